This design comes from an exercise in tuning for small area, a short achievable clock period and few clock cycles per item on the open sky130 flow, not from production work. At most, simulation tests tie the RTL to the original design; equivalence was not proved. The runs stand in the order in which they began. Some may have run side by side, so a run need not build on the results above it, and the first need not be the original design. The series may have gaps, and a smaller design here may also do less where the tests do not look. No functional check of the RTL was part of runs 1 to 4, 11, 13 to 20, 22, 23 and 33. Power figures rest on the tool's default switching activity, not on a simulated workload.

### flow/run.sh
#!/bin/bash
# synth_recipe.tcl (not shown) runs the flow's synth.tcl, then flattens the netlist and writes it again
# the make line also repeats each setting of config.mk as NAME=value (left out here)
make -C /OpenROAD-flow-scripts/flow DESIGN_CONFIG=/design/flow/config.mk WORK_HOME=/design/flow/orfs CLKGATE_MAP_FILE= SYNTH_SCRIPT=/design/flow/synth_recipe.tcl finish
### flow/design.v
package mult_stage_pkg;
  localparam int DWD     = 16;
  localparam int PSUMDWD = 32;
  localparam int PEROW   = 4;
  localparam int SLW     = 4;
  localparam int NSL     = DWD / SLW;
  localparam int SIW     = $clog2(NSL);
  localparam int NTW     = 3;
  typedef enum logic [2:0] {XNOR = 3'd0, P1, P2, P3, P4} ms_mode_e;
  typedef enum logic [1:0] {MS_IDLE, MS_CALC, MS_HOLD} ms_fsm_e;
  typedef struct packed {
    logic [3:0] ssctl;
    logic [3:0] ssppctl;
  } ms_out_ctl_t;
  typedef struct packed {
    logic [2:0]     mode;
    logic [NTW-1:0] inumt;
    logic [NTW-1:0] wnumt;
    logic [DWD-1:0] au_mask;
    ms_out_ctl_t    pass;
  } ms_ctl_t;
endpackage
import mult_stage_pkg::*;
module mult_slice_lane
(
  input  logic               is_mul,    
  input  logic               is_x,      
  input  logic [3:0]         si,        
  input  logic [3:0]         sw,        
  input  logic [DWD-1:0]     a,
  input  logic [DWD-1:0]     w,
  input  logic [DWD-1:0]     mask,
  output logic [PSUMDWD-1:0] prod
);
  logic [DWD-1:0] ae, we;
  logic signed [PSUMDWD-1:0] p;
  logic [5:0] pc, pm;
  logic signed [PSUMDWD-1:0] xv;
  always_comb begin
    ae = ({DWD{si[0]}} & {{12{a[3]}},  a[3:0]})
       | ({DWD{si[1]}} & {{8{a[7]}},   a[7:0]})
       | ({DWD{si[2]}} & {{4{a[11]}},  a[11:0]})
       | ({DWD{si[3]}} & a);
    we = ({DWD{sw[0]}} & {{12{w[3]}},  w[3:0]})
       | ({DWD{sw[1]}} & {{8{w[7]}},   w[7:0]})
       | ({DWD{sw[2]}} & {{4{w[11]}},  w[11:0]})
       | ({DWD{sw[3]}} & w);
    if (!is_mul) ae = '0;
  end
  assign p  = $signed(ae) * $signed(we);
  assign pc = $countones(~(a ^ w) & mask);
  assign pm = $countones(mask);
  assign xv = PSUMDWD'($signed({pc, 1'b0}) - $signed({1'b0, pm}));
  assign prod = is_x ? xv : p;
endmodule
import mult_stage_pkg::*;
module mult_stage
(
  input  logic                            i_clk,
  input  logic                            i_rst,
  input  logic                            FS_rdy,
  output logic                            FS_ack,
  input  logic [32:0]                     i_ctl,
  input  logic [PEROW*DWD-1:0]            i_input,
  input  logic [PEROW*DWD-1:0]            i_weight,
  input  logic [PEROW*PSUMDWD-1:0]        i_psum,
  output logic                            MS_rdy,
  input  logic                            MS_ack,
  output logic [PEROW*PSUMDWD-1:0]        o_prod,
  output logic [PEROW*PSUMDWD-1:0]        o_psum,
  output logic [7:0]                      o_ctl
);
  mult_stage_pkg::ms_ctl_t ctl;
  assign ctl = i_ctl;
  function automatic [3:0] numt_oh(input [NTW-1:0] n);
    case (n)
      3'd0, 3'd1: numt_oh = 4'b0001;
      3'd2:       numt_oh = 4'b0010;
      3'd3:       numt_oh = 4'b0100;
      default:    numt_oh = 4'b1000;
    endcase
  endfunction
  logic full, is_mul, is_x;
  logic [3:0] si, sw;
  logic [PEROW*PSUMDWD-1:0] prod;
  assign MS_rdy = full;
  assign FS_ack = FS_rdy && (!full || MS_ack);
  assign is_x   = ctl.mode == XNOR;
  assign is_mul = (ctl.mode != XNOR) && (ctl.mode <= P4);
  assign si     = numt_oh(ctl.inumt);
  assign sw     = numt_oh(ctl.wnumt);
  always_ff @(posedge i_clk) begin
    if (i_rst)       full <= 1'b0;
    else if (FS_ack) full <= 1'b1;
    else if (MS_ack) full <= 1'b0;
  end
  always_ff @(posedge i_clk) begin
    if (FS_ack) begin
      o_prod <= prod;
      o_psum <= i_psum;
      o_ctl  <= ctl.pass;
    end
  end
  for (genvar r = 0; r < PEROW; r++) begin : g_lane
    mult_slice_lane u_lane (
      .is_mul (is_mul),
      .is_x   (is_x),
      .si     (si),
      .sw     (sw),
      .a      (i_input[DWD*r +: DWD]),
      .w      (i_weight[DWD*r +: DWD]),
      .mask   (ctl.au_mask),
      .prod   (prod[PSUMDWD*r +: PSUMDWD])
    );
  end
endmodule
### flow/config.mk
export PLATFORM = sky130hd
export DESIGN_NAME = mult_stage
export DESIGN_NICKNAME = mult_stage
export VERILOG_FILES = /design/flow/design.v
export SDC_FILE = /design/flow/constraint.sdc
export NUM_CORES = 4
export LEC_CHECK = 0
export CAP_MARGIN = 20
export CORE_MARGIN = 2
export CORE_UTILIZATION = 40
export SLEW_MARGIN = 20
### flow/constraint.sdc
create_clock -name core_clock -period 10.0 [get_ports {i_clk}]
set_input_delay 2.0000 -clock core_clock [delete_from_list [all_inputs] [get_ports {i_clk}]]
set_output_delay 2.0000 -clock core_clock [all_outputs]
set_load 0.01 [all_outputs]
==> results of run 1 <==
==> cell type report <==
| class | instances | area, um2 | area share |
|---|---|---|---|
| Timing Repair Buffer | 952 | 8700 | 0.137 |
| Sequential cell | 265 | 7950 | 0.125 |
| Antenna cell | 14 | 35.0 | 0.000550 |
| Tap cell | 1742 | 2180 | 0.0342 |
| Clock inverter | 18 | 228 | 0.00358 |
| Clock buffer | 45 | 913 | 0.0143 |
| Multi-Input combinational cell | 3765 | 39100 | 0.614 |
| Inverter | 1230 | 4620 | 0.0725 |
==> registers in the layout, indices dropped and copies added, names as in the netlist <==
signal / count
o_prod: 128
o_psum: 128
o_ctl: 8
full: 1
==> cells in the mapped netlist (all sizes together) (6+ instances only) <==
cell	n
a211oi	11
a21o	104
a21oi	152
a221o	7
a221oi	6
a31oi	9
and2	110
and3	159
buf	9
clkbuf	207
edfxtp	264
fa	1102
ha	370
inv	1230
mux2	13
nand2	569
nand2b	56
nand3	32
nand3b	8
nand4	8
nor2	474
nor2b	37
nor3	24
o21a	23
o21ai	159
o21bai	23
o22ai	9
or2	7
xnor2	175
xor2	61
==> stage by stage <==
stage	utilization	std cells	setup TNS (ps)	setup WS, ps
after floorplan	-	5476	0	633
after global placement	0.482	7954	-397	-138
after detailed placement	0.482	7954	-664	-178
after CTS	0.490	8017	0	458
after global routing	0.490	8022	0	64.3
final	0.491	8031	0	425
==> critical path, cell delays in order <==
cell and delay [ps]:
clkdlybuf4s50_1 460, nor2_1 70, ha_4 760, o21ai_0 610, nor2_1 280, fa_1 440
inv_1 80, fa_1 430, fa_1 490, fa_1 550, inv_1 50, fa_1 480
inv_1 50, fa_1 480, inv_1 50, ha_1 320, a21o_1 170, a21oi_1 140
o32ai_1 110, buf_4 160, a21boi_0 570, o21bai_1 240, a211oi_1 410, buf_4 180
xor2_1 130, o21ai_0 80
==> logic make-up (layout without fill, tap and decap cells) <==
kind of cell / Yosys count / after routing
AND/OR/NAND/NOR: 1500 / 1500
adder cells (fa/ha/maj): 1472 / 1472
buffers and inverters: 1446 / 2245
other: 0 / 14
XOR/XNOR: 236 / 236
multiplexers: 17 / 17
AO/OA/AOI/OAI: 540 / 540
flip-flops: 265 / 265
==> routing by layer <==
| layer | wire (um) | track usage | vias up | part of all wire |
|---|---|---|---|---|
| met5 | 185 | 0 | - | 0.0010 |
| li1 | - | - | 18214 | - |
| met4 | 8010 | 0.109 | 30 | 0.045 |
| met1 | 73000 | 0.349 | 20533 | 0.41 |
| met2 | 84000 | 0.445 | 1317 | 0.47 |
| met3 | 14300 | 0.0660 | 278 | 0.080 |
==> worst paths after layout <==
check / start / endpoint / cells after the start
worst max register to register: full$_SDFFE_PP0P_ / o_prod[79]$_DFFE_PP_ / 4
worst min register to register: full$_SDFFE_PP0P_ / full$_SDFFE_PP0P_ / 2
worst max-delay path: i_ctl[31] / o_prod[28]$_DFFE_PP_ / 26
worst min-delay path: full$_SDFFE_PP0P_ / full$_SDFFE_PP0P_ / 2
==> summary.txt, run 1 <==
Outcome
  – Status: finished clean

Synthesis
  – Synth Flop Type: edfxtp_1
  – Ys Warns: 2
  – Biggest area consumer among synthesized cells: fa_1
  – Main combinational cell family by area after synthesis: adder cells
  – Synth top area share: 0.421
  – Ys async rst share: 0
  – Seq/Total Area, Yosys: 0.152
  – Post-synthesis simple-gate area fraction: 0.129
  – Seq cells post-synth: 265
  – Synthesized cell area: approximately 52000 um2
  – Synthesized instance count: 5476
  – Synth unique cells: between 60 and 70
  – Top cells by area, synth: fa_1, edfxtp_1, ha_1
  – EDFF count, synth: approximately 260
  – Mean Syn Cell Area: roughly 9.6 um2
  – Multiplexer area fraction after synthesis: 0.00356
  – Fraction of synthesized cell area in xor and xnor cells: 0.0394
  – Compound-Gate Fraction of Synth Area: 0.0641
  – Adder-Cell Fraction of Synth Area: 0.509

Detailed routing
  – Routed Antenna Nets: 0
  – Vias: 40372
  – 1st-iter DRT viols: roughly 2600
  – Vias per Instance: between 5 and 6
  – Residual DRC count: 0
  – Total Routed Length: approximately 180000 um
  – TritonRoute pass-1 iters: 6
  – WL/cell: ~22 um

Clocking
  – Reg clk slew, reported paths: 60 ps
  – Root Driver: clkbuf_16
  – Clock latency on the worst-skew pair: between 600 and 700 ps
  – Hold Buf Count CTS: 0
  – Clock sink total: 265
  – TritonCTS clock tree: done
  – H-tree levels: 2
  – Max clock buf depth: 3
  – Num CTS Buffers: 35
  – Postcts setup bufs: 0
  – PostCTS Resize Cnt: 0

Critical path
  – Crit path kind: in2reg
  – Worst Path Required: between 10000 and 15000 ps
  – Worst Setup End Kind: flop
  – Max FO, Critical Path: between 70 and 80
  – CP arrival: between 9000 and 10000 ps
  – Critical Path Source Type: input pin
  – R2r setup slk: approximately 6900 ps

Timing
  – Slew margin rel.: 0.288
  – Part of the cycle the worst path needs: 0.957
  – Slew @ Worst Pin: 1060 ps
  – Worst hold slack: 566 ps
  – Unrepaired setup endpoints after global routing: false
  – Pins Over Slew Limit: 0
  – Post-route minimum period: between 9000 and 10000 ps
  – Achievable clock frequency: roughly 100 MHz
  – Final setup fails: 0
  – Setup Skew: ~45 ps
  – Final-report hold violation count: 0

Floorplan
  – Row count: roughly 130
  – Die height: approximately 370 um
  – Initial Util: 0.404
  – Width of the die: between 300 and 400 um
  – # IOs: between 500 and 600
  – Die area: roughly 130000 um2
  – Core area: between 100000 and 150000 um2

Layout
  – Most frequent cells in the layout: inv_1, fa_1, nand2_1
  – Post-layout instance area: 63700 um2
  – Commonest non-fill, non-tap cell in the layout: inv_1
  – # fillers: between 10000 and 15000
  – Share of layout cells above drive strength 1: 0.0773
  – NumNets Final: around 8000
  – Layout area overhead: 21.5%

Hold path
  – Hold WC Path Type: reg2reg

Place
  – PortBufs: 558
  – Post-DP HPWL: approximately 160000 um
  – Placed instance area: 62500 um2
  – Final Wtd Congestion: roughly 0.97

Global routing
  – Initial antenna violation count: 34
  – Total GRT Usage: 0.273
  – Total gr overflow: 0
  – Largest net degree at the start of global routing: ~130
  – First-pass GRT wire length: between 200000 and 300000 um
  – Vias in the first global route: around 44000

Job
  – Max_cap viols: 0
Power of run 1 is not shown: the default activity estimate is doubtful for this run.
==> run 2, diff against run 1 <==
--- a/flow/design.v
+++ b/flow/design.v
@@ -34,4 +34,9 @@
 );
+  localparam logic [31:0] SEXT_C = 32'hAAAB0000;
   logic [DWD-1:0] ae, we;
-  logic signed [PSUMDWD-1:0] p;
+  logic [16:0] ax;
+  logic [PSUMDWD-1:0] p;
+  logic [PSUMDWD-1:0] row [8];
+  logic [7:0] neg;
+  logic [16:0] pp [8];
   logic [5:0] pc, pm;
@@ -49,3 +54,21 @@
   end
-  assign p  = $signed(ae) * $signed(we);
+  assign ax = {ae[15], ae};
+  always_comb begin
+    for (int j = 0; j < 8; j++) begin
+      logic b2, b1, b0, one, two;
+      b2 = we[2*j+1];
+      b1 = we[2*j];
+      b0 = (j == 0) ? 1'b0 : we[2*j-1];
+      one    = b1 ^ b0;
+      two    = (b2 & ~b1 & ~b0) | (~b2 & b1 & b0);
+      neg[j] = b2 & ~(b1 & b0);
+      for (int k = 0; k < 17; k++)
+        pp[j][k] = ((one & ax[k]) | (two & ((k == 0) ? 1'b0 : ax[k-1]))) ^ neg[j];
+    end
+    row[0] = {15'b0, ~pp[0][16], pp[0][15:0]};
+    for (int j = 1; j < 8; j++)
+      row[j] = PSUMDWD'({~pp[j][16], pp[j][15:0], 1'b0, neg[j-1]} << (2*j-2));
+  end
+  assign p = row[0] + row[1] + row[2] + row[3] + row[4] + row[5] + row[6] + row[7]
+           + (SEXT_C | (PSUMDWD'(neg[7]) << 14));
   assign pc = $countones(~(a ^ w) & mask);
==> run 2 against run 1 <==
Compared with the run above: still clean on timing, DRC and antenna; hold slack better by 6.9 ps; non-clock buffer count shrank 92; synthesized area shrank 20%; flip-flop and latch count unchanged; die area is 20% lower.
==> summary.txt, run 2 <==
Clocking
  – Clock sink total: 265 (unchanged)
  – Hold Buf Count CTS: 0 (unchanged)
  – TritonCTS clock tree: done
  – Postcts setup bufs: 0 (unchanged)
  – Max clock buf depth: 3 (unchanged)
  – Clock latency on the worst-skew pair: 640 ps (about the same)
  – H-tree levels: 2 (unchanged)
  – Num CTS Buffers: 35 (unchanged)
  – Root Driver: clkbuf_16
  – Reg clk slew, reported paths: 60 ps (about the same)

Critical path
  – Logic depth of the worst register-to-register path: 5 (+1)
  – Critical Path Source Type: input pin
  – CP max stage delay: 520 ps (-240 ps)
  – Worst r2r src: full$_SDFFE_PP0P_
  – Max FO, Critical Path: 33 (-54%)
  – Slowest cell on the critical path: fa_1
  – Setup crit start: i_ctl[30]
  – Crit path kind: in2reg
  – R2r setup slk: 6160 ps (-730 ps)
  – Family with the most delay on the worst path: adder cells
  – Worst Path Required: 10290 ps (-60 ps)
  – Crit path buffers/inverters: 4 (-3)
  – CP arrival: 9700 ps (-220 ps)
  – Critical path endpoint: o_prod[127]$_DFFE_PP_
  – R2R Path End: o_prod[7]$_DFFE_PP_
  – Worst Setup End Kind: flop
  – CP Depth: 31 (+19%)
  – Worst path most repeated cell: fa_1

Synthesis
  – Mean Syn Cell Area: 9.18 um2 (-4.1%)
  – Synth top area share: 0.189 (-0.232)
  – Ys async rst share: 0 (unchanged)
  – Biggest area consumer among synthesized cells: edfxtp_1
  – Top cells by area, synth: edfxtp_1, fa_1, ha_1
  – EDFF count, synth: 264 (unchanged)
  – Top cells by count, synth: xnor2_1, ha_1, a22oi_1
  – Multiplexer area fraction after synthesis: 0.0116 (+0.00805)
  – Synth Flop Type: edfxtp_1
  – Synthesized cell area: 42100 um2 (-20%)
  – Compound-Gate Fraction of Synth Area: 0.209 (+0.145)
  – Main combinational cell family by area after synthesis: adder cells
  – Seq/Total Area, Yosys: 0.189 (+0.0374)
  – Synthesized instance count: 4579 (-16%)
  – Post-synthesis simple-gate area fraction: 0.0768 (-0.0518)
  – Synth unique cells: 91 (+42%)
  – Fraction of synthesized cell area in xor and xnor cells: 0.155 (+0.115)
  – Most common cell in the netlist: xnor2_1
  – Ys Warns: 4 (+2)
  – Adder-Cell Fraction of Synth Area: 0.288 (-0.221)
  – Seq cells post-synth: 265 (unchanged)

Global routing
  – Vias in the first global route: 35913 (-17%)
  – Total gr overflow: 0 (unchanged)
  – First-pass GRT wire length: 223000 um (-18%)
  – Total GRT Usage: 0.272 (-0.000635)
  – Initial antenna violation count: 37 (+8.8%)
  – Largest net degree at the start of global routing: 66 (-50%)

Detailed routing
  – Vias: 36673 (-9.2%)
  – Total Routed Length: 150000 um (-17%)
  – Vias per Instance: 5.58 (+11%)
  – WL/cell: 22.8 um (+1.9%)
  – Residual DRC count: 0 (unchanged)
  – 1st-iter DRT viols: 3066 (+19%)
  – TritonRoute pass-1 iters: 5 (-1)
  – Routed Antenna Nets: 0 (unchanged)

Timing
  – Part of the cycle the worst path needs: 0.940 (-0.0170)
  – Achievable clock frequency: 106 MHz (+1.8%)
  – Unrepaired setup endpoints after global routing: false
  – Post-route minimum period: 9400 ps (-170 ps)
  – Setup Skew: 59.1 ps (+13.9 ps)
  – Final setup fails: 0 (unchanged)
  – Pins Over Slew Limit: 0 (unchanged)
  – Slew @ Worst Pin: 1070 ps (+14.8 ps)
  – Final-report hold violation count: 0 (unchanged)
  – Slew margin rel.: 0.283 (-0.00505)

Outcome
  – Status: finished clean

Layout
  – Post-layout instance area: 51500 um2 (-19%)
  – Multi-input logic area: 31200 um2 (-20%)
  – Commonest non-fill, non-tap cell in the layout: clkdlybuf4s50_1
  – Most frequent cells in the layout: clkdlybuf4s50_1, xnor2_1, ha_1
  – NumNets Final: 6215 (-22%)
  – Register Area: 7950 um2 (unchanged)
  – Layout area overhead: 22.4%
  – Share of layout cells above drive strength 1: 0.0883 (+0.0110)
  – # fillers: 9882 (-20%)

Hold path
  – Hold WC Path Type: reg2reg

Floorplan
  – Core area: 104000 um2 (-20%)
  – Die area: 108000 um2 (-20%)
  – Die height: 328 um (-10%)
  – Row count: 118 (-11%)
  – Initial Util: 0.405 (+0.000707)
  – # IOs: 559 (unchanged)
  – Width of the die: 328 um (-10%)

Place
  – Placed instance area: 50300 um2 (-19%)
  – Post-DP HPWL: 121000 um (-22%)
  – Final Wtd Congestion: 0.929 (-4.3%)
  – PortBufs: 558 (unchanged)

Job
  – Max_cap viols: 0 (unchanged)
run 2: cell count changes after synthesis, sizes merged, moves of 91 or more:
cell   change
inv      -810
nand2    -305
nor2     -312
buf      +110
a21oi    +151
xor2     +228
a22oi    +411
o21ai     +91
xnor2    +279
and3     -151
fa       -776
run 2: cell type report:
class	count	share of cell area
Inverter	420	0.0306
Clock buffer	40	0.0174
Multi-Input combinational cell	3568	0.606
Sequential cell	265	0.154
Clock inverter	21	0.00411
Antenna cell	13	0.000632
Timing Repair Buffer	860	0.154
Tap cell	1380	0.0335
run 2: cells by family (layout without fill, tap and decap cells):
| logic type | after synthesis | count (layout) |
|---|---|---|
| adder cells (fa/ha/maj) | 772 | 772 |
| AND/OR/NAND/NOR | 685 | 685 |
| buffers and inverters | 746 | 1341 |
| flip-flops | 265 | 265 |
| AO/OA/AOI/OAI | 1322 | 1322 |
| multiplexers | 46 | 46 |
| XOR/XNOR | 743 | 743 |
| other | 0 | 13 |
run 2: how the worst min path moves through the flow:
stage                           start           endpoint  slack [ps]  depth (start not counted)
finish              full$_SDFFE_PP0P_  full$_SDFFE_PP0P_         570                          2
global route        full$_SDFFE_PP0P_  full$_SDFFE_PP0P_         600                          2
CTS                 full$_SDFFE_PP0P_  full$_SDFFE_PP0P_         570                          2
detailed placement  full$_SDFFE_PP0P_  full$_SDFFE_PP0P_         560                          2
global placement    full$_SDFFE_PP0P_  full$_SDFFE_PP0P_         550                          2
floorplan           full$_SDFFE_PP0P_  full$_SDFFE_PP0P_         570                          2
run 2: tightest hold or removal path: cells and delay by family (launching register included):
| kind | cells | cell delay, ps |
|---|---|---|
| simple gates | 1 | 50 |
| compound gates | 1 | 130 |
| flops | 1 | 350 |
run 2: metrics by stage:
step	utilization	setup TNS, ps	hold WS [ps]	setup slack [ps]	cells
5_1_grt	0.495	0	604	2.79	6561
4_1_cts	0.495	0	571	476	6554
3_5_place_dp	0.484	-257	563	-152	6493
3_3_place_gp	0.484	-47.9	546	-41.7	6493
6_report	0.495	0	573	595	6567
2_1_floorplan	-	0	568	469	4579
run 2: routing by layer:
layer  vias to the layer above  GRT usage  wire length, um
met2                      1381      0.446            68800
li1                      17180          -                -
met3                       202     0.0644            12800
met4                        34     0.0735             4040
met5                         -          0              210
met1                     17876      0.360            63800
run 2: timing repair:
item | 4_1_cts | 5_1_grt
hold endpoints to repair | 0 | 0
setup endpoints to repair | 0 | 2
gates resized for setup | 0 | 2
Power of run 2 is not shown: default switching activity piles up to over one toggle a cycle in this logic, so the estimate is an artifact.
==> run 3, diff against run 2 <==
==> flow/design.v (replaced) <==
package mult_stage_pkg;
  localparam int DWD     = 16;
  localparam int PSUMDWD = 32;
  localparam int PEROW   = 4;
  localparam int SLW     = 4;
  localparam int NSL     = DWD / SLW;
  localparam int SIW     = $clog2(NSL);
  localparam int NTW     = 3;
  typedef enum logic [2:0] {XNOR = 3'd0, P1, P2, P3, P4} ms_mode_e;
  typedef enum logic [1:0] {MS_IDLE, MS_CALC, MS_HOLD} ms_fsm_e;
  typedef struct packed {
    logic [3:0] ssctl;
    logic [3:0] ssppctl;
  } ms_out_ctl_t;
  typedef struct packed {
    logic [2:0]     mode;
    logic [NTW-1:0] inumt;
    logic [NTW-1:0] wnumt;
    logic [DWD-1:0] au_mask;
    ms_out_ctl_t    pass;
  } ms_ctl_t;
endpackage
import mult_stage_pkg::*;
module mult_fa (input logic a, b, c, output logic s, co);
  assign s  = a ^ b ^ c;
  assign co = (a & b) | (a & c) | (b & c);
endmodule
module mult_fa1 (input logic a, b, output logic s, co);
  assign s  = ~(a ^ b);
  assign co = a | b;
endmodule
module mult_ha (input logic a, b, output logic s, co);
  assign s  = a ^ b;
  assign co = a & b;
endmodule
module mult_slice_lane
(
  input  logic               is_x,      
  input  logic [3:0]         sa,        
  input  logic [3:0]         wen,       
  input  logic [DWD-1:0]     a,
  input  logic [DWD-1:0]     w,
  input  logic [DWD-1:0]     mx,        
  input  logic [4:0]         npc,       
  output logic [PSUMDWD-1:0] cs_s,
  output logic [PSUMDWD-1:0] cs_c
);
  logic [DWD-1:0] ae;
  logic [16:0] ax;
  logic [16:0] pp [8];
  logic [7:0]  nb;
  logic [15:0] xb;
  assign ae = ({DWD{sa[0]}} & {{12{a[3]}},  a[3:0]})
            | ({DWD{sa[1]}} & {{8{a[7]}},   a[7:0]})
            | ({DWD{sa[2]}} & {{4{a[11]}},  a[11:0]})
            | ({DWD{sa[3]}} & a);
  assign ax = {ae[15], ae};
  always_comb begin
    for (int j = 0; j < 8; j++) begin
      logic b2, b1, b0, en, one, two, ng, nx;
      b2  = w[2*j+1];
      b1  = w[2*j];
      b0  = (j == 0) ? 1'b0 : w[2*j-1];
      en  = wen[j/2];
      one = en & (b1 ^ b0);
      two = en & ((b2 & ~b1 & ~b0) | (~b2 & b1 & b0));
      ng  = en & b2 & ~(b1 & b0);
      nx  = (j == 2) ? (ng | is_x) : ng;
      nb[j] = (j == 2) ? (ng & ~is_x) : ng;
      for (int k = 0; k < 17; k++)
        pp[j][k] = ((one & ax[k]) | (two & ((k == 0) ? 1'b0 : ax[k-1]))) ^ nx;
      if (j == 0)
        for (int k = 0; k < 5; k++) pp[j][k] = pp[j][k] | npc[k];
    end
  end
  assign xb = ~(a ^ w) & mx;
  logic s1, c1;
  logic s2, c2;
  logic s3, c3;
  logic s4, c4;
  logic s5, c5;
  logic s6, c6;
  logic s7, c7;
  logic s8, c8;
  logic s9, c9;
  logic s10, c10;
  logic s11, c11;
  logic s12, c12;
  logic s13, c13;
  logic s14, c14;
  logic s15, c15;
  logic s16, c16;
  logic s17, c17;
  logic s18, c18;
  logic s19, c19;
  logic s20, c20;
  logic s21, c21;
  logic s22, c22;
  logic s23, c23;
  logic s24, c24;
  logic s25, c25;
  logic s26, c26;
  logic s27, c27;
  logic s28, c28;
  logic s29, c29;
  logic s30, c30;
  logic s31, c31;
  logic s32, c32;
  logic s33, c33;
  logic s34, c34;
  logic s35, c35;
  logic s36, c36;
  logic s37, c37;
  logic s38, c38;
  logic s39, c39;
  logic s40, c40;
  logic s41, c41;
  logic s42, c42;
  logic s43, c43;
  logic s44, c44;
  logic s45, c45;
  logic s46, c46;
  logic s47, c47;
  logic s48, c48;
  logic s49, c49;
  logic s50, c50;
  logic s51, c51;
  logic s52, c52;
  logic s53, c53;
  logic s54, c54;
  logic s55, c55;
  logic s56, c56;
  logic s57, c57;
  logic s58, c58;
  logic s59, c59;
  logic s60, c60;
  logic s61, c61;
  logic s62, c62;
  logic s63, c63;
  logic s64, c64;
  logic s65, c65;
  logic s66, c66;
  logic s67, c67;
  logic s68, c68;
  logic s69, c69;
  logic s70, c70;
  logic s71, c71;
  logic s72, c72;
  logic s73, c73;
  logic s74, c74;
  logic s75, c75;
  logic s76, c76;
  logic s77, c77;
  logic s78, c78;
  logic s79, c79;
  logic s80, c80;
  logic s81, c81;
  logic s82, c82;
  logic s83, c83;
  logic s84, c84;
  logic s85, c85;
  logic s86, c86;
  logic s87, c87;
  logic s88, c88;
  logic s89, c89;
  logic s90, c90;
  logic s91, c91;
  logic s92, c92;
  logic s93, c93;
  logic s94, c94;
  logic s95, c95;
  logic s96, c96;
  logic s97, c97;
  logic s98, c98;
  logic s99, c99;
  logic s100, c100;
  logic s101, c101;
  logic s102, c102;
  logic s103, c103;
  logic s104, c104;
  logic s105, c105;
  logic s106, c106;
  logic s107, c107;
  logic s108, c108;
  logic s109, c109;
  logic s110, c110;
  logic s111, c111;
  logic s112, c112;
  logic s113, c113;
  logic s114, c114;
  logic s115, c115;
  logic s116, c116;
  logic s117, c117;
  logic s118, c118;
  logic s119, c119;
  logic s120, c120;
  logic s121, c121;
  logic s122, c122;
  logic s123, c123;
  logic s124, c124;
  logic s125, c125;
  mult_fa u1 (.a(xb[0]), .b(xb[1]), .c(xb[2]), .s(s1), .co(c1));
  mult_fa u2 (.a(xb[3]), .b(xb[4]), .c(xb[5]), .s(s2), .co(c2));
  mult_fa u3 (.a(xb[6]), .b(xb[7]), .c(xb[8]), .s(s3), .co(c3));
  mult_fa u4 (.a(xb[9]), .b(xb[10]), .c(xb[11]), .s(s4), .co(c4));
  mult_fa u5 (.a(xb[12]), .b(xb[13]), .c(xb[14]), .s(s5), .co(c5));
  mult_ha u6 (.a(xb[15]), .b(s3), .s(s6), .co(c6));
  mult_fa u7 (.a(nb[1]), .b(c3), .c(c4), .s(s7), .co(c7));
  mult_ha u8 (.a(c1), .b(c2), .s(s8), .co(c8));
  mult_ha u9 (.a(nb[5]), .b(pp[0][10]), .s(s9), .co(c9));
  mult_ha u10 (.a(pp[0][11]), .b(pp[1][9]), .s(s10), .co(c10));
  mult_fa u11 (.a(nb[6]), .b(pp[0][12]), .c(pp[1][10]), .s(s11), .co(c11));
  mult_ha u12 (.a(pp[2][8]), .b(pp[3][6]), .s(s12), .co(c12));
  mult_fa u13 (.a(pp[0][13]), .b(pp[1][11]), .c(pp[2][9]), .s(s13), .co(c13));
  mult_ha u14 (.a(pp[3][7]), .b(pp[4][5]), .s(s14), .co(c14));
  mult_fa u15 (.a(nb[7]), .b(pp[0][14]), .c(pp[1][12]), .s(s15), .co(c15));
  mult_fa u16 (.a(pp[2][10]), .b(pp[3][8]), .c(pp[4][6]), .s(s16), .co(c16));
  mult_ha u17 (.a(pp[5][4]), .b(pp[6][2]), .s(s17), .co(c17));
  mult_fa u18 (.a(pp[0][15]), .b(pp[1][13]), .c(pp[2][11]), .s(s18), .co(c18));
  mult_fa u19 (.a(pp[3][9]), .b(pp[4][7]), .c(pp[5][5]), .s(s19), .co(c19));
  mult_ha u20 (.a(pp[6][3]), .b(pp[7][1]), .s(s20), .co(c20));
  mult_fa1 u21 (.a(~pp[0][16]), .b(pp[1][14]), .s(s21), .co(c21));
  mult_fa u22 (.a(pp[2][12]), .b(pp[3][10]), .c(pp[4][8]), .s(s22), .co(c22));
  mult_fa u23 (.a(pp[5][6]), .b(pp[6][4]), .c(pp[7][2]), .s(s23), .co(c23));
  mult_fa1 u24 (.a(pp[1][15]), .b(pp[2][13]), .s(s24), .co(c24));
  mult_fa u25 (.a(pp[3][11]), .b(pp[4][9]), .c(pp[5][7]), .s(s25), .co(c25));
  mult_ha u26 (.a(pp[6][5]), .b(pp[7][3]), .s(s26), .co(c26));
  mult_fa u27 (.a(~pp[1][16]), .b(pp[2][14]), .c(pp[3][12]), .s(s27), .co(c27));
  mult_fa u28 (.a(pp[4][10]), .b(pp[5][8]), .c(pp[6][6]), .s(s28), .co(c28));
  mult_fa1 u29 (.a(pp[2][15]), .b(pp[3][13]), .s(s29), .co(c29));
  mult_ha u30 (.a(pp[4][11]), .b(pp[5][9]), .s(s30), .co(c30));
  mult_fa u31 (.a(~pp[2][16]), .b(pp[3][14]), .c(pp[4][12]), .s(s31), .co(c31));
  mult_fa u32 (.a(s5), .b(s4), .c(s1), .s(s32), .co(c32));
  mult_fa u33 (.a(c5), .b(pp[0][2]), .c(pp[1][0]), .s(s33), .co(c33));
  mult_ha u34 (.a(c6), .b(s8), .s(s34), .co(c34));
  mult_fa u35 (.a(pp[0][3]), .b(pp[1][1]), .c(c8), .s(s35), .co(c35));
  mult_ha u36 (.a(nb[2]), .b(pp[0][4]), .s(s36), .co(c36));
  mult_ha u37 (.a(nb[3]), .b(pp[0][6]), .s(s37), .co(c37));
  mult_ha u38 (.a(pp[0][7]), .b(pp[1][5]), .s(s38), .co(c38));
  mult_fa u39 (.a(nb[4]), .b(pp[0][8]), .c(pp[1][6]), .s(s39), .co(c39));
  mult_ha u40 (.a(pp[2][4]), .b(pp[3][2]), .s(s40), .co(c40));
  mult_fa u41 (.a(pp[0][9]), .b(pp[1][7]), .c(pp[2][5]), .s(s41), .co(c41));
  mult_ha u42 (.a(pp[3][3]), .b(pp[4][1]), .s(s42), .co(c42));
  mult_fa u43 (.a(pp[1][8]), .b(pp[2][6]), .c(pp[3][4]), .s(s43), .co(c43));
  mult_fa u44 (.a(pp[4][2]), .b(pp[5][0]), .c(s9), .s(s44), .co(c44));
  mult_fa u45 (.a(pp[2][7]), .b(pp[3][5]), .c(pp[4][3]), .s(s45), .co(c45));
  mult_fa u46 (.a(pp[5][1]), .b(c9), .c(s10), .s(s46), .co(c46));
  mult_fa u47 (.a(pp[4][4]), .b(pp[5][2]), .c(pp[6][0]), .s(s47), .co(c47));
  mult_fa u48 (.a(c10), .b(s12), .c(s11), .s(s48), .co(c48));
  mult_fa u49 (.a(pp[5][3]), .b(pp[6][1]), .c(c12), .s(s49), .co(c49));
  mult_fa u50 (.a(s14), .b(c11), .c(s13), .s(s50), .co(c50));
  mult_fa u51 (.a(pp[7][0]), .b(c14), .c(s17), .s(s51), .co(c51));
  mult_fa u52 (.a(c13), .b(s15), .c(s16), .s(s52), .co(c52));
  mult_fa u53 (.a(c17), .b(s20), .c(c15), .s(s53), .co(c53));
  mult_fa u54 (.a(c16), .b(s18), .c(s19), .s(s54), .co(c54));
  mult_fa u55 (.a(c20), .b(c18), .c(c19), .s(s55), .co(c55));
  mult_fa u56 (.a(s21), .b(s22), .c(s23), .s(s56), .co(c56));
  mult_fa u57 (.a(s26), .b(c21), .c(c22), .s(s57), .co(c57));
  mult_fa u58 (.a(c23), .b(s24), .c(s25), .s(s58), .co(c58));
  mult_fa u59 (.a(pp[7][4]), .b(c26), .c(c24), .s(s59), .co(c59));
  mult_fa u60 (.a(c25), .b(s27), .c(s28), .s(s60), .co(c60));
  mult_fa u61 (.a(pp[6][7]), .b(pp[7][5]), .c(s30), .s(s61), .co(c61));
  mult_fa u62 (.a(c27), .b(c28), .c(s29), .s(s62), .co(c62));
  mult_fa u63 (.a(pp[5][10]), .b(pp[6][8]), .c(pp[7][6]), .s(s63), .co(c63));
  mult_fa u64 (.a(c30), .b(c29), .c(s31), .s(s64), .co(c64));
  mult_fa u65 (.a(pp[4][13]), .b(pp[5][11]), .c(pp[6][9]), .s(s65), .co(c65));
  mult_fa u66 (.a(pp[7][7]), .b(~pp[3][15]), .c(c31), .s(s66), .co(c66));
  mult_fa u67 (.a(pp[3][15]), .b(~pp[3][16]), .c(pp[4][14]), .s(s67), .co(c67));
  mult_fa u68 (.a(pp[5][12]), .b(pp[6][10]), .c(pp[7][8]), .s(s68), .co(c68));
  mult_fa1 u69 (.a(pp[4][15]), .b(pp[5][13]), .s(s69), .co(c69));
  mult_ha u70 (.a(pp[6][11]), .b(pp[7][9]), .s(s70), .co(c70));
  mult_fa u71 (.a(~pp[4][16]), .b(pp[5][14]), .c(pp[6][12]), .s(s71), .co(c71));
  mult_ha u72 (.a(s2), .b(pp[0][1]), .s(s72), .co(c72));
  mult_fa u73 (.a(s7), .b(c32), .c(s33), .s(s73), .co(c73));
  mult_fa u74 (.a(c7), .b(c33), .c(c34), .s(s74), .co(c74));
  mult_fa u75 (.a(pp[1][2]), .b(pp[2][0]), .c(s36), .s(s75), .co(c75));
  mult_fa u76 (.a(pp[0][5]), .b(pp[1][3]), .c(pp[2][1]), .s(s76), .co(c76));
  mult_fa u77 (.a(pp[1][4]), .b(pp[2][2]), .c(pp[3][0]), .s(s77), .co(c77));
  mult_fa u78 (.a(pp[2][3]), .b(pp[3][1]), .c(c37), .s(s78), .co(c78));
  mult_fa u79 (.a(pp[4][0]), .b(c38), .c(s40), .s(s79), .co(c79));
  mult_fa u80 (.a(c40), .b(s42), .c(c39), .s(s80), .co(c80));
  mult_fa u81 (.a(c42), .b(c41), .c(s43), .s(s81), .co(c81));
  mult_fa u82 (.a(c43), .b(s45), .c(c44), .s(s82), .co(c82));
  mult_fa u83 (.a(c45), .b(s47), .c(c46), .s(s83), .co(c83));
  mult_fa u84 (.a(c47), .b(s49), .c(c48), .s(s84), .co(c84));
  mult_fa u85 (.a(c49), .b(s51), .c(c50), .s(s85), .co(c85));
  mult_fa u86 (.a(c51), .b(c52), .c(s53), .s(s86), .co(c86));
  mult_fa u87 (.a(c53), .b(c54), .c(s55), .s(s87), .co(c87));
  mult_fa u88 (.a(c55), .b(c56), .c(s57), .s(s88), .co(c88));
  mult_fa u89 (.a(c57), .b(c58), .c(s59), .s(s89), .co(c89));
  mult_fa u90 (.a(c59), .b(s61), .c(c60), .s(s90), .co(c90));
  mult_fa u91 (.a(s63), .b(c61), .c(c62), .s(s91), .co(c91));
  mult_fa u92 (.a(c63), .b(s65), .c(c64), .s(s92), .co(c92));
  mult_fa u93 (.a(c65), .b(s67), .c(s68), .s(s93), .co(c93));
  mult_fa u94 (.a(s70), .b(c67), .c(c68), .s(s94), .co(c94));
  mult_fa u95 (.a(pp[7][10]), .b(c70), .c(c69), .s(s95), .co(c95));
  mult_fa u96 (.a(pp[6][13]), .b(pp[7][11]), .c(~pp[5][15]), .s(s96), .co(c96));
  mult_fa u97 (.a(pp[5][15]), .b(~pp[5][16]), .c(pp[6][14]), .s(s97), .co(c97));
  mult_ha u98 (.a(s6), .b(s72), .s(s98), .co(c98));
  mult_fa u99 (.a(c72), .b(s34), .c(s73), .s(s99), .co(c99));
  mult_fa u100 (.a(s35), .b(c73), .c(s74), .s(s100), .co(c100));
  mult_fa u101 (.a(c35), .b(s75), .c(c74), .s(s101), .co(c101));
  mult_fa u102 (.a(c36), .b(s76), .c(c75), .s(s102), .co(c102));
  mult_fa u103 (.a(s37), .b(c76), .c(s77), .s(s103), .co(c103));
  mult_fa u104 (.a(s38), .b(c77), .c(s78), .s(s104), .co(c104));
  mult_fa u105 (.a(s39), .b(c78), .c(s79), .s(s105), .co(c105));
  mult_fa u106 (.a(s41), .b(c79), .c(s80), .s(s106), .co(c106));
  mult_fa u107 (.a(c80), .b(s44), .c(s81), .s(s107), .co(c107));
  mult_fa u108 (.a(s46), .b(c81), .c(s82), .s(s108), .co(c108));
  mult_fa u109 (.a(s48), .b(c82), .c(s83), .s(s109), .co(c109));
  mult_fa u110 (.a(s50), .b(c83), .c(s84), .s(s110), .co(c110));
  mult_fa u111 (.a(s52), .b(c84), .c(s85), .s(s111), .co(c111));
  mult_fa u112 (.a(s54), .b(c85), .c(s86), .s(s112), .co(c112));
  mult_fa u113 (.a(s56), .b(c86), .c(s87), .s(s113), .co(c113));
  mult_fa u114 (.a(s58), .b(c87), .c(s88), .s(s114), .co(c114));
  mult_fa u115 (.a(s60), .b(c88), .c(s89), .s(s115), .co(c115));
  mult_fa u116 (.a(s62), .b(c89), .c(s90), .s(s116), .co(c116));
  mult_fa u117 (.a(s64), .b(c90), .c(s91), .s(s117), .co(c117));
  mult_fa u118 (.a(s66), .b(c91), .c(s92), .s(s118), .co(c118));
  mult_fa u119 (.a(c66), .b(s93), .c(c92), .s(s119), .co(c119));
  mult_fa u120 (.a(s69), .b(c93), .c(s94), .s(s120), .co(c120));
  mult_fa u121 (.a(s71), .b(c94), .c(s95), .s(s121), .co(c121));
  mult_fa u122 (.a(c71), .b(s96), .c(c95), .s(s122), .co(c122));
  mult_fa u123 (.a(pp[7][12]), .b(c96), .c(s97), .s(s123), .co(c123));
  mult_fa u124 (.a(pp[7][13]), .b(~pp[6][15]), .c(c97), .s(s124), .co(c124));
  mult_fa u125 (.a(pp[6][15]), .b(~pp[6][16]), .c(pp[7][14]), .s(s125), .co(c125));
  assign cs_s = {1'b1, pp[7][15], ~pp[7][15], s125, c123, s123, c121, c120, s120, c118, c117, c116, c115, c114, c113, c112, c111, c110, c109, c108, c107, c106, c105, c104, c103, s103, s102, c100, c99, c98, s32, nb[0]};
  assign cs_c = {1'b0, ~pp[7][16], c125, c124, s124, c122, s122, s121, c119, s119, s118, s117, s116, s115, s114, s113, s112, s111, s110, s109, s108, s107, s106, s105, s104, c102, c101, s101, s100, s99, s98, pp[0][0]};
endmodule
import mult_stage_pkg::*;
module mult_stage
(
  input  logic                            i_clk,
  input  logic                            i_rst,
  input  logic                            FS_rdy,
  output logic                            FS_ack,
  input  logic [32:0]                     i_ctl,
  input  logic [PEROW*DWD-1:0]            i_input,
  input  logic [PEROW*DWD-1:0]            i_weight,
  input  logic [PEROW*PSUMDWD-1:0]        i_psum,
  output logic                            MS_rdy,
  input  logic                            MS_ack,
  output logic [PEROW*PSUMDWD-1:0]        o_prod,
  output logic [PEROW*PSUMDWD-1:0]        o_psum,
  output logic [7:0]                      o_ctl
);
  mult_stage_pkg::ms_ctl_t ctl;
  assign ctl = i_ctl;
  function automatic [3:0] numt_oh(input [NTW-1:0] n);
    case (n)
      3'd0, 3'd1: numt_oh = 4'b0001;
      3'd2:       numt_oh = 4'b0010;
      3'd3:       numt_oh = 4'b0100;
      default:    numt_oh = 4'b1000;
    endcase
  endfunction
  logic full, is_mul, is_x;
  logic [3:0] sa, wen;
  logic [DWD-1:0] mx;
  logic [4:0] npc;
  logic [PEROW*PSUMDWD-1:0] cs_s, cs_c, s_q, c_q;
  assign MS_rdy = full;
  assign FS_ack = FS_rdy && (!full || MS_ack);
  assign is_x   = ctl.mode == XNOR;
  assign is_mul = (ctl.mode != XNOR) && (ctl.mode <= P4);
  assign sa     = {4{is_mul}} & numt_oh(ctl.inumt);
  assign wen    = {ctl.wnumt >= 3'd4, ctl.wnumt >= 3'd3, ctl.wnumt >= 3'd2, !is_x};
  assign mx     = {DWD{is_x}} & ctl.au_mask;
  assign npc    = is_x ? 5'($countones(~ctl.au_mask)) : 5'd0;
  always_ff @(posedge i_clk) begin
    if (i_rst)       full <= 1'b0;
    else if (FS_ack) full <= 1'b1;
    else if (MS_ack) full <= 1'b0;
  end
  always_ff @(posedge i_clk) begin
    if (FS_ack) begin
      s_q    <= cs_s;
      c_q    <= cs_c;
      o_psum <= i_psum;
      o_ctl  <= ctl.pass;
    end
  end
  for (genvar r = 0; r < PEROW; r++) begin : g_lane
    mult_slice_lane u_lane (
      .is_x   (is_x),
      .sa     (sa),
      .wen    (wen),
      .a      (i_input[DWD*r +: DWD]),
      .w      (i_weight[DWD*r +: DWD]),
      .mx     (mx),
      .npc    (npc),
      .cs_s   (cs_s[PSUMDWD*r +: PSUMDWD]),
      .cs_c   (cs_c[PSUMDWD*r +: PSUMDWD])
    );
    assign o_prod[PSUMDWD*r +: PSUMDWD] = s_q[PSUMDWD*r +: PSUMDWD] + c_q[PSUMDWD*r +: PSUMDWD];
  end
endmodule
==> run 3 against run 2 <==
Compared with the run above: still clean on timing, DRC and antenna; die area fell by 1.7%; global-route usage fell by 0.75 points; utilization fell by 0.43 points; flip-flop and latch count rose by 120; first-iteration DRC count rose by 0.98%; register-to-register slack improved by 220 ps; count of clock-buffer cells in the layout rose by 16; highest routed layer unchanged; cell count fell by 8.5%; hold slack improved by 1.5 ps; sequential share of layout area rose by 7.6 points; wire length fell by 5.0%; synthesized area fell by 1.8%.
==> summary.txt, run 3 <==
Floorplan
  – # IOs: 559 (unchanged)
  – Width of the die: 325 um (-0.87%)
  – Die area: 106000 um2 (-1.7%)
  – Die height: 325 um (-0.87%)
  – Row count: 117 (-0.85%)
  – Core area: 102000 um2 (-1.8%)
  – Initial Util: 0.405 (about the same)

Layout
  – Core Util, Final: 0.491 (-0.00435)
  – Share of layout cells above drive strength 1: 0.0544 (-0.0339)
  – Largest register FFs: 128
  – Most frequent cells in the layout: clkdlybuf4s50_1, inv_1, xnor2_1
  – Post-layout instance area: 50100 um2 (-2.7%)
  – Layout area overhead: 21.3%
  – NumNets Final: 5559 (-11%)
  – Reg with most FFs: o_psum
  – Commonest non-fill, non-tap cell in the layout: clkdlybuf4s50_1

Place
  – Final Wtd Congestion: 0.924 (-0.52%)
  – Post-DP HPWL: 110000 um (-9.1%)
  – PortBufs: 558 (unchanged)
  – Placed instance area: 48500 um2 (-3.6%)

Critical path
  – CP arrival: 8030 ps (-1670 ps)
  – Worst Path Required: 10380 ps (+90 ps)
  – Critical Path Source Type: input pin
  – Max FO, Critical Path: 5 (-85%)
  – Worst r2r src: full$_SDFFE_PP0P_
  – Setup crit start: i_ctl[22]
  – Crit path kind: in2reg
  – Worst Setup End Kind: flop

Synthesis
  – Biggest area consumer among synthesized cells: edfxtp_1
  – Synth top area share: 0.279 (+0.0906)
  – Synth Flop Type: edfxtp_1
  – EDFF count, synth: 384 (+45%)
  – Top cells by area, synth: edfxtp_1, fa_1, xnor2_1
  – Ys Warns: 4 (unchanged)
  – Top cells by count, synth: inv_1, xnor2_1, fa_1
  – Synthesized instance count: 4135 (-9.7%)
  – Seq cells post-synth: 385 (+45%)
  – Seq/Total Area, Yosys: 0.280 (+0.0906)
  – Synthesized cell area: 41300 um2 (-1.8%)
  – Ys async rst share: 0 (unchanged)
  – Mean Syn Cell Area: 9.99 um2 (+8.8%)
  – Synth unique cells: 73 (-20%)
  – Most common cell in the netlist: inv_1

Hold path
  – Hold path start: full$_SDFFE_PP0P_
  – Hold WC Path Type: reg2reg

Timing
  – Final-report hold violation count: 0 (unchanged)
  – Part of the cycle the worst path needs: 0.765 (-0.176)
  – Slew margin rel.: 0.216 (-0.0665)
  – Setup TNS: 0 ps (unchanged)
  – Pins Over Slew Limit: 0 (unchanged)
  – Final setup fails: 0 (unchanged)
  – Achievable clock frequency: 131 MHz (+23%)
  – Unrepaired setup endpoints after global routing: false
  – Slew @ Worst Pin: 1180 ps (+104 ps)
  – Post-route minimum period: 7650 ps (-1760 ps)
  – Setup Skew: 19.0 ps (-40.2 ps)

Clocking
  – H-tree levels: 2 (unchanged)
  – Root Driver: clkbuf_16
  – Hold Buf Count CTS: 0 (unchanged)
  – PostCTS Resize Cnt: 0 (unchanged)
  – Num CTS Buffers: 48 (+37%)
  – Postcts setup bufs: 0 (unchanged)
  – Max clock buf depth: 3 (unchanged)
  – TritonCTS clock tree: done
  – Reg clk slew, reported paths: 60 ps (about the same)
  – Clock latency on the worst-skew pair: 640 ps (about the same)
  – Clock sink total: 385 (+45%)

Global routing
  – Total GRT Usage: 0.265 (-0.00748)
  – Vias in the first global route: 32816 (-8.6%)
  – First-pass GRT wire length: 213000 um (-4.6%)
  – Largest net degree at the start of global routing: 130 (+97%)
  – Total gr overflow: 0 (unchanged)
  – Initial antenna violation count: 39 (+5.4%)

Outcome
  – Status: finished clean

Power
  – Worst VDD drop: 0.392 mV
  – P per Cell Area: between 200 and 300 nW/um2
  – Static Leakage: just over 20 nW

Detailed routing
  – Vias: 33294 (-9.2%)
  – Total Routed Length: 142000 um (-5.0%)
  – Vias per Instance: 5.54 (-0.83%)
  – 1st-iter DRT viols: 3096 (+0.98%)
  – TritonRoute pass-1 iters: 6 (+1)
  – WL/cell: 23.7 um (+3.8%)
  – Routed Antenna Nets: 0 (unchanged)
  – Residual DRC count: 0 (unchanged)

Job
  – Max_cap viols: 0 (unchanged)
run 3: cell types whose count changed in the layout (fill, tap and decap cells not counted), moves of 34 or more:
cell      delta
a21o_1      -34
a21oi_1    -100
a22oi_1    -387
and2_1      -34
buf_4      -200
edfxtp_1   +120
fa_1        +96
ha_1       -196
inv_1       +93
nand2_1     -72
nor2_1      +46
o21ai_0    -110
o22ai_1    +407
xor2_1      -75
run 3: final cells by class:
type / instances / area (um2)
Clock inverter: 33 / 328
Inverter: 512 / 1920
Antenna cell: 11 / 27.5
Timing Repair Buffer: 655 / 6330
Tap cell: 1368 / 1710
Fill cell: 9587 / 51900
Clock buffer: 56 / 1230
Multi-Input combinational cell: 2992 / 27000
Sequential cell: 385 / 11600
run 3: worst paths after layout:
kind                                     endpoint  slack [ps]  depth (start not counted)
worst max-delay path            c_q[34]$_DFFE_PP_        2350                         17
worst min-delay path            full$_SDFFE_PP0P_         570                          2
worst max register to register  c_q[30]$_DFFE_PP_        6380                          4
worst min register to register  full$_SDFFE_PP0P_         570                          2
run 3: kinds of logic (layout without fill, tap and decap cells):
logic type / count (synthesis) / count (layout) / synth area share
flip-flops: 385 / 385 / 0.280
multiplexers: 14 / 14 / 0.00379
adder cells (fa/ha/maj): 672 / 672 / 0.280
AO/OA/AOI/OAI: 993 / 993 / 0.152
other: 0 / 11 / 0
AND/OR/NAND/NOR: 647 / 647 / 0.0737
buffers and inverters: 758 / 1256 / 0.0695
XOR/XNOR: 666 / 666 / 0.141
run 3: critical path, cell delays in order:
cell,delay (ps)
clkdlybuf4s50_1,880
inv_1,130
fa_1,510
inv_1,50
fa_1,450
fa_1,510
fa_1,410
inv_1,70
ha_1,160
inv_1,60
fa_1,450
xnor2_1,150
nand2_1,410
o21ai_0,230
fa_1,540
fa_1,530
fa_1,480
run 3: per-stage QoR:
| step | cells | setup slack, ps | power (mW) | hold WS [ps] |
|---|---|---|---|---|
| finish | 6012 | 2350 | 12.6 | 574 |
| global route | 6007 | 2260 | 13.7 | 616 |
| CTS | 6001 | 2480 | 12.8 | 576 |
| detailed placement | 5912 | 1790 | 11.0 | 565 |
| global placement | 5912 | 1890 | 10.9 | 557 |
| floorplan | 4135 | -185 | 7.59 | 568 |
run 3: power breakdown:
part | internal [mW] | switching [mW]
Combinational | 3.80 | 4.43
Sequential | 2.49 | 0.142
Clock | 0.971 | 0.757
run 3: routing by layer:
| layer | global-route usage | wire [um] |
|---|---|---|
| met5 | 0 | 401 |
| met4 | 0.0734 | 3920 |
| met3 | 0.0821 | 15600 |
| met2 | 0.413 | 64100 |
| met1 | 0.356 | 58200 |
==> run 4, diff against run 3 <==
--- a/flow/config.mk
+++ b/flow/config.mk
@@ -11 +11,2 @@
 export SLEW_MARGIN = 20
+export SYNTH_HIERARCHICAL = 1
==> run 4 against run 3 <==
Compared with the run above: sequential share of layout area about the same; utilization fell by 2.8 points; synthesized cell count increased by 1.6%; highest routed layer unchanged; register-to-register slack improved by 350 ps; non-clock buffer count is 61 lower; wire length fell by 2.3%; die area rose by 7.3%; final area increased by 1.9%; cell count fell by 1.4%; still clean on timing, DRC and antenna.
==> summary.txt, run 4 <==
Outcome
  – Status: finished clean

Synthesis
  – Mean Syn Cell Area: 10.6 um2 (+5.7%)
  – Top cells by count, synth: xnor2_1, fa_1, edfxtp_1
  – Synthesized cell area: 44400 um2 (+7.4%)
  – Synth top area share: 0.265 (-0.0137)
  – Synthesized instance count: 4201 (+1.6%)
  – Biggest area consumer among synthesized cells: edfxtp_1
  – Seq/Total Area, Yosys: 0.266 (-0.0138)
  – Ys async rst share: 0 (unchanged)
  – Most common cell in the netlist: xnor2_1
  – Top cells by area, synth: edfxtp_1, fa_1, xnor2_1
  – Seq cells post-synth: 393 (+2.1%)
  – Ys Warns: 10 (+6)
  – Synth unique cells: 97 (+33%)
  – EDFF count, synth: 392 (+2.1%)
  – Synth Flop Type: edfxtp_1

Timing
  – Slew margin rel.: 0.239 (+0.0227)
  – Post-route minimum period: 7130 ps (-513 ps)
  – Setup TNS: 0 ps (unchanged)
  – Setup Skew: 20.1 ps (+1.09 ps)
  – Worst hold slack: 566 ps (-8.23 ps)
  – Pins Over Slew Limit: 0 (unchanged)
  – Part of the cycle the worst path needs: 0.713 (-0.0513)
  – PnR worst setup slack: 2870 ps (+513 ps)
  – Unrepaired setup endpoints after global routing: false
  – Achievable clock frequency: 140 MHz (+7.2%)
  – Slew @ Worst Pin: 1140 ps (-34.0 ps)
  – Final setup fails: 0 (unchanged)
  – Final-report hold violation count: 0 (unchanged)

Critical path
  – Worst path most repeated cell: fa_1
  – Critical Path Source Type: input pin
  – Worst Setup End Kind: flop
  – Crit path kind: in2reg
  – Slowest cell on the critical path: fa_1
  – Family with the most delay on the worst path: adder cells
  – Worst Path Required: 10380 ps (about the same)
  – Max FO, Critical Path: 4 (-1)
  – Worst-path cell chain: clkdlybuf4s50_1, inv_1, fa_1, inv_1, fa_1, inv_1, fa_1, inv_1, fa_1, inv_1, ha_1, inv_1, fa_1, nor2b_1, nor3_1, buf_4, a21oi_1, o21ai_0, fa_1, fa_1, fa_1
  – Crit path buffers/inverters: 8 (+3)
  – CP max stage delay: 540 ps (-340 ps)
  – CP arrival: 7520 ps (-510 ps)

Global routing
  – Largest net degree at the start of global routing: 159 (+22%)
  – Total gr overflow: 0 (unchanged)
  – Vias in the first global route: 32822 (+0.018%)
  – Initial antenna violation count: 48 (+23%)
  – Total GRT Usage: 0.239 (-0.0257)
  – First-pass GRT wire length: 206000 um (-3.4%)

Floorplan
  – Die height: 337 um (+3.6%)
  – # IOs: 559 (unchanged)
  – Die area: 114000 um2 (+7.3%)
  – Initial Util: 0.402 (-0.00300)
  – Row count: 122 (+4.3%)
  – Width of the die: 337 um (+3.6%)
  – Core area: 110000 um2 (+8.2%)

Clocking
  – Num CTS Buffers: 49 (+2.1%)
  – PostCTS Resize Cnt: 0 (unchanged)
  – Clock latency on the worst-skew pair: 650 ps (about the same)
  – Clock sink total: 393 (+2.1%)
  – Root Driver: clkbuf_16
  – H-tree levels: 2 (unchanged)
  – Reg clk slew, reported paths: 60 ps (about the same)
  – TritonCTS clock tree: done
  – Postcts setup bufs: 0 (unchanged)
  – Hold Buf Count CTS: 0 (unchanged)
  – Max clock buf depth: 3 (unchanged)

Power
  – Total chip power: 13.1 mW (+4.1%)
  – Worst VDD drop: 0.385 mV (-2.0%)
  – Static Leakage: 19.4 nW (-4.4%)
  – P per Cell Area: 257 nW/um2 (+2.1%)

Hold path
  – Hold WC Path Type: reg2reg

Detailed routing
  – Routed Antenna Nets: 0 (unchanged)
  – Residual DRC count: 0 (unchanged)
  – TritonRoute pass-1 iters: 6 (unchanged)
  – 1st-iter DRT viols: 2829 (-8.6%)
  – Vias: 33245 (-0.15%)
  – Total Routed Length: 139000 um (-2.3%)
  – Vias per Instance: 5.61 (+1.3%)
  – WL/cell: 23.5 um (-0.85%)

Layout
  – Share of layout cells above drive strength 1: 0.0640 (+0.00963)
  – NumNets Final: 5345 (-3.8%)
  – Commonest non-fill, non-tap cell in the layout: xnor2_1
  – Most frequent cells in the layout: xnor2_1, clkdlybuf4s50_1, fa_1
  – Layout area overhead: 15.1%

Place
  – Post-DP HPWL: 111000 um (+1.0%)
  – Final Wtd Congestion: 0.915 (-0.94%)
  – PortBufs: 558 (unchanged)
  – Pre-CTS setup slack: 2260 ps (+471 ps)

Job
  – Max_cap viols: 0 (unchanged)
[run 4: worst paths after layout]
path,depth (start not counted),startpoint,slack [ps],to
worst min register to register,2,full$_SDFFE_PP0P_,570,full$_SDFFE_PP0P_
worst max-delay path,21,i_ctl[23],2870,c_q[2]$_DFFE_PP_
worst min-delay path,2,full$_SDFFE_PP0P_,570,full$_SDFFE_PP0P_
worst max register to register,4,full$_SDFFE_PP0P_,6730,s_q[44]$_DFFE_PP_
[run 4: cell families (layout without fill, tap and decap cells)]
family / after synthesis / after routing / synth area share
AOI/OAI and AO/OA: 1067 / 1067 / 0.166
and+or+nand+nor: 700 / 700 / 0.0827
adders and majority gates: 672 / 672 / 0.261
other: 8 / 25 / 0.000677
muxes: 57 / 57 / 0.0135
buffers and inverters: 631 / 850 / 0.0778
xor gates and xnor gates: 673 / 673 / 0.133
DFF: 393 / 393 / 0.266
[run 4: through the flow]
| stage | std cells | utilization | cell area [um2] |
|---|---|---|---|
| floorplan | 4201 | - | 44400 |
| global placement | 5816 | 0.446 | 49300 |
| detailed placement | 5816 | 0.446 | 49300 |
| CTS | 5907 | 0.462 | 51000 |
| global route | 5919 | 0.463 | 51000 |
| finish | 5925 | 0.463 | 51100 |
[run 4: final cells by class]
type,count,area [um2]
flip-flops and latches,393,11800
clock buffers,52,1240
fillers,10278,59300
repair buffers,594,5860
multi-input cells,3177,29100
clock inverters,39,517
diodes,17,42.5
inverters,165,619
well taps,1488,1860
[run 4: per-module statistics from Yosys (local to each module, per instance)]
module | times used | cell area (um2) | cells inside | flops+latches
mult_stage | 1 | 18800 | 1369 | 393
mult_ha | 76 | 12.5 | 1 | 0
mult_slice_lane | 4 | 4000 | 567 | 0
mult_fa | 408 | 20.0 | 1 | 0
mult_fa1 | 16 | 27.5 | 5 | 0
[run 4: layer usage]
metal  track usage  vias up  share of wire
li1              -    15083              -
met1         0.317    16443           0.41
met2         0.379     1427           0.46
met3        0.0585      246          0.093
met4        0.0877       46          0.033
met5             0        -         0.0022
[run 4: worst reg2reg max path: stages, from the launching register on]
cell      delay, ps
dfxtp_1         340
a21boi_4        300
buf_4           590
buf_4           710
buf_4           830
[run 4: report_power, final]
group | switching [mW] | internal [mW] | total [mW]
logic | 4.51 | 3.99 | 8.50
registers | 0.130 | 2.54 | 2.67
clock network | 0.792 | 1.15 | 1.94
total | 5.43 | 7.67 | 13.1
==> run 5, diff against run 4 <==
==> flow/design.v (replaced) <==
package mult_stage_pkg;
  localparam int DWD     = 16;
  localparam int PSUMDWD = 32;
  localparam int PEROW   = 4;
  localparam int SLW     = 4;
  localparam int NSL     = DWD / SLW;
  localparam int SIW     = $clog2(NSL);
  localparam int NTW     = 3;
  typedef enum logic [2:0] {XNOR = 3'd0, P1, P2, P3, P4} ms_mode_e;
  typedef enum logic [1:0] {MS_IDLE, MS_CALC, MS_HOLD} ms_fsm_e;
  typedef struct packed {
    logic [3:0] ssctl;
    logic [3:0] ssppctl;
  } ms_out_ctl_t;
  typedef struct packed {
    logic [2:0]     mode;
    logic [NTW-1:0] inumt;
    logic [NTW-1:0] wnumt;
    logic [DWD-1:0] au_mask;
    ms_out_ctl_t    pass;
  } ms_ctl_t;
endpackage
import mult_stage_pkg::*;
module mult_fa (input logic a, b, c, output logic s, co);
  assign s  = a ^ b ^ c;
  assign co = (a & b) | (a & c) | (b & c);
endmodule
module mult_fa1 (input logic a, b, output logic s, co);
  assign s  = ~(a ^ b);
  assign co = a | b;
endmodule
module mult_ha (input logic a, b, output logic s, co);
  assign s  = a ^ b;
  assign co = a & b;
endmodule
module mult_slice_lane
(
  input  logic               is_x,      
  input  logic [3:0]         sa,        
  input  logic [3:0]         wen,       
  input  logic [DWD-1:0]     a,
  input  logic [DWD-1:0]     w,
  input  logic [DWD-1:0]     mx,        
  input  logic [DWD-1:0]     nmx,       
  output logic [PSUMDWD-1:0] cs_s,
  output logic [PSUMDWD-1:0] cs_c
);
  logic [DWD-1:0] ae;
  logic [16:0] ax;
  logic [16:0] pp [8];
  logic [7:0]  nb;
  logic [15:0] xb, zb;
  assign ae = ({DWD{sa[0]}} & {{12{a[3]}},  a[3:0]})
            | ({DWD{sa[1]}} & {{8{a[7]}},   a[7:0]})
            | ({DWD{sa[2]}} & {{4{a[11]}},  a[11:0]})
            | ({DWD{sa[3]}} & a);
  assign ax = {ae[15], ae};
  always_comb begin
    for (int j = 0; j < 8; j++) begin
      logic b2, b1, b0, en, one, two, ng, nx;
      b2  = w[2*j+1];
      b1  = w[2*j];
      b0  = (j == 0) ? 1'b0 : w[2*j-1];
      en  = wen[j/2];
      one = en & (b1 ^ b0);
      two = en & ((b2 & ~b1 & ~b0) | (~b2 & b1 & b0));
      ng  = en & b2 & ~(b1 & b0);
      nx  = (j == 2) ? (ng | is_x) : ng;
      nb[j] = (j == 2) ? (ng & ~is_x) : ng;
      for (int k = 0; k < 17; k++)
        pp[j][k] = ((one & ax[k]) | (two & ((k == 0) ? 1'b0 : ax[k-1]))) ^ nx;
    end
  end
  assign xb = ~(a ^ w) & mx;
  assign zb = xb | nmx;
  logic s1, c1;
  logic s2, c2;
  logic s3, c3;
  logic s4, c4;
  logic s5, c5;
  logic s6, c6;
  logic s7, c7;
  logic s8, c8;
  logic s9, c9;
  logic s10, c10;
  logic s11, c11;
  logic s12, c12;
  logic s13, c13;
  logic s14, c14;
  logic s15, c15;
  logic s16, c16;
  logic s17, c17;
  logic s18, c18;
  logic s19, c19;
  logic s20, c20;
  logic s21, c21;
  logic s22, c22;
  logic s23, c23;
  logic s24, c24;
  logic s25, c25;
  logic s26, c26;
  logic s27, c27;
  logic s28, c28;
  logic s29, c29;
  logic s30, c30;
  logic s31, c31;
  logic s32, c32;
  logic s33, c33;
  logic s34, c34;
  logic s35, c35;
  logic s36, c36;
  logic s37, c37;
  logic s38, c38;
  logic s39, c39;
  logic s40, c40;
  logic s41, c41;
  logic s42, c42;
  logic s43, c43;
  logic s44, c44;
  logic s45, c45;
  logic s46, c46;
  logic s47, c47;
  logic s48, c48;
  logic s49, c49;
  logic s50, c50;
  logic s51, c51;
  logic s52, c52;
  logic s53, c53;
  logic s54, c54;
  logic s55, c55;
  logic s56, c56;
  logic s57, c57;
  logic s58, c58;
  logic s59, c59;
  logic s60, c60;
  logic s61, c61;
  logic s62, c62;
  logic s63, c63;
  logic s64, c64;
  logic s65, c65;
  logic s66, c66;
  logic s67, c67;
  logic s68, c68;
  logic s69, c69;
  logic s70, c70;
  logic s71, c71;
  logic s72, c72;
  logic s73, c73;
  logic s74, c74;
  logic s75, c75;
  logic s76, c76;
  logic s77, c77;
  logic s78, c78;
  logic s79, c79;
  logic s80, c80;
  logic s81, c81;
  logic s82, c82;
  logic s83, c83;
  logic s84, c84;
  logic s85, c85;
  logic s86, c86;
  logic s87, c87;
  logic s88, c88;
  logic s89, c89;
  logic s90, c90;
  logic s91, c91;
  logic s92, c92;
  logic s93, c93;
  logic s94, c94;
  logic s95, c95;
  logic s96, c96;
  logic s97, c97;
  logic s98, c98;
  logic s99, c99;
  logic s100, c100;
  logic s101, c101;
  logic s102, c102;
  logic s103, c103;
  logic s104, c104;
  logic s105, c105;
  logic s106, c106;
  logic s107, c107;
  logic s108, c108;
  logic s109, c109;
  logic s110, c110;
  logic s111, c111;
  logic s112, c112;
  logic s113, c113;
  logic s114, c114;
  logic s115, c115;
  logic s116, c116;
  logic s117, c117;
  logic s118, c118;
  logic s119, c119;
  logic s120, c120;
  logic s121, c121;
  logic s122, c122;
  logic s123, c123;
  logic s124, c124;
  logic s125, c125;
  logic s126, c126;
  logic s127, c127;
  logic s128, c128;
  logic s129, c129;
  logic s130, c130;
  logic s131, c131;
  logic s132, c132;
  logic s133, c133;
  logic s134, c134;
  logic s135, c135;
  logic s136, c136;
  logic s137, c137;
  logic s138, c138;
  logic s139, c139;
  logic s140, c140;
  logic s141, c141;
  logic s142, c142;
  logic s143, c143;
  logic s144, c144;
  mult_fa u1 (.a(xb[0]), .b(zb[0]), .c(xb[1]), .s(s1), .co(c1));
  mult_fa u2 (.a(zb[1]), .b(xb[2]), .c(zb[2]), .s(s2), .co(c2));
  mult_fa u3 (.a(xb[3]), .b(zb[3]), .c(xb[4]), .s(s3), .co(c3));
  mult_fa u4 (.a(zb[4]), .b(xb[5]), .c(zb[5]), .s(s4), .co(c4));
  mult_fa u5 (.a(xb[6]), .b(zb[6]), .c(xb[7]), .s(s5), .co(c5));
  mult_fa u6 (.a(zb[7]), .b(xb[8]), .c(zb[8]), .s(s6), .co(c6));
  mult_fa u7 (.a(xb[9]), .b(zb[9]), .c(xb[10]), .s(s7), .co(c7));
  mult_ha u8 (.a(zb[10]), .b(xb[11]), .s(s8), .co(c8));
  mult_fa u9 (.a(zb[11]), .b(xb[12]), .c(zb[12]), .s(s9), .co(c9));
  mult_fa u10 (.a(xb[13]), .b(zb[13]), .c(xb[14]), .s(s10), .co(c10));
  mult_fa u11 (.a(zb[14]), .b(xb[15]), .c(zb[15]), .s(s11), .co(c11));
  mult_fa u12 (.a(nb[0]), .b(s8), .c(s9), .s(s12), .co(c12));
  mult_fa u13 (.a(s10), .b(s11), .c(s4), .s(s13), .co(c13));
  mult_fa u14 (.a(c8), .b(c9), .c(c10), .s(s14), .co(c14));
  mult_fa u15 (.a(c11), .b(c4), .c(c5), .s(s15), .co(c15));
  mult_ha u16 (.a(c6), .b(c7), .s(s16), .co(c16));
  mult_fa u17 (.a(s5), .b(s6), .c(s7), .s(s17), .co(c17));
  mult_ha u18 (.a(s1), .b(s2), .s(s18), .co(c18));
  mult_fa u19 (.a(c1), .b(c2), .c(c3), .s(s19), .co(c19));
  mult_fa u20 (.a(pp[0][1]), .b(s16), .c(s14), .s(s20), .co(c20));
  mult_ha u21 (.a(s15), .b(c12), .s(s21), .co(c21));
  mult_fa u22 (.a(nb[1]), .b(pp[0][2]), .c(pp[1][0]), .s(s22), .co(c22));
  mult_ha u23 (.a(c16), .b(c14), .s(s23), .co(c23));
  mult_ha u24 (.a(nb[5]), .b(pp[0][10]), .s(s24), .co(c24));
  mult_ha u25 (.a(pp[0][11]), .b(pp[1][9]), .s(s25), .co(c25));
  mult_fa u26 (.a(nb[6]), .b(pp[0][12]), .c(pp[1][10]), .s(s26), .co(c26));
  mult_ha u27 (.a(pp[2][8]), .b(pp[3][6]), .s(s27), .co(c27));
  mult_fa u28 (.a(pp[0][13]), .b(pp[1][11]), .c(pp[2][9]), .s(s28), .co(c28));
  mult_ha u29 (.a(pp[3][7]), .b(pp[4][5]), .s(s29), .co(c29));
  mult_fa u30 (.a(nb[7]), .b(pp[0][14]), .c(pp[1][12]), .s(s30), .co(c30));
  mult_fa u31 (.a(pp[2][10]), .b(pp[3][8]), .c(pp[4][6]), .s(s31), .co(c31));
  mult_ha u32 (.a(pp[5][4]), .b(pp[6][2]), .s(s32), .co(c32));
  mult_fa u33 (.a(pp[0][15]), .b(pp[1][13]), .c(pp[2][11]), .s(s33), .co(c33));
  mult_fa u34 (.a(pp[3][9]), .b(pp[4][7]), .c(pp[5][5]), .s(s34), .co(c34));
  mult_ha u35 (.a(pp[6][3]), .b(pp[7][1]), .s(s35), .co(c35));
  mult_fa1 u36 (.a(~pp[0][16]), .b(pp[1][14]), .s(s36), .co(c36));
  mult_fa u37 (.a(pp[2][12]), .b(pp[3][10]), .c(pp[4][8]), .s(s37), .co(c37));
  mult_fa u38 (.a(pp[5][6]), .b(pp[6][4]), .c(pp[7][2]), .s(s38), .co(c38));
  mult_fa1 u39 (.a(pp[1][15]), .b(pp[2][13]), .s(s39), .co(c39));
  mult_fa u40 (.a(pp[3][11]), .b(pp[4][9]), .c(pp[5][7]), .s(s40), .co(c40));
  mult_ha u41 (.a(pp[6][5]), .b(pp[7][3]), .s(s41), .co(c41));
  mult_fa u42 (.a(~pp[1][16]), .b(pp[2][14]), .c(pp[3][12]), .s(s42), .co(c42));
  mult_fa u43 (.a(pp[4][10]), .b(pp[5][8]), .c(pp[6][6]), .s(s43), .co(c43));
  mult_fa1 u44 (.a(pp[2][15]), .b(pp[3][13]), .s(s44), .co(c44));
  mult_ha u45 (.a(pp[4][11]), .b(pp[5][9]), .s(s45), .co(c45));
  mult_fa u46 (.a(~pp[2][16]), .b(pp[3][14]), .c(pp[4][12]), .s(s46), .co(c46));
  mult_fa u47 (.a(s3), .b(pp[0][0]), .c(s18), .s(s47), .co(c47));
  mult_fa u48 (.a(c18), .b(s19), .c(c17), .s(s48), .co(c48));
  mult_ha u49 (.a(c13), .b(s21), .s(s49), .co(c49));
  mult_fa u50 (.a(c19), .b(c15), .c(s22), .s(s50), .co(c50));
  mult_fa u51 (.a(c21), .b(s23), .c(c20), .s(s51), .co(c51));
  mult_fa u52 (.a(pp[0][3]), .b(pp[1][1]), .c(c22), .s(s52), .co(c52));
  mult_ha u53 (.a(nb[2]), .b(pp[0][4]), .s(s53), .co(c53));
  mult_ha u54 (.a(nb[3]), .b(pp[0][6]), .s(s54), .co(c54));
  mult_ha u55 (.a(pp[0][7]), .b(pp[1][5]), .s(s55), .co(c55));
  mult_fa u56 (.a(nb[4]), .b(pp[0][8]), .c(pp[1][6]), .s(s56), .co(c56));
  mult_ha u57 (.a(pp[2][4]), .b(pp[3][2]), .s(s57), .co(c57));
  mult_fa u58 (.a(pp[0][9]), .b(pp[1][7]), .c(pp[2][5]), .s(s58), .co(c58));
  mult_ha u59 (.a(pp[3][3]), .b(pp[4][1]), .s(s59), .co(c59));
  mult_fa u60 (.a(pp[1][8]), .b(pp[2][6]), .c(pp[3][4]), .s(s60), .co(c60));
  mult_fa u61 (.a(pp[4][2]), .b(pp[5][0]), .c(s24), .s(s61), .co(c61));
  mult_fa u62 (.a(pp[2][7]), .b(pp[3][5]), .c(pp[4][3]), .s(s62), .co(c62));
  mult_fa u63 (.a(pp[5][1]), .b(c24), .c(s25), .s(s63), .co(c63));
  mult_fa u64 (.a(pp[4][4]), .b(pp[5][2]), .c(pp[6][0]), .s(s64), .co(c64));
  mult_fa u65 (.a(c25), .b(s27), .c(s26), .s(s65), .co(c65));
  mult_fa u66 (.a(pp[5][3]), .b(pp[6][1]), .c(c27), .s(s66), .co(c66));
  mult_fa u67 (.a(s29), .b(c26), .c(s28), .s(s67), .co(c67));
  mult_fa u68 (.a(pp[7][0]), .b(c29), .c(s32), .s(s68), .co(c68));
  mult_fa u69 (.a(c28), .b(s30), .c(s31), .s(s69), .co(c69));
  mult_fa u70 (.a(c32), .b(s35), .c(c30), .s(s70), .co(c70));
  mult_fa u71 (.a(c31), .b(s33), .c(s34), .s(s71), .co(c71));
  mult_fa u72 (.a(c35), .b(c33), .c(c34), .s(s72), .co(c72));
  mult_fa u73 (.a(s36), .b(s37), .c(s38), .s(s73), .co(c73));
  mult_fa u74 (.a(s41), .b(c36), .c(c37), .s(s74), .co(c74));
  mult_fa u75 (.a(c38), .b(s39), .c(s40), .s(s75), .co(c75));
  mult_fa u76 (.a(pp[7][4]), .b(c41), .c(c39), .s(s76), .co(c76));
  mult_fa u77 (.a(c40), .b(s42), .c(s43), .s(s77), .co(c77));
  mult_fa u78 (.a(pp[6][7]), .b(pp[7][5]), .c(s45), .s(s78), .co(c78));
  mult_fa u79 (.a(c42), .b(c43), .c(s44), .s(s79), .co(c79));
  mult_fa u80 (.a(pp[5][10]), .b(pp[6][8]), .c(pp[7][6]), .s(s80), .co(c80));
  mult_fa u81 (.a(c45), .b(c44), .c(s46), .s(s81), .co(c81));
  mult_fa u82 (.a(pp[4][13]), .b(pp[5][11]), .c(pp[6][9]), .s(s82), .co(c82));
  mult_fa u83 (.a(pp[7][7]), .b(~pp[3][15]), .c(c46), .s(s83), .co(c83));
  mult_fa u84 (.a(pp[3][15]), .b(~pp[3][16]), .c(pp[4][14]), .s(s84), .co(c84));
  mult_fa u85 (.a(pp[5][12]), .b(pp[6][10]), .c(pp[7][8]), .s(s85), .co(c85));
  mult_fa1 u86 (.a(pp[4][15]), .b(pp[5][13]), .s(s86), .co(c86));
  mult_ha u87 (.a(pp[6][11]), .b(pp[7][9]), .s(s87), .co(c87));
  mult_fa u88 (.a(~pp[4][16]), .b(pp[5][14]), .c(pp[6][12]), .s(s88), .co(c88));
  mult_ha u89 (.a(s17), .b(s12), .s(s89), .co(c89));
  mult_fa u90 (.a(c47), .b(s20), .c(s48), .s(s90), .co(c90));
  mult_fa u91 (.a(c48), .b(c49), .c(s50), .s(s91), .co(c91));
  mult_fa u92 (.a(c23), .b(c50), .c(s52), .s(s92), .co(c92));
  mult_fa u93 (.a(pp[1][2]), .b(pp[2][0]), .c(s53), .s(s93), .co(c93));
  mult_fa u94 (.a(pp[0][5]), .b(pp[1][3]), .c(pp[2][1]), .s(s94), .co(c94));
  mult_fa u95 (.a(pp[1][4]), .b(pp[2][2]), .c(pp[3][0]), .s(s95), .co(c95));
  mult_fa u96 (.a(pp[2][3]), .b(pp[3][1]), .c(c54), .s(s96), .co(c96));
  mult_fa u97 (.a(pp[4][0]), .b(c55), .c(s57), .s(s97), .co(c97));
  mult_fa u98 (.a(c57), .b(s59), .c(c56), .s(s98), .co(c98));
  mult_fa u99 (.a(c59), .b(c58), .c(s60), .s(s99), .co(c99));
  mult_fa u100 (.a(c60), .b(s62), .c(c61), .s(s100), .co(c100));
  mult_fa u101 (.a(c62), .b(s64), .c(c63), .s(s101), .co(c101));
  mult_fa u102 (.a(c64), .b(s66), .c(c65), .s(s102), .co(c102));
  mult_fa u103 (.a(c66), .b(s68), .c(c67), .s(s103), .co(c103));
  mult_fa u104 (.a(c68), .b(c69), .c(s70), .s(s104), .co(c104));
  mult_fa u105 (.a(c70), .b(c71), .c(s72), .s(s105), .co(c105));
  mult_fa u106 (.a(c72), .b(c73), .c(s74), .s(s106), .co(c106));
  mult_fa u107 (.a(c74), .b(c75), .c(s76), .s(s107), .co(c107));
  mult_fa u108 (.a(c76), .b(s78), .c(c77), .s(s108), .co(c108));
  mult_fa u109 (.a(s80), .b(c78), .c(c79), .s(s109), .co(c109));
  mult_fa u110 (.a(c80), .b(s82), .c(c81), .s(s110), .co(c110));
  mult_fa u111 (.a(c82), .b(s84), .c(s85), .s(s111), .co(c111));
  mult_fa u112 (.a(s87), .b(c84), .c(c85), .s(s112), .co(c112));
  mult_fa u113 (.a(pp[7][10]), .b(c87), .c(c86), .s(s113), .co(c113));
  mult_fa u114 (.a(pp[6][13]), .b(pp[7][11]), .c(~pp[5][15]), .s(s114), .co(c114));
  mult_fa u115 (.a(pp[5][15]), .b(~pp[5][16]), .c(pp[6][14]), .s(s115), .co(c115));
  mult_ha u116 (.a(s13), .b(s89), .s(s116), .co(c116));
  mult_fa u117 (.a(c89), .b(s49), .c(s90), .s(s117), .co(c117));
  mult_fa u118 (.a(c90), .b(s51), .c(s91), .s(s118), .co(c118));
  mult_fa u119 (.a(c51), .b(c91), .c(s92), .s(s119), .co(c119));
  mult_fa u120 (.a(s93), .b(c52), .c(c92), .s(s120), .co(c120));
  mult_fa u121 (.a(c53), .b(s94), .c(c93), .s(s121), .co(c121));
  mult_fa u122 (.a(s54), .b(c94), .c(s95), .s(s122), .co(c122));
  mult_fa u123 (.a(s55), .b(c95), .c(s96), .s(s123), .co(c123));
  mult_fa u124 (.a(s56), .b(c96), .c(s97), .s(s124), .co(c124));
  mult_fa u125 (.a(s58), .b(c97), .c(s98), .s(s125), .co(c125));
  mult_fa u126 (.a(c98), .b(s61), .c(s99), .s(s126), .co(c126));
  mult_fa u127 (.a(s63), .b(c99), .c(s100), .s(s127), .co(c127));
  mult_fa u128 (.a(s65), .b(c100), .c(s101), .s(s128), .co(c128));
  mult_fa u129 (.a(s67), .b(c101), .c(s102), .s(s129), .co(c129));
  mult_fa u130 (.a(s69), .b(c102), .c(s103), .s(s130), .co(c130));
  mult_fa u131 (.a(s71), .b(c103), .c(s104), .s(s131), .co(c131));
  mult_fa u132 (.a(s73), .b(c104), .c(s105), .s(s132), .co(c132));
  mult_fa u133 (.a(s75), .b(c105), .c(s106), .s(s133), .co(c133));
  mult_fa u134 (.a(s77), .b(c106), .c(s107), .s(s134), .co(c134));
  mult_fa u135 (.a(s79), .b(c107), .c(s108), .s(s135), .co(c135));
  mult_fa u136 (.a(s81), .b(c108), .c(s109), .s(s136), .co(c136));
  mult_fa u137 (.a(s83), .b(c109), .c(s110), .s(s137), .co(c137));
  mult_fa u138 (.a(c83), .b(s111), .c(c110), .s(s138), .co(c138));
  mult_fa u139 (.a(s86), .b(c111), .c(s112), .s(s139), .co(c139));
  mult_fa u140 (.a(s88), .b(c112), .c(s113), .s(s140), .co(c140));
  mult_fa u141 (.a(c88), .b(s114), .c(c113), .s(s141), .co(c141));
  mult_fa u142 (.a(pp[7][12]), .b(c114), .c(s115), .s(s142), .co(c142));
  mult_fa u143 (.a(pp[7][13]), .b(~pp[6][15]), .c(c115), .s(s143), .co(c143));
  mult_fa u144 (.a(pp[6][15]), .b(~pp[6][16]), .c(pp[7][14]), .s(s144), .co(c144));
  assign cs_s = {1'b1, pp[7][15], ~pp[7][15], s144, c142, s142, c140, c139, s139, c137, c136, c135, c134, c133, c132, c131, c130, c129, c128, c127, c126, c125, c124, c123, c122, s122, s121, c119, c118, c117, c116, s47};
  assign cs_c = {1'b0, ~pp[7][16], c144, c143, s143, c141, s141, s140, c138, s138, s137, s136, s135, s134, s133, s132, s131, s130, s129, s128, s127, s126, s125, s124, s123, c121, c120, s120, s119, s118, s117, s116};
endmodule
import mult_stage_pkg::*;
module mult_stage
(
  input  logic                            i_clk,
  input  logic                            i_rst,
  input  logic                            FS_rdy,
  output logic                            FS_ack,
  input  logic [32:0]                     i_ctl,
  input  logic [PEROW*DWD-1:0]            i_input,
  input  logic [PEROW*DWD-1:0]            i_weight,
  input  logic [PEROW*PSUMDWD-1:0]        i_psum,
  output logic                            MS_rdy,
  input  logic                            MS_ack,
  output logic [PEROW*PSUMDWD-1:0]        o_prod,
  output logic [PEROW*PSUMDWD-1:0]        o_psum,
  output logic [7:0]                      o_ctl
);
  mult_stage_pkg::ms_ctl_t ctl;
  assign ctl = i_ctl;
  function automatic [3:0] numt_oh(input [NTW-1:0] n);
    case (n)
      3'd0, 3'd1: numt_oh = 4'b0001;
      3'd2:       numt_oh = 4'b0010;
      3'd3:       numt_oh = 4'b0100;
      default:    numt_oh = 4'b1000;
    endcase
  endfunction
  logic full, is_mul, is_x;
  logic [3:0] sa, wen;
  logic [DWD-1:0] mx, nmx;
  logic [PEROW*PSUMDWD-1:0] cs_s, cs_c, s_q, c_q;
  assign MS_rdy = full;
  assign FS_ack = FS_rdy && (!full || MS_ack);
  assign is_x   = ctl.mode == XNOR;
  assign is_mul = (ctl.mode != XNOR) && (ctl.mode <= P4);
  assign sa     = {4{is_mul}} & numt_oh(ctl.inumt);
  assign wen    = {ctl.wnumt >= 3'd4, ctl.wnumt >= 3'd3, ctl.wnumt >= 3'd2, 1'b1};
  assign mx     = {DWD{is_x}} & ctl.au_mask;
  assign nmx    = {DWD{is_x}} & ~ctl.au_mask;
  always_ff @(posedge i_clk) begin
    if (i_rst)       full <= 1'b0;
    else if (FS_ack) full <= 1'b1;
    else if (MS_ack) full <= 1'b0;
  end
  always_ff @(posedge i_clk) begin
    if (FS_ack) begin
      s_q    <= cs_s;
      c_q    <= cs_c;
      o_psum <= i_psum;
      o_ctl  <= ctl.pass;
    end
  end
  for (genvar r = 0; r < PEROW; r++) begin : g_lane
    mult_slice_lane u_lane (
      .is_x   (is_x),
      .sa     (sa),
      .wen    (wen),
      .a      (i_input[DWD*r +: DWD]),
      .w      (i_weight[DWD*r +: DWD]),
      .mx     (mx),
      .nmx    (nmx),
      .cs_s   (cs_s[PSUMDWD*r +: PSUMDWD]),
      .cs_c   (cs_c[PSUMDWD*r +: PSUMDWD])
    );
    assign o_prod[PSUMDWD*r +: PSUMDWD] = s_q[PSUMDWD*r +: PSUMDWD] + c_q[PSUMDWD*r +: PSUMDWD];
  end
endmodule
==> flow/flow/run.sh (new file) <==
#!/bin/bash
# The standard layout, with every port buffered by a minimum-size buffer
# (sky130_fd_sc_hd__buf_1) instead of the delay cell buffer_ports picks by itself.
set -euo pipefail
bash standard.sh "BUFFER_PORTS_ARGS=-buffer_cell sky130_fd_sc_hd__buf_1" finish > standard_make.log 2>&1
==> flow/standard.sh (new file) <==
#!/bin/bash
# synth_recipe.tcl (not shown) runs the flow's synth.tcl, then flattens the netlist and writes it again
# the make line also repeats each setting of config.mk as NAME=value (left out here)
make -C /OpenROAD-flow-scripts/flow DESIGN_CONFIG=/design/flow/config.mk WORK_HOME=/design/flow/orfs CLKGATE_MAP_FILE= SYNTH_SCRIPT=/design/flow/synth_recipe.tcl "${@:-finish}"
--- a/flow/config.mk
+++ b/flow/config.mk
@@ -11,2 +11 @@
 export SLEW_MARGIN = 20
-export SYNTH_HIERARCHICAL = 1
removed: flow/run.sh
==> run 5 against run 4 <==
Compared with the run above: largest power group unchanged; clock power is 15% lower; still clean on timing, DRC and antenna; critical endpoint is now c_q[114]$_DFFE_PP_; clock skew rose by 4.8 ps; first-iteration DRC count up 3.1%; flip-flop and latch count is 8 lower.
==> summary.txt, run 5 <==
Synthesis
  – Most common cell in the netlist: inv_1
  – Ys Warns: 4 (-6)
  – Synthesized instance count: 4427 (+5.4%)
  – Mean Syn Cell Area: 9.82 um2 (-7.0%)
  – Synth Flop Type: edfxtp_1
  – Ys async rst share: 0 (unchanged)
  – Seq/Total Area, Yosys: 0.266 (about the same)
  – EDFF count, synth: 384 (-2.0%)
  – Seq cells post-synth: 385 (-2.0%)
  – Synth unique cells: 83 (-14%)
  – Top cells by count, synth: inv_1, fa_1, xnor2_1
  – Synth top area share: 0.265 (about the same)
  – Synthesized cell area: 43500 um2 (-2.0%)
  – Biggest area consumer among synthesized cells: edfxtp_1
  – Top cells by area, synth: edfxtp_1, fa_1, xnor2_1

Clocking
  – Postcts setup bufs: 0 (unchanged)
  – Clock sink total: 385 (-2.0%)
  – Reg clk slew, reported paths: 60 ps (about the same)
  – PostCTS Resize Cnt: 0 (unchanged)
  – Root Driver: clkbuf_16
  – Hold Buf Count CTS: 0 (unchanged)
  – H-tree levels: 2 (unchanged)
  – Num CTS Buffers: 46 (-6.1%)
  – TritonCTS clock tree: done
  – Clock latency on the worst-skew pair: 650 ps (about the same)
  – Max clock buf depth: 3 (unchanged)

Detailed routing
  – TritonRoute pass-1 iters: 8 (+2)
  – Vias: 35299 (+6.2%)
  – Total Routed Length: 147000 um (+5.7%)
  – WL/cell: 23.1 um (-1.3%)
  – Routed Antenna Nets: 0 (unchanged)
  – Residual DRC count: 0 (unchanged)
  – 1st-iter DRT viols: 2917 (+3.1%)
  – Vias per Instance: 5.56 (-0.87%)

Outcome
  – Status: finished clean

Timing
  – Post-route minimum period: 6790 ps (-340 ps)
  – Setup Skew: 24.8 ps (+4.75 ps)
  – Part of the cycle the worst path needs: 0.679 (-0.0341)
  – Final setup fails: 0 (unchanged)
  – Slew margin rel.: 0.213 (-0.0256)
  – Final-report hold violation count: 0 (unchanged)
  – Slew @ Worst Pin: 1180 ps (+38.4 ps)
  – Unrepaired setup endpoints after global routing: false
  – Worst hold slack: 564 ps (-2.12 ps)
  – PnR worst setup slack: 3210 ps (+341 ps)
  – Pins Over Slew Limit: 0 (unchanged)
  – Achievable clock frequency: 147 MHz (+5.0%)

Global routing
  – Total GRT Usage: 0.259 (+0.0201)
  – Vias in the first global route: 34717 (+5.8%)
  – Initial antenna violation count: 80 (+67%)
  – First-pass GRT wire length: 219000 um (+6.4%)
  – Largest net degree at the start of global routing: 77 (-52%)
  – Total gr overflow: 0 (unchanged)

Critical path
  – Worst Setup End Kind: flop
  – Worst path most repeated cell: fa_1
  – Crit path kind: in2reg
  – Critical Path Source Type: input pin
  – Worst r2r src: full$_SDFFE_PP0P_
  – CP max stage delay: 860 ps (+320 ps)
  – Worst Path Required: 10380 ps (about the same)
  – Max FO, Critical Path: 45 (+41)
  – Slowest cell on the critical path: a21oi_1
  – Crit path buffers/inverters: 5 (-3)
  – Family with the most delay on the worst path: adder cells
  – CP arrival: 7170 ps (-350 ps)
  – Setup crit start: i_ctl[31]
  – Worst-path cell chain: buf_1, nor2_1, ha_4, buf_4, and2_1, or2_1, buf_4, a21oi_1, o22ai_1, xnor2_1, fa_1, inv_1, fa_1, fa_1, inv_1, fa_1

Layout
  – Register Area: 11600 um2 (-2.0%)
  – Multi-input logic area: 28900 um2 (-0.90%)
  – Cell Count, Final, Fillers Out: 6346 (+7.1%)
  – Most frequent cells in the layout: buf_1, inv_1, fa_1
  – Share of layout cells above drive strength 1: 0.0465 (-0.0175)
  – Core Util, Final: 0.453 (-0.00955)
  – Reg with most FFs: o_psum
  – # fillers: 10405 (+1.2%)
  – Largest register FFs: between 100 and 150
  – Layout area overhead: 12.1%
  – Commonest non-fill, non-tap cell in the layout: buf_1
  – NumNets Final: 5871 (+9.8%)

Hold path
  – Hold WC Path Type: reg2reg
  – Hold path start: full$_SDFFE_PP0P_

Floorplan
  – Core area: 108000 um2 (-2.6%)
  – Die area: 111000 um2 (-2.0%)
  – Die height: 334 um (-0.99%)
  – Initial Util: 0.404 (+0.00249)
  – Width of the die: 334 um (-0.99%)
  – Row count: 120 (-1.6%)
  – # IOs: 559 (unchanged)

Power
  – Static Leakage: 19.7 nW (+1.5%)
  – Worst VDD drop: 0.238 mV (-38%)
  – P per Cell Area: 241 nW/um2 (-6.0%)

Place
  – Post-DP HPWL: 117000 um (+4.8%)
  – Pre-CTS setup slack: 2560 ps (+295 ps)
  – Final Wtd Congestion: 0.944 (+3.1%)
  – PortBufs: 558 (unchanged)
  – Dpl cells: 6223 (+7.0%)

Job
  – Max_cap viols: 0 (unchanged)
-- run 5: cell count changes after synthesis, sizes merged, moves of 45 or more --
| cell | previous run | this run |
|---|---|---|
| clkbuf | 167 | 212 |
| xor2 | 76 | 215 |
| o22ai | 148 | 379 |
| xnor2 | 597 | 437 |
| and2 | 131 | 32 |
| buf | 299 | 57 |
| inv | 165 | 551 |
| o21ai | 128 | 192 |
| a22oi | 281 | 23 |
-- run 5: per-stage QoR --
stage	cell area (um2)	setup TNS, ps	total power, mW
2_1_floorplan	43500	-185	7.81
3_3_place_gp	47100	0	10.1
3_5_place_dp	47100	0	10.2
4_1_cts	48600	0	11.9
5_1_grt	48700	0	12.8
6_report	48700	0	11.7
-- run 5: logic make-up (layout without fill, tap and decap cells) --
group / after synthesis / in the layout / synth area share
xor gates and xnor gates: 652 / 652 / 0.131
DFF: 385 / 385 / 0.266
muxes: 6 / 6 / 0.00138
buffers and inverters: 823 / 1300 / 0.0720
adders and majority gates: 709 / 709 / 0.282
AOI/OAI and AO/OA: 1129 / 1129 / 0.166
other: 0 / 39 / 0
and+or+nand+nor: 723 / 723 / 0.0814
-- run 5: metal layers --
metal  vias to the layer above  part of all wire  wire (um)  GRT usage
met5                         -            0.0035        513          0
met4                        78             0.034       5030     0.0987
met3                       284              0.10      15100     0.0845
met1                     17316              0.40      59000      0.329
met2                      1472              0.46      67300      0.410
li1                      16149                 -          -          -
-- run 5: power breakdown --
group	leakage (nW)	internal [mW]	switching [mW]
sequential	3.74	2.50	0.144
clock	0.700	0.934	0.721
combinational	15.2	2.88	4.57
-- run 5: area by class of cell --
class | instances | area share
repair buffers | 663 | 0.0592
flip-flops and latches | 385 | 0.237
clock buffers | 53 | 0.0242
inverters | 554 | 0.0427
diodes | 39 | 0.00200
well taps | 1403 | 0.0360
clock inverters | 30 | 0.00611
multi-input cells | 3219 | 0.593
-- run 5: final timing paths --
check,to,slack [ps],cells past startpoint
setup reg to reg,o_psum[12]$_DFFE_PP_,6770,4
setup / recovery,c_q[114]$_DFFE_PP_,3210,16
hold reg to reg,full$_SDFFE_PP0P_,560,2
hold / removal,full$_SDFFE_PP0P_,560,2
-- run 5: tightest hold or removal path: stages (launching register included) --
cell and delay [ps]:
dfxtp_1 340, a21oi_1 130, nor2_1 50
Testbench counts for the RTL of run 5, summed over its fixed seeds: cycles 3,208, items 3,200.
==> run 6, diff against run 5 <==
--- a/flow/config.mk
+++ b/flow/config.mk
@@ -11 +11,2 @@
 export SLEW_MARGIN = 20
+export SYNTH_HIERARCHICAL = 1
==> run 6 against run 5 <==
Compared with the run above: still clean on timing, DRC and antenna; die area up 4.9%; register-to-register slack worse by 40 ps; final area is 0.57% higher.
==> summary.txt, run 6 <==
Outcome
  – Status: finished clean

Timing
  – Final-report hold violation count: 0 (unchanged)
  – Final setup fails: 0 (unchanged)
  – Slew margin rel.: 0.207 (-0.00655)
  – Unrepaired setup endpoints after global routing: false
  – Setup TNS: 0 ps (unchanged)
  – Pins Over Slew Limit: 0 (unchanged)
  – Setup Skew: 27.8 ps (+2.97 ps)
  – Achievable clock frequency: 142 MHz (-3.8%)
  – Post-route minimum period: 7060 ps (+270 ps)
  – Part of the cycle the worst path needs: 0.706 (+0.0270)
  – Slew @ Worst Pin: 1190 ps (+9.82 ps)
  – PnR worst setup slack: 2940 ps (-270 ps)

Synthesis
  – Synthesized cell area: 45600 um2 (+4.9%)
  – Mean Syn Cell Area: 10.6 um2 (+7.5%)
  – Seq cells post-synth: 393 (+2.1%)
  – Top cells by count, synth: xnor2_1, fa_1, edfxtp_1
  – Seq/Total Area, Yosys: 0.259 (-0.00719)
  – Synth top area share: 0.258 (-0.00717)
  – Synthesized instance count: 4320 (-2.4%)
  – Synth Flop Type: edfxtp_1
  – Biggest area consumer among synthesized cells: edfxtp_1
  – Multiplexer area fraction after synthesis: 0.0131 (+0.0117)
  – Main combinational cell family by area after synthesis: adder cells
  – Compound-Gate Fraction of Synth Area: 0.152 (-0.0147)
  – Post-synthesis simple-gate area fraction: 0.0977 (+0.0163)
  – EDFF count, synth: 392 (+2.1%)
  – Adder-Cell Fraction of Synth Area: 0.279 (-0.00235)
  – Synth unique cells: 89 (+7.2%)
  – Ys async rst share: 0 (unchanged)
  – Top cells by area, synth: edfxtp_1, fa_1, xnor2_1
  – Most common cell in the netlist: xnor2_1
  – Fraction of synthesized cell area in xor and xnor cells: 0.128 (-0.00309)
  – Ys Warns: 10 (+6)

Detailed routing
  – Vias: 34310 (-2.8%)
  – Total Routed Length: 148000 um (+0.78%)
  – WL/cell: 24.2 um (+4.8%)
  – Vias per Instance: 5.62 (+1.0%)
  – Routed Antenna Nets: 0 (unchanged)
  – TritonRoute pass-1 iters: 6 (-2)
  – 1st-iter DRT viols: 3241 (+11%)
  – Residual DRC count: 0 (unchanged)

Floorplan
  – Row count: 123 (+2.5%)
  – Initial Util: 0.404 (about the same)
  – Die area: 117000 um2 (+4.9%)
  – Die height: 342 um (+2.4%)
  – Core area: 113000 um2 (+4.9%)
  – Width of the die: 342 um (+2.4%)
  – # IOs: 559 (unchanged)

Clocking
  – Clock sink total: 393 (+2.1%)
  – H-tree levels: 2 (unchanged)
  – Clock latency on the worst-skew pair: 640 ps (about the same)
  – Max clock buf depth: 3 (unchanged)
  – Root Driver: clkbuf_16
  – TritonCTS clock tree: done
  – Postcts setup bufs: 0 (unchanged)
  – PostCTS Resize Cnt: 0 (unchanged)
  – Num CTS Buffers: 49 (+6.5%)
  – Hold Buf Count CTS: 0 (unchanged)
  – Reg clk slew, reported paths: 60 ps (about the same)

Layout
  – Most frequent cells in the layout: xnor2_1, buf_1, fa_1
  – Share of layout cells above drive strength 1: 0.0587 (+0.0123)
  – Layout area overhead: 7.41%
  – Core Util, Final: 0.434 (-0.0188)
  – Cell Count, Final, Fillers Out: 6105 (-3.8%)
  – NumNets Final: 5552 (-5.4%)
  – Commonest non-fill, non-tap cell in the layout: xnor2_1

Place
  – Pre-CTS setup slack: 2370 ps (-191 ps)
  – Post-DP HPWL: 119000 um (+2.2%)
  – Final Wtd Congestion: 0.937 (-0.73%)
  – PortBufs: 558 (unchanged)
  – Dpl cells: 5975 (-4.0%)

Critical path
  – Worst Path Required: 10380 ps (about the same)
  – Worst path most repeated cell: fa_1
  – Worst Setup End Kind: flop
  – Slowest cell on the critical path: a222oi_1
  – CP arrival: 7440 ps (+270 ps)
  – Crit path kind: in2reg
  – Critical Path Source Type: input pin
  – Family with the most delay on the worst path: adder cells
  – Worst-path cell chain: buf_1, nor2_1, ha_2, nor2b_1, nand2_1, nor2_4, buf_4, a222oi_1, nand2_1, mux2_2, a211oi_1, fa_1, fa_1, fa_1, fa_1
  – Crit path buffers/inverters: 2 (-3)
  – Max FO, Critical Path: 17 (-62%)
  – CP max stage delay: 910 ps (+50 ps)

Global routing
  – Largest net degree at the start of global routing: 144 (+87%)
  – Total gr overflow: 0 (unchanged)
  – Total GRT Usage: 0.249 (-0.0103)
  – Vias in the first global route: 33683 (-3.0%)
  – First-pass GRT wire length: 219000 um (about the same)
  – Initial antenna violation count: 77 (-3.8%)

Job
  – Max_cap viols: 0 (unchanged)

Power
  – Worst VDD drop: 0.183 mV (-23%)
  – Static Leakage: 18.8 nW (-4.5%)
  – P per Cell Area: 235 nW/um2 (-2.6%)

Hold path
  – Hold WC Path Type: reg2reg
run 6: changes by cell type after synthesis, moves of 38 or more:
cell      before  now
and2_1        29  152
clkbuf_1     211  167
xnor2_1      437  589
o22ai_1      379  143
or2_2         14   71
a22oi_1       23  281
inv_1        545  111
o211ai_1      44    6
buf_4          0  252
o21ai_0      157  117
xor2_1       215   79
run 6: power by group:
part           internal, mW  switching (mW)  leakage (nW)  total, mW
clock network          1.06           0.742         0.791       1.80
logic                  2.77            4.30          14.2       7.06
registers              2.50           0.138          3.83       2.64
total                  6.33            5.18          18.8       11.5
run 6: metal layers:
metal | global-route usage | part of all wire
met5 | 0 | 0.0026
met4 | 0.0947 | 0.030
met3 | 0.0630 | 0.091
met2 | 0.398 | 0.47
met1 | 0.324 | 0.41
run 6: final timing paths:
| path | depth (start not counted) | end | from | slack [ps] |
|---|---|---|---|---|
| hold reg to reg | 2 | full$_SDFFE_PP0P_ | full$_SDFFE_PP0P_ | 570 |
| setup reg to reg | 4 | c_q[22]$_DFFE_PP_ | full$_SDFFE_PP0P_ | 6730 |
| hold / removal | 2 | full$_SDFFE_PP0P_ | full$_SDFFE_PP0P_ | 570 |
| setup / recovery | 15 | c_q[45]$_DFFE_PP_ | i_ctl[31] | 2940 |
run 6: kinds of logic after synthesis:
group | after synthesis
fa+ha+maj | 733
xor+xnor | 668
mux | 57
compound gates | 1023
other cells | 9
buf+inv | 598
simple gates | 839
flops | 393
run 6: layout make-up:
type / count / area (um2)
multi-input cells: 3352 / 30700
diodes: 43 / 108
well taps: 1500 / 1880
clock inverters: 34 / 372
inverters: 139 / 522
fillers: 10920 / 63800
repair buffers: 591 / 2370
clock buffers: 53 / 1240
flip-flops and latches: 393 / 11800
run 6: modules after synthesis, one instance, submodules excluded:
module | cell area (um2) | times used | cells
mult_fa | 20.0 | 472 | 1
mult_fa1 | 27.5 | 16 | 5
mult_ha | 12.5 | 88 | 1
mult_slice_lane | 4030 | 4 | 582
mult_stage | 18500 | 1 | 1352
run 6: worst reg2reg max path, delay by kind of cell (launching register included):
family | cells | cell delay (ps)
buf+inv | 3 | 1880
compound gates | 1 | 390
flops | 1 | 350
run 6: metrics by stage:
step	power (mW)	hold slack, ps	cell area, um2
final	11.5	568	49000
after CTS	11.7	564	48900
after floorplan	8.73	568	45700
after global routing	12.6	626	49000
after global placement	9.69	544	47300
after detailed placement	9.76	553	47300
==> run 7, diff against run 6 <==
--- a/flow/config.mk
+++ b/flow/config.mk
@@ -10,2 +10,3 @@
 export CORE_UTILIZATION = 40
+export SETUP_SLACK_MARGIN = 4.5
 export SLEW_MARGIN = 20
==> run 7 against run 6 <==
Compared with the run above: still clean on timing, DRC and antenna; flip-flop and latch count stayed put; final area is 9.0% higher; clock power is 4% lower; sequential share of layout area is 2.0 points lower; hold slack worse by 0.61 ps; combinational power is about 10% higher; setup slack better by 1400 ps; first-iteration DRC count is 0.15% lower; critical path depth stayed put; via count is 3.8% higher; non-clock buffer count is 189 higher; synthesized area stayed put.
==> summary.txt, run 7 <==
Hold path
  – Hold WC Path Type: reg2reg
  – Hold path depth: 2 (unchanged)
  – Hold path start: full$_SDFFE_PP0P_
  – Worst hold endpoint: full$_SDFFE_PP0P_

Power
  – P per Cell Area: 228 nW/um2 (-3.1%)
  – Pint: 6.67 mW (+5.4%)
  – Switching Share: 0.451 (+0.00109)
  – Comb pwr share: 0.640 (+0.026)
  – Sequential power share: 0.217 (-0.012)
  – Clock Power Share: 0.142 (-0.015)
  – Switching power: 5.48 mW (+5.9%)
  – Static Leakage: 20.2 nW (+7.3%)
  – Worst VDD drop: 0.191 mV (+4.5%)

Clocking
  – Num CTS Buffers: 49 (unchanged)
  – Max clock buf depth: 3 (unchanged)
  – Clock sink total: 393 (unchanged)
  – Clock latency on the worst-skew pair: 640 ps (about the same)
  – Hold Buf Count CTS: 0 (unchanged)
  – H-tree levels: 2 (unchanged)
  – TritonCTS clock tree: done
  – Root Driver: clkbuf_16
  – Reg clk slew, reported paths: 60 ps (about the same)

Place
  – Post-DP HPWL: 121000 um (+1.7%)
  – Final Wtd Congestion: 0.960 (+2.4%)
  – Pre-CTS setup slack: 2340 ps (-22.9 ps)
  – PortBufs: 558 (unchanged)
  – Dpl cells: 5978 (+0.050%)

Floorplan
  – Width of the die: 342 um (unchanged)
  – # IOs: 559 (unchanged)
  – Initial Util: 0.404 (unchanged)
  – Row count: 123 (unchanged)
  – Die area: 117000 um2 (unchanged)
  – Core area: 113000 um2 (unchanged)
  – Die height: 342 um (unchanged)

Critical path
  – Worst Path Required: 10360 ps (-20 ps)
  – Critical Path Source Type: input pin
  – Crit path kind: in2reg
  – Logic depth of the worst register-to-register path: 4 (unchanged)
  – Worst Setup End Kind: flop
  – CP arrival: 6040 ps (-1400 ps)
  – Max FO, Critical Path: 7 (-10)
  – CP max stage delay: 620 ps (-290 ps)
  – Crit path buffers/inverters: 3 (+1)
  – R2r setup slk: 6670 ps (-60 ps)
  – R2R Path End: s_q[22]$_DFFE_PP_
  – Slowest cell on the critical path: or4_4
  – Worst-path cell chain: buf_1, nor2_2, ha_4, nor2b_4, nor2b_4, buf_6, buf_12, or4_4, nand2_8, o22ai_2, xnor2_1, fa_2, fa_2, fa_2, fa_2
  – Setup crit start: i_ctl[31]
  – Worst path most repeated cell: fa_2
  – Worst r2r src: full$_SDFFE_PP0P_
  – Family with the most delay on the worst path: adder cells

Timing
  – Final setup fails: 0 (unchanged)
  – Part of the cycle the worst path needs: 0.568 (-0.138)
  – Final-report hold violation count: 0 (unchanged)
  – Achievable clock frequency: 176 MHz (+24%)
  – PnR worst setup slack: 4320 ps (+1380 ps)
  – Setup Skew: 18.0 ps (-9.78 ps)
  – Pins Over Slew Limit: 0 (unchanged)
  – Post-route minimum period: 5680 ps (-1380 ps)
  – Unrepaired setup endpoints after global routing: true
  – Slew margin rel.: 0.274 (+0.0675)
  – Slew @ Worst Pin: 1090 ps (-104 ps)

Global routing
  – Initial antenna violation count: 85 (+10%)
  – Total GRT Usage: 0.261 (+0.0119)
  – First-pass GRT wire length: 227000 um (+3.9%)
  – Total gr overflow: 0 (unchanged)
  – Largest net degree at the start of global routing: 124 (-14%)
  – Vias in the first global route: 34880 (+3.6%)

Outcome
  – Status: finished clean

Synthesis
  – Biggest area consumer among synthesized cells: edfxtp_1
  – Synth unique cells: 89 (unchanged)
  – Seq cells post-synth: 393 (unchanged)
  – Most common cell in the netlist: xnor2_1
  – Top cells by count, synth: xnor2_1, fa_1, edfxtp_1
  – Mean Syn Cell Area: 10.6 um2 (unchanged)
  – Synthesized cell area: 45600 um2 (unchanged)
  – Ys Warns: 10 (unchanged)
  – Seq/Total Area, Yosys: 0.259 (unchanged)
  – Synthesized instance count: 4320 (unchanged)
  – Ys async rst share: 0 (unchanged)
  – Synth Flop Type: edfxtp_1
  – Synth top area share: 0.258 (unchanged)
  – Top cells by area, synth: edfxtp_1, fa_1, xnor2_1
  – EDFF count, synth: 392 (unchanged)

Layout
  – Commonest non-fill, non-tap cell in the layout: xnor2_1
  – NumNets Final: 5746 (+3.5%)
  – # fillers: 10574 (-3.2%)
  – Layout area overhead: 17.1%
  – Most frequent cells in the layout: xnor2_1, buf_1, edfxtp_1
  – Cell Count, Final, Fillers Out: 6308 (+3.3%)
  – Share of layout cells above drive strength 1: 0.184 (+0.125)

Detailed routing
  – Vias per Instance: 5.65 (+0.49%)
  – TritonRoute pass-1 iters: 6 (unchanged)
  – 1st-iter DRT viols: 3236 (-0.15%)
  – Routed Antenna Nets: 0 (unchanged)
  – WL/cell: 25.1 um (+3.6%)
  – Residual DRC count: 0 (unchanged)
  – Vias: 35623 (+3.8%)
  – Total Routed Length: 158000 um (+7.0%)

Job
  – Max_cap viols: 0 (unchanged)
run 7: cell count changes in the layout (fill, tap and decap cells not counted), sizes merged, moves of 3 or more:
cell / before / now
buf: 590 / 772
clkbuf: 54 / 68
diode: 43 / 50
inv: 143 / 138
clkinvlp: 1 / 5
bufinv: 6 / 3
run 7: worst max-delay path by stage:
stage,endpoint,cells after the start
after CTS,c_q[49]$_DFFE_PP_,15
final,c_q[49]$_DFFE_PP_,15
after global routing,c_q[77]$_DFFE_PP_,18
after global placement,c_q[45]$_DFFE_PP_,14
after floorplan,FS_ack,2
after detailed placement,c_q[45]$_DFFE_PP_,14
run 7: layer usage:
| metal | wire [um] | part of all wire | vias to the layer above | GRT usage |
|---|---|---|---|---|
| li1 | - | - | 15991 | - |
| met1 | 63600 | 0.40 | 17777 | 0.338 |
| met2 | 73900 | 0.47 | 1479 | 0.416 |
| met5 | 354 | 0.0022 | - | 0 |
| met4 | 6520 | 0.041 | 56 | 0.109 |
| met3 | 14000 | 0.088 | 320 | 0.0640 |
run 7: power groups by stage:
stage	sequential, mW	combinational, mW	clock [mW]
floorplan	2.67	6.07	0
global placement	2.67	7.01	0
finish	2.64	7.78	1.73
global route	2.68	8.70	1.84
CTS	2.64	7.49	1.78
detailed placement	2.67	7.09	0
run 7: final cells by class:
cell class                 instances  area (um2)  share of cell area
antenna                           50         125             0.00234
clock buffer                      60        1290              0.0241
clock inverter                    29         264             0.00494
inverter                         139         524             0.00982
multi-input combinational       3357       33300               0.624
sequential                       393       11800               0.221
tap                             1500        1880              0.0351
timing repair buffer             780        4200              0.0787
run 7: per-module statistics from Yosys, one instance, submodules excluded:
module	flip-flops and latches	cells inside	copies in the design
mult_fa1	0	5	16
mult_slice_lane	0	582	4
mult_ha	0	1	88
mult_fa	0	1	472
mult_stage	393	1352	1
run 7: kinds of logic after synthesis:
family	count (synthesis)	share of synthesized area
simple gates	839	0.0977
compound gates	1023	0.152
mux	57	0.0131
fa+ha+maj	733	0.279
flops	393	0.259
other cells	9	0.000741
buf+inv	598	0.0706
xor+xnor	668	0.128
run 7: metrics by stage:
stage	utilization	TNS, ps	area, um2	hold slack (ps)	total power [mW]
floorplan	-	-277	45700	568	8.73
global route	0.473	0	53400	598	13.2
global placement	0.419	0	47300	540	9.68
detailed placement	0.419	0	47300	556	9.76
finish	0.473	0	53400	568	12.2
CTS	0.454	0	51200	569	11.9
run 7: tightest hold or removal path, stage by stage (launching register included):
cell and delay (ps):
dfxtp_1 340, a21oi_1 130, nor2_1 50
run 7: timing repair:
item                                    CTS  global route
gates resized for setup                 327           305
pin swaps                               141           189
gates cloned                              4             4
setup buffers                            98            85
endpoints found under the setup margin  244           157
hold endpoints to repair                  0             0
==> run 8, diff against run 7 <==
--- a/flow/config.mk
+++ b/flow/config.mk
@@ -10,4 +10,3 @@
 export CORE_UTILIZATION = 40
-export SETUP_SLACK_MARGIN = 4.5
+export SETUP_SLACK_MARGIN = 5.0
 export SLEW_MARGIN = 20
-export SYNTH_HIERARCHICAL = 1
==> run 8 against run 7 <==
Compared with the run above: critical path depth decreased by 3; combinational power increased by about 20%; die area decreased by 4.6%; global-route usage increased by 1.2 points; flip-flop and latch count decreased by 8; register-to-register slack improved by 710 ps; critical path type is now reg2out; largest cell class unchanged; highest routed layer unchanged.
==> summary.txt, run 8 <==
Synthesis
  – Most common cell in the netlist: inv_1
  – Mean Syn Cell Area: 9.82 um2 (-7.0%)
  – Biggest area consumer among synthesized cells: edfxtp_1
  – Synth top area share: 0.265 (+0.00717)
  – Synthesized cell area: 43500 um2 (-4.7%)
  – Seq cells post-synth: 385 (-2.0%)
  – Seq/Total Area, Yosys: 0.266 (+0.00719)
  – Synth unique cells: 83 (-6.7%)
  – Synthesized instance count: 4427 (+2.5%)
  – EDFF count, synth: 384 (-2.0%)
  – Synth Flop Type: edfxtp_1
  – Ys async rst share: 0 (unchanged)
  – Top cells by count, synth: inv_1, fa_1, xnor2_1
  – Ys Warns: 4 (-6)
  – Top cells by area, synth: edfxtp_1, fa_1, xnor2_1

Detailed routing
  – Routed Antenna Nets: 0 (unchanged)
  – Residual DRC count: 0 (unchanged)
  – 1st-iter DRT viols: 2954 (-8.7%)
  – Vias: 37473 (+5.2%)
  – WL/cell: 23.8 um (-5.3%)
  – Total Routed Length: 158000 um (about the same)
  – Vias per Instance: 5.63 (-0.34%)
  – TritonRoute pass-1 iters: 6 (unchanged)

Layout
  – NumNets Final: 6181 (+7.6%)
  – Reg with most FFs: o_psum
  – Most frequent cells in the layout: buf_1, inv_1, xnor2_1
  – Commonest non-fill, non-tap cell in the layout: buf_1
  – Layout area overhead: 29.8%
  – Largest register FFs: between 100 and 150
  – Share of layout cells above drive strength 1: 0.277 (+0.0934)
  – Post-layout instance area: 56400 um2 (+5.7%)
  – # fillers: 9596 (-9.2%)

Critical path
  – Worst Path Required: 8000 ps (-2360 ps)
  – Slowest cell on the critical path: or4_4
  – Worst r2r src: full$_SDFFE_PP0P_
  – Crit path kind: reg2out
  – R2r setup slk: 7380 ps (+710 ps)
  – Logic depth of the worst register-to-register path: 4 (unchanged)
  – CP max stage delay: 540 ps (-80 ps)
  – Setup crit start: s_q[32]$_DFFE_PP_
  – Worst Setup End Kind: output port
  – R2R Path End: c_q[25]$_DFFE_PP_
  – Critical path endpoint: o_prod[62]
  – Worst-path cell chain: ha_2, inv_2, fa_2, nor2b_4, o31a_1, o311a_4, or4_4, a211oi_4, o21ai_4, a211o_1, o311ai_1, buf_2
  – Critical Path Source Type: flop
  – CP arrival: 3690 ps (-2350 ps)
  – Max FO, Critical Path: 4 (-3)

Place
  – Final Wtd Congestion: 0.929 (-3.2%)
  – Pre-CTS setup slack: 2590 ps (+248 ps)
  – Post-DP HPWL: 116000 um (-3.9%)
  – PortBufs: 558 (unchanged)
  – Placed instance area: 47100 um2 (-0.33%)

Floorplan
  – Initial Util: 0.404 (about the same)
  – Core area: 108000 um2 (-4.7%)
  – Die height: 334 um (-2.3%)
  – Width of the die: 334 um (-2.3%)
  – # IOs: 559 (unchanged)
  – Row count: 120 (-2.4%)
  – Die area: 111000 um2 (-4.6%)

Clocking
  – Hold Buf Count CTS: 0 (unchanged)
  – TritonCTS clock tree: done
  – Reg clk slew, reported paths: 60 ps (about the same)
  – Num CTS Buffers: 45 (-8.2%)
  – Clock sink total: 385 (-2.0%)
  – Root Driver: clkbuf_16
  – Clock latency on the worst-skew pair: 620 ps (-20 ps)
  – H-tree levels: 2 (unchanged)
  – Max clock buf depth: 3 (unchanged)

Global routing
  – First-pass GRT wire length: 229000 um (+0.99%)
  – Initial antenna violation count: 94 (+11%)
  – Vias in the first global route: 36484 (+4.6%)
  – Largest net degree at the start of global routing: 140 (+13%)
  – Total GRT Usage: 0.273 (+0.0118)
  – Total gr overflow: 0 (unchanged)

Timing
  – Slew @ Worst Pin: 1130 ps (+48.4 ps)
  – Setup Skew: 27.6 ps (+9.63 ps)
  – Pins Over Slew Limit: 0 (unchanged)
  – Unrepaired setup endpoints after global routing: true
  – Achievable clock frequency: 176 MHz (-0.22%)
  – PnR worst setup slack: 4310 ps (-12.5 ps)
  – Final setup fails: 0 (unchanged)
  – Post-route minimum period: 5690 ps (+12.5 ps)
  – Slew margin rel.: 0.244 (-0.0308)
  – Part of the cycle the worst path needs: 0.569 (+0.00125)
  – Worst hold slack: 556 ps (-11.8 ps)
  – Final-report hold violation count: 0 (unchanged)

Outcome
  – Status: finished clean

Hold path
  – Hold WC Path Type: reg2reg

Power
  – Worst VDD drop: 0.276 mV (+45%)
  – Static Leakage: 22.0 nW (+9.1%)
  – P per Cell Area: 241 nW/um2 (+6.1%)

Job
  – Max_cap viols: 0 (unchanged)
[run 8: changes by cell type in the layout (fill, tap and decap cells not counted), moves of 122 or more]
cell	delta
a22oi_1	-225
and2_1	-123
buf_6	+124
fa_1	-131
inv_1	+282
inv_2	+133
o22ai_1	+175
xnor2_1	-176
xor2_1	+122
[run 8: cell families after synthesis]
group | synth area share
AO/OA/AOI/OAI | 0.166
XOR/XNOR | 0.131
adder cells (fa/ha/maj) | 0.282
buffers and inverters | 0.0720
flip-flops | 0.266
multiplexers | 0.00138
AND/OR/NAND/NOR | 0.0814
[run 8: stage by stage]
step / std cells / TNS (ps) / total power, mW / util
global placement: 6217 / 0 / 10.1 / 0.438
floorplan: 4427 / -153 / 7.81 / -
detailed placement: 6217 / 0 / 10.2 / 0.438
finish: 6658 / 0 / 13.6 / 0.525
global route: 6648 / 0 / 14.8 / 0.525
CTS: 6509 / 0 / 13.0 / 0.497
[run 8: worst max-delay path, delay by kind of cell, from the launching register on]
family	cells	cell delay (ps)
AOI/OAI and AO/OA	6	1420
and+or+nand+nor	2	580
adders and majority gates	2	440
DFF	1	390
buffers and inverters	2	240
[run 8: cell type report]
type / count / area (um2) / area share
multi-input cells: 3220 / 33000 / 0.585
flip-flops and latches: 385 / 11600 / 0.205
repair buffers: 973 / 6470 / 0.115
inverters: 554 / 2100 / 0.0372
well taps: 1403 / 1760 / 0.0311
clock buffers: 55 / 1180 / 0.0210
clock inverters: 27 / 239 / 0.00423
diodes: 41 / 103 / 0.00182
[run 8: power breakdown]
part | switching (mW) | internal [mW] | total [mW]
combinational | 5.29 | 4.03 | 9.32
sequential | 0.184 | 2.50 | 2.69
clock | 0.690 | 0.924 | 1.61
total | 6.16 | 7.46 | 13.6
[run 8: what timing repair did]
action | CTS | global route
cloned | 11 | 1
setup buffers | 199 | 107
endpoints found under the setup margin | 266 | 237
resized for setup | 836 | 512
pin swaps | 373 | 290
[run 8: how the worst min path moves through the flow]
stage | startpoint | endpoint | cells past startpoint
2_1_floorplan | full$_SDFFE_PP0P_ | full$_SDFFE_PP0P_ | 2
3_3_place_gp | full$_SDFFE_PP0P_ | full$_SDFFE_PP0P_ | 2
3_5_place_dp | full$_SDFFE_PP0P_ | full$_SDFFE_PP0P_ | 2
4_1_cts | full$_SDFFE_PP0P_ | full$_SDFFE_PP0P_ | 2
5_1_grt | full$_SDFFE_PP0P_ | full$_SDFFE_PP0P_ | 2
6_report | full$_SDFFE_PP0P_ | full$_SDFFE_PP0P_ | 2
[run 8: metal layers]
| layer | vias up | wire (um) | global-route usage |
|---|---|---|---|
| met2 | 1626 | 73700 | 0.433 |
| met1 | 18530 | 60300 | 0.335 |
| met3 | 442 | 15800 | 0.0886 |
| met4 | 94 | 7950 | 0.129 |
| met5 | - | 604 | 0 |
| li1 | 16781 | - | - |
==> run 9, diff against run 8 <==
--- a/flow/config.mk
+++ b/flow/config.mk
@@ -10,3 +10,3 @@
 export CORE_UTILIZATION = 40
-export SETUP_SLACK_MARGIN = 5.0
+export SETUP_SLACK_MARGIN = 4.5
 export SLEW_MARGIN = 20
==> run 9 against run 8 <==
Compared with the run above: highest routed layer unchanged; still clean on timing, DRC and antenna; register-to-register slack worse by 200 ps; wire length decreased by 4.2%; maximum frequency is 0.13% higher.
==> summary.txt, run 9 <==
Synthesis
  – Seq cells post-synth: 385 (unchanged)
  – Synth unique cells: 83 (unchanged)
  – Most common cell in the netlist: inv_1
  – Seq/Total Area, Yosys: 0.266 (unchanged)
  – Mean Syn Cell Area: 9.82 um2 (unchanged)
  – Synth Flop Type: edfxtp_1
  – Ys Warns: 4 (unchanged)
  – Synthesized instance count: 4427 (unchanged)
  – Top cells by area, synth: edfxtp_1, fa_1, xnor2_1
  – Synthesized cell area: 43500 um2 (unchanged)
  – EDFF count, synth: 384 (unchanged)
  – Ys async rst share: 0 (unchanged)
  – Top cells by count, synth: inv_1, fa_1, xnor2_1
  – Synth top area share: 0.265 (unchanged)
  – Biggest area consumer among synthesized cells: edfxtp_1

Timing
  – Final setup fails: 0 (unchanged)
  – Final-report hold violation count: 0 (unchanged)
  – Part of the cycle the worst path needs: 0.569 (-0.000742)
  – Setup Skew: 29.1 ps (+1.49 ps)
  – Slew margin rel.: 0.272 (+0.0285)
  – Post-route minimum period: 5690 ps (-7.42 ps)
  – Achievable clock frequency: 176 MHz (+0.13%)
  – Setup TNS: 0 ps (unchanged)
  – Unrepaired setup endpoints after global routing: true
  – Slew @ Worst Pin: 1090 ps (-42.7 ps)
  – Pins Over Slew Limit: 0 (unchanged)
  – PnR worst setup slack: 4310 ps (+7.42 ps)

Place
  – PortBufs: 558 (unchanged)
  – Post-DP HPWL: 116000 um (unchanged)
  – Dpl cells: 6217 (unchanged)
  – Pre-CTS setup slack: 2590 ps (unchanged)
  – Final Wtd Congestion: 0.929 (unchanged)

Power
  – Sequential power share: 0.214 (+0.017)
  – Static Leakage: 20.7 nW (-6.0%)
  – Worst VDD drop: 0.214 mV (-23%)
  – Comb pwr share: 0.656 (-0.028)
  – Switching Share: 0.459 (+0.00695)
  – Switching power: 5.70 mW (-7.5%)
  – P per Cell Area: 239 nW/um2 (-0.83%)
  – Total chip power: 12.4 mW (-8.9%)
  – Pint: 6.71 mW (-10%)
  – Clock Power Share: 0.130 (+0.012)

Layout
  – Layout area overhead: 19.3%
  – NumNets Final: 6019 (-2.6%)
  – Most frequent cells in the layout: buf_1, inv_1, xnor2_1
  – Commonest non-fill, non-tap cell in the layout: buf_1
  – # fillers: 10145 (+5.7%)
  – Reg with most FFs: o_psum
  – Core Util, Final: 0.482 (-0.0425)
  – Largest register FFs: 128 (unchanged)
  – Cell Count, Final, Fillers Out: 6496 (-2.4%)
  – Share of layout cells above drive strength 1: 0.143 (-0.134)

Outcome
  – Status: finished clean

Critical path
  – CP max stage delay: 540 ps (about the same)
  – Worst r2r src: full$_SDFFE_PP0P_
  – Crit path buffers/inverters: 2 (unchanged)
  – Family with the most delay on the worst path: compound AO/OA/AOI/OAI gates
  – Critical Path Source Type: flop
  – Worst Setup End Kind: output port
  – CP arrival: 3690 ps (about the same)
  – Setup crit start: s_q[32]$_DFFE_PP_
  – Slowest cell on the critical path: or4_4
  – Worst-path cell chain: ha_2, inv_2, fa_2, nor2b_4, o31a_1, o311a_4, or4_4, a211oi_4, o21ai_4, a211o_1, o311ai_1, buf_2
  – Crit path kind: reg2out
  – R2r setup slk: 7180 ps (-200 ps)
  – Worst Path Required: 8000 ps (about the same)
  – Max FO, Critical Path: 4 (unchanged)

Job
  – Max_cap viols: 0 (unchanged)

Floorplan
  – Die height: 334 um (unchanged)
  – Initial Util: 0.404 (unchanged)
  – Die area: 111000 um2 (unchanged)
  – Core area: 108000 um2 (unchanged)
  – Row count: 120 (unchanged)
  – # IOs: 559 (unchanged)
  – Width of the die: 334 um (unchanged)

Detailed routing
  – TritonRoute pass-1 iters: 6 (unchanged)
  – WL/cell: 23.4 um (-1.8%)
  – Routed Antenna Nets: 0 (unchanged)
  – 1st-iter DRT viols: 3046 (+3.1%)
  – Total Routed Length: 152000 um (-4.2%)
  – Vias: 36281 (-3.2%)
  – Residual DRC count: 0 (unchanged)
  – Vias per Instance: 5.59 (-0.77%)

Global routing
  – Largest net degree at the start of global routing: 140 (unchanged)
  – Total gr overflow: 0 (unchanged)
  – Vias in the first global route: 35189 (-3.5%)
  – First-pass GRT wire length: 221000 um (-3.5%)
  – Initial antenna violation count: 88 (-6.4%)
  – Total GRT Usage: 0.263 (-0.00946)

Clocking
  – Clock latency on the worst-skew pair: 630 ps (about the same)
  – Clock sink total: 385 (unchanged)
  – Max clock buf depth: 3 (unchanged)
  – TritonCTS clock tree: done
  – Num CTS Buffers: 45 (unchanged)
  – Reg clk slew, reported paths: 60 ps (about the same)
  – Root Driver: clkbuf_16
  – H-tree levels: 2 (unchanged)

Hold path
  – Hold path start: full$_SDFFE_PP0P_
  – Hold WC Path Type: reg2reg
-- run 9: cell counts after synthesis --
Identical to the previous run, type by type.
-- run 9: power by group through the flow --
stage | Sequential, mW | Combinational [mW] | Clock (mW)
2_1_floorplan | 2.65 | 5.16 | 0
5_1_grt | 2.70 | 9.13 | 1.72
6_report | 2.66 | 8.14 | 1.62
4_1_cts | 2.65 | 7.88 | 1.67
3_5_place_dp | 2.68 | 7.54 | 0
3_3_place_gp | 2.67 | 7.43 | 0
-- run 9: kinds of logic (layout without fill, tap and decap cells) --
| group | Yosys count | in the layout | share of synthesized area |
|---|---|---|---|
| multiplexers | 6 | 6 | 0.00138 |
| buffers and inverters | 823 | 1448 | 0.0720 |
| XOR/XNOR | 652 | 652 | 0.131 |
| AO/OA/AOI/OAI | 1129 | 1129 | 0.166 |
| other | 0 | 41 | 0 |
| adder cells (fa/ha/maj) | 709 | 709 | 0.282 |
| flip-flops | 385 | 385 | 0.266 |
| AND/OR/NAND/NOR | 723 | 723 | 0.0814 |
-- run 9: what timing repair did --
item                       in CTS  in global routing
cloned                          5                  5
setup buffers                  67                 79
resized for setup             188                325
pin swaps                      81                206
setup endpoints to repair     200                136
hold buffers                    0                  0
-- run 9: routing by layer --
metal,wire (um),GRT usage,up-vias,share of wire
met5,550,0,-,0.0036
li1,-,-,16464,-
met3,15400,0.0812,359,0.10
met1,59200,0.331,17768,0.39
met4,7080,0.122,88,0.047
met2,69500,0.414,1602,0.46
-- run 9: final timing paths --
check | endpoint | cells after the start
worst max-delay path | o_prod[62] | 12
worst min-delay path | full$_SDFFE_PP0P_ | 2
worst max register to register | c_q[25]$_DFFE_PP_ | 3
worst min register to register | full$_SDFFE_PP0P_ | 2
-- run 9: worst reg2reg max path, delay by kind of cell, from the launching register on --
kind	cells	cell delay [ps]
buf+inv	2	1290
compound gates	1	480
flops	1	340
-- run 9: area by class of cell --
| type | count | area (um2) | area share |
|---|---|---|---|
| tap | 1403 | 1760 | 0.0338 |
| timing repair buffer | 812 | 4460 | 0.0861 |
| clock inverter | 27 | 239 | 0.00461 |
| antenna | 41 | 103 | 0.00198 |
| sequential | 385 | 11600 | 0.223 |
| multi-input combinational | 3219 | 30500 | 0.588 |
| clock buffer | 55 | 1180 | 0.0228 |
| inverter | 554 | 2080 | 0.0402 |
-- run 9: per-stage QoR --
stage	hold slack, ps	cell area, um2
after floorplan	568	43500
after global placement	539	47100
after detailed placement	549	47100
after CTS	557	49900
after global routing	634	51800
final	554	51900
==> run 10, diff against run 9 <==
--- a/flow/config.mk
+++ b/flow/config.mk
@@ -10,2 +10,3 @@
 export CORE_UTILIZATION = 40
+export CTS_BUF_LIST = sky130_fd_sc_hd__clkbuf_4 sky130_fd_sc_hd__clkbuf_8
 export SETUP_SLACK_MARGIN = 4.5
==> run 10 against run 9 <==
Compared with the run above: sequential power barely moved; critical path depth did not move; via count fell by 0.39%; sequential share of layout area rose by 0.46 points; combinational power rose by 0.5%; total power rose by 0.48%; final area fell by 2.0%; die area did not move; synthesized cell count did not move; maximum frequency fell by 1.6%; hold slack improved by 2.6 ps; largest power group unchanged; highest routed layer unchanged.
==> summary.txt, run 10 <==
Global routing
  – Total GRT Usage: 0.264 (+0.000752)
  – First-pass GRT wire length: 222000 um (about the same)
  – Total gr overflow: 0 (unchanged)
  – Vias in the first global route: 35325 (+0.39%)
  – Largest net degree at the start of global routing: 140 (unchanged)
  – Initial antenna violation count: 88 (unchanged)

Power
  – Switching Share: 0.464 (+0.00443)
  – Sequential power share: 0.215 (about the same)
  – Switching power: 5.78 mW (+1.4%)
  – Static Leakage: 20.4 nW (-1.5%)
  – Clock Power Share: 0.130 (about the same)
  – Total chip power: 12.5 mW (+0.48%)
  – Worst VDD drop: 0.222 mV (+4.0%)
  – Pint: 6.69 mW (-0.35%)
  – P per Cell Area: 245 nW/um2 (+2.5%)
  – Comb pwr share: 0.656 (about the same)

Floorplan
  – Die area: 111000 um2 (unchanged)
  – Core area: 108000 um2 (unchanged)
  – # IOs: 559 (unchanged)
  – Row count: 120 (unchanged)
  – Die height: 334 um (unchanged)
  – Initial Util: 0.404 (unchanged)
  – Width of the die: 334 um (unchanged)

Critical path
  – CP max stage delay: 540 ps (about the same)
  – Worst Path Required: 8000 ps (about the same)
  – Worst Setup End Kind: output port
  – Family with the most delay on the worst path: compound AO/OA/AOI/OAI gates
  – Max FO, Critical Path: 4 (unchanged)
  – Slowest cell on the critical path: or4_4
  – Worst-path cell chain: ha_2, inv_2, fa_2, nor2b_4, o31a_1, o311a_4, or4_4, a211oi_4, o21ai_4, a211o_1, o311ai_1, buf_2
  – Crit path buffers/inverters: 2 (unchanged)
  – Logic depth of the worst register-to-register path: 3 (unchanged)
  – Critical Path Source Type: flop
  – Crit path kind: reg2out
  – CP arrival: 3780 ps (+90 ps)
  – CP Depth: 12 (unchanged)

Timing
  – Post-route minimum period: 5780 ps (+95.3 ps)
  – Worst hold slack: 556 ps (+2.58 ps)
  – Setup Skew: 45.1 ps (+15.9 ps)
  – Final-report hold violation count: 0 (unchanged)
  – Pins Over Slew Limit: 0 (unchanged)
  – Setup TNS: 0 ps (unchanged)
  – Final setup fails: 0 (unchanged)
  – Part of the cycle the worst path needs: 0.578 (+0.00953)
  – Slew @ Worst Pin: 1150 ps (+58.9 ps)
  – Achievable clock frequency: 173 MHz (-1.6%)
  – Slew margin rel.: 0.233 (-0.0393)
  – Unrepaired setup endpoints after global routing: true
  – PnR worst setup slack: 4220 ps (-95.3 ps)

Clocking
  – H-tree levels: 3 (+1)
  – Max clock buf depth: 3 (unchanged)
  – Root Driver: clkbuf_8
  – Num CTS Buffers: 73 (+62%)
  – TritonCTS clock tree: done
  – Clock latency on the worst-skew pair: 740 ps (+110 ps)
  – Reg clk slew, reported paths: 60 ps (about the same)
  – Clock sink total: 385 (unchanged)

Detailed routing
  – 1st-iter DRT viols: 2991 (-1.8%)
  – WL/cell: 23.3 um (about the same)
  – Residual DRC count: 0 (unchanged)
  – Routed Antenna Nets: 0 (unchanged)
  – TritonRoute pass-1 iters: 5 (-1)
  – Total Routed Length: 151000 um (-0.21%)
  – Vias per Instance: 5.57 (-0.27%)
  – Vias: 36139 (-0.39%)

Outcome
  – Status: finished clean

Place
  – Final Wtd Congestion: 0.929 (unchanged)
  – Dpl cells: 6217 (unchanged)
  – PortBufs: 558 (unchanged)
  – Pre-CTS setup slack: 2590 ps (unchanged)
  – Post-DP HPWL: 116000 um (unchanged)

Synthesis
  – Ys async rst share: 0 (unchanged)
  – Synthesized cell area: 43500 um2 (unchanged)
  – Seq cells post-synth: 385 (unchanged)
  – Seq/Total Area, Yosys: 0.266 (unchanged)
  – Ys Warns: 4 (unchanged)
  – Synth Flop Type: edfxtp_1
  – Biggest area consumer among synthesized cells: edfxtp_1
  – Top cells by count, synth: inv_1, fa_1, xnor2_1
  – EDFF count, synth: 384 (unchanged)
  – Mean Syn Cell Area: 9.82 um2 (unchanged)
  – Synthesized instance count: 4427 (unchanged)
  – Most common cell in the netlist: inv_1
  – Top cells by area, synth: edfxtp_1, fa_1, xnor2_1
  – Synth top area share: 0.265 (unchanged)
  – Synth unique cells: 83 (unchanged)

Job
  – Max_cap viols: 0 (unchanged)

Hold path
  – Hold WC Path Type: reg2reg
  – Hold path depth: 2 (unchanged)

Layout
  – Reg with most FFs: o_psum
  – Most frequent cells in the layout: inv_1, buf_1, xnor2_1
  – NumNets Final: 5983 (-0.60%)
  – Cell Count, Final, Fillers Out: 6488 (-0.12%)
  – Layout area overhead: 16.9%
  – Commonest non-fill, non-tap cell in the layout: inv_1
  – Largest register FFs: 128 (unchanged)
  – Share of layout cells above drive strength 1: 0.114 (-0.0291)
==> run 10: path summary, 6_finish.rpt <==
path | start | to | slack [ps]
setup / recovery | s_q[32]$_DFFE_PP_ | o_prod[62] | 4220
hold / removal | full$_SDFFE_PP0P_ | full$_SDFFE_PP0P_ | 560
setup reg to reg | full$_SDFFE_PP0P_ | s_q[26]$_DFFE_PP_ | 7130
hold reg to reg | full$_SDFFE_PP0P_ | full$_SDFFE_PP0P_ | 560
==> run 10: tightest hold or removal path: stages (launching register included) <==
cell     delay, ps
dfxtp_1        340
a21oi_1        130
nor2_1          40
==> run 10: through the flow <==
stage	utilization	cell area, um2
after global routing	0.472	50800
after detailed placement	0.438	47100
final	0.473	50800
after global placement	0.438	47100
after floorplan	-	43500
after CTS	0.461	49600
==> run 10: area by class of cell <==
cell class / instances / area, um2
flip-flops and latches: 385 / 11600
clock buffers: 87 / 1110
diodes: 50 / 125
inverters: 554 / 2080
fillers: 10282 / 56700
well taps: 1403 / 1760
repair buffers: 747 / 3740
clock inverters: 42 / 377
multi-input cells: 3220 / 30100
==> run 10: cell families after synthesis <==
kind of cell,Yosys count,share of synthesized area
AND/OR/NAND/NOR,723,0.0814
adder cells (fa/ha/maj),709,0.282
buffers and inverters,823,0.0720
AO/OA/AOI/OAI,1129,0.166
flip-flops,385,0.266
multiplexers,6,0.00138
XOR/XNOR,652,0.131
==> run 10: power by group through the flow <==
stage / Clock (mW) / Sequential, mW / Combinational (mW)
2_1_floorplan: 0 / 2.65 / 5.16
3_3_place_gp: 0 / 2.67 / 7.43
3_5_place_dp: 0 / 2.68 / 7.54
4_1_cts: 1.67 / 2.66 / 7.94
5_1_grt: 1.73 / 2.71 / 9.16
6_report: 1.62 / 2.68 / 8.18
==> run 10: repair_timing <==
action | in CTS | in global routing
hold buffers | 0 | 0
resized for setup | 149 | 186
setup endpoints to repair | 192 | 129
gates cloned | 0 | 6
setup buffers | 38 | 48
endpoints found under the hold margin | 0 | 0
pin swaps | 47 | 103
==> run 10: metal layers <==
layer / vias to the layer above / wire length, um / global-route usage
met4: 82 / 6370 / 0.118
met3: 334 / 14700 / 0.0886
met1: 17887 / 59800 / 0.328
li1: 16412 / - / -
met5: - / 519 / 0
met2: 1424 / 69900 / 0.416
==> run 11, diff against run 10 <==
--- a/flow/design.v
+++ b/flow/design.v
@@ -35,2 +35,22 @@
 endmodule
+module mult_add32 (input logic [31:0] x, y, output logic [31:0] z);
+  logic [31:0] g, p, gg, pp;
+  always_comb begin
+    g  = x & y;
+    p  = x ^ y;
+    gg = g;
+    pp = p;
+    for (int d = 1; d < 32; d = d * 2)
+      for (int i = 2 * d - 1; i < 32; i = i + 2 * d) begin
+        gg[i] = gg[i] | (pp[i] & gg[i-d]);
+        pp[i] = pp[i] & pp[i-d];
+      end
+    for (int d = 8; d >= 1; d = d / 2)
+      for (int i = 3 * d - 1; i < 32; i = i + 2 * d) begin
+        gg[i] = gg[i] | (pp[i] & gg[i-d]);
+        pp[i] = pp[i] & pp[i-d];
+      end
+    z = p ^ {gg[30:0], 1'b0};
+  end
+endmodule
 module mult_slice_lane
@@ -430,3 +450,7 @@
     );
-    assign o_prod[PSUMDWD*r +: PSUMDWD] = s_q[PSUMDWD*r +: PSUMDWD] + c_q[PSUMDWD*r +: PSUMDWD];
+    mult_add32 u_add (
+      .x (s_q[PSUMDWD*r +: PSUMDWD]),
+      .y (c_q[PSUMDWD*r +: PSUMDWD]),
+      .z (o_prod[PSUMDWD*r +: PSUMDWD])
+    );
   end
--- a/flow/config.mk
+++ b/flow/config.mk
@@ -10,3 +10,2 @@
 export CORE_UTILIZATION = 40
-export CTS_BUF_LIST = sky130_fd_sc_hd__clkbuf_4 sky130_fd_sc_hd__clkbuf_8
 export SETUP_SLACK_MARGIN = 4.5
==> run 11 against run 10 <==
Compared with the run above: wire length down 5.9%; utilization decreased by 0.051 points; synthesized area down 2.9%; critical path type unchanged.
==> summary.txt, run 11 <==
Critical path
  – Worst-path cell chain: ha_2, inv_2, fa_2, nor2b_4, o2111ai_4, and3_4, o41ai_4, buf_4, a21bo_4, a221o_1, a21o_1, a21o_1, fa_2, buf_6
  – CP max stage delay: 520 ps (-20 ps)
  – Logic depth of the worst register-to-register path: 5 (+2)
  – CP Depth: 14 (+2)
  – Slowest cell on the critical path: fa_2
  – Critical Path Source Type: flop
  – CP arrival: 3780 ps (about the same)
  – Crit path kind: reg2out
  – Crit path buffers/inverters: 3 (+1)
  – Worst Path Required: 8000 ps (about the same)
  – Family with the most delay on the worst path: compound AO/OA/AOI/OAI gates
  – Worst Setup End Kind: output port
  – Max FO, Critical Path: 3 (-1)

Synthesis
  – Synth top area share: 0.273 (+0.00797)
  – Seq/Total Area, Yosys: 0.274 (+0.00799)
  – Synthesized cell area: 42200 um2 (-2.9%)
  – Synthesized instance count: 4002 (-9.6%)
  – Top cells by count, synth: inv_1, fa_1, edfxtp_1
  – Top cells by area, synth: edfxtp_1, fa_1, xnor2_1
  – Most common cell in the netlist: inv_1
  – Mean Syn Cell Area: 10.5 um2 (+7.4%)
  – EDFF count, synth: 384 (unchanged)
  – Synth Flop Type: edfxtp_1
  – Seq cells post-synth: 385 (unchanged)
  – Biggest area consumer among synthesized cells: edfxtp_1
  – Ys Warns: 5 (+1)
  – Synth unique cells: 72 (-13%)
  – Ys async rst share: 0 (unchanged)

Layout
  – Layout area overhead: 17.5%
  – Commonest non-fill, non-tap cell in the layout: inv_1
  – Most frequent cells in the layout: inv_1, buf_1, fa_1
  – NumNets Final: 5639 (-5.7%)
  – Largest register FFs: 128 (unchanged)
  – # fillers: 9923 (-3.5%)
  – Post-layout instance area: 49600 um2 (-2.5%)
  – Core Util, Final: 0.472 (-0.000510)
  – Share of layout cells above drive strength 1: 0.124 (+0.0106)
  – Cell Count, Final, Fillers Out: 6045 (-6.8%)
  – Reg with most FFs: o_psum

Global routing
  – Total gr overflow: 0 (unchanged)
  – Largest net degree at the start of global routing: 108 (-23%)
  – Initial antenna violation count: 89 (+1.1%)
  – Vias in the first global route: 32635 (-7.6%)
  – Total GRT Usage: 0.258 (-0.00568)
  – First-pass GRT wire length: 208000 um (-5.9%)

Detailed routing
  – Vias: 32839 (-9.1%)
  – WL/cell: 23.6 um (+0.95%)
  – Vias per Instance: 5.43 (-2.5%)
  – 1st-iter DRT viols: 2768 (-7.5%)
  – Residual DRC count: 0 (unchanged)
  – TritonRoute pass-1 iters: 5 (unchanged)
  – Top sig layer: met5
  – Routed Antenna Nets: 0 (unchanged)
  – Total Routed Length: 142000 um (-5.9%)
  – Metal-1 WL: 54900 um (-8.2%)
  – Wire length on met3: 14400 um (-2.2%)
  – Met2 wire length: 67300 um (-3.6%)

Timing
  – Worst hold slack: 576 ps (+19.7 ps)
  – PnR worst setup slack: 4220 ps (+4.53 ps)
  – Setup TNS: 0 ps (unchanged)
  – Unrepaired setup endpoints after global routing: true
  – Pins Over Slew Limit: 0 (unchanged)
  – Final setup fails: 0 (unchanged)
  – Final-report hold violation count: 0 (unchanged)
  – Part of the cycle the worst path needs: 0.578 (about the same)
  – Achievable clock frequency: 173 MHz (about the same)
  – Slew @ Worst Pin: 1090 ps (-65.6 ps)
  – Post-route minimum period: 5780 ps (-4.53 ps)
  – Setup Skew: 17.0 ps (-28.0 ps)
  – Slew margin rel.: 0.273 (+0.0405)

Clocking
  – Clock sink total: 385 (unchanged)
  – Root Driver: clkbuf_16
  – Max clock buf depth: 3 (unchanged)
  – Reg clk slew, reported paths: 60 ps (about the same)
  – Hold Buf Count CTS: 0 (unchanged)
  – Clock latency on the worst-skew pair: 630 ps (-110 ps)
  – TritonCTS clock tree: done
  – H-tree levels: 2 (-1)
  – Num CTS Buffers: 48 (-34%)

Power
  – P per Cell Area: 228 nW/um2 (-7.1%)
  – Total chip power: 11.3 mW (-9.3%)
  – Worst VDD drop: 0.305 mV (+37%)
  – Static Leakage: 20.3 nW (-0.44%)

Outcome
  – Status: finished clean

Place
  – Pre-CTS setup slack: 2250 ps (-343 ps)
  – PortBufs: 558 (unchanged)
  – Final Wtd Congestion: 0.940 (+1.2%)
  – Placed instance area: 45600 um2 (-3.3%)
  – Dpl cells: 5789 (-6.9%)
  – Post-DP HPWL: 109000 um (-6.7%)

Hold path
  – Hold path depth: 2 (unchanged)
  – Hold WC Path Type: reg2reg

Floorplan
  – Initial Util: 0.402 (-0.00233)
  – Core area: 105000 um2 (-2.4%)
  – # IOs: 559 (unchanged)
  – Die height: 329 um (-1.5%)
  – Row count: 119 (-0.83%)
  – Die area: 108000 um2 (-2.9%)
  – Width of the die: 329 um (-1.5%)

Job
  – Max_cap viols: 0 (unchanged)
==> run 11: cells by family after synthesis <==
family          Yosys count  synth area share
xor+xnor                611             0.127
simple gates            528            0.0622
buf+inv                 803            0.0763
fa+ha+maj               761             0.316
mux                       4          0.000949
compound gates          910             0.144
flops                   385             0.274
==> run 11: cell type report <==
class / instances / area (um2) / share of cell area
Clock inverter: 34 / 320 / 0.00646
Timing Repair Buffer: 774 / 4220 / 0.0851
Tap cell: 1391 / 1740 / 0.0351
Multi-Input combinational cell: 2817 / 28300 / 0.571
Antenna cell: 31 / 77.6 / 0.00157
Inverter: 559 / 2100 / 0.0425
Clock buffer: 54 / 1240 / 0.0251
Sequential cell: 385 / 11600 / 0.233
==> run 11: layer usage <==
metal  track usage  up-vias
li1              -    14750
met1         0.321    16258
met2         0.418     1405
met3        0.0854      318
met4        0.0952      108
met5             0        -
==> run 11: worst paths after layout <==
check / slack, ps / start / to
max: 4220 / c_q[96]$_DFFE_PP_ / o_prod[122]
min: 580 / full$_SDFFE_PP0P_ / full$_SDFFE_PP0P_
max reg2reg: 6260 / full$_SDFFE_PP0P_ / c_q[123]$_DFFE_PP_
min reg2reg: 580 / full$_SDFFE_PP0P_ / full$_SDFFE_PP0P_
==> run 11: what timing repair did <==
action	in CTS	in global routing
pin swaps	79	85
setup buffers	85	48
gates resized for setup	177	147
endpoints found under the setup margin	244	146
gates cloned	2	2
==> run 11: worst register-to-register path, stage by stage (launching register included) <==
cell and delay, ps:
dfxtp_1 350, a21boi_4 160, buf_4 680, buf_4 790, buf_4 610, buf_4 740
==> run 11: power breakdown <==
part | switching [mW] | internal (mW)
clock network | 0.738 | 1.01
registers | 0.253 | 2.51
logic | 3.85 | 2.95
total | 4.84 | 6.47
==> run 12, diff against run 11 <==
--- a/flow/design.v
+++ b/flow/design.v
@@ -35,22 +35,2 @@
 endmodule
-module mult_add32 (input logic [31:0] x, y, output logic [31:0] z);
-  logic [31:0] g, p, gg, pp;
-  always_comb begin
-    g  = x & y;
-    p  = x ^ y;
-    gg = g;
-    pp = p;
-    for (int d = 1; d < 32; d = d * 2)
-      for (int i = 2 * d - 1; i < 32; i = i + 2 * d) begin
-        gg[i] = gg[i] | (pp[i] & gg[i-d]);
-        pp[i] = pp[i] & pp[i-d];
-      end
-    for (int d = 8; d >= 1; d = d / 2)
-      for (int i = 3 * d - 1; i < 32; i = i + 2 * d) begin
-        gg[i] = gg[i] | (pp[i] & gg[i-d]);
-        pp[i] = pp[i] & pp[i-d];
-      end
-    z = p ^ {gg[30:0], 1'b0};
-  end
-endmodule
 module mult_slice_lane
@@ -450,7 +430,3 @@
     );
-    mult_add32 u_add (
-      .x (s_q[PSUMDWD*r +: PSUMDWD]),
-      .y (c_q[PSUMDWD*r +: PSUMDWD]),
-      .z (o_prod[PSUMDWD*r +: PSUMDWD])
-    );
+    assign o_prod[PSUMDWD*r +: PSUMDWD] = s_q[PSUMDWD*r +: PSUMDWD] + c_q[PSUMDWD*r +: PSUMDWD];
   end
--- a/flow/config.mk
+++ b/flow/config.mk
@@ -9,3 +9,4 @@
 export CORE_MARGIN = 2
-export CORE_UTILIZATION = 40
+export CORE_UTILIZATION = 55
+export CTS_BUF_LIST = sky130_fd_sc_hd__clkbuf_4 sky130_fd_sc_hd__clkbuf_8
 export SETUP_SLACK_MARGIN = 4.5
==> run 12 against run 11 <==
Compared with the run above: highest routed layer unchanged; clock power fell by 13%; final area rose by 3.9%; still clean; via count rose by 11%; total power rose by 8.7%; non-clock buffer count rose by 44; flip-flop and latch count did not move; die area fell by 25%; maximum frequency rose by 1.1%; utilization rose by 18 points; critical path type unchanged; sequential power fell by 4%; first-iteration DRC count rose by 19%; register-to-register slack improved by 630 ps.
==> summary.txt, run 12 <==
Outcome
  – Status: finished clean

Critical path
  – Worst Path Required: 8000 ps (about the same)
  – Worst r2r src: full$_SDFFE_PP0P_
  – R2r setup slk: 6890 ps (+630 ps)
  – Logic depth of the worst register-to-register path: 4 (-1)
  – CP arrival: 3710 ps (-70 ps)
  – Crit path kind: reg2out
  – Critical Path Source Type: flop
  – Worst Setup End Kind: output port
  – Max FO, Critical Path: 4 (+1)
  – R2R Path End: c_q[0]$_DFFE_PP_

Synthesis
  – Synth Flop Type: edfxtp_1
  – Synth unique cells: 83 (+15%)
  – EDFF count, synth: 384 (unchanged)
  – Synthesized cell area: 43500 um2 (+3.0%)
  – Ys async rst share: 0 (unchanged)
  – Biggest area consumer among synthesized cells: edfxtp_1
  – Seq/Total Area, Yosys: 0.266 (-0.00799)
  – Most common cell in the netlist: inv_1
  – Synthesized instance count: 4427 (+11%)
  – Top cells by count, synth: inv_1, fa_1, xnor2_1
  – Ys Warns: 4 (-1)
  – Seq cells post-synth: 385 (unchanged)
  – Top cells by area, synth: edfxtp_1, fa_1, xnor2_1
  – Mean Syn Cell Area: 9.82 um2 (-6.9%)
  – Synth top area share: 0.265 (-0.00797)

Clocking
  – Root Driver: clkbuf_8
  – TritonCTS clock tree: done
  – Reg clk slew, reported paths: 60 ps (about the same)
  – Max clock buf depth: 3 (unchanged)
  – Clock sink total: 385 (unchanged)
  – Clock latency on the worst-skew pair: 690 ps (+60 ps)
  – Num CTS Buffers: 71 (+48%)
  – H-tree levels: 3 (+1)

Floorplan
  – Die area: 81300 um2 (-25%)
  – Die height: 285 um (-13%)
  – Initial Util: 0.553 (+0.151)
  – Core area: 78600 um2 (-25%)
  – # IOs: 559 (unchanged)
  – Width of the die: 285 um (-13%)
  – Row count: 103 (-13%)

Timing
  – Part of the cycle the worst path needs: 0.571 (-0.00628)
  – Unrepaired setup endpoints after global routing: true
  – Final-report hold violation count: 0 (unchanged)
  – Slew margin rel.: 0.322 (+0.0490)
  – Slew @ Worst Pin: 1020 ps (-68.6 ps)
  – Final setup fails: 0 (unchanged)
  – Post-route minimum period: 5710 ps (-62.8 ps)
  – PnR worst setup slack: 4290 ps (+62.8 ps)
  – Setup TNS: 0 ps (unchanged)
  – Worst hold slack: 573 ps (-2.48 ps)
  – Achievable clock frequency: 175 MHz (+1.1%)
  – Setup Skew: 52.5 ps (+35.4 ps)
  – Pins Over Slew Limit: 0 (unchanged)

Detailed routing
  – Residual DRC count: 0 (unchanged)
  – 1st-iter DRT viols: 3306 (+19%)
  – Vias per Instance: 5.90 (+8.7%)
  – TritonRoute pass-1 iters: 6 (+1)
  – Routed Antenna Nets: 0 (unchanged)
  – Vias: 36526 (+11%)
  – WL/cell: 22.7 um (-3.4%)
  – Total Routed Length: 141000 um (-1.1%)

Hold path
  – Hold path depth: 2 (unchanged)
  – Hold WC Path Type: reg2reg
  – Worst hold endpoint: full$_SDFFE_PP0P_
  – Hold path start: full$_SDFFE_PP0P_

Place
  – Pre-CTS setup slack: 2080 ps (-165 ps)
  – Placed instance area: 46600 um2 (+2.3%)
  – PortBufs: 558 (unchanged)
  – Final Wtd Congestion: 0.928 (-1.3%)
  – Post-DP HPWL: 104000 um (-4.0%)

Layout
  – Share of layout cells above drive strength 1: 0.152 (+0.0279)
  – # fillers: 6658 (-33%)
  – Largest register FFs: 128 (unchanged)
  – Register Area: 11600 um2 (unchanged)
  – Reg with most FFs: o_psum
  – Multi-input logic area: 30500 um2 (+7.9%)
  – Post-layout instance area: 51500 um2 (+3.9%)
  – NumNets Final: 6052 (+7.3%)
  – Layout area overhead: 18.4%
  – Commonest non-fill, non-tap cell in the layout: buf_1
  – Most frequent cells in the layout: buf_1, inv_1, xnor2_1

Power
  – Pint: 6.59 mW (+1.8%)
  – Switching Share: 0.464 (+0.0360)
  – Switching power: 5.70 mW (+18%)
  – Static Leakage: 20.8 nW (+2.5%)
  – P per Cell Area: 239 nW/um2 (+4.6%)
  – Sequential power share: 0.215 (-0.029)
  – Comb pwr share: 0.661 (+0.060)
  – Clock Power Share: 0.124 (-0.030)
  – Worst VDD drop: 0.377 mV (+23%)

Global routing
  – First-pass GRT wire length: 211000 um (+1.0%)
  – Total GRT Usage: 0.337 (+0.0783)
  – Vias in the first global route: 35548 (+8.9%)
  – Initial antenna violation count: 58 (-35%)
  – Total gr overflow: 0 (unchanged)
  – Largest net degree at the start of global routing: 130 (+20%)

Job
  – Max_cap viols: 0 (unchanged)
-- run 12: cell count changes in the layout (fill, tap and decap cells not counted), sizes merged, moves of 22 or more --
| cell | delta |
|---|---|
| nor2 | +74 |
| o21ai | +44 |
| clkbuf | +29 |
| buf | +48 |
| a21oi | +70 |
| fa | -60 |
| xnor2 | +71 |
| xor2 | -30 |
| nand2 | +31 |
| nand3 | +22 |
-- run 12: final cells by class --
type | count | area share
Antenna cell | 35 | 0.00170
Clock buffer | 87 | 0.0213
Clock inverter | 38 | 0.00576
Inverter | 554 | 0.0405
Multi-Input combinational cell | 3220 | 0.593
Sequential cell | 385 | 0.224
Tap cell | 1050 | 0.0255
Timing Repair Buffer | 818 | 0.0875
-- run 12: what timing repair did --
action | in CTS | in global routing
hold buffers | 0 | 0
endpoints found under the hold margin | 0 | 0
pin swaps | 105 | 197
resized for setup | 230 | 272
setup buffers | 81 | 83
endpoints found under the setup margin | 212 | 123
gates cloned | 2 | 1
-- run 12: worst max path at each step --
stage / from / to / slack (ps) / cells after the start
finish: c_q[32]$_DFFE_PP_ / o_prod[62] / 4290 / 12
detailed placement: i_ctl[31] / c_q[50]$_DFFE_PP_ / 2080 / 16
CTS: c_q[32]$_DFFE_PP_ / o_prod[62] / 4220 / 12
global route: c_q[32]$_DFFE_PP_ / o_prod[62] / 4180 / 12
global placement: i_ctl[31] / c_q[50]$_DFFE_PP_ / 2310 / 16
floorplan: MS_ack / FS_ack / -150 / 2
-- run 12: metal layers --
metal	up-vias	part of all wire	track usage	wire (um)
li1	16560	-	-	-
met1	17716	0.39	0.442	55100
met2	1767	0.46	0.539	65100
met3	435	0.097	0.0738	13600
met4	48	0.047	0.147	6590
met5	-	0.0022	0	305
-- run 12: per-stage QoR --
step	total power, mW	utilization	cells
after floorplan	7.81	-	4427
after global placement	9.98	0.593	5858
after detailed placement	10.1	0.593	5860
after CTS	12.0	0.631	6068
after global routing	13.4	0.655	6176
final	12.3	0.655	6187
-- run 12: worst max-delay path: stages, from the launching register on --
cell and delay (ps):
edfxtp_1 370, ha_2 200, inv_2 60, fa_2 220
nor2b_4 40, o31a_1 300, o311a_1 360, or4_4 540
a211oi_2 260, o21ai_2 160, a211o_1 300, o311ai_2 70
buf_2 180
-- run 12: power groups by stage --
| stage | registers [mW] | logic (mW) | clock network (mW) |
|---|---|---|---|
| CTS | 2.65 | 7.79 | 1.57 |
| floorplan | 2.65 | 5.16 | 0 |
| global route | 2.68 | 9.07 | 1.63 |
| detailed placement | 2.67 | 7.41 | 0 |
| finish | 2.65 | 8.12 | 1.52 |
| global placement | 2.66 | 7.31 | 0 |
-- run 12: logic make-up after synthesis --
family | share of synthesized area
buffers and inverters | 0.0720
XOR/XNOR | 0.131
adder cells (fa/ha/maj) | 0.282
multiplexers | 0.00138
flip-flops | 0.266
AO/OA/AOI/OAI | 0.166
AND/OR/NAND/NOR | 0.0814
Testbench counts for the RTL of run 12, summed over its fixed seeds: cycles 3,208, items 3,200.
==> run 13, diff against run 12 <==
--- a/flow/design.v
+++ b/flow/design.v
@@ -35,2 +35,22 @@
 endmodule
+module mult_add32 (input logic [31:0] x, y, output logic [31:0] z);
+  logic [31:0] g, p, gg, pp;
+  always_comb begin
+    g  = x & y;
+    p  = x ^ y;
+    gg = g;
+    pp = p;
+    for (int d = 1; d < 32; d = d * 2)
+      for (int i = 2 * d - 1; i < 32; i = i + 2 * d) begin
+        gg[i] = gg[i] | (pp[i] & gg[i-d]);
+        pp[i] = pp[i] & pp[i-d];
+      end
+    for (int d = 8; d >= 1; d = d / 2)
+      for (int i = 3 * d - 1; i < 32; i = i + 2 * d) begin
+        gg[i] = gg[i] | (pp[i] & gg[i-d]);
+        pp[i] = pp[i] & pp[i-d];
+      end
+    z = p ^ {gg[30:0], 1'b0};
+  end
+endmodule
 module mult_slice_lane
@@ -430,3 +450,7 @@
     );
-    assign o_prod[PSUMDWD*r +: PSUMDWD] = s_q[PSUMDWD*r +: PSUMDWD] + c_q[PSUMDWD*r +: PSUMDWD];
+    mult_add32 u_add (
+      .x (s_q[PSUMDWD*r +: PSUMDWD]),
+      .y (c_q[PSUMDWD*r +: PSUMDWD]),
+      .z (o_prod[PSUMDWD*r +: PSUMDWD])
+    );
   end
--- a/flow/config.mk
+++ b/flow/config.mk
@@ -9,3 +9,3 @@
 export CORE_MARGIN = 2
-export CORE_UTILIZATION = 55
+export CORE_UTILIZATION = 40
 export CTS_BUF_LIST = sky130_fd_sc_hd__clkbuf_4 sky130_fd_sc_hd__clkbuf_8
==> run 13 against run 12 <==
Compared with the run above: total power down 8.5%; utilization down 19 points; global-route usage down 7.7 points; via count decreased by 9.6%; non-clock buffer count shrank 54; flip-flop and latch count unchanged; first-iteration DRC count shrank 15%; sequential power rose by 5%.
==> summary.txt, run 13 <==
Outcome
  – Status: finished clean

Clocking
  – Reg clk slew, reported paths: 60 ps (about the same)
  – TritonCTS clock tree: done
  – Root Driver: clkbuf_8
  – Num CTS Buffers: 73 (+2.8%)
  – Clock sink total: 385 (unchanged)
  – Max clock buf depth: 3 (unchanged)
  – H-tree levels: 3 (unchanged)
  – Clock latency on the worst-skew pair: 720 ps (+30 ps)

Detailed routing
  – Routed Antenna Nets: 0 (unchanged)
  – TritonRoute pass-1 iters: 7 (+1)
  – WL/cell: 23.5 um (+3.1%)
  – Vias per Instance: 5.42 (-8.2%)
  – Total Routed Length: 143000 um (+1.5%)
  – 1st-iter DRT viols: 2803 (-15%)
  – Vias: 33018 (-9.6%)
  – Residual DRC count: 0 (unchanged)

Global routing
  – Total GRT Usage: 0.259 (-0.0774)
  – Total gr overflow: 0 (unchanged)
  – Largest net degree at the start of global routing: 108 (-17%)
  – First-pass GRT wire length: 209000 um (-0.83%)
  – Vias in the first global route: 32856 (-7.6%)
  – Initial antenna violation count: 88 (+52%)

Synthesis
  – Ys async rst share: 0 (unchanged)
  – Top cells by count, synth: inv_1, fa_1, edfxtp_1
  – Synthesized cell area: 42200 um2 (-2.9%)
  – Mean Syn Cell Area: 10.5 um2 (+7.4%)
  – Top cells by area, synth: edfxtp_1, fa_1, xnor2_1
  – EDFF count, synth: 384 (unchanged)
  – Seq cells post-synth: 385 (unchanged)
  – Ys Warns: 5 (+1)
  – Synth Flop Type: edfxtp_1
  – Synth top area share: 0.273 (+0.00797)
  – Seq/Total Area, Yosys: 0.274 (+0.00799)
  – Synth unique cells: 72 (-13%)
  – Most common cell in the netlist: inv_1
  – Synthesized instance count: 4002 (-9.6%)
  – Biggest area consumer among synthesized cells: edfxtp_1

Timing
  – Setup TNS: 0 ps (unchanged)
  – Part of the cycle the worst path needs: 0.588 (+0.0162)
  – Final-report hold violation count: 0 (unchanged)
  – Slew @ Worst Pin: 1080 ps (+59.4 ps)
  – Slew margin rel.: 0.280 (-0.0423)
  – Pins Over Slew Limit: 0 (unchanged)
  – Post-route minimum period: 5880 ps (+162 ps)
  – Unrepaired setup endpoints after global routing: true
  – Worst hold slack: 573 ps (-0.279 ps)
  – Setup Skew: 25.2 ps (-27.2 ps)
  – Achievable clock frequency: 170 MHz (-2.8%)
  – Final setup fails: 0 (unchanged)

Power
  – Sequential power share: 0.247 (+0.032)
  – Pint: 6.37 mW (-3.3%)
  – Comb pwr share: 0.615 (-0.046)
  – Static Leakage: 20.2 nW (-2.7%)
  – Clock Power Share: 0.139 (+0.015)
  – Total chip power: 11.2 mW (-8.5%)
  – Switching power: 4.87 mW (-15%)
  – Switching Share: 0.433 (-0.0305)
  – Worst VDD drop: 0.301 mV (-20%)
  – P per Cell Area: 228 nW/um2 (-4.5%)

Floorplan
  – # IOs: 559 (unchanged)
  – Die area: 108000 um2 (+33%)
  – Initial Util: 0.402 (-0.151)
  – Core area: 105000 um2 (+34%)
  – Die height: 329 um (+15%)
  – Row count: 119 (+16%)
  – Width of the die: 329 um (+15%)

Layout
  – Commonest non-fill, non-tap cell in the layout: inv_1
  – NumNets Final: 5654 (-6.6%)
  – Share of layout cells above drive strength 1: 0.131 (-0.0215)
  – Layout area overhead: 16.9%
  – Largest register FFs: 128 (unchanged)
  – Most frequent cells in the layout: inv_1, buf_1, fa_1
  – Post-layout instance area: 49300 um2 (-4.2%)
  – Cell Count, Final, Fillers Out: 6091 (-1.6%)
  – Reg with most FFs: o_psum

Critical path
  – Max FO, Critical Path: 3 (-1)
  – R2r setup slk: 6230 ps (-660 ps)
  – Critical Path Source Type: flop
  – R2R Path End: g_lane[3].u_add.x[30]$_DFFE_PP_
  – Logic depth of the worst register-to-register path: 5 (+1)
  – Worst r2r src: full$_SDFFE_PP0P_
  – Worst Path Required: 8000 ps (about the same)
  – Crit path kind: reg2out
  – CP arrival: 3880 ps (+170 ps)
  – Worst Setup End Kind: output port

Place
  – Dpl cells: 5789 (-1.2%)
  – Post-DP HPWL: 109000 um (+4.2%)
  – PortBufs: 558 (unchanged)
  – Final Wtd Congestion: 0.940 (+1.3%)
  – Placed instance area: 45600 um2 (-2.2%)

Hold path
  – Hold WC Path Type: reg2reg
  – Worst hold endpoint: full$_SDFFE_PP0P_
  – Hold path start: full$_SDFFE_PP0P_
  – Hold path depth: 2 (unchanged)

Job
  – Max_cap viols: 0 (unchanged)
## run 13: cell types whose count changed after synthesis, moves of 22 or more
cell / previous run / this run
a21o_1: 94 / 71
a21oi_1: 183 / 84
buf_2: 31 / 63
buf_4: 0 / 23
clkbuf_1: 211 / 135
fa_1: 450 / 510
nand2_1: 268 / 237
nand3_1: 47 / 25
nor2_1: 148 / 70
o21ai_0: 157 / 122
xnor2_1: 437 / 366
xor2_1: 215 / 245
## run 13: critical path: stages, from the launching register on
cell and delay (ps):
edfxtp_1 370, ha_2 190, inv_2 50, fa_2 220
nor2b_4 60, o2111ai_4 200, and3_4 250, o41ai_4 80
buf_4 170, a21bo_4 220, a221o_1 370, a21o_1 180
a21o_1 180, fa_2 520, buf_6 100
## run 13: power by group through the flow
stage	Combinational, mW	Sequential, mW	Clock, mW
2_1_floorplan	4.19	2.75	0
4_1_cts	6.60	2.77	1.62
5_1_grt	7.84	2.82	1.68
6_report	6.91	2.77	1.56
3_3_place_gp	5.95	2.78	0
3_5_place_dp	6.06	2.79	0
## run 13: area by class of cell
| type | count | area, um2 |
|---|---|---|
| Clock inverter | 42 | 297 |
| Fill cell | 9951 | 55600 |
| Inverter | 559 | 2100 |
| Antenna cell | 43 | 108 |
| Timing Repair Buffer | 764 | 4080 |
| Multi-Input combinational cell | 2817 | 28300 |
| Sequential cell | 385 | 11600 |
| Tap cell | 1391 | 1740 |
| Clock buffer | 90 | 1130 |
## run 13: cell families (layout without fill, tap and decap cells)
| family | count (synthesis) | count (layout) | share of synthesized area |
|---|---|---|---|
| adder cells (fa/ha/maj) | 761 | 761 | 0.316 |
| buffers and inverters | 803 | 1455 | 0.0763 |
| AND/OR/NAND/NOR | 528 | 531 | 0.0622 |
| other | 0 | 43 | 0 |
| XOR/XNOR | 611 | 611 | 0.127 |
| multiplexers | 4 | 4 | 0.000949 |
| AO/OA/AOI/OAI | 910 | 910 | 0.144 |
| flip-flops | 385 | 385 | 0.274 |
## run 13: metal layers
layer / part of all wire / routed length (um) / global-route usage / vias up
met5: 0.0040 / 570 / 0 / -
met4: 0.035 / 5050 / 0.100 / 94
met3: 0.10 / 14400 / 0.0843 / 321
met2: 0.47 / 67800 / 0.418 / 1442
met1: 0.39 / 55000 / 0.322 / 16353
li1: - / - / - / 14808
## run 13: worst max path at each step
stage	startpoint	slack [ps]	endpoint
3_5_place_dp	i_ctl[30]	2250	c_q[82]$_DFFE_PP_
6_report	c_q[96]$_DFFE_PP_	4120	o_prod[122]
3_3_place_gp	i_ctl[31]	2410	c_q[82]$_DFFE_PP_
4_1_cts	c_q[96]$_DFFE_PP_	3950	o_prod[123]
5_1_grt	c_q[96]$_DFFE_PP_	3940	o_prod[123]
2_1_floorplan	MS_ack	-150	FS_ack
## run 13: what timing repair did
| action | 4_1_cts | 5_1_grt |
|---|---|---|
| gates resized for setup | 185 | 138 |
| setup buffers | 73 | 51 |
| pin swaps | 80 | 54 |
| gates cloned | 1 | 2 |
| hold buffers | 0 | 0 |
| setup endpoints to repair | 244 | 145 |
## run 13: stage by stage
| stage | worst slack [ps] | util |
|---|---|---|
| after detailed placement | 2250 | 0.434 |
| after CTS | 3950 | 0.460 |
| final | 4120 | 0.470 |
| after global routing | 3940 | 0.469 |
| after global placement | 2410 | 0.434 |
| after floorplan | -153 | - |
==> run 14, diff against run 13 <==
--- a/flow/config.mk
+++ b/flow/config.mk
@@ -7,2 +7,3 @@
 export LEC_CHECK = 0
+export ABC_AREA = 1
 export CAP_MARGIN = 20
==> run 14 against run 13 <==
Compared with the run above: synthesized cell count grew 30%; final area grew 4.6%; synthesized area up 4.6%; clock skew rose by 13 ps; wire length grew 13%; highest routed layer unchanged; critical path type is now in2reg; die area grew 4.5%.
==> summary.txt, run 14 <==
Layout
  – Post-layout instance area: 51600 um2 (+4.6%)
  – Commonest non-fill, non-tap cell in the layout: nand2_1
  – Core Util, Final: 0.473 (+0.00275)
  – Register Area: 11600 um2 (unchanged)
  – Share of layout cells above drive strength 1: 0.107 (-0.0238)
  – Cell Count, Final, Fillers Out: 7411 (+22%)
  – Reg with most FFs: o_psum
  – NumNets Final: 6874 (+22%)
  – Layout area overhead: 16.9% (about the same)
  – Largest register FFs: 128 (unchanged)
  – # fillers: 10769 (+8.2%)
  – Multi-input logic area: 29400 um2 (+3.7%)
  – Most frequent cells in the layout: nand2_1, inv_1, buf_1

Synthesis
  – Top cells by area, synth: edfxtp_1, fa_1, nand2_1
  – Synth Flop Type: edfxtp_1
  – Ys async rst share: 0 (unchanged)
  – Synth unique cells: 44 (-39%)
  – Top cells by count, synth: nand2_1, inv_1, fa_1
  – Seq cells post-synth: 385 (unchanged)
  – Most common cell in the netlist: nand2_1
  – Biggest area consumer among synthesized cells: edfxtp_1
  – Synthesized instance count: 5192 (+30%)
  – EDFF count, synth: 384 (unchanged)
  – Mean Syn Cell Area: 8.50 um2 (-19%)
  – Synth top area share: 0.261 (-0.0120)
  – Synthesized cell area: 44100 um2 (+4.6%)
  – Seq/Total Area, Yosys: 0.262 (-0.0120)
  – Ys Warns: 5 (unchanged)

Timing
  – Slew @ Worst Pin: 1010 ps (-65.6 ps)
  – Setup TNS: 0 ps (unchanged)
  – Achievable clock frequency: 181 MHz (+6.4%)
  – Slew margin rel.: 0.322 (+0.0419)
  – Final-report hold violation count: 0 (unchanged)
  – Part of the cycle the worst path needs: 0.552 (-0.0355)
  – Pins Over Slew Limit: 0 (unchanged)
  – PnR worst setup slack: 4480 ps (+355 ps)
  – Unrepaired setup endpoints after global routing: true
  – Final setup fails: 0 (unchanged)
  – Post-route minimum period: 5520 ps (-355 ps)
  – Setup Skew: 38.0 ps (+12.7 ps)
  – Worst hold slack: 523 ps (-50.2 ps)

Power
  – P per Cell Area: 209 nW/um2 (-8.5%)
  – Switching power: 4.92 mW (+0.90%)
  – Total chip power: 10.8 mW (-4.3%)
  – Pint: 5.85 mW (-8.2%)
  – Worst VDD drop: 0.204 mV (-32%)
  – Sequential power share: 0.254 (+0.007)
  – Comb pwr share: 0.587 (-0.028)
  – Clock Power Share: 0.159 (+0.020)
  – Static Leakage: 24.0 nW (+19%)
  – Switching Share: 0.457 (+0.0234)

Place
  – Post-DP HPWL: 125000 um (+15%)
  – PortBufs: 558 (unchanged)
  – Placed instance area: 47700 um2 (+4.7%)
  – Dpl cells: 7103 (+23%)
  – Final Wtd Congestion: 0.995 (+5.9%)
  – Pre-CTS setup slack: 2540 ps (+294 ps)

Detailed routing
  – WL/cell: 21.8 um (-7.2%)
  – Vias per Instance: 5.25 (-3.1%)
  – 1st-iter DRT viols: 3371 (+20%)
  – Routed Antenna Nets: 0 (unchanged)
  – TritonRoute pass-1 iters: 6 (-1)
  – Residual DRC count: 0 (unchanged)
  – Total Routed Length: 161000 um (+13%)
  – Vias: 38926 (+18%)

Critical path
  – Critical Path Source Type: input pin
  – Worst Path Required: 10490 ps (+2490 ps)
  – CP arrival: 6010 ps (+2130 ps)
  – Crit path kind: in2reg
  – Max FO, Critical Path: 17 (+14)
  – Worst Setup End Kind: flop

Global routing
  – Total GRT Usage: 0.280 (+0.0208)
  – Initial antenna violation count: 119 (+35%)
  – Vias in the first global route: 37178 (+13%)
  – Total gr overflow: 0 (unchanged)
  – First-pass GRT wire length: 234000 um (+12%)
  – Largest net degree at the start of global routing: 139 (+29%)

Clocking
  – Clock sink total: 385 (unchanged)
  – Hold Buf Count CTS: 0 (unchanged)
  – Num CTS Buffers: 76 (+4.1%)
  – H-tree levels: 3 (unchanged)
  – TritonCTS clock tree: done
  – Root Driver: clkbuf_8
  – Max clock buf depth: 3 (unchanged)
  – Reg clk slew, reported paths: 60 ps (about the same)
  – Clock latency on the worst-skew pair: 760 ps (+40 ps)

Floorplan
  – Core area: 109000 um2 (+4.0%)
  – Width of the die: 336 um (+2.2%)
  – Die height: 336 um (+2.2%)
  – Row count: 121 (+1.7%)
  – Die area: 113000 um2 (+4.5%)
  – # IOs: 559 (unchanged)
  – Initial Util: 0.404 (+0.00227)

Job
  – Max_cap viols: 0 (unchanged)

Hold path
  – Hold WC Path Type: reg2reg

Outcome
  – Status: finished clean
run 14: changes by cell type in the layout (fill, tap and decap cells not counted), moves of 30 or more:
cell,delta
nor2b_1,-50
o21ai_0,+102
nand2_2,+42
nand2_1,+1206
nand3_1,+180
xnor2_1,-351
xor2_1,+66
and2_1,-30
nor2_1,+64
inv_1,+293
buf_4,-45
buf_1,+53
a21o_1,-64
o22ai_1,-159
run 14: worst max-delay path, stage by stage:
cell and delay [ps]:
clkbuf_2 190, inv_2 390, nand2_8 220, nand2_1 520, inv_1 290, nand2_1 120, o21ai_0 110, nand2_1 100
nand2_1 110, fa_1 510, inv_1 50, fa_1 380, fa_1 510, inv_1 50, fa_1 420
run 14: power groups by stage:
stage	logic (mW)	registers (mW)	clock network [mW]
5_1_grt	7.25	2.79	1.83
2_1_floorplan	4.13	2.74	0
3_3_place_gp	5.99	2.77	0
4_1_cts	6.29	2.74	1.77
3_5_place_dp	6.12	2.77	0
6_report	6.32	2.74	1.71
run 14: repair_timing:
| action | CTS | global route |
|---|---|---|
| setup endpoints to repair | 176 | 118 |
| cloned | 0 | 4 |
| pin swaps | 18 | 57 |
| setup buffers | 45 | 66 |
| gates resized for setup | 107 | 223 |
run 14: area by class of cell:
class / count / area share
diodes: 56 / 0.00272
repair inverters: 1 / 0.0000970
repair buffers: 717 / 0.0694
flip-flops and latches: 385 / 0.224
clock buffers: 104 / 0.0247
inverters: 912 / 0.0685
clock inverters: 33 / 0.00589
well taps: 1476 / 0.0358
multi-input cells: 3727 / 0.569
run 14: path summary, 6_finish.rpt:
path | start | slack (ps) | to | cells past startpoint
worst max-delay path | i_ctl[26] | 4480 | c_q[82]$_DFFE_PP_ | 15
worst min-delay path | full$_SDFFE_PP0P_ | 520 | full$_SDFFE_PP0P_ | 2
worst min register to register | full$_SDFFE_PP0P_ | 520 | full$_SDFFE_PP0P_ | 2
worst max register to register | full$_SDFFE_PP0P_ | 6540 | c_q[101]$_DFFE_PP_ | 5
run 14: logic make-up (layout without fill, tap and decap cells):
family | count (synthesis) | after routing | share of synthesized area
AOI/OAI and AO/OA | 707 | 709 | 0.0953
xor gates and xnor gates | 321 | 321 | 0.0637
adders and majority gates | 761 | 761 | 0.302
buffers and inverters | 1083 | 1767 | 0.0966
DFF | 385 | 385 | 0.262
other | 0 | 56 | 0
and+or+nand+nor | 1935 | 1936 | 0.180
run 14: layer usage:
layer,track usage,share of wire,vias to the layer above
li1,-,-,17955
met2,0.438,0.45,1732
met1,0.339,0.38,18685
met4,0.128,0.046,114
met5,0,0.0045,-
met3,0.110,0.12,440
==> run 15, diff against run 14 <==
--- a/flow/design.v
+++ b/flow/design.v
@@ -35,22 +35,2 @@
 endmodule
-module mult_add32 (input logic [31:0] x, y, output logic [31:0] z);
-  logic [31:0] g, p, gg, pp;
-  always_comb begin
-    g  = x & y;
-    p  = x ^ y;
-    gg = g;
-    pp = p;
-    for (int d = 1; d < 32; d = d * 2)
-      for (int i = 2 * d - 1; i < 32; i = i + 2 * d) begin
-        gg[i] = gg[i] | (pp[i] & gg[i-d]);
-        pp[i] = pp[i] & pp[i-d];
-      end
-    for (int d = 8; d >= 1; d = d / 2)
-      for (int i = 3 * d - 1; i < 32; i = i + 2 * d) begin
-        gg[i] = gg[i] | (pp[i] & gg[i-d]);
-        pp[i] = pp[i] & pp[i-d];
-      end
-    z = p ^ {gg[30:0], 1'b0};
-  end
-endmodule
 module mult_slice_lane
@@ -64,5 +44,6 @@
   input  logic [DWD-1:0]     nmx,       
-  output logic [PSUMDWD-1:0] cs_s,
-  output logic [PSUMDWD-1:0] cs_c
+  output logic [PSUMDWD-1:0] cs_p,      
+  output logic [PSUMDWD-1:0] cs_g       
 );
+  logic [PSUMDWD-1:0] cs_s, cs_c;
   logic [DWD-1:0] ae;
@@ -385,2 +366,4 @@
   assign cs_c = {1'b0, ~pp[7][16], c144, c143, s143, c141, s141, s140, c138, s138, s137, s136, s135, s134, s133, s132, s131, s130, s129, s128, s127, s126, s125, s124, s123, c121, c120, s120, s119, s118, s117, s116};
+  assign cs_p = cs_s ^ cs_c;
+  assign cs_g = cs_s & cs_c;
 endmodule
@@ -416,3 +399,3 @@
   logic [DWD-1:0] mx, nmx;
-  logic [PEROW*PSUMDWD-1:0] cs_s, cs_c, s_q, c_q;
+  logic [PEROW*PSUMDWD-1:0] cs_p, cs_g, p_q, g_q;
   assign MS_rdy = full;
@@ -432,4 +415,4 @@
     if (FS_ack) begin
-      s_q    <= cs_s;
-      c_q    <= cs_c;
+      p_q    <= cs_p;
+      g_q    <= cs_g;
       o_psum <= i_psum;
@@ -447,10 +430,21 @@
       .nmx    (nmx),
-      .cs_s   (cs_s[PSUMDWD*r +: PSUMDWD]),
-      .cs_c   (cs_c[PSUMDWD*r +: PSUMDWD])
-    );
-    mult_add32 u_add (
-      .x (s_q[PSUMDWD*r +: PSUMDWD]),
-      .y (c_q[PSUMDWD*r +: PSUMDWD]),
-      .z (o_prod[PSUMDWD*r +: PSUMDWD])
+      .cs_p   (cs_p[PSUMDWD*r +: PSUMDWD]),
+      .cs_g   (cs_g[PSUMDWD*r +: PSUMDWD])
     );
+    logic [PSUMDWD-1:0] gg, pp;
+    always_comb begin
+      gg = g_q[PSUMDWD*r +: PSUMDWD];
+      pp = p_q[PSUMDWD*r +: PSUMDWD];
+      for (int d = 1; d < PSUMDWD; d = d * 2)
+        for (int i = 2 * d - 1; i < PSUMDWD; i = i + 2 * d) begin
+          gg[i] = gg[i] | (pp[i] & gg[i-d]);
+          pp[i] = pp[i] & pp[i-d];
+        end
+      for (int d = PSUMDWD / 4; d >= 1; d = d / 2)
+        for (int i = 3 * d - 1; i < PSUMDWD; i = i + 2 * d) begin
+          gg[i] = gg[i] | (pp[i] & gg[i-d]);
+          pp[i] = pp[i] & pp[i-d];
+        end
+    end
+    assign o_prod[PSUMDWD*r +: PSUMDWD] = p_q[PSUMDWD*r +: PSUMDWD] ^ {gg[PSUMDWD-2:0], 1'b0};
   end
--- a/flow/config.mk
+++ b/flow/config.mk
@@ -7,3 +7,2 @@
 export LEC_CHECK = 0
-export ABC_AREA = 1
 export CAP_MARGIN = 20
@@ -11,4 +10,3 @@
 export CORE_UTILIZATION = 40
-export CTS_BUF_LIST = sky130_fd_sc_hd__clkbuf_4 sky130_fd_sc_hd__clkbuf_8
-export SETUP_SLACK_MARGIN = 4.5
+export SETUP_SLACK_MARGIN = 4.3
 export SLEW_MARGIN = 20
==> run 15 against run 14 <==
Compared with the run above: clock power about the same; register-to-register slack gained 270 ps; critical path depth grew 4; still clean; clock skew decreased by 6.0 ps.
==> summary.txt, run 15 <==
Outcome
  – Status: finished clean

Clocking
  – Num CTS Buffers: 47 (-38%)
  – Hold Buf Count CTS: 0 (unchanged)
  – Clock sink total: 385 (unchanged)
  – H-tree levels: 2 (-1)
  – Root Driver: clkbuf_16
  – Max clock buf depth: 3 (unchanged)
  – Reg clk slew, reported paths: 60 ps (about the same)
  – Clock latency on the worst-skew pair: 660 ps (-100 ps)
  – TritonCTS clock tree: done

Timing
  – Post-route minimum period: 5880 ps (+355 ps)
  – Slew @ Worst Pin: 1120 ps (+111 ps)
  – Setup TNS: 0 ps (unchanged)
  – PnR worst setup slack: 4120 ps (-355 ps)
  – Final setup fails: 0 (unchanged)
  – Unrepaired setup endpoints after global routing: true
  – Part of the cycle the worst path needs: 0.588 (+0.0355)
  – Pins Over Slew Limit: 0 (unchanged)
  – Worst hold slack: 579 ps (+56.4 ps)
  – Slew margin rel.: 0.253 (-0.0695)
  – Achievable clock frequency: 170 MHz (-6.0%)
  – Setup Skew: 32.0 ps (-5.97 ps)
  – Final-report hold violation count: 0 (unchanged)

Power
  – P per Cell Area: 216 nW/um2 (+3.7%)
  – Pint: 6.33 mW (+8.2%)
  – Clock Power Share: 0.158 (about the same)
  – Comb pwr share: 0.567 (-0.020)
  – Sequential power share: 0.275 (+0.021)
  – Worst VDD drop: 0.185 mV (-9.6%)
  – Static Leakage: 20.6 nW (-14%)
  – Switching Share: 0.419 (-0.0372)
  – Switching power: 4.57 mW (-7.0%)

Place
  – Pre-CTS setup slack: 2180 ps (-359 ps)
  – Post-DP HPWL: 103000 um (-18%)
  – Final Wtd Congestion: 0.914 (-8.1%)
  – PortBufs: 558 (unchanged)
  – Dpl cells: 5846 (-18%)

Layout
  – Core Util, Final: 0.486 (+0.0133)
  – Reg with most FFs: o_psum
  – NumNets Final: 5767 (-16%)
  – Cell Count, Final, Fillers Out: 6160 (-17%)
  – Share of layout cells above drive strength 1: 0.143 (+0.0360)
  – Commonest non-fill, non-tap cell in the layout: buf_1
  – Most frequent cells in the layout: buf_1, inv_1, xnor2_1
  – Layout area overhead: 20.4%
  – Largest register FFs: 128 (unchanged)
  – # fillers: 9709 (-9.8%)

Synthesis
  – Mean Syn Cell Area: 10.3 um2 (+21%)
  – EDFF count, synth: 384 (unchanged)
  – Synthesized cell area: 41800 um2 (-5.2%)
  – Synth top area share: 0.276 (+0.0143)
  – Biggest area consumer among synthesized cells: edfxtp_1
  – Top cells by count, synth: inv_1, fa_1, xnor2_1
  – Most common cell in the netlist: inv_1
  – Synth unique cells: 70 (+59%)
  – Ys Warns: 4 (-1)
  – Synthesized instance count: 4069 (-22%)
  – Ys async rst share: 0 (unchanged)
  – Seq/Total Area, Yosys: 0.276 (+0.0143)
  – Seq cells post-synth: 385 (unchanged)
  – Synth Flop Type: edfxtp_1
  – Top cells by area, synth: edfxtp_1, fa_1, ha_1

Critical path
  – Worst Path Required: 10370 ps (-120 ps)
  – Setup crit start: i_ctl[31]
  – Max FO, Critical Path: 8 (-9)
  – Crit path kind: in2reg
  – Critical Path Source Type: input pin
  – Worst r2r src: full$_SDFFE_PP0P_
  – CP arrival: 6250 ps (+240 ps)
  – Worst Setup End Kind: flop

Job
  – Max_cap viols: 0 (unchanged)

Hold path
  – Hold WC Path Type: reg2reg
  – Hold path start: full$_SDFFE_PP0P_

Floorplan
  – Core area: 104000 um2 (-5.0%)
  – Initial Util: 0.404 (-0.000579)
  – # IOs: 559 (unchanged)
  – Die area: 107000 um2 (-5.1%)
  – Die height: 327 um (-2.6%)
  – Width of the die: 327 um (-2.6%)
  – Row count: 118 (-2.5%)

Detailed routing
  – 1st-iter DRT viols: 2747 (-19%)
  – Routed Antenna Nets: 0 (unchanged)
  – Residual DRC count: 0 (unchanged)
  – TritonRoute pass-1 iters: 6 (unchanged)
  – Vias per Instance: 5.39 (+2.7%)
  – WL/cell: 22.2 um (+1.8%)
  – Vias: 33232 (-15%)
  – Total Routed Length: 137000 um (-15%)

Global routing
  – First-pass GRT wire length: 201000 um (-14%)
  – Total GRT Usage: 0.247 (-0.0328)
  – Initial antenna violation count: 75 (-37%)
  – Largest net degree at the start of global routing: 158 (+14%)
  – Vias in the first global route: 32704 (-12%)
  – Total gr overflow: 0 (unchanged)
## run 15: cell count changes after synthesis, sizes merged, moves of 115 or more
| cell | delta |
|---|---|
| inv | -328 |
| nand2 | -1265 |
| nand3 | -178 |
| o21ai | -115 |
| o22ai | +160 |
| xnor2 | +399 |
## run 15: worst paths after layout
| check | endpoint | slack [ps] | cells past startpoint |
|---|---|---|---|
| min | full$_SDFFE_PP0P_ | 580 | 2 |
| min reg2reg | full$_SDFFE_PP0P_ | 580 | 2 |
| max | p_q[51]$_DFFE_PP_ | 4120 | 19 |
| max reg2reg | g_q[121]$_DFFE_PP_ | 6810 | 4 |
## run 15: layout make-up
| cell class | count | area [um2] | share of cell area |
|---|---|---|---|
| repair buffers | 816 | 4660 | 0.0926 |
| well taps | 1380 | 1730 | 0.0343 |
| clock buffers | 53 | 1220 | 0.0242 |
| flip-flops and latches | 385 | 11600 | 0.229 |
| multi-input cells | 2898 | 28700 | 0.569 |
| inverters | 557 | 2090 | 0.0416 |
| clock inverters | 34 | 342 | 0.00678 |
| diodes | 37 | 92.6 | 0.00184 |
## run 15: stage by stage
step,cell area [um2],power (mW)
global route,50300,12.1
finish,50400,10.9
floorplan,41900,6.98
detailed placement,45200,8.82
global placement,45200,8.68
CTS,48800,10.8
## run 15: worst max-delay path: stages
cell and delay, ps:
buf_1 80, nor2_2 170, ha_4 260, nand2b_4 130
nor2_4 70, or2_4 290, buf_12 150, buf_16 160
a21oi_4 300, o22ai_2 130, xnor2_2 190, fa_2 550
inv_2 40, fa_2 390, fa_2 550, inv_2 40
fa_2 520, inv_2 40, ha_4 200
## run 15: logic make-up (layout without fill, tap and decap cells)
| group | after synthesis | count (layout) | synth area share |
|---|---|---|---|
| multiplexers | 10 | 10 | 0.00239 |
| AND/OR/NAND/NOR | 585 | 586 | 0.0649 |
| flip-flops | 385 | 385 | 0.276 |
| adder cells (fa/ha/maj) | 769 | 769 | 0.310 |
| other | 0 | 37 | 0 |
| XOR/XNOR | 617 | 617 | 0.129 |
| buffers and inverters | 795 | 1460 | 0.0757 |
| AO/OA/AOI/OAI | 908 | 916 | 0.142 |
## run 15: power by group through the flow
stage	Clock (mW)	Sequential, mW	Combinational [mW]
floorplan	0	2.97	4.01
global placement	0	3.02	5.66
detailed placement	0	3.02	5.80
CTS	1.79	2.99	6.04
global route	1.84	3.05	7.21
finish	1.72	3.00	6.18
## run 15: timing repair
action | in CTS | in global routing
setup endpoints to repair | 190 | 109
pin swaps | 89 | 159
resized for setup | 156 | 239
setup buffers | 125 | 53
gates cloned | 7 | 5
## run 15: routing by layer
metal | track usage | wire [um] | up-vias
met2 | 0.392 | 63600 | 1387
met5 | 0 | 458 | -
met4 | 0.0865 | 4240 | 76
li1 | - | - | 15143
met3 | 0.0807 | 13900 | 286
met1 | 0.316 | 54400 | 16340
==> run 16, diff against run 15 <==
--- a/flow/config.mk
+++ b/flow/config.mk
@@ -10,3 +10,3 @@
 export CORE_UTILIZATION = 40
-export SETUP_SLACK_MARGIN = 4.3
+export SETUP_SLACK_MARGIN = 4.5
 export SLEW_MARGIN = 20
==> run 16 against run 15 <==
Compared with the run above: hold slack worse by 1.4 ps; synthesized cell count unchanged; count of clock-buffer cells in the layout unchanged; clock skew up 3.1 ps; setup slack better by 16 ps; global-route usage up 0.56 points; maximum frequency up 0.28%.
==> summary.txt, run 16 <==
Outcome
  – Status: finished clean

Critical path
  – CP arrival: 6240 ps (about the same)
  – Worst path most repeated cell: buf_12
  – Worst Path Required: 10380 ps (about the same)
  – Crit path kind: in2reg
  – Worst Setup End Kind: flop
  – Family with the most delay on the worst path: adder cells
  – Slowest cell on the critical path: fa_2
  – Setup crit start: i_ctl[31]
  – Crit path buffers/inverters: 8 (+2)
  – CP max stage delay: 590 ps (+40 ps)
  – Max FO, Critical Path: 4 (-4)
  – Worst-path cell chain: buf_1, nor2_2, ha_4, nand2b_4, nor2_4, or2_4, buf_12, buf_12, a21oi_4, buf_12, buf_12, o22ai_4, xnor2_2, fa_2, inv_2, fa_2, fa_1, inv_2, fa_2, inv_2, ha_4
  – Critical Path Source Type: input pin
  – Worst r2r src: full$_SDFFE_PP0P_

Clocking
  – Max clock buf depth: 3 (unchanged)
  – Root Driver: clkbuf_16
  – Num CTS Buffers: 47 (unchanged)
  – Clock sink total: 385 (unchanged)
  – Reg clk slew, reported paths: 60 ps (about the same)
  – H-tree levels: 2 (unchanged)
  – Clock latency on the worst-skew pair: 660 ps (about the same)
  – TritonCTS clock tree: done

Layout
  – Reg with most FFs: o_psum
  – Commonest non-fill, non-tap cell in the layout: buf_1
  – Most frequent cells in the layout: buf_1, inv_1, edfxtp_1
  – Layout area overhead: 24.9%
  – NumNets Final: 5821 (+0.94%)
  – Share of layout cells above drive strength 1: 0.199 (+0.0557)
  – Largest register FFs: 128 (unchanged)

Floorplan
  – Width of the die: 327 um (unchanged)
  – Die area: 107000 um2 (unchanged)
  – # IOs: 559 (unchanged)
  – Initial Util: 0.404 (unchanged)
  – Die height: 327 um (unchanged)
  – Row count: 118 (unchanged)
  – Core area: 104000 um2 (unchanged)

Power
  – Clock Power Share: 0.151 (-0.007)
  – Comb pwr share: 0.587 (+0.020)
  – Switching power: 4.79 mW (+4.8%)
  – Worst VDD drop: 0.180 mV (-2.8%)
  – Switching Share: 0.420 (about the same)
  – P per Cell Area: 219 nW/um2 (+0.99%)
  – Pint: 6.63 mW (+4.8%)
  – Static Leakage: 21.0 nW (+1.9%)
  – Total chip power: 11.4 mW (+4.8%)
  – Sequential power share: 0.263 (-0.012)

Global routing
  – Total gr overflow: 0 (unchanged)
  – First-pass GRT wire length: 206000 um (+2.2%)
  – Vias in the first global route: 33455 (+2.3%)
  – Total GRT Usage: 0.253 (+0.00556)
  – Largest net degree at the start of global routing: 158 (unchanged)
  – Initial antenna violation count: 72 (-4.0%)

Hold path
  – Hold WC Path Type: reg2reg
  – Hold path start: full$_SDFFE_PP0P_

Synthesis
  – Most common cell in the netlist: inv_1
  – Biggest area consumer among synthesized cells: edfxtp_1
  – Top cells by area, synth: edfxtp_1, fa_1, ha_1
  – Seq/Total Area, Yosys: 0.276 (unchanged)
  – Mean Syn Cell Area: 10.3 um2 (unchanged)
  – Ys async rst share: 0 (unchanged)
  – Synthesized instance count: 4069 (unchanged)
  – Synth Flop Type: edfxtp_1
  – Synthesized cell area: 41800 um2 (unchanged)
  – Top cells by count, synth: inv_1, fa_1, xnor2_1
  – EDFF count, synth: 384 (unchanged)
  – Synth top area share: 0.276 (unchanged)
  – Seq cells post-synth: 385 (unchanged)
  – Synth unique cells: 70 (unchanged)
  – Ys Warns: 4 (unchanged)

Detailed routing
  – WL/cell: 22.4 um (+1.1%)
  – Residual DRC count: 0 (unchanged)
  – Routed Antenna Nets: 0 (unchanged)
  – TritonRoute pass-1 iters: 7 (+1)
  – Met2 wire length: 65700 um (+3.2%)
  – Vias: 33730 (+1.5%)
  – 1st-iter DRT viols: 3084 (+12%)
  – Top sig layer: met5
  – Wire length on met3: 14400 um (+4.0%)
  – Total Routed Length: 139000 um (+2.0%)
  – Vias per Instance: 5.43 (+0.60%)
  – Metal-1 WL: 54600 um (+0.38%)

Timing
  – Final setup fails: 0 (unchanged)
  – Setup Skew: 35.1 ps (+3.13 ps)
  – Final-report hold violation count: 0 (unchanged)
  – Unrepaired setup endpoints after global routing: true
  – Post-route minimum period: 5860 ps (-16.4 ps)
  – Achievable clock frequency: 171 MHz (+0.28%)
  – Part of the cycle the worst path needs: 0.586 (-0.00165)
  – Slew @ Worst Pin: 1100 ps (-18.9 ps)
  – Slew margin rel.: 0.265 (+0.0126)
  – Worst hold slack: 578 ps (-1.40 ps)
  – Pins Over Slew Limit: 0 (unchanged)

Job
  – Max_cap viols: 0 (unchanged)

Place
  – Final Wtd Congestion: 0.914 (unchanged)
  – Post-DP HPWL: 103000 um (unchanged)
  – PortBufs: 558 (unchanged)
[run 16: cell types whose count changed in the layout (fill, tap and decap cells not counted), moves of 15 or more]
cell,previous run,this run
inv_1,506,457
o22ai_2,37,52
o22ai_4,10,38
fa_2,60,111
ha_4,6,25
fa_1,386,335
inv_2,46,95
o22ai_1,334,291
buf_6,52,89
ha_1,302,259
ha_2,15,39
[run 16: worst min-delay path: stages (launching register included)]
cell and delay (ps):
dfxtp_1 350, a21oi_1 130, nor2_1 50
[run 16: cells by family after synthesis]
group | Yosys count | synth area share
and+or+nand+nor | 585 | 0.0649
xor gates and xnor gates | 617 | 0.129
buffers and inverters | 795 | 0.0757
adders and majority gates | 769 | 0.310
AOI/OAI and AO/OA | 908 | 0.142
DFF | 385 | 0.276
muxes | 10 | 0.00239
[run 16: metal layers]
layer	GRT usage	up-vias
met5	0	-
met2	0.408	1521
li1	-	15253
met1	0.319	16555
met4	0.0856	72
met3	0.0816	329
[run 16: worst paths after layout]
check / cells past startpoint / end / slack, ps
setup / recovery: 21 / p_q[19]$_DFFE_PP_ / 4140
hold / removal: 2 / full$_SDFFE_PP0P_ / 580
setup reg to reg: 4 / g_q[121]$_DFFE_PP_ / 6840
hold reg to reg: 2 / full$_SDFFE_PP0P_ / 580
[run 16: metrics by stage]
step	setup TNS, ps	worst slack (ps)	instance area, um2	std cells	utilization
after CTS	0	4200	50500	6133	0.487
after detailed placement	0	2180	45200	5846	0.436
after global placement	0	2280	45200	5846	0.436
final	0	4140	52300	6215	0.504
after global routing	0	4060	52200	6198	0.504
after floorplan	-153	-153	41900	4069	-
[run 16: what timing repair did]
action	in CTS	in global routing
pin swaps	212	173
gates cloned	12	1
hold endpoints to repair	0	0
endpoints found under the setup margin	225	153
hold buffers	0	0
setup buffers	188	43
resized for setup	436	285
[run 16: cell type report]
type	count	area (um2)
Fill cell	9457	51400
Multi-Input combinational cell	2896	29800
Sequential cell	385	11600
Timing Repair Buffer	872	5470
Inverter	557	2090
Tap cell	1380	1730
Clock buffer	53	1220
Clock inverter	34	342
Antenna cell	38	95.1
[run 16: power by group through the flow]
stage               Combinational (mW)  Sequential [mW]  Clock [mW]
floorplan                         4.01             2.97           0
global placement                  5.66             3.02           0
detailed placement                5.80             3.02           0
CTS                               6.36             3.00        1.79
global route                      7.74             3.06        1.84
finish                            6.70             3.00        1.72
==> run 17, diff against run 16 <==
==> flow/design.v: back to that of run 11 <==
--- a/flow/config.mk
+++ b/flow/config.mk
@@ -12 +12,2 @@
 export SLEW_MARGIN = 20
+export TNS_END_PERCENT = 0
==> run 17 against run 16 <==
Compared with the run above: sequential share of layout area grew 2.0 points; synthesized cell count is 1.6% lower; hold slack worse by 13 ps; via count down 3.9%; sequential power shrank 8.7%; first-iteration DRC count is 6.2% lower; global-route usage up 0.28 points; highest routed layer unchanged.
==> summary.txt, run 17 <==
Synthesis
  – Synth top area share: 0.273 (-0.00234)
  – Synthesized instance count: 4002 (-1.6%)
  – Seq/Total Area, Yosys: 0.274 (-0.00234)
  – Most common cell in the netlist: inv_1
  – EDFF count, synth: 384 (unchanged)
  – Seq cells post-synth: 385 (unchanged)
  – Compound-Gate Fraction of Synth Area: 0.144 (+0.00179)
  – Multiplexer area fraction after synthesis: 0.000949 (-0.00144)
  – Synth unique cells: 72 (+2.9%)
  – Top cells by area, synth: edfxtp_1, fa_1, xnor2_1
  – Post-synthesis simple-gate area fraction: 0.0622 (-0.00271)
  – Biggest area consumer among synthesized cells: edfxtp_1
  – Top cells by count, synth: inv_1, fa_1, edfxtp_1
  – Adder-Cell Fraction of Synth Area: 0.316 (+0.00638)
  – Fraction of synthesized cell area in xor and xnor cells: 0.127 (-0.00234)
  – Main combinational cell family by area after synthesis: adder cells
  – Mean Syn Cell Area: 10.5 um2 (+2.5%)
  – Ys async rst share: 0 (unchanged)
  – Ys Warns: 5 (+1)
  – Synth Flop Type: edfxtp_1
  – Synthesized cell area: 42200 um2 (+0.86%)

Power
  – Pint: 6.01 mW (-9.3%)
  – Comb pwr share: 0.579 (-0.008)
  – Static Leakage: 19.5 nW (-7.3%)
  – P per Cell Area: 222 nW/um2 (+1.7%)
  – Clock Power Share: 0.163 (+0.012)
  – Switching power: 4.62 mW (-3.5%)
  – Worst VDD drop: 0.279 mV (+56%)
  – Sequential power share: 0.258 (-0.005)
  – Total chip power: 10.6 mW (-6.9%)
  – Switching Share: 0.435 (+0.0151)

Timing
  – Setup Skew: 27.8 ps (-7.34 ps)
  – Final-report hold violation count: 0 (unchanged)
  – Part of the cycle the worst path needs: 0.583 (-0.00248)
  – Final setup fails: 0 (unchanged)
  – Pins Over Slew Limit: 0 (unchanged)
  – Achievable clock frequency: 171 MHz (+0.43%)
  – Unrepaired setup endpoints after global routing: true
  – Worst hold slack: 565 ps (-12.8 ps)
  – Slew @ Worst Pin: 1150 ps (+44.2 ps)
  – Slew margin rel.: 0.232 (-0.0329)
  – Post-route minimum period: 5830 ps (-24.8 ps)

Floorplan
  – Core area: 105000 um2 (+1.3%)
  – Row count: 119 (+0.85%)
  – Initial Util: 0.402 (-0.00169)
  – # IOs: 559 (unchanged)
  – Die height: 329 um (+0.42%)
  – Width of the die: 329 um (+0.42%)
  – Die area: 108000 um2 (+0.85%)

Critical path
  – Max FO, Critical Path: 3 (-1)
  – Worst Path Required: 8000 ps (-2380 ps)
  – CP arrival: 3830 ps (-2410 ps)
  – Critical Path Source Type: flop
  – Worst r2r src: full$_SDFFE_PP0P_
  – R2R Path End: g_lane[0].u_add.x[22]$_DFFE_PP_
  – Crit path kind: reg2out
  – R2r setup slk: 7590 ps (+750 ps)
  – Logic depth of the worst register-to-register path: 3 (-1)
  – Worst Setup End Kind: output port

Detailed routing
  – Vias per Instance: 5.45 (+0.49%)
  – TritonRoute pass-1 iters: 6 (-1)
  – Routed Antenna Nets: 0 (unchanged)
  – WL/cell: 23.6 um (+5.4%)
  – Vias: 32416 (-3.9%)
  – Residual DRC count: 0 (unchanged)
  – Total Routed Length: 140000 um (+0.80%)
  – 1st-iter DRT viols: 2894 (-6.2%)

Hold path
  – Hold WC Path Type: reg2reg
  – Hold path start: full$_SDFFE_PP0P_
  – Worst hold endpoint: full$_SDFFE_PP0P_
  – Hold path depth: 2 (unchanged)

Layout
  – Reg with most FFs: o_psum
  – Most frequent cells in the layout: buf_1, inv_1, fa_1
  – NumNets Final: 5534 (-4.9%)
  – Largest register FFs: 128 (unchanged)
  – Register Area: 11600 um2 (unchanged)
  – Multi-input logic area: 27800 um2 (-6.8%)
  – Share of layout cells above drive strength 1: 0.0656 (-0.133)
  – # fillers: 10091 (+6.7%)
  – Layout area overhead: 13.4%
  – Commonest non-fill, non-tap cell in the layout: buf_1
  – Cell Count, Final, Fillers Out: 5944 (-4.4%)

Place
  – Post-DP HPWL: 109000 um (+6.2%)
  – PortBufs: 558 (unchanged)
  – Final Wtd Congestion: 0.940 (+2.8%)
  – Dpl cells: 5782 (-1.1%)

Global routing
  – Total GRT Usage: 0.256 (+0.00279)
  – Vias in the first global route: 32193 (-3.8%)
  – Total gr overflow: 0 (unchanged)
  – Met2 usage: 0.415 (+0.00679)
  – GR Util met1: 0.324 (+0.00450)
  – Busiest grt layer: met2
  – Initial antenna violation count: 85 (+18%)
  – Largest net degree at the start of global routing: 160 (+1.3%)
  – GR Util met3: 0.0719 (-0.00975)
  – First-pass GRT wire length: 207000 um (+0.56%)

Clocking
  – H-tree levels: 2 (unchanged)
  – Max clock buf depth: 3 (unchanged)
  – Clock sink total: 385 (unchanged)
  – Root Driver: clkbuf_16
  – Num CTS Buffers: 48 (+2.1%)
  – TritonCTS clock tree: done
  – Clock latency on the worst-skew pair: 640 ps (-20 ps)
  – Reg clk slew, reported paths: 60 ps (about the same)

Outcome
  – Status: finished clean

Job
  – Max_cap viols: 0 (unchanged)
[run 17: changes by cell type in the layout (fill, tap and decap cells not counted), sizes merged, moves of 17 or more]
| cell | before | now |
|---|---|---|
| buf | 863 | 668 |
| ha | 323 | 251 |
| nor2 | 143 | 73 |
| fa | 446 | 510 |
| xnor2 | 414 | 366 |
| xor2 | 203 | 245 |
| nor2b | 29 | 55 |
| nand2 | 256 | 237 |
| a21o | 92 | 75 |
[run 17: cell type report]
class | instances | area share
diodes | 40 | 0.00209
repair buffers | 671 | 0.0645
clock inverters | 19 | 0.00460
clock buffers | 64 | 0.0276
inverters | 559 | 0.0438
flip-flops and latches | 385 | 0.241
multi-input cells | 2815 | 0.580
well taps | 1391 | 0.0364
[run 17: layer usage]
metal,wire length [um],vias up
li1,-,14532
met1,54900,16049
met2,66600,1437
met3,13700,308
met4,4710,90
met5,558,-
[run 17: cells by family (layout without fill, tap and decap cells)]
kind of cell,Yosys count,after routing
other,0,40
XOR/XNOR,611,611
AND/OR/NAND/NOR,528,529
buffers and inverters,803,1313
multiplexers,4,4
flip-flops,385,385
AO/OA/AOI/OAI,910,910
adder cells (fa/ha/maj),761,761
[run 17: critical path: stages (launching register included)]
cell and delay (ps):
edfxtp_1 420, ha_1 350, a21o_1 180, a21oi_2 200, and3_4 240, o41ai_4 80
buf_4 170, a21bo_4 230, a221o_1 360, a21o_1 180, a21o_1 160, fa_2 530
buf_6 100
[run 17: how the worst max path moves through the flow]
stage                                         startpoint                end  slack (ps)  cells past startpoint
after floorplan                                   MS_ack             FS_ack        -190                      2
after global placement                         i_ctl[31]  c_q[18]$_DFFE_PP_        2200                     16
after detailed placement                       i_ctl[31]  c_q[18]$_DFFE_PP_        2120                     16
after CTS                              c_q[96]$_DFFE_PP_        o_prod[122]        4020                     14
after global routing                   c_q[64]$_DFFE_PP_         o_prod[90]        4020                     13
final                     g_lane[3].u_add.x[4]$_DFFE_PP_        o_prod[122]        4170                     12
[run 17: timing repair]
action | CTS | global route
setup endpoints to repair | 232 | 207
gates resized for setup | 39 | 34
setup buffers | 15 | 23
cloned | 0 | 1
pin swaps | 14 | 25
hold buffers | 0 | 0
[run 17: metrics by stage]
step | setup TNS [ps] | worst slack, ps | util | cell area (um2)
finish | 0 | 4170 | 0.456 | 47900
detailed placement | 0 | 2120 | 0.434 | 45500
global placement | 0 | 2200 | 0.434 | 45500
CTS | 0 | 4020 | 0.452 | 47400
global route | 0 | 4020 | 0.456 | 47800
floorplan | -185 | -185 | - | 42200
[run 17: power groups by stage]
stage | registers [mW] | clock network (mW) | logic [mW]
final | 2.74 | 1.73 | 6.16
after global placement | 2.78 | 0 | 5.94
after CTS | 2.75 | 1.80 | 6.21
after global routing | 2.80 | 1.85 | 7.07
after floorplan | 2.75 | 0 | 4.19
after detailed placement | 2.78 | 0 | 6.06
==> run 18, diff against run 17 <==
--- a/flow/config.mk
+++ b/flow/config.mk
@@ -10,3 +10,3 @@
 export CORE_UTILIZATION = 40
-export SETUP_SLACK_MARGIN = 4.5
+export SETUP_SLACK_MARGIN = 5.0
 export SLEW_MARGIN = 20
==> run 18 against run 17 <==
Compared with the run above: via count unchanged; critical endpoint unchanged; count of clock-buffer cells in the layout unchanged; sequential share of layout area unchanged; flip-flop and latch count unchanged; still clean; sequential power about the same; wire length unchanged; highest routed layer unchanged; setup slack unchanged; largest cell class unchanged; combinational power about the same.
==> summary.txt, run 18 <==
Outcome
  – Status: finished clean

Synthesis
  – Post-synthesis simple-gate area fraction: 0.0622 (unchanged)
  – Top cells by count, synth: inv_1, fa_1, edfxtp_1
  – EDFF count, synth: 384 (unchanged)
  – Fraction of synthesized cell area in xor and xnor cells: 0.127 (unchanged)
  – Biggest area consumer among synthesized cells: edfxtp_1
  – Synthesized cell area: 42200 um2 (unchanged)
  – Ys Warns: 5 (unchanged)
  – Multiplexer area fraction after synthesis: 0.000949 (unchanged)
  – Ys async rst share: 0 (unchanged)
  – Top cells by area, synth: edfxtp_1, fa_1, xnor2_1
  – Seq/Total Area, Yosys: 0.274 (unchanged)
  – Adder-Cell Fraction of Synth Area: 0.316 (unchanged)
  – Synthesized instance count: 4002 (unchanged)
  – Most common cell in the netlist: inv_1
  – Synth top area share: 0.273 (unchanged)
  – Synth Flop Type: edfxtp_1
  – Synth unique cells: 72 (unchanged)
  – Mean Syn Cell Area: 10.5 um2 (unchanged)
  – Compound-Gate Fraction of Synth Area: 0.144 (unchanged)
  – Seq cells post-synth: 385 (unchanged)
  – Main combinational cell family by area after synthesis: adder cells

Detailed routing
  – Residual DRC count: 0 (unchanged)
  – Met2 wire length: 66600 um (unchanged)
  – Total Routed Length: 140000 um (unchanged)
  – TritonRoute pass-1 iters: 6 (unchanged)
  – Vias: 32416 (unchanged)
  – Metal-1 WL: 54900 um (unchanged)
  – Wire length on met3: 13700 um (unchanged)
  – Vias per Instance: 5.45 (unchanged)
  – Top sig layer: met5
  – 1st-iter DRT viols: 2894 (unchanged)
  – WL/cell: 23.6 um (unchanged)
  – Routed Antenna Nets: 0 (unchanged)

Power
  – Worst VDD drop: 0.279 mV (unchanged)
  – P per Cell Area: 222 nW/um2 (unchanged)
  – Static Leakage: 19.5 nW (unchanged)
  – Total chip power: 10.6 mW (unchanged)

Clocking
  – Clock sink total: 385 (unchanged)
  – Max clock buf depth: 3 (unchanged)
  – TritonCTS clock tree: done
  – Root Driver: clkbuf_16
  – Num CTS Buffers: 48 (unchanged)
  – Reg clk slew, reported paths: 60 ps (about the same)
  – Clock latency on the worst-skew pair: 640 ps (about the same)
  – Hold Buf Count CTS: 0 (unchanged)
  – H-tree levels: 2 (unchanged)

Floorplan
  – Initial Util: 0.402 (unchanged)
  – Width of the die: 329 um (unchanged)
  – Row count: 119 (unchanged)
  – Core area: 105000 um2 (unchanged)
  – # IOs: 559 (unchanged)
  – Die area: 108000 um2 (unchanged)
  – Die height: 329 um (unchanged)

Place
  – PortBufs: 558 (unchanged)
  – Post-DP HPWL: 109000 um (unchanged)
  – Final Wtd Congestion: 0.940 (unchanged)
  – Dpl cells: 5782 (unchanged)

Timing
  – Part of the cycle the worst path needs: 0.583 (unchanged)
  – Unrepaired setup endpoints after global routing: true
  – Slew @ Worst Pin: 1150 ps (unchanged)
  – Achievable clock frequency: 171 MHz (unchanged)
  – Post-route minimum period: 5830 ps (unchanged)
  – Setup TNS: 0 ps (unchanged)
  – Setup Skew: 27.8 ps (unchanged)
  – Final-report hold violation count: 0 (unchanged)
  – Final setup fails: 0 (unchanged)
  – Worst hold slack: 565 ps (unchanged)
  – Pins Over Slew Limit: 0 (unchanged)
  – Slew margin rel.: 0.232 (unchanged)

Hold path
  – Hold WC Path Type: reg2reg

Global routing
  – Vias in the first global route: 32193 (unchanged)
  – Total GRT Usage: 0.256 (unchanged)
  – Initial antenna violation count: 85 (unchanged)
  – Total gr overflow: 0 (unchanged)
  – Largest net degree at the start of global routing: 160 (unchanged)
  – First-pass GRT wire length: 207000 um (unchanged)

Critical path
  – Max FO, Critical Path: 3 (unchanged)
  – CP arrival: 3830 ps (about the same)
  – Worst Path Required: 8000 ps (about the same)
  – Crit path kind: reg2out
  – Critical Path Source Type: flop
  – Worst Setup End Kind: output port

Layout
  – Largest register FFs: 128 (unchanged)
  – Commonest non-fill, non-tap cell in the layout: buf_1
  – Register Area: 11600 um2 (unchanged)
  – Share of layout cells above drive strength 1: 0.0656 (unchanged)
  – Most frequent cells in the layout: buf_1, inv_1, fa_1
  – # fillers: 10091 (unchanged)
  – Core Util, Final: 0.456 (unchanged)
  – Reg with most FFs: o_psum
  – NumNets Final: 5534 (unchanged)
  – Layout area overhead: 13.4% (unchanged)
  – Cell Count, Final, Fillers Out: 5944 (unchanged)
  – Multi-input logic area: 27800 um2 (unchanged)

Job
  – Max_cap viols: 0 (unchanged)
run 18: cell counts in the layout (fill, tap and decap cells not counted):
Identical to the previous run, type by type.
run 18: area by class of cell:
class / instances / area share
antenna: 40 / 0.00209
clock buffer: 64 / 0.0276
clock inverter: 19 / 0.00460
inverter: 559 / 0.0438
multi-input combinational: 2815 / 0.580
sequential: 385 / 0.241
tap: 1391 / 0.0364
timing repair buffer: 671 / 0.0645
run 18: cell families after synthesis:
kind of cell,after synthesis
multiplexers,4
XOR/XNOR,611
AO/OA/AOI/OAI,910
AND/OR/NAND/NOR,528
flip-flops,385
buffers and inverters,803
adder cells (fa/ha/maj),761
run 18: stage by stage:
| step | setup WS [ps] | cell area, um2 |
|---|---|---|
| floorplan | -185 | 42200 |
| global placement | 2200 | 45500 |
| detailed placement | 2120 | 45500 |
| CTS | 4020 | 47400 |
| global route | 4020 | 47800 |
| finish | 4170 | 47900 |
run 18: final timing paths:
kind	startpoint	to	slack (ps)	depth (start not counted)
setup reg to reg	full$_SDFFE_PP0P_	g_lane[0].u_add.x[22]$_DFFE_PP_	7590	3
hold / removal	full$_SDFFE_PP0P_	full$_SDFFE_PP0P_	570	2
hold reg to reg	full$_SDFFE_PP0P_	full$_SDFFE_PP0P_	570	2
setup / recovery	g_lane[3].u_add.x[4]$_DFFE_PP_	o_prod[122]	4170	12
run 18: worst max-delay path: stages, from the launching register on:
cell      delay [ps]
edfxtp_1         420
ha_1             350
a21o_1           180
a21oi_2          200
and3_4           240
o41ai_4           80
buf_4            170
a21bo_4          230
a221o_1          360
a21o_1           180
a21o_1           160
fa_2             530
buf_6            100
run 18: what timing repair did:
item / CTS / global route
endpoints found under the setup margin: 286 / 292
pin swaps: 14 / 25
cloned: 0 / 1
gates resized for setup: 39 / 34
setup buffers: 15 / 23
run 18: layer usage:
layer	GRT usage	up-vias
met5	0	-
met3	0.0719	308
li1	-	14532
met4	0.0960	90
met2	0.415	1437
met1	0.324	16049
run 18: report_power, final:
group,leakage (nW),switching (mW),total (mW),internal (mW)
clock,0.763,0.706,1.73,1.03
sequential,3.74,0.233,2.74,2.51
combinational,15.0,3.69,6.16,2.48
==> run 19, diff against run 18 <==
--- a/flow/config.mk
+++ b/flow/config.mk
@@ -10,4 +10,4 @@
 export CORE_UTILIZATION = 40
-export SETUP_SLACK_MARGIN = 5.0
+export SETUP_SLACK_MARGIN = 4.5
 export SLEW_MARGIN = 20
-export TNS_END_PERCENT = 0
+export TNS_END_PERCENT = 20
==> run 19 against run 18 <==
Compared with the run above: via count up 0.63%; first-iteration DRC count up 2.7%; register-to-register slack worse by 1300 ps; utilization up 0.85 points; sequential share of layout area down 0.44 points; global-route usage up 0.16 points; non-clock buffer count up 62; still clean on timing, DRC and antenna; largest cell class unchanged; hold slack better by 11 ps; sequential power about the same.
==> summary.txt, run 19 <==
Hold path
  – Worst hold endpoint: full$_SDFFE_PP0P_
  – Hold path start: full$_SDFFE_PP0P_
  – Hold WC Path Type: reg2reg
  – Hold path depth: 2 (unchanged)

Layout
  – Post-layout instance area: 48800 um2 (+1.9%)
  – Core Util, Final: 0.465 (+0.00852)
  – NumNets Final: 5597 (+1.1%)
  – Layout area overhead: 15.6%
  – Most frequent cells in the layout: inv_1, buf_1, fa_1
  – Commonest non-fill, non-tap cell in the layout: inv_1
  – Reg with most FFs: o_psum
  – Largest register FFs: 128 (unchanged)
  – Share of layout cells above drive strength 1: 0.100 (+0.0344)

Detailed routing
  – Total Routed Length: 141000 um (+0.55%)
  – Vias: 32620 (+0.63%)
  – Vias per Instance: 5.43 (-0.36%)
  – 1st-iter DRT viols: 2972 (+2.7%)
  – WL/cell: 23.5 um (-0.44%)
  – Routed Antenna Nets: 0 (unchanged)
  – Residual DRC count: 0 (unchanged)
  – TritonRoute pass-1 iters: 6 (unchanged)

Synthesis
  – Synth Flop Type: edfxtp_1
  – Ys Warns: 5 (unchanged)
  – Synthesized instance count: 4002 (unchanged)
  – Synth top area share: 0.273 (unchanged)
  – Ys async rst share: 0 (unchanged)
  – Biggest area consumer among synthesized cells: edfxtp_1
  – EDFF count, synth: 384 (unchanged)
  – Most common cell in the netlist: inv_1
  – Seq/Total Area, Yosys: 0.274 (unchanged)
  – Top cells by area, synth: edfxtp_1, fa_1, xnor2_1
  – Synthesized cell area: 42200 um2 (unchanged)
  – Top cells by count, synth: inv_1, fa_1, edfxtp_1
  – Mean Syn Cell Area: 10.5 um2 (unchanged)
  – Synth unique cells: 72 (unchanged)
  – Seq cells post-synth: 385 (unchanged)

Clocking
  – TritonCTS clock tree: done
  – Root Driver: clkbuf_16
  – Clock latency on the worst-skew pair: 640 ps (about the same)
  – H-tree levels: 2 (unchanged)
  – Max clock buf depth: 3 (unchanged)
  – Clock sink total: 385 (unchanged)
  – Num CTS Buffers: 48 (unchanged)
  – Reg clk slew, reported paths: 60 ps (about the same)

Critical path
  – Worst Path Required: 8000 ps (about the same)
  – Worst-path cell chain: ha_2, inv_2, fa_2, nor2b_4, o2111ai_4, and3_4, o41ai_4, buf_4, a21bo_4, a221o_1, a21o_1, a21o_1, fa_2, buf_6
  – Max FO, Critical Path: 3 (unchanged)
  – Crit path buffers/inverters: 3 (+1)
  – Critical Path Source Type: flop
  – Slowest cell on the critical path: fa_2
  – R2r setup slk: 6270 ps (-1320 ps)
  – Worst Setup End Kind: output port
  – Worst r2r src: full$_SDFFE_PP0P_
  – Crit path kind: reg2out
  – R2R Path End: g_lane[3].u_add.x[27]$_DFFE_PP_
  – CP max stage delay: 530 ps (about the same)
  – Family with the most delay on the worst path: compound AO/OA/AOI/OAI gates
  – CP arrival: 3780 ps (-50 ps)
  – Logic depth of the worst register-to-register path: 5 (+2)

Job
  – Max_cap viols: 0 (unchanged)

Power
  – Worst VDD drop: 0.242 mV (-13%)
  – Static Leakage: 19.9 nW (+2.0%)
  – P per Cell Area: 224 nW/um2 (+0.94%)

Timing
  – Setup Skew: 16.1 ps (-11.7 ps)
  – Achievable clock frequency: 173 MHz (+0.93%)
  – Slew margin rel.: 0.276 (+0.0436)
  – Unrepaired setup endpoints after global routing: true
  – Pins Over Slew Limit: 0 (unchanged)
  – Final setup fails: 0 (unchanged)
  – Post-route minimum period: 5780 ps (-53.8 ps)
  – Part of the cycle the worst path needs: 0.578 (-0.00538)
  – Slew @ Worst Pin: 1080 ps (-64.3 ps)
  – Final-report hold violation count: 0 (unchanged)
  – Setup TNS: 0 ps (unchanged)

Global routing
  – Initial antenna violation count: 89 (+4.7%)
  – Vias in the first global route: 32456 (+0.82%)
  – Total gr overflow: 0 (unchanged)
  – Total GRT Usage: 0.257 (+0.00156)
  – Largest net degree at the start of global routing: 108 (-33%)
  – First-pass GRT wire length: 207000 um (+0.34%)

Place
  – PortBufs: 558 (unchanged)
  – Placed instance area: 45600 um2 (about the same)
  – Post-DP HPWL: 109000 um (-0.26%)
  – Final Wtd Congestion: 0.940 (about the same)

Floorplan
  – Die area: 108000 um2 (unchanged)
  – Width of the die: 329 um (unchanged)
  – Row count: 119 (unchanged)
  – Die height: 329 um (unchanged)
  – Initial Util: 0.402 (unchanged)
  – Core area: 105000 um2 (unchanged)
  – # IOs: 559 (unchanged)

Outcome
  – Status: finished clean
run 19: changes by cell type in the layout (fill, tap and decap cells not counted), moves of 8 or more:
cell | previous run | this run
ha_4 | 1 | 9
buf_4 | 102 | 162
buf_6 | 2 | 13
nand2_2 | 1 | 19
fa_2 | 4 | 18
buf_1 | 551 | 531
buf_2 | 3 | 15
diode_2 | 40 | 31
nand2_1 | 236 | 218
ha_1 | 249 | 238
fa_1 | 506 | 492
run 19: timing repair:
action | CTS | global route
hold buffers | 0 | 0
endpoints found under the setup margin | 244 | 164
cloned | 2 | 1
resized for setup | 71 | 141
pin swaps | 34 | 57
setup buffers | 77 | 15
run 19: layer usage:
| layer | GRT usage | part of all wire |
|---|---|---|
| met1 | 0.321 | 0.39 |
| met2 | 0.416 | 0.47 |
| met3 | 0.0830 | 0.10 |
| met4 | 0.0925 | 0.034 |
| met5 | 0 | 0.0044 |
run 19: how the worst max path moves through the flow:
stage	from	end	slack [ps]	depth (start not counted)
2_1_floorplan	MS_ack	FS_ack	-150	2
3_3_place_gp	i_ctl[31]	c_q[82]$_DFFE_PP_	2410	16
3_5_place_dp	i_ctl[30]	c_q[82]$_DFFE_PP_	2250	16
4_1_cts	c_q[96]$_DFFE_PP_	o_prod[123]	4070	15
5_1_grt	c_q[96]$_DFFE_PP_	o_prod[123]	4040	15
6_report	c_q[96]$_DFFE_PP_	o_prod[122]	4220	14
run 19: worst register-to-register path, stage by stage (launching register included):
cell and delay [ps]:
dfxtp_1 350, a21boi_4 160, buf_4 690, buf_4 780, buf_4 610, buf_4 730
run 19: cell type report:
class	count	area, um2
flip-flops and latches	385	11600
inverters	559	2100
well taps	1391	1740
clock inverters	34	320
multi-input cells	2816	28100
fillers	10003	56200
repair buffers	733	3660
clock buffers	54	1240
diodes	31	77.6
run 19: cells by family after synthesis:
| group | count (synthesis) | share of synthesized area |
|---|---|---|
| multiplexers | 4 | 0.000949 |
| AO/OA/AOI/OAI | 910 | 0.144 |
| flip-flops | 385 | 0.274 |
| AND/OR/NAND/NOR | 528 | 0.0622 |
| buffers and inverters | 803 | 0.0763 |
| adder cells (fa/ha/maj) | 761 | 0.316 |
| XOR/XNOR | 611 | 0.127 |
run 19: power by group:
| part | leakage (nW) | total, mW | internal (mW) | switching (mW) |
|---|---|---|---|---|
| clock | 0.766 | 1.74 | 1.01 | 0.738 |
| sequential | 3.74 | 2.76 | 2.51 | 0.251 |
| combinational | 15.4 | 6.43 | 2.68 | 3.76 |
| total | 19.9 | 10.9 | 6.20 | 4.74 |
run 19: metrics by stage:
| stage | setup WS (ps) | power (mW) | std cells | hold WS, ps |
|---|---|---|---|---|
| final | 4220 | 10.9 | 6003 | 576 |
| after global routing | 4040 | 12.0 | 5996 | 615 |
| after CTS | 4070 | 10.9 | 5956 | 576 |
| after detailed placement | 2250 | 8.85 | 5789 | 568 |
| after global placement | 2410 | 8.73 | 5789 | 543 |
| after floorplan | -153 | 6.93 | 4002 | 568 |
==> run 20, diff against run 19 <==
--- a/flow/design.v
+++ b/flow/design.v
@@ -35,22 +35,2 @@
 endmodule
-module mult_add32 (input logic [31:0] x, y, output logic [31:0] z);
-  logic [31:0] g, p, gg, pp;
-  always_comb begin
-    g  = x & y;
-    p  = x ^ y;
-    gg = g;
-    pp = p;
-    for (int d = 1; d < 32; d = d * 2)
-      for (int i = 2 * d - 1; i < 32; i = i + 2 * d) begin
-        gg[i] = gg[i] | (pp[i] & gg[i-d]);
-        pp[i] = pp[i] & pp[i-d];
-      end
-    for (int d = 8; d >= 1; d = d / 2)
-      for (int i = 3 * d - 1; i < 32; i = i + 2 * d) begin
-        gg[i] = gg[i] | (pp[i] & gg[i-d]);
-        pp[i] = pp[i] & pp[i-d];
-      end
-    z = p ^ {gg[30:0], 1'b0};
-  end
-endmodule
 module mult_slice_lane
@@ -64,5 +44,6 @@
   input  logic [DWD-1:0]     nmx,       
-  output logic [PSUMDWD-1:0] cs_s,
-  output logic [PSUMDWD-1:0] cs_c
+  output logic [PSUMDWD-1:0] cs_p,      
+  output logic [PSUMDWD-1:0] cs_g       
 );
+  logic [PSUMDWD-1:0] cs_s, cs_c;
   logic [DWD-1:0] ae;
@@ -72,6 +53,6 @@
   logic [15:0] xb, zb;
-  assign ae = ({DWD{sa[0]}} & {{12{a[3]}},  a[3:0]})
-            | ({DWD{sa[1]}} & {{8{a[7]}},   a[7:0]})
-            | ({DWD{sa[2]}} & {{4{a[11]}},  a[11:0]})
-            | ({DWD{sa[3]}} & a);
+  assign ae[3:0]   = a[3:0];
+  assign ae[7:4]   = sa[0] ? {4{a[3]}} : a[7:4];
+  assign ae[11:8]  = sa[0] ? {4{a[3]}} : sa[1] ? {4{a[7]}} : a[11:8];
+  assign ae[15:12] = sa[0] ? {4{a[3]}} : sa[1] ? {4{a[7]}} : sa[2] ? {4{a[11]}} : a[15:12];
   assign ax = {ae[15], ae};
@@ -385,2 +366,4 @@
   assign cs_c = {1'b0, ~pp[7][16], c144, c143, s143, c141, s141, s140, c138, s138, s137, s136, s135, s134, s133, s132, s131, s130, s129, s128, s127, s126, s125, s124, s123, c121, c120, s120, s119, s118, s117, s116};
+  assign cs_p = cs_s ^ cs_c;
+  assign cs_g = cs_s & cs_c;
 endmodule
@@ -416,3 +399,3 @@
   logic [DWD-1:0] mx, nmx;
-  logic [PEROW*PSUMDWD-1:0] cs_s, cs_c, s_q, c_q;
+  logic [PEROW*PSUMDWD-1:0] cs_p, cs_g, p_q, g_q;
   assign MS_rdy = full;
@@ -421,4 +404,4 @@
   assign is_mul = (ctl.mode != XNOR) && (ctl.mode <= P4);
-  assign sa     = {4{is_mul}} & numt_oh(ctl.inumt);
-  assign wen    = {ctl.wnumt >= 3'd4, ctl.wnumt >= 3'd3, ctl.wnumt >= 3'd2, 1'b1};
+  assign sa     = numt_oh(ctl.inumt);
+  assign wen    = {4{is_mul}} & {ctl.wnumt >= 3'd4, ctl.wnumt >= 3'd3, ctl.wnumt >= 3'd2, 1'b1};
   assign mx     = {DWD{is_x}} & ctl.au_mask;
@@ -432,4 +415,4 @@
     if (FS_ack) begin
-      s_q    <= cs_s;
-      c_q    <= cs_c;
+      p_q    <= cs_p;
+      g_q    <= cs_g;
       o_psum <= i_psum;
@@ -447,10 +430,21 @@
       .nmx    (nmx),
-      .cs_s   (cs_s[PSUMDWD*r +: PSUMDWD]),
-      .cs_c   (cs_c[PSUMDWD*r +: PSUMDWD])
-    );
-    mult_add32 u_add (
-      .x (s_q[PSUMDWD*r +: PSUMDWD]),
-      .y (c_q[PSUMDWD*r +: PSUMDWD]),
-      .z (o_prod[PSUMDWD*r +: PSUMDWD])
+      .cs_p   (cs_p[PSUMDWD*r +: PSUMDWD]),
+      .cs_g   (cs_g[PSUMDWD*r +: PSUMDWD])
     );
+    logic [PSUMDWD-1:0] gg, pp;
+    always_comb begin
+      gg = g_q[PSUMDWD*r +: PSUMDWD];
+      pp = p_q[PSUMDWD*r +: PSUMDWD];
+      for (int d = 1; d < PSUMDWD; d = d * 2)
+        for (int i = 2 * d - 1; i < PSUMDWD; i = i + 2 * d) begin
+          gg[i] = gg[i] | (pp[i] & gg[i-d]);
+          pp[i] = pp[i] & pp[i-d];
+        end
+      for (int d = PSUMDWD / 4; d >= 1; d = d / 2)
+        for (int i = 3 * d - 1; i < PSUMDWD; i = i + 2 * d) begin
+          gg[i] = gg[i] | (pp[i] & gg[i-d]);
+          pp[i] = pp[i] & pp[i-d];
+        end
+    end
+    assign o_prod[PSUMDWD*r +: PSUMDWD] = p_q[PSUMDWD*r +: PSUMDWD] ^ {gg[PSUMDWD-2:0], 1'b0};
   end
--- a/flow/config.mk
+++ b/flow/config.mk
@@ -12,2 +12,2 @@
 export SLEW_MARGIN = 20
-export TNS_END_PERCENT = 20
+export TNS_END_PERCENT = 0
==> run 20 against run 19 <==
Compared with the run above: clock skew rose by 1.7 ps; clock power rose by 6%; synthesized cell count rose by 4.8%; maximum frequency rose by 3.3%; register-to-register slack improved by 720 ps; utilization rose by 0.93 points; cell count rose by 3.7%; critical path depth rose by 1; critical endpoint is now p_q[82]$_DFFE_PP_; largest power group unchanged.
==> summary.txt, run 20 <==
Detailed routing
  – 1st-iter DRT viols: 3128 (+5.2%)
  – Total Routed Length: 144000 um (+2.2%)
  – Residual DRC count: 0 (unchanged)
  – WL/cell: 23.2 um (-1.5%)
  – Vias per Instance: 5.45 (+0.25%)
  – Routed Antenna Nets: 0 (unchanged)
  – Vias: 33899 (+3.9%)
  – TritonRoute pass-1 iters: 7 (+1)

Global routing
  – Total gr overflow: 0 (unchanged)
  – Largest net degree at the start of global routing: 127 (+18%)
  – First-pass GRT wire length: 209000 um (+0.93%)
  – GR Util met3: 0.0737 (-0.00935)
  – GR Util met1: 0.329 (+0.00819)
  – Met2 usage: 0.415 (-0.00183)
  – Initial antenna violation count: 73 (-18%)
  – Vias in the first global route: 33188 (+2.3%)
  – Total GRT Usage: 0.258 (+0.000781)
  – Busiest grt layer: met2

Layout
  – Most frequent cells in the layout: buf_1, inv_1, xnor2_1
  – Share of layout cells above drive strength 1: 0.109 (+0.00902)
  – Core Util, Final: 0.474 (+0.00931)
  – Commonest non-fill, non-tap cell in the layout: buf_1
  – Post-layout instance area: 49900 um2 (+2.3%)
  – Cell Count, Final, Fillers Out: 6223 (+3.7%)
  – # fillers: 9955 (-0.48%)
  – NumNets Final: 5809 (+3.8%)
  – Reg with most FFs: o_psum
  – Layout area overhead: 17.6%
  – Multi-input logic area: 28800 um2 (+2.7%)
  – Largest register FFs: 128 (unchanged)
  – Register Area: 11600 um2 (unchanged)

Floorplan
  – Width of the die: 330 um (+0.26%)
  – Core area: 105000 um2 (+0.28%)
  – Row count: 119 (unchanged)
  – # IOs: 559 (unchanged)
  – Die height: 330 um (+0.26%)
  – Initial Util: 0.403 (+0.00100)
  – Die area: 109000 um2 (+0.53%)

Synthesis
  – Synth top area share: 0.272 (-0.00145)
  – Synthesized instance count: 4193 (+4.8%)
  – Top cells by count, synth: inv_1, xnor2_1, fa_1
  – Top cells by area, synth: edfxtp_1, fa_1, xnor2_1
  – Seq/Total Area, Yosys: 0.272 (-0.00145)
  – Synth Flop Type: edfxtp_1
  – Synth unique cells: 62 (-14%)
  – Ys async rst share: 0 (unchanged)
  – Synthesized cell area: 42400 um2 (+0.53%)
  – Ys Warns: 4 (-1)
  – Biggest area consumer among synthesized cells: edfxtp_1
  – Mean Syn Cell Area: 10.1 um2 (-4.0%)
  – Most common cell in the netlist: inv_1
  – EDFF count, synth: 384 (unchanged)
  – Seq cells post-synth: 385 (unchanged)

Clocking
  – Clock sink total: 385 (unchanged)
  – Max clock buf depth: 3 (unchanged)
  – Hold Buf Count CTS: 0 (unchanged)
  – H-tree levels: 2 (unchanged)
  – Num CTS Buffers: 49 (+2.1%)
  – Reg clk slew, reported paths: 60 ps (about the same)
  – Clock latency on the worst-skew pair: 660 ps (+20 ps)
  – Root Driver: clkbuf_16
  – TritonCTS clock tree: done

Timing
  – Final setup fails: 0 (unchanged)
  – Unrepaired setup endpoints after global routing: true
  – Final-report hold violation count: 0 (unchanged)
  – Post-route minimum period: 5600 ps (-186 ps)
  – Part of the cycle the worst path needs: 0.560 (-0.0186)
  – Worst hold slack: 566 ps (-10.0 ps)
  – Slew @ Worst Pin: 924 ps (-159 ps)
  – PnR worst setup slack: 4400 ps (+186 ps)
  – Setup TNS: 0 ps (unchanged)
  – Setup Skew: 17.8 ps (+1.68 ps)
  – Pins Over Slew Limit: 0 (unchanged)
  – Slew margin rel.: 0.384 (+0.108)
  – Achievable clock frequency: 179 MHz (+3.3%)

Place
  – Final Wtd Congestion: 0.992 (+5.5%)
  – Dpl cells: 5986 (+3.4%)
  – Placed instance area: 46000 um2 (+0.95%)
  – PortBufs: 558 (unchanged)
  – Pre-CTS setup slack: 2540 ps (+297 ps)
  – Post-DP HPWL: 111000 um (+1.8%)

Critical path
  – Max FO, Critical Path: 9 (+6)
  – Worst Setup End Kind: flop
  – Critical Path Source Type: input pin
  – CP arrival: 5990 ps (+2210 ps)
  – Worst Path Required: 10390 ps (+2390 ps)
  – Crit path kind: in2reg

Hold path
  – Hold WC Path Type: reg2reg

Job
  – Max_cap viols: 0 (unchanged)

Power
  – Static Leakage: 20.3 nW (+2.2%)
  – Total chip power: 10.2 mW (-6.5%)
  – Worst VDD drop: 0.183 mV (-25%)
  – P per Cell Area: 205 nW/um2 (-8.6%)

Outcome
  – Status: finished clean
-- run 20: path summary, 6_finish.rpt --
| check | startpoint | endpoint | slack, ps | depth (start not counted) |
|---|---|---|---|---|
| min | full$_SDFFE_PP0P_ | full$_SDFFE_PP0P_ | 570 | 2 |
| min reg2reg | full$_SDFFE_PP0P_ | full$_SDFFE_PP0P_ | 570 | 2 |
| max reg2reg | full$_SDFFE_PP0P_ | p_q[123]$_DFFE_PP_ | 6990 | 3 |
| max | i_ctl[29] | p_q[82]$_DFFE_PP_ | 4400 | 15 |
-- run 20: cell type report --
| type | instances | share of cell area |
|---|---|---|
| Timing Repair Buffer | 747 | 0.0791 |
| Multi-Input combinational cell | 3032 | 0.578 |
| Clock buffer | 64 | 0.0259 |
| Inverter | 536 | 0.0412 |
| Antenna cell | 43 | 0.00216 |
| Tap cell | 1391 | 0.0349 |
| Clock inverter | 25 | 0.00735 |
| Sequential cell | 385 | 0.232 |
-- run 20: critical path: stages --
cell and delay, ps:
buf_6 150, buf_12 150, or3b_4 500, buf_4 180
nand2_1 110, a21oi_4 80, buf_6 160, buf_4 130
a22oi_1 200, xnor2_1 170, fa_2 480, fa_1 410
fa_1 540, fa_1 410, ha_1 280
-- run 20: cell families (layout without fill, tap and decap cells) --
| group | Yosys count | in the layout | synth area share |
|---|---|---|---|
| multiplexers | 23 | 23 | 0.00581 |
| XOR/XNOR | 650 | 650 | 0.134 |
| other | 0 | 43 | 0 |
| buffers and inverters | 778 | 1372 | 0.0708 |
| flip-flops | 385 | 385 | 0.272 |
| AO/OA/AOI/OAI | 845 | 845 | 0.131 |
| AND/OR/NAND/NOR | 746 | 748 | 0.0817 |
| adder cells (fa/ha/maj) | 766 | 766 | 0.304 |
-- run 20: metal layers --
layer	up-vias	share of wire
met4	64	0.035
met1	16695	0.40
li1	15301	-
met3	325	0.10
met5	-	0.0028
met2	1514	0.46
-- run 20: repair_timing --
item                                    4_1_cts  5_1_grt
setup buffers                                60       34
cloned                                        4        7
pin swaps                                    47       40
hold endpoints to repair                      0        0
endpoints found under the setup margin      258      168
gates resized for setup                     161      148
-- run 20: power by group --
group | switching, mW | total (mW) | internal [mW]
Combinational | 3.18 | 5.48 | 2.30
Sequential | 0.324 | 2.90 | 2.58
Clock | 0.742 | 1.84 | 1.10
Total | 4.25 | 10.2 | 5.98
==> run 21, diff against run 20 <==
--- a/flow/design.v
+++ b/flow/design.v
@@ -44,6 +44,5 @@
   input  logic [DWD-1:0]     nmx,       
-  output logic [PSUMDWD-1:0] cs_p,      
-  output logic [PSUMDWD-1:0] cs_g       
+  output logic [PSUMDWD-1:0] cs_s,
+  output logic [PSUMDWD-1:0] cs_c
 );
-  logic [PSUMDWD-1:0] cs_s, cs_c;
   logic [DWD-1:0] ae;
@@ -53,6 +52,6 @@
   logic [15:0] xb, zb;
-  assign ae[3:0]   = a[3:0];
-  assign ae[7:4]   = sa[0] ? {4{a[3]}} : a[7:4];
-  assign ae[11:8]  = sa[0] ? {4{a[3]}} : sa[1] ? {4{a[7]}} : a[11:8];
-  assign ae[15:12] = sa[0] ? {4{a[3]}} : sa[1] ? {4{a[7]}} : sa[2] ? {4{a[11]}} : a[15:12];
+  assign ae = ({DWD{sa[0]}} & {{12{a[3]}},  a[3:0]})
+            | ({DWD{sa[1]}} & {{8{a[7]}},   a[7:0]})
+            | ({DWD{sa[2]}} & {{4{a[11]}},  a[11:0]})
+            | ({DWD{sa[3]}} & a);
   assign ax = {ae[15], ae};
@@ -366,4 +365,2 @@
   assign cs_c = {1'b0, ~pp[7][16], c144, c143, s143, c141, s141, s140, c138, s138, s137, s136, s135, s134, s133, s132, s131, s130, s129, s128, s127, s126, s125, s124, s123, c121, c120, s120, s119, s118, s117, s116};
-  assign cs_p = cs_s ^ cs_c;
-  assign cs_g = cs_s & cs_c;
 endmodule
@@ -399,3 +396,3 @@
   logic [DWD-1:0] mx, nmx;
-  logic [PEROW*PSUMDWD-1:0] cs_p, cs_g, p_q, g_q;
+  logic [PEROW*PSUMDWD-1:0] cs_s, cs_c, s_q, c_q;
   assign MS_rdy = full;
@@ -404,4 +401,4 @@
   assign is_mul = (ctl.mode != XNOR) && (ctl.mode <= P4);
-  assign sa     = numt_oh(ctl.inumt);
-  assign wen    = {4{is_mul}} & {ctl.wnumt >= 3'd4, ctl.wnumt >= 3'd3, ctl.wnumt >= 3'd2, 1'b1};
+  assign sa     = {4{is_mul}} & numt_oh(ctl.inumt);
+  assign wen    = {ctl.wnumt >= 3'd4, ctl.wnumt >= 3'd3, ctl.wnumt >= 3'd2, 1'b1};
   assign mx     = {DWD{is_x}} & ctl.au_mask;
@@ -415,4 +412,4 @@
     if (FS_ack) begin
-      p_q    <= cs_p;
-      g_q    <= cs_g;
+      s_q    <= cs_s;
+      c_q    <= cs_c;
       o_psum <= i_psum;
@@ -430,21 +427,19 @@
       .nmx    (nmx),
-      .cs_p   (cs_p[PSUMDWD*r +: PSUMDWD]),
-      .cs_g   (cs_g[PSUMDWD*r +: PSUMDWD])
+      .cs_s   (cs_s[PSUMDWD*r +: PSUMDWD]),
+      .cs_c   (cs_c[PSUMDWD*r +: PSUMDWD])
     );
-    logic [PSUMDWD-1:0] gg, pp;
+    logic [PSUMDWD-1:0] sg, sp, gg, pp;
+    assign sg = s_q[PSUMDWD*r +: PSUMDWD] & c_q[PSUMDWD*r +: PSUMDWD];
+    assign sp = s_q[PSUMDWD*r +: PSUMDWD] ^ c_q[PSUMDWD*r +: PSUMDWD];
     always_comb begin
-      gg = g_q[PSUMDWD*r +: PSUMDWD];
-      pp = p_q[PSUMDWD*r +: PSUMDWD];
-      for (int d = 1; d < PSUMDWD; d = d * 2)
-        for (int i = 2 * d - 1; i < PSUMDWD; i = i + 2 * d) begin
-          gg[i] = gg[i] | (pp[i] & gg[i-d]);
-          pp[i] = pp[i] & pp[i-d];
-        end
-      for (int d = PSUMDWD / 4; d >= 1; d = d / 2)
-        for (int i = 3 * d - 1; i < PSUMDWD; i = i + 2 * d) begin
-          gg[i] = gg[i] | (pp[i] & gg[i-d]);
-          pp[i] = pp[i] & pp[i-d];
-        end
+      gg = sg;
+      pp = sp;
+      for (int l = 0; l < 5; l++)
+        for (int i = 0; i < PSUMDWD; i++)
+          if ((i >> l) & 1) begin
+            gg[i] = gg[i] | (pp[i] & gg[((i >> l) << l) - 1]);
+            pp[i] = pp[i] & pp[((i >> l) << l) - 1];
+          end
     end
-    assign o_prod[PSUMDWD*r +: PSUMDWD] = p_q[PSUMDWD*r +: PSUMDWD] ^ {gg[PSUMDWD-2:0], 1'b0};
+    assign o_prod[PSUMDWD*r +: PSUMDWD] = sp ^ {gg[PSUMDWD-2:0], 1'b0};
   end
==> run 21 against run 20 <==
Compared with the run above: synthesized cell count fell by 1.9%; maximum frequency decreased by 3.0%; still clean on timing, DRC and antenna; clock skew down 2.2 ps.
==> summary.txt, run 21 <==
Outcome
  – Status: finished clean

Timing
  – Pins Over Slew Limit: 0 (unchanged)
  – PnR worst setup slack: 4230 ps (-172 ps)
  – Part of the cycle the worst path needs: 0.577 (+0.0172)
  – Unrepaired setup endpoints after global routing: true
  – Slew @ Worst Pin: 1020 ps (+92.2 ps)
  – Achievable clock frequency: 173 MHz (-3.0%)
  – Final-report hold violation count: 0 (unchanged)
  – Post-route minimum period: 5770 ps (+172 ps)
  – Final setup fails: 0 (unchanged)
  – Setup Skew: 15.6 ps (-2.20 ps)
  – Slew margin rel.: 0.323 (-0.0615)

Clocking
  – Num CTS Buffers: 47 (-4.1%)
  – Hold Buf Count CTS: 0 (unchanged)
  – Max clock buf depth: 3 (unchanged)
  – Clock latency on the worst-skew pair: 650 ps (about the same)
  – Clock sink total: 385 (unchanged)
  – TritonCTS clock tree: done
  – Reg clk slew, reported paths: 60 ps (about the same)
  – Root Driver: clkbuf_16
  – H-tree levels: 2 (unchanged)

Place
  – Final Wtd Congestion: 0.966 (-2.6%)
  – Post-DP HPWL: 107000 um (-3.0%)
  – Pre-CTS setup slack: 2410 ps (-134 ps)
  – PortBufs: 558 (unchanged)

Synthesis
  – Seq cells post-synth: 385 (unchanged)
  – EDFF count, synth: 384 (unchanged)
  – Most common cell in the netlist: inv_1
  – Synthesized cell area: 41800 um2 (-1.5%)
  – Top cells by count, synth: inv_1, fa_1, xnor2_1
  – Post-synthesis simple-gate area fraction: 0.0729 (-0.00876)
  – Synthesized instance count: 4114 (-1.9%)
  – Synth Flop Type: edfxtp_1
  – Multiplexer area fraction after synthesis: 0.000958 (-0.00485)
  – Compound-Gate Fraction of Synth Area: 0.142 (+0.0107)
  – Seq/Total Area, Yosys: 0.276 (+0.00423)
  – Main combinational cell family by area after synthesis: adder cells
  – Top cells by area, synth: edfxtp_1, fa_1, xnor2_1
  – Synth top area share: 0.276 (+0.00422)
  – Fraction of synthesized cell area in xor and xnor cells: 0.134 (about the same)
  – Synth unique cells: 68 (+9.7%)
  – Ys Warns: 4 (unchanged)
  – Biggest area consumer among synthesized cells: edfxtp_1
  – Mean Syn Cell Area: 10.2 um2 (+0.36%)
  – Adder-Cell Fraction of Synth Area: 0.300 (-0.00438)
  – Ys async rst share: 0 (unchanged)

Layout
  – Most frequent cells in the layout: buf_1, inv_1, fa_1
  – Commonest non-fill, non-tap cell in the layout: buf_1
  – Layout area overhead: 14.0%
  – Share of layout cells above drive strength 1: 0.0636 (-0.0454)
  – # fillers: 10016 (+0.61%)
  – Multi-input logic area: 27600 um2 (-4.4%)
  – NumNets Final: 5611 (-3.4%)
  – Largest register FFs: 128 (unchanged)
  – Reg with most FFs: o_psum
  – Register Area: 11600 um2 (unchanged)

Global routing
  – First-pass GRT wire length: 204000 um (-2.5%)
  – Vias in the first global route: 32544 (-1.9%)
  – Largest net degree at the start of global routing: 156 (+23%)
  – Initial antenna violation count: 80 (+9.6%)
  – Total gr overflow: 0 (unchanged)
  – Total GRT Usage: 0.254 (-0.00428)

Power
  – Static Leakage: 19.2 nW (-5.4%)
  – P per Cell Area: 225 nW/um2 (+10%)
  – Total chip power: 10.7 mW (+5.0%)
  – Worst VDD drop: 0.249 mV (+36%)

Critical path
  – CP arrival: 6150 ps (+160 ps)
  – Worst Path Required: 10390 ps (about the same)
  – Worst Setup End Kind: flop
  – Crit path kind: in2reg
  – Critical Path Source Type: input pin
  – R2r setup slk: 6460 ps (-530 ps)
  – Max FO, Critical Path: 16 (+7)

Detailed routing
  – Total Routed Length: 139000 um (-4.0%)
  – WL/cell: 22.9 um (-1.3%)
  – TritonRoute pass-1 iters: 8 (+1)
  – Routed Antenna Nets: 0 (unchanged)
  – 1st-iter DRT viols: 2940 (-6.0%)
  – Residual DRC count: 0 (unchanged)
  – Vias: 33018 (-2.6%)
  – Vias per Instance: 5.46 (+0.15%)

Hold path
  – Hold WC Path Type: reg2reg

Floorplan
  – Initial Util: 0.404 (+0.000620)
  – Row count: 118 (-0.84%)
  – Width of the die: 327 um (-0.76%)
  – Die height: 327 um (-0.76%)
  – Core area: 103000 um2 (-1.7%)
  – Die area: 107000 um2 (-1.5%)
  – # IOs: 559 (unchanged)

Job
  – Max_cap viols: 0 (unchanged)
[run 21: cell count changes after synthesis, moves of 24 or more]
cell | before | now
a22oi_1 | 208 | 18
o22ai_1 | 220 | 383
nor2_1 | 212 | 124
ha_1 | 323 | 255
nand2_1 | 289 | 242
xnor2_1 | 463 | 416
o21ai_0 | 88 | 127
xor2_1 | 187 | 224
nor2b_1 | 28 | 64
o211ai_1 | 5 | 38
o21a_1 | 14 | 45
and2_1 | 55 | 29
fa_1 | 442 | 466
[run 21: area by class of cell]
class	instances	area share
Timing Repair Buffer	680	0.0649
Tap cell	1380	0.0363
Clock inverter	29	0.00586
Multi-Input combinational cell	2925	0.579
Antenna cell	37	0.00194
Sequential cell	385	0.243
Clock buffer	58	0.0260
Inverter	558	0.0440
[run 21: final timing paths]
kind              depth (start not counted)               from           endpoint
hold / removal                            2  full$_SDFFE_PP0P_  full$_SDFFE_PP0P_
setup reg to reg                          5  full$_SDFFE_PP0P_  c_q[19]$_DFFE_PP_
hold reg to reg                           2  full$_SDFFE_PP0P_  full$_SDFFE_PP0P_
setup / recovery                         15          i_ctl[31]  c_q[79]$_DFFE_PP_
[run 21: kinds of logic after synthesis]
logic type	count (synthesis)
compound gates	933
xor+xnor	640
fa+ha+maj	721
buf+inv	806
flops	385
mux	4
simple gates	625
[run 21: through the flow]
step | setup TNS, ps | cell area (um2) | instances | utilization | hold slack (ps)
6_report | 0 | 47600 | 6052 | 0.460 | 572
5_1_grt | 0 | 47600 | 6033 | 0.460 | 591
4_1_cts | 0 | 47300 | 6001 | 0.457 | 567
3_5_place_dp | 0 | 45400 | 5899 | 0.439 | 559
3_3_place_gp | 0 | 45400 | 5899 | 0.439 | 546
2_1_floorplan | -185 | 41800 | 4114 | - | 568
[run 21: worst max-delay path: stages]
cell	delay [ps]
buf_1	70
nor2_1	200
ha_4	270
buf_4	170
and2_1	230
or2_2	580
a21o_1	290
a22oi_1	190
xnor2_1	180
fa_1	510
inv_1	50
fa_1	410
fa_1	510
inv_1	50
fa_1	420
[run 21: power by group]
| group | leakage (nW) | internal [mW] | total [mW] | switching, mW |
|---|---|---|---|---|
| registers | 3.74 | 2.50 | 2.66 | 0.156 |
| logic | 14.8 | 2.55 | 6.39 | 3.83 |
| clock network | 0.725 | 0.965 | 1.69 | 0.729 |
| total | 19.2 | 6.02 | 10.7 | 4.72 |
[run 21: what timing repair did]
| item | CTS | global route |
|---|---|---|
| endpoints found under the setup margin | 201 | 168 |
| gates cloned | 1 | 1 |
| pin swaps | 18 | 7 |
| resized for setup | 61 | 25 |
| setup buffers | 14 | 13 |
[run 21: routing by layer]
metal / share of wire / vias to the layer above / GRT usage
li1: - / 14952 / -
met1: 0.40 / 16207 / 0.322
met5: 0.0039 / - / 0
met2: 0.46 / 1469 / 0.403
met4: 0.038 / 88 / 0.0946
met3: 0.10 / 302 / 0.0821
Testbench counts for the RTL of run 21, summed over its fixed seeds: cycles 3,208, items 3,200.
==> run 22, diff against run 21 <==
--- a/flow/design.v
+++ b/flow/design.v
@@ -44,5 +44,6 @@
   input  logic [DWD-1:0]     nmx,       
-  output logic [PSUMDWD-1:0] cs_s,
-  output logic [PSUMDWD-1:0] cs_c
+  output logic [PSUMDWD-1:0] cs_p,      
+  output logic [PSUMDWD-1:0] cs_g       
 );
+  logic [PSUMDWD-1:0] cs_s, cs_c;
   logic [DWD-1:0] ae;
@@ -52,6 +53,6 @@
   logic [15:0] xb, zb;
-  assign ae = ({DWD{sa[0]}} & {{12{a[3]}},  a[3:0]})
-            | ({DWD{sa[1]}} & {{8{a[7]}},   a[7:0]})
-            | ({DWD{sa[2]}} & {{4{a[11]}},  a[11:0]})
-            | ({DWD{sa[3]}} & a);
+  assign ae[3:0]   = a[3:0];
+  assign ae[7:4]   = sa[0] ? {4{a[3]}} : a[7:4];
+  assign ae[11:8]  = sa[0] ? {4{a[3]}} : sa[1] ? {4{a[7]}} : a[11:8];
+  assign ae[15:12] = sa[0] ? {4{a[3]}} : sa[1] ? {4{a[7]}} : sa[2] ? {4{a[11]}} : a[15:12];
   assign ax = {ae[15], ae};
@@ -365,2 +366,4 @@
   assign cs_c = {1'b0, ~pp[7][16], c144, c143, s143, c141, s141, s140, c138, s138, s137, s136, s135, s134, s133, s132, s131, s130, s129, s128, s127, s126, s125, s124, s123, c121, c120, s120, s119, s118, s117, s116};
+  assign cs_p = cs_s ^ cs_c;
+  assign cs_g = cs_s & cs_c;
 endmodule
@@ -393,12 +396,13 @@
   endfunction
-  logic full, is_mul, is_x;
+  logic full, ld, is_mul, is_x;
   logic [3:0] sa, wen;
   logic [DWD-1:0] mx, nmx;
-  logic [PEROW*PSUMDWD-1:0] cs_s, cs_c, s_q, c_q;
+  logic [PEROW*PSUMDWD-1:0] cs_p, cs_g, p_q, g_q;
   assign MS_rdy = full;
-  assign FS_ack = FS_rdy && (!full || MS_ack);
+  assign ld     = !full || MS_ack;
+  assign FS_ack = FS_rdy && ld;
   assign is_x   = ctl.mode == XNOR;
   assign is_mul = (ctl.mode != XNOR) && (ctl.mode <= P4);
-  assign sa     = {4{is_mul}} & numt_oh(ctl.inumt);
-  assign wen    = {ctl.wnumt >= 3'd4, ctl.wnumt >= 3'd3, ctl.wnumt >= 3'd2, 1'b1};
+  assign sa     = numt_oh(ctl.inumt);
+  assign wen    = {4{is_mul}} & {ctl.wnumt >= 3'd4, ctl.wnumt >= 3'd3, ctl.wnumt >= 3'd2, 1'b1};
   assign mx     = {DWD{is_x}} & ctl.au_mask;
@@ -411,5 +415,5 @@
   always_ff @(posedge i_clk) begin
-    if (FS_ack) begin
-      s_q    <= cs_s;
-      c_q    <= cs_c;
+    if (ld) begin
+      p_q    <= cs_p;
+      g_q    <= cs_g;
       o_psum <= i_psum;
@@ -427,11 +431,9 @@
       .nmx    (nmx),
-      .cs_s   (cs_s[PSUMDWD*r +: PSUMDWD]),
-      .cs_c   (cs_c[PSUMDWD*r +: PSUMDWD])
+      .cs_p   (cs_p[PSUMDWD*r +: PSUMDWD]),
+      .cs_g   (cs_g[PSUMDWD*r +: PSUMDWD])
     );
-    logic [PSUMDWD-1:0] sg, sp, gg, pp;
-    assign sg = s_q[PSUMDWD*r +: PSUMDWD] & c_q[PSUMDWD*r +: PSUMDWD];
-    assign sp = s_q[PSUMDWD*r +: PSUMDWD] ^ c_q[PSUMDWD*r +: PSUMDWD];
+    logic [PSUMDWD-1:0] gg, pp;
     always_comb begin
-      gg = sg;
-      pp = sp;
+      gg = g_q[PSUMDWD*r +: PSUMDWD];
+      pp = p_q[PSUMDWD*r +: PSUMDWD];
       for (int l = 0; l < 5; l++)
@@ -443,3 +445,3 @@
     end
-    assign o_prod[PSUMDWD*r +: PSUMDWD] = sp ^ {gg[PSUMDWD-2:0], 1'b0};
+    assign o_prod[PSUMDWD*r +: PSUMDWD] = p_q[PSUMDWD*r +: PSUMDWD] ^ {gg[PSUMDWD-2:0], 1'b0};
   end
--- a/flow/config.mk
+++ b/flow/config.mk
@@ -12,2 +12,2 @@
 export SLEW_MARGIN = 20
-export TNS_END_PERCENT = 0
+export TNS_END_PERCENT = 20
==> run 22 against run 21 <==
Compared with the run above: synthesized cell count is 3.8% higher; maximum frequency is 3.3% higher; clock power hardly changed; still clean on timing, DRC and antenna; total power is 0.96% lower; synthesized area is 2.3% higher; sequential power is 13% higher; cell count is 5.4% higher; first-iteration DRC count is 2.9% higher; flip-flop and latch count stayed put; utilization is 2.5 points higher; die area is 2.2% higher; clock skew is 6.3 ps higher.
==> summary.txt, run 22 <==
Timing
  – Slew margin rel.: 0.226 (-0.0971)
  – Setup TNS: 0 ps (unchanged)
  – Post-route minimum period: 5580 ps (-183 ps)
  – Achievable clock frequency: 179 MHz (+3.3%)
  – Setup Skew: 21.9 ps (+6.28 ps)
  – Part of the cycle the worst path needs: 0.558 (-0.0183)
  – Pins Over Slew Limit: 0 (unchanged)
  – Slew @ Worst Pin: 1160 ps (+146 ps)
  – PnR worst setup slack: 4420 ps (+183 ps)
  – Final-report hold violation count: 0 (unchanged)
  – Final setup fails: 0 (unchanged)
  – Unrepaired setup endpoints after global routing: true
  – Worst hold slack: 976 ps (+404 ps)

Detailed routing
  – WL/cell: 22.1 um (-3.3%)
  – Total Routed Length: 141000 um (+1.9%)
  – Vias: 34644 (+4.9%)
  – Vias per Instance: 5.43 (-0.42%)
  – TritonRoute pass-1 iters: 7 (-1)
  – Residual DRC count: 0 (unchanged)
  – 1st-iter DRT viols: 3026 (+2.9%)
  – Routed Antenna Nets: 0 (unchanged)

Power
  – P per Cell Area: 208 nW/um2 (-7.9%)
  – Clock Power Share: 0.162 (+0.004)
  – Switching Share: 0.428 (-0.0113)
  – Switching power: 4.55 mW (-3.5%)
  – Comb pwr share: 0.555 (-0.040)
  – Sequential power share: 0.283 (+0.036)
  – Pint: 6.08 mW (+1.0%)
  – Static Leakage: 21.2 nW (+10%)
  – Total chip power: 10.6 mW (-0.96%)
  – Worst VDD drop: 0.189 mV (-24%)

Clocking
  – Clock sink total: 385 (unchanged)
  – Reg clk slew, reported paths: 60 ps (about the same)
  – H-tree levels: 2 (unchanged)
  – Max clock buf depth: 3 (unchanged)
  – Root Driver: clkbuf_16
  – TritonCTS clock tree: done
  – Clock latency on the worst-skew pair: 650 ps (about the same)
  – Num CTS Buffers: 47 (unchanged)

Floorplan
  – Row count: 119 (+0.85%)
  – Die area: 109000 um2 (+2.2%)
  – Width of the die: 331 um (+1.1%)
  – # IOs: 559 (unchanged)
  – Core area: 106000 um2 (+2.0%)
  – Initial Util: 0.405 (+0.00102)
  – Die height: 331 um (+1.1%)

Critical path
  – Setup crit start: i_ctl[26]
  – R2R Path End: g_q[27]$_DFFE_PN_
  – CP arrival: 5990 ps (-160 ps)
  – Max FO, Critical Path: 8 (-8)
  – Worst path most repeated cell: fa_1
  – Worst-path cell chain: buf_2, buf_4, a21oi_2, buf_4, or3_4, clkinvlp_4, xnor2_1, fa_1, inv_1, fa_1, fa_1, inv_1, fa_1, inv_1, ha_1
  – Worst Path Required: 10400 ps (about the same)
  – Crit path buffers/inverters: 7 (+3)
  – CP max stage delay: 540 ps (-40 ps)
  – R2r setup slk: 7280 ps (+820 ps)
  – Worst r2r src: full$_SDFFE_PP0P_
  – Crit path kind: in2reg
  – Family with the most delay on the worst path: adder cells
  – Logic depth of the worst register-to-register path: 3 (-2)
  – Worst Setup End Kind: flop
  – Critical Path Source Type: input pin
  – Slowest cell on the critical path: fa_1

Synthesis
  – Adder-Cell Fraction of Synth Area: 0.289 (-0.0106)
  – Synthesized cell area: 42700 um2 (+2.3%)
  – Most common cell in the netlist: inv_1
  – Seq cells post-synth: 385 (unchanged)
  – Top cells by count, synth: inv_1, xnor2_1, fa_1
  – Compound-Gate Fraction of Synth Area: 0.136 (-0.00550)
  – Synth top area share: 0.270 (-0.00609)
  – Seq/Total Area, Yosys: 0.270 (-0.00610)
  – Mean Syn Cell Area: 10.0 um2 (-1.5%)
  – Main combinational cell family by area after synthesis: adder cells
  – Multiplexer area fraction after synthesis: 0.00679 (+0.00584)
  – Synth unique cells: 82 (+21%)
  – Ys async rst share: 0 (unchanged)
  – Post-synthesis simple-gate area fraction: 0.0870 (+0.0141)
  – Biggest area consumer among synthesized cells: edfxtp_1
  – Fraction of synthesized cell area in xor and xnor cells: 0.138 (+0.00340)
  – EDFF count, synth: 384 (unchanged)
  – Synthesized instance count: 4271 (+3.8%)
  – Ys Warns: 4 (unchanged)
  – Top cells by area, synth: edfxtp_1, fa_1, xnor2_1
  – Synth Flop Type: edfxtp_1

Layout
  – Reg with most FFs: o_psum
  – Commonest non-fill, non-tap cell in the layout: buf_1
  – Most frequent cells in the layout: buf_1, inv_1, xnor2_1
  – NumNets Final: 5909 (+5.3%)
  – Layout area overhead: 19.9%
  – Largest register FFs: 128 (unchanged)
  – Post-layout instance area: 51200 um2 (+7.5%)
  – Share of layout cells above drive strength 1: 0.133 (+0.0689)

Hold path
  – Worst hold endpoint: o_psum[96]$_DFFE_PN_
  – Hold path start: full$_SDFFE_PP0P_
  – Hold path depth: 1 (-1)
  – Hold WC Path Type: reg2reg

Place
  – Post-DP HPWL: 107000 um (-0.23%)
  – Final Wtd Congestion: 0.953 (-1.4%)
  – Pre-CTS setup slack: 2550 ps (+140 ps)
  – Placed instance area: 46300 um2 (+1.9%)
  – PortBufs: 558 (unchanged)

Outcome
  – Status: finished clean

Global routing
  – Total GRT Usage: 0.250 (-0.00362)
  – Total gr overflow: 0 (unchanged)
  – Initial antenna violation count: 91 (+14%)
  – Largest net degree at the start of global routing: 165 (+5.8%)
  – First-pass GRT wire length: 206000 um (+1.0%)
  – Vias in the first global route: 33835 (+4.0%)

Job
  – Max_cap viols: 0 (unchanged)
## run 22: metrics by stage
| step | cells | utilization |
|---|---|---|
| 2_1_floorplan | 4271 | - |
| 3_3_place_gp | 6063 | 0.438 |
| 3_5_place_dp | 6063 | 0.438 |
| 4_1_cts | 6224 | 0.468 |
| 5_1_grt | 6360 | 0.485 |
| 6_report | 6377 | 0.485 |
## run 22: cell families after synthesis
group / count (synthesis)
flip-flops: 385
buffers and inverters: 800
AO/OA/AOI/OAI: 883
multiplexers: 26
AND/OR/NAND/NOR: 784
XOR/XNOR: 671
adder cells (fa/ha/maj): 722
## run 22: worst max path at each step
| stage | end | slack [ps] | depth (start not counted) |
|---|---|---|---|
| final | p_q[83]$_DFFE_PN_ | 4420 | 15 |
| after global routing | p_q[112]$_DFFE_PN_ | 4330 | 21 |
| after detailed placement | p_q[19]$_DFFE_PN_ | 2550 | 16 |
| after floorplan | FS_ack | 2930 | 2 |
| after CTS | p_q[1]$_DFFE_PN_ | 4410 | 13 |
| after global placement | p_q[19]$_DFFE_PN_ | 2670 | 16 |
## run 22: what timing repair did
action | CTS | global route
gates resized for setup | 239 | 174
cloned | 3 | 6
setup endpoints to repair | 205 | 128
setup buffers | 71 | 94
pin swaps | 23 | 64
hold buffers | 0 | 0
## run 22: power groups by stage
stage                     Sequential (mW)  Clock [mW]  Combinational [mW]
after floorplan                      2.94           0                3.93
after global placement               3.03           0                5.62
after detailed placement             3.03           0                5.75
after CTS                            3.01        1.79                5.92
after global routing                 3.08        1.84                6.82
final                                3.01        1.72                5.90
## run 22: area by class of cell
class	instances	area [um2]
multi-input cells	3087	29500
clock inverters	32	349
fillers	9958	54400
diodes	53	133
clock buffers	55	1210
flip-flops and latches	385	11600
repair buffers	822	4630
inverters	552	2110
well taps	1391	1740
## run 22: per-layer routing
layer / vias up / wire length (um) / global-route usage
met5: - / 503 / 0
met4: 76 / 5470 / 0.109
met3: 348 / 14500 / 0.0733
met2: 1545 / 65300 / 0.396
met1: 16916 / 55500 / 0.317
li1: 15759 / - / -
==> run 23, diff against run 22 <==
--- a/flow/config.mk
+++ b/flow/config.mk
@@ -12,2 +12,2 @@
 export SLEW_MARGIN = 20
-export TNS_END_PERCENT = 20
+export TNS_END_PERCENT = 0
==> run 23 against run 22 <==
Compared with the run above: synthesized cell count did not move; wire length shrank 0.24%; cell count fell by 0.42%; non-clock buffer count down 30; critical path depth up 4; total power fell by 0.21%; clock power about the same; register-to-register slack about the same; final area is 0.57% lower; sequential power is essentially flat; synthesized area stayed put; critical path type unchanged; critical endpoint is now p_q[19]$_DFFE_PN_; largest power group unchanged.
==> summary.txt, run 23 <==
Synthesis
  – Mean Syn Cell Area: 10.0 um2 (unchanged)
  – Top cells by area, synth: edfxtp_1, fa_1, xnor2_1
  – Synthesized instance count: 4271 (unchanged)
  – Most common cell in the netlist: inv_1
  – Ys Warns: 4 (unchanged)
  – EDFF count, synth: 384 (unchanged)
  – Synth unique cells: 82 (unchanged)
  – Ys async rst share: 0 (unchanged)
  – Top cells by count, synth: inv_1, xnor2_1, fa_1
  – Seq cells post-synth: 385 (unchanged)
  – Synth top area share: 0.270 (unchanged)
  – Biggest area consumer among synthesized cells: edfxtp_1
  – Seq/Total Area, Yosys: 0.270 (unchanged)
  – Synthesized cell area: 42700 um2 (unchanged)
  – Synth Flop Type: edfxtp_1

Power
  – P per Cell Area: 208 nW/um2 (+0.37%)
  – Sequential power share: 0.284 (about the same)
  – Switching power: 4.55 mW (-0.12%)
  – Comb pwr share: 0.554 (about the same)
  – Worst VDD drop: 0.188 mV (-0.70%)
  – Static Leakage: 21.0 nW (-0.64%)
  – Pint: 6.07 mW (-0.27%)
  – Switching Share: 0.428 (about the same)
  – Clock Power Share: 0.162 (about the same)

Global routing
  – First-pass GRT wire length: 205000 um (-0.61%)
  – Largest net degree at the start of global routing: 165 (unchanged)
  – Initial antenna violation count: 91 (unchanged)
  – Total gr overflow: 0 (unchanged)
  – Total GRT Usage: 0.248 (-0.00153)
  – Vias in the first global route: 33644 (-0.56%)

Timing
  – Setup Skew: 21.0 ps (-0.884 ps)
  – Final-report hold violation count: 0 (unchanged)
  – Post-route minimum period: 5570 ps (-10.7 ps)
  – Setup TNS: 0 ps (unchanged)
  – Slew margin rel.: 0.267 (+0.0412)
  – Pins Over Slew Limit: 0 (unchanged)
  – Slew @ Worst Pin: 1100 ps (-61.9 ps)
  – Final setup fails: 0 (unchanged)
  – Part of the cycle the worst path needs: 0.557 (-0.00107)
  – Achievable clock frequency: 179 MHz (+0.19%)
  – Unrepaired setup endpoints after global routing: true

Outcome
  – Status: finished clean

Critical path
  – Setup crit start: i_ctl[31]
  – CP arrival: 5960 ps (-30 ps)
  – Critical path endpoint: p_q[19]$_DFFE_PN_
  – Max FO, Critical Path: 7 (-1)
  – Crit path kind: in2reg
  – Worst Path Required: 10390 ps (about the same)
  – Critical Path Source Type: input pin
  – Worst Setup End Kind: flop
  – R2r setup slk: 7280 ps (about the same)
  – Worst r2r src: full$_SDFFE_PP0P_
  – Logic depth of the worst register-to-register path: 3 (unchanged)
  – R2R Path End: g_q[27]$_DFFE_PN_

Floorplan
  – Core area: 106000 um2 (unchanged)
  – Die height: 331 um (unchanged)
  – Row count: 119 (unchanged)
  – # IOs: 559 (unchanged)
  – Die area: 109000 um2 (unchanged)
  – Initial Util: 0.405 (unchanged)
  – Width of the die: 331 um (unchanged)

Clocking
  – Reg clk slew, reported paths: 60 ps (about the same)
  – Hold Buf Count CTS: 0 (unchanged)
  – Num CTS Buffers: 47 (unchanged)
  – Root Driver: clkbuf_16
  – H-tree levels: 2 (unchanged)
  – TritonCTS clock tree: done
  – Clock sink total: 385 (unchanged)
  – Max clock buf depth: 3 (unchanged)
  – Clock latency on the worst-skew pair: 650 ps (about the same)

Layout
  – Largest register FFs: 128 (unchanged)
  – Cell Count, Final, Fillers Out: 6350 (-0.42%)
  – Commonest non-fill, non-tap cell in the layout: buf_1
  – Layout area overhead: 19.2%
  – Most frequent cells in the layout: buf_1, inv_1, xnor2_1
  – # fillers: 9992 (+0.34%)
  – NumNets Final: 5880 (-0.49%)
  – Reg with most FFs: o_psum
  – Share of layout cells above drive strength 1: 0.125 (-0.00778)

Detailed routing
  – Routed Antenna Nets: 0 (unchanged)
  – Total Routed Length: 141000 um (-0.24%)
  – Vias per Instance: 5.42 (-0.19%)
  – Residual DRC count: 0 (unchanged)
  – Vias: 34431 (-0.61%)
  – 1st-iter DRT viols: 2884 (-4.7%)
  – TritonRoute pass-1 iters: 7 (unchanged)
  – WL/cell: 22.2 um (+0.18%)

Place
  – PortBufs: 558 (unchanged)
  – Dpl cells: 6063 (unchanged)
  – Post-DP HPWL: 107000 um (unchanged)
  – Final Wtd Congestion: 0.953 (unchanged)

Hold path
  – Hold WC Path Type: reg2reg

Job
  – Max_cap viols: 0 (unchanged)
==> run 23: cell types whose count changed in the layout (fill, tap and decap cells not counted), sizes merged <==
| cell | delta |
|---|---|
| clkdlybuf4s15 | -1 |
| buf | -29 |
| bufbuf | -1 |
| diode | +2 |
| inv | +2 |
| clkbuf | +1 |
| and2 | +1 |
| clkinv | -2 |
==> run 23: final cells by class <==
type,count,area [um2],area share
Tap cell,1391,1740,0.0342
Inverter,552,2100,0.0413
Clock buffer,55,1210,0.0237
Antenna cell,55,138,0.00270
Timing Repair Buffer,792,4420,0.0868
Sequential cell,385,11600,0.227
Clock inverter,32,349,0.00686
Multi-Input combinational cell,3088,29400,0.578
==> run 23: worst min path at each step <==
stage | start | endpoint | cells past startpoint
after floorplan | i_rst | full$_SDFFE_PP0P_ | 1
after global placement | full$_SDFFE_PP0P_ | o_psum[96]$_DFFE_PN_ | 1
after detailed placement | full$_SDFFE_PP0P_ | g_q[48]$_DFFE_PN_ | 1
after CTS | full$_SDFFE_PP0P_ | g_q[49]$_DFFE_PN_ | 1
after global routing | full$_SDFFE_PP0P_ | o_psum[96]$_DFFE_PN_ | 1
final | full$_SDFFE_PP0P_ | o_psum[96]$_DFFE_PN_ | 1
==> run 23: critical path, stage by stage <==
cell      delay (ps)
buf_2            110
nor2_4            50
ha_4             360
buf_6            120
buf_6             90
buf_8            120
buf_12           150
buf_16           140
nand3b_1         150
buf_12           200
buf_12           130
xor2_4           170
fa_1             470
fa_2             360
fa_1             510
inv_1             50
fa_1             470
inv_1             40
ha_1             250
==> run 23: kinds of logic after synthesis <==
family / Yosys count / synth area share
AOI/OAI and AO/OA: 883 / 0.136
xor gates and xnor gates: 671 / 0.138
adders and majority gates: 722 / 0.289
buffers and inverters: 800 / 0.0728
DFF: 385 / 0.270
muxes: 26 / 0.00679
and+or+nand+nor: 784 / 0.0870
==> run 23: what timing repair did <==
| action | in CTS | in global routing |
|---|---|---|
| resized for setup | 165 | 235 |
| cloned | 2 | 8 |
| setup endpoints to repair | 205 | 137 |
| setup buffers | 47 | 88 |
| pin swaps | 9 | 54 |
==> run 23: stage by stage <==
stage / setup WS (ps) / power [mW] / area [um2] / hold WS (ps) / util
after floorplan: 2930 / 6.87 / 42700 / 2070 / -
after global placement: 2670 / 8.65 / 46300 / 959 / 0.438
after detailed placement: 2550 / 8.78 / 46300 / 989 / 0.438
after CTS: 4400 / 10.7 / 48900 / 1000 / 0.463
after global routing: 4340 / 11.7 / 50900 / 1040 / 0.482
final: 4430 / 10.6 / 50900 / 971 / 0.482
==> run 23: per-layer routing <==
metal	vias to the layer above	routed length, um	global-route usage
met5	-	446	0
met2	1479	64800	0.394
met4	68	5530	0.105
li1	15700	-	-
met1	16855	55900	0.316
met3	329	14200	0.0726
==> run 23: power by group through the flow <==
stage	sequential [mW]	clock [mW]	combinational, mW
floorplan	2.94	0	3.93
global placement	3.03	0	5.62
detailed placement	3.03	0	5.75
CTS	3.01	1.79	5.88
global route	3.08	1.84	6.80
finish	3.01	1.72	5.88
==> run 24, diff against run 23 <==
==> flow/design.v: back to that of run 21 <==
--- a/flow/config.mk
+++ b/flow/config.mk
@@ -12,2 +12,2 @@
 export SLEW_MARGIN = 20
-export TNS_END_PERCENT = 0
+export TNS_END_PERCENT = 20
==> run 24 against run 23 <==
Compared with the run above: still clean on timing, DRC and antenna; wire length is 0.77% higher; critical path depth is 5 lower; flip-flop and latch count stayed put; sequential share of layout area is 1.1 points higher; count of clock-buffer cells in the layout is 7 higher; global-route usage is 1.1 points higher; clock skew is 11 ps higher; total power is 4.7% higher; critical path type is now reg2out; largest cell class unchanged; highest routed layer unchanged.
==> summary.txt, run 24 <==
Outcome
  – Status: finished clean

Power
  – Switching power: 4.84 mW (+6.4%)
  – Comb pwr share: 0.599 (+0.045)
  – Sequential power share: 0.239 (-0.045)
  – Pint: 6.28 mW (+3.5%)
  – Worst VDD drop: 0.315 mV (+68%)
  – P per Cell Area: 229 nW/um2 (+9.9%)
  – Clock Power Share: 0.162 (about the same)
  – Static Leakage: 19.7 nW (-6.5%)
  – Switching Share: 0.435 (+0.00680)

Floorplan
  – # IOs: 559 (unchanged)
  – Initial Util: 0.404 (-0.00102)
  – Die area: 107000 um2 (-2.2%)
  – Row count: 118 (-0.84%)
  – Die height: 327 um (-1.1%)
  – Core area: 103000 um2 (-2.0%)
  – Width of the die: 327 um (-1.1%)

Critical path
  – R2R Path End: o_psum[78]$_DFFE_PP_
  – CP max stage delay: 420 ps (-90 ps)
  – Worst-path cell chain: ha_2, inv_2, fa_2, nor2b_2, o31a_1, o311ai_4, nand2_2, a221oi_4, buf_4, nor2b_1, o21a_1, nor2_1, xnor2_1, buf_2
  – Worst Path Required: 8000 ps (-2390 ps)
  – Worst r2r src: full$_SDFFE_PP0P_
  – Worst Setup End Kind: output port
  – Critical Path Source Type: flop
  – R2r setup slk: 7200 ps (-80 ps)
  – Logic depth of the worst register-to-register path: 4 (+1)
  – CP arrival: 3650 ps (-2310 ps)
  – Max FO, Critical Path: 2 (-5)
  – Crit path kind: reg2out
  – Slowest cell on the critical path: o311ai_4

Synthesis
  – EDFF count, synth: 384 (unchanged)
  – Seq/Total Area, Yosys: 0.276 (+0.00610)
  – Synth unique cells: 68 (-17%)
  – Compound-Gate Fraction of Synth Area: 0.142 (+0.00550)
  – Biggest area consumer among synthesized cells: edfxtp_1
  – Synth Flop Type: edfxtp_1
  – Top cells by area, synth: edfxtp_1, fa_1, xnor2_1
  – Synthesized instance count: 4114 (-3.7%)
  – Fraction of synthesized cell area in xor and xnor cells: 0.134 (-0.00340)
  – Seq cells post-synth: 385 (unchanged)
  – Ys Warns: 4 (unchanged)
  – Synth top area share: 0.276 (+0.00609)
  – Synthesized cell area: 41800 um2 (-2.2%)
  – Post-synthesis simple-gate area fraction: 0.0729 (-0.0141)
  – Mean Syn Cell Area: 10.2 um2 (+1.5%)
  – Main combinational cell family by area after synthesis: adder cells
  – Most common cell in the netlist: inv_1
  – Top cells by count, synth: inv_1, fa_1, xnor2_1
  – Ys async rst share: 0 (unchanged)
  – Adder-Cell Fraction of Synth Area: 0.300 (+0.0106)
  – Multiplexer area fraction after synthesis: 0.000958 (-0.00584)

Timing
  – Setup Skew: 32.2 ps (+11.2 ps)
  – Final-report hold violation count: 0 (unchanged)
  – Achievable clock frequency: 177 MHz (-1.3%)
  – Pins Over Slew Limit: 0 (unchanged)
  – Post-route minimum period: 5650 ps (+72.3 ps)
  – Slew @ Worst Pin: 1110 ps (+14.8 ps)
  – Setup TNS: 0 ps (unchanged)
  – Part of the cycle the worst path needs: 0.565 (+0.00723)
  – PnR worst setup slack: 4350 ps (-72.3 ps)
  – Slew margin rel.: 0.254 (-0.0132)
  – Final setup fails: 0 (unchanged)
  – Unrepaired setup endpoints after global routing: true

Clocking
  – Num CTS Buffers: 48 (+2.1%)
  – Max clock buf depth: 3 (unchanged)
  – Reg clk slew, reported paths: 60 ps (about the same)
  – TritonCTS clock tree: done
  – Root Driver: clkbuf_16
  – H-tree levels: 2 (unchanged)
  – Clock latency on the worst-skew pair: 660 ps (about the same)
  – Clock sink total: 385 (unchanged)

Layout
  – Largest register FFs: 128 (unchanged)
  – Multi-input logic area: 27800 um2 (-5.4%)
  – Post-layout instance area: 48500 um2 (-4.7%)
  – Reg with most FFs: o_psum
  – Share of layout cells above drive strength 1: 0.0895 (-0.0353)
  – NumNets Final: 5670 (-3.6%)
  – Most frequent cells in the layout: inv_1, buf_1, fa_1
  – Layout area overhead: 16.1%
  – Register Area: 11600 um2 (unchanged)
  – Commonest non-fill, non-tap cell in the layout: inv_1
  – # fillers: 9872 (-1.2%)

Detailed routing
  – TritonRoute pass-1 iters: 5 (-2)
  – Residual DRC count: 0 (unchanged)
  – WL/cell: 23.3 um (+4.9%)
  – 1st-iter DRT viols: 2754 (-4.5%)
  – Total Routed Length: 142000 um (+0.77%)
  – Vias per Instance: 5.46 (+0.71%)
  – Vias: 33322 (-3.2%)
  – Routed Antenna Nets: 0 (unchanged)

Place
  – Pre-CTS setup slack: 2120 ps (-434 ps)
  – Post-DP HPWL: 108000 um (+0.82%)
  – Final Wtd Congestion: 0.940 (-1.4%)
  – Placed instance area: 45500 um2 (-1.8%)
  – PortBufs: 558 (unchanged)

Hold path
  – Worst hold endpoint: full$_SDFFE_PP0P_
  – Hold path depth: 2 (+1)
  – Hold WC Path Type: reg2reg
  – Hold path start: full$_SDFFE_PP0P_

Global routing
  – Vias in the first global route: 33155 (-1.5%)
  – Initial antenna violation count: 78 (-14%)
  – First-pass GRT wire length: 208000 um (+1.4%)
  – Largest net degree at the start of global routing: 134 (-19%)
  – Total gr overflow: 0 (unchanged)
  – Total GRT Usage: 0.260 (+0.0110)

Job
  – Max_cap viols: 0 (unchanged)
-- run 24: how the worst max path moves through the flow --
stage	from	endpoint	depth (start not counted)
floorplan	MS_ack	FS_ack	2
global placement	i_ctl[31]	c_q[114]$_DFFE_PP_	15
detailed placement	i_ctl[30]	c_q[15]$_DFFE_PP_	15
CTS	s_q[96]$_DFFE_PP_	o_prod[127]	13
global route	c_q[64]$_DFFE_PP_	o_prod[90]	14
finish	c_q[64]$_DFFE_PP_	o_prod[90]	14
-- run 24: cells by family after synthesis --
kind of cell | Yosys count
AOI/OAI and AO/OA | 933
muxes | 4
DFF | 385
adders and majority gates | 721
xor gates and xnor gates | 640
buffers and inverters | 806
and+or+nand+nor | 625
-- run 24: through the flow --
step	utilization	std cells	hold slack, ps	power [mW]
global route	0.469	6097	622	12.1
finish	0.469	6102	590	11.1
global placement	0.439	5904	567	8.94
CTS	0.462	6040	585	11.1
detailed placement	0.439	5905	574	9.08
floorplan	-	4114	568	7.00
-- run 24: area by class of cell --
class,instances,area share
diodes,27,0.00139
clock buffers,62,0.0267
clock inverters,27,0.00652
inverters,558,0.0432
multi-input cells,2925,0.574
flip-flops and latches,385,0.238
well taps,1380,0.0356
repair buffers,738,0.0748
-- run 24: power groups by stage --
| stage | registers [mW] | clock network [mW] | logic [mW] |
|---|---|---|---|
| finish | 2.66 | 1.80 | 6.66 |
| global route | 2.70 | 1.90 | 7.55 |
| CTS | 2.66 | 1.85 | 6.57 |
| detailed placement | 2.69 | 0 | 6.39 |
| global placement | 2.68 | 0 | 6.25 |
| floorplan | 2.67 | 0 | 4.33 |
-- run 24: repair_timing --
| action | 4_1_cts | 5_1_grt |
|---|---|---|
| setup buffers | 42 | 33 |
| pin swaps | 16 | 60 |
| hold buffers | 0 | 0 |
| gates cloned | 4 | 2 |
| gates resized for setup | 84 | 113 |
| hold endpoints to repair | 0 | 0 |
| endpoints found under the setup margin | 211 | 143 |
-- run 24: metal layers --
metal,track usage,share of wire,vias up
met3,0.0742,0.097,349
met4,0.112,0.043,90
met5,0,0.0041,-
met1,0.334,0.40,16427
li1,-,-,15079
met2,0.409,0.46,1377
-- run 24: critical path, delay by kind of cell (launching register included) --
family	cells	cell delay (ps)
xor+xnor	1	130
simple gates	4	410
flops	1	370
compound gates	4	1310
buf+inv	3	390
fa+ha+maj	2	420
Testbench counts for the RTL of run 24, summed over its fixed seeds: cycles 3,208, items 3,200.
==> run 25, diff against run 24 <==
--- a/flow/config.mk
+++ b/flow/config.mk
@@ -7,3 +7,3 @@
 export LEC_CHECK = 0
-export CAP_MARGIN = 20
+export CAP_MARGIN = 5
 export CORE_MARGIN = 2
@@ -11,3 +11,3 @@
 export SETUP_SLACK_MARGIN = 4.5
-export SLEW_MARGIN = 20
+export SLEW_MARGIN = 5
 export TNS_END_PERCENT = 20
==> run 25 against run 24 <==
Compared with the run above: die area stayed put; hold slack better by 30 ps; clock skew is 17 ps lower; global-route usage is 0.093 points lower; maximum frequency is 0.45% higher; largest power group unchanged.
==> summary.txt, run 25 <==
Global routing
  – Total gr overflow: 0 (unchanged)
  – Initial antenna violation count: 75 (-3.8%)
  – Largest net degree at the start of global routing: 134 (unchanged)
  – Total GRT Usage: 0.259 (-0.000935)
  – Vias in the first global route: 32966 (-0.57%)
  – GR Util met3: 0.0742 (unchanged)
  – Met2 usage: 0.412 (+0.00309)
  – Busiest grt layer: met2
  – GR Util met1: 0.330 (-0.00327)
  – First-pass GRT wire length: 208000 um (-0.16%)

Critical path
  – Worst-path cell chain: ha_2, inv_2, fa_2, nor2b_2, o31a_1, o311ai_4, nand2_2, a221oi_4, buf_4, nor2b_1, o21a_1, nor2_1, xnor2_1, buf_2
  – Family with the most delay on the worst path: compound AO/OA/AOI/OAI gates
  – Crit path kind: reg2out
  – Worst Setup End Kind: output port
  – Crit path buffers/inverters: 3 (unchanged)
  – CP max stage delay: 410 ps (about the same)
  – Critical Path Source Type: flop
  – Slowest cell on the critical path: o311ai_4
  – Worst Path Required: 8000 ps (about the same)
  – Max FO, Critical Path: 2 (unchanged)
  – CP arrival: 3620 ps (-30 ps)

Detailed routing
  – TritonRoute pass-1 iters: 8 (+3)
  – 1st-iter DRT viols: 2735 (-0.69%)
  – Vias: 33145 (-0.53%)
  – Vias per Instance: 5.42 (-0.69%)
  – Total Routed Length: 142000 um (-0.23%)
  – Residual DRC count: 0 (unchanged)
  – Routed Antenna Nets: 0 (unchanged)
  – WL/cell: 23.2 um (-0.39%)

Outcome
  – Status: finished clean

Timing
  – Post-route minimum period: 5620 ps (-25.0 ps)
  – Final-report hold violation count: 0 (unchanged)
  – Part of the cycle the worst path needs: 0.562 (-0.00250)
  – Achievable clock frequency: 178 MHz (+0.45%)
  – Final setup fails: 0 (unchanged)
  – Setup Skew: 15.2 ps (-17.1 ps)
  – Setup TNS: 0 ps (unchanged)
  – Slew margin rel.: 0.249 (-0.00408)
  – Pins Over Slew Limit: 0 (unchanged)
  – Slew @ Worst Pin: 1120 ps (+6.09 ps)
  – Unrepaired setup endpoints after global routing: true

Power
  – Switching power: 4.84 mW (+0.12%)
  – P per Cell Area: 230 nW/um2 (+0.40%)
  – Worst VDD drop: 0.292 mV (-7.4%)
  – Total chip power: 11.2 mW (+0.81%)
  – Clock Power Share: 0.168 (+0.006)
  – Comb pwr share: 0.595 (-0.004)
  – Static Leakage: 19.7 nW (+0.27%)
  – Pint: 6.36 mW (+1.3%)
  – Switching Share: 0.432 (-0.00299)
  – Sequential power share: 0.237 (-0.002)

Synthesis
  – Top cells by count, synth: inv_1, fa_1, xnor2_1
  – Top cells by area, synth: edfxtp_1, fa_1, xnor2_1
  – EDFF count, synth: 384 (unchanged)
  – Synth Flop Type: edfxtp_1
  – Ys async rst share: 0 (unchanged)
  – Ys Warns: 4 (unchanged)
  – Synthesized cell area: 41800 um2 (unchanged)
  – Biggest area consumer among synthesized cells: edfxtp_1
  – Synth unique cells: 68 (unchanged)
  – Most common cell in the netlist: inv_1
  – Seq/Total Area, Yosys: 0.276 (unchanged)
  – Mean Syn Cell Area: 10.2 um2 (unchanged)
  – Synthesized instance count: 4114 (unchanged)
  – Synth top area share: 0.276 (unchanged)
  – Seq cells post-synth: 385 (unchanged)

Floorplan
  – Core area: 103000 um2 (unchanged)
  – # IOs: 559 (unchanged)
  – Initial Util: 0.404 (unchanged)
  – Die height: 327 um (unchanged)
  – Width of the die: 327 um (unchanged)
  – Row count: 118 (unchanged)
  – Die area: 107000 um2 (unchanged)

Hold path
  – Hold WC Path Type: reg2reg

Layout
  – Register Area: 11600 um2 (unchanged)
  – Largest register FFs: 128 (unchanged)
  – Post-layout instance area: 48700 um2 (+0.41%)
  – Most frequent cells in the layout: inv_1, buf_1, fa_1
  – Cell Count, Final, Fillers Out: 6112 (+0.16%)
  – # fillers: 9912 (+0.41%)
  – Multi-input logic area: 27900 um2 (+0.13%)
  – Layout area overhead: 16.6%
  – Reg with most FFs: o_psum
  – Share of layout cells above drive strength 1: 0.0897 (+0.000194)
  – NumNets Final: 5673 (+0.053%)
  – Commonest non-fill, non-tap cell in the layout: inv_1

Clocking
  – Num CTS Buffers: 48 (unchanged)
  – Max clock buf depth: 3 (unchanged)
  – Root Driver: clkbuf_16
  – H-tree levels: 2 (unchanged)
  – Clock sink total: 385 (unchanged)
  – Reg clk slew, reported paths: 60 ps (about the same)
  – Clock latency on the worst-skew pair: 640 ps (-20 ps)
  – TritonCTS clock tree: done

Place
  – Final Wtd Congestion: 0.940 (unchanged)
  – Dpl cells: 5904 (-0.017%)
  – PortBufs: 558 (unchanged)
  – Placed instance area: 45400 um2 (about the same)
  – Post-DP HPWL: 108000 um (-0.11%)

Job
  – Max_cap viols: 0 (unchanged)
run 25: changes by cell type in the layout (fill, tap and decap cells not counted), sizes merged:
cell	delta
buf	+2
clkinvlp	+1
clkbuf	-3
clkinv	-3
diode	+9
inv	-1
bufinv	+4
clkdlybuf4s15	+1
run 25: cell families (layout without fill, tap and decap cells):
kind of cell    count (synthesis)  after routing  share of synthesized area
xor+xnor                      640            640                      0.134
fa+ha+maj                     721            721                      0.300
mux                             4              4                   0.000958
flops                         385            385                      0.276
compound gates                933            933                      0.142
buf+inv                       806           1386                     0.0739
simple gates                  625            627                     0.0729
other cells                     0             36                          0
run 25: area by class of cell:
| class | count | area share |
|---|---|---|
| sequential | 385 | 0.237 |
| timing repair buffer | 741 | 0.0754 |
| tap | 1380 | 0.0354 |
| clock buffer | 59 | 0.0255 |
| clock inverter | 28 | 0.00953 |
| multi-input combinational | 2925 | 0.572 |
| inverter | 558 | 0.0430 |
| antenna | 36 | 0.00185 |
run 25: path summary, 6_finish.rpt:
kind / endpoint / cells past startpoint / slack (ps) / start
hold reg to reg: full$_SDFFE_PP0P_ / 2 / 620 / full$_SDFFE_PP0P_
setup / recovery: o_prod[90] / 14 / 4380 / c_q[64]$_DFFE_PP_
hold / removal: full$_SDFFE_PP0P_ / 2 / 620 / full$_SDFFE_PP0P_
setup reg to reg: o_psum[17]$_DFFE_PP_ / 4 / 7190 / full$_SDFFE_PP0P_
run 25: timing repair:
| item | in CTS | in global routing |
|---|---|---|
| cloned | 2 | 3 |
| pin swaps | 20 | 60 |
| gates resized for setup | 94 | 105 |
| setup buffers | 38 | 42 |
| setup endpoints to repair | 211 | 136 |
| hold buffers | 0 | 0 |
run 25: worst reg2reg max path: stages, from the launching register on:
cell	delay, ps
dfxtp_1	350
a21boi_4	130
buf_4	350
buf_12	550
buf_4	980
run 25: layer usage:
| metal | vias to the layer above | share of wire |
|---|---|---|
| met1 | 16333 | 0.40 |
| li1 | 15070 | - |
| met4 | 74 | 0.040 |
| met3 | 299 | 0.098 |
| met2 | 1369 | 0.46 |
| met5 | - | 0.0035 |
run 25: per-stage QoR:
step / util / hold WS (ps) / worst slack, ps
after floorplan: - / 568 / -153
after global placement: 0.439 / 567 / 2230
after detailed placement: 0.439 / 575 / 2060
after CTS: 0.462 / 630 / 4290
after global routing: 0.470 / 656 / 4230
final: 0.471 / 620 / 4380
run 25: power groups by stage:
| stage | logic [mW] | registers (mW) | clock network, mW |
|---|---|---|---|
| floorplan | 4.33 | 2.67 | 0 |
| finish | 6.67 | 2.66 | 1.88 |
| detailed placement | 6.39 | 2.69 | 0 |
| global route | 7.56 | 2.70 | 1.99 |
| global placement | 6.25 | 2.68 | 0 |
| CTS | 6.60 | 2.66 | 1.93 |
==> run 26, diff against run 25 <==
--- a/flow/config.mk
+++ b/flow/config.mk
@@ -7,7 +7,7 @@
 export LEC_CHECK = 0
-export CAP_MARGIN = 5
+export CAP_MARGIN = 20
 export CORE_MARGIN = 2
 export CORE_UTILIZATION = 40
-export SETUP_SLACK_MARGIN = 4.5
-export SLEW_MARGIN = 5
+export SETUP_SLACK_MARGIN = 4.8
+export SLEW_MARGIN = 20
 export TNS_END_PERCENT = 20
==> run 26 against run 25 <==
Compared with the run above: synthesized cell count did not move; highest routed layer unchanged; clock skew is 14 ps higher; via count rose by 2.3%; sequential power about the same; critical path type unchanged; still clean; flip-flop and latch count did not move; critical path depth unchanged; clock power fell by 4%; critical endpoint unchanged.
==> summary.txt, run 26 <==
Clocking
  – Num CTS Buffers: 48 (unchanged)
  – Clock latency on the worst-skew pair: 660 ps (+20 ps)
  – Root Driver: clkbuf_16
  – Max clock buf depth: 3 (unchanged)
  – TritonCTS clock tree: done
  – H-tree levels: 2 (unchanged)
  – Clock sink total: 385 (unchanged)
  – Reg clk slew, reported paths: 60 ps (about the same)

Floorplan
  – Initial Util: 0.404 (unchanged)
  – Core area: 103000 um2 (unchanged)
  – Die height: 327 um (unchanged)
  – Die area: 107000 um2 (unchanged)
  – Row count: 118 (unchanged)
  – Width of the die: 327 um (unchanged)
  – # IOs: 559 (unchanged)

Synthesis
  – Synthesized instance count: 4114 (unchanged)
  – Post-synthesis simple-gate area fraction: 0.0729 (unchanged)
  – Top cells by count, synth: inv_1, fa_1, xnor2_1
  – Synth top area share: 0.276 (unchanged)
  – Ys Warns: 4 (unchanged)
  – Most common cell in the netlist: inv_1
  – Biggest area consumer among synthesized cells: edfxtp_1
  – Seq/Total Area, Yosys: 0.276 (unchanged)
  – Mean Syn Cell Area: 10.2 um2 (unchanged)
  – Synth unique cells: 68 (unchanged)
  – Adder-Cell Fraction of Synth Area: 0.300 (unchanged)
  – Top cells by area, synth: edfxtp_1, fa_1, xnor2_1
  – Synthesized cell area: 41800 um2 (unchanged)
  – EDFF count, synth: 384 (unchanged)
  – Ys async rst share: 0 (unchanged)
  – Main combinational cell family by area after synthesis: adder cells
  – Multiplexer area fraction after synthesis: 0.000958 (unchanged)
  – Seq cells post-synth: 385 (unchanged)
  – Synth Flop Type: edfxtp_1
  – Fraction of synthesized cell area in xor and xnor cells: 0.134 (unchanged)
  – Compound-Gate Fraction of Synth Area: 0.142 (unchanged)

Power
  – Sequential power share: 0.231 (-0.006)
  – P per Cell Area: 227 nW/um2 (-1.3%)
  – Comb pwr share: 0.612 (+0.017)
  – Static Leakage: 20.5 nW (+3.7%)
  – Pint: 6.51 mW (+2.4%)
  – Clock Power Share: 0.157 (-0.011)
  – Switching Share: 0.433 (+0.000870)
  – Worst VDD drop: 0.338 mV (+16%)
  – Switching power: 4.98 mW (+2.7%)

Layout
  – NumNets Final: 5781 (+1.9%)
  – Largest register FFs: 128 (unchanged)
  – Reg with most FFs: o_psum
  – Cell Count, Final, Fillers Out: 6226 (+1.9%)
  – Commonest non-fill, non-tap cell in the layout: buf_1
  – Share of layout cells above drive strength 1: 0.151 (+0.0612)
  – # fillers: 9669 (-2.5%)
  – Most frequent cells in the layout: buf_1, inv_1, xnor2_1
  – Layout area overhead: 21.1%

Global routing
  – Vias in the first global route: 33891 (+2.8%)
  – First-pass GRT wire length: 213000 um (+2.4%)
  – Initial antenna violation count: 76 (+1.3%)
  – Largest net degree at the start of global routing: 134 (unchanged)
  – Total GRT Usage: 0.265 (+0.00682)
  – Total gr overflow: 0 (unchanged)

Place
  – Final Wtd Congestion: 0.940 (unchanged)
  – Dpl cells: 5905 (+0.017%)
  – Pre-CTS setup slack: 2120 ps (+58.8 ps)
  – Post-DP HPWL: 108000 um (+0.11%)
  – PortBufs: 558 (unchanged)

Detailed routing
  – Total Routed Length: 145000 um (+2.4%)
  – Wire length on met3: 14900 um (+7.3%)
  – WL/cell: 23.3 um (+0.52%)
  – Top sig layer: met5
  – Vias per Instance: 5.45 (+0.45%)
  – 1st-iter DRT viols: 2874 (+5.1%)
  – Routed Antenna Nets: 0 (unchanged)
  – Met2 wire length: 66300 um (+1.8%)
  – Metal-1 WL: 56700 um (+0.38%)
  – Residual DRC count: 0 (unchanged)
  – Vias: 33915 (+2.3%)
  – TritonRoute pass-1 iters: 6 (-2)

Job
  – Max_cap viols: 0 (unchanged)

Critical path
  – Worst Path Required: 8000 ps (about the same)
  – Crit path kind: reg2out
  – Max FO, Critical Path: 2 (unchanged)
  – CP arrival: 3650 ps (+30 ps)
  – Slowest cell on the critical path: o311ai_4
  – Critical Path Source Type: flop
  – Worst Setup End Kind: output port
  – CP max stage delay: 410 ps (about the same)
  – Worst-path cell chain: ha_2, inv_2, fa_2, nor2b_2, o31a_1, o311ai_4, nand2_2, a221oi_4, buf_6, nor2b_4, o21a_1, nor2_1, xnor2_1, buf_2

Timing
  – Slew @ Worst Pin: 883 ps (-238 ps)
  – Final setup fails: 0 (unchanged)
  – Final-report hold violation count: 0 (unchanged)
  – Post-route minimum period: 5650 ps (+26.9 ps)
  – PnR worst setup slack: 4350 ps (-26.9 ps)
  – Unrepaired setup endpoints after global routing: true
  – Pins Over Slew Limit: 0 (unchanged)
  – Setup Skew: 29.3 ps (+14.1 ps)
  – Setup TNS: 0 ps (unchanged)
  – Part of the cycle the worst path needs: 0.565 (+0.00269)
  – Achievable clock frequency: 177 MHz (-0.48%)
  – Slew margin rel.: 0.412 (+0.162)

Outcome
  – Status: finished clean

Hold path
  – Hold WC Path Type: reg2reg
-- run 26: cell counts after synthesis --
No cell type changed its count.
-- run 26: power groups by stage --
stage,clock network [mW],logic [mW],registers (mW)
final,1.80,7.03,2.66
after floorplan,0,4.33,2.67
after global routing,1.90,7.92,2.70
after CTS,1.85,6.75,2.66
after detailed placement,0,6.39,2.69
after global placement,0,6.25,2.68
-- run 26: worst max-delay path, delay by kind of cell (launching register included) --
| kind | cells | cell delay [ps] |
|---|---|---|
| buffers and inverters | 3 | 370 |
| adders and majority gates | 2 | 420 |
| xor gates and xnor gates | 1 | 130 |
| DFF | 1 | 370 |
| AOI/OAI and AO/OA | 4 | 1320 |
| and+or+nand+nor | 4 | 410 |
-- run 26: stage by stage --
stage	power (mW)	hold WS (ps)	area, um2	utilization
after detailed placement	9.08	574	45500	0.439
after global placement	8.94	567	45400	0.439
after floorplan	7.00	568	41800	-
after CTS	11.3	585	49400	0.478
after global routing	12.5	622	50500	0.488
final	11.5	590	50600	0.489
-- run 26: cell families after synthesis --
group,Yosys count
AO/OA/AOI/OAI,933
XOR/XNOR,640
adder cells (fa/ha/maj),721
buffers and inverters,806
flip-flops,385
multiplexers,4
AND/OR/NAND/NOR,625
-- run 26: cell type report --
cell class / count / area [um2] / area share
clock inverters: 27 / 317 / 0.00626
diodes: 40 / 100 / 0.00198
repair buffers: 848 / 4860 / 0.0961
multi-input cells: 2926 / 28600 / 0.566
clock buffers: 62 / 1290 / 0.0256
flip-flops and latches: 385 / 11600 / 0.228
well taps: 1380 / 1730 / 0.0341
inverters: 558 / 2100 / 0.0414
-- run 26: worst paths after layout --
kind	depth (start not counted)	slack (ps)	to	startpoint
worst max register to register	4	7200	o_psum[78]$_DFFE_PP_	full$_SDFFE_PP0P_
worst max-delay path	14	4350	o_prod[90]	c_q[64]$_DFFE_PP_
worst min-delay path	2	590	full$_SDFFE_PP0P_	full$_SDFFE_PP0P_
worst min register to register	2	590	full$_SDFFE_PP0P_	full$_SDFFE_PP0P_
-- run 26: timing repair --
item,in CTS,in global routing
hold buffers,0,0
gates cloned,6,0
gates resized for setup,319,189
setup buffers,132,54
pin swaps,148,99
hold endpoints to repair,0,0
setup endpoints to repair,256,217
-- run 26: layer usage --
layer	vias to the layer above	global-route usage
li1	15314	-
met2	1526	0.420
met5	-	0
met3	366	0.0791
met1	16635	0.336
met4	74	0.117
==> run 27, diff against run 26 <==
--- a/flow/config.mk
+++ b/flow/config.mk
@@ -10,3 +10,4 @@
 export CORE_UTILIZATION = 40
-export SETUP_SLACK_MARGIN = 4.8
+export PLACE_DENSITY = 0.7
+export SETUP_SLACK_MARGIN = 4.5
 export SLEW_MARGIN = 20
==> run 27 against run 26 <==
Compared with the run above: still clean; final area shrank 3.6%; synthesized cell count is the same; critical endpoint is now c_q[114]$_DFFE_PP_; sequential power about the same; utilization decreased by 1.7 points; critical path depth fell by 1; count of clock-buffer cells in the layout is 5 lower.
==> summary.txt, run 27 <==
Outcome
  – Status: finished clean

Critical path
  – Worst Setup End Kind: flop
  – Critical Path Source Type: input pin
  – Worst path most repeated cell: fa_1
  – Logic depth of the worst register-to-register path: 4 (unchanged)
  – Worst Path Required: 10370 ps (+2370 ps)
  – Max FO, Critical Path: 16 (+14)
  – CP arrival: 5970 ps (+2320 ps)
  – R2R Path End: c_q[13]$_DFFE_PP_
  – Crit path kind: in2reg
  – R2r setup slk: 6740 ps (-460 ps)
  – Slowest cell on the critical path: fa_1
  – CP max stage delay: 540 ps (+130 ps)
  – Worst r2r src: full$_SDFFE_PP0P_
  – Worst-path cell chain: clkbuf_4, buf_4, a21oi_1, buf_4, nor2_4, inv_2, xnor2_1, fa_1, inv_1, fa_1, fa_1, inv_1, fa_1

Synthesis
  – Post-synthesis simple-gate area fraction: 0.0729 (unchanged)
  – Synthesized instance count: 4114 (unchanged)
  – Top cells by count, synth: inv_1, fa_1, xnor2_1
  – Biggest area consumer among synthesized cells: edfxtp_1
  – Multiplexer area fraction after synthesis: 0.000958 (unchanged)
  – Ys async rst share: 0 (unchanged)
  – Most common cell in the netlist: inv_1
  – Main combinational cell family by area after synthesis: adder cells
  – Synth Flop Type: edfxtp_1
  – Synthesized cell area: 41800 um2 (unchanged)
  – Fraction of synthesized cell area in xor and xnor cells: 0.134 (unchanged)
  – Seq cells post-synth: 385 (unchanged)
  – Adder-Cell Fraction of Synth Area: 0.300 (unchanged)
  – Top cells by area, synth: edfxtp_1, fa_1, xnor2_1
  – Synth unique cells: 68 (unchanged)
  – Compound-Gate Fraction of Synth Area: 0.142 (unchanged)
  – EDFF count, synth: 384 (unchanged)
  – Mean Syn Cell Area: 10.2 um2 (unchanged)
  – Ys Warns: 4 (unchanged)
  – Synth top area share: 0.276 (unchanged)
  – Seq/Total Area, Yosys: 0.276 (unchanged)

Global routing
  – Largest net degree at the start of global routing: 141 (+5.2%)
  – Total GRT Usage: 0.266 (+0.000615)
  – First-pass GRT wire length: 213000 um (+0.29%)
  – Total gr overflow: 0 (unchanged)
  – Initial antenna violation count: 69 (-9.2%)
  – Vias in the first global route: 33509 (-1.1%)

Power
  – Sequential power share: 0.239 (+0.008)
  – Static Leakage: 19.8 nW (-3.2%)
  – Worst VDD drop: 0.301 mV (-11%)
  – Pint: 6.23 mW (-4.3%)
  – Switching Share: 0.439 (+0.00630)
  – Comb pwr share: 0.603 (-0.009)
  – Clock Power Share: 0.158 (about the same)
  – P per Cell Area: 228 nW/um2 (+0.36%)
  – Switching power: 4.89 mW (-1.8%)
  – Total chip power: 11.1 mW (-3.2%)

Detailed routing
  – Residual DRC count: 0 (unchanged)
  – Vias per Instance: 5.55 (+1.9%)
  – Routed Antenna Nets: 0 (unchanged)
  – WL/cell: 23.9 um (+2.6%)
  – 1st-iter DRT viols: 3177 (+11%)
  – Vias: 34026 (+0.33%)
  – Total Routed Length: 147000 um (+1.1%)
  – TritonRoute pass-1 iters: 8 (+2)

Place
  – Final Wtd Congestion: 0.962 (+2.4%)
  – PortBufs: 558 (unchanged)
  – Post-DP HPWL: 110000 um (+1.7%)
  – Placed instance area: 45400 um2 (-0.10%)

Timing
  – Achievable clock frequency: 178 MHz (+0.77%)
  – Slew margin rel.: 0.262 (-0.150)
  – Setup Skew: 25.0 ps (-4.25 ps)
  – Final setup fails: 0 (unchanged)
  – Setup TNS: 0 ps (unchanged)
  – Final-report hold violation count: 0 (unchanged)
  – Post-route minimum period: 5600 ps (-43.0 ps)
  – Unrepaired setup endpoints after global routing: true
  – Part of the cycle the worst path needs: 0.560 (-0.00429)
  – Pins Over Slew Limit: 0 (unchanged)
  – Slew @ Worst Pin: 1100 ps (+220 ps)

Hold path
  – Hold path start: full$_SDFFE_PP0P_
  – Worst hold endpoint: full$_SDFFE_PP0P_
  – Hold WC Path Type: reg2reg
  – Hold path depth: 2 (unchanged)

Clocking
  – Max clock buf depth: 3 (unchanged)
  – Clock latency on the worst-skew pair: 640 ps (-20 ps)
  – H-tree levels: 2 (unchanged)
  – TritonCTS clock tree: done
  – Reg clk slew, reported paths: 60 ps (about the same)
  – Num CTS Buffers: 47 (-2.1%)
  – Clock sink total: 385 (unchanged)
  – Root Driver: clkbuf_16

Floorplan
  – Row count: 118 (unchanged)
  – # IOs: 559 (unchanged)
  – Core area: 103000 um2 (unchanged)
  – Die area: 107000 um2 (unchanged)
  – Width of the die: 327 um (unchanged)
  – Initial Util: 0.404 (unchanged)
  – Die height: 327 um (unchanged)

Layout
  – Reg with most FFs: o_psum
  – Post-layout instance area: 48800 um2 (-3.6%)
  – Most frequent cells in the layout: inv_1, buf_1, fa_1
  – Share of layout cells above drive strength 1: 0.0962 (-0.0546)
  – # fillers: 9762 (+0.96%)
  – Layout area overhead: 16.8%
  – Largest register FFs: 128 (unchanged)
  – NumNets Final: 5684 (-1.7%)
  – Commonest non-fill, non-tap cell in the layout: inv_1

Job
  – Max_cap viols: 0 (unchanged)
run 27: cell counts after synthesis:
No cell type changed its count.
run 27: final cells by class:
type	count	area [um2]	share of cell area
flip-flops and latches	385	11600	0.237
multi-input cells	2928	27900	0.572
diodes	42	105	0.00215
repair buffers	750	3840	0.0788
inverters	558	2100	0.0430
well taps	1380	1730	0.0354
clock buffers	57	1240	0.0255
clock inverters	30	333	0.00682
run 27: worst max-delay path by stage:
stage                            from                 end  slack, ps  cells past startpoint
detailed placement          i_ctl[32]  c_q[114]$_DFFE_PP_       1780                     15
finish                      i_ctl[26]  c_q[114]$_DFFE_PP_       4400                     13
floorplan                      MS_ack              FS_ack       -150                      2
global route        c_q[96]$_DFFE_PP_         o_prod[118]       4280                     15
CTS                 s_q[64]$_DFFE_PP_          o_prod[90]       4360                     14
global placement            i_ctl[32]   c_q[80]$_DFFE_PP_       1910                     14
run 27: critical path: cells and delay by family:
kind                       cells  cell delay (ps)
AOI/OAI and AO/OA              1               70
xor gates and xnor gates       1              220
adders and majority gates      4             1870
buffers and inverters          6             1340
and+or+nand+nor                1              410
run 27: kinds of logic after synthesis:
| family | after synthesis |
|---|---|
| AO/OA/AOI/OAI | 933 |
| buffers and inverters | 806 |
| adder cells (fa/ha/maj) | 721 |
| XOR/XNOR | 640 |
| AND/OR/NAND/NOR | 625 |
| flip-flops | 385 |
| multiplexers | 4 |
run 27: routing by layer:
metal / vias up / global-route usage / share of wire
li1: 15110 / - / -
met1: 16747 / 0.338 / 0.38
met2: 1776 / 0.415 / 0.46
met3: 331 / 0.0854 / 0.11
met4: 62 / 0.118 / 0.045
met5: - / 0 / 0.0026
run 27: stage by stage:
stage                     cells   util  setup WS [ps]  hold WS, ps
after CTS                  6041  0.464           4360          563
after floorplan            4114      -           -153          568
after global routing       6109  0.471           4280          629
after global placement     5899  0.439           1910          545
final                      6130  0.471           4400          563
after detailed placement   5899  0.439           1780          554
run 27: power by group through the flow:
stage	sequential (mW)	clock [mW]	combinational, mW
5_1_grt	2.70	1.86	7.54
2_1_floorplan	2.67	0	4.33
3_3_place_gp	2.68	0	6.24
3_5_place_dp	2.69	0	6.40
4_1_cts	2.66	1.80	6.64
6_report	2.66	1.76	6.70
run 27: repair_timing:
action                     4_1_cts  5_1_grt
hold endpoints to repair         0        0
setup buffers                   51       44
cloned                           4        3
hold buffers                     0        0
resized for setup              122       92
pin swaps                       25       60
setup endpoints to repair      217      126
==> run 28, diff against run 27 <==
==> flow/design.v (replaced) <==
package mult_stage_pkg;
  localparam int DWD     = 16;
  localparam int PSUMDWD = 32;
  localparam int PEROW   = 4;
  localparam int SLW     = 4;
  localparam int NSL     = DWD / SLW;
  localparam int SIW     = $clog2(NSL);
  localparam int NTW     = 3;
  typedef enum logic [2:0] {XNOR = 3'd0, P1, P2, P3, P4} ms_mode_e;
  typedef enum logic [1:0] {MS_IDLE, MS_CALC, MS_HOLD} ms_fsm_e;
  typedef struct packed {
    logic [3:0] ssctl;
    logic [3:0] ssppctl;
  } ms_out_ctl_t;
  typedef struct packed {
    logic [2:0]     mode;
    logic [NTW-1:0] inumt;
    logic [NTW-1:0] wnumt;
    logic [DWD-1:0] au_mask;
    ms_out_ctl_t    pass;
  } ms_ctl_t;
endpackage
import mult_stage_pkg::*;
module mult_fa (input logic a, b, c, output logic s, co);
  assign s  = a ^ b ^ c;
  assign co = (a & b) | (a & c) | (b & c);
endmodule
module mult_fa1 (input logic a, b, output logic s, co);
  assign s  = ~(a ^ b);
  assign co = a | b;
endmodule
module mult_ha (input logic a, b, output logic s, co);
  assign s  = a ^ b;
  assign co = a & b;
endmodule
module mult_slice_lane
#(parameter int NMC = 12)
(
  input  logic               is_x,      
  input  logic [3:0]         sa,        
  input  logic [3:0]         wen,       
  input  logic [DWD-1:0]     a,
  input  logic [DWD-1:0]     w,
  input  logic [DWD-1:0]     mx,        
  input  logic [NMC-1:0]     nmc,       
  output logic [PSUMDWD-1:0] cs_s,
  output logic [PSUMDWD-1:0] cs_c
);
  logic [DWD-1:0] ae;
  logic [16:0] ax;
  logic [16:0] pp [8];
  logic [7:0]  nb;
  logic [15:0] xb;
  assign ae = ({DWD{sa[0]}} & {{12{a[3]}},  a[3:0]})
            | ({DWD{sa[1]}} & {{8{a[7]}},   a[7:0]})
            | ({DWD{sa[2]}} & {{4{a[11]}},  a[11:0]})
            | ({DWD{sa[3]}} & a);
  assign ax = {ae[15], ae};
  always_comb begin
    for (int j = 0; j < 8; j++) begin
      logic b2, b1, b0, en, one, two, ng, nx;
      b2  = w[2*j+1];
      b1  = w[2*j];
      b0  = (j == 0) ? 1'b0 : w[2*j-1];
      en  = wen[j/2];
      one = en & (b1 ^ b0);
      two = en & ((b2 & ~b1 & ~b0) | (~b2 & b1 & b0));
      ng  = en & b2 & ~(b1 & b0);
      nx  = (j == 2) ? (ng | is_x) : ng;
      nb[j] = (j == 2) ? (ng & ~is_x) : ng;
      for (int k = 0; k < 17; k++)
        pp[j][k] = ((one & ax[k]) | (two & ((k == 0) ? 1'b0 : ax[k-1]))) ^ nx;
    end
  end
  assign xb = ~(a ^ w) & mx;
  logic s7, c7;
  logic s8, c8;
  logic s9, c9;
  logic s10, c10;
  logic s11, c11;
  logic s12, c12;
  logic s13, c13;
  logic s14, c14;
  logic s15, c15;
  logic s16, c16;
  logic s17, c17;
  logic s18, c18;
  logic s19, c19;
  logic s20, c20;
  logic s21, c21;
  logic s22, c22;
  logic s23, c23;
  logic s24, c24;
  logic s25, c25;
  logic s26, c26;
  logic s27, c27;
  logic s28, c28;
  logic s29, c29;
  logic s30, c30;
  logic s31, c31;
  logic s32, c32;
  logic s33, c33;
  logic s34, c34;
  logic s35, c35;
  logic s36, c36;
  logic s37, c37;
  logic s38, c38;
  logic s39, c39;
  logic s40, c40;
  logic s41, c41;
  logic s42, c42;
  logic s43, c43;
  logic s44, c44;
  logic s45, c45;
  logic s46, c46;
  logic s47, c47;
  logic s48, c48;
  logic s49, c49;
  logic s50, c50;
  logic s51, c51;
  logic s52, c52;
  logic s53, c53;
  logic s54, c54;
  logic s55, c55;
  logic s56, c56;
  logic s57, c57;
  logic s58, c58;
  logic s59, c59;
  logic s60, c60;
  logic s61, c61;
  logic s62, c62;
  logic s63, c63;
  logic s64, c64;
  logic s65, c65;
  logic s66, c66;
  logic s67, c67;
  logic s68, c68;
  logic s69, c69;
  logic s70, c70;
  logic s71, c71;
  logic s72, c72;
  logic s73, c73;
  logic s74, c74;
  logic s75, c75;
  logic s76, c76;
  logic s77, c77;
  logic s78, c78;
  logic s79, c79;
  logic s80, c80;
  logic s81, c81;
  logic s82, c82;
  logic s83, c83;
  logic s84, c84;
  logic s85, c85;
  logic s86, c86;
  logic s87, c87;
  logic s88, c88;
  logic s89, c89;
  logic s90, c90;
  logic s91, c91;
  logic s92, c92;
  logic s93, c93;
  logic s94, c94;
  logic s95, c95;
  logic s96, c96;
  logic s97, c97;
  logic s98, c98;
  logic s99, c99;
  logic s100, c100;
  logic s101, c101;
  logic s102, c102;
  logic s103, c103;
  logic s104, c104;
  logic s105, c105;
  logic s106, c106;
  logic s107, c107;
  logic s108, c108;
  logic s109, c109;
  logic s110, c110;
  logic s111, c111;
  logic s112, c112;
  logic s113, c113;
  logic s114, c114;
  logic s115, c115;
  logic s116, c116;
  logic s117, c117;
  logic s118, c118;
  logic s119, c119;
  logic s120, c120;
  logic s121, c121;
  logic s122, c122;
  logic s123, c123;
  logic s124, c124;
  logic s125, c125;
  logic s126, c126;
  logic s127, c127;
  logic s128, c128;
  logic s129, c129;
  logic s130, c130;
  logic s131, c131;
  logic s132, c132;
  logic s133, c133;
  logic s134, c134;
  logic s135, c135;
  logic s136, c136;
  logic s137, c137;
  logic s138, c138;
  logic s139, c139;
  logic s140, c140;
  logic s141, c141;
  logic s142, c142;
  mult_fa u7 (.a(xb[0]), .b(xb[1]), .c(xb[2]), .s(s7), .co(c7));
  mult_fa u8 (.a(xb[3]), .b(xb[4]), .c(xb[5]), .s(s8), .co(c8));
  mult_fa u9 (.a(xb[6]), .b(xb[7]), .c(xb[8]), .s(s9), .co(c9));
  mult_fa u10 (.a(xb[9]), .b(xb[10]), .c(xb[11]), .s(s10), .co(c10));
  mult_fa u11 (.a(xb[12]), .b(xb[13]), .c(xb[14]), .s(s11), .co(c11));
  mult_fa u12 (.a(xb[15]), .b(nmc[7]), .c(nmc[8]), .s(s12), .co(c12));
  mult_fa u13 (.a(nmc[6]), .b(nmc[9]), .c(nmc[10]), .s(s13), .co(c13));
  mult_ha u14 (.a(nb[1]), .b(c9), .s(s14), .co(c14));
  mult_fa u15 (.a(nb[0]), .b(nmc[1]), .c(nmc[2]), .s(s15), .co(c15));
  mult_fa u16 (.a(nmc[11]), .b(s9), .c(s10), .s(s16), .co(c16));
  mult_fa u17 (.a(s11), .b(s7), .c(s8), .s(s17), .co(c17));
  mult_fa u18 (.a(c10), .b(c11), .c(c7), .s(s18), .co(c18));
  mult_fa u19 (.a(c8), .b(pp[0][2]), .c(pp[1][0]), .s(s19), .co(c19));
  mult_ha u20 (.a(c12), .b(s14), .s(s20), .co(c20));
  mult_ha u21 (.a(nb[5]), .b(pp[0][10]), .s(s21), .co(c21));
  mult_ha u22 (.a(pp[0][11]), .b(pp[1][9]), .s(s22), .co(c22));
  mult_fa u23 (.a(nb[6]), .b(pp[0][12]), .c(pp[1][10]), .s(s23), .co(c23));
  mult_ha u24 (.a(pp[2][8]), .b(pp[3][6]), .s(s24), .co(c24));
  mult_fa u25 (.a(pp[0][13]), .b(pp[1][11]), .c(pp[2][9]), .s(s25), .co(c25));
  mult_ha u26 (.a(pp[3][7]), .b(pp[4][5]), .s(s26), .co(c26));
  mult_fa u27 (.a(nb[7]), .b(pp[0][14]), .c(pp[1][12]), .s(s27), .co(c27));
  mult_fa u28 (.a(pp[2][10]), .b(pp[3][8]), .c(pp[4][6]), .s(s28), .co(c28));
  mult_ha u29 (.a(pp[5][4]), .b(pp[6][2]), .s(s29), .co(c29));
  mult_fa u30 (.a(pp[0][15]), .b(pp[1][13]), .c(pp[2][11]), .s(s30), .co(c30));
  mult_fa u31 (.a(pp[3][9]), .b(pp[4][7]), .c(pp[5][5]), .s(s31), .co(c31));
  mult_ha u32 (.a(pp[6][3]), .b(pp[7][1]), .s(s32), .co(c32));
  mult_fa1 u33 (.a(~pp[0][16]), .b(pp[1][14]), .s(s33), .co(c33));
  mult_fa u34 (.a(pp[2][12]), .b(pp[3][10]), .c(pp[4][8]), .s(s34), .co(c34));
  mult_fa u35 (.a(pp[5][6]), .b(pp[6][4]), .c(pp[7][2]), .s(s35), .co(c35));
  mult_fa1 u36 (.a(pp[1][15]), .b(pp[2][13]), .s(s36), .co(c36));
  mult_fa u37 (.a(pp[3][11]), .b(pp[4][9]), .c(pp[5][7]), .s(s37), .co(c37));
  mult_ha u38 (.a(pp[6][5]), .b(pp[7][3]), .s(s38), .co(c38));
  mult_fa u39 (.a(~pp[1][16]), .b(pp[2][14]), .c(pp[3][12]), .s(s39), .co(c39));
  mult_fa u40 (.a(pp[4][10]), .b(pp[5][8]), .c(pp[6][6]), .s(s40), .co(c40));
  mult_fa1 u41 (.a(pp[2][15]), .b(pp[3][13]), .s(s41), .co(c41));
  mult_ha u42 (.a(pp[4][11]), .b(pp[5][9]), .s(s42), .co(c42));
  mult_fa u43 (.a(~pp[2][16]), .b(pp[3][14]), .c(pp[4][12]), .s(s43), .co(c43));
  mult_fa u44 (.a(nmc[0]), .b(nmc[3]), .c(nmc[4]), .s(s44), .co(c44));
  mult_fa u45 (.a(pp[0][1]), .b(s12), .c(c15), .s(s45), .co(c45));
  mult_ha u46 (.a(s13), .b(s16), .s(s46), .co(c46));
  mult_fa u47 (.a(c13), .b(s18), .c(c16), .s(s47), .co(c47));
  mult_fa u48 (.a(c17), .b(s19), .c(s20), .s(s48), .co(c48));
  mult_fa u49 (.a(pp[0][3]), .b(pp[1][1]), .c(c14), .s(s49), .co(c49));
  mult_fa u50 (.a(c18), .b(c19), .c(c20), .s(s50), .co(c50));
  mult_fa u51 (.a(nb[2]), .b(pp[0][4]), .c(pp[1][2]), .s(s51), .co(c51));
  mult_ha u52 (.a(nb[3]), .b(pp[0][6]), .s(s52), .co(c52));
  mult_ha u53 (.a(pp[0][7]), .b(pp[1][5]), .s(s53), .co(c53));
  mult_fa u54 (.a(nb[4]), .b(pp[0][8]), .c(pp[1][6]), .s(s54), .co(c54));
  mult_ha u55 (.a(pp[2][4]), .b(pp[3][2]), .s(s55), .co(c55));
  mult_fa u56 (.a(pp[0][9]), .b(pp[1][7]), .c(pp[2][5]), .s(s56), .co(c56));
  mult_ha u57 (.a(pp[3][3]), .b(pp[4][1]), .s(s57), .co(c57));
  mult_fa u58 (.a(pp[1][8]), .b(pp[2][6]), .c(pp[3][4]), .s(s58), .co(c58));
  mult_fa u59 (.a(pp[4][2]), .b(pp[5][0]), .c(s21), .s(s59), .co(c59));
  mult_fa u60 (.a(pp[2][7]), .b(pp[3][5]), .c(pp[4][3]), .s(s60), .co(c60));
  mult_fa u61 (.a(pp[5][1]), .b(c21), .c(s22), .s(s61), .co(c61));
  mult_fa u62 (.a(pp[4][4]), .b(pp[5][2]), .c(pp[6][0]), .s(s62), .co(c62));
  mult_fa u63 (.a(c22), .b(s24), .c(s23), .s(s63), .co(c63));
  mult_fa u64 (.a(pp[5][3]), .b(pp[6][1]), .c(c24), .s(s64), .co(c64));
  mult_fa u65 (.a(s26), .b(c23), .c(s25), .s(s65), .co(c65));
  mult_fa u66 (.a(pp[7][0]), .b(c26), .c(s29), .s(s66), .co(c66));
  mult_fa u67 (.a(c25), .b(s27), .c(s28), .s(s67), .co(c67));
  mult_fa u68 (.a(c29), .b(s32), .c(c27), .s(s68), .co(c68));
  mult_fa u69 (.a(c28), .b(s30), .c(s31), .s(s69), .co(c69));
  mult_fa u70 (.a(c32), .b(c30), .c(c31), .s(s70), .co(c70));
  mult_fa u71 (.a(s33), .b(s34), .c(s35), .s(s71), .co(c71));
  mult_fa u72 (.a(s38), .b(c33), .c(c34), .s(s72), .co(c72));
  mult_fa u73 (.a(c35), .b(s36), .c(s37), .s(s73), .co(c73));
  mult_fa u74 (.a(pp[7][4]), .b(c38), .c(c36), .s(s74), .co(c74));
  mult_fa u75 (.a(c37), .b(s39), .c(s40), .s(s75), .co(c75));
  mult_fa u76 (.a(pp[6][7]), .b(pp[7][5]), .c(s42), .s(s76), .co(c76));
  mult_fa u77 (.a(c39), .b(c40), .c(s41), .s(s77), .co(c77));
  mult_fa u78 (.a(pp[5][10]), .b(pp[6][8]), .c(pp[7][6]), .s(s78), .co(c78));
  mult_fa u79 (.a(c42), .b(c41), .c(s43), .s(s79), .co(c79));
  mult_fa u80 (.a(pp[4][13]), .b(pp[5][11]), .c(pp[6][9]), .s(s80), .co(c80));
  mult_fa u81 (.a(pp[7][7]), .b(~pp[3][15]), .c(c43), .s(s81), .co(c81));
  mult_fa u82 (.a(pp[3][15]), .b(~pp[3][16]), .c(pp[4][14]), .s(s82), .co(c82));
  mult_fa u83 (.a(pp[5][12]), .b(pp[6][10]), .c(pp[7][8]), .s(s83), .co(c83));
  mult_fa1 u84 (.a(pp[4][15]), .b(pp[5][13]), .s(s84), .co(c84));
  mult_ha u85 (.a(pp[6][11]), .b(pp[7][9]), .s(s85), .co(c85));
  mult_fa u86 (.a(~pp[4][16]), .b(pp[5][14]), .c(pp[6][12]), .s(s86), .co(c86));
  mult_ha u87 (.a(nmc[5]), .b(pp[0][0]), .s(s87), .co(c87));
  mult_fa u88 (.a(c44), .b(s17), .c(s45), .s(s88), .co(c88));
  mult_fa u89 (.a(c45), .b(c46), .c(s47), .s(s89), .co(c89));
  mult_fa u90 (.a(s49), .b(c47), .c(s50), .s(s90), .co(c90));
  mult_fa u91 (.a(pp[2][0]), .b(s51), .c(c49), .s(s91), .co(c91));
  mult_fa u92 (.a(pp[0][5]), .b(pp[1][3]), .c(pp[2][1]), .s(s92), .co(c92));
  mult_fa u93 (.a(pp[1][4]), .b(pp[2][2]), .c(pp[3][0]), .s(s93), .co(c93));
  mult_fa u94 (.a(pp[2][3]), .b(pp[3][1]), .c(c52), .s(s94), .co(c94));
  mult_fa u95 (.a(pp[4][0]), .b(c53), .c(s55), .s(s95), .co(c95));
  mult_fa u96 (.a(c55), .b(s57), .c(c54), .s(s96), .co(c96));
  mult_fa u97 (.a(c57), .b(c56), .c(s58), .s(s97), .co(c97));
  mult_fa u98 (.a(c58), .b(s60), .c(c59), .s(s98), .co(c98));
  mult_fa u99 (.a(c60), .b(s62), .c(c61), .s(s99), .co(c99));
  mult_fa u100 (.a(c62), .b(s64), .c(c63), .s(s100), .co(c100));
  mult_fa u101 (.a(c64), .b(s66), .c(c65), .s(s101), .co(c101));
  mult_fa u102 (.a(c66), .b(c67), .c(s68), .s(s102), .co(c102));
  mult_fa u103 (.a(c68), .b(c69), .c(s70), .s(s103), .co(c103));
  mult_fa u104 (.a(c70), .b(c71), .c(s72), .s(s104), .co(c104));
  mult_fa u105 (.a(c72), .b(c73), .c(s74), .s(s105), .co(c105));
  mult_fa u106 (.a(c74), .b(s76), .c(c75), .s(s106), .co(c106));
  mult_fa u107 (.a(s78), .b(c76), .c(c77), .s(s107), .co(c107));
  mult_fa u108 (.a(c78), .b(s80), .c(c79), .s(s108), .co(c108));
  mult_fa u109 (.a(c80), .b(s82), .c(s83), .s(s109), .co(c109));
  mult_fa u110 (.a(s85), .b(c82), .c(c83), .s(s110), .co(c110));
  mult_fa u111 (.a(pp[7][10]), .b(c85), .c(c84), .s(s111), .co(c111));
  mult_fa u112 (.a(pp[6][13]), .b(pp[7][11]), .c(~pp[5][15]), .s(s112), .co(c112));
  mult_fa u113 (.a(pp[5][15]), .b(~pp[5][16]), .c(pp[6][14]), .s(s113), .co(c113));
  mult_ha u114 (.a(s15), .b(s87), .s(s114), .co(c114));
  mult_fa u115 (.a(c87), .b(s46), .c(s88), .s(s115), .co(c115));
  mult_fa u116 (.a(s48), .b(c88), .c(s89), .s(s116), .co(c116));
  mult_fa u117 (.a(c48), .b(c89), .c(s90), .s(s117), .co(c117));
  mult_fa u118 (.a(c50), .b(s91), .c(c90), .s(s118), .co(c118));
  mult_fa u119 (.a(c51), .b(s92), .c(c91), .s(s119), .co(c119));
  mult_fa u120 (.a(s52), .b(c92), .c(s93), .s(s120), .co(c120));
  mult_fa u121 (.a(s53), .b(c93), .c(s94), .s(s121), .co(c121));
  mult_fa u122 (.a(s54), .b(c94), .c(s95), .s(s122), .co(c122));
  mult_fa u123 (.a(s56), .b(c95), .c(s96), .s(s123), .co(c123));
  mult_fa u124 (.a(c96), .b(s59), .c(s97), .s(s124), .co(c124));
  mult_fa u125 (.a(s61), .b(c97), .c(s98), .s(s125), .co(c125));
  mult_fa u126 (.a(s63), .b(c98), .c(s99), .s(s126), .co(c126));
  mult_fa u127 (.a(s65), .b(c99), .c(s100), .s(s127), .co(c127));
  mult_fa u128 (.a(s67), .b(c100), .c(s101), .s(s128), .co(c128));
  mult_fa u129 (.a(s69), .b(c101), .c(s102), .s(s129), .co(c129));
  mult_fa u130 (.a(s71), .b(c102), .c(s103), .s(s130), .co(c130));
  mult_fa u131 (.a(s73), .b(c103), .c(s104), .s(s131), .co(c131));
  mult_fa u132 (.a(s75), .b(c104), .c(s105), .s(s132), .co(c132));
  mult_fa u133 (.a(s77), .b(c105), .c(s106), .s(s133), .co(c133));
  mult_fa u134 (.a(s79), .b(c106), .c(s107), .s(s134), .co(c134));
  mult_fa u135 (.a(s81), .b(c107), .c(s108), .s(s135), .co(c135));
  mult_fa u136 (.a(c81), .b(s109), .c(c108), .s(s136), .co(c136));
  mult_fa u137 (.a(s84), .b(c109), .c(s110), .s(s137), .co(c137));
  mult_fa u138 (.a(s86), .b(c110), .c(s111), .s(s138), .co(c138));
  mult_fa u139 (.a(c86), .b(s112), .c(c111), .s(s139), .co(c139));
  mult_fa u140 (.a(pp[7][12]), .b(c112), .c(s113), .s(s140), .co(c140));
  mult_fa u141 (.a(pp[7][13]), .b(~pp[6][15]), .c(c113), .s(s141), .co(c141));
  mult_fa u142 (.a(pp[6][15]), .b(~pp[6][16]), .c(pp[7][14]), .s(s142), .co(c142));
  assign cs_s = {1'b1, pp[7][15], ~pp[7][15], s142, c140, s140, c138, c137, s137, c135, c134, c133, c132, c131, c130, c129, c128, c127, c126, c125, c124, c123, c122, c121, c120, s120, s119, c117, c116, c115, c114, s44};
  assign cs_c = {1'b0, ~pp[7][16], c142, c141, s141, c139, s139, s138, c136, s136, s135, s134, s133, s132, s131, s130, s129, s128, s127, s126, s125, s124, s123, s122, s121, c119, c118, s118, s117, s116, s115, s114};
endmodule
module mult_nm_compress (input logic [15:0] n, output logic [11:0] o);
  logic s1, c1;
  logic s2, c2;
  logic s3, c3;
  logic s4, c4;
  logic s5, c5;
  logic s6, c6;
  mult_fa u1 (.a(n[0]), .b(n[1]), .c(n[2]), .s(s1), .co(c1));
  mult_ha u2 (.a(n[3]), .b(n[4]), .s(s2), .co(c2));
  mult_fa u3 (.a(n[5]), .b(n[6]), .c(n[7]), .s(s3), .co(c3));
  mult_fa u4 (.a(n[8]), .b(n[9]), .c(n[10]), .s(s4), .co(c4));
  mult_fa u5 (.a(n[11]), .b(n[12]), .c(n[13]), .s(s5), .co(c5));
  mult_ha u6 (.a(n[14]), .b(n[15]), .s(s6), .co(c6));
  assign o = {c1, c4, c3, c2, c6, c5, s1, s4, s3, s2, s6, s5};
endmodule
import mult_stage_pkg::*;
module mult_stage
(
  input  logic                            i_clk,
  input  logic                            i_rst,
  input  logic                            FS_rdy,
  output logic                            FS_ack,
  input  logic [32:0]                     i_ctl,
  input  logic [PEROW*DWD-1:0]            i_input,
  input  logic [PEROW*DWD-1:0]            i_weight,
  input  logic [PEROW*PSUMDWD-1:0]        i_psum,
  output logic                            MS_rdy,
  input  logic                            MS_ack,
  output logic [PEROW*PSUMDWD-1:0]        o_prod,
  output logic [PEROW*PSUMDWD-1:0]        o_psum,
  output logic [7:0]                      o_ctl
);
  mult_stage_pkg::ms_ctl_t ctl;
  assign ctl = i_ctl;
  function automatic [3:0] numt_oh(input [NTW-1:0] n);
    case (n)
      3'd0, 3'd1: numt_oh = 4'b0001;
      3'd2:       numt_oh = 4'b0010;
      3'd3:       numt_oh = 4'b0100;
      default:    numt_oh = 4'b1000;
    endcase
  endfunction
  logic full, is_mul, is_x;
  logic [3:0] sa, wen;
  logic [DWD-1:0] mx, nmx;
  logic [11:0] nmc;
  logic [PEROW*PSUMDWD-1:0] cs_s, cs_c, s_q, c_q;
  assign MS_rdy = full;
  assign FS_ack = FS_rdy && (!full || MS_ack);
  assign is_x   = ctl.mode == XNOR;
  assign is_mul = (ctl.mode != XNOR) && (ctl.mode <= P4);
  assign sa     = {4{is_mul}} & numt_oh(ctl.inumt);
  assign wen    = {ctl.wnumt >= 3'd4, ctl.wnumt >= 3'd3, ctl.wnumt >= 3'd2, 1'b1};
  assign mx     = {DWD{is_x}} & ctl.au_mask;
  assign nmx    = {DWD{is_x}} & ~ctl.au_mask;
  mult_nm_compress u_nmc (.n(nmx), .o(nmc));
  always_ff @(posedge i_clk) begin
    if (i_rst)       full <= 1'b0;
    else if (FS_ack) full <= 1'b1;
    else if (MS_ack) full <= 1'b0;
  end
  always_ff @(posedge i_clk) begin
    if (FS_ack) begin
      s_q    <= cs_s;
      c_q    <= cs_c;
      o_psum <= i_psum;
      o_ctl  <= ctl.pass;
    end
  end
  for (genvar r = 0; r < PEROW; r++) begin : g_lane
    mult_slice_lane u_lane (
      .is_x   (is_x),
      .sa     (sa),
      .wen    (wen),
      .a      (i_input[DWD*r +: DWD]),
      .w      (i_weight[DWD*r +: DWD]),
      .mx     (mx),
      .nmc    (nmc),
      .cs_s   (cs_s[PSUMDWD*r +: PSUMDWD]),
      .cs_c   (cs_c[PSUMDWD*r +: PSUMDWD])
    );
    logic [PSUMDWD-1:0] sg, sp, gg, pp;
    assign sg = s_q[PSUMDWD*r +: PSUMDWD] & c_q[PSUMDWD*r +: PSUMDWD];
    assign sp = s_q[PSUMDWD*r +: PSUMDWD] ^ c_q[PSUMDWD*r +: PSUMDWD];
    always_comb begin
      gg = sg;
      pp = sp;
      for (int l = 0; l < 5; l++)
        for (int i = 0; i < PSUMDWD; i++)
          if ((i >> l) & 1) begin
            gg[i] = gg[i] | (pp[i] & gg[((i >> l) << l) - 1]);
            pp[i] = pp[i] & pp[((i >> l) << l) - 1];
          end
    end
    assign o_prod[PSUMDWD*r +: PSUMDWD] = sp ^ {gg[PSUMDWD-2:0], 1'b0};
  end
endmodule
--- a/flow/config.mk
+++ b/flow/config.mk
@@ -7,2 +7,3 @@
 export LEC_CHECK = 0
+export ABC_CLOCK_PERIOD_IN_PS = 4500
 export CAP_MARGIN = 20
@@ -10,3 +11,2 @@
 export CORE_UTILIZATION = 40
-export PLACE_DENSITY = 0.7
 export SETUP_SLACK_MARGIN = 4.5
==> run 28 against run 27 <==
Compared with the run above: global-route usage up 0.15 points; non-clock buffer count shrank 7; cell count shrank 3.7%; total power decreased by 1.1%; combinational power barely moved; register-to-register slack better by 410 ps; sequential power is essentially flat; still clean; final area shrank 2.6%.
==> summary.txt, run 28 <==
Outcome
  – Status: finished clean

Job
  – Max_cap viols: 0 (unchanged)

Synthesis
  – Synth unique cells: 62 (-8.8%)
  – Most common cell in the netlist: inv_1
  – Seq cells post-synth: 382 (-0.78%)
  – Top cells by count, synth: inv_1, fa_1, xnor2_1
  – Synthesized instance count: 3913 (-4.9%)
  – Seq/Total Area, Yosys: 0.283 (+0.00639)
  – Top cells by area, synth: edfxtp_1, fa_1, xnor2_1
  – Synth top area share: 0.282 (+0.00638)
  – Ys async rst share: 0 (unchanged)
  – Synthesized cell area: 40500 um2 (-3.0%)
  – Ys Warns: 4 (unchanged)
  – EDFF count, synth: 381 (-0.78%)
  – Biggest area consumer among synthesized cells: edfxtp_1
  – Synth Flop Type: edfxtp_1
  – Mean Syn Cell Area: 10.4 um2 (+2.0%)

Floorplan
  – Row count: 116 (-1.7%)
  – # IOs: 559 (unchanged)
  – Die area: 104000 um2 (-3.0%)
  – Width of the die: 322 um (-1.5%)
  – Core area: 100000 um2 (-3.1%)
  – Initial Util: 0.404 (about the same)
  – Die height: 322 um (-1.5%)

Place
  – PortBufs: 558 (unchanged)
  – Final Wtd Congestion: 0.932 (-3.1%)
  – Post-DP HPWL: 108000 um (-1.6%)
  – Placed instance area: 44200 um2 (-2.6%)

Clocking
  – Num CTS Buffers: 47 (unchanged)
  – Clock sink total: 382 (-0.78%)
  – Reg clk slew, reported paths: 60 ps (about the same)
  – Root Driver: clkbuf_16
  – Max clock buf depth: 3 (unchanged)
  – H-tree levels: 2 (unchanged)
  – TritonCTS clock tree: done
  – Hold Buf Count CTS: 0 (unchanged)
  – Clock latency on the worst-skew pair: 630 ps (about the same)

Critical path
  – Crit path buffers/inverters: 2 (-4)
  – Slowest cell on the critical path: edfxtp_1
  – Family with the most delay on the worst path: compound AO/OA/AOI/OAI gates
  – CP arrival: 3760 ps (-2210 ps)
  – CP max stage delay: 450 ps (-90 ps)
  – Worst-path cell chain: ha_4, a21o_1, a2111oi_4, a2111oi_4, a221o_1, o41a_1, a21o_1, buf_4, a21o_1, a21oi_2, xnor2_1, buf_2
  – Crit path kind: reg2out
  – Critical Path Source Type: flop
  – Worst Path Required: 8000 ps (-2370 ps)
  – Max FO, Critical Path: 2 (-14)
  – Worst Setup End Kind: output port
  – Worst path most repeated cell: a21o_1

Timing
  – Pins Over Slew Limit: 0 (unchanged)
  – Setup TNS: 0 ps (unchanged)
  – Final-report hold violation count: 0 (unchanged)
  – Achievable clock frequency: 174 MHz (-2.7%)
  – Setup Skew: 24.9 ps (-0.0858 ps)
  – Worst hold slack: 554 ps (-9.21 ps)
  – Part of the cycle the worst path needs: 0.576 (+0.0157)
  – Slew @ Worst Pin: 929 ps (-173 ps)
  – Final setup fails: 0 (unchanged)
  – Post-route minimum period: 5760 ps (+157 ps)
  – Slew margin rel.: 0.381 (+0.119)
  – Unrepaired setup endpoints after global routing: true

Layout
  – Most frequent cells in the layout: buf_1, inv_1, fa_1
  – Largest register FFs: 128 (unchanged)
  – NumNets Final: 5477 (-3.6%)
  – Reg with most FFs: o_psum
  – Share of layout cells above drive strength 1: 0.0974 (+0.00114)
  – Post-layout instance area: 47500 um2 (-2.6%)
  – Commonest non-fill, non-tap cell in the layout: buf_1
  – Core Util, Final: 0.474 (+0.00223)
  – Layout area overhead: 17.2%

Detailed routing
  – Total Routed Length: 141000 um (-4.1%)
  – 1st-iter DRT viols: 2691 (-15%)
  – Vias per Instance: 5.39 (-2.8%)
  – Vias: 31855 (-6.4%)
  – Residual DRC count: 0 (unchanged)
  – WL/cell: 23.8 um (-0.47%)
  – TritonRoute pass-1 iters: 8 (unchanged)
  – Routed Antenna Nets: 0 (unchanged)

Hold path
  – Hold WC Path Type: reg2reg

Global routing
  – Initial antenna violation count: 86 (+25%)
  – Vias in the first global route: 31592 (-5.7%)
  – Largest net degree at the start of global routing: 148 (+5.0%)
  – Total gr overflow: 0 (unchanged)
  – Total GRT Usage: 0.268 (+0.00150)
  – First-pass GRT wire length: 205000 um (-3.7%)

Power
  – Total chip power: 11.0 mW (-1.1%)
  – P per Cell Area: 231 nW/um2 (+1.6%)
  – Static Leakage: 19.2 nW (-3.2%)
  – Worst VDD drop: 0.215 mV (-29%)
## run 28: changes by cell type after synthesis, moves of 24 or more
| cell | previous run | this run |
|---|---|---|
| o21ai_1 | 21 | 54 |
| nand3_1 | 31 | 55 |
| nand2_1 | 242 | 210 |
| buf_2 | 37 | 6 |
| xnor2_1 | 416 | 390 |
| o21ai_0 | 127 | 63 |
| inv_1 | 549 | 521 |
## run 28: tightest hold or removal path, delay by kind of cell (launching register included)
kind / cells / cell delay (ps)
AND/OR/NAND/NOR: 1 / 40
flip-flops: 1 / 340
AO/OA/AOI/OAI: 1 / 130
## run 28: path summary, 6_finish.rpt
kind                                        start                 end  slack, ps  cells past startpoint
worst max-delay path            s_q[36]$_DFFE_PP_          o_prod[58]       4240                     12
worst min-delay path            full$_SDFFE_PP0P_   full$_SDFFE_PP0P_        550                      2
worst min register to register  full$_SDFFE_PP0P_   full$_SDFFE_PP0P_        550                      2
worst max register to register  full$_SDFFE_PP0P_  s_q[119]$_DFFE_PP_       7150                      4
## run 28: repair_timing
item / CTS / global route
setup buffers: 72 / 12
gates cloned: 4 / 0
gates resized for setup: 146 / 98
pin swaps: 44 / 57
endpoints found under the setup margin: 226 / 163
## run 28: cell families (layout without fill, tap and decap cells)
group           count (synthesis)  count (layout)  share of synthesized area
compound gates                868             868                      0.138
xor+xnor                      631             631                      0.136
fa+ha+maj                     713             713                      0.308
buf+inv                       767            1362                     0.0716
flops                         382             382                      0.283
other cells                     0              39                          0
simple gates                  552             553                     0.0634
## run 28: power breakdown
part	switching [mW]	internal (mW)
Sequential	0.170	2.49
Combinational	3.95	2.73
Clock	0.721	0.937
## run 28: cell type report
cell class | count | area [um2]
Antenna cell | 39 | 97.6
Sequential cell | 382 | 11500
Fill cell | 9504 | 52800
Multi-Input combinational cell | 2765 | 27100
Timing Repair Buffer | 743 | 3700
Clock inverter | 26 | 214
Tap cell | 1357 | 1700
Inverter | 532 | 2000
Clock buffer | 61 | 1250
## run 28: per-stage QoR
step	instances	worst slack, ps
after global placement	5691	2420
after floorplan	3913	-106
final	5905	4240
after global routing	5887	4060
after detailed placement	5691	2480
after CTS	5854	4100
## run 28: metal layers
layer | up-vias | track usage | part of all wire
met1 | 15728 | 0.336 | 0.40
met3 | 290 | 0.0878 | 0.10
met4 | 74 | 0.105 | 0.039
met5 | - | 0 | 0.0034
met2 | 1324 | 0.427 | 0.46
li1 | 14439 | - | -
Testbench counts for the RTL of run 28, summed over its fixed seeds: cycles 3,208, items 3,200.
==> run 29, diff against run 28 <==
--- a/flow/config.mk
+++ b/flow/config.mk
@@ -7,3 +7,3 @@
 export LEC_CHECK = 0
-export ABC_CLOCK_PERIOD_IN_PS = 4500
+export ABC_CLOCK_PERIOD_IN_PS = 3500
 export CAP_MARGIN = 20
==> run 29 against run 28 <==
Compared with the run above: wire length unchanged; still clean on timing, DRC and antenna; non-clock buffer count unchanged; critical path depth stayed put; largest cell class unchanged; critical endpoint unchanged; global-route usage did not move; critical path type unchanged; synthesized cell count stayed put; utilization did not move.
==> summary.txt, run 29 <==
Place
  – Final Wtd Congestion: 0.932 (unchanged)
  – PortBufs: 558 (unchanged)
  – Placed instance area: 44200 um2 (unchanged)
  – Post-DP HPWL: 108000 um (unchanged)
  – Pre-CTS setup slack: 2480 ps (unchanged)

Synthesis
  – Ys Warns: 4 (unchanged)
  – Synth Flop Type: edfxtp_1
  – Top cells by count, synth: inv_1, fa_1, xnor2_1
  – Top cells by area, synth: edfxtp_1, fa_1, xnor2_1
  – Ys async rst share: 0 (unchanged)
  – Synth top area share: 0.282 (unchanged)
  – Mean Syn Cell Area: 10.4 um2 (unchanged)
  – Seq cells post-synth: 382 (unchanged)
  – EDFF count, synth: 381 (unchanged)
  – Synthesized cell area: 40500 um2 (unchanged)
  – Biggest area consumer among synthesized cells: edfxtp_1
  – Most common cell in the netlist: inv_1
  – Synthesized instance count: 3913 (unchanged)
  – Synth unique cells: 62 (unchanged)
  – Seq/Total Area, Yosys: 0.283 (unchanged)

Timing
  – Final setup fails: 0 (unchanged)
  – Part of the cycle the worst path needs: 0.576 (unchanged)
  – PnR worst setup slack: 4240 ps (unchanged)
  – Achievable clock frequency: 174 MHz (unchanged)
  – Slew margin rel.: 0.381 (unchanged)
  – Setup Skew: 24.9 ps (unchanged)
  – Pins Over Slew Limit: 0 (unchanged)
  – Final-report hold violation count: 0 (unchanged)
  – Unrepaired setup endpoints after global routing: true
  – Post-route minimum period: 5760 ps (unchanged)
  – Slew @ Worst Pin: 929 ps (unchanged)

Detailed routing
  – TritonRoute pass-1 iters: 8 (unchanged)
  – 1st-iter DRT viols: 2691 (unchanged)
  – WL/cell: 23.8 um (unchanged)
  – Residual DRC count: 0 (unchanged)
  – Vias per Instance: 5.39 (unchanged)
  – Routed Antenna Nets: 0 (unchanged)
  – Vias: 31855 (unchanged)
  – Total Routed Length: 141000 um (unchanged)

Clocking
  – H-tree levels: 2 (unchanged)
  – Reg clk slew, reported paths: 60 ps (about the same)
  – Max clock buf depth: 3 (unchanged)
  – Num CTS Buffers: 47 (unchanged)
  – TritonCTS clock tree: done
  – Root Driver: clkbuf_16
  – Clock latency on the worst-skew pair: 630 ps (about the same)
  – Clock sink total: 382 (unchanged)

Critical path
  – Worst path most repeated cell: a21o_1
  – CP arrival: 3760 ps (about the same)
  – CP Depth: 12 (unchanged)
  – CP max stage delay: 450 ps (about the same)
  – Worst-path cell chain: ha_4, a21o_1, a2111oi_4, a2111oi_4, a221o_1, o41a_1, a21o_1, buf_4, a21o_1, a21oi_2, xnor2_1, buf_2
  – Worst Setup End Kind: output port
  – Crit path buffers/inverters: 2 (unchanged)
  – Max FO, Critical Path: 2 (unchanged)
  – Slowest cell on the critical path: edfxtp_1
  – Crit path kind: reg2out
  – Worst Path Required: 8000 ps (about the same)
  – Logic depth of the worst register-to-register path: 4 (unchanged)
  – Critical Path Source Type: flop
  – Family with the most delay on the worst path: compound AO/OA/AOI/OAI gates

Global routing
  – First-pass GRT wire length: 205000 um (unchanged)
  – Total GRT Usage: 0.268 (unchanged)
  – Largest net degree at the start of global routing: 148 (unchanged)
  – Initial antenna violation count: 86 (unchanged)
  – Vias in the first global route: 31592 (unchanged)
  – Total gr overflow: 0 (unchanged)

Hold path
  – Hold WC Path Type: reg2reg
  – Hold path depth: 2 (unchanged)

Layout
  – Most frequent cells in the layout: buf_1, inv_1, fa_1
  – NumNets Final: 5477 (unchanged)
  – Commonest non-fill, non-tap cell in the layout: buf_1
  – Largest register FFs: 128 (unchanged)
  – Reg with most FFs: o_psum
  – Share of layout cells above drive strength 1: 0.0974 (unchanged)
  – Post-layout instance area: 47500 um2 (unchanged)
  – Layout area overhead: 17.2% (unchanged)

Floorplan
  – Initial Util: 0.404 (unchanged)
  – Die height: 322 um (unchanged)
  – Core area: 100000 um2 (unchanged)
  – Row count: 116 (unchanged)
  – Width of the die: 322 um (unchanged)
  – # IOs: 559 (unchanged)
  – Die area: 104000 um2 (unchanged)

Power
  – Worst VDD drop: 0.215 mV (unchanged)
  – Total chip power: 11.0 mW (unchanged)
  – P per Cell Area: 231 nW/um2 (unchanged)
  – Static Leakage: 19.2 nW (unchanged)

Job
  – Max_cap viols: 0 (unchanged)

Outcome
  – Status: finished clean
## run 29: cell counts after synthesis
Identical to the previous run, type by type.
## run 29: final cells by class
cell class | count | area [um2]
diodes | 39 | 97.6
inverters | 532 | 2000
clock inverters | 26 | 214
multi-input cells | 2765 | 27100
repair buffers | 743 | 3700
fillers | 9504 | 52800
well taps | 1357 | 1700
flip-flops and latches | 382 | 11500
clock buffers | 61 | 1250
## run 29: worst reg2reg max path: stages (launching register included)
cell      delay [ps]
dfxtp_1          340
a21boi_4         120
buf_4            440
buf_4            680
buf_4            750
## run 29: routing by layer
layer | vias up | GRT usage | part of all wire | routed length [um]
met5 | - | 0 | 0.0034 | 483
met3 | 290 | 0.0878 | 0.10 | 14200
met1 | 15728 | 0.336 | 0.40 | 55600
met2 | 1324 | 0.427 | 0.46 | 64700
met4 | 74 | 0.105 | 0.039 | 5540
li1 | 14439 | - | - | -
## run 29: power breakdown
part | switching, mW | leakage, nW | internal [mW]
Combinational | 3.95 | 14.7 | 2.73
Sequential | 0.170 | 3.71 | 2.49
Clock | 0.721 | 0.708 | 0.937
## run 29: timing repair
action | 4_1_cts | 5_1_grt
cloned | 4 | 0
hold buffers | 0 | 0
endpoints found under the setup margin | 226 | 163
gates resized for setup | 146 | 98
setup buffers | 72 | 12
pin swaps | 44 | 57
## run 29: kinds of logic after synthesis
logic type	synth area share
flops	0.283
compound gates	0.138
xor+xnor	0.136
buf+inv	0.0716
fa+ha+maj	0.308
simple gates	0.0634
## run 29: path summary, 6_finish.rpt
check,startpoint,slack (ps),to
setup / recovery,s_q[36]$_DFFE_PP_,4240,o_prod[58]
hold reg to reg,full$_SDFFE_PP0P_,550,full$_SDFFE_PP0P_
hold / removal,full$_SDFFE_PP0P_,550,full$_SDFFE_PP0P_
setup reg to reg,full$_SDFFE_PP0P_,7150,s_q[119]$_DFFE_PP_
## run 29: through the flow
| stage | hold WS, ps | util | cells | TNS, ps |
|---|---|---|---|---|
| after floorplan | 568 | - | 3913 | -106 |
| after global placement | 545 | 0.441 | 5691 | 0 |
| after detailed placement | 551 | 0.441 | 5691 | 0 |
| after CTS | 560 | 0.468 | 5854 | 0 |
| after global routing | 580 | 0.473 | 5887 | 0 |
| final | 554 | 0.474 | 5905 | 0 |
==> run 30, diff against run 29 <==
--- a/flow/config.mk
+++ b/flow/config.mk
@@ -7,3 +7,2 @@
 export LEC_CHECK = 0
-export ABC_CLOCK_PERIOD_IN_PS = 3500
 export CAP_MARGIN = 20
==> run 30 against run 29 <==
Compared with the run above: still clean; setup slack did not move; cell count did not move; via count did not move; largest cell class unchanged; highest routed layer unchanged.
==> summary.txt, run 30 <==
Timing
  – Slew margin rel.: 0.381 (unchanged)
  – PnR worst setup slack: 4240 ps (unchanged)
  – Slew @ Worst Pin: 929 ps (unchanged)
  – Unrepaired setup endpoints after global routing: true
  – Pins Over Slew Limit: 0 (unchanged)
  – Post-route minimum period: 5760 ps (unchanged)
  – Final-report hold violation count: 0 (unchanged)
  – Final setup fails: 0 (unchanged)
  – Achievable clock frequency: 174 MHz (unchanged)
  – Setup TNS: 0 ps (unchanged)
  – Part of the cycle the worst path needs: 0.576 (unchanged)
  – Setup Skew: 24.9 ps (unchanged)

Synthesis
  – Biggest area consumer among synthesized cells: edfxtp_1
  – Synth top area share: 0.282 (unchanged)
  – Ys Warns: 4 (unchanged)
  – Mean Syn Cell Area: 10.4 um2 (unchanged)
  – Seq cells post-synth: 382 (unchanged)
  – Top cells by count, synth: inv_1, fa_1, xnor2_1
  – Top cells by area, synth: edfxtp_1, fa_1, xnor2_1
  – Synthesized cell area: 40500 um2 (unchanged)
  – Seq/Total Area, Yosys: 0.283 (unchanged)
  – Synth unique cells: 62 (unchanged)
  – EDFF count, synth: 381 (unchanged)
  – Synthesized instance count: 3913 (unchanged)
  – Ys async rst share: 0 (unchanged)
  – Synth Flop Type: edfxtp_1
  – Most common cell in the netlist: inv_1

Global routing
  – Largest net degree at the start of global routing: 148 (unchanged)
  – Initial antenna violation count: 86 (unchanged)
  – Total GRT Usage: 0.268 (unchanged)
  – Total gr overflow: 0 (unchanged)
  – Vias in the first global route: 31592 (unchanged)
  – First-pass GRT wire length: 205000 um (unchanged)

Detailed routing
  – 1st-iter DRT viols: 2691 (unchanged)
  – Total Routed Length: 141000 um (unchanged)
  – WL/cell: 23.8 um (unchanged)
  – Vias per Instance: 5.39 (unchanged)
  – Residual DRC count: 0 (unchanged)
  – Routed Antenna Nets: 0 (unchanged)
  – TritonRoute pass-1 iters: 8 (unchanged)
  – Vias: 31855 (unchanged)

Power
  – Static Leakage: 19.2 nW (unchanged)
  – Worst VDD drop: 0.215 mV (unchanged)
  – Total chip power: 11.0 mW (unchanged)
  – P per Cell Area: 231 nW/um2 (unchanged)

Hold path
  – Hold WC Path Type: reg2reg

Floorplan
  – Core area: 100000 um2 (unchanged)
  – Width of the die: 322 um (unchanged)
  – Die area: 104000 um2 (unchanged)
  – Initial Util: 0.404 (unchanged)
  – # IOs: 559 (unchanged)
  – Die height: 322 um (unchanged)
  – Row count: 116 (unchanged)

Critical path
  – Worst Path Required: 8000 ps (about the same)
  – CP arrival: 3760 ps (about the same)
  – Max FO, Critical Path: 2 (unchanged)
  – CP max stage delay: 450 ps (about the same)
  – Crit path kind: reg2out
  – Slowest cell on the critical path: edfxtp_1
  – Worst-path cell chain: ha_4, a21o_1, a2111oi_4, a2111oi_4, a221o_1, o41a_1, a21o_1, buf_4, a21o_1, a21oi_2, xnor2_1, buf_2
  – Worst Setup End Kind: output port
  – Family with the most delay on the worst path: compound AO/OA/AOI/OAI gates
  – Worst path most repeated cell: a21o_1
  – Critical Path Source Type: flop
  – R2r setup slk: 7150 ps (about the same)
  – Crit path buffers/inverters: 2 (unchanged)

Layout
  – Core Util, Final: 0.474 (unchanged)
  – Multi-input logic area: 27100 um2 (unchanged)
  – Reg with most FFs: o_psum
  – NumNets Final: 5477 (unchanged)
  – # fillers: 9504 (unchanged)
  – Commonest non-fill, non-tap cell in the layout: buf_1
  – Layout area overhead: 17.2% (unchanged)
  – Share of layout cells above drive strength 1: 0.0974 (unchanged)
  – Register Area: 11500 um2 (unchanged)
  – Post-layout instance area: 47500 um2 (unchanged)
  – Largest register FFs: 128 (unchanged)
  – Most frequent cells in the layout: buf_1, inv_1, fa_1

Clocking
  – Max clock buf depth: 3 (unchanged)
  – Root Driver: clkbuf_16
  – Num CTS Buffers: 47 (unchanged)
  – H-tree levels: 2 (unchanged)
  – Clock sink total: 382 (unchanged)
  – Hold Buf Count CTS: 0 (unchanged)
  – Reg clk slew, reported paths: 60 ps (about the same)
  – Clock latency on the worst-skew pair: 630 ps (about the same)
  – TritonCTS clock tree: done

Place
  – Final Wtd Congestion: 0.932 (unchanged)
  – PortBufs: 558 (unchanged)
  – Post-DP HPWL: 108000 um (unchanged)
  – Placed instance area: 44200 um2 (unchanged)
  – Pre-CTS setup slack: 2480 ps (unchanged)

Outcome
  – Status: finished clean

Job
  – Max_cap viols: 0 (unchanged)
[run 30: report_power, final]
part           leakage [nW]  switching, mW  total, mW  internal, mW
clock network         0.708          0.721       1.66         0.937
logic                  14.7           3.95       6.68          2.73
registers              3.71          0.170       2.66          2.49
total                  19.2           4.84       11.0          6.15
[run 30: worst reg2reg max path, stage by stage, from the launching register on]
cell,delay (ps)
dfxtp_1,340
a21boi_4,120
buf_4,440
buf_4,680
buf_4,750
[run 30: cells by family after synthesis]
logic type                 after synthesis  synth area share
buffers and inverters                  767            0.0716
DFF                                    382             0.283
and+or+nand+nor                        552            0.0634
xor gates and xnor gates               631             0.136
adders and majority gates              713             0.308
AOI/OAI and AO/OA                      868             0.138
[run 30: per-stage QoR]
step	hold WS (ps)	instances
4_1_cts	560	5854
3_5_place_dp	551	5691
2_1_floorplan	568	3913
3_3_place_gp	545	5691
6_report	554	5905
5_1_grt	580	5887
[run 30: final cells by class]
cell class	instances	area share
sequential	382	0.241
inverter	532	0.0422
multi-input combinational	2765	0.570
tap	1357	0.0357
antenna	39	0.00205
clock inverter	26	0.00450
timing repair buffer	743	0.0779
clock buffer	61	0.0263
[run 30: timing repair]
item	4_1_cts	5_1_grt
setup buffers	72	12
cloned	4	0
endpoints found under the setup margin	226	163
pin swaps	44	57
resized for setup	146	98
hold endpoints to repair	0	0
[run 30: per-layer routing]
layer  track usage  part of all wire  vias to the layer above
li1              -                 -                    14439
met1         0.336              0.40                    15728
met2         0.427              0.46                     1324
met3        0.0878              0.10                      290
met4         0.105             0.039                       74
met5             0            0.0034                        -
[run 30: worst paths after layout]
| check | startpoint | end | cells past startpoint |
|---|---|---|---|
| setup / recovery | s_q[36]$_DFFE_PP_ | o_prod[58] | 12 |
| hold / removal | full$_SDFFE_PP0P_ | full$_SDFFE_PP0P_ | 2 |
| setup reg to reg | full$_SDFFE_PP0P_ | s_q[119]$_DFFE_PP_ | 4 |
| hold reg to reg | full$_SDFFE_PP0P_ | full$_SDFFE_PP0P_ | 2 |
==> run 31, diff against run 30 <==
--- a/flow/config.mk
+++ b/flow/config.mk
@@ -12,2 +12,3 @@
 export SLEW_MARGIN = 20
+export SYNTH_HIERARCHICAL = 1
 export TNS_END_PERCENT = 20
==> run 31 against run 30 <==
Compared with the run above: critical path depth up 5; flip-flop and latch count up 11; first-iteration DRC count up 11%; cell count down 1.7%; critical path type is now in2reg; sequential power about the same; synthesized area up 7.8%; hold slack better by 4.1 ps; still clean; global-route usage down 2.7 points; combinational power down 1%.
==> summary.txt, run 31 <==
Place
  – PortBufs: 558 (unchanged)
  – Final Wtd Congestion: 0.963 (+3.3%)
  – Post-DP HPWL: 107000 um (-0.41%)

Critical path
  – R2R Path End: o_psum[65]$_DFFE_PP_
  – CP max stage delay: 550 ps (+100 ps)
  – Worst-path cell chain: buf_1, nor2_1, ha_1, nor2b_4, nand2_2, nor2_4, buf_6, buf_6, or3_4, buf_6, a21oi_4, o22ai_2, xnor2_2, fa_2, fa_2, fa_2, fa_1
  – R2r setup slk: 6910 ps (-240 ps)
  – Logic depth of the worst register-to-register path: 4 (unchanged)
  – Max FO, Critical Path: 8 (+6)
  – Slowest cell on the critical path: fa_2
  – Worst Path Required: 10370 ps (+2370 ps)
  – Crit path kind: in2reg
  – Critical Path Source Type: input pin
  – Worst r2r src: full$_SDFFE_PP0P_
  – Worst Setup End Kind: flop
  – CP arrival: 6080 ps (+2320 ps)

Synthesis
  – Mean Syn Cell Area: 10.9 um2 (+5.6%)
  – Synth top area share: 0.269 (-0.0129)
  – Synth Flop Type: edfxtp_1
  – Top cells by area, synth: edfxtp_1, fa_1, xnor2_1
  – Top cells by count, synth: xnor2_1, fa_1, edfxtp_1
  – Synth unique cells: 71 (+15%)
  – Synthesized instance count: 3993 (+2.0%)
  – Seq/Total Area, Yosys: 0.270 (-0.0129)
  – Most common cell in the netlist: xnor2_1
  – EDFF count, synth: 392 (+2.9%)
  – Ys async rst share: 0 (unchanged)
  – Seq cells post-synth: 393 (+2.9%)
  – Synthesized cell area: 43700 um2 (+7.8%)
  – Ys Warns: 10 (+6)
  – Biggest area consumer among synthesized cells: edfxtp_1

Global routing
  – Vias in the first global route: 32293 (+2.2%)
  – Largest net degree at the start of global routing: 111 (-25%)
  – Total gr overflow: 0 (unchanged)
  – First-pass GRT wire length: 203000 um (-1.2%)
  – Total GRT Usage: 0.241 (-0.0268)
  – Initial antenna violation count: 59 (-31%)

Floorplan
  – Row count: 121 (+4.3%)
  – Die height: 334 um (+3.8%)
  – Width of the die: 334 um (+3.8%)
  – Initial Util: 0.402 (-0.00159)
  – Die area: 112000 um2 (+7.7%)
  – # IOs: 559 (unchanged)
  – Core area: 109000 um2 (+8.2%)

Clocking
  – Root Driver: clkbuf_16
  – Clock latency on the worst-skew pair: 680 ps (+50 ps)
  – H-tree levels: 2 (unchanged)
  – Reg clk slew, reported paths: 60 ps (about the same)
  – Max clock buf depth: 3 (unchanged)
  – Num CTS Buffers: 50 (+6.4%)
  – Hold Buf Count CTS: 0 (unchanged)
  – TritonCTS clock tree: done
  – Clock sink total: 393 (+2.9%)

Layout
  – Most frequent cells in the layout: xnor2_1, buf_1, fa_1
  – Share of layout cells above drive strength 1: 0.136 (+0.0391)
  – Layout area overhead: 14.0%
  – Commonest non-fill, non-tap cell in the layout: xnor2_1
  – # fillers: 10156 (+6.9%)
  – NumNets Final: 5339 (-2.5%)

Timing
  – Post-route minimum period: 5710 ps (-50.9 ps)
  – Unrepaired setup endpoints after global routing: true
  – Pins Over Slew Limit: 0 (unchanged)
  – Worst hold slack: 558 ps (+4.06 ps)
  – Setup Skew: 45.3 ps (+20.4 ps)
  – Final setup fails: 0 (unchanged)
  – Part of the cycle the worst path needs: 0.571 (-0.00509)
  – Slew margin rel.: 0.342 (-0.0390)
  – Achievable clock frequency: 175 MHz (+0.89%)
  – Setup TNS: 0 ps (unchanged)
  – Final-report hold violation count: 0 (unchanged)
  – Slew @ Worst Pin: 988 ps (+58.5 ps)

Hold path
  – Worst hold endpoint: full$_SDFFE_PP0P_
  – Hold path start: full$_SDFFE_PP0P_
  – Hold WC Path Type: reg2reg
  – Hold path depth: 2 (unchanged)

Detailed routing
  – 1st-iter DRT viols: 2985 (+11%)
  – TritonRoute pass-1 iters: 6 (-2)
  – Routed Antenna Nets: 0 (unchanged)
  – Vias per Instance: 5.62 (+4.2%)
  – Vias: 32649 (+2.5%)
  – WL/cell: 23.8 um (+0.16%)
  – Total Routed Length: 138000 um (-1.5%)
  – Residual DRC count: 0 (unchanged)

Job
  – Max_cap viols: 0 (unchanged)

Power
  – Static Leakage: 18.7 nW (-2.3%)
  – Worst VDD drop: 0.218 mV (+1.7%)
  – P per Cell Area: 223 nW/um2 (-3.6%)

Outcome
  – Status: finished clean
## run 31: changes by cell type in the layout (fill, tap and decap cells not counted), sizes merged, moves of 35 or more
cell	before	now
a22oi	17	280
and2	17	147
inv	532	156
mux2i	0	40
nand3	55	12
nor2	133	98
o211ai	40	5
o22ai	382	141
xnor2	390	578
xor2	241	75
## run 31: cell families (layout without fill, tap and decap cells)
family | after synthesis | count (layout) | synth area share
other cells | 9 | 57 | 0.000773
flops | 393 | 393 | 0.270
buf+inv | 620 | 967 | 0.0770
mux | 60 | 60 | 0.0143
xor+xnor | 653 | 653 | 0.131
simple gates | 657 | 658 | 0.0810
compound gates | 882 | 885 | 0.138
fa+ha+maj | 719 | 719 | 0.288
## run 31: worst max-delay path by stage
stage | startpoint | end | slack (ps)
finish | i_ctl[30] | c_q[48]$_DFFE_PP_ | 4290
CTS | c_q[64]$_DFFE_PP_ | o_prod[93] | 4300
global placement | i_ctl[31] | c_q[13]$_DFFE_PP_ | 2620
floorplan | MS_ack | FS_ack | -280
global route | i_ctl[30] | c_q[48]$_DFFE_PP_ | 4230
detailed placement | i_ctl[31] | c_q[13]$_DFFE_PP_ | 2600
## run 31: critical path, delay by kind of cell
family | cells | cell delay, ps
AO/OA/AOI/OAI | 2 | 440
XOR/XNOR | 1 | 200
adder cells (fa/ha/maj) | 5 | 2070
buffers and inverters | 4 | 500
AND/OR/NAND/NOR | 5 | 860
## run 31: cell type report
cell class              instances  area, um2  area share
flip-flops and latches        393      11800       0.237
multi-input cells            3007      30300       0.608
clock buffers                  52       1260      0.0253
well taps                    1414       1770      0.0355
diodes                         25       62.6     0.00126
clock inverters                40        483     0.00970
inverters                     156        587      0.0118
repair buffers                719       3590      0.0721
## run 31: timing repair
action                     in CTS  in global routing
gates cloned                    4                  2
setup endpoints to repair     258                190
setup buffers                  86                 27
pin swaps                     118                112
resized for setup             277                152
## run 31: metrics by stage
step	setup WS (ps)	util	instance area (um2)	cells	power, mW
after floorplan	-277	-	43800	4016	8.07
after global placement	2620	0.417	45200	5570	8.73
after detailed placement	2600	0.417	45200	5570	8.85
after CTS	4300	0.450	48900	5752	11.0
after global routing	4230	0.459	49800	5799	12.0
final	4290	0.459	49800	5806	11.1
## run 31: report_power, final
part / leakage [nW] / switching [mW] / internal [mW]
Combinational: 14.1 / 3.86 / 2.72
Sequential: 3.83 / 0.136 / 2.49
Clock: 0.841 / 0.776 / 1.13
## run 31: routing by layer
metal  routed length [um]  track usage  part of all wire  vias up
met3                14300       0.0705              0.10      308
met5                  399            0            0.0029        -
li1                     -            -                 -    14544
met4                 5070       0.0847             0.037       68
met1                55800        0.318              0.40    16274
met2                62800        0.376              0.45     1455
## run 31: per-module statistics from Yosys, one instance, submodules excluded
| module | area, um2 | cells inside | copies in the design |
|---|---|---|---|
| mult_fa1 | 27.5 | 5 | 16 |
| mult_fa | 20.0 | 1 | 460 |
| mult_nm_compress | 90.1 | 12 | 1 |
| mult_stage | 17300 | 1103 | 1 |
| mult_ha | 12.5 | 1 | 74 |
| mult_slice_lane | 3930 | 566 | 4 |
==> run 32, diff against run 31 <==
--- a/flow/config.mk
+++ b/flow/config.mk
@@ -10,5 +10,4 @@
 export CORE_UTILIZATION = 40
-export SETUP_SLACK_MARGIN = 4.5
+export SETUP_SLACK_MARGIN = 4.4
 export SLEW_MARGIN = 20
-export SYNTH_HIERARCHICAL = 1
 export TNS_END_PERCENT = 20
==> run 32 against run 31 <==
Compared with the run above: clock skew decreased by 22 ps; combinational power is essentially flat; total power shrank 2.0%; clock power down 13%; via count is 2.6% lower; wire length grew 1.1%; critical path depth shrank 1; critical path type is now reg2out; critical endpoint is now o_prod[27]; highest routed layer unchanged.
==> summary.txt, run 32 <==
Outcome
  – Status: finished clean

Power
  – Sequential power share: 0.244 (+0.008)
  – P per Cell Area: 230 nW/um2 (+3.0%)
  – Comb pwr share: 0.604 (+0.012)
  – Clock Power Share: 0.152 (-0.020)
  – Switching power: 4.80 mW (+0.51%)
  – Pint: 6.09 mW (-3.9%)
  – Static Leakage: 19.1 nW (+2.3%)
  – Worst VDD drop: 0.214 mV (-1.9%)
  – Switching Share: 0.441 (+0.0111)

Clocking
  – Clock latency on the worst-skew pair: 630 ps (-50 ps)
  – H-tree levels: 2 (unchanged)
  – Clock sink total: 382 (-2.8%)
  – Num CTS Buffers: 47 (-6.0%)
  – Reg clk slew, reported paths: 60 ps (about the same)
  – Root Driver: clkbuf_16
  – TritonCTS clock tree: done
  – Max clock buf depth: 3 (unchanged)

Detailed routing
  – Vias per Instance: 5.39 (-4.2%)
  – Total Routed Length: 140000 um (+1.1%)
  – Residual DRC count: 0 (unchanged)
  – Met2 wire length: 64700 um (+3.0%)
  – WL/cell: 23.7 um (-0.59%)
  – Metal-1 WL: 55300 um (-0.88%)
  – Routed Antenna Nets: 0 (unchanged)
  – Vias: 31812 (-2.6%)
  – Top sig layer: met5
  – TritonRoute pass-1 iters: 6 (unchanged)
  – Wire length on met3: 14000 um (-2.4%)
  – 1st-iter DRT viols: 2787 (-6.6%)

Critical path
  – Worst path most repeated cell: and3_4
  – Logic depth of the worst register-to-register path: 4 (unchanged)
  – Critical Path Source Type: flop
  – Worst r2r src: full$_SDFFE_PP0P_
  – Worst-path cell chain: buf_6, buf_4, ha_4, inv_2, fa_2, nor2b_4, o2111ai_4, nand3_2, and3_4, a41o_1, and3_4, or2_4, a22o_4, or2_1, xor2_1, buf_2
  – CP arrival: 3760 ps (-2320 ps)
  – Crit path buffers/inverters: 4 (unchanged)
  – Family with the most delay on the worst path: simple AND/OR/NAND/NOR gates
  – CP max stage delay: 380 ps (-170 ps)
  – Worst Path Required: 8000 ps (-2370 ps)
  – Max FO, Critical Path: 4 (-4)
  – R2r setup slk: 7140 ps (+230 ps)
  – Crit path kind: reg2out
  – R2R Path End: s_q[119]$_DFFE_PP_
  – Worst Setup End Kind: output port
  – Slowest cell on the critical path: edfxtp_1

Synthesis
  – Biggest area consumer among synthesized cells: edfxtp_1
  – Seq/Total Area, Yosys: 0.283 (+0.0129)
  – Synthesized cell area: 40500 um2 (-7.2%)
  – EDFF count, synth: 381 (-2.8%)
  – Ys Warns: 4 (-6)
  – Top cells by count, synth: inv_1, fa_1, xnor2_1
  – Synthesized instance count: 3913 (-2.0%)
  – Ys async rst share: 0 (unchanged)
  – Mean Syn Cell Area: 10.4 um2 (-5.3%)
  – Synth top area share: 0.282 (+0.0129)
  – Synth Flop Type: edfxtp_1
  – Seq cells post-synth: 382 (-2.8%)
  – Synth unique cells: 62 (-13%)
  – Most common cell in the netlist: inv_1
  – Top cells by area, synth: edfxtp_1, fa_1, xnor2_1

Floorplan
  – Row count: 116 (-4.1%)
  – Die area: 104000 um2 (-7.2%)
  – Core area: 100000 um2 (-7.6%)
  – Initial Util: 0.404 (+0.00159)
  – Die height: 322 um (-3.6%)
  – Width of the die: 322 um (-3.6%)
  – # IOs: 559 (unchanged)

Global routing
  – Total GRT Usage: 0.267 (+0.0261)
  – Initial antenna violation count: 87 (+47%)
  – First-pass GRT wire length: 205000 um (+1.0%)
  – Total gr overflow: 0 (unchanged)
  – Largest net degree at the start of global routing: 148 (+33%)
  – Vias in the first global route: 31458 (-2.6%)

Hold path
  – Worst hold endpoint: full$_SDFFE_PP0P_
  – Hold WC Path Type: reg2reg
  – Hold path depth: 2 (unchanged)
  – Hold path start: full$_SDFFE_PP0P_

Timing
  – Unrepaired setup endpoints after global routing: true
  – Post-route minimum period: 5760 ps (+54.2 ps)
  – Setup TNS: 0 ps (unchanged)
  – Part of the cycle the worst path needs: 0.576 (+0.00542)
  – Setup Skew: 23.2 ps (-22.1 ps)
  – Final-report hold violation count: 0 (unchanged)
  – Slew margin rel.: 0.374 (+0.0328)
  – Achievable clock frequency: 173 MHz (-0.94%)
  – Worst hold slack: 554 ps (-3.93 ps)
  – Final setup fails: 0 (unchanged)
  – Pins Over Slew Limit: 0 (unchanged)
  – Slew @ Worst Pin: 935 ps (-52.3 ps)

Layout
  – Layout area overhead: 17.0%
  – Share of layout cells above drive strength 1: 0.0918 (-0.0446)
  – Most frequent cells in the layout: buf_1, inv_1, fa_1
  – Largest register FFs: about 130
  – Commonest non-fill, non-tap cell in the layout: buf_1
  – Reg with most FFs: o_psum
  – NumNets Final: 5476 (+2.6%)

Place
  – Post-DP HPWL: 108000 um (+0.41%)
  – Final Wtd Congestion: 0.932 (-3.2%)
  – PortBufs: 558 (unchanged)

Job
  – Max_cap viols: 0 (unchanged)
[run 32: cell types whose count changed after synthesis, sizes merged, moves of 40 or more]
cell	change
inv	+380
buf	-265
xnor2	-188
nand3	+43
mux2i	-40
a22oi	-263
xor2	+166
and2	-130
o22ai	+241
[run 32: layer usage]
| metal | vias to the layer above | track usage |
|---|---|---|
| met5 | - | 0 |
| met4 | 80 | 0.105 |
| met3 | 285 | 0.0847 |
| met2 | 1311 | 0.426 |
| met1 | 15705 | 0.337 |
| li1 | 14431 | - |
[run 32: stage by stage]
step | utilization | std cells | area (um2) | setup WS [ps] | power (mW)
3_5_place_dp | 0.441 | 5691 | 44200 | 2480 | 8.93
4_1_cts | 0.467 | 5846 | 46800 | 4100 | 10.9
2_1_floorplan | - | 3913 | 40500 | -106 | 6.90
6_report | 0.473 | 5904 | 47400 | 4240 | 10.9
3_3_place_gp | 0.441 | 5691 | 44200 | 2420 | 8.82
5_1_grt | 0.472 | 5888 | 47400 | 4090 | 11.9
[run 32: final cells by class]
class | instances | area, um2
multi-input cells | 2765 | 27000
flip-flops and latches | 382 | 11500
well taps | 1357 | 1700
inverters | 532 | 2000
fillers | 9537 | 52900
clock buffers | 61 | 1250
diodes | 39 | 97.6
clock inverters | 26 | 214
repair buffers | 742 | 3660
[run 32: power groups by stage]
stage                     Combinational (mW)  Clock, mW  Sequential [mW]
after floorplan                         4.25          0             2.65
after global placement                  6.14          0             2.68
after detailed placement                6.25          0             2.68
after CTS                               6.56       1.71             2.66
after global routing                    7.47       1.76             2.70
final                                   6.58       1.66             2.65
[run 32: worst min-delay path, cell delays in order, from the launching register on]
cell	delay [ps]
dfxtp_1	340
a21oi_1	130
nor2_1	40
[run 32: worst max-delay path by stage]
stage                       from            endpoint  slack (ps)  cells past startpoint
2_1_floorplan             MS_ack              FS_ack        -110                      2
3_5_place_dp           i_ctl[31]  c_q[111]$_DFFE_PP_        2480                     17
5_1_grt        s_q[96]$_DFFE_PP_          o_prod[94]        4090                     16
6_report       s_q[96]$_DFFE_PP_          o_prod[27]        4240                     16
4_1_cts        s_q[96]$_DFFE_PP_          o_prod[62]        4100                     15
3_3_place_gp           i_ctl[31]  c_q[114]$_DFFE_PP_        2420                     15
[run 32: what timing repair did]
item / in CTS / in global routing
endpoints found under the setup margin: 217 / 143
cloned: 4 / 0
gates resized for setup: 119 / 91
setup buffers: 64 / 19
hold buffers: 0 / 0
pin swaps: 37 / 53
[run 32: cell families after synthesis]
kind of cell / Yosys count / share of synthesized area
flip-flops: 382 / 0.283
AO/OA/AOI/OAI: 868 / 0.138
AND/OR/NAND/NOR: 552 / 0.0634
buffers and inverters: 767 / 0.0716
XOR/XNOR: 631 / 0.136
adder cells (fa/ha/maj): 713 / 0.308
==> run 33, diff against run 32 <==
--- a/flow/design.v
+++ b/flow/design.v
@@ -45,5 +45,6 @@
   input  logic [NMC-1:0]     nmc,       
-  output logic [PSUMDWD-1:0] cs_s,
-  output logic [PSUMDWD-1:0] cs_c
+  output logic [PSUMDWD-1:0] cs_p,      
+  output logic [PSUMDWD-1:0] cs_g       
 );
+  logic [PSUMDWD-1:0] cs_s, cs_c;
   logic [DWD-1:0] ae;
@@ -349,2 +350,4 @@
   assign cs_c = {1'b0, ~pp[7][16], c142, c141, s141, c139, s139, s138, c136, s136, s135, s134, s133, s132, s131, s130, s129, s128, s127, s126, s125, s124, s123, s122, s121, c119, c118, s118, s117, s116, s115, s114};
+  assign cs_p = cs_s ^ cs_c;
+  assign cs_g = cs_s & cs_c;
 endmodule
@@ -396,3 +399,3 @@
   logic [11:0] nmc;
-  logic [PEROW*PSUMDWD-1:0] cs_s, cs_c, s_q, c_q;
+  logic [PEROW*PSUMDWD-1:0] cs_p, cs_g, p_q, g_q;
   assign MS_rdy = full;
@@ -413,4 +416,4 @@
     if (FS_ack) begin
-      s_q    <= cs_s;
-      c_q    <= cs_c;
+      p_q    <= cs_p;
+      g_q    <= cs_g;
       o_psum <= i_psum;
@@ -428,8 +431,8 @@
       .nmc    (nmc),
-      .cs_s   (cs_s[PSUMDWD*r +: PSUMDWD]),
-      .cs_c   (cs_c[PSUMDWD*r +: PSUMDWD])
+      .cs_p   (cs_p[PSUMDWD*r +: PSUMDWD]),
+      .cs_g   (cs_g[PSUMDWD*r +: PSUMDWD])
     );
     logic [PSUMDWD-1:0] sg, sp, gg, pp;
-    assign sg = s_q[PSUMDWD*r +: PSUMDWD] & c_q[PSUMDWD*r +: PSUMDWD];
-    assign sp = s_q[PSUMDWD*r +: PSUMDWD] ^ c_q[PSUMDWD*r +: PSUMDWD];
+    assign sg = g_q[PSUMDWD*r +: PSUMDWD];
+    assign sp = p_q[PSUMDWD*r +: PSUMDWD];
     always_comb begin
--- a/flow/config.mk
+++ b/flow/config.mk
@@ -10,3 +10,3 @@
 export CORE_UTILIZATION = 40
-export SETUP_SLACK_MARGIN = 4.4
+export SETUP_SLACK_MARGIN = 4.5
 export SLEW_MARGIN = 20
==> run 33 against run 32 <==
Compared with the run above: maximum frequency shrank 0.85%; critical path type is now in2reg; die area up 2.1%; critical path depth up 5.
==> summary.txt, run 33 <==
Timing
  – Setup Skew: 31.6 ps (+8.47 ps)
  – Pins Over Slew Limit: 0 (unchanged)
  – Final setup fails: 0 (unchanged)
  – Achievable clock frequency: 172 MHz (-0.85%)
  – Final-report hold violation count: 0 (unchanged)
  – Unrepaired setup endpoints after global routing: true
  – Slew @ Worst Pin: 1010 ps (+72.6 ps)
  – Part of the cycle the worst path needs: 0.581 (+0.00491)
  – PnR worst setup slack: 4190 ps (-49.1 ps)
  – Worst hold slack: 618 ps (+64.1 ps)
  – Setup TNS: 0 ps (unchanged)
  – Slew margin rel.: 0.328 (-0.0463)
  – Post-route minimum period: 5810 ps (+49.1 ps)

Floorplan
  – Core area: 102000 um2 (+1.9%)
  – Row count: 117 (+0.86%)
  – Die area: 106000 um2 (+2.1%)
  – Die height: 326 um (+1.0%)
  – Initial Util: 0.405 (+0.000820)
  – # IOs: 559 (unchanged)
  – Width of the die: 326 um (+1.0%)

Critical path
  – Crit path kind: in2reg
  – CP max stage delay: 490 ps (+110 ps)
  – CP arrival: 6190 ps (+2430 ps)
  – R2r setup slk: 6590 ps (-550 ps)
  – Max FO, Critical Path: 7 (+3)
  – Crit path buffers/inverters: 9 (+5)
  – Family with the most delay on the worst path: adder cells
  – Worst path most repeated cell: inv_1
  – R2R Path End: g_q[71]$_DFFE_PP_
  – Logic depth of the worst register-to-register path: 4 (unchanged)
  – Slowest cell on the critical path: fa_1
  – Worst r2r src: full$_SDFFE_PP0P_
  – Worst Setup End Kind: flop
  – Worst-path cell chain: buf_1, nor2_2, ha_4, buf_12, and2_4, buf_12, or2_4, buf_12, a21oi_4, buf_6, o22ai_1, xor2_1, ha_1, inv_1, fa_1, inv_1, fa_1, inv_1, fa_1, inv_1, ha_1
  – Critical Path Source Type: input pin
  – Worst Path Required: 10370 ps (+2370 ps)

Clocking
  – Max clock buf depth: 3 (unchanged)
  – H-tree levels: 2 (unchanged)
  – Num CTS Buffers: 49 (+4.3%)
  – Clock sink total: 385 (+0.79%)
  – Reg clk slew, reported paths: 60 ps (about the same)
  – Clock latency on the worst-skew pair: 650 ps (+20 ps)
  – TritonCTS clock tree: done
  – Root Driver: clkbuf_16

Place
  – Final Wtd Congestion: 0.933 (about the same)
  – PortBufs: 558 (unchanged)
  – Pre-CTS setup slack: 1740 ps (-734 ps)
  – Post-DP HPWL: 108000 um (-0.20%)

Layout
  – # fillers: 9576 (+0.41%)
  – Share of layout cells above drive strength 1: 0.126 (+0.0338)
  – Most frequent cells in the layout: buf_1, inv_1, fa_1
  – Largest register FFs: 128 (unchanged)
  – Layout area overhead: 18.8%
  – Core Util, Final: 0.481 (+0.00823)
  – NumNets Final: 5632 (+2.8%)
  – Register Area: 11600 um2 (+0.79%)
  – Reg with most FFs: o_psum
  – Commonest non-fill, non-tap cell in the layout: buf_1
  – Multi-input logic area: 27900 um2 (+3.3%)

Power
  – Worst VDD drop: 0.207 mV (-3.4%)
  – P per Cell Area: 226 nW/um2 (-1.5%)
  – Total chip power: 11.1 mW (+2.1%)
  – Static Leakage: 19.8 nW (+3.2%)

Synthesis
  – Most common cell in the netlist: inv_1
  – EDFF count, synth: 384 (+0.79%)
  – Synthesized cell area: 41400 um2 (+2.1%)
  – Seq cells post-synth: 385 (+0.79%)
  – Ys async rst share: 0 (unchanged)
  – Ys Warns: 4 (unchanged)
  – Synth Flop Type: edfxtp_1
  – Top cells by area, synth: edfxtp_1, fa_1, xnor2_1
  – Top cells by count, synth: inv_1, fa_1, xnor2_1
  – Synthesized instance count: 4042 (+3.3%)
  – Synth unique cells: 67 (+8.1%)
  – Biggest area consumer among synthesized cells: edfxtp_1
  – Mean Syn Cell Area: 10.2 um2 (-1.2%)
  – Seq/Total Area, Yosys: 0.279 (-0.00361)
  – Synth top area share: 0.279 (-0.00360)

Detailed routing
  – Residual DRC count: 0 (unchanged)
  – Vias: 33249 (+4.5%)
  – 1st-iter DRT viols: 2767 (-0.72%)
  – Vias per Instance: 5.49 (+2.0%)
  – TritonRoute pass-1 iters: 5 (-1)
  – Total Routed Length: 144000 um (+2.9%)
  – WL/cell: 23.8 um (+0.41%)
  – Routed Antenna Nets: 0 (unchanged)

Hold path
  – Hold WC Path Type: reg2reg
  – Hold path depth: 2 (unchanged)
  – Worst hold endpoint: full$_SDFFE_PP0P_
  – Hold path start: full$_SDFFE_PP0P_

Global routing
  – First-pass GRT wire length: 213000 um (+3.8%)
  – Vias in the first global route: 33127 (+5.3%)
  – Total GRT Usage: 0.266 (-0.000579)
  – Initial antenna violation count: 61 (-30%)
  – Total gr overflow: 0 (unchanged)
  – Largest net degree at the start of global routing: 152 (+2.7%)

Outcome
  – Status: finished clean

Job
  – Max_cap viols: 0 (unchanged)
-- run 33: changes by cell type in the layout (fill, tap and decap cells not counted), sizes merged, moves of 11 or more --
cell / change
a21o: -11
a21oi: +13
a31oi: +12
buf: +17
diode: -19
fa: -20
ha: +24
inv: +22
nand2: +22
nor2: +20
or2: +15
-- run 33: worst max path at each step --
stage,from,endpoint,slack (ps),cells after the start
3_3_place_gp,i_ctl[31],p_q[112]$_DFFE_PP_,1790,15
3_5_place_dp,i_ctl[31],p_q[112]$_DFFE_PP_,1740,15
5_1_grt,i_ctl[31],p_q[83]$_DFFE_PP_,4080,20
4_1_cts,i_ctl[30],p_q[46]$_DFFE_PP_,4190,20
6_report,i_ctl[31],p_q[83]$_DFFE_PP_,4190,21
2_1_floorplan,MS_ack,FS_ack,-150,2
-- run 33: logic make-up (layout without fill, tap and decap cells) --
| kind of cell | Yosys count | after routing | share of synthesized area |
|---|---|---|---|
| xor+xnor | 632 | 632 | 0.134 |
| simple gates | 633 | 637 | 0.0720 |
| compound gates | 887 | 888 | 0.140 |
| other cells | 0 | 20 | 0 |
| mux | 3 | 3 | 0.000726 |
| buf+inv | 785 | 1401 | 0.0748 |
| flops | 385 | 385 | 0.279 |
| fa+ha+maj | 717 | 717 | 0.299 |
-- run 33: layout make-up --
| type | instances | area share |
|---|---|---|
| Multi-Input combinational cell | 2877 | 0.568 |
| Tap cell | 1368 | 0.0348 |
| Clock buffer | 55 | 0.0254 |
| Timing Repair Buffer | 757 | 0.0844 |
| Inverter | 552 | 0.0423 |
| Antenna cell | 20 | 0.00102 |
| Sequential cell | 385 | 0.235 |
| Clock inverter | 37 | 0.00930 |
-- run 33: per-stage QoR --
stage	instance area, um2	instances
6_report	49100	6051
5_1_grt	49100	6045
4_1_cts	48600	6013
3_5_place_dp	44800	5811
3_3_place_gp	44800	5811
2_1_floorplan	41400	4042
-- run 33: repair_timing --
action                                  4_1_cts  5_1_grt
setup buffers                                99       16
hold buffers                                  0        0
pin swaps                                    95       45
endpoints found under the setup margin      220      180
hold endpoints to repair                      0        0
resized for setup                           231       98
cloned                                       11        1
-- run 33: where the power goes --
part / internal [mW] / switching [mW] / total, mW / leakage (nW)
sequential: 2.69 / 0.377 / 3.06 / 3.76
clock: 1.12 / 0.760 / 1.88 / 0.839
combinational: 2.60 / 3.57 / 6.18 / 15.2
total: 6.41 / 4.71 / 11.1 / 19.8
-- run 33: routing by layer --
layer	vias to the layer above	part of all wire	wire length, um	GRT usage
li1	14938	-	-	-
met2	1405	0.48	68800	0.442
met5	-	0.0030	432	0
met4	64	0.032	4630	0.0813
met3	276	0.090	12900	0.0721
met1	16566	0.40	57200	0.338
-- run 33: worst reg2reg max path, stage by stage, from the launching register on --
cell,delay [ps]
dfxtp_1,350
a21boi_4,380
buf_4,590
buf_4,780
buf_4,820
==> run 34, diff against run 33 <==
--- a/flow/design.v
+++ b/flow/design.v
@@ -45,6 +45,5 @@
   input  logic [NMC-1:0]     nmc,       
-  output logic [PSUMDWD-1:0] cs_p,      
-  output logic [PSUMDWD-1:0] cs_g       
+  output logic [PSUMDWD-1:0] cs_s,
+  output logic [PSUMDWD-1:0] cs_c
 );
-  logic [PSUMDWD-1:0] cs_s, cs_c;
   logic [DWD-1:0] ae;
@@ -350,4 +349,2 @@
   assign cs_c = {1'b0, ~pp[7][16], c142, c141, s141, c139, s139, s138, c136, s136, s135, s134, s133, s132, s131, s130, s129, s128, s127, s126, s125, s124, s123, s122, s121, c119, c118, s118, s117, s116, s115, s114};
-  assign cs_p = cs_s ^ cs_c;
-  assign cs_g = cs_s & cs_c;
 endmodule
@@ -399,3 +396,3 @@
   logic [11:0] nmc;
-  logic [PEROW*PSUMDWD-1:0] cs_p, cs_g, p_q, g_q;
+  logic [PEROW*PSUMDWD-1:0] cs_s, cs_c, s_q, c_q;
   assign MS_rdy = full;
@@ -416,4 +413,4 @@
     if (FS_ack) begin
-      p_q    <= cs_p;
-      g_q    <= cs_g;
+      s_q    <= cs_s;
+      c_q    <= cs_c;
       o_psum <= i_psum;
@@ -431,8 +428,8 @@
       .nmc    (nmc),
-      .cs_p   (cs_p[PSUMDWD*r +: PSUMDWD]),
-      .cs_g   (cs_g[PSUMDWD*r +: PSUMDWD])
+      .cs_s   (cs_s[PSUMDWD*r +: PSUMDWD]),
+      .cs_c   (cs_c[PSUMDWD*r +: PSUMDWD])
     );
     logic [PSUMDWD-1:0] sg, sp, gg, pp;
-    assign sg = g_q[PSUMDWD*r +: PSUMDWD];
-    assign sp = p_q[PSUMDWD*r +: PSUMDWD];
+    assign sg = s_q[PSUMDWD*r +: PSUMDWD] & c_q[PSUMDWD*r +: PSUMDWD];
+    assign sp = s_q[PSUMDWD*r +: PSUMDWD] ^ c_q[PSUMDWD*r +: PSUMDWD];
     always_comb begin
--- a/flow/config.mk
+++ b/flow/config.mk
@@ -12,2 +12,2 @@
 export SLEW_MARGIN = 20
-export TNS_END_PERCENT = 20
+export TNS_END_PERCENT = 10
==> run 34 against run 33 <==
Compared with the run above: still clean on timing, DRC and antenna; first-iteration DRC count increased by 3.6%; maximum frequency increased by 0.89%; die area decreased by 2.0%; clock skew decreased by 5.3 ps; clock power decreased by 12%; utilization decreased by 0.89 points; highest routed layer unchanged.
==> summary.txt, run 34 <==
Outcome
  – Status: finished clean

Timing
  – Part of the cycle the worst path needs: 0.576 (-0.00512)
  – Slew margin rel.: 0.378 (+0.0495)
  – Worst hold slack: 554 ps (-64.1 ps)
  – Slew @ Worst Pin: 934 ps (-74.3 ps)
  – PnR worst setup slack: 4240 ps (+51.2 ps)
  – Post-route minimum period: 5760 ps (-51.2 ps)
  – Final-report hold violation count: 0 (unchanged)
  – Final setup fails: 0 (unchanged)
  – Unrepaired setup endpoints after global routing: true
  – Setup TNS: 0 ps (unchanged)
  – Setup Skew: 26.4 ps (-5.27 ps)
  – Pins Over Slew Limit: 0 (unchanged)
  – Achievable clock frequency: 174 MHz (+0.89%)

Synthesis
  – Synth top area share: 0.282 (+0.00360)
  – Synthesized cell area: 40500 um2 (-2.0%)
  – Ys async rst share: 0 (unchanged)
  – Mean Syn Cell Area: 10.4 um2 (+1.2%)
  – Top cells by count, synth: inv_1, fa_1, xnor2_1
  – Seq cells post-synth: 382 (-0.78%)
  – Top cells by area, synth: edfxtp_1, fa_1, xnor2_1
  – Synth unique cells: 62 (-7.5%)
  – Ys Warns: 4 (unchanged)
  – Synth Flop Type: edfxtp_1
  – Synthesized instance count: 3913 (-3.2%)
  – Biggest area consumer among synthesized cells: edfxtp_1
  – EDFF count, synth: 381 (-0.78%)
  – Seq/Total Area, Yosys: 0.283 (+0.00361)
  – Most common cell in the netlist: inv_1

Clocking
  – Root Driver: clkbuf_16
  – Hold Buf Count CTS: 0 (unchanged)
  – Clock sink total: 382 (-0.78%)
  – H-tree levels: 2 (unchanged)
  – Clock latency on the worst-skew pair: 630 ps (-20 ps)
  – TritonCTS clock tree: done
  – Max clock buf depth: 3 (unchanged)
  – Reg clk slew, reported paths: 60 ps (about the same)
  – Num CTS Buffers: 47 (-4.1%)

Power
  – Total chip power: 10.9 mW (-2.3%)
  – P per Cell Area: 229 nW/um2 (+1.4%)
  – Worst VDD drop: 0.215 mV (+3.9%)
  – Static Leakage: 19.1 nW (-3.3%)

Place
  – Placed instance area: 44200 um2 (-1.3%)
  – Post-DP HPWL: 108000 um (+0.20%)
  – Pre-CTS setup slack: 2480 ps (+734 ps)
  – Dpl cells: 5691 (-2.1%)
  – PortBufs: 558 (unchanged)
  – Final Wtd Congestion: 0.932 (about the same)

Layout
  – Commonest non-fill, non-tap cell in the layout: buf_1
  – Multi-input logic area: 27000 um2 (-3.3%)
  – Layout area overhead: 16.8%
  – Reg with most FFs: o_psum
  – Largest register FFs: 128 (unchanged)
  – Share of layout cells above drive strength 1: 0.0886 (-0.0371)
  – Core Util, Final: 0.472 (-0.00895)
  – NumNets Final: 5473 (-2.8%)
  – Most frequent cells in the layout: buf_1, inv_1, fa_1
  – Cell Count, Final, Fillers Out: 5902 (-2.5%)
  – Post-layout instance area: 47300 um2 (-3.7%)
  – # fillers: 9523 (-0.55%)
  – Register Area: 11500 um2 (-0.78%)

Detailed routing
  – WL/cell: 23.7 um (-0.31%)
  – Routed Antenna Nets: 0 (unchanged)
  – 1st-iter DRT viols: 2867 (+3.6%)
  – Residual DRC count: 0 (unchanged)
  – TritonRoute pass-1 iters: 7 (+2)
  – Vias: 31937 (-3.9%)
  – Total Routed Length: 140000 um (-2.8%)
  – Vias per Instance: 5.41 (-1.5%)

Floorplan
  – Initial Util: 0.404 (-0.000820)
  – Row count: 116 (-0.85%)
  – Width of the die: 322 um (-1.0%)
  – Die area: 104000 um2 (-2.0%)
  – Die height: 322 um (-1.0%)
  – # IOs: 559 (unchanged)
  – Core area: 100000 um2 (-1.8%)

Hold path
  – Hold WC Path Type: reg2reg
  – Worst hold endpoint: full$_SDFFE_PP0P_
  – Hold path start: full$_SDFFE_PP0P_
  – Hold path depth: 2 (unchanged)

Global routing
  – Initial antenna violation count: 88 (+44%)
  – Total GRT Usage: 0.266 (-0.000528)
  – Vias in the first global route: 31335 (-5.4%)
  – First-pass GRT wire length: 204000 um (-4.1%)
  – Largest net degree at the start of global routing: 148 (-2.6%)
  – Total gr overflow: 0 (unchanged)

Critical path
  – Crit path kind: reg2out
  – Worst r2r src: full$_SDFFE_PP0P_
  – CP arrival: 3760 ps (-2430 ps)
  – Slowest cell on the critical path: edfxtp_1
  – R2R Path End: s_q[119]$_DFFE_PP_
  – Worst-path cell chain: buf_6, buf_4, ha_4, inv_2, fa_2, nor2b_4, o2111ai_4, nand3_2, and3_4, a41o_1, and3_4, or2_4, a22o_4, or2_1, xor2_1, buf_2
  – Max FO, Critical Path: 4 (-3)
  – Logic depth of the worst register-to-register path: 4 (unchanged)
  – CP max stage delay: 380 ps (-110 ps)
  – Critical Path Source Type: flop
  – Worst path most repeated cell: and3_4
  – Worst Setup End Kind: output port
  – R2r setup slk: 7130 ps (+540 ps)
  – Worst Path Required: 8000 ps (-2370 ps)

Job
  – Max_cap viols: 0 (unchanged)
==> run 34: logic make-up after synthesis <==
family / count (synthesis) / share of synthesized area
AOI/OAI and AO/OA: 868 / 0.138
xor gates and xnor gates: 631 / 0.136
buffers and inverters: 767 / 0.0716
adders and majority gates: 713 / 0.308
DFF: 382 / 0.283
and+or+nand+nor: 552 / 0.0634
==> run 34: critical path: cells and delay by family, from the launching register on <==
kind	cells	cell delay (ps)
AND/OR/NAND/NOR	6	1020
buffers and inverters	4	490
XOR/XNOR	1	140
adder cells (fa/ha/maj)	2	380
flip-flops	1	380
AO/OA/AOI/OAI	3	710
==> run 34: how the worst max path moves through the flow <==
stage,start,slack (ps),endpoint
2_1_floorplan,MS_ack,-110,FS_ack
3_3_place_gp,i_ctl[31],2420,c_q[114]$_DFFE_PP_
3_5_place_dp,i_ctl[31],2480,c_q[111]$_DFFE_PP_
4_1_cts,s_q[96]$_DFFE_PP_,4090,o_prod[62]
5_1_grt,s_q[96]$_DFFE_PP_,4050,o_prod[94]
6_report,s_q[96]$_DFFE_PP_,4240,o_prod[27]
==> run 34: timing repair <==
item,4_1_cts,5_1_grt
endpoints found under the setup margin,226,166
resized for setup,103,97
pin swaps,29,54
cloned,4,3
endpoints found under the hold margin,0,0
setup buffers,44,33
==> run 34: per-layer routing <==
metal	part of all wire	track usage	up-vias
li1	-	-	14423
met1	0.40	0.336	15797
met2	0.46	0.422	1362
met3	0.099	0.0846	285
met4	0.040	0.107	70
met5	0.0032	0	-
==> run 34: area by class of cell <==
class	count	area share
clock inverter	26	0.00452
inverter	532	0.0423
multi-input combinational	2765	0.570
clock buffer	61	0.0264
tap	1357	0.0359
timing repair buffer	739	0.0765
antenna	40	0.00212
sequential	382	0.242
==> run 34: power breakdown <==
part / switching, mW / total [mW] / internal (mW)
registers: 0.169 / 2.65 / 2.48
logic: 3.90 / 6.54 / 2.65
clock network: 0.723 / 1.66 / 0.937
total: 4.79 / 10.9 / 6.07
Testbench counts for the RTL of run 34, summed over its fixed seeds: cycles 3,208, items 3,200.
==> run 35, diff against run 34 <==
--- a/flow/config.mk
+++ b/flow/config.mk
@@ -10,4 +10,5 @@
 export CORE_UTILIZATION = 40
+export CTS_BUF_LIST = sky130_fd_sc_hd__clkbuf_4 sky130_fd_sc_hd__clkbuf_8
 export SETUP_SLACK_MARGIN = 4.5
 export SLEW_MARGIN = 20
-export TNS_END_PERCENT = 10
+export TNS_END_PERCENT = 20
==> run 35 against run 34 <==
Compared with the run above: flip-flop and latch count is the same; largest cell class unchanged; via count grew 0.33%; die area is the same; sequential share of layout area grew 0.068 points; first-iteration DRC count grew 4.7%; synthesized area is the same; still clean on timing, DRC and antenna.
==> summary.txt, run 35 <==
Outcome
  – Status: finished clean

Layout
  – Core Util, Final: 0.471 (-0.00132)
  – Layout area overhead: 16.5%
  – # fillers: 9574 (+0.54%)
  – Register Area: 11500 um2 (unchanged)
  – NumNets Final: 5495 (+0.40%)
  – Most frequent cells in the layout: buf_1, inv_1, fa_1
  – Commonest non-fill, non-tap cell in the layout: buf_1
  – Largest register FFs: 128 (unchanged)
  – Multi-input logic area: 26900 um2 (-0.30%)
  – Share of layout cells above drive strength 1: 0.0961 (+0.00749)
  – Reg with most FFs: o_psum
  – Cell Count, Final, Fillers Out: 5939 (+0.63%)

Power
  – Static Leakage: 19.1 nW (+0.13%)
  – Switching Share: 0.446 (+0.00510)
  – Switching power: 4.83 mW (+0.78%)
  – P per Cell Area: 229 nW/um2 (about the same)
  – Clock Power Share: 0.148 (-0.005)
  – Comb pwr share: 0.607 (+0.004)
  – Pint: 5.99 mW (-1.3%)
  – Sequential power share: 0.245 (about the same)
  – Worst VDD drop: 0.213 mV (-0.81%)

Clocking
  – Clock latency on the worst-skew pair: 760 ps (+130 ps)
  – Hold Buf Count CTS: 0 (unchanged)
  – Root Driver: clkbuf_8
  – Max clock buf depth: 3 (unchanged)
  – H-tree levels: 3 (+1)
  – TritonCTS clock tree: done
  – Num CTS Buffers: 74 (+57%)
  – Clock sink total: 382 (unchanged)
  – Reg clk slew, reported paths: 70 ps (about the same)

Critical path
  – Worst path most repeated cell: and3_4
  – CP max stage delay: 420 ps (+40 ps)
  – R2r setup slk: 7140 ps (about the same)
  – Worst Setup End Kind: output port
  – Setup crit start: s_q[96]$_DFFE_PP_
  – Slowest cell on the critical path: edfxtp_1
  – Max FO, Critical Path: 4 (unchanged)
  – CP arrival: 3910 ps (+150 ps)
  – Worst r2r src: full$_SDFFE_PP0P_
  – Family with the most delay on the worst path: simple AND/OR/NAND/NOR gates
  – Logic depth of the worst register-to-register path: 4 (unchanged)
  – R2R Path End: c_q[30]$_DFFE_PP_
  – Worst-path cell chain: buf_6, buf_4, ha_4, inv_2, fa_2, nor2b_4, o2111ai_4, nand3_2, and3_4, a41o_1, and3_4, or2_4, a22o_4, or2_1, xor2_1, clkbuf_2
  – Worst Path Required: 8000 ps (about the same)
  – Crit path buffers/inverters: 4 (unchanged)
  – Crit path kind: reg2out
  – CP Depth: 16 (unchanged)
  – Critical Path Source Type: flop
  – Critical path endpoint: o_prod[27]

Synthesis
  – EDFF count, synth: 381 (unchanged)
  – Synthesized cell area: 40500 um2 (unchanged)
  – Synthesized instance count: 3913 (unchanged)
  – Seq cells post-synth: 382 (unchanged)
  – Seq/Total Area, Yosys: 0.283 (unchanged)
  – Biggest area consumer among synthesized cells: edfxtp_1
  – Synth Flop Type: edfxtp_1
  – Mean Syn Cell Area: 10.4 um2 (unchanged)
  – Ys Warns: 4 (unchanged)
  – Top cells by area, synth: edfxtp_1, fa_1, xnor2_1
  – Synth top area share: 0.282 (unchanged)
  – Most common cell in the netlist: inv_1
  – Synth unique cells: 62 (unchanged)
  – Top cells by count, synth: inv_1, fa_1, xnor2_1
  – Ys async rst share: 0 (unchanged)

Place
  – Final Wtd Congestion: 0.932 (unchanged)
  – Post-DP HPWL: 108000 um (unchanged)
  – PortBufs: 558 (unchanged)
  – Dpl cells: 5691 (unchanged)

Timing
  – Worst hold slack: 554 ps (-0.794 ps)
  – Final setup fails: 0 (unchanged)
  – Part of the cycle the worst path needs: 0.591 (+0.0145)
  – Slew @ Worst Pin: 965 ps (+31.3 ps)
  – Final-report hold violation count: 0 (unchanged)
  – Unrepaired setup endpoints after global routing: true
  – Slew margin rel.: 0.350 (-0.0277)
  – Setup Skew: 32.1 ps (+5.72 ps)
  – Achievable clock frequency: 169 MHz (-2.5%)
  – Post-route minimum period: 5910 ps (+145 ps)
  – Pins Over Slew Limit: 0 (unchanged)

Floorplan
  – Die height: 322 um (unchanged)
  – Die area: 104000 um2 (unchanged)
  – Row count: 116 (unchanged)
  – # IOs: 559 (unchanged)
  – Initial Util: 0.404 (unchanged)
  – Width of the die: 322 um (unchanged)
  – Core area: 100000 um2 (unchanged)

Detailed routing
  – Residual DRC count: 0 (unchanged)
  – Vias: 32041 (+0.33%)
  – WL/cell: 23.7 um (-0.30%)
  – Total Routed Length: 140000 um (+0.33%)
  – 1st-iter DRT viols: 3002 (+4.7%)
  – TritonRoute pass-1 iters: 5 (-2)
  – Routed Antenna Nets: 0 (unchanged)
  – Vias per Instance: 5.40 (-0.30%)

Global routing
  – Largest net degree at the start of global routing: 148 (unchanged)
  – Vias in the first global route: 31519 (+0.59%)
  – First-pass GRT wire length: 205000 um (+0.27%)
  – Total gr overflow: 0 (unchanged)
  – Initial antenna violation count: 89 (+1.1%)
  – Total GRT Usage: 0.267 (+0.00114)

Job
  – Max_cap viols: 0 (unchanged)

Hold path
  – Hold WC Path Type: reg2reg
run 35: cell counts after synthesis:
No cell type changed its count.
run 35: final cells by class:
cell class / instances / share of cell area
Multi-Input combinational cell: 2765 / 0.570
Sequential cell: 382 / 0.243
Timing Repair Buffer: 734 / 0.0758
Inverter: 532 / 0.0425
Tap cell: 1357 / 0.0360
Clock buffer: 91 / 0.0244
Clock inverter: 35 / 0.00620
Antenna cell: 43 / 0.00228
run 35: cells by family after synthesis:
logic type,count (synthesis),synth area share
buf+inv,767,0.0716
xor+xnor,631,0.136
simple gates,552,0.0634
flops,382,0.283
fa+ha+maj,713,0.308
compound gates,868,0.138
run 35: power groups by stage:
stage | clock (mW) | combinational (mW) | sequential, mW
2_1_floorplan | 0 | 4.25 | 2.65
3_3_place_gp | 0 | 6.14 | 2.68
3_5_place_dp | 0 | 6.25 | 2.68
4_1_cts | 1.65 | 6.55 | 2.66
5_1_grt | 1.71 | 7.45 | 2.69
6_report | 1.60 | 6.57 | 2.65
run 35: worst min-delay path: cells and delay by family (launching register included):
kind / cells / cell delay (ps)
and+or+nand+nor: 1 / 40
AOI/OAI and AO/OA: 1 / 130
DFF: 1 / 340
run 35: stage by stage:
step | setup slack, ps | TNS [ps] | total power, mW | instance area [um2]
after CTS | 3910 | 0 | 10.9 | 46500
after floorplan | -106 | -106 | 6.90 | 40500
after global placement | 2420 | 0 | 8.82 | 44200
after detailed placement | 2480 | 0 | 8.93 | 44200
after global routing | 3900 | 0 | 11.9 | 47100
final | 4090 | 0 | 10.8 | 47200
run 35: what timing repair did:
action                                  CTS  global route
cloned                                    4             2
gates resized for setup                 117            73
endpoints found under the setup margin  238           175
setup buffers                            34            39
pin swaps                                39            45
run 35: how the worst min path moves through the flow:
stage,slack (ps),cells past startpoint,to,startpoint
6_report,550,2,full$_SDFFE_PP0P_,full$_SDFFE_PP0P_
5_1_grt,580,2,full$_SDFFE_PP0P_,full$_SDFFE_PP0P_
4_1_cts,560,2,full$_SDFFE_PP0P_,full$_SDFFE_PP0P_
3_5_place_dp,550,2,full$_SDFFE_PP0P_,full$_SDFFE_PP0P_
3_3_place_gp,550,2,full$_SDFFE_PP0P_,full$_SDFFE_PP0P_
2_1_floorplan,570,2,full$_SDFFE_PP0P_,full$_SDFFE_PP0P_
run 35: routing by layer:
metal	up-vias	global-route usage	wire, um
li1	14466	-	-
met1	15820	0.339	56000
met2	1390	0.422	64900
met3	295	0.0822	13600
met4	70	0.112	5530
met5	-	0	460
==> run 36, diff against run 35 <==
--- a/flow/config.mk
+++ b/flow/config.mk
@@ -10,5 +10,4 @@
 export CORE_UTILIZATION = 40
-export CTS_BUF_LIST = sky130_fd_sc_hd__clkbuf_4 sky130_fd_sc_hd__clkbuf_8
-export SETUP_SLACK_MARGIN = 4.5
+export SETUP_SLACK_MARGIN = 4.4
 export SLEW_MARGIN = 20
-export TNS_END_PERCENT = 20
+export TNS_END_PERCENT = 10
==> run 36 against run 35 <==
Compared with the run above: sequential share of layout area is 0.17 points higher; total power is 0.26% lower; wire length is 1.2% lower; final area is 0.68% lower; die area stayed put; sequential power hardly changed; combinational power is 1% lower; via count is 1.3% lower; largest power group unchanged.
==> summary.txt, run 36 <==
Outcome
  – Status: finished clean

Place
  – PortBufs: 558 (unchanged)
  – Post-DP HPWL: 108000 um (unchanged)
  – Final Wtd Congestion: 0.932 (unchanged)
  – Placed instance area: 44200 um2 (unchanged)
  – Dpl cells: 5691 (unchanged)

Critical path
  – Logic depth of the worst register-to-register path: 4 (unchanged)
  – Crit path kind: in2reg
  – Worst Path Required: 10380 ps (+2380 ps)
  – Critical Path Source Type: input pin
  – CP arrival: 6220 ps (+2310 ps)
  – Worst Setup End Kind: flop
  – Worst r2r src: full$_SDFFE_PP0P_
  – Max FO, Critical Path: 28 (+24)
  – Setup crit start: i_ctl[26]

Synthesis
  – Synth Flop Type: edfxtp_1
  – Synth top area share: 0.282 (unchanged)
  – Seq cells post-synth: 382 (unchanged)
  – Top cells by count, synth: inv_1, fa_1, xnor2_1
  – Top cells by area, synth: edfxtp_1, fa_1, xnor2_1
  – Seq/Total Area, Yosys: 0.283 (unchanged)
  – Synth unique cells: 62 (unchanged)
  – EDFF count, synth: 381 (unchanged)
  – Mean Syn Cell Area: 10.4 um2 (unchanged)
  – Biggest area consumer among synthesized cells: edfxtp_1
  – Synthesized cell area: 40500 um2 (unchanged)
  – Most common cell in the netlist: inv_1
  – Ys async rst share: 0 (unchanged)
  – Synthesized instance count: 3913 (unchanged)
  – Ys Warns: 4 (unchanged)

Floorplan
  – Die area: 104000 um2 (unchanged)
  – Width of the die: 322 um (unchanged)
  – # IOs: 559 (unchanged)
  – Initial Util: 0.404 (unchanged)
  – Core area: 100000 um2 (unchanged)
  – Row count: 116 (unchanged)
  – Die height: 322 um (unchanged)

Timing
  – Slew @ Worst Pin: 963 ps (-1.74 ps)
  – Slew margin rel.: 0.351 (+0.00117)
  – Worst hold slack: 554 ps (+0.862 ps)
  – Final-report hold violation count: 0 (unchanged)
  – Unrepaired setup endpoints after global routing: true
  – Achievable clock frequency: 171 MHz (+1.1%)
  – Pins Over Slew Limit: 0 (unchanged)
  – Setup TNS: 0 ps (unchanged)
  – Post-route minimum period: 5840 ps (-66.3 ps)
  – Part of the cycle the worst path needs: 0.584 (-0.00663)
  – Setup Skew: 25.7 ps (-6.41 ps)
  – Final setup fails: 0 (unchanged)

Power
  – Static Leakage: 18.9 nW (-1.2%)
  – P per Cell Area: 230 nW/um2 (+0.43%)
  – Worst VDD drop: 0.214 mV (+0.48%)

Clocking
  – Clock sink total: 382 (unchanged)
  – Reg clk slew, reported paths: 60 ps (about the same)
  – Clock latency on the worst-skew pair: 630 ps (-130 ps)
  – TritonCTS clock tree: done
  – H-tree levels: 2 (-1)
  – Num CTS Buffers: 47 (-36%)
  – Max clock buf depth: 3 (unchanged)
  – Root Driver: clkbuf_16

Detailed routing
  – TritonRoute pass-1 iters: 6 (+1)
  – Total Routed Length: 139000 um (-1.2%)
  – Residual DRC count: 0 (unchanged)
  – Vias per Instance: 5.39 (-0.11%)
  – 1st-iter DRT viols: 2629 (-12%)
  – Routed Antenna Nets: 0 (unchanged)
  – WL/cell: 23.6 um (about the same)
  – Vias: 31630 (-1.3%)

Global routing
  – Total GRT Usage: 0.265 (-0.00193)
  – Vias in the first global route: 31261 (-0.82%)
  – Total gr overflow: 0 (unchanged)
  – First-pass GRT wire length: 203000 um (-0.55%)
  – Initial antenna violation count: 87 (-2.2%)
  – Largest net degree at the start of global routing: 148 (unchanged)

Hold path
  – Hold WC Path Type: reg2reg
  – Hold path start: full$_SDFFE_PP0P_
  – Hold path depth: 2 (unchanged)

Layout
  – NumNets Final: 5441 (-0.98%)
  – Layout area overhead: 15.7%
  – Post-layout instance area: 46900 um2 (-0.68%)
  – Multi-input logic area: 26800 um2 (-0.32%)
  – Commonest non-fill, non-tap cell in the layout: buf_1
  – Reg with most FFs: o_psum
  – Cell Count, Final, Fillers Out: 5869 (-1.2%)
  – Register Area: 11500 um2 (unchanged)
  – Largest register FFs: 128 (unchanged)
  – Most frequent cells in the layout: buf_1, inv_1, fa_1
  – # fillers: 9549 (-0.26%)
  – Share of layout cells above drive strength 1: 0.0744 (-0.0216)

Job
  – Max_cap viols: 0 (unchanged)
## run 36: cell types whose count changed in the layout (fill, tap and decap cells not counted), sizes merged
cell	delta
clkinvlp	-1
inv	-1
clkbuf	-36
bufinv	-1
bufbuf	+1
buf	-22
clkinv	-6
diode	-4
## run 36: worst paths after layout
| kind | end | slack [ps] |
|---|---|---|
| worst max-delay path | c_q[50]$_DFFE_PP_ | 4160 |
| worst min-delay path | full$_SDFFE_PP0P_ | 550 |
| worst max register to register | s_q[119]$_DFFE_PP_ | 7150 |
| worst min register to register | full$_SDFFE_PP0P_ | 550 |
## run 36: critical path, stage by stage
cell and delay [ps]:
clkbuf_2 80, buf_4 370, a21oi_1 240, nor3b_4 680, inv_1 560, xnor2_1 300, fa_1 540, inv_1 50
fa_1 380, fa_1 510, inv_1 50, fa_1 420
## run 36: cell type report
class	count	share of cell area
inverters	532	0.0427
repair buffers	707	0.0711
diodes	39	0.00208
clock inverters	26	0.00456
flip-flops and latches	382	0.245
well taps	1357	0.0362
clock buffers	61	0.0267
multi-input cells	2765	0.572
## run 36: cell families after synthesis
family	Yosys count	share of synthesized area
AND/OR/NAND/NOR	552	0.0634
adder cells (fa/ha/maj)	713	0.308
XOR/XNOR	631	0.136
AO/OA/AOI/OAI	868	0.138
flip-flops	382	0.283
buffers and inverters	767	0.0716
## run 36: timing repair
action	CTS	global route
hold endpoints to repair	0	0
gates cloned	3	0
endpoints found under the setup margin	217	139
pin swaps	22	39
hold buffers	0	0
setup buffers	37	12
gates resized for setup	88	56
## run 36: routing by layer
layer	vias up	routed length [um]	GRT usage
met5	-	483	0
met4	76	5330	0.107
met3	266	12900	0.0814
met2	1292	64200	0.421
met1	15626	55900	0.336
li1	14370	-	-
## run 36: metrics by stage
step / utilization / power, mW / setup slack, ps
3_5_place_dp: 0.441 / 8.93 / 2480
4_1_cts: 0.463 / 10.9 / 4090
5_1_grt: 0.467 / 11.8 / 4060
2_1_floorplan: - / 6.90 / -106
3_3_place_gp: 0.441 / 8.82 / 2420
6_report: 0.467 / 10.8 / 4160
## run 36: power breakdown
| part | internal [mW] | total (mW) | switching (mW) | leakage, nW |
|---|---|---|---|---|
| clock network | 0.937 | 1.66 | 0.721 | 0.708 |
| logic | 2.61 | 6.48 | 3.87 | 14.5 |
| registers | 2.48 | 2.65 | 0.169 | 3.71 |
| total | 6.03 | 10.8 | 4.76 | 18.9 |
==> run 37, diff against run 36 <==
--- a/flow/config.mk
+++ b/flow/config.mk
@@ -9,4 +9,4 @@
 export CORE_MARGIN = 2
-export CORE_UTILIZATION = 40
-export SETUP_SLACK_MARGIN = 4.4
+export CORE_UTILIZATION = 35
+export SETUP_SLACK_MARGIN = 4.5
 export SLEW_MARGIN = 20
==> run 37 against run 36 <==
Compared with the run above: still clean on timing, DRC and antenna; combinational power grew 2%; maximum frequency grew 0.33%; critical path depth grew 4; clock power grew 13%; setup slack gained 19 ps; flip-flop and latch count is the same; total power grew 3.5%; critical endpoint is now o_prod[27].
==> summary.txt, run 37 <==
Floorplan
  – Die area: 118000 um2 (+14%)
  – Die height: 344 um (+6.8%)
  – Width of the die: 344 um (+6.8%)
  – Row count: 124 (+6.9%)
  – # IOs: 559 (unchanged)
  – Core area: 115000 um2 (+14%)
  – Initial Util: 0.354 (-0.0501)

Critical path
  – Setup crit start: s_q[96]$_DFFE_PP_
  – Crit path kind: reg2out
  – Crit path buffers/inverters: 4 (-1)
  – Max FO, Critical Path: 4 (-86%)
  – R2r setup slk: 7340 ps (+190 ps)
  – Family with the most delay on the worst path: simple AND/OR/NAND/NOR gates
  – CP max stage delay: 420 ps (-260 ps)
  – Worst Path Required: 8000 ps (-2380 ps)
  – Worst-path cell chain: buf_12, buf_4, ha_4, inv_2, fa_2, nor2b_2, o2111ai_2, nand3_2, and3_4, a41o_1, and3_4, or2_4, a22o_4, or2_1, xor2_1, buf_2
  – Worst path most repeated cell: and3_4
  – Worst r2r src: full$_SDFFE_PP0P_
  – Worst Setup End Kind: output port
  – Slowest cell on the critical path: edfxtp_1
  – R2R Path End: s_q[117]$_DFFE_PP_
  – CP arrival: 3820 ps (-2400 ps)
  – Critical Path Source Type: flop
  – Logic depth of the worst register-to-register path: 3 (-1)

Hold path
  – Hold path depth: 2 (unchanged)
  – Hold WC Path Type: reg2reg
  – Worst hold endpoint: full$_SDFFE_PP0P_
  – Hold path start: full$_SDFFE_PP0P_

Global routing
  – Total gr overflow: 0 (unchanged)
  – Initial antenna violation count: 98 (+13%)
  – Largest net degree at the start of global routing: 144 (-2.7%)
  – Total GRT Usage: 0.238 (-0.0272)
  – First-pass GRT wire length: 208000 um (+2.3%)
  – Vias in the first global route: 31767 (+1.6%)

Timing
  – Achievable clock frequency: 172 MHz (+0.33%)
  – Final setup fails: 0 (unchanged)
  – PnR worst setup slack: 4180 ps (+19.2 ps)
  – Unrepaired setup endpoints after global routing: true
  – Part of the cycle the worst path needs: 0.582 (-0.00192)
  – Setup Skew: 17.0 ps (-8.69 ps)
  – Setup TNS: 0 ps (unchanged)
  – Post-route minimum period: 5820 ps (-19.2 ps)
  – Final-report hold violation count: 0 (unchanged)
  – Pins Over Slew Limit: 0 (unchanged)
  – Slew @ Worst Pin: 913 ps (-50.1 ps)
  – Slew margin rel.: 0.391 (+0.0402)

Detailed routing
  – Residual DRC count: 0 (unchanged)
  – Vias per Instance: 5.30 (-1.6%)
  – Vias: 32187 (+1.8%)
  – Routed Antenna Nets: 0 (unchanged)
  – 1st-iter DRT viols: 2668 (+1.5%)
  – Total Routed Length: 144000 um (+4.0%)
  – TritonRoute pass-1 iters: 8 (+2)
  – WL/cell: 23.8 um (+0.51%)

Clocking
  – Num CTS Buffers: 50 (+6.4%)
  – Reg clk slew, reported paths: 60 ps (about the same)
  – Hold Buf Count CTS: 0 (unchanged)
  – Clock sink total: 382 (unchanged)
  – TritonCTS clock tree: done
  – Root Driver: clkbuf_16
  – Clock latency on the worst-skew pair: 650 ps (+20 ps)
  – H-tree levels: 2 (unchanged)
  – Max clock buf depth: 3 (unchanged)

Layout
  – Reg with most FFs: o_psum
  – Multi-input logic area: 26900 um2 (+0.34%)
  – Share of layout cells above drive strength 1: 0.0916 (+0.0171)
  – # fillers: 11291 (+18%)
  – NumNets Final: 5477 (+0.66%)
  – Largest register FFs: 128 (unchanged)
  – Most frequent cells in the layout: buf_1, inv_1, fa_1
  – Commonest non-fill, non-tap cell in the layout: buf_1
  – Register Area: 11500 um2 (unchanged)
  – Layout area overhead: 17.9%
  – Cell Count, Final, Fillers Out: 6072 (+3.5%)

Synthesis
  – Most common cell in the netlist: inv_1
  – Ys async rst share: 0 (unchanged)
  – Biggest area consumer among synthesized cells: edfxtp_1
  – Synthesized cell area: 40500 um2 (unchanged)
  – Top cells by area, synth: edfxtp_1, fa_1, xnor2_1
  – Top cells by count, synth: inv_1, fa_1, xnor2_1
  – Mean Syn Cell Area: 10.4 um2 (unchanged)
  – Synth Flop Type: edfxtp_1
  – Synth unique cells: 62 (unchanged)
  – EDFF count, synth: 381 (unchanged)
  – Synthesized instance count: 3913 (unchanged)
  – Ys Warns: 4 (unchanged)
  – Seq/Total Area, Yosys: 0.283 (unchanged)
  – Seq cells post-synth: 382 (unchanged)
  – Synth top area share: 0.282 (unchanged)

Place
  – Post-DP HPWL: 111000 um (+2.7%)
  – Dpl cells: 5847 (+2.7%)
  – Pre-CTS setup slack: 2760 ps (+286 ps)
  – Final Wtd Congestion: 0.920 (-1.3%)
  – PortBufs: 558 (unchanged)

Outcome
  – Status: finished clean

Power
  – Worst VDD drop: 0.211 mV (-1.6%)
  – Total chip power: 11.2 mW (+3.5%)
  – Static Leakage: 19.2 nW (+1.6%)
  – P per Cell Area: 234 nW/um2 (+1.5%)

Job
  – Max_cap viols: 0 (unchanged)
[run 37: cell counts after synthesis]
No cell type changed its count.
[run 37: worst max path at each step]
| stage | to | depth (start not counted) | slack [ps] |
|---|---|---|---|
| global route | o_prod[27] | 16 | 3980 |
| CTS | o_prod[27] | 15 | 4040 |
| floorplan | FS_ack | 2 | -110 |
| finish | o_prod[27] | 16 | 4180 |
| detailed placement | c_q[18]$_DFFE_PP_ | 17 | 2760 |
| global placement | c_q[18]$_DFFE_PP_ | 17 | 2870 |
[run 37: logic make-up after synthesis]
family                   synth area share
flip-flops                          0.283
XOR/XNOR                            0.136
adder cells (fa/ha/maj)             0.308
AO/OA/AOI/OAI                       0.138
buffers and inverters              0.0716
AND/OR/NAND/NOR                    0.0634
[run 37: area by class of cell]
class,count,share of cell area
clock inverters,30,0.00796
well taps,1512,0.0396
multi-input cells,2764,0.563
repair buffers,741,0.0773
flip-flops and latches,382,0.240
diodes,49,0.00257
clock buffers,62,0.0276
inverters,532,0.0418
[run 37: power breakdown]
| group | internal [mW] | total, mW | switching (mW) | leakage [nW] |
|---|---|---|---|---|
| Combinational | 2.64 | 6.63 | 3.99 | 14.7 |
| Sequential | 2.48 | 2.65 | 0.166 | 3.71 |
| Clock | 1.12 | 1.88 | 0.760 | 0.803 |
[run 37: stage by stage]
| step | hold slack, ps | cell area [um2] | utilization |
|---|---|---|---|
| floorplan | 568 | 40500 | - |
| global placement | 550 | 44400 | 0.388 |
| detailed placement | 565 | 44400 | 0.388 |
| CTS | 573 | 47100 | 0.411 |
| global route | 604 | 47700 | 0.417 |
| finish | 571 | 47800 | 0.417 |
[run 37: tightest hold or removal path, cell delays in order (launching register included)]
cell     delay, ps
dfxtp_1        350
a21oi_1        140
nor2_1          40
[run 37: repair_timing]
action,in CTS,in global routing
endpoints found under the setup margin,219,170
pin swaps,42,41
setup buffers,43,32
resized for setup,117,87
cloned,4,5
[run 37: routing by layer]
| layer | routed length, um | vias up | share of wire | track usage |
|---|---|---|---|---|
| li1 | - | 14457 | - | - |
| met1 | 57200 | 16009 | 0.40 | 0.298 |
| met2 | 67800 | 1360 | 0.47 | 0.386 |
| met3 | 14400 | 287 | 0.10 | 0.0744 |
| met4 | 4480 | 74 | 0.031 | 0.0837 |
| met5 | 474 | - | 0.0033 | 0 |
==> run 38, diff against run 37 <==
--- a/flow/config.mk
+++ b/flow/config.mk
@@ -9,3 +9,3 @@
 export CORE_MARGIN = 2
-export CORE_UTILIZATION = 35
+export CORE_UTILIZATION = 48
 export SETUP_SLACK_MARGIN = 4.5
==> run 38 against run 37 <==
Compared with the run above: final area shrank 2.5%; wire length shrank 8.3%; still clean on timing, DRC and antenna; critical endpoint is now o_prod[126]; register-to-register slack lost 210 ps; largest power group unchanged; first-iteration DRC count grew 6.1%.
==> summary.txt, run 38 <==
Floorplan
  – Die height: 295 um (-14%)
  – Core area: 83600 um2 (-27%)
  – Width of the die: 295 um (-14%)
  – Initial Util: 0.485 (+0.131)
  – Die area: 86700 um2 (-27%)
  – # IOs: 559 (unchanged)
  – Row count: 106 (-15%)

Synthesis
  – Synthesized cell area: 40500 um2 (unchanged)
  – Adder-Cell Fraction of Synth Area: 0.308 (unchanged)
  – Synth Flop Type: edfxtp_1
  – Seq/Total Area, Yosys: 0.283 (unchanged)
  – Fraction of synthesized cell area in xor and xnor cells: 0.136 (unchanged)
  – Top cells by area, synth: edfxtp_1, fa_1, xnor2_1
  – Post-synthesis simple-gate area fraction: 0.0634 (unchanged)
  – Ys async rst share: 0 (unchanged)
  – Most common cell in the netlist: inv_1
  – Synth unique cells: 62 (unchanged)
  – Multiplexer area fraction after synthesis: 0 (unchanged)
  – Seq cells post-synth: 382 (unchanged)
  – Biggest area consumer among synthesized cells: edfxtp_1
  – Top cells by count, synth: inv_1, fa_1, xnor2_1
  – EDFF count, synth: 381 (unchanged)
  – Main combinational cell family by area after synthesis: adder cells
  – Ys Warns: 4 (unchanged)
  – Mean Syn Cell Area: 10.4 um2 (unchanged)
  – Compound-Gate Fraction of Synth Area: 0.138 (unchanged)
  – Synth top area share: 0.282 (unchanged)
  – Synthesized instance count: 3913 (unchanged)

Detailed routing
  – 1st-iter DRT viols: 2831 (+6.1%)
  – Vias per Instance: 5.68 (+7.1%)
  – Residual DRC count: 0 (unchanged)
  – Routed Antenna Nets: 0 (unchanged)
  – TritonRoute pass-1 iters: 6 (-2)
  – Vias: 31754 (-1.3%)
  – Total Routed Length: 132000 um (-8.3%)
  – WL/cell: 23.6 um (-0.51%)

Layout
  – Commonest non-fill, non-tap cell in the layout: buf_1
  – NumNets Final: 5438 (-0.71%)
  – Core Util, Final: 0.558 (+0.140)
  – Largest register FFs: 128 (unchanged)
  – Cell Count, Final, Fillers Out: 5594 (-7.9%)
  – Reg with most FFs: o_psum
  – Most frequent cells in the layout: buf_1, inv_1, fa_1
  – Share of layout cells above drive strength 1: 0.0765 (-0.0150)
  – Layout area overhead: 15.0%
  – Post-layout instance area: 46600 um2 (-2.5%)

Critical path
  – Crit path kind: reg2out
  – Logic depth of the worst register-to-register path: 4 (+1)
  – Worst r2r src: full$_SDFFE_PP0P_
  – Critical Path Source Type: flop
  – Worst Setup End Kind: output port
  – R2r setup slk: 7130 ps (-210 ps)
  – Worst Path Required: 8000 ps (about the same)
  – Max FO, Critical Path: 5 (+1)
  – Setup crit start: s_q[96]$_DFFE_PP_
  – CP arrival: 3860 ps (+40 ps)
  – Critical path endpoint: o_prod[126]
  – R2R Path End: c_q[119]$_DFFE_PP_

Timing
  – Setup Skew: 14.9 ps (-2.05 ps)
  – Achievable clock frequency: 171 MHz (-0.61%)
  – Unrepaired setup endpoints after global routing: true
  – Final setup fails: 0 (unchanged)
  – Pins Over Slew Limit: 0 (unchanged)
  – Slew margin rel.: 0.260 (-0.132)
  – Worst hold slack: 574 ps (+2.75 ps)
  – Post-route minimum period: 5860 ps (+35.5 ps)
  – Part of the cycle the worst path needs: 0.586 (+0.00355)
  – PnR worst setup slack: 4140 ps (-35.5 ps)
  – Setup TNS: 0 ps (unchanged)
  – Slew @ Worst Pin: 1110 ps (+197 ps)
  – Final-report hold violation count: 0 (unchanged)

Power
  – Static Leakage: 18.9 nW (-1.4%)
  – Total chip power: 10.8 mW (-3.5%)
  – P per Cell Area: 231 nW/um2 (-1.0%)
  – Worst VDD drop: 0.214 mV (+1.5%)

Place
  – Dpl cells: 5418 (-7.3%)
  – Placed instance area: 43900 um2 (-1.2%)
  – Final Wtd Congestion: 0.932 (+1.3%)
  – PortBufs: 558 (unchanged)
  – Post-DP HPWL: 102000 um (-8.2%)
  – Pre-CTS setup slack: 2470 ps (-296 ps)

Hold path
  – Hold WC Path Type: reg2reg

Clocking
  – Clock latency on the worst-skew pair: 590 ps (-60 ps)
  – Max clock buf depth: 3 (unchanged)
  – H-tree levels: 2 (unchanged)
  – TritonCTS clock tree: done
  – Num CTS Buffers: 45 (-10%)
  – Reg clk slew, reported paths: 60 ps (about the same)
  – Root Driver: clkbuf_16
  – Clock sink total: 382 (unchanged)

Global routing
  – Vias in the first global route: 31219 (-1.7%)
  – Largest net degree at the start of global routing: 167 (+16%)
  – Initial antenna violation count: 81 (-17%)
  – Total gr overflow: 0 (unchanged)
  – First-pass GRT wire length: 196000 um (-6.0%)
  – Total GRT Usage: 0.301 (+0.0637)

Outcome
  – Status: finished clean

Job
  – Max_cap viols: 0 (unchanged)
-- run 38: layer usage --
metal	up-vias	track usage	wire (um)
met1	15680	0.389	51900
met3	319	0.0828	12800
li1	14359	-	-
met2	1326	0.479	61600
met5	-	0	446
met4	70	0.125	5550
-- run 38: what timing repair did --
action,CTS,global route
setup buffers,30,12
pin swaps,14,44
gates cloned,5,0
setup endpoints to repair,204,163
hold buffers,0,0
gates resized for setup,82,74
-- run 38: worst min-delay path by stage --
| stage | startpoint | slack (ps) | end | cells past startpoint |
|---|---|---|---|---|
| 2_1_floorplan | full$_SDFFE_PP0P_ | 570 | full$_SDFFE_PP0P_ | 2 |
| 3_3_place_gp | full$_SDFFE_PP0P_ | 560 | full$_SDFFE_PP0P_ | 2 |
| 3_5_place_dp | full$_SDFFE_PP0P_ | 560 | full$_SDFFE_PP0P_ | 2 |
| 4_1_cts | full$_SDFFE_PP0P_ | 570 | full$_SDFFE_PP0P_ | 2 |
| 5_1_grt | full$_SDFFE_PP0P_ | 610 | full$_SDFFE_PP0P_ | 2 |
| 6_report | full$_SDFFE_PP0P_ | 570 | full$_SDFFE_PP0P_ | 2 |
-- run 38: critical path, stage by stage, from the launching register on --
cell	delay (ps)
edfxtp_1	490
buf_4	160
buf_6	100
ha_4	110
inv_2	30
fa_2	370
nor2b_2	150
o2111ai_2	180
a31o_4	300
a21oi_4	220
a22o_4	190
a221oi_4	100
o31ai_4	270
o21ai_1	100
nand2b_1	120
xor2_1	180
clkbuf_2	160
-- run 38: logic make-up (layout without fill, tap and decap cells) --
kind of cell             after synthesis  in the layout
AO/OA/AOI/OAI                        868            868
buffers and inverters                767           1322
adder cells (fa/ha/maj)              713            713
XOR/XNOR                             631            631
AND/OR/NAND/NOR                      552            552
flip-flops                           382            382
other                                  0             46
-- run 38: final cells by class --
| cell class | instances | area, um2 |
|---|---|---|
| sequential | 382 | 11500 |
| timing repair buffer | 707 | 3380 |
| tap | 1080 | 1350 |
| clock inverter | 31 | 355 |
| fill | 7555 | 37000 |
| clock buffer | 52 | 1170 |
| multi-input combinational | 2764 | 26800 |
| antenna | 46 | 115 |
| inverter | 532 | 2000 |
-- run 38: where the power goes --
| group | switching, mW | internal [mW] | leakage [nW] | total (mW) |
|---|---|---|---|---|
| Clock | 0.697 | 1.02 | 0.745 | 1.72 |
| Combinational | 3.83 | 2.58 | 14.5 | 6.41 |
| Sequential | 0.158 | 2.48 | 3.71 | 2.64 |
| Total | 4.68 | 6.09 | 18.9 | 10.8 |

## static timing again, ports no longer ideal
No port has a modelled driver above. Below, the same layouts with a new extraction and two added sets of constraints.
Step 1: set_driving_cell puts a clkbuf_16 on i_clk and a buf_2 on each other input, an assumption about the parent block.
Step 2 times the ports against the registers' clock, not the clock port: input delays grow and output delays shrink by t, the midpoint of the rising clock arrivals with the driver on.
a / b / c = ideal ports / drivers / drivers and shift; a / b = the first two.
run | t, ns | slack for setup (ns) | worst slew at a driven data input, ns | cell pins on the clock port's net
run 1 | 0.693 | 0.425 / 0.421 / -0.272 | 0.23 | 1
run 2 | 0.674 | 0.595 / 0.636 / -0.039 | 0.22 | 1
run 3 | 0.705 | 2.355 / 2.390 / 1.685 | 0.26 | 1
run 4 | 0.714 | 2.868 / 2.911 / 2.197 | 0.15 | 1
run 5 | 0.689 | 3.208 / 3.252 / 2.564 | 0.20 | 1
run 6 | 0.695 | 2.938 / 2.984 / 2.289 | 0.22 | 1
run 7 | 0.698 | 4.319 / 4.369 / 3.671 | 0.24 | 1
run 8 | 0.677 | 4.307 / 4.241 / 3.717 | 0.22 | 1
run 9 | 0.679 | 4.314 / 4.248 / 3.748 | 0.22 | 1
run 10 | 0.782 | 4.219 / 4.156 / 3.722 | 0.22 | 1
run 11 | 0.686 | 4.223 / 4.156 / 3.881 | 0.23 | 1
run 12 | 0.732 | 4.286 / 4.215 / 3.733 | 0.24 | 1
run 13 | 0.780 | 4.124 / 4.058 / 3.728 | 0.22 | 1
run 14 | 0.821 | 4.479 / 4.522 / 3.701 | 0.24 | 1
run 15 | 0.701 | 4.124 / 4.169 / 3.468 | 0.19 | 1
run 16 | 0.705 | 4.141 / 4.187 / 3.482 | 0.19 | 1
run 17 | 0.688 | 4.165 / 4.102 / 3.464 | 0.23 | 1
run 18 | 0.688 | 4.165 / 4.102 / 3.464 | 0.23 | 1
run 19 | 0.690 | 4.219 / 4.152 / 3.668 | 0.22 | 1
run 20 | 0.711 | 4.405 / 4.428 / 3.717 | 0.23 | 1
run 21 | 0.693 | 4.233 / 4.266 / 3.579 | 0.22 | 1
run 22 | 0.707 | 4.416 / 4.369 / 3.662 | 0.22 | 1
run 23 | 0.708 | 4.426 / 4.380 / 3.673 | 0.22 | 1
run 24 | 0.698 | 4.354 / 4.293 / 3.743 | 0.19 | 1
run 25 | 0.698 | 4.379 / 4.320 / 3.736 | 0.19 | 1
run 26 | 0.698 | 4.352 / 4.292 / 3.836 | 0.20 | 1
run 27 | 0.693 | 4.395 / 4.374 / 3.727 | 0.19 | 1
run 28 | 0.697 | 4.239 / 4.172 / 3.661 | 0.22 | 1
run 29 | 0.697 | 4.239 / 4.172 / 3.661 | 0.22 | 1
run 30 | 0.697 | 4.239 / 4.172 / 3.661 | 0.22 | 1
run 31 | 0.709 | 4.290 / 4.310 / 3.632 | 0.13 | 1
run 32 | 0.696 | 4.235 / 4.169 / 3.688 | 0.22 | 1
run 33 | 0.703 | 4.186 / 4.231 / 3.528 | 0.22 | 1
run 34 | 0.694 | 4.237 / 4.172 / 3.655 | 0.21 | 1
run 35 | 0.799 | 4.092 / 4.024 / 3.353 | 0.23 | 1
run 36 | 0.696 | 4.158 / 4.178 / 3.500 | 0.20 | 1
run 37 | 0.703 | 4.177 / 4.114 / 3.698 | 0.26 | 1
run 38 | 0.661 | 4.142 / 4.069 / 3.608 | 0.26 | 1
Met with ideal ports but missed after step 2: setup timing in run 1 and run 2. For run 14, which loses most, drivers alone change the setup slack by +0.043 ns; drivers and shift together by -0.778 ns.
